What follows belongs to an exercise in optimizing a design on an open flow for small area and a short achievable clock period; a production flow would make more cautious choices.
At most, simulation tests tie the RTL to the original design; equivalence was not proved.
The runs stand in the order in which they began. Some may have run side by side, so a run need not build on the results above it, and the first need not be the original design.
The series may have gaps, and a smaller design here may also do less where the tests do not look.
No functional check of the RTL was part of runs 18, 19, 21, 25 and 26.
No activity file was given, so power comes from the tool's default toggle rates.

--- run.sh ---
#!/bin/bash
# synth_recipe.tcl (not shown) runs the flow's synth.tcl, then flattens the netlist and writes it again
# the make line also repeats each setting of config.mk as NAME=value (left out here)
make -C /OpenROAD-flow-scripts/flow DESIGN_CONFIG=/design/flow/config.mk WORK_HOME=/design/flow/orfs CLKGATE_MAP_FILE= SYNTH_SCRIPT=/design/flow/synth_recipe.tcl finish
--- config.mk ---
export PLATFORM = sky130hd
export DESIGN_NAME = multi_channel_snooper
export DESIGN_NICKNAME = multi_channel_snooper
export VERILOG_FILES = /design/flow/design.v
export SDC_FILE = /design/flow/constraint.sdc
export NUM_CORES = 4
export LEC_CHECK = 0
export CAP_MARGIN = 20
export CORE_MARGIN = 2
export CORE_UTILIZATION = 40
export SLEW_MARGIN = 20
--- constraint.sdc ---
create_clock -name core_clock -period 14.0 [get_ports {clk}]
set_input_delay 2.8000 -clock core_clock [delete_from_list [all_inputs] [get_ports {clk}]]
set_output_delay 2.8000 -clock core_clock [all_outputs]
set_load 0.01 [all_outputs]
--- design.v ---
package snoop_pkg;
    typedef enum logic [1:0] {IDLE, MEASURE, REPORT} state_t;
    localparam int WORDS_PER_CH = 5;
    localparam int KEEP_MAX = 128;
    function automatic logic [7:0] popcount(input logic [KEEP_MAX-1:0] v);
        logic [7:0] n;
        n = '0;
        for (int i = 0; i < KEEP_MAX; i++) begin
            n = n + {7'd0, v[i]};
        end
        popcount = n;
    endfunction
    function automatic logic [63:0] sat_add(input logic [63:0] a, input logic [63:0] b,
                                            input int width);
        logic [64:0] sum;
        logic [64:0] lim;
        lim = (65'd1 << width) - 65'd1;
        sum = {1'b0, a} + {1'b0, b};
        sat_add = (sum > lim) ? lim[63:0] : sum[63:0];
    endfunction
endpackage
import snoop_pkg::*;
module snoop_channel
#(
    parameter int TKEEP_WIDTH = 64,
    parameter int CNT_WIDTH   = 64
) (
    input  logic                   clk,
    input  logic                   areset,
    input  logic                   clear,
    input  logic                   beat,
    input  logic                   last,
    input  logic [TKEEP_WIDTH-1:0] keep,
    output logic [CNT_WIDTH-1:0]   flits,
    output logic [CNT_WIDTH-1:0]   pkts,
    output logic [CNT_WIDTH-1:0]   byte_cnt,
    output logic [CNT_WIDTH-1:0]   min_size,
    output logic [CNT_WIDTH-1:0]   max_size,
    output logic [CNT_WIDTH-1:0]   pkt_size,
    output logic                   pkt_size_valid
);
    logic [CNT_WIDTH-1:0] acc;
    logic [63:0]          pc64;
    logic [CNT_WIDTH-1:0] size_now;
    assign pc64     = 64'(snoop_pkg::popcount(KEEP_MAX'(keep)));
    assign size_now = CNT_WIDTH'(snoop_pkg::sat_add(64'(acc), pc64, CNT_WIDTH));
    always_ff @(posedge clk or posedge areset) begin
        if (areset) begin
            flits          <= '0;
            pkts           <= '0;
            byte_cnt       <= '0;
            acc            <= '0;
            pkt_size       <= '0;
            pkt_size_valid <= 1'b0;
        end else begin
            pkt_size_valid <= 1'b0;
            if (clear) begin
                flits    <= '0;
                pkts     <= '0;
                byte_cnt <= '0;
                acc      <= '0;
            end else if (beat) begin
                flits    <= CNT_WIDTH'(snoop_pkg::sat_add(64'(flits), 64'd1, CNT_WIDTH));
                byte_cnt <= CNT_WIDTH'(snoop_pkg::sat_add(64'(byte_cnt), pc64, CNT_WIDTH));
                if (last) begin
                    pkts           <= CNT_WIDTH'(snoop_pkg::sat_add(64'(pkts), 64'd1, CNT_WIDTH));
                    pkt_size       <= size_now;
                    pkt_size_valid <= 1'b1;
                    acc            <= '0;
                end else begin
                    acc <= size_now;
                end
            end
        end
    end
    logic [CNT_WIDTH-1:0] min_r;
    always_ff @(posedge clk or posedge areset) begin
        if (areset) begin
            min_r    <= '0;
            max_size <= '0;
        end else if (clear) begin
            min_r    <= '1;
            max_size <= '0;
        end else if (beat && last) begin
            if (size_now < min_r) min_r <= size_now;
            if (size_now > max_size) max_size <= size_now;
        end
    end
    assign min_size = (pkts == '0) ? '0 : min_r;
endmodule
import snoop_pkg::*;
module multi_channel_snooper
#(
    parameter int NUM_CH      = 4,
    parameter int TDATA_WIDTH = 512,
    parameter int TKEEP_WIDTH = TDATA_WIDTH / 8,
    parameter int CNT_WIDTH   = 20
) (
    input  logic                          clk,
    input  logic                          areset,
    input  logic [NUM_CH*TKEEP_WIDTH-1:0] mon_TKEEP,
    input  logic [NUM_CH-1:0]             mon_TVALID,
    input  logic [NUM_CH-1:0]             mon_TREADY,
    input  logic [NUM_CH-1:0]             mon_TLAST,
    input  logic [NUM_CH-1:0]             ch_enable,
    input  logic                          measure,
    output logic [63:0]                   report_TDATA,
    output logic [7:0]                    report_TKEEP,
    output logic                          report_TVALID,
    input  logic                          report_TREADY,
    output logic                          report_TLAST,
    output logic                          busy,
    output logic [NUM_CH*CNT_WIDTH-1:0]   pkt_size,
    output logic [NUM_CH-1:0]             pkt_size_valid,
    output logic                          measure_sync_out
);
    localparam int NUM_WORDS = 1 + WORDS_PER_CH * NUM_CH;
    localparam int IDX_W     = $clog2(NUM_WORDS);
    snoop_pkg::state_t    state, state_nx;
    logic                 clear;
    logic                 accept;
    logic [NUM_CH-1:0]    beat;
    logic [CNT_WIDTH-1:0] cycle_cnt;
    logic [IDX_W-1:0]     idx;
    logic [IDX_W-1:0]     nxt_idx;
    logic [63:0]          words [NUM_WORDS];
    logic [CNT_WIDTH-1:0] flits    [NUM_CH];
    logic [CNT_WIDTH-1:0] pkts     [NUM_CH];
    logic [CNT_WIDTH-1:0] byte_cnt [NUM_CH];
    logic [CNT_WIDTH-1:0] min_size [NUM_CH];
    logic [CNT_WIDTH-1:0] max_size [NUM_CH];
    always_ff @(posedge clk or posedge areset) begin
        if (areset) state <= IDLE;
        else        state <= state_nx;
    end
    always_comb begin
        state_nx = state;
        case (state)
            IDLE:    if (measure) state_nx = MEASURE;
            MEASURE: if (!measure) state_nx = REPORT;
            REPORT:  if (accept && report_TLAST) state_nx = IDLE;
            default: state_nx = IDLE;
        endcase
    end
    assign clear   = (state == IDLE) && measure;
    assign accept  = report_TVALID && report_TREADY;
    assign busy    = (state != IDLE);
    assign beat    = {NUM_CH{state == MEASURE}} & mon_TVALID & mon_TREADY & ch_enable;
    assign nxt_idx = idx + IDX_W'(1);
    for (genvar c = 0; c < NUM_CH; c++) begin : g_ch
        snoop_channel #(
            .TKEEP_WIDTH(TKEEP_WIDTH),
            .CNT_WIDTH  (CNT_WIDTH)
        ) u_ch (
            .clk           (clk),
            .areset        (areset),
            .clear         (clear),
            .beat          (beat[c]),
            .last          (mon_TLAST[c]),
            .keep          (mon_TKEEP[c*TKEEP_WIDTH +: TKEEP_WIDTH]),
            .flits         (flits[c]),
            .pkts          (pkts[c]),
            .byte_cnt      (byte_cnt[c]),
            .min_size      (min_size[c]),
            .max_size      (max_size[c]),
            .pkt_size      (pkt_size[c*CNT_WIDTH +: CNT_WIDTH]),
            .pkt_size_valid(pkt_size_valid[c])
        );
    end
    always_ff @(posedge clk or posedge areset) begin
        if (areset)                 cycle_cnt <= '0;
        else if (clear)             cycle_cnt <= '0;
        else if (state == MEASURE)  cycle_cnt <= CNT_WIDTH'(snoop_pkg::sat_add(64'(cycle_cnt), 64'd1, CNT_WIDTH));
    end
    always_comb begin
        words[0] = 64'(cycle_cnt);
        for (int c = 0; c < NUM_CH; c++) begin
            words[1 + c*WORDS_PER_CH]     = 64'(flits[c]);
            words[1 + c*WORDS_PER_CH + 1] = 64'(pkts[c]);
            words[1 + c*WORDS_PER_CH + 2] = 64'(byte_cnt[c]);
            words[1 + c*WORDS_PER_CH + 3] = 64'(min_size[c]);
            words[1 + c*WORDS_PER_CH + 4] = 64'(max_size[c]);
        end
    end
    always_ff @(posedge clk or posedge areset) begin
        if (areset) begin
            idx           <= '0;
            report_TDATA  <= '0;
            report_TKEEP  <= '0;
            report_TVALID <= 1'b0;
            report_TLAST  <= 1'b0;
        end else if (state == REPORT) begin
            if (!report_TVALID) begin
                idx           <= '0;
                report_TDATA  <= words[0];
                report_TKEEP  <= 8'hFF;
                report_TVALID <= 1'b1;
                report_TLAST  <= 1'b0;
            end else if (report_TREADY) begin
                if (report_TLAST) begin
                    report_TDATA  <= '0;
                    report_TKEEP  <= '0;
                    report_TVALID <= 1'b0;
                    report_TLAST  <= 1'b0;
                end else begin
                    idx          <= nxt_idx;
                    report_TDATA <= words[nxt_idx];
                    report_TLAST <= (nxt_idx == IDX_W'(NUM_WORDS - 1));
                end
            end
        end
    end
    always_ff @(posedge clk or posedge areset) begin
        if (areset) measure_sync_out <= 1'b0;
        else        measure_sync_out <= measure;
    end
endmodule
==> notes.md, run 1 <==
worst slack at placement=between 0.5 and 0.6 ns; hold endpoint=g_ch[3].u_ch.pkt_size[6]$_DFFE_PP0P_; number of hold violations in the final report=0; DIE AREA=approximately 0.12 mm²; Synth cell types=97; average wire per standard cell=around 23 µm; nature of the critical path startpoint=primary input; vias in the first global route=41500; status=finished clean; R2R cell count=19; Ys Warns=9; top_reg_cell synth=dfrtp_1; final WL=170 mm; Cells after Synth=5466; hold-fix buffers at CTS=0; die height=about 350 µm; Slew HR=0.279; CP dominant cell by count=fa_1; TritonCTS clock tree=built; GRT Overall Usage=0.276; Num CTS Buffers=between 70 and 80; fin nets=between 6000 and 7000; Synth async-reset ratio=1.00; CTS Buffer Depth=3; core area=about 0.12 mm²; Final Setup Violations=0; initial core utilization=0.403; global-route wire length before repair=between 200 and 300 mm; Antenna Nets Post-Route=0; worst setup margin=1.20 ns; R2R Setup Slk=8.70 ns; initial antenna violation count=5; via count=between 40000 and 50000; port bufs=391; Synth area leader=dfrtp_1; largest stage delay on the critical path=0.80 ns; mean number of vias per cell=5.87; hold_sp=g_ch[3].u_ch.pkt_size[6]$_DFFE_PP0P_; RSZ-0062 raised after global routing=no; pin count of the biggest net entering global routing=between 150 and 200; Yosys reg bits=about 600; DRC viols=0; Yosys top cell area share=0.324; Pins Over Slew Limit=0; slowest CP cell=nor3_1; fin crit share=0.914; WP data required=roughly 15 ns; clock latency (worst-skew pair)=about 0.65 ns; Hold WC Path Type=reg2reg; synth top area cells=dfrtp_1 (32%), fa_1 (9.4%), ha_1 (8.1%); FF-to-FF End=g_ch[1].u_ch.max_size[5]$_DFFE_PP0P_; Fin Clk Skew=between 0.02 and 0.025 ns; critical path class=in2reg; mapped cell area=0.0475 mm²; syn avg cell area=8.70 µm²; Hold Path Cell Cnt=2; setup bufs post-CTS=0; Initial DRC Count=4462; ratio of cells with drive above 1 in the final layout=0.0561; worst-path maximum fanout=10; I/O pins=roughly 440; site row count=126; DR pass1 iterations=14; top-count cell post-synth=inv_1; layout overhead on the synthesized area=16.7%; Max Clock Freq=78.2 MHz; crit path DAT=~13 ns; Reg clk slew, reported paths=approximately 0.060 ns; kind of end point of the critical path=register; Post-synth EDFFs=0; slew at the pin closest to its max-slew limit=1.08 ns; DP HPWL=131 mm; synth cell count leaders=inv_1 (670), dfrtp_1 (615), nand2_1 (464); Die Wd=349 µm; setup TNS=0 ns; Critical R2R Launch=g_ch[1].u_ch.acc[0]$_DFFE_PP0P_; Final min period=roughly 13 ns; CTS sink count=between 600 and 700; sequential element share of the synthesized area=0.324; post-cts repair resize count=0; GRT overflow=0; Max-Cap Viols=0; placer's final routability congestion estimate=1.04; root buf cell=clkbuf_16; CTS H-tree depth=3
cell usage in the layout (no fill, tap or decap), types with 22 or more instances in the layout:
cell and count:
a211oi_1 56, a21o_1 66, a21oi_1 303, a221oi_1 28, a222oi_1 34, a22o_1 29
a22oi_1 136, a311oi_1 38, a31oi_1 107, and2_1 38, and3_1 88, and4_1 44
buf_4 88, clkbuf_16 77, clkdlybuf4s50_1 391, conb_1 44, dfrtp_1 615, fa_1 224
ha_1 308, inv_1 669, mux2_2 32, mux2i_1 87, nand2_1 464, nand2b_1 35
nand3_1 161, nand4_1 116, nor2_1 368, nor2b_1 46, nor3_1 168, nor4_1 51
o211ai_1 35, o21a_1 46, o21ai_0 255, o22ai_1 23, o31ai_1 22, or3_1 23
xnor2_1 65, xor2_1 43
cell type report:
class | instances | area [µm²]
fill | 11400 | 62400
multi-input combinational | 3865 | 28400
sequential | 615 | 15400
timing repair buffer | 483 | 4650
inverter | 673 | 2530
clock buffer | 105 | 2170
tap | 1536 | 1920
clock inverter | 30 | 425
antenna | 1 | 2.50
layer usage:
layer | wire (µm) | global-route usage | vias to the layer above | part of all wire
met1 | 71700 | 0.375 | 21200 | 0.42
met3 | 14100 | 0.0541 | 318 | 0.083
met2 | 76400 | 0.428 | 1726 | 0.45
met4 | 7590 | 0.114 | 8 | 0.045
li1 | - | - | 19700 | -
met5 | 142 | 0.00600 | - | 0.00084
kinds of logic after synthesis:
logic type / synth area share
flip-flops: 0.324
AND/OR/NAND/NOR: 0.178
other: 0.0000789
buffers and inverters: 0.0864
adder cells (fa/ha/maj): 0.175
XOR/XNOR: 0.0199
multiplexers: 0.0259
AO/OA/AOI/OAI: 0.191
worst max path at each step:
stage	to	from
after floorplan	g_ch[0].u_ch.max_size[3]$_DFFE_PP0P_	mon_TKEEP[0]
after global placement	g_ch[2].u_ch.max_size[14]$_DFFE_PP0P_	mon_TKEEP[128]
after detailed placement	g_ch[2].u_ch.max_size[12]$_DFFE_PP0P_	mon_TKEEP[128]
after CTS	g_ch[2].u_ch.max_size[12]$_DFFE_PP0P_	mon_TKEEP[128]
after global routing	g_ch[3].u_ch.max_size[10]$_DFFE_PP0P_	mon_TKEEP[192]
final	g_ch[2].u_ch.max_size[12]$_DFFE_PP0P_	mon_TKEEP[128]
registers in the layout, indices dropped and copies added, names as in the netlist, 80 cells and up:
register / flops
g_ch.u_ch.acc: 80
g_ch.u_ch.byte_cnt: 80
g_ch.u_ch.flits: 80
g_ch.u_ch.max_size: 80
g_ch.u_ch.min_r: 80
g_ch.u_ch.pkt_size: 80
g_ch.u_ch.pkts: 80
through the flow:
step | cell area (µm²) | utilization | std cells | hold slack (ns)
after floorplan | 47700 | - | 5509 | 0.456
after detailed placement | 52900 | 0.448 | 7172 | 0.455
after global routing | 55500 | 0.470 | 7307 | 0.493
after CTS | 55500 | 0.470 | 7307 | 0.467
after global placement | 52900 | 0.448 | 7172 | 0.455
final | 55500 | 0.470 | 7308 | 0.464
worst max-delay path: cells and delay by family:
family | cells | cell delay [ns]
xor+xnor | 1 | 0.19
simple gates | 4 | 1.45
fa+ha+maj | 12 | 5.14
compound gates | 11 | 2.29
buf+inv | 8 | 1.27
mux | 1 | 0.21
Power of run 1 is not shown: default switching activity piles up to over one toggle a cycle in this logic, so the estimate is an artifact.
==> inputs of run 2 (changes only) <==
==> design.v (replaced) <==
package snoop_pkg;
    typedef enum logic [1:0] {IDLE, MEASURE, REPORT} state_t;
    localparam int WORDS_PER_CH = 5;
endpackage
module snoop_channel
#(
    parameter int TKEEP_WIDTH = 64,
    parameter int CNT_WIDTH   = 20
) (
    input  logic                   clk,
    input  logic                   areset,
    input  logic                   clear,
    input  logic                   beat,
    input  logic                   last,
    input  logic [TKEEP_WIDTH-1:0] keep,
    output logic [CNT_WIDTH-1:0]   flits,
    output logic [CNT_WIDTH-1:0]   pkts,
    output logic [CNT_WIDTH-1:0]   byte_cnt,
    output logic [CNT_WIDTH-1:0]   min_size,
    output logic [CNT_WIDTH-1:0]   max_size,
    output logic                   has_pkt,
    output logic [CNT_WIDTH-1:0]   pkt_size,
    output logic                   pkt_size_valid
);
    localparam int PW = $clog2(TKEEP_WIDTH + 1);
    localparam logic [CNT_WIDTH-1:0] ONES = '1;
    logic [PW-1:0]        p_r;       
    logic                 bd;        
    logic                 bl;        
    logic [CNT_WIDTH-1:0] acc;
    logic [CNT_WIDTH:0]   acc_sum;
    logic [CNT_WIDTH:0]   byte_sum;
    logic [CNT_WIDTH-1:0] size_now;
    logic [PW-1:0]        pc;
    always_comb begin
        pc = '0;
        for (int i = 0; i < TKEEP_WIDTH; i++) pc = pc + PW'(keep[i]);
    end
    always_ff @(posedge clk or posedge areset) begin
        if (areset) begin
            bd <= 1'b0;
            bl <= 1'b0;
        end else begin
            bd <= beat;
            bl <= beat & last;
        end
    end
    always_ff @(posedge clk) p_r <= beat ? pc : '0;
    assign acc_sum  = {1'b0, acc} + (CNT_WIDTH+1)'(p_r);
    assign size_now = acc_sum[CNT_WIDTH] ? ONES : acc_sum[CNT_WIDTH-1:0];
    assign byte_sum = {1'b0, byte_cnt} + (CNT_WIDTH+1)'(p_r);
    always_ff @(posedge clk) begin
        if (clear) begin
            flits    <= '0;
            pkts     <= '0;
            byte_cnt <= '0;
            acc      <= '0;
            has_pkt  <= 1'b0;
        end else begin
            if (bd && flits != ONES) flits <= flits + 1'b1;
            if (bl && pkts != ONES)  pkts  <= pkts + 1'b1;
            byte_cnt <= byte_sum[CNT_WIDTH] ? ONES : byte_sum[CNT_WIDTH-1:0];
            acc      <= bl ? '0 : size_now;
            if (bl) has_pkt <= 1'b1;
        end
    end
    always_ff @(posedge clk) begin
        if (bl && (!has_pkt || size_now < min_size)) min_size <= size_now;
        if (bl && (!has_pkt || size_now > max_size)) max_size <= size_now;
    end
    assign pkt_size       = size_now;
    assign pkt_size_valid = bl;
endmodule
module multi_channel_snooper
#(
    parameter int NUM_CH      = 4,
    parameter int TDATA_WIDTH = 512,
    parameter int TKEEP_WIDTH = TDATA_WIDTH / 8,
    parameter int CNT_WIDTH   = 20
) (
    input  logic                          clk,
    input  logic                          areset,
    input  logic [NUM_CH*TKEEP_WIDTH-1:0] mon_TKEEP,
    input  logic [NUM_CH-1:0]             mon_TVALID,
    input  logic [NUM_CH-1:0]             mon_TREADY,
    input  logic [NUM_CH-1:0]             mon_TLAST,
    input  logic [NUM_CH-1:0]             ch_enable,
    input  logic                          measure,
    output logic [63:0]                   report_TDATA,
    output logic [7:0]                    report_TKEEP,
    output logic                          report_TVALID,
    input  logic                          report_TREADY,
    output logic                          report_TLAST,
    output logic                          busy,
    output logic [NUM_CH*CNT_WIDTH-1:0]   pkt_size,
    output logic [NUM_CH-1:0]             pkt_size_valid,
    output logic                          measure_sync_out
);
    localparam int NUM_WORDS = 1 + snoop_pkg::WORDS_PER_CH * NUM_CH;
    localparam int IDX_W     = $clog2(NUM_WORDS);
    localparam logic [CNT_WIDTH-1:0] ONES = '1;
    snoop_pkg::state_t    state;
    logic                 clear;
    logic                 in_measure;
    logic [NUM_CH-1:0]    beat;
    logic [CNT_WIDTH-1:0] cycle_cnt;
    logic [IDX_W-1:0]     idx;
    logic                 at_last;
    logic [CNT_WIDTH-1:0] word;
    logic [CNT_WIDTH-1:0] flits    [NUM_CH];
    logic [CNT_WIDTH-1:0] pkts     [NUM_CH];
    logic [CNT_WIDTH-1:0] byte_cnt [NUM_CH];
    logic [CNT_WIDTH-1:0] min_size [NUM_CH];
    logic [CNT_WIDTH-1:0] max_size [NUM_CH];
    logic [NUM_CH-1:0]    has_pkt;
    assign in_measure = (state == snoop_pkg::MEASURE);
    assign clear      = (state == snoop_pkg::IDLE) && measure;
    assign busy       = (state != snoop_pkg::IDLE);
    assign beat       = {NUM_CH{in_measure}} & mon_TVALID & mon_TREADY & ch_enable;
    assign at_last    = (idx == IDX_W'(NUM_WORDS - 1));
    always_ff @(posedge clk or posedge areset) begin
        if (areset) begin
            state         <= snoop_pkg::IDLE;
            report_TVALID <= 1'b0;
        end else begin
            case (state)
                snoop_pkg::IDLE:    if (measure) state <= snoop_pkg::MEASURE;
                snoop_pkg::MEASURE: if (!measure) state <= snoop_pkg::REPORT;
                snoop_pkg::REPORT: begin
                    if (!report_TVALID) report_TVALID <= 1'b1;
                    else if (report_TREADY && at_last) begin
                        report_TVALID <= 1'b0;
                        state         <= snoop_pkg::IDLE;
                    end
                end
                default: state <= snoop_pkg::IDLE;
            endcase
        end
    end
    always_ff @(posedge clk) begin
        if (!report_TVALID) idx <= '0;
        else if (report_TREADY) idx <= idx + 1'b1;
    end
    always_ff @(posedge clk) begin
        if (clear) cycle_cnt <= '0;
        else if (in_measure && cycle_cnt != ONES) cycle_cnt <= cycle_cnt + 1'b1;
    end
    always_ff @(posedge clk or posedge areset) begin
        if (areset) measure_sync_out <= 1'b0;
        else        measure_sync_out <= measure;
    end
    for (genvar c = 0; c < NUM_CH; c++) begin : g_ch
        snoop_channel #(
            .TKEEP_WIDTH(TKEEP_WIDTH),
            .CNT_WIDTH  (CNT_WIDTH)
        ) u_ch (
            .clk           (clk),
            .areset        (areset),
            .clear         (clear),
            .beat          (beat[c]),
            .last          (mon_TLAST[c]),
            .keep          (mon_TKEEP[c*TKEEP_WIDTH +: TKEEP_WIDTH]),
            .flits         (flits[c]),
            .pkts          (pkts[c]),
            .byte_cnt      (byte_cnt[c]),
            .min_size      (min_size[c]),
            .max_size      (max_size[c]),
            .has_pkt       (has_pkt[c]),
            .pkt_size      (pkt_size[c*CNT_WIDTH +: CNT_WIDTH]),
            .pkt_size_valid(pkt_size_valid[c])
        );
    end
    logic [CNT_WIDTH-1:0] words [NUM_WORDS];
    always_comb begin
        words[0] = cycle_cnt;
        for (int c = 0; c < NUM_CH; c++) begin
            words[1 + c*5] = flits[c];
            words[2 + c*5] = pkts[c];
            words[3 + c*5] = byte_cnt[c];
            words[4 + c*5] = min_size[c] & {CNT_WIDTH{has_pkt[c]}};
            words[5 + c*5] = max_size[c] & {CNT_WIDTH{has_pkt[c]}};
        end
        word = '0;
        for (int k = 0; k < NUM_WORDS; k++)
            word = word | (words[k] & {CNT_WIDTH{idx == IDX_W'(k)}});
    end
    assign report_TDATA = 64'(word);
    assign report_TKEEP = {8{report_TVALID}};
    assign report_TLAST = report_TVALID & at_last;
endmodule
==> notes.md, run 2 <==
average wire per standard cell=20.8 µm (-10%); Pins Over Slew Limit=0 (unchanged); mean number of vias per cell=5.42 (-7.7%); Fill cells=8824 (-22%); kind of end point of the critical path=register; CTS Buffer Depth=3 (unchanged); port bufs=391 (unchanged); Max Clock Freq=117 MHz (+50%); Antenna Nets Post-Route=0 (unchanged); setup TNS=0 ns (unchanged); via count=30600 (-29%); status=finished clean; post-synthesis adder-cell area fraction=0.219 (+0.0432); CTS sink count=549 (-11%); DIE AREA=0.0952 mm² (-22%); Post-synth EDFFs=160 (+160); die height=309 µm (-12%); Hold Path Cell Cnt=2 (unchanged); P_leak=19.2 nW; DR pass1 iterations=9 (-5); post-synthesis mux area share=0.00829 (-0.0176); commonest cells after routing, fill and taps aside=inv_1 (589), clkdlybuf4s50_1 (391), dfxtp_1 (377); CP Cell Sequence=clkdlybuf4s50_1, ha_1, inv_1, fa_1, fa_1, inv_1, fa_1, fa_1, fa_1, fa_1, fa_1, inv_1, fa_1, inv_1, ha_1, nor2b_1, o21ai_0, a21boi_0, o21a_1, or4_1, nand2_1; initial core utilization=0.404 (+0.00109); initial antenna violation count=3 (-2); Slew HR=0.241 (-0.0388); Final Non-Filler Cells=5649 (-23%); root buf cell=clkbuf_16; post-cts repair resize count=0 (unchanged); top-count cell post-synth=inv_1; Cells after Synth=3977 (-27%); Die Wd=309 µm (-12%); commonest non-fill, non-tap cell in the layout=inv_1; I/O pins=436 (unchanged); fin nets=5144 (-21%); Initial DRC Count=2886 (-35%); Fin Clk Skew=0.0335 ns (+0.00871 ns); layout overhead on the synthesized area=19.5%; ratio of cells with drive above 1 in the final layout=0.0440 (-0.0121); largest family of logic cells by synthesized area=adder cells; slew at the pin closest to its max-slew limit=1.14 ns (+0.0567 ns); Yosys reg bits=549 (-11%); DRC viols=0 (unchanged); ANT cells=0 (-1); nature of the critical path startpoint=primary input; largest stage delay on the critical path=0.58 ns (-0.22 ns); Num CTS Buffers=67 (-11%); Max-Cap Viols=0 (unchanged); Yosys top cell area share=0.203 (-0.120); crit path DAT=9.12 ns (-4.24 ns); pwr dens=198 mW/mm²; Synth area leader=dfxtp_1; worst-path maximum fanout=2 (-8); fin crit share=0.611 (-0.303); post-synthesis xor/xnor area fraction=0.0481 (+0.0282); Reg clk slew, reported paths=0.06 ns (about the same); vias in the first global route=29400 (-29%); Synth cell types=86 (-11%); clock latency (worst-skew pair)=0.63 ns (-0.02 ns); Final min period=8.55 ns (-4.24 ns); Synth async-reset ratio=0.0219 (-0.978); WP data required=14.57 ns (about the same); synth top area cells=dfxtp_1 (20%), edfxtp_1 (13%), fa_1 (12%); RSZ-0062 raised after global routing=no; critical path class=in2reg; synth cell count leaders=inv_1 (589), dfxtp_1 (377), nor2_1 (291); pin count of the biggest net entering global routing=196 (+26%); top_reg_cell synth=dfxtp_1; sequential element share of the synthesized area=0.341 (+0.0172); Compound-Gate Fraction of Synth Area=0.140 (-0.0510); GRT Overall Usage=0.245 (-0.0309); CP dominant cell by count=fa_1; core area=0.0918 mm² (-22%); setup bufs post-CTS=0 (unchanged); placer's final routability congestion estimate=0.987 (-5.4%); syn avg cell area=9.33 µm² (+7.3%); mapped cell area=0.0371 mm² (-22%); Ys Warns=9 (unchanged); Hold WC Path Type=reg2reg; site row count=111 (-12%); GRT overflow=0 (unchanged); hold-fix buffers at CTS=0 (unchanged); Final Setup Violations=0 (unchanged); number of hold violations in the final report=0 (unchanged); placed insts=5528 (-23%); DP HPWL=93.0 mm (-29%); slowest CP cell=fa_1; simple-gate share of the synthesized area=0.161 (-0.0171); TritonCTS clock tree=built; final WL=118 mm (-31%); R2R cell count=16 (-3); CTS H-tree depth=3 (unchanged); maximum vdd drop=approximately 0.33 mV; global-route wire length before repair=177 mm (-32%)
[run 2: changes by cell type after synthesis, sizes merged, moves of 62 or more]
| cell | before | now |
|---|---|---|
| edfxtp | 0 | 160 |
| nor2 | 374 | 292 |
| dfrtp | 615 | 12 |
| xor2 | 43 | 105 |
| a31oi | 108 | 28 |
| nor3 | 174 | 80 |
| nand2 | 464 | 193 |
| clkbuf | 267 | 78 |
| inv | 670 | 589 |
| dfxtp | 0 | 377 |
| o21ai | 263 | 112 |
| mux2i | 87 | 15 |
| a21oi | 303 | 235 |
[run 2: kinds of logic (layout without fill, tap and decap cells)]
family          count (synthesis)  count (layout)
compound gates                780             780
other cells                     1              44
buf+inv                       756            1142
flops                         549             549
mux                            29              29
xor+xnor                      204             204
fa+ha+maj                     514             514
simple gates                 1144            1144
[run 2: layout make-up]
type	count	area [µm²]	share of cell area
clock buffers	93	1870	0.0421
clock inverters	28	205	0.00462
inverters	589	2210	0.0498
multi-input cells	2715	21600	0.488
flip-flops and latches	549	12700	0.285
well taps	1243	1560	0.0351
repair buffers	432	4230	0.0954
[run 2: layer usage]
metal  routed length [µm]  global-route usage
met5                    0                   0
met4                 4810               0.100
met3                 8450              0.0375
met2                54600               0.397
met1                49800               0.327
[run 2: critical path, delay by kind of cell]
| family | cells | cell delay (ns) |
|---|---|---|
| adders and majority gates | 10 | 4.57 |
| AOI/OAI and AO/OA | 3 | 0.51 |
| buffers and inverters | 5 | 0.66 |
| and+or+nand+nor | 3 | 0.58 |
[run 2: path summary, 6_finish.rpt]
kind                                                       from                                    to  slack [ns]
max reg2reg                      g_ch[0].u_ch.p_r[0]$_SDFF_PN0_    g_ch[0].u_ch.min_size[5]$_DFFE_PP_        8.36
max                                                mon_TKEEP[0]        g_ch[0].u_ch.p_r[5]$_SDFF_PN0_        5.45
min                        g_ch[0].u_ch.byte_cnt[18]$_SDFF_PP0_  g_ch[0].u_ch.byte_cnt[18]$_SDFF_PP0_        0.50
min reg2reg                g_ch[0].u_ch.byte_cnt[18]$_SDFF_PP0_  g_ch[0].u_ch.byte_cnt[18]$_SDFF_PP0_        0.50
min in group asynchronous                                areset             g_ch[3].u_ch.bl$_DFF_PP0_        2.72
max in group asynchronous                                areset             g_ch[1].u_ch.bd$_DFF_PP0_       10.65
[run 2: metrics by stage]
stage	power (W)	utilization	worst slack (ns)	area [µm²]	hold slack (ns)
5_1_grt	0.00986	0.483	5.11	44400	0.522
2_1_floorplan	0.00601	-	5.44	37300	0.451
4_1_cts	0.00893	0.483	5.39	44400	0.503
3_5_place_dp	0.00719	0.461	4.74	42300	0.492
3_3_place_gp	0.00716	0.461	4.73	42300	0.484
6_report	0.00879	0.483	5.45	44400	0.504
[run 2: power by group]
part	switching [W]	internal (W)	total [W]
Clock	0.000712	0.000956	0.00167
Sequential	0.000135	0.00176	0.00189
Combinational	0.00282	0.00240	0.00523
Total	0.00367	0.00512	0.00879
==> inputs of run 3 (changes only) <==
--- a/design.v
+++ b/design.v
@@ -24,16 +24,704 @@
 );
-    localparam int PW = $clog2(TKEEP_WIDTH + 1);
     localparam logic [CNT_WIDTH-1:0] ONES = '1;
-    logic [PW-1:0]        p_r;       
+    localparam int HW = CNT_WIDTH - 7;
     logic                 bd;        
     logic                 bl;        
+    logic [6:0]          pr;        
+    logic [6:0]          pr_d;
+    logic [7:0]           acc_lo;
     logic [CNT_WIDTH-1:0] acc;
-    logic [CNT_WIDTH:0]   acc_sum;
-    logic [CNT_WIDTH:0]   byte_sum;
     logic [CNT_WIDTH-1:0] size_now;
-    logic [PW-1:0]        pc;
-    always_comb begin
-        pc = '0;
-        for (int i = 0; i < TKEEP_WIDTH; i++) pc = pc + PW'(keep[i]);
-    end
+    logic [7:0]           byte_lo;
+    logic [HW-1:0]        acc_hi1;
+    logic [HW-1:0]        byte_hi1;
+    logic                 acc_sat;
+    logic                 byte_sat;
+    logic                 lt_min;
+    logic                 gt_max;
+    logic as1;
+    logic ac2;
+    logic as3;
+    logic ac4;
+    logic as5;
+    logic ac6;
+    logic as7;
+    logic ac8;
+    logic as9;
+    logic ac10;
+    logic as11;
+    logic ac12;
+    logic as13;
+    logic ac14;
+    logic as15;
+    logic ac16;
+    logic as17;
+    logic ac18;
+    logic as19;
+    logic ac20;
+    logic as21;
+    logic ac22;
+    logic as23;
+    logic ac24;
+    logic as25;
+    logic ac26;
+    logic as27;
+    logic ac28;
+    logic as29;
+    logic ac30;
+    logic as31;
+    logic ac32;
+    logic as33;
+    logic ac34;
+    logic as35;
+    logic ac36;
+    logic as37;
+    logic ac38;
+    logic as39;
+    logic ac40;
+    logic as41;
+    logic ac42;
+    logic as43;
+    logic ac44;
+    logic as45;
+    logic ac46;
+    logic as47;
+    logic ac48;
+    logic as49;
+    logic ac50;
+    logic as51;
+    logic ac52;
+    logic as53;
+    logic ac54;
+    logic as55;
+    logic ac56;
+    logic as57;
+    logic ac58;
+    logic as59;
+    logic ac60;
+    logic as61;
+    logic ac62;
+    logic as63;
+    logic ac64;
+    logic as65;
+    logic ac66;
+    logic as67;
+    logic ac68;
+    logic as69;
+    logic ac70;
+    logic as71;
+    logic ac72;
+    logic as73;
+    logic ac74;
+    logic as75;
+    logic ac76;
+    logic as77;
+    logic ac78;
+    logic as79;
+    logic ac80;
+    logic as81;
+    logic ac82;
+    logic as83;
+    logic ac84;
+    logic as85;
+    logic ac86;
+    logic as87;
+    logic ac88;
+    logic as89;
+    logic ac90;
+    logic as91;
+    logic ac92;
+    logic as93;
+    logic ac94;
+    logic as95;
+    logic ac96;
+    logic as97;
+    logic ac98;
+    logic as99;
+    logic ac100;
+    logic as101;
+    logic ac102;
+    logic as103;
+    logic ac104;
+    logic as105;
+    logic ac106;
+    logic as107;
+    logic ac108;
+    logic as109;
+    logic ac110;
+    logic as111;
+    logic ac112;
+    logic as113;
+    logic ac114;
+    logic qs115;
+    logic qc116;
+    logic qs117;
+    logic qc118;
+    logic qs119;
+    logic qc120;
+    logic qs121;
+    logic qc122;
+    logic qs123;
+    logic qc124;
+    logic qs125;
+    logic qc126;
+    logic [7:0] xa127;
+    logic [7:0] xb128;
+    logic xg129;
+    logic xp130;
+    logic xg131;
+    logic xp132;
+    logic xg133;
+    logic xp134;
+    logic xg135;
+    logic xp136;
+    logic xg137;
+    logic xp138;
+    logic xg139;
+    logic xp140;
+    logic xg141;
+    logic xp142;
+    logic xg143;
+    logic xp144;
+    logic xg145;
+    logic xp146;
+    logic xg147;
+    logic xp148;
+    logic xg149;
+    logic xp150;
+    logic xg151;
+    logic xp152;
+    logic xg153;
+    logic xp154;
+    logic xg155;
+    logic xp156;
+    logic xg157;
+    logic xp158;
+    logic xg159;
+    logic xp160;
+    logic xg161;
+    logic xp162;
+    logic xg163;
+    logic xp164;
+    logic xg165;
+    logic xp166;
+    logic xg167;
+    logic xp168;
+    logic [7:0] xr169;
+    logic bs170;
+    logic bc171;
+    logic bs172;
+    logic bc173;
+    logic bs174;
+    logic bc175;
+    logic bs176;
+    logic bc177;
+    logic bs178;
+    logic bc179;
+    logic bs180;
+    logic bc181;
+    logic ml182;
+    logic me183;
+    logic ml184;
+    logic me185;
+    logic ml186;
+    logic me187;
+    logic ml188;
+    logic me189;
+    logic ml190;
+    logic me191;
+    logic ml192;
+    logic me193;
+    logic ml194;
+    logic me195;
+    logic ml196;
+    logic me197;
+    logic ml198;
+    logic me199;
+    logic ml200;
+    logic me201;
+    logic ml202;
+    logic me203;
+    logic ml204;
+    logic me205;
+    logic ml206;
+    logic me207;
+    logic ml208;
+    logic me209;
+    logic ml210;
+    logic me211;
+    logic ml212;
+    logic me213;
+    logic ml214;
+    logic me215;
+    logic ml216;
+    logic me217;
+    logic ml218;
+    logic me219;
+    logic ml220;
+    logic me221;
+    logic ml222;
+    logic me223;
+    logic ml224;
+    logic me225;
+    logic ml226;
+    logic me227;
+    logic ml228;
+    logic me229;
+    logic ml230;
+    logic me231;
+    logic ml232;
+    logic me233;
+    logic ml234;
+    logic me235;
+    logic ml236;
+    logic me237;
+    logic ml238;
+    logic me239;
+    logic ml240;
+    logic me241;
+    logic ml242;
+    logic me243;
+    logic ml244;
+    logic me245;
+    logic ml246;
+    logic me247;
+    logic ml248;
+    logic me249;
+    logic ml250;
+    logic me251;
+    logic ml252;
+    logic me253;
+    logic ml254;
+    logic me255;
+    logic ml256;
+    logic me257;
+    logic ml258;
+    logic me259;
+    logic nl260;
+    logic ne261;
+    logic nl262;
+    logic ne263;
+    logic nl264;
+    logic ne265;
+    logic nl266;
+    logic ne267;
+    logic nl268;
+    logic ne269;
+    logic nl270;
+    logic ne271;
+    logic nl272;
+    logic ne273;
+    logic nl274;
+    logic ne275;
+    logic nl276;
+    logic ne277;
+    logic nl278;
+    logic ne279;
+    logic nl280;
+    logic ne281;
+    logic nl282;
+    logic ne283;
+    logic nl284;
+    logic ne285;
+    logic nl286;
+    logic ne287;
+    logic nl288;
+    logic ne289;
+    logic nl290;
+    logic ne291;
+    logic nl292;
+    logic ne293;
+    logic nl294;
+    logic ne295;
+    logic nl296;
+    logic ne297;
+    logic nl298;
+    logic ne299;
+    logic nl300;
+    logic ne301;
+    logic nl302;
+    logic ne303;
+    logic nl304;
+    logic ne305;
+    logic nl306;
+    logic ne307;
+    logic nl308;
+    logic ne309;
+    logic nl310;
+    logic ne311;
+    logic nl312;
+    logic ne313;
+    logic nl314;
+    logic ne315;
+    logic nl316;
+    logic ne317;
+    logic nl318;
+    logic ne319;
+    logic nl320;
+    logic ne321;
+    logic nl322;
+    logic ne323;
+    logic nl324;
+    logic ne325;
+    logic nl326;
+    logic ne327;
+    logic nl328;
+    logic ne329;
+    logic nl330;
+    logic ne331;
+    logic nl332;
+    logic ne333;
+    logic nl334;
+    logic ne335;
+    logic nl336;
+    logic ne337;
+    assign as1 = ~(~keep[0] ^ keep[10] ^ keep[11]);
+    assign ac2 = ~((~keep[0] & ~keep[10]) | (~keep[0] & ~keep[11]) | (~keep[10] & ~keep[11]));
+    assign as3 = ~(~keep[12] ^ keep[13] ^ keep[14]);
+    assign ac4 = ~((~keep[12] & ~keep[13]) | (~keep[12] & ~keep[14]) | (~keep[13] & ~keep[14]));
+    assign as5 = ~(~keep[15] ^ keep[16] ^ keep[17]);
+    assign ac6 = ~((~keep[15] & ~keep[16]) | (~keep[15] & ~keep[17]) | (~keep[16] & ~keep[17]));
+    assign as7 = ~(~keep[18] ^ keep[19] ^ keep[1]);
+    assign ac8 = ~((~keep[18] & ~keep[19]) | (~keep[18] & ~keep[1]) | (~keep[19] & ~keep[1]));
+    assign as9 = ~(~keep[20] ^ keep[21] ^ keep[22]);
+    assign ac10 = ~((~keep[20] & ~keep[21]) | (~keep[20] & ~keep[22]) | (~keep[21] & ~keep[22]));
+    assign as11 = ~(~keep[23] ^ keep[24] ^ keep[25]);
+    assign ac12 = ~((~keep[23] & ~keep[24]) | (~keep[23] & ~keep[25]) | (~keep[24] & ~keep[25]));
+    assign as13 = ~(~keep[26] ^ keep[27] ^ keep[28]);
+    assign ac14 = ~((~keep[26] & ~keep[27]) | (~keep[26] & ~keep[28]) | (~keep[27] & ~keep[28]));
+    assign as15 = ~(~keep[29] ^ keep[2] ^ keep[30]);
+    assign ac16 = ~((~keep[29] & ~keep[2]) | (~keep[29] & ~keep[30]) | (~keep[2] & ~keep[30]));
+    assign as17 = ~(~keep[31] ^ keep[32] ^ keep[33]);
+    assign ac18 = ~((~keep[31] & ~keep[32]) | (~keep[31] & ~keep[33]) | (~keep[32] & ~keep[33]));
+    assign as19 = ~(~keep[34] ^ keep[35] ^ keep[36]);
+    assign ac20 = ~((~keep[34] & ~keep[35]) | (~keep[34] & ~keep[36]) | (~keep[35] & ~keep[36]));
+    assign as21 = ~(~keep[37] ^ keep[38] ^ keep[39]);
+    assign ac22 = ~((~keep[37] & ~keep[38]) | (~keep[37] & ~keep[39]) | (~keep[38] & ~keep[39]));
+    assign as23 = ~(~keep[3] ^ keep[40] ^ keep[41]);
+    assign ac24 = ~((~keep[3] & ~keep[40]) | (~keep[3] & ~keep[41]) | (~keep[40] & ~keep[41]));
+    assign as25 = ~(~keep[42] ^ keep[43] ^ keep[44]);
+    assign ac26 = ~((~keep[42] & ~keep[43]) | (~keep[42] & ~keep[44]) | (~keep[43] & ~keep[44]));
+    assign as27 = ~(~keep[45] ^ keep[46] ^ keep[47]);
+    assign ac28 = ~((~keep[45] & ~keep[46]) | (~keep[45] & ~keep[47]) | (~keep[46] & ~keep[47]));
+    assign as29 = ~(~keep[48] ^ keep[49] ^ keep[4]);
+    assign ac30 = ~((~keep[48] & ~keep[49]) | (~keep[48] & ~keep[4]) | (~keep[49] & ~keep[4]));
+    assign as31 = ~(~keep[50] ^ keep[51] ^ keep[52]);
+    assign ac32 = ~((~keep[50] & ~keep[51]) | (~keep[50] & ~keep[52]) | (~keep[51] & ~keep[52]));
+    assign as33 = ~(~keep[53] ^ keep[54] ^ keep[55]);
+    assign ac34 = ~((~keep[53] & ~keep[54]) | (~keep[53] & ~keep[55]) | (~keep[54] & ~keep[55]));
+    assign as35 = ~(~keep[56] ^ keep[57] ^ keep[58]);
+    assign ac36 = ~((~keep[56] & ~keep[57]) | (~keep[56] & ~keep[58]) | (~keep[57] & ~keep[58]));
+    assign as37 = ~(~keep[59] ^ keep[5] ^ keep[60]);
+    assign ac38 = ~((~keep[59] & ~keep[5]) | (~keep[59] & ~keep[60]) | (~keep[5] & ~keep[60]));
+    assign as39 = ~(~keep[61] ^ keep[62] ^ keep[63]);
+    assign ac40 = ~((~keep[61] & ~keep[62]) | (~keep[61] & ~keep[63]) | (~keep[62] & ~keep[63]));
+    assign as41 = ~(~keep[6] ^ keep[7] ^ keep[8]);
+    assign ac42 = ~((~keep[6] & ~keep[7]) | (~keep[6] & ~keep[8]) | (~keep[7] & ~keep[8]));
+    assign as43 = ~(~keep[9] ^ as1 ^ as11);
+    assign ac44 = ~((~keep[9] & ~as1) | (~keep[9] & ~as11) | (~as1 & ~as11));
+    assign as45 = ~(~as13 ^ as15 ^ as17);
+    assign ac46 = ~((~as13 & ~as15) | (~as13 & ~as17) | (~as15 & ~as17));
+    assign as47 = ~(~as19 ^ as21 ^ as23);
+    assign ac48 = ~((~as19 & ~as21) | (~as19 & ~as23) | (~as21 & ~as23));
+    assign as49 = ~(~as25 ^ as27 ^ as29);
+    assign ac50 = ~((~as25 & ~as27) | (~as25 & ~as29) | (~as27 & ~as29));
+    assign as51 = ~(~as3 ^ as31 ^ as33);
+    assign ac52 = ~((~as3 & ~as31) | (~as3 & ~as33) | (~as31 & ~as33));
+    assign as53 = ~(~as35 ^ as37 ^ as39);
+    assign ac54 = ~((~as35 & ~as37) | (~as35 & ~as39) | (~as37 & ~as39));
+    assign as55 = ~(~as41 ^ as5 ^ as7);
+    assign ac56 = ~((~as41 & ~as5) | (~as41 & ~as7) | (~as5 & ~as7));
+    assign as57 = ~(~as9 ^ as43 ^ as45);
+    assign ac58 = ~((~as9 & ~as43) | (~as9 & ~as45) | (~as43 & ~as45));
+    assign as59 = ~(~as47 ^ as49 ^ as51);
+    assign ac60 = ~((~as47 & ~as49) | (~as47 & ~as51) | (~as49 & ~as51));
+    assign as61 = ~(~as53 ^ as55 ^ as57);
+    assign ac62 = ~((~as53 & ~as55) | (~as53 & ~as57) | (~as55 & ~as57));
+    assign as63 = ~(~ac10 ^ ac12 ^ ac14);
+    assign ac64 = ~((~ac10 & ~ac12) | (~ac10 & ~ac14) | (~ac12 & ~ac14));
+    assign as65 = ~(~ac16 ^ ac18 ^ ac2);
+    assign ac66 = ~((~ac16 & ~ac18) | (~ac16 & ~ac2) | (~ac18 & ~ac2));
+    assign as67 = ~(~ac20 ^ ac22 ^ ac24);
+    assign ac68 = ~((~ac20 & ~ac22) | (~ac20 & ~ac24) | (~ac22 & ~ac24));
+    assign as69 = ~(~ac26 ^ ac28 ^ ac30);
+    assign ac70 = ~((~ac26 & ~ac28) | (~ac26 & ~ac30) | (~ac28 & ~ac30));
+    assign as71 = ~(~ac32 ^ ac34 ^ ac36);
+    assign ac72 = ~((~ac32 & ~ac34) | (~ac32 & ~ac36) | (~ac34 & ~ac36));
+    assign as73 = ~(~ac38 ^ ac4 ^ ac40);
+    assign ac74 = ~((~ac38 & ~ac4) | (~ac38 & ~ac40) | (~ac4 & ~ac40));
+    assign as75 = ~(~ac42 ^ ac6 ^ ac8);
+    assign ac76 = ~((~ac42 & ~ac6) | (~ac42 & ~ac8) | (~ac6 & ~ac8));
+    assign as77 = ~(~ac44 ^ ac46 ^ ac48);
+    assign ac78 = ~((~ac44 & ~ac46) | (~ac44 & ~ac48) | (~ac46 & ~ac48));
+    assign as79 = ~(~ac50 ^ ac52 ^ ac54);
+    assign ac80 = ~((~ac50 & ~ac52) | (~ac50 & ~ac54) | (~ac52 & ~ac54));
+    assign as81 = ~(~ac56 ^ as63 ^ as65);
+    assign ac82 = ~((~ac56 & ~as63) | (~ac56 & ~as65) | (~as63 & ~as65));
+    assign as83 = ~(~as67 ^ as69 ^ as71);
+    assign ac84 = ~((~as67 & ~as69) | (~as67 & ~as71) | (~as69 & ~as71));
+    assign as85 = ~(~as73 ^ as75 ^ ac58);
+    assign ac86 = ~((~as73 & ~as75) | (~as73 & ~ac58) | (~as75 & ~ac58));
+    assign as87 = ~(~ac60 ^ as77 ^ as79);
+    assign ac88 = ~((~ac60 & ~as77) | (~ac60 & ~as79) | (~as77 & ~as79));
+    assign as89 = ~(~as81 ^ as83 ^ ac62);
+    assign ac90 = ~((~as81 & ~as83) | (~as81 & ~ac62) | (~as83 & ~ac62));
+    assign as91 = ~(~as85 ^ as87 ^ as89);
+    assign ac92 = ~((~as85 & ~as87) | (~as85 & ~as89) | (~as87 & ~as89));
+    assign as93 = ~(~ac64 ^ ac66 ^ ac68);
+    assign ac94 = ~((~ac64 & ~ac66) | (~ac64 & ~ac68) | (~ac66 & ~ac68));
+    assign as95 = ~(~ac70 ^ ac72 ^ ac74);
+    assign ac96 = ~((~ac70 & ~ac72) | (~ac70 & ~ac74) | (~ac72 & ~ac74));
+    assign as97 = ~(~ac76 ^ ac78 ^ ac80);
+    assign ac98 = ~((~ac76 & ~ac78) | (~ac76 & ~ac80) | (~ac78 & ~ac80));
+    assign as99 = ~(~ac82 ^ ac84 ^ as93);
+    assign ac100 = ~((~ac82 & ~ac84) | (~ac82 & ~as93) | (~ac84 & ~as93));
+    assign as101 = ~(~as95 ^ ac86 ^ ac88);
+    assign ac102 = ~((~as95 & ~ac86) | (~as95 & ~ac88) | (~ac86 & ~ac88));
+    assign as103 = ~(~as97 ^ as99 ^ ac90);
+    assign ac104 = ~((~as97 & ~as99) | (~as97 & ~ac90) | (~as99 & ~ac90));
+    assign as105 = ~(~as101 ^ ac92 ^ as103);
+    assign ac106 = ~((~as101 & ~ac92) | (~as101 & ~as103) | (~ac92 & ~as103));
+    assign as107 = ~(~ac94 ^ ac96 ^ ac100);
+    assign ac108 = ~((~ac94 & ~ac96) | (~ac94 & ~ac100) | (~ac96 & ~ac100));
+    assign as109 = ~(~ac98 ^ ac102 ^ as107);
+    assign ac110 = ~((~ac98 & ~ac102) | (~ac98 & ~as107) | (~ac102 & ~as107));
+    assign as111 = ~(~ac104 ^ as109 ^ ac106);
+    assign ac112 = ~((~ac104 & ~as109) | (~ac104 & ~ac106) | (~as109 & ~ac106));
+    assign as113 = ~(~ac108 ^ ac110 ^ ac112);
+    assign ac114 = ~((~ac108 & ~ac110) | (~ac108 & ~ac112) | (~ac110 & ~ac112));
+    assign qs115 = ~(~acc[0] ^ pr[0] ^ pr[1]);
+    assign qc116 = ~((~acc[0] & ~pr[0]) | (~acc[0] & ~pr[1]) | (~pr[0] & ~pr[1]));
+    assign qs117 = ~(~acc[1] ^ pr[2] ^ qc116);
+    assign qc118 = ~((~acc[1] & ~pr[2]) | (~acc[1] & ~qc116) | (~pr[2] & ~qc116));
+    assign qs119 = ~(~acc[2] ^ pr[3] ^ qc118);
+    assign qc120 = ~((~acc[2] & ~pr[3]) | (~acc[2] & ~qc118) | (~pr[3] & ~qc118));
+    assign qs121 = ~(~acc[3] ^ pr[4] ^ qc120);
+    assign qc122 = ~((~acc[3] & ~pr[4]) | (~acc[3] & ~qc120) | (~pr[4] & ~qc120));
+    assign qs123 = ~(~acc[4] ^ pr[5] ^ qc122);
+    assign qc124 = ~((~acc[4] & ~pr[5]) | (~acc[4] & ~qc122) | (~pr[5] & ~qc122));
+    assign qs125 = ~(~acc[5] ^ pr[6] ^ qc124);
+    assign qc126 = ~((~acc[5] & ~pr[6]) | (~acc[5] & ~qc124) | (~pr[6] & ~qc124));
+    assign xa127 = {1'b0, acc[6], qs125, qs123, qs121, qs119, qs117, qs115};
+    assign xb128 = {1'b0, qc126, 1'b0, 1'b0, 1'b0, 1'b0, 1'b0, 1'b0};
+    assign xg129 = (xa127[0] & xb128[0]);
+    assign xp130 = (xa127[0] ^ xb128[0]);
+    assign xg131 = (xa127[1] & xb128[1]);
+    assign xp132 = (xa127[1] ^ xb128[1]);
+    assign xg133 = (xa127[2] & xb128[2]);
+    assign xp134 = (xa127[2] ^ xb128[2]);
+    assign xg135 = (xa127[3] & xb128[3]);
+    assign xp136 = (xa127[3] ^ xb128[3]);
+    assign xg137 = (xa127[4] & xb128[4]);
+    assign xp138 = (xa127[4] ^ xb128[4]);
+    assign xg139 = (xa127[5] & xb128[5]);
+    assign xp140 = (xa127[5] ^ xb128[5]);
+    assign xg141 = (xa127[6] & xb128[6]);
+    assign xp142 = (xa127[6] ^ xb128[6]);
+    assign xg143 = (xa127[7] & xb128[7]);
+    assign xp144 = (xa127[7] ^ xb128[7]);
+    assign xg145 = xg131 | (xp132 & xg129);
+    assign xp146 = xp132 & xp130;
+    assign xg147 = xg135 | (xp136 & xg133);
+    assign xp148 = xp136 & xp134;
+    assign xg149 = xg139 | (xp140 & xg137);
+    assign xp150 = xp140 & xp138;
+    assign xg151 = xg143 | (xp144 & xg141);
+    assign xp152 = xp144 & xp142;
+    assign xg153 = xg133 | (xp134 & xg145);
+    assign xp154 = xp134 & xp146;
+    assign xg155 = xg147 | (xp148 & xg145);
+    assign xp156 = xp148 & xp146;
+    assign xg157 = xg141 | (xp142 & xg149);
+    assign xp158 = xp142 & xp150;
+    assign xg159 = xg151 | (xp152 & xg149);
+    assign xp160 = xp152 & xp150;
+    assign xg161 = xg137 | (xp138 & xg155);
+    assign xp162 = xp138 & xp156;
+    assign xg163 = xg149 | (xp150 & xg155);
+    assign xp164 = xp150 & xp156;
+    assign xg165 = xg157 | (xp158 & xg155);
+    assign xp166 = xp158 & xp156;
+    assign xg167 = xg159 | (xp160 & xg155);
+    assign xp168 = xp160 & xp156;
+    assign xr169[0] = xa127[0] ^ xb128[0];
+    assign xr169[1] = xa127[1] ^ xb128[1] ^ xg129;
+    assign xr169[2] = xa127[2] ^ xb128[2] ^ xg145;
+    assign xr169[3] = xa127[3] ^ xb128[3] ^ xg153;
+    assign xr169[4] = xa127[4] ^ xb128[4] ^ xg155;
+    assign xr169[5] = xa127[5] ^ xb128[5] ^ xg161;
+    assign xr169[6] = xa127[6] ^ xb128[6] ^ xg163;
+    assign xr169[7] = xa127[7] ^ xb128[7] ^ xg165;
+    assign acc_lo = xr169;
+    assign bs170 = ~(~byte_cnt[0] ^ pr[0] ^ pr[1]);
+    assign bc171 = ~((~byte_cnt[0] & ~pr[0]) | (~byte_cnt[0] & ~pr[1]) | (~pr[0] & ~pr[1]));
+    assign bs172 = ~(~byte_cnt[1] ^ pr[2] ^ bc171);
+    assign bc173 = ~((~byte_cnt[1] & ~pr[2]) | (~byte_cnt[1] & ~bc171) | (~pr[2] & ~bc171));
+    assign bs174 = ~(~byte_cnt[2] ^ pr[3] ^ bc173);
+    assign bc175 = ~((~byte_cnt[2] & ~pr[3]) | (~byte_cnt[2] & ~bc173) | (~pr[3] & ~bc173));
+    assign bs176 = ~(~byte_cnt[3] ^ pr[4] ^ bc175);
+    assign bc177 = ~((~byte_cnt[3] & ~pr[4]) | (~byte_cnt[3] & ~bc175) | (~pr[4] & ~bc175));
+    assign bs178 = ~(~byte_cnt[4] ^ pr[5] ^ bc177);
+    assign bc179 = ~((~byte_cnt[4] & ~pr[5]) | (~byte_cnt[4] & ~bc177) | (~pr[5] & ~bc177));
+    assign bs180 = ~(~byte_cnt[5] ^ pr[6] ^ bc179);
+    assign bc181 = ~((~byte_cnt[5] & ~pr[6]) | (~byte_cnt[5] & ~bc179) | (~pr[6] & ~bc179));
+    assign byte_lo = {1'b0, byte_cnt[6], bs180, bs178, bs176, bs174, bs172, bs170} + {1'b0, bc181, 1'b0, 1'b0, 1'b0, 1'b0, 1'b0, 1'b0};
+    assign ml182 = ~size_now[0] & min_size[0];
+    assign me183 = ~(size_now[0] ^ min_size[0]);
+    assign ml184 = ~size_now[1] & min_size[1];
+    assign me185 = ~(size_now[1] ^ min_size[1]);
+    assign ml186 = ~size_now[2] & min_size[2];
+    assign me187 = ~(size_now[2] ^ min_size[2]);
+    assign ml188 = ~size_now[3] & min_size[3];
+    assign me189 = ~(size_now[3] ^ min_size[3]);
+    assign ml190 = ~size_now[4] & min_size[4];
+    assign me191 = ~(size_now[4] ^ min_size[4]);
+    assign ml192 = ~size_now[5] & min_size[5];
+    assign me193 = ~(size_now[5] ^ min_size[5]);
+    assign ml194 = ~size_now[6] & min_size[6];
+    assign me195 = ~(size_now[6] ^ min_size[6]);
+    assign ml196 = ~size_now[7] & min_size[7];
+    assign me197 = ~(size_now[7] ^ min_size[7]);
+    assign ml198 = ~size_now[8] & min_size[8];
+    assign me199 = ~(size_now[8] ^ min_size[8]);
+    assign ml200 = ~size_now[9] & min_size[9];
+    assign me201 = ~(size_now[9] ^ min_size[9]);
+    assign ml202 = ~size_now[10] & min_size[10];
+    assign me203 = ~(size_now[10] ^ min_size[10]);
+    assign ml204 = ~size_now[11] & min_size[11];
+    assign me205 = ~(size_now[11] ^ min_size[11]);
+    assign ml206 = ~size_now[12] & min_size[12];
+    assign me207 = ~(size_now[12] ^ min_size[12]);
+    assign ml208 = ~size_now[13] & min_size[13];
+    assign me209 = ~(size_now[13] ^ min_size[13]);
+    assign ml210 = ~size_now[14] & min_size[14];
+    assign me211 = ~(size_now[14] ^ min_size[14]);
+    assign ml212 = ~size_now[15] & min_size[15];
+    assign me213 = ~(size_now[15] ^ min_size[15]);
+    assign ml214 = ~size_now[16] & min_size[16];
+    assign me215 = ~(size_now[16] ^ min_size[16]);
+    assign ml216 = ~size_now[17] & min_size[17];
+    assign me217 = ~(size_now[17] ^ min_size[17]);
+    assign ml218 = ~size_now[18] & min_size[18];
+    assign me219 = ~(size_now[18] ^ min_size[18]);
+    assign ml220 = ~size_now[19] & min_size[19];
+    assign me221 = ~(size_now[19] ^ min_size[19]);
+    assign ml222 = ml184 | (me185 & ml182);
+    assign me223 = me185 & me183;
+    assign ml224 = ml188 | (me189 & ml186);
+    assign me225 = me189 & me187;
+    assign ml226 = ml192 | (me193 & ml190);
+    assign me227 = me193 & me191;
+    assign ml228 = ml196 | (me197 & ml194);
+    assign me229 = me197 & me195;
+    assign ml230 = ml200 | (me201 & ml198);
+    assign me231 = me201 & me199;
+    assign ml232 = ml204 | (me205 & ml202);
+    assign me233 = me205 & me203;
+    assign ml234 = ml208 | (me209 & ml206);
+    assign me235 = me209 & me207;
+    assign ml236 = ml212 | (me213 & ml210);
+    assign me237 = me213 & me211;
+    assign ml238 = ml216 | (me217 & ml214);
+    assign me239 = me217 & me215;
+    assign ml240 = ml220 | (me221 & ml218);
+    assign me241 = me221 & me219;
+    assign ml242 = ml224 | (me225 & ml222);
+    assign me243 = me225 & me223;
+    assign ml244 = ml228 | (me229 & ml226);
+    assign me245 = me229 & me227;
+    assign ml246 = ml232 | (me233 & ml230);
+    assign me247 = me233 & me231;
+    assign ml248 = ml236 | (me237 & ml234);
+    assign me249 = me237 & me235;
+    assign ml250 = ml240 | (me241 & ml238);
+    assign me251 = me241 & me239;
+    assign ml252 = ml244 | (me245 & ml242);
+    assign me253 = me245 & me243;
+    assign ml254 = ml248 | (me249 & ml246);
+    assign me255 = me249 & me247;
+    assign ml256 = ml254 | (me255 & ml252);
+    assign me257 = me255 & me253;
+    assign ml258 = ml250 | (me251 & ml256);
+    assign me259 = me251 & me257;
+    assign nl260 = ~max_size[0] & size_now[0];
+    assign ne261 = ~(max_size[0] ^ size_now[0]);
+    assign nl262 = ~max_size[1] & size_now[1];
+    assign ne263 = ~(max_size[1] ^ size_now[1]);
+    assign nl264 = ~max_size[2] & size_now[2];
+    assign ne265 = ~(max_size[2] ^ size_now[2]);
+    assign nl266 = ~max_size[3] & size_now[3];
+    assign ne267 = ~(max_size[3] ^ size_now[3]);
+    assign nl268 = ~max_size[4] & size_now[4];
+    assign ne269 = ~(max_size[4] ^ size_now[4]);
+    assign nl270 = ~max_size[5] & size_now[5];
+    assign ne271 = ~(max_size[5] ^ size_now[5]);
+    assign nl272 = ~max_size[6] & size_now[6];
+    assign ne273 = ~(max_size[6] ^ size_now[6]);
+    assign nl274 = ~max_size[7] & size_now[7];
+    assign ne275 = ~(max_size[7] ^ size_now[7]);
+    assign nl276 = ~max_size[8] & size_now[8];
+    assign ne277 = ~(max_size[8] ^ size_now[8]);
+    assign nl278 = ~max_size[9] & size_now[9];
+    assign ne279 = ~(max_size[9] ^ size_now[9]);
+    assign nl280 = ~max_size[10] & size_now[10];
+    assign ne281 = ~(max_size[10] ^ size_now[10]);
+    assign nl282 = ~max_size[11] & size_now[11];
+    assign ne283 = ~(max_size[11] ^ size_now[11]);
+    assign nl284 = ~max_size[12] & size_now[12];
+    assign ne285 = ~(max_size[12] ^ size_now[12]);
+    assign nl286 = ~max_size[13] & size_now[13];
+    assign ne287 = ~(max_size[13] ^ size_now[13]);
+    assign nl288 = ~max_size[14] & size_now[14];
+    assign ne289 = ~(max_size[14] ^ size_now[14]);
+    assign nl290 = ~max_size[15] & size_now[15];
+    assign ne291 = ~(max_size[15] ^ size_now[15]);
+    assign nl292 = ~max_size[16] & size_now[16];
+    assign ne293 = ~(max_size[16] ^ size_now[16]);
+    assign nl294 = ~max_size[17] & size_now[17];
+    assign ne295 = ~(max_size[17] ^ size_now[17]);
+    assign nl296 = ~max_size[18] & size_now[18];
+    assign ne297 = ~(max_size[18] ^ size_now[18]);
+    assign nl298 = ~max_size[19] & size_now[19];
+    assign ne299 = ~(max_size[19] ^ size_now[19]);
+    assign nl300 = nl262 | (ne263 & nl260);
+    assign ne301 = ne263 & ne261;
+    assign nl302 = nl266 | (ne267 & nl264);
+    assign ne303 = ne267 & ne265;
+    assign nl304 = nl270 | (ne271 & nl268);
+    assign ne305 = ne271 & ne269;
+    assign nl306 = nl274 | (ne275 & nl272);
+    assign ne307 = ne275 & ne273;
+    assign nl308 = nl278 | (ne279 & nl276);
+    assign ne309 = ne279 & ne277;
+    assign nl310 = nl282 | (ne283 & nl280);
+    assign ne311 = ne283 & ne281;
+    assign nl312 = nl286 | (ne287 & nl284);
+    assign ne313 = ne287 & ne285;
+    assign nl314 = nl290 | (ne291 & nl288);
+    assign ne315 = ne291 & ne289;
+    assign nl316 = nl294 | (ne295 & nl292);
+    assign ne317 = ne295 & ne293;
+    assign nl318 = nl298 | (ne299 & nl296);
+    assign ne319 = ne299 & ne297;
+    assign nl320 = nl302 | (ne303 & nl300);
+    assign ne321 = ne303 & ne301;
+    assign nl322 = nl306 | (ne307 & nl304);
+    assign ne323 = ne307 & ne305;
+    assign nl324 = nl310 | (ne311 & nl308);
+    assign ne325 = ne311 & ne309;
+    assign nl326 = nl314 | (ne315 & nl312);
+    assign ne327 = ne315 & ne313;
+    assign nl328 = nl318 | (ne319 & nl316);
+    assign ne329 = ne319 & ne317;
+    assign nl330 = nl322 | (ne323 & nl320);
+    assign ne331 = ne323 & ne321;
+    assign nl332 = nl326 | (ne327 & nl324);
+    assign ne333 = ne327 & ne325;
+    assign nl334 = nl332 | (ne333 & nl330);
+    assign ne335 = ne333 & ne331;
+    assign nl336 = nl328 | (ne329 & nl334);
+    assign ne337 = ne329 & ne335;
+    assign lt_min = ml258;
+    assign gt_max = nl336;
+    assign pr_d = {7{beat}} & {ac114, as113, as111, as105, as91, as61, as59};
     always_ff @(posedge clk or posedge areset) begin
@@ -47,6 +735,9 @@
     end
-    always_ff @(posedge clk) p_r <= beat ? pc : '0;
-    assign acc_sum  = {1'b0, acc} + (CNT_WIDTH+1)'(p_r);
-    assign size_now = acc_sum[CNT_WIDTH] ? ONES : acc_sum[CNT_WIDTH-1:0];
-    assign byte_sum = {1'b0, byte_cnt} + (CNT_WIDTH+1)'(p_r);
+    always_ff @(posedge clk) pr <= pr_d;
+    assign acc_hi1  = acc[CNT_WIDTH-1:7] + 1'b1;
+    assign acc_sat  = acc_lo[7] & (&acc[CNT_WIDTH-1:7]);
+    assign size_now = acc_sat ? ONES :
+                      {(acc_lo[7] ? acc_hi1 : acc[CNT_WIDTH-1:7]), acc_lo[6:0]};
+    assign byte_hi1 = byte_cnt[CNT_WIDTH-1:7] + 1'b1;
+    assign byte_sat = byte_lo[7] & (&byte_cnt[CNT_WIDTH-1:7]);
     always_ff @(posedge clk) begin
@@ -61,3 +752,4 @@
             if (bl && pkts != ONES)  pkts  <= pkts + 1'b1;
-            byte_cnt <= byte_sum[CNT_WIDTH] ? ONES : byte_sum[CNT_WIDTH-1:0];
+            byte_cnt <= byte_sat ? ONES :
+                        {(byte_lo[7] ? byte_hi1 : byte_cnt[CNT_WIDTH-1:7]), byte_lo[6:0]};
             acc      <= bl ? '0 : size_now;
@@ -67,4 +759,4 @@
     always_ff @(posedge clk) begin
-        if (bl && (!has_pkt || size_now < min_size)) min_size <= size_now;
-        if (bl && (!has_pkt || size_now > max_size)) max_size <= size_now;
+        if (bl && (!has_pkt || lt_min)) min_size <= size_now;
+        if (bl && (!has_pkt || gt_max)) max_size <= size_now;
     end
==> notes.md, run 3 <==
pin count of the biggest net entering global routing=220 (+12%); hold-fix buffers at CTS=0 (unchanged); clock latency (worst-skew pair)=0.64 ns (about the same); largest stage delay on the critical path=0.51 ns (-0.07 ns); core area=0.0850 mm² (-7.4%); mapped cell area=0.0343 mm² (-7.7%); GRT overflow=0 (unchanged); pwr dens=132 mW/mm² (-33%); Cells after Synth=3419 (-14%); I/O pins=436 (unchanged); worst-path maximum fanout=17 (+15); Slew HR=0.138 (-0.102); setup bufs post-CTS=0 (unchanged); commonest non-fill, non-tap cell in the layout=clkdlybuf4s50_1; CP dominant cell by count=fa_1; placed cell area=0.0393 mm² (-7.1%); kind of cell adding the most delay to the critical path=adder cells; port bufs=391 (unchanged); Pins Over Slew Limit=0 (unchanged); synth top area cells=dfxtp_1 (22%), fa_1 (16%), edfxtp_1 (14%); Yosys reg bits=549 (unchanged); CTS sink count=549 (unchanged); commonest cells after routing, fill and taps aside=clkdlybuf4s50_1 (391), dfxtp_1 (376), nor2_1 (332); status=finished clean; kind of end point of the critical path=primary output; CTS H-tree depth=2 (-1); Fin Clk Skew=0.0247 ns (-0.00877 ns); Antenna Nets Post-Route=0 (unchanged); final non-filler cell area=0.0413 mm² (-6.8%); Synth cell types=80 (-7.0%); fin nets=4504 (-12%); GRT Overall Usage=0.266 (+0.0207); critical path class=reg2out; P_leak=16.5 nW (-14%); ratio of cells with drive above 1 in the final layout=0.0476 (+0.00361); Fill cells=7943 (-10%); DR pass1 iterations=6 (-3); slowest CP cell=clkdlybuf4s50_1; DIE AREA=0.0880 mm² (-7.6%); post-cts repair resize count=0 (unchanged); synth cell count leaders=dfxtp_1 (377), nor2_1 (332), inv_1 (327); layout overhead on the synthesized area=20.7%; slew at the pin closest to its max-slew limit=1.29 ns (+0.155 ns); Max Clock Freq=120 MHz (+2.9%); via count=27800 (-9.4%); TritonCTS clock tree=built; CP Cell Sequence=inv_1, fa_1, inv_1, fa_1, fa_1, fa_1, fa_1, inv_1, fa_1, inv_1, ha_1, and4_1, and4_1, a211oi_1, inv_1, clkdlybuf4s50_1; mean number of vias per cell=5.59 (+3.0%); number of hold violations in the final report=0 (unchanged); DP HPWL=94.7 mm (+1.8%); Die Wd=297 µm (-3.9%); Num CTS Buffers=61 (-9.0%); initial antenna violation count=3 (unchanged); setup TNS=0 ns (unchanged); vias in the first global route=26700 (-9.0%); average wire per standard cell=23.8 µm (+14%); Final min period=8.31 ns (-0.241 ns); final WL=118 mm (+0.58%); maximum vdd drop=0.130 mV (-61%); fin crit share=0.594 (-0.0172); nature of the critical path startpoint=register; top_reg_cell synth=dfxtp_1; Max-Cap Viols=0 (unchanged); top-count cell post-synth=dfxtp_1; crit path DAT=5.51 ns (-3.61 ns); Post-synth EDFFs=160 (unchanged); syn avg cell area=10.0 µm² (+7.4%); CTS Buffer Depth=3 (unchanged); Synth async-reset ratio=0.0219 (unchanged); Final Setup Violations=0 (unchanged); initial core utilization=0.403 (-0.00134); die height=297 µm (-3.9%); placer's final routability congestion estimate=0.972 (-1.5%); CP bufs+invs=6 (+1); Synth area leader=dfxtp_1; sequential element share of the synthesized area=0.369 (+0.0284); WP data required=11.20 ns (-3.37 ns); DRC viols=0 (unchanged); Hold WC Path Type=reg2reg; Reg clk slew, reported paths=0.07 ns (about the same); site row count=107 (-3.6%); Ys Warns=9 (unchanged); root buf cell=clkbuf_16; WHS=0.496 ns (-0.00743 ns); global-route wire length before repair=173 mm (-2.3%); Initial DRC Count=2867 (-0.66%); Yosys top cell area share=0.220 (+0.0170); RSZ-0062 raised after global routing=no
-- run 3: kinds of logic after synthesis --
family	count (synthesis)	synth area share
and+or+nand+nor	1098	0.166
buffers and inverters	507	0.0623
AOI/OAI and AO/OA	583	0.116
muxes	38	0.0114
DFF	549	0.369
adders and majority gates	458	0.228
xor gates and xnor gates	185	0.0473
other	1	0.000109
-- run 3: metal layers --
layer	vias up	global-route usage	part of all wire
met4	4	0.110	0.046
li1	12700	-	-
met3	231	0.0497	0.085
met2	1215	0.410	0.45
met5	-	0	0.00023
met1	13600	0.367	0.42
-- run 3: final timing paths --
| check | from | endpoint | slack, ns | depth (start not counted) |
|---|---|---|---|---|
| setup / recovery | g_ch[2].u_ch.pr[0]$_DFF_P_ | pkt_size[48] | 5.69 | 16 |
| setup reg to reg | g_ch[3].u_ch.pr[0]$_DFF_P_ | g_ch[3].u_ch.min_size[12]$_DFFE_PP_ | 7.12 | 23 |
| hold / removal | g_ch[2].u_ch.flits[13]$_SDFFE_PP0P_ | g_ch[2].u_ch.flits[13]$_SDFFE_PP0P_ | 0.50 | 2 |
| min in group asynchronous | areset | g_ch[2].u_ch.bl$_DFF_PP0_ | 2.48 | 2 |
| hold reg to reg | g_ch[2].u_ch.flits[13]$_SDFFE_PP0P_ | g_ch[2].u_ch.flits[13]$_SDFFE_PP0P_ | 0.50 | 2 |
| max in group asynchronous | areset | g_ch[3].u_ch.bd$_DFF_PP0_ | 11.17 | 2 |
-- run 3: metrics by stage --
| stage | setup slack [ns] | instances | util | power [W] |
|---|---|---|---|---|
| 3_3_place_gp | 6.39 | 4850 | 0.462 | 0.00384 |
| 2_1_floorplan | 7.09 | 3462 | - | 0.00311 |
| 6_report | 5.69 | 4967 | 0.486 | 0.00546 |
| 4_1_cts | 5.64 | 4963 | 0.486 | 0.00551 |
| 5_1_grt | 5.36 | 4964 | 0.486 | 0.00583 |
| 3_5_place_dp | 6.31 | 4850 | 0.462 | 0.00386 |
-- run 3: layout make-up --
type | count | area (µm²) | share of cell area
Tap cell | 1144 | 1430 | 0.0346
Clock buffer | 89 | 1800 | 0.0435
Sequential cell | 549 | 12700 | 0.306
Antenna cell | 3 | 7.51 | 0.000182
Clock inverter | 24 | 243 | 0.00587
Timing Repair Buffer | 425 | 4190 | 0.101
Inverter | 327 | 1230 | 0.0297
Multi-Input combinational cell | 2406 | 19800 | 0.479
-- run 3: worst register-to-register path, cell delays in order, from the launching register on --
cell and delay (ns):
dfxtp_1 0.35, inv_1 0.07, fa_1 0.38, inv_1 0.09, fa_1 0.20, fa_1 0.21
fa_1 0.21, fa_1 0.17, inv_1 0.05, fa_1 0.40, inv_1 0.07, ha_1 0.27
nand4_1 0.28, nor2_1 0.32, nand4_1 0.62, nand2_1 0.49, inv_1 0.12, ha_1 0.31
a21oi_1 0.06, o21ai_0 0.22, a2111oi_0 0.12, a2111o_1 0.40, a221oi_2 0.77, buf_4 0.37
-- run 3: where the power goes --
| part | leakage (nW) | internal (W) | switching, W |
|---|---|---|---|
| sequential | 4.69 | 0.00175 | 0.000108 |
| combinational | 10.8 | 0.000825 | 0.00113 |
| clock | 0.994 | 0.000960 | 0.000685 |
| total | 16.5 | 0.00354 | 0.00192 |
==> inputs of run 4 (changes only) <==
--- a/design.v
+++ b/design.v
@@ -154,225 +154,186 @@
     logic ac114;
-    logic qs115;
-    logic qc116;
-    logic qs117;
-    logic qc118;
-    logic qs119;
-    logic qc120;
-    logic qs121;
-    logic qc122;
-    logic qs123;
-    logic qc124;
-    logic qs125;
-    logic qc126;
-    logic [7:0] xa127;
-    logic [7:0] xb128;
-    logic xg129;
-    logic xp130;
-    logic xg131;
-    logic xp132;
-    logic xg133;
-    logic xp134;
-    logic xg135;
-    logic xp136;
-    logic xg137;
-    logic xp138;
-    logic xg139;
-    logic xp140;
-    logic xg141;
-    logic xp142;
-    logic xg143;
-    logic xp144;
-    logic xg145;
-    logic xp146;
-    logic xg147;
-    logic xp148;
-    logic xg149;
-    logic xp150;
-    logic xg151;
-    logic xp152;
-    logic xg153;
-    logic xp154;
-    logic xg155;
-    logic xp156;
-    logic xg157;
-    logic xp158;
-    logic xg159;
-    logic xp160;
-    logic xg161;
-    logic xp162;
-    logic xg163;
-    logic xp164;
-    logic xg165;
-    logic xp166;
-    logic xg167;
-    logic xp168;
-    logic [7:0] xr169;
-    logic bs170;
-    logic bc171;
-    logic bs172;
-    logic bc173;
-    logic bs174;
-    logic bc175;
-    logic bs176;
-    logic bc177;
-    logic bs178;
-    logic bc179;
-    logic bs180;
-    logic bc181;
-    logic ml182;
-    logic me183;
-    logic ml184;
-    logic me185;
-    logic ml186;
-    logic me187;
-    logic ml188;
-    logic me189;
-    logic ml190;
-    logic me191;
-    logic ml192;
-    logic me193;
-    logic ml194;
-    logic me195;
-    logic ml196;
-    logic me197;
-    logic ml198;
-    logic me199;
-    logic ml200;
-    logic me201;
-    logic ml202;
-    logic me203;
-    logic ml204;
-    logic me205;
-    logic ml206;
-    logic me207;
-    logic ml208;
-    logic me209;
-    logic ml210;
-    logic me211;
-    logic ml212;
-    logic me213;
-    logic ml214;
-    logic me215;
-    logic ml216;
-    logic me217;
-    logic ml218;
-    logic me219;
-    logic ml220;
-    logic me221;
-    logic ml222;
-    logic me223;
-    logic ml224;
-    logic me225;
-    logic ml226;
-    logic me227;
-    logic ml228;
-    logic me229;
-    logic ml230;
-    logic me231;
-    logic ml232;
-    logic me233;
-    logic ml234;
-    logic me235;
-    logic ml236;
-    logic me237;
-    logic ml238;
-    logic me239;
-    logic ml240;
-    logic me241;
-    logic ml242;
-    logic me243;
-    logic ml244;
-    logic me245;
-    logic ml246;
-    logic me247;
-    logic ml248;
-    logic me249;
-    logic ml250;
-    logic me251;
-    logic ml252;
-    logic me253;
-    logic ml254;
-    logic me255;
-    logic ml256;
-    logic me257;
-    logic ml258;
-    logic me259;
-    logic nl260;
-    logic ne261;
-    logic nl262;
-    logic ne263;
-    logic nl264;
-    logic ne265;
-    logic nl266;
-    logic ne267;
-    logic nl268;
-    logic ne269;
-    logic nl270;
-    logic ne271;
-    logic nl272;
-    logic ne273;
-    logic nl274;
-    logic ne275;
-    logic nl276;
-    logic ne277;
-    logic nl278;
-    logic ne279;
-    logic nl280;
-    logic ne281;
-    logic nl282;
-    logic ne283;
-    logic nl284;
-    logic ne285;
-    logic nl286;
-    logic ne287;
-    logic nl288;
-    logic ne289;
-    logic nl290;
-    logic ne291;
-    logic nl292;
-    logic ne293;
-    logic nl294;
-    logic ne295;
-    logic nl296;
-    logic ne297;
-    logic nl298;
-    logic ne299;
-    logic nl300;
-    logic ne301;
-    logic nl302;
-    logic ne303;
-    logic nl304;
-    logic ne305;
-    logic nl306;
-    logic ne307;
-    logic nl308;
-    logic ne309;
-    logic nl310;
-    logic ne311;
-    logic nl312;
-    logic ne313;
-    logic nl314;
-    logic ne315;
-    logic nl316;
-    logic ne317;
-    logic nl318;
-    logic ne319;
-    logic nl320;
-    logic ne321;
-    logic nl322;
-    logic ne323;
-    logic nl324;
-    logic ne325;
-    logic nl326;
-    logic ne327;
-    logic nl328;
-    logic ne329;
-    logic nl330;
-    logic ne331;
-    logic nl332;
-    logic ne333;
-    logic nl334;
-    logic ne335;
-    logic nl336;
-    logic ne337;
+    logic bs115;
+    logic bc116;
+    logic bs117;
+    logic bc118;
+    logic bs119;
+    logic bc120;
+    logic bs121;
+    logic bc122;
+    logic bs123;
+    logic bc124;
+    logic bs125;
+    logic bc126;
+    logic bs127;
+    logic bc128;
+    logic brs129;
+    logic brc130;
+    logic brs131;
+    logic brc132;
+    logic brs133;
+    logic brc134;
+    logic brs135;
+    logic brc136;
+    logic brs137;
+    logic brc138;
+    logic brs139;
+    logic brc140;
+    logic brs141;
+    logic brc142;
+    logic ml143;
+    logic me144;
+    logic ml145;
+    logic me146;
+    logic ml147;
+    logic me148;
+    logic ml149;
+    logic me150;
+    logic ml151;
+    logic me152;
+    logic ml153;
+    logic me154;
+    logic ml155;
+    logic me156;
+    logic ml157;
+    logic me158;
+    logic ml159;
+    logic me160;
+    logic ml161;
+    logic me162;
+    logic ml163;
+    logic me164;
+    logic ml165;
+    logic me166;
+    logic ml167;
+    logic me168;
+    logic ml169;
+    logic me170;
+    logic ml171;
+    logic me172;
+    logic ml173;
+    logic me174;
+    logic ml175;
+    logic me176;
+    logic ml177;
+    logic me178;
+    logic ml179;
+    logic me180;
+    logic ml181;
+    logic me182;
+    logic ml183;
+    logic me184;
+    logic ml185;
+    logic me186;
+    logic ml187;
+    logic me188;
+    logic ml189;
+    logic me190;
+    logic ml191;
+    logic me192;
+    logic ml193;
+    logic me194;
+    logic ml195;
+    logic me196;
+    logic ml197;
+    logic me198;
+    logic ml199;
+    logic me200;
+    logic ml201;
+    logic me202;
+    logic ml203;
+    logic me204;
+    logic ml205;
+    logic me206;
+    logic ml207;
+    logic me208;
+    logic ml209;
+    logic me210;
+    logic ml211;
+    logic me212;
+    logic ml213;
+    logic me214;
+    logic ml215;
+    logic me216;
+    logic ml217;
+    logic me218;
+    logic ml219;
+    logic me220;
+    logic nl221;
+    logic ne222;
+    logic nl223;
+    logic ne224;
+    logic nl225;
+    logic ne226;
+    logic nl227;
+    logic ne228;
+    logic nl229;
+    logic ne230;
+    logic nl231;
+    logic ne232;
+    logic nl233;
+    logic ne234;
+    logic nl235;
+    logic ne236;
+    logic nl237;
+    logic ne238;
+    logic nl239;
+    logic ne240;
+    logic nl241;
+    logic ne242;
+    logic nl243;
+    logic ne244;
+    logic nl245;
+    logic ne246;
+    logic nl247;
+    logic ne248;
+    logic nl249;
+    logic ne250;
+    logic nl251;
+    logic ne252;
+    logic nl253;
+    logic ne254;
+    logic nl255;
+    logic ne256;
+    logic nl257;
+    logic ne258;
+    logic nl259;
+    logic ne260;
+    logic nl261;
+    logic ne262;
+    logic nl263;
+    logic ne264;
+    logic nl265;
+    logic ne266;
+    logic nl267;
+    logic ne268;
+    logic nl269;
+    logic ne270;
+    logic nl271;
+    logic ne272;
+    logic nl273;
+    logic ne274;
+    logic nl275;
+    logic ne276;
+    logic nl277;
+    logic ne278;
+    logic nl279;
+    logic ne280;
+    logic nl281;
+    logic ne282;
+    logic nl283;
+    logic ne284;
+    logic nl285;
+    logic ne286;
+    logic nl287;
+    logic ne288;
+    logic nl289;
+    logic ne290;
+    logic nl291;
+    logic ne292;
+    logic nl293;
+    logic ne294;
+    logic nl295;
+    logic ne296;
+    logic nl297;
+    logic ne298;
     assign as1 = ~(~keep[0] ^ keep[10] ^ keep[11]);
@@ -491,236 +452,197 @@
     assign ac114 = ~((~ac108 & ~ac110) | (~ac108 & ~ac112) | (~ac110 & ~ac112));
-    assign qs115 = ~(~acc[0] ^ pr[0] ^ pr[1]);
-    assign qc116 = ~((~acc[0] & ~pr[0]) | (~acc[0] & ~pr[1]) | (~pr[0] & ~pr[1]));
-    assign qs117 = ~(~acc[1] ^ pr[2] ^ qc116);
-    assign qc118 = ~((~acc[1] & ~pr[2]) | (~acc[1] & ~qc116) | (~pr[2] & ~qc116));
-    assign qs119 = ~(~acc[2] ^ pr[3] ^ qc118);
-    assign qc120 = ~((~acc[2] & ~pr[3]) | (~acc[2] & ~qc118) | (~pr[3] & ~qc118));
-    assign qs121 = ~(~acc[3] ^ pr[4] ^ qc120);
-    assign qc122 = ~((~acc[3] & ~pr[4]) | (~acc[3] & ~qc120) | (~pr[4] & ~qc120));
-    assign qs123 = ~(~acc[4] ^ pr[5] ^ qc122);
-    assign qc124 = ~((~acc[4] & ~pr[5]) | (~acc[4] & ~qc122) | (~pr[5] & ~qc122));
-    assign qs125 = ~(~acc[5] ^ pr[6] ^ qc124);
-    assign qc126 = ~((~acc[5] & ~pr[6]) | (~acc[5] & ~qc124) | (~pr[6] & ~qc124));
-    assign xa127 = {1'b0, acc[6], qs125, qs123, qs121, qs119, qs117, qs115};
-    assign xb128 = {1'b0, qc126, 1'b0, 1'b0, 1'b0, 1'b0, 1'b0, 1'b0};
-    assign xg129 = (xa127[0] & xb128[0]);
-    assign xp130 = (xa127[0] ^ xb128[0]);
-    assign xg131 = (xa127[1] & xb128[1]);
-    assign xp132 = (xa127[1] ^ xb128[1]);
-    assign xg133 = (xa127[2] & xb128[2]);
-    assign xp134 = (xa127[2] ^ xb128[2]);
-    assign xg135 = (xa127[3] & xb128[3]);
-    assign xp136 = (xa127[3] ^ xb128[3]);
-    assign xg137 = (xa127[4] & xb128[4]);
-    assign xp138 = (xa127[4] ^ xb128[4]);
-    assign xg139 = (xa127[5] & xb128[5]);
-    assign xp140 = (xa127[5] ^ xb128[5]);
-    assign xg141 = (xa127[6] & xb128[6]);
-    assign xp142 = (xa127[6] ^ xb128[6]);
-    assign xg143 = (xa127[7] & xb128[7]);
-    assign xp144 = (xa127[7] ^ xb128[7]);
-    assign xg145 = xg131 | (xp132 & xg129);
-    assign xp146 = xp132 & xp130;
-    assign xg147 = xg135 | (xp136 & xg133);
-    assign xp148 = xp136 & xp134;
-    assign xg149 = xg139 | (xp140 & xg137);
-    assign xp150 = xp140 & xp138;
-    assign xg151 = xg143 | (xp144 & xg141);
-    assign xp152 = xp144 & xp142;
-    assign xg153 = xg133 | (xp134 & xg145);
-    assign xp154 = xp134 & xp146;
-    assign xg155 = xg147 | (xp148 & xg145);
-    assign xp156 = xp148 & xp146;
-    assign xg157 = xg141 | (xp142 & xg149);
-    assign xp158 = xp142 & xp150;
-    assign xg159 = xg151 | (xp152 & xg149);
-    assign xp160 = xp152 & xp150;
-    assign xg161 = xg137 | (xp138 & xg155);
-    assign xp162 = xp138 & xp156;
-    assign xg163 = xg149 | (xp150 & xg155);
-    assign xp164 = xp150 & xp156;
-    assign xg165 = xg157 | (xp158 & xg155);
-    assign xp166 = xp158 & xp156;
-    assign xg167 = xg159 | (xp160 & xg155);
-    assign xp168 = xp160 & xp156;
-    assign xr169[0] = xa127[0] ^ xb128[0];
-    assign xr169[1] = xa127[1] ^ xb128[1] ^ xg129;
-    assign xr169[2] = xa127[2] ^ xb128[2] ^ xg145;
-    assign xr169[3] = xa127[3] ^ xb128[3] ^ xg153;
-    assign xr169[4] = xa127[4] ^ xb128[4] ^ xg155;
-    assign xr169[5] = xa127[5] ^ xb128[5] ^ xg161;
-    assign xr169[6] = xa127[6] ^ xb128[6] ^ xg163;
-    assign xr169[7] = xa127[7] ^ xb128[7] ^ xg165;
-    assign acc_lo = xr169;
-    assign bs170 = ~(~byte_cnt[0] ^ pr[0] ^ pr[1]);
-    assign bc171 = ~((~byte_cnt[0] & ~pr[0]) | (~byte_cnt[0] & ~pr[1]) | (~pr[0] & ~pr[1]));
-    assign bs172 = ~(~byte_cnt[1] ^ pr[2] ^ bc171);
-    assign bc173 = ~((~byte_cnt[1] & ~pr[2]) | (~byte_cnt[1] & ~bc171) | (~pr[2] & ~bc171));
-    assign bs174 = ~(~byte_cnt[2] ^ pr[3] ^ bc173);
-    assign bc175 = ~((~byte_cnt[2] & ~pr[3]) | (~byte_cnt[2] & ~bc173) | (~pr[3] & ~bc173));
-    assign bs176 = ~(~byte_cnt[3] ^ pr[4] ^ bc175);
-    assign bc177 = ~((~byte_cnt[3] & ~pr[4]) | (~byte_cnt[3] & ~bc175) | (~pr[4] & ~bc175));
-    assign bs178 = ~(~byte_cnt[4] ^ pr[5] ^ bc177);
-    assign bc179 = ~((~byte_cnt[4] & ~pr[5]) | (~byte_cnt[4] & ~bc177) | (~pr[5] & ~bc177));
-    assign bs180 = ~(~byte_cnt[5] ^ pr[6] ^ bc179);
-    assign bc181 = ~((~byte_cnt[5] & ~pr[6]) | (~byte_cnt[5] & ~bc179) | (~pr[6] & ~bc179));
-    assign byte_lo = {1'b0, byte_cnt[6], bs180, bs178, bs176, bs174, bs172, bs170} + {1'b0, bc181, 1'b0, 1'b0, 1'b0, 1'b0, 1'b0, 1'b0};
-    assign ml182 = ~size_now[0] & min_size[0];
-    assign me183 = ~(size_now[0] ^ min_size[0]);
-    assign ml184 = ~size_now[1] & min_size[1];
-    assign me185 = ~(size_now[1] ^ min_size[1]);
-    assign ml186 = ~size_now[2] & min_size[2];
-    assign me187 = ~(size_now[2] ^ min_size[2]);
-    assign ml188 = ~size_now[3] & min_size[3];
-    assign me189 = ~(size_now[3] ^ min_size[3]);
-    assign ml190 = ~size_now[4] & min_size[4];
-    assign me191 = ~(size_now[4] ^ min_size[4]);
-    assign ml192 = ~size_now[5] & min_size[5];
-    assign me193 = ~(size_now[5] ^ min_size[5]);
-    assign ml194 = ~size_now[6] & min_size[6];
-    assign me195 = ~(size_now[6] ^ min_size[6]);
-    assign ml196 = ~size_now[7] & min_size[7];
-    assign me197 = ~(size_now[7] ^ min_size[7]);
-    assign ml198 = ~size_now[8] & min_size[8];
-    assign me199 = ~(size_now[8] ^ min_size[8]);
-    assign ml200 = ~size_now[9] & min_size[9];
-    assign me201 = ~(size_now[9] ^ min_size[9]);
-    assign ml202 = ~size_now[10] & min_size[10];
-    assign me203 = ~(size_now[10] ^ min_size[10]);
-    assign ml204 = ~size_now[11] & min_size[11];
-    assign me205 = ~(size_now[11] ^ min_size[11]);
-    assign ml206 = ~size_now[12] & min_size[12];
-    assign me207 = ~(size_now[12] ^ min_size[12]);
-    assign ml208 = ~size_now[13] & min_size[13];
-    assign me209 = ~(size_now[13] ^ min_size[13]);
-    assign ml210 = ~size_now[14] & min_size[14];
-    assign me211 = ~(size_now[14] ^ min_size[14]);
-    assign ml212 = ~size_now[15] & min_size[15];
-    assign me213 = ~(size_now[15] ^ min_size[15]);
-    assign ml214 = ~size_now[16] & min_size[16];
-    assign me215 = ~(size_now[16] ^ min_size[16]);
-    assign ml216 = ~size_now[17] & min_size[17];
-    assign me217 = ~(size_now[17] ^ min_size[17]);
-    assign ml218 = ~size_now[18] & min_size[18];
-    assign me219 = ~(size_now[18] ^ min_size[18]);
-    assign ml220 = ~size_now[19] & min_size[19];
-    assign me221 = ~(size_now[19] ^ min_size[19]);
-    assign ml222 = ml184 | (me185 & ml182);
-    assign me223 = me185 & me183;
-    assign ml224 = ml188 | (me189 & ml186);
-    assign me225 = me189 & me187;
-    assign ml226 = ml192 | (me193 & ml190);
-    assign me227 = me193 & me191;
-    assign ml228 = ml196 | (me197 & ml194);
-    assign me229 = me197 & me195;
-    assign ml230 = ml200 | (me201 & ml198);
-    assign me231 = me201 & me199;
-    assign ml232 = ml204 | (me205 & ml202);
-    assign me233 = me205 & me203;
-    assign ml234 = ml208 | (me209 & ml206);
-    assign me235 = me209 & me207;
-    assign ml236 = ml212 | (me213 & ml210);
-    assign me237 = me213 & me211;
-    assign ml238 = ml216 | (me217 & ml214);
-    assign me239 = me217 & me215;
-    assign ml240 = ml220 | (me221 & ml218);
-    assign me241 = me221 & me219;
-    assign ml242 = ml224 | (me225 & ml222);
-    assign me243 = me225 & me223;
-    assign ml244 = ml228 | (me229 & ml226);
-    assign me245 = me229 & me227;
-    assign ml246 = ml232 | (me233 & ml230);
-    assign me247 = me233 & me231;
-    assign ml248 = ml236 | (me237 & ml234);
-    assign me249 = me237 & me235;
-    assign ml250 = ml240 | (me241 & ml238);
-    assign me251 = me241 & me239;
-    assign ml252 = ml244 | (me245 & ml242);
-    assign me253 = me245 & me243;
-    assign ml254 = ml248 | (me249 & ml246);
-    assign me255 = me249 & me247;
-    assign ml256 = ml254 | (me255 & ml252);
-    assign me257 = me255 & me253;
-    assign ml258 = ml250 | (me251 & ml256);
-    assign me259 = me251 & me257;
-    assign nl260 = ~max_size[0] & size_now[0];
-    assign ne261 = ~(max_size[0] ^ size_now[0]);
-    assign nl262 = ~max_size[1] & size_now[1];
-    assign ne263 = ~(max_size[1] ^ size_now[1]);
-    assign nl264 = ~max_size[2] & size_now[2];
-    assign ne265 = ~(max_size[2] ^ size_now[2]);
-    assign nl266 = ~max_size[3] & size_now[3];
-    assign ne267 = ~(max_size[3] ^ size_now[3]);
-    assign nl268 = ~max_size[4] & size_now[4];
-    assign ne269 = ~(max_size[4] ^ size_now[4]);
-    assign nl270 = ~max_size[5] & size_now[5];
-    assign ne271 = ~(max_size[5] ^ size_now[5]);
-    assign nl272 = ~max_size[6] & size_now[6];
-    assign ne273 = ~(max_size[6] ^ size_now[6]);
-    assign nl274 = ~max_size[7] & size_now[7];
-    assign ne275 = ~(max_size[7] ^ size_now[7]);
-    assign nl276 = ~max_size[8] & size_now[8];
-    assign ne277 = ~(max_size[8] ^ size_now[8]);
-    assign nl278 = ~max_size[9] & size_now[9];
-    assign ne279 = ~(max_size[9] ^ size_now[9]);
-    assign nl280 = ~max_size[10] & size_now[10];
-    assign ne281 = ~(max_size[10] ^ size_now[10]);
-    assign nl282 = ~max_size[11] & size_now[11];
-    assign ne283 = ~(max_size[11] ^ size_now[11]);
-    assign nl284 = ~max_size[12] & size_now[12];
-    assign ne285 = ~(max_size[12] ^ size_now[12]);
-    assign nl286 = ~max_size[13] & size_now[13];
-    assign ne287 = ~(max_size[13] ^ size_now[13]);
-    assign nl288 = ~max_size[14] & size_now[14];
-    assign ne289 = ~(max_size[14] ^ size_now[14]);
-    assign nl290 = ~max_size[15] & size_now[15];
-    assign ne291 = ~(max_size[15] ^ size_now[15]);
-    assign nl292 = ~max_size[16] & size_now[16];
-    assign ne293 = ~(max_size[16] ^ size_now[16]);
-    assign nl294 = ~max_size[17] & size_now[17];
-    assign ne295 = ~(max_size[17] ^ size_now[17]);
-    assign nl296 = ~max_size[18] & size_now[18];
-    assign ne297 = ~(max_size[18] ^ size_now[18]);
-    assign nl298 = ~max_size[19] & size_now[19];
-    assign ne299 = ~(max_size[19] ^ size_now[19]);
-    assign nl300 = nl262 | (ne263 & nl260);
-    assign ne301 = ne263 & ne261;
-    assign nl302 = nl266 | (ne267 & nl264);
-    assign ne303 = ne267 & ne265;
-    assign nl304 = nl270 | (ne271 & nl268);
-    assign ne305 = ne271 & ne269;
-    assign nl306 = nl274 | (ne275 & nl272);
-    assign ne307 = ne275 & ne273;
-    assign nl308 = nl278 | (ne279 & nl276);
-    assign ne309 = ne279 & ne277;
-    assign nl310 = nl282 | (ne283 & nl280);
-    assign ne311 = ne283 & ne281;
-    assign nl312 = nl286 | (ne287 & nl284);
-    assign ne313 = ne287 & ne285;
-    assign nl314 = nl290 | (ne291 & nl288);
-    assign ne315 = ne291 & ne289;
-    assign nl316 = nl294 | (ne295 & nl292);
-    assign ne317 = ne295 & ne293;
-    assign nl318 = nl298 | (ne299 & nl296);
-    assign ne319 = ne299 & ne297;
-    assign nl320 = nl302 | (ne303 & nl300);
-    assign ne321 = ne303 & ne301;
-    assign nl322 = nl306 | (ne307 & nl304);
-    assign ne323 = ne307 & ne305;
-    assign nl324 = nl310 | (ne311 & nl308);
-    assign ne325 = ne311 & ne309;
-    assign nl326 = nl314 | (ne315 & nl312);
-    assign ne327 = ne315 & ne313;
-    assign nl328 = nl318 | (ne319 & nl316);
-    assign ne329 = ne319 & ne317;
-    assign nl330 = nl322 | (ne323 & nl320);
-    assign ne331 = ne323 & ne321;
-    assign nl332 = nl326 | (ne327 & nl324);
-    assign ne333 = ne327 & ne325;
-    assign nl334 = nl332 | (ne333 & nl330);
-    assign ne335 = ne333 & ne331;
-    assign nl336 = nl328 | (ne329 & nl334);
-    assign ne337 = ne329 & ne335;
-    assign lt_min = ml258;
-    assign gt_max = nl336;
+    assign acc_lo = {1'b0, acc[6:0]} + {1'b0, 1'b0, pr[6], pr[5], pr[4], pr[3], pr[2], pr[0]} + {1'b0, 1'b0, 1'b0, 1'b0, 1'b0, 1'b0, 1'b0, pr[1]};
+    assign bs115 = ~(~byte_cnt[0] ^ pr[0] ^ pr[1]);
+    assign bc116 = ~((~byte_cnt[0] & ~pr[0]) | (~byte_cnt[0] & ~pr[1]) | (~pr[0] & ~pr[1]));
+    assign bs117 = ~(~byte_cnt[1] ^ pr[2] ^ bc116);
+    assign bc118 = ~((~byte_cnt[1] & ~pr[2]) | (~byte_cnt[1] & ~bc116) | (~pr[2] & ~bc116));
+    assign bs119 = ~(~byte_cnt[2] ^ pr[3] ^ bc118);
+    assign bc120 = ~((~byte_cnt[2] & ~pr[3]) | (~byte_cnt[2] & ~bc118) | (~pr[3] & ~bc118));
+    assign bs121 = ~(~byte_cnt[3] ^ pr[4] ^ bc120);
+    assign bc122 = ~((~byte_cnt[3] & ~pr[4]) | (~byte_cnt[3] & ~bc120) | (~pr[4] & ~bc120));
+    assign bs123 = ~(~byte_cnt[4] ^ pr[5] ^ bc122);
+    assign bc124 = ~((~byte_cnt[4] & ~pr[5]) | (~byte_cnt[4] & ~bc122) | (~pr[5] & ~bc122));
+    assign bs125 = ~(~byte_cnt[5] ^ pr[6] ^ bc124);
+    assign bc126 = ~((~byte_cnt[5] & ~pr[6]) | (~byte_cnt[5] & ~bc124) | (~pr[6] & ~bc124));
+    assign bs127 = bs115 ^ 1'b0;
+    assign bc128 = bs115 & 1'b0;
+    assign byte_lo[0] = bs127;
+    assign brs129 = ~(~bs117 ^ 1'b0 ^ bc128);
+    assign brc130 = ~((~bs117 & ~1'b0) | (~bs117 & ~bc128) | (~1'b0 & ~bc128));
+    assign byte_lo[1] = brs129;
+    assign brs131 = ~(~bs119 ^ 1'b0 ^ brc130);
+    assign brc132 = ~((~bs119 & ~1'b0) | (~bs119 & ~brc130) | (~1'b0 & ~brc130));
+    assign byte_lo[2] = brs131;
+    assign brs133 = ~(~bs121 ^ 1'b0 ^ brc132);
+    assign brc134 = ~((~bs121 & ~1'b0) | (~bs121 & ~brc132) | (~1'b0 & ~brc132));
+    assign byte_lo[3] = brs133;
+    assign brs135 = ~(~bs123 ^ 1'b0 ^ brc134);
+    assign brc136 = ~((~bs123 & ~1'b0) | (~bs123 & ~brc134) | (~1'b0 & ~brc134));
+    assign byte_lo[4] = brs135;
+    assign brs137 = ~(~bs125 ^ 1'b0 ^ brc136);
+    assign brc138 = ~((~bs125 & ~1'b0) | (~bs125 & ~brc136) | (~1'b0 & ~brc136));
+    assign byte_lo[5] = brs137;
+    assign brs139 = ~(~byte_cnt[6] ^ bc126 ^ brc138);
+    assign brc140 = ~((~byte_cnt[6] & ~bc126) | (~byte_cnt[6] & ~brc138) | (~bc126 & ~brc138));
+    assign byte_lo[6] = brs139;
+    assign brs141 = ~(~1'b0 ^ 1'b0 ^ brc140);
+    assign brc142 = ~((~1'b0 & ~1'b0) | (~1'b0 & ~brc140) | (~1'b0 & ~brc140));
+    assign byte_lo[7] = brs141;
+    assign ml143 = ~size_now[0] & min_size[0];
+    assign me144 = ~(size_now[0] ^ min_size[0]);
+    assign ml145 = ~size_now[1] & min_size[1];
+    assign me146 = ~(size_now[1] ^ min_size[1]);
+    assign ml147 = ~size_now[2] & min_size[2];
+    assign me148 = ~(size_now[2] ^ min_size[2]);
+    assign ml149 = ~size_now[3] & min_size[3];
+    assign me150 = ~(size_now[3] ^ min_size[3]);
+    assign ml151 = ~size_now[4] & min_size[4];
+    assign me152 = ~(size_now[4] ^ min_size[4]);
+    assign ml153 = ~size_now[5] & min_size[5];
+    assign me154 = ~(size_now[5] ^ min_size[5]);
+    assign ml155 = ~size_now[6] & min_size[6];
+    assign me156 = ~(size_now[6] ^ min_size[6]);
+    assign ml157 = ~size_now[7] & min_size[7];
+    assign me158 = ~(size_now[7] ^ min_size[7]);
+    assign ml159 = ~size_now[8] & min_size[8];
+    assign me160 = ~(size_now[8] ^ min_size[8]);
+    assign ml161 = ~size_now[9] & min_size[9];
+    assign me162 = ~(size_now[9] ^ min_size[9]);
+    assign ml163 = ~size_now[10] & min_size[10];
+    assign me164 = ~(size_now[10] ^ min_size[10]);
+    assign ml165 = ~size_now[11] & min_size[11];
+    assign me166 = ~(size_now[11] ^ min_size[11]);
+    assign ml167 = ~size_now[12] & min_size[12];
+    assign me168 = ~(size_now[12] ^ min_size[12]);
+    assign ml169 = ~size_now[13] & min_size[13];
+    assign me170 = ~(size_now[13] ^ min_size[13]);
+    assign ml171 = ~size_now[14] & min_size[14];
+    assign me172 = ~(size_now[14] ^ min_size[14]);
+    assign ml173 = ~size_now[15] & min_size[15];
+    assign me174 = ~(size_now[15] ^ min_size[15]);
+    assign ml175 = ~size_now[16] & min_size[16];
+    assign me176 = ~(size_now[16] ^ min_size[16]);
+    assign ml177 = ~size_now[17] & min_size[17];
+    assign me178 = ~(size_now[17] ^ min_size[17]);
+    assign ml179 = ~size_now[18] & min_size[18];
+    assign me180 = ~(size_now[18] ^ min_size[18]);
+    assign ml181 = ~size_now[19] & min_size[19];
+    assign me182 = ~(size_now[19] ^ min_size[19]);
+    assign ml183 = ml145 | (me146 & ml143);
+    assign me184 = me146 & me144;
+    assign ml185 = ml149 | (me150 & ml147);
+    assign me186 = me150 & me148;
+    assign ml187 = ml153 | (me154 & ml151);
+    assign me188 = me154 & me152;
+    assign ml189 = ml157 | (me158 & ml155);
+    assign me190 = me158 & me156;
+    assign ml191 = ml161 | (me162 & ml159);
+    assign me192 = me162 & me160;
+    assign ml193 = ml165 | (me166 & ml163);
+    assign me194 = me166 & me164;
+    assign ml195 = ml169 | (me170 & ml167);
+    assign me196 = me170 & me168;
+    assign ml197 = ml173 | (me174 & ml171);
+    assign me198 = me174 & me172;
+    assign ml199 = ml177 | (me178 & ml175);
+    assign me200 = me178 & me176;
+    assign ml201 = ml181 | (me182 & ml179);
+    assign me202 = me182 & me180;
+    assign ml203 = ml185 | (me186 & ml183);
+    assign me204 = me186 & me184;
+    assign ml205 = ml189 | (me190 & ml187);
+    assign me206 = me190 & me188;
+    assign ml207 = ml193 | (me194 & ml191);
+    assign me208 = me194 & me192;
+    assign ml209 = ml197 | (me198 & ml195);
+    assign me210 = me198 & me196;
+    assign ml211 = ml201 | (me202 & ml199);
+    assign me212 = me202 & me200;
+    assign ml213 = ml205 | (me206 & ml203);
+    assign me214 = me206 & me204;
+    assign ml215 = ml209 | (me210 & ml207);
+    assign me216 = me210 & me208;
+    assign ml217 = ml215 | (me216 & ml213);
+    assign me218 = me216 & me214;
+    assign ml219 = ml211 | (me212 & ml217);
+    assign me220 = me212 & me218;
+    assign nl221 = ~max_size[0] & size_now[0];
+    assign ne222 = ~(max_size[0] ^ size_now[0]);
+    assign nl223 = ~max_size[1] & size_now[1];
+    assign ne224 = ~(max_size[1] ^ size_now[1]);
+    assign nl225 = ~max_size[2] & size_now[2];
+    assign ne226 = ~(max_size[2] ^ size_now[2]);
+    assign nl227 = ~max_size[3] & size_now[3];
+    assign ne228 = ~(max_size[3] ^ size_now[3]);
+    assign nl229 = ~max_size[4] & size_now[4];
+    assign ne230 = ~(max_size[4] ^ size_now[4]);
+    assign nl231 = ~max_size[5] & size_now[5];
+    assign ne232 = ~(max_size[5] ^ size_now[5]);
+    assign nl233 = ~max_size[6] & size_now[6];
+    assign ne234 = ~(max_size[6] ^ size_now[6]);
+    assign nl235 = ~max_size[7] & size_now[7];
+    assign ne236 = ~(max_size[7] ^ size_now[7]);
+    assign nl237 = ~max_size[8] & size_now[8];
+    assign ne238 = ~(max_size[8] ^ size_now[8]);
+    assign nl239 = ~max_size[9] & size_now[9];
+    assign ne240 = ~(max_size[9] ^ size_now[9]);
+    assign nl241 = ~max_size[10] & size_now[10];
+    assign ne242 = ~(max_size[10] ^ size_now[10]);
+    assign nl243 = ~max_size[11] & size_now[11];
+    assign ne244 = ~(max_size[11] ^ size_now[11]);
+    assign nl245 = ~max_size[12] & size_now[12];
+    assign ne246 = ~(max_size[12] ^ size_now[12]);
+    assign nl247 = ~max_size[13] & size_now[13];
+    assign ne248 = ~(max_size[13] ^ size_now[13]);
+    assign nl249 = ~max_size[14] & size_now[14];
+    assign ne250 = ~(max_size[14] ^ size_now[14]);
+    assign nl251 = ~max_size[15] & size_now[15];
+    assign ne252 = ~(max_size[15] ^ size_now[15]);
+    assign nl253 = ~max_size[16] & size_now[16];
+    assign ne254 = ~(max_size[16] ^ size_now[16]);
+    assign nl255 = ~max_size[17] & size_now[17];
+    assign ne256 = ~(max_size[17] ^ size_now[17]);
+    assign nl257 = ~max_size[18] & size_now[18];
+    assign ne258 = ~(max_size[18] ^ size_now[18]);
+    assign nl259 = ~max_size[19] & size_now[19];
+    assign ne260 = ~(max_size[19] ^ size_now[19]);
+    assign nl261 = nl223 | (ne224 & nl221);
+    assign ne262 = ne224 & ne222;
+    assign nl263 = nl227 | (ne228 & nl225);
+    assign ne264 = ne228 & ne226;
+    assign nl265 = nl231 | (ne232 & nl229);
+    assign ne266 = ne232 & ne230;
+    assign nl267 = nl235 | (ne236 & nl233);
+    assign ne268 = ne236 & ne234;
+    assign nl269 = nl239 | (ne240 & nl237);
+    assign ne270 = ne240 & ne238;
+    assign nl271 = nl243 | (ne244 & nl241);
+    assign ne272 = ne244 & ne242;
+    assign nl273 = nl247 | (ne248 & nl245);
+    assign ne274 = ne248 & ne246;
+    assign nl275 = nl251 | (ne252 & nl249);
+    assign ne276 = ne252 & ne250;
+    assign nl277 = nl255 | (ne256 & nl253);
+    assign ne278 = ne256 & ne254;
+    assign nl279 = nl259 | (ne260 & nl257);
+    assign ne280 = ne260 & ne258;
+    assign nl281 = nl263 | (ne264 & nl261);
+    assign ne282 = ne264 & ne262;
+    assign nl283 = nl267 | (ne268 & nl265);
+    assign ne284 = ne268 & ne266;
+    assign nl285 = nl271 | (ne272 & nl269);
+    assign ne286 = ne272 & ne270;
+    assign nl287 = nl275 | (ne276 & nl273);
+    assign ne288 = ne276 & ne274;
+    assign nl289 = nl279 | (ne280 & nl277);
+    assign ne290 = ne280 & ne278;
+    assign nl291 = nl283 | (ne284 & nl281);
+    assign ne292 = ne284 & ne282;
+    assign nl293 = nl287 | (ne288 & nl285);
+    assign ne294 = ne288 & ne286;
+    assign nl295 = nl293 | (ne294 & nl291);
+    assign ne296 = ne294 & ne292;
+    assign nl297 = nl289 | (ne290 & nl295);
+    assign ne298 = ne290 & ne296;
+    assign lt_min = ml219;
+    assign gt_max = nl297;
     assign pr_d = {7{beat}} & {ac114, as113, as111, as105, as91, as61, as59};
@@ -865,4 +787,6 @@
     logic [CNT_WIDTH-1:0] words [NUM_WORDS];
+    logic [NUM_WORDS-1:0] sel;
     always_comb begin
         words[0] = cycle_cnt;
+        for (int k = 0; k < NUM_WORDS; k++) sel[k] = (idx == IDX_W'(k));
         for (int c = 0; c < NUM_CH; c++) begin
@@ -871,4 +795,6 @@
             words[3 + c*5] = byte_cnt[c];
-            words[4 + c*5] = min_size[c] & {CNT_WIDTH{has_pkt[c]}};
-            words[5 + c*5] = max_size[c] & {CNT_WIDTH{has_pkt[c]}};
+            words[4 + c*5] = min_size[c];
+            words[5 + c*5] = max_size[c];
+            sel[4 + c*5]   = sel[4 + c*5] & has_pkt[c];
+            sel[5 + c*5]   = sel[5 + c*5] & has_pkt[c];
         end
@@ -876,3 +802,3 @@
         for (int k = 0; k < NUM_WORDS; k++)
-            word = word | (words[k] & {CNT_WIDTH{idx == IDX_W'(k)}});
+            word = word | (words[k] & {CNT_WIDTH{sel[k]}});
     end
==> notes.md, run 4 <==
status=finished clean; top-count cell post-synth=nor2_1; worst setup path start=idx[0]$_SDFFE_PN0P_; CP bufs+invs=1 (-5); Initial DRC Count=2698 (-5.9%); Ys Warns=9 (unchanged); GRT Overall Usage=0.250 (-0.0152); internal power=0.00354 W (about the same); Critical R2R Launch=g_ch[2].u_ch.pr[1]$_DFF_P_; Antenna Nets Post-Route=0 (unchanged); Hold WC Path Type=reg2reg; Final Setup Violations=0 (unchanged); RSZ-0062 raised after global routing=no; WP data required=11.20 ns (about the same); commonest non-fill, non-tap cell in the layout=nor2_1; setup bufs post-CTS=0 (unchanged); Reg clk slew, reported paths=0.06 ns (about the same); DIE AREA=0.0888 mm² (+0.93%); hold-fix buffers at CTS=0 (unchanged); global-route wire length before repair=169 mm (-2.3%); Final min period=7.34 ns (-0.975 ns); mean number of vias per cell=5.50 (-1.6%); CP Cell Sequence=ha_1, and3_1, ha_1, and2_1, a22o_1, a221o_1, a221oi_1, and3_1, nand4_1, clkdlybuf4s50_1; Post-synth EDFFs=160 (unchanged); DR pass1 iterations=10 (+4); Max-Cap Viols=0 (unchanged); Num CTS Buffers=61 (unchanged); Die Wd=298 µm (+0.46%); WP depth=10 (-6); CTS Buffer Depth=3 (unchanged); slowest CP cell=clkdlybuf4s50_1; site row count=107 (unchanged); nature of the critical path startpoint=register; Slew HR=0.277 (+0.139); critical path class=reg2out; switching pwr=0.00194 W (+0.94%); placer's final routability congestion estimate=0.972 (unchanged); Setup crit end=report_TDATA[11]; initial antenna violation count=4 (+1); Comb pwr share=0.356 (-0.002); slew at the pin closest to its max-slew limit=1.08 ns (-0.209 ns); CTS sink count=549 (unchanged); via count=27900 (+0.49%); DP HPWL=91.1 mm (-3.8%); ratio of cells with drive above 1 in the final layout=0.0448 (-0.00284); setup TNS=0 ns (unchanged); Max Clock Freq=136 MHz (+13%); top_reg_cell synth=dfxtp_1; largest family of logic cells by synthesized area=adder cells; post-synthesis adder-cell area fraction=0.222 (-0.00559); largest stage delay on the critical path=0.58 ns (+0.07 ns); pwr dens=132 mW/mm² (-0.18%); kind of end point of the critical path=primary output; Clk pwr share=0.305 (+0.004); worst slack at placement=6.53 ns (+0.223 ns); Yosys top cell area share=0.218 (-0.00205); post-synthesis xor/xnor area fraction=0.0471 (-0.000187); Yosys reg bits=549 (unchanged); Fin Clk Skew=0.0206 ns (-0.00409 ns); vias in the first global route=27200 (+1.7%); P_leak=17.0 nW (+3.3%); average wire per standard cell=22.4 µm (-5.9%); Synth area leader=dfxtp_1; commonest cells after routing, fill and taps aside=nor2_1 (394), clkdlybuf4s50_1 (391), dfxtp_1 (377); final WL=114 mm (-3.9%); post-synthesis mux area share=0.0107 (-0.000649); number of hold violations in the final report=0 (unchanged); worst setup margin=6.66 ns (+0.975 ns); Reg power frac=0.340 (about the same); GRT overflow=0 (unchanged); post-cts repair resize count=0 (unchanged); CTS H-tree depth=2 (unchanged); synth top area cells=dfxtp_1 (22%), fa_1 (15%), edfxtp_1 (14%); simple-gate share of the synthesized area=0.163 (-0.00302); Synth cell types=94 (+18%); sequential element share of the synthesized area=0.366 (-0.00343); layout overhead on the synthesized area=20.2%; R2R Setup Slk=8.79 ns (+1.67 ns); die height=298 µm (+0.46%); core area=0.0854 mm² (+0.47%); I/O pins=436 (unchanged); WHS=0.502 ns (+0.00580 ns); fin crit share=0.524 (-0.0696); Pins Over Slew Limit=0 (unchanged); crit path DAT=4.54 ns (-0.97 ns); pin count of the biggest net entering global routing=89 (-60%); mapped cell area=0.0346 mm² (+0.94%); Compound-Gate Fraction of Synth Area=0.127 (+0.0108); Final Non-Filler Cells=5072 (+2.1%); ANT cells=0 (-3); worst-path maximum fanout=20 (+3); kind of cell adding the most delay to the critical path=simple AND/OR/NAND/NOR gates; clock latency (worst-skew pair)=0.66 ns (+0.02 ns); utilization after layout=0.487 (about the same); Fill cells=8135 (+2.4%); fin nets=4609 (+2.3%); maximum vdd drop=0.106 mV (-18%); DRC viols=0 (unchanged); root buf cell=clkbuf_16; synth cell count leaders=nor2_1 (394), dfxtp_1 (377), inv_1 (360); Sw Ratio=0.354 (+0.00199); R2R cell count=15 (-35%); port bufs=391 (unchanged); FF-to-FF End=g_ch[2].u_ch.min_size[2]$_DFFE_PP_; syn avg cell area=9.84 µm² (-1.8%); Synth async-reset ratio=0.0219 (unchanged); initial core utilization=0.405 (+0.00187); placed insts=4956 (+2.2%); Cells after Synth=3514 (+2.8%); TritonCTS clock tree=built
## run 4: cell count changes in the layout (fill, tap and decap cells not counted), moves of 17 or more
cell     before  now
nor2_1      332  394
a21o_1       19   41
a22oi_1      88  114
nand3_1     117  152
inv_1       327  360
xor2_1       88  105
## run 4: through the flow
step                      power, W  instance area (µm²)
after floorplan            0.00315                34700
after global placement     0.00385                39500
after detailed placement   0.00386                39500
after CTS                  0.00553                41600
after global routing       0.00588                41600
final                      0.00548                41600
## run 4: worst register-to-register path, delay by kind of cell (launching register included)
| kind | cells | cell delay (ns) |
|---|---|---|
| simple gates | 4 | 1.10 |
| mux | 1 | 0.48 |
| compound gates | 5 | 1.74 |
| flops | 1 | 0.57 |
| buf+inv | 3 | 0.42 |
| fa+ha+maj | 2 | 0.52 |
## run 4: final cells by class
class,instances,area (µm²),share of cell area
clock buffer,80,1710,0.0411
timing repair buffer,423,4150,0.0999
multi-input combinational,2480,19900,0.479
tap,1144,1430,0.0344
clock inverter,36,357,0.00858
inverter,360,1350,0.0325
sequential,549,12700,0.304
## run 4: per-layer routing
layer / up-vias / global-route usage / wire (µm)
met4: 2 / 0.106 / 5250
met5: - / 0 / 13
met3: 212 / 0.0354 / 8500
li1: 13000 / - / -
met1: 13500 / 0.338 / 47300
met2: 1150 / 0.403 / 52700
## run 4: kinds of logic (layout without fill, tap and decap cells)
logic type / count (synthesis) / count (layout)
AND/OR/NAND/NOR: 1126 / 1126
AO/OA/AOI/OAI: 629 / 629
flip-flops: 549 / 549
buffers and inverters: 528 / 899
adder cells (fa/ha/maj): 458 / 458
XOR/XNOR: 186 / 186
multiplexers: 37 / 37
other: 1 / 44
## run 4: worst min path at each step
stage          slack, ns                                 from                                   to  cells past startpoint
6_report            0.50  g_ch[3].u_ch.flits[12]$_SDFFE_PP0P_  g_ch[3].u_ch.flits[12]$_SDFFE_PP0P_                      1
5_1_grt             0.53  g_ch[3].u_ch.flits[12]$_SDFFE_PP0P_  g_ch[3].u_ch.flits[12]$_SDFFE_PP0P_                      1
4_1_cts             0.50  g_ch[3].u_ch.flits[12]$_SDFFE_PP0P_  g_ch[3].u_ch.flits[12]$_SDFFE_PP0P_                      1
3_5_place_dp        0.48  g_ch[3].u_ch.flits[12]$_SDFFE_PP0P_  g_ch[3].u_ch.flits[12]$_SDFFE_PP0P_                      1
3_3_place_gp        0.50  g_ch[3].u_ch.flits[12]$_SDFFE_PP0P_  g_ch[3].u_ch.flits[12]$_SDFFE_PP0P_                      1
2_1_floorplan       0.44  g_ch[3].u_ch.flits[12]$_SDFFE_PP0P_  g_ch[3].u_ch.flits[12]$_SDFFE_PP0P_                      1
## run 4: power by group through the flow
stage          registers (W)  clock network [W]  logic [W]
3_3_place_gp         0.00189                  0    0.00195
5_1_grt              0.00187            0.00176    0.00225
4_1_cts              0.00186            0.00169    0.00198
2_1_floorplan        0.00184                  0    0.00131
6_report             0.00186            0.00167    0.00195
3_5_place_dp         0.00189                  0    0.00197
==> inputs of run 5 (changes only) <==
--- a/config.mk
+++ b/config.mk
@@ -9,3 +9,4 @@
 export CORE_MARGIN = 2
-export CORE_UTILIZATION = 40
+export CORE_UTILIZATION = 65
+export CTS_BUF_LIST = sky130_fd_sc_hd__clkbuf_8
 export SLEW_MARGIN = 20
==> notes.md, run 5 <==
CTS H-tree depth=3 (+1); CTS Buffer Depth=3 (unchanged); clock latency (worst-skew pair)=0.72 ns (+0.06 ns); internal power=0.00338 W (-4.5%); Initial DRC Count=3835 (+42%); Pins Over Slew Limit=0 (unchanged); Max-Cap Viols=0 (unchanged); synth top area cells=dfxtp_1 (22%), fa_1 (15%), edfxtp_1 (14%); WL met3=12.9 mm (+52%); Num CTS Buffers=93 (+52%); Reg power frac=0.347 (+0.007); GRT overflow=0 (unchanged); CP dominant cell by count=a21oi_1; top-count cell post-synth=nor2_1; site row count=84 (-21%); Hold WC Path Type=reg2reg; Top Metal Used=met5; average wire per standard cell=25.2 µm (+12%); layout overhead on the synthesized area=17.9%; status=finished clean; commonest cells after routing, fill and taps aside=inv_1 (400), nor2_1 (392), clkdlybuf4s50_1 (391); P_leak=17.1 nW (+0.39%); post-synthesis mux area share=0.0107 (unchanged); sequential element share of the synthesized area=0.366 (unchanged); Antenna Nets Post-Route=0 (unchanged); Final Non-Filler Cells=4669 (-7.9%); maximum vdd drop=0.170 mV (+61%); Synth cell types=94 (unchanged); Final min period=7.32 ns (-0.0123 ns); ratio of cells with drive above 1 in the final layout=0.0501 (+0.00526); Clk pwr share=0.269 (-0.036); worst-path maximum fanout=14 (-30%); TritonCTS clock tree=built; Ys Warns=9 (unchanged); top_reg_cell synth=dfxtp_1; DRC viols=0 (unchanged); Cells after Synth=3514 (unchanged); final non-filler cell area=0.0408 mm² (-1.9%); pwr dens=133 mW/mm² (+1.0%); synth cell count leaders=nor2_1 (394), dfxtp_1 (377), inv_1 (360); placed cell area=0.0389 mm² (-1.6%); DP HPWL=92.8 mm (+1.8%); setup TNS=0 ns (unchanged); Synth area leader=dfxtp_1; syn avg cell area=9.84 µm² (unchanged); CTS sink count=549 (unchanged); root buf cell=clkbuf_8; Die Wd=235 µm (-21%); utilization after layout=0.776 (+0.289); critical path class=reg2out; number of hold violations in the final report=0 (unchanged); I/O pins=436 (unchanged); Final Setup Violations=0 (unchanged); slew at the pin closest to its max-slew limit=1.14 ns (+0.0608 ns); R2R cell count=15 (unchanged); fin nets=4632 (+0.50%); initial antenna violation count=8 (+4); mean number of vias per cell=6.42 (+17%); DIE AREA=0.0551 mm² (-38%); Yosys top cell area share=0.218 (unchanged); Slew HR=0.235 (-0.0422); setup bufs post-CTS=0 (unchanged); met2 wire length=54.5 mm (+3.6%); pin count of the biggest net entering global routing=104 (+17%); post-synthesis adder-cell area fraction=0.222 (unchanged); Sw Ratio=0.377 (+0.0231); WP data required=11.20 ns (about the same); kind of cell adding the most delay to the critical path=compound AO/OA/AOI/OAI gates; Fill cells=3535 (-57%); Comb pwr share=0.384 (+0.028); Post-synth EDFFs=160 (unchanged); Met1 Wirelength=41.8 mm (-12%); port bufs=391 (unchanged); Fin Clk Skew=0.0486 ns (+0.0280 ns); Synth async-reset ratio=0.0219 (unchanged); die height=235 µm (-21%); simple-gate share of the synthesized area=0.163 (unchanged); GRT Overall Usage=0.417 (+0.167); switching pwr=0.00205 W (+5.5%); kind of end point of the critical path=primary output; largest family of logic cells by synthesized area=adder cells; slowest CP cell=a21boi_1; CP Cell Sequence=inv_1, fa_1, nor2b_1, o211ai_1, a21boi_1, o21a_1, a21oi_1, a21oi_1, clkdlybuf4s50_1; hold-fix buffers at CTS=0 (unchanged); largest stage delay on the critical path=0.92 ns (+0.34 ns); fin crit share=0.523 (-0.000876); placed insts=4491 (-9.4%); nature of the critical path startpoint=register; core area=0.0526 mm² (-38%); WP depth=9 (-1); post-cts repair resize count=0 (unchanged); commonest non-fill, non-tap cell in the layout=inv_1; Reg clk slew, reported paths=0.06 ns (about the same); Yosys reg bits=549 (unchanged); crit path DAT=4.52 ns (-0.02 ns); mapped cell area=0.0346 mm² (unchanged); via count=30000 (+7.6%); Compound-Gate Fraction of Synth Area=0.127 (unchanged); CP bufs+invs=2 (+1); vias in the first global route=30200 (+11%); Max Clock Freq=137 MHz (+0.17%); DR pass1 iterations=8 (-2); RSZ-0062 raised after global routing=no; placer's final routability congestion estimate=1.06 (+9.3%); initial core utilization=0.658 (+0.253); final WL=117 mm (+3.3%); Hold Path Cell Cnt=2 (+1); total power=0.00543 W (-0.95%); global-route wire length before repair=176 mm (+3.9%); post-synthesis xor/xnor area fraction=0.0471 (unchanged)
-- run 5: cell types whose count changed in the layout (fill, tap and decap cells not counted), sizes merged --
| cell | change |
|---|---|
| inv | +41 |
| buf | -9 |
| diode | +6 |
| clkbuf | +32 |
| clkinvlp | -2 |
| clkinv | -11 |
| bufinv | -4 |
-- run 5: cell families (layout without fill, tap and decap cells) --
group                    Yosys count  in the layout
buffers and inverters            528            946
multiplexers                      37             37
flip-flops                       549            549
AO/OA/AOI/OAI                    629            629
XOR/XNOR                         186            186
adder cells (fa/ha/maj)          458            458
AND/OR/NAND/NOR                 1126           1126
other                              1             50
-- run 5: worst paths after layout --
check,start,endpoint,slack [ns]
setup / recovery,g_ch[0].u_ch.pr[0]$_DFF_P_,pkt_size[9],6.68
hold / removal,g_ch[3].u_ch.byte_cnt[19]$_SDFFE_PP0P_,g_ch[3].u_ch.byte_cnt[19]$_SDFFE_PP0P_,0.52
setup reg to reg,g_ch[1].u_ch.pr[0]$_DFF_P_,g_ch[1].u_ch.max_size[3]$_DFFE_PP_,8.60
hold reg to reg,g_ch[3].u_ch.byte_cnt[19]$_SDFFE_PP0P_,g_ch[3].u_ch.byte_cnt[19]$_SDFFE_PP0P_,0.52
max in group asynchronous,areset,g_ch[1].u_ch.bd$_DFF_PP0_,10.64
min in group asynchronous,areset,measure_sync_out$_DFF_PP0_,2.67
-- run 5: per-layer routing --
layer / vias to the layer above / track usage
li1: 13100 / -
met1: 14500 / 0.508
met2: 1989 / 0.671
met3: 429 / 0.108
met4: 6 / 0.248
met5: - / 0
-- run 5: power by group through the flow --
stage	clock, W	sequential, W	combinational, W
2_1_floorplan	0	0.00184	0.00131
3_3_place_gp	0	0.00190	0.00190
3_5_place_dp	0	0.00191	0.00204
4_1_cts	0.00146	0.00187	0.00205
5_1_grt	0.00153	0.00189	0.00232
6_report	0.00146	0.00188	0.00208
-- run 5: cell type report --
class | count | area (µm²) | area share
Tap cell | 688 | 861 | 0.0211
Inverter | 360 | 1350 | 0.0332
Timing Repair Buffer | 414 | 4090 | 0.100
Antenna cell | 6 | 15.0 | 0.000368
Sequential cell | 549 | 12700 | 0.310
Multi-Input combinational cell | 2480 | 19900 | 0.489
Clock buffer | 112 | 1540 | 0.0378
Clock inverter | 60 | 320 | 0.00786
-- run 5: worst reg2reg max path, delay by kind of cell (launching register included) --
kind	cells	cell delay, ns
adder cells (fa/ha/maj)	2	0.75
buffers and inverters	1	0.10
flip-flops	1	0.46
AND/OR/NAND/NOR	1	0.19
AO/OA/AOI/OAI	11	3.53
-- run 5: per-stage QoR --
| step | setup slack [ns] | hold WS [ns] |
|---|---|---|
| 6_report | 6.68 | 0.518 |
| 5_1_grt | 6.55 | 0.541 |
| 4_1_cts | 6.52 | 0.516 |
| 3_5_place_dp | 6.49 | 0.502 |
| 3_3_place_gp | 6.53 | 0.488 |
| 2_1_floorplan | 7.16 | 0.444 |
==> inputs of run 6 (changes only) <==
--- a/design.v
+++ b/design.v
@@ -183,157 +183,41 @@
     logic ml143;
-    logic me144;
+    logic ml144;
     logic ml145;
-    logic me146;
+    logic ml146;
     logic ml147;
-    logic me148;
+    logic ml148;
     logic ml149;
-    logic me150;
+    logic ml150;
     logic ml151;
-    logic me152;
+    logic ml152;
     logic ml153;
-    logic me154;
+    logic ml154;
     logic ml155;
-    logic me156;
+    logic ml156;
     logic ml157;
-    logic me158;
+    logic ml158;
     logic ml159;
-    logic me160;
+    logic ml160;
     logic ml161;
-    logic me162;
-    logic ml163;
-    logic me164;
-    logic ml165;
-    logic me166;
-    logic ml167;
-    logic me168;
-    logic ml169;
-    logic me170;
-    logic ml171;
-    logic me172;
-    logic ml173;
-    logic me174;
-    logic ml175;
-    logic me176;
-    logic ml177;
-    logic me178;
-    logic ml179;
-    logic me180;
-    logic ml181;
-    logic me182;
-    logic ml183;
-    logic me184;
-    logic ml185;
-    logic me186;
-    logic ml187;
-    logic me188;
-    logic ml189;
-    logic me190;
-    logic ml191;
-    logic me192;
-    logic ml193;
-    logic me194;
-    logic ml195;
-    logic me196;
-    logic ml197;
-    logic me198;
-    logic ml199;
-    logic me200;
-    logic ml201;
-    logic me202;
-    logic ml203;
-    logic me204;
-    logic ml205;
-    logic me206;
-    logic ml207;
-    logic me208;
-    logic ml209;
-    logic me210;
-    logic ml211;
-    logic me212;
-    logic ml213;
-    logic me214;
-    logic ml215;
-    logic me216;
-    logic ml217;
-    logic me218;
-    logic ml219;
-    logic me220;
-    logic nl221;
-    logic ne222;
-    logic nl223;
-    logic ne224;
-    logic nl225;
-    logic ne226;
-    logic nl227;
-    logic ne228;
-    logic nl229;
-    logic ne230;
-    logic nl231;
-    logic ne232;
-    logic nl233;
-    logic ne234;
-    logic nl235;
-    logic ne236;
-    logic nl237;
-    logic ne238;
-    logic nl239;
-    logic ne240;
-    logic nl241;
-    logic ne242;
-    logic nl243;
-    logic ne244;
-    logic nl245;
-    logic ne246;
-    logic nl247;
-    logic ne248;
-    logic nl249;
-    logic ne250;
-    logic nl251;
-    logic ne252;
-    logic nl253;
-    logic ne254;
-    logic nl255;
-    logic ne256;
-    logic nl257;
-    logic ne258;
-    logic nl259;
-    logic ne260;
-    logic nl261;
-    logic ne262;
-    logic nl263;
-    logic ne264;
-    logic nl265;
-    logic ne266;
-    logic nl267;
-    logic ne268;
-    logic nl269;
-    logic ne270;
-    logic nl271;
-    logic ne272;
-    logic nl273;
-    logic ne274;
-    logic nl275;
-    logic ne276;
-    logic nl277;
-    logic ne278;
-    logic nl279;
-    logic ne280;
-    logic nl281;
-    logic ne282;
-    logic nl283;
-    logic ne284;
-    logic nl285;
-    logic ne286;
-    logic nl287;
-    logic ne288;
-    logic nl289;
-    logic ne290;
-    logic nl291;
-    logic ne292;
-    logic nl293;
-    logic ne294;
-    logic nl295;
-    logic ne296;
-    logic nl297;
-    logic ne298;
+    logic ml162;
+    logic nl163;
+    logic nl164;
+    logic nl165;
+    logic nl166;
+    logic nl167;
+    logic nl168;
+    logic nl169;
+    logic nl170;
+    logic nl171;
+    logic nl172;
+    logic nl173;
+    logic nl174;
+    logic nl175;
+    logic nl176;
+    logic nl177;
+    logic nl178;
+    logic nl179;
+    logic nl180;
+    logic nl181;
+    logic nl182;
     assign as1 = ~(~keep[0] ^ keep[10] ^ keep[11]);
@@ -489,160 +373,44 @@
     assign byte_lo[7] = brs141;
-    assign ml143 = ~size_now[0] & min_size[0];
-    assign me144 = ~(size_now[0] ^ min_size[0]);
-    assign ml145 = ~size_now[1] & min_size[1];
-    assign me146 = ~(size_now[1] ^ min_size[1]);
-    assign ml147 = ~size_now[2] & min_size[2];
-    assign me148 = ~(size_now[2] ^ min_size[2]);
-    assign ml149 = ~size_now[3] & min_size[3];
-    assign me150 = ~(size_now[3] ^ min_size[3]);
-    assign ml151 = ~size_now[4] & min_size[4];
-    assign me152 = ~(size_now[4] ^ min_size[4]);
-    assign ml153 = ~size_now[5] & min_size[5];
-    assign me154 = ~(size_now[5] ^ min_size[5]);
-    assign ml155 = ~size_now[6] & min_size[6];
-    assign me156 = ~(size_now[6] ^ min_size[6]);
-    assign ml157 = ~size_now[7] & min_size[7];
-    assign me158 = ~(size_now[7] ^ min_size[7]);
-    assign ml159 = ~size_now[8] & min_size[8];
-    assign me160 = ~(size_now[8] ^ min_size[8]);
-    assign ml161 = ~size_now[9] & min_size[9];
-    assign me162 = ~(size_now[9] ^ min_size[9]);
-    assign ml163 = ~size_now[10] & min_size[10];
-    assign me164 = ~(size_now[10] ^ min_size[10]);
-    assign ml165 = ~size_now[11] & min_size[11];
-    assign me166 = ~(size_now[11] ^ min_size[11]);
-    assign ml167 = ~size_now[12] & min_size[12];
-    assign me168 = ~(size_now[12] ^ min_size[12]);
-    assign ml169 = ~size_now[13] & min_size[13];
-    assign me170 = ~(size_now[13] ^ min_size[13]);
-    assign ml171 = ~size_now[14] & min_size[14];
-    assign me172 = ~(size_now[14] ^ min_size[14]);
-    assign ml173 = ~size_now[15] & min_size[15];
-    assign me174 = ~(size_now[15] ^ min_size[15]);
-    assign ml175 = ~size_now[16] & min_size[16];
-    assign me176 = ~(size_now[16] ^ min_size[16]);
-    assign ml177 = ~size_now[17] & min_size[17];
-    assign me178 = ~(size_now[17] ^ min_size[17]);
-    assign ml179 = ~size_now[18] & min_size[18];
-    assign me180 = ~(size_now[18] ^ min_size[18]);
-    assign ml181 = ~size_now[19] & min_size[19];
-    assign me182 = ~(size_now[19] ^ min_size[19]);
-    assign ml183 = ml145 | (me146 & ml143);
-    assign me184 = me146 & me144;
-    assign ml185 = ml149 | (me150 & ml147);
-    assign me186 = me150 & me148;
-    assign ml187 = ml153 | (me154 & ml151);
-    assign me188 = me154 & me152;
-    assign ml189 = ml157 | (me158 & ml155);
-    assign me190 = me158 & me156;
-    assign ml191 = ml161 | (me162 & ml159);
-    assign me192 = me162 & me160;
-    assign ml193 = ml165 | (me166 & ml163);
-    assign me194 = me166 & me164;
-    assign ml195 = ml169 | (me170 & ml167);
-    assign me196 = me170 & me168;
-    assign ml197 = ml173 | (me174 & ml171);
-    assign me198 = me174 & me172;
-    assign ml199 = ml177 | (me178 & ml175);
-    assign me200 = me178 & me176;
-    assign ml201 = ml181 | (me182 & ml179);
-    assign me202 = me182 & me180;
-    assign ml203 = ml185 | (me186 & ml183);
-    assign me204 = me186 & me184;
-    assign ml205 = ml189 | (me190 & ml187);
-    assign me206 = me190 & me188;
-    assign ml207 = ml193 | (me194 & ml191);
-    assign me208 = me194 & me192;
-    assign ml209 = ml197 | (me198 & ml195);
-    assign me210 = me198 & me196;
-    assign ml211 = ml201 | (me202 & ml199);
-    assign me212 = me202 & me200;
-    assign ml213 = ml205 | (me206 & ml203);
-    assign me214 = me206 & me204;
-    assign ml215 = ml209 | (me210 & ml207);
-    assign me216 = me210 & me208;
-    assign ml217 = ml215 | (me216 & ml213);
-    assign me218 = me216 & me214;
-    assign ml219 = ml211 | (me212 & ml217);
-    assign me220 = me212 & me218;
-    assign nl221 = ~max_size[0] & size_now[0];
-    assign ne222 = ~(max_size[0] ^ size_now[0]);
-    assign nl223 = ~max_size[1] & size_now[1];
-    assign ne224 = ~(max_size[1] ^ size_now[1]);
-    assign nl225 = ~max_size[2] & size_now[2];
-    assign ne226 = ~(max_size[2] ^ size_now[2]);
-    assign nl227 = ~max_size[3] & size_now[3];
-    assign ne228 = ~(max_size[3] ^ size_now[3]);
-    assign nl229 = ~max_size[4] & size_now[4];
-    assign ne230 = ~(max_size[4] ^ size_now[4]);
-    assign nl231 = ~max_size[5] & size_now[5];
-    assign ne232 = ~(max_size[5] ^ size_now[5]);
-    assign nl233 = ~max_size[6] & size_now[6];
-    assign ne234 = ~(max_size[6] ^ size_now[6]);
-    assign nl235 = ~max_size[7] & size_now[7];
-    assign ne236 = ~(max_size[7] ^ size_now[7]);
-    assign nl237 = ~max_size[8] & size_now[8];
-    assign ne238 = ~(max_size[8] ^ size_now[8]);
-    assign nl239 = ~max_size[9] & size_now[9];
-    assign ne240 = ~(max_size[9] ^ size_now[9]);
-    assign nl241 = ~max_size[10] & size_now[10];
-    assign ne242 = ~(max_size[10] ^ size_now[10]);
-    assign nl243 = ~max_size[11] & size_now[11];
-    assign ne244 = ~(max_size[11] ^ size_now[11]);
-    assign nl245 = ~max_size[12] & size_now[12];
-    assign ne246 = ~(max_size[12] ^ size_now[12]);
-    assign nl247 = ~max_size[13] & size_now[13];
-    assign ne248 = ~(max_size[13] ^ size_now[13]);
-    assign nl249 = ~max_size[14] & size_now[14];
-    assign ne250 = ~(max_size[14] ^ size_now[14]);
-    assign nl251 = ~max_size[15] & size_now[15];
-    assign ne252 = ~(max_size[15] ^ size_now[15]);
-    assign nl253 = ~max_size[16] & size_now[16];
-    assign ne254 = ~(max_size[16] ^ size_now[16]);
-    assign nl255 = ~max_size[17] & size_now[17];
-    assign ne256 = ~(max_size[17] ^ size_now[17]);
-    assign nl257 = ~max_size[18] & size_now[18];
-    assign ne258 = ~(max_size[18] ^ size_now[18]);
-    assign nl259 = ~max_size[19] & size_now[19];
-    assign ne260 = ~(max_size[19] ^ size_now[19]);
-    assign nl261 = nl223 | (ne224 & nl221);
-    assign ne262 = ne224 & ne222;
-    assign nl263 = nl227 | (ne228 & nl225);
-    assign ne264 = ne228 & ne226;
-    assign nl265 = nl231 | (ne232 & nl229);
-    assign ne266 = ne232 & ne230;
-    assign nl267 = nl235 | (ne236 & nl233);
-    assign ne268 = ne236 & ne234;
-    assign nl269 = nl239 | (ne240 & nl237);
-    assign ne270 = ne240 & ne238;
-    assign nl271 = nl243 | (ne244 & nl241);
-    assign ne272 = ne244 & ne242;
-    assign nl273 = nl247 | (ne248 & nl245);
-    assign ne274 = ne248 & ne246;
-    assign nl275 = nl251 | (ne252 & nl249);
-    assign ne276 = ne252 & ne250;
-    assign nl277 = nl255 | (ne256 & nl253);
-    assign ne278 = ne256 & ne254;
-    assign nl279 = nl259 | (ne260 & nl257);
-    assign ne280 = ne260 & ne258;
-    assign nl281 = nl263 | (ne264 & nl261);
-    assign ne282 = ne264 & ne262;
-    assign nl283 = nl267 | (ne268 & nl265);
-    assign ne284 = ne268 & ne266;
-    assign nl285 = nl271 | (ne272 & nl269);
-    assign ne286 = ne272 & ne270;
-    assign nl287 = nl275 | (ne276 & nl273);
-    assign ne288 = ne276 & ne274;
-    assign nl289 = nl279 | (ne280 & nl277);
-    assign ne290 = ne280 & ne278;
-    assign nl291 = nl283 | (ne284 & nl281);
-    assign ne292 = ne284 & ne282;
-    assign nl293 = nl287 | (ne288 & nl285);
-    assign ne294 = ne288 & ne286;
-    assign nl295 = nl293 | (ne294 & nl291);
-    assign ne296 = ne294 & ne292;
-    assign nl297 = nl289 | (ne290 & nl295);
-    assign ne298 = ne290 & ne296;
-    assign lt_min = ml219;
-    assign gt_max = nl297;
+    assign ml143 = (size_now[0] == min_size[0]) ? 1'b0 : min_size[0];
+    assign ml144 = (size_now[1] == min_size[1]) ? ml143 : min_size[1];
+    assign ml145 = (size_now[2] == min_size[2]) ? ml144 : min_size[2];
+    assign ml146 = (size_now[3] == min_size[3]) ? ml145 : min_size[3];
+    assign ml147 = (size_now[4] == min_size[4]) ? ml146 : min_size[4];
+    assign ml148 = (size_now[5] == min_size[5]) ? ml147 : min_size[5];
+    assign ml149 = (size_now[6] == min_size[6]) ? ml148 : min_size[6];
+    assign ml150 = (size_now[7] == min_size[7]) ? ml149 : min_size[7];
+    assign ml151 = (size_now[8] == min_size[8]) ? ml150 : min_size[8];
+    assign ml152 = (size_now[9] == min_size[9]) ? ml151 : min_size[9];
+    assign ml153 = (size_now[10] == min_size[10]) ? ml152 : min_size[10];
+    assign ml154 = (size_now[11] == min_size[11]) ? ml153 : min_size[11];
+    assign ml155 = (size_now[12] == min_size[12]) ? ml154 : min_size[12];
+    assign ml156 = (size_now[13] == min_size[13]) ? ml155 : min_size[13];
+    assign ml157 = (size_now[14] == min_size[14]) ? ml156 : min_size[14];
+    assign ml158 = (size_now[15] == min_size[15]) ? ml157 : min_size[15];
+    assign ml159 = (size_now[16] == min_size[16]) ? ml158 : min_size[16];
+    assign ml160 = (size_now[17] == min_size[17]) ? ml159 : min_size[17];
+    assign ml161 = (size_now[18] == min_size[18]) ? ml160 : min_size[18];
+    assign ml162 = (size_now[19] == min_size[19]) ? ml161 : min_size[19];
+    assign nl163 = (max_size[0] == size_now[0]) ? 1'b0 : size_now[0];
+    assign nl164 = (max_size[1] == size_now[1]) ? nl163 : size_now[1];
+    assign nl165 = (max_size[2] == size_now[2]) ? nl164 : size_now[2];
+    assign nl166 = (max_size[3] == size_now[3]) ? nl165 : size_now[3];
+    assign nl167 = (max_size[4] == size_now[4]) ? nl166 : size_now[4];
+    assign nl168 = (max_size[5] == size_now[5]) ? nl167 : size_now[5];
+    assign nl169 = (max_size[6] == size_now[6]) ? nl168 : size_now[6];
+    assign nl170 = (max_size[7] == size_now[7]) ? nl169 : size_now[7];
+    assign nl171 = (max_size[8] == size_now[8]) ? nl170 : size_now[8];
+    assign nl172 = (max_size[9] == size_now[9]) ? nl171 : size_now[9];
+    assign nl173 = (max_size[10] == size_now[10]) ? nl172 : size_now[10];
+    assign nl174 = (max_size[11] == size_now[11]) ? nl173 : size_now[11];
+    assign nl175 = (max_size[12] == size_now[12]) ? nl174 : size_now[12];
+    assign nl176 = (max_size[13] == size_now[13]) ? nl175 : size_now[13];
+    assign nl177 = (max_size[14] == size_now[14]) ? nl176 : size_now[14];
+    assign nl178 = (max_size[15] == size_now[15]) ? nl177 : size_now[15];
+    assign nl179 = (max_size[16] == size_now[16]) ? nl178 : size_now[16];
+    assign nl180 = (max_size[17] == size_now[17]) ? nl179 : size_now[17];
+    assign nl181 = (max_size[18] == size_now[18]) ? nl180 : size_now[18];
+    assign nl182 = (max_size[19] == size_now[19]) ? nl181 : size_now[19];
+    assign lt_min = ml162;
+    assign gt_max = nl182;
     assign pr_d = {7{beat}} & {ac114, as113, as111, as105, as91, as61, as59};
@@ -723,2 +491,3 @@
     logic [CNT_WIDTH-1:0] word;
+    logic [CNT_WIDTH-1:0] tdata_r;
     logic [CNT_WIDTH-1:0] flits    [NUM_CH];
@@ -753,5 +522,11 @@
     end
+    logic [IDX_W-1:0] nidx;
+    logic             load;
+    assign nidx = report_TVALID ? idx + 1'b1 : '0;
+    assign load = (state == snoop_pkg::REPORT) && (!report_TVALID || report_TREADY);
     always_ff @(posedge clk) begin
-        if (!report_TVALID) idx <= '0;
-        else if (report_TREADY) idx <= idx + 1'b1;
+        if (load) begin
+            idx      <= nidx;
+            tdata_r  <= word;
+        end
     end
@@ -790,3 +565,3 @@
         words[0] = cycle_cnt;
-        for (int k = 0; k < NUM_WORDS; k++) sel[k] = (idx == IDX_W'(k));
+        for (int k = 0; k < NUM_WORDS; k++) sel[k] = (nidx == IDX_W'(k));
         for (int c = 0; c < NUM_CH; c++) begin
@@ -804,3 +579,3 @@
     end
-    assign report_TDATA = 64'(word);
+    assign report_TDATA = 64'(tdata_r);
     assign report_TKEEP = {8{report_TVALID}};
--- a/config.mk
+++ b/config.mk
@@ -9,4 +9,3 @@
 export CORE_MARGIN = 2
-export CORE_UTILIZATION = 65
-export CTS_BUF_LIST = sky130_fd_sc_hd__clkbuf_8
+export CORE_UTILIZATION = 40
 export SLEW_MARGIN = 20
==> notes.md, run 6 <==
hold endpoint=g_ch[3].u_ch.pkts[4]$_SDFFE_PP0P_; top_reg_cell synth=dfxtp_1; Hold WC Path Type=reg2reg; setup bufs post-CTS=0 (unchanged); R2R Setup Slk=9.02 ns (+0.42 ns); slew at the pin closest to its max-slew limit=1.08 ns (-0.0662 ns); crit path DAT=4.30 ns (-0.22 ns); site row count=105 (+25%); WP data required=11.20 ns (about the same); CTS H-tree depth=2 (-1); met2 wire length=51.9 mm (-4.8%); DP HPWL=90.0 mm (-3.0%); synth cell count leaders=nor2_1 (388), dfxtp_1 (372), fa_1 (260); DRC viols=0 (unchanged); Met1 Wirelength=46.8 mm (+12%); Fin Clk Skew=0.0320 ns (-0.0166 ns); number of hold violations in the final report=0 (unchanged); synth top area cells=dfxtp_1 (22%), edfxtp_1 (17%), fa_1 (16%); Final Setup Violations=0 (unchanged); pwr dens=139 mW/mm² (+4.3%); fin nets=4292 (-7.3%); nature of the critical path startpoint=register; GRT Overall Usage=0.263 (-0.154); critical path class=reg2out; Max-Cap Viols=0 (unchanged); Critical R2R Launch=g_ch[2].u_ch.byte_cnt[0]$_SDFF_PP0_; hold_sp=g_ch[3].u_ch.pkts[4]$_SDFFE_PP0P_; mapped cell area=0.0333 mm² (-3.6%); commonest cells after routing, fill and taps aside=clkdlybuf4s50_1 (391), nor2_1 (388), dfxtp_1 (372); Synth area leader=dfxtp_1; final WL=114 mm (-2.7%); ratio of cells with drive above 1 in the final layout=0.0539 (+0.00384); CTS sink count=569 (+3.6%); worst-path maximum fanout=9 (-5); DR pass1 iterations=9 (+1); Slew HR=0.278 (+0.0431); Final min period=7.10 ns (-0.227 ns); post-cts repair resize count=0 (unchanged); pin count of the biggest net entering global routing=159 (+53%); top-count cell post-synth=nor2_1; initial core utilization=0.405 (-0.253); worst slack at placement=6.55 ns (+0.0521 ns); Num CTS Buffers=61 (-34%); maximum vdd drop=0.106 mV (-38%); status=finished clean; Die Wd=293 µm (+25%); mean number of vias per cell=5.63 (-12%); CTS Buffer Depth=3 (unchanged); Top Metal Used=met5; Reg clk slew, reported paths=0.06 ns (about the same); Ys Warns=9 (unchanged); P_leak=15.5 nW (-9.1%); die height=293 µm (+25%); total power=0.00560 W (+3.2%); average wire per standard cell=23.6 µm (-6.0%); R2R cell count=15 (unchanged); WL met3=10.4 mm (-20%); TritonCTS clock tree=built; hold-fix buffers at CTS=0 (unchanged); Yosys reg bits=569 (+3.6%); placer's final routability congestion estimate=0.993 (-6.5%); area of the multi-input gates=0.0185 mm² (-7.3%); Pins Over Slew Limit=0 (unchanged); Post-synth EDFFs=185 (+16%); setup TNS=0 ns (unchanged); layout overhead on the synthesized area=20.9%; vias in the first global route=26400 (-13%); WHS=0.501 ns (-0.0175 ns); Fill cells=7691 (+120%); via count=27200 (-9.2%); clock latency (worst-skew pair)=0.65 ns (-0.07 ns); fin crit share=0.507 (-0.0162); global-route wire length before repair=169 mm (-4.1%); Hold Path Cell Cnt=2 (unchanged); register area=0.0133 mm² (+5.1%); root buf cell=clkbuf_16; Synth async-reset ratio=0.0211 (-0.000768); sequential element share of the synthesized area=0.399 (+0.0332); Cells after Synth=3347 (-4.8%); Initial DRC Count=2941 (-23%); GRT overflow=0 (unchanged); syn avg cell area=9.96 µm² (+1.2%); Max Clock Freq=141 MHz (+3.2%); Antenna Nets Post-Route=0 (unchanged); FF-to-FF End=g_ch[2].u_ch.byte_cnt[15]$_SDFFE_PP0P_; worst setup margin=6.90 ns (+0.227 ns); Yosys top cell area share=0.223 (+0.00518); I/O pins=436 (unchanged); port bufs=391 (unchanged); commonest non-fill, non-tap cell in the layout=clkdlybuf4s50_1; RSZ-0062 raised after global routing=no; Synth cell types=98 (+4.3%); DIE AREA=0.0856 mm² (+56%); core area=0.0822 mm² (+57%); worst setup path start=g_ch[2].u_ch.pr[0]$_DFF_P_; kind of end point of the critical path=primary output; initial antenna violation count=7 (-1)
run 6: logic make-up (layout without fill, tap and decap cells):
| kind of cell | count (synthesis) | after routing | synth area share |
|---|---|---|---|
| AND/OR/NAND/NOR | 1134 | 1134 | 0.163 |
| AO/OA/AOI/OAI | 664 | 664 | 0.141 |
| flip-flops | 569 | 569 | 0.399 |
| buffers and inverters | 416 | 792 | 0.0538 |
| adder cells (fa/ha/maj) | 321 | 321 | 0.178 |
| XOR/XNOR | 211 | 211 | 0.0554 |
| multiplexers | 31 | 31 | 0.00950 |
| other | 1 | 45 | 0.000113 |
run 6: per-stage QoR:
stage          cell area [µm²]  utilization  cells
4_1_cts                  40300        0.490   4835
6_report                 40300        0.490   4837
5_1_grt                  40300        0.490   4836
2_1_floorplan            33500            -   3390
3_3_place_gp             38200        0.465   4719
3_5_place_dp             38200        0.465   4719
run 6: area by class of cell:
class	instances	area share
multi-input combinational	2405	0.458
antenna	1	0.0000621
timing repair buffer	425	0.104
inverter	251	0.0234
clock inverter	31	0.00711
sequential	569	0.330
tap	1070	0.0332
clock buffer	85	0.0437
run 6: how the worst max path moves through the flow:
stage                                 end  depth (start not counted)
5_1_grt                      pkt_size[57]                         11
4_1_cts                      pkt_size[57]                         11
6_report                     pkt_size[57]                         11
3_3_place_gp   g_ch[1].u_ch.pr[5]$_DFF_P_                         14
2_1_floorplan  g_ch[3].u_ch.pr[5]$_DFF_P_                         13
3_5_place_dp   g_ch[2].u_ch.pr[5]$_DFF_P_                         14
run 6: power breakdown:
part,switching (W),internal [W]
sequential,0.000133,0.00184
clock,0.000705,0.000967
combinational,0.00112,0.000834
total,0.00196,0.00364
run 6: critical path, cell delays in order (launching register included):
cell,delay (ns)
dfxtp_1,0.40
inv_1,0.08
fa_1,0.43
nor2b_1,0.21
o211ai_2,0.23
a21o_1,0.34
nor3_1,0.48
and3_1,0.24
nand3_1,0.07
o21ai_0,0.34
inv_1,0.26
clkdlybuf4s50_1,0.55
run 6: metal layers:
layer / GRT usage / up-vias
li1: - / 12500
met1: 0.351 / 13300
met5: 0 / -
met3: 0.0583 / 232
met2: 0.412 / 1172
met4: 0.111 / 8
==> inputs of run 7 (changes only) <==
==> flow/run.sh (new file) <==
#!/bin/bash
# Layout flow: the standard layout (standard synthesis unchanged), with the port buffers
# made from a small, fast buffer instead of the resizer's default delay cell. Every tool's
# output goes to a log file in this folder; ORFS keeps its per-step logs under orfs/logs/.
set -euo pipefail
bash standard.sh synth > synth.log 2>&1
bash standard.sh "BUFFER_PORTS_ARGS=-buffer_cell sky130_fd_sc_hd__buf_1" finish > layout.log 2>&1
==> standard.sh (new file) <==
#!/bin/bash
# synth_recipe.tcl (not shown) runs the flow's synth.tcl, then flattens the netlist and writes it again
# the make line also repeats each setting of config.mk as NAME=value (left out here)
make -C /OpenROAD-flow-scripts/flow DESIGN_CONFIG=/design/flow/config.mk WORK_HOME=/design/flow/orfs CLKGATE_MAP_FILE= SYNTH_SCRIPT=/design/flow/synth_recipe.tcl "${@:-finish}"
removed: run.sh
==> notes.md, run 7 <==
Synth async-reset ratio=0.0211 (unchanged); clock latency (worst-skew pair)=0.63 ns (-0.02 ns); CTS Buffer Depth=3 (unchanged); CP dominant cell by count=inv_1; final WL=113 mm (-1.6%); slew at the pin closest to its max-slew limit=1.16 ns (+0.0828 ns); initial core utilization=0.405 (unchanged); DR pass1 iterations=7 (-2); Antenna Nets Post-Route=0 (unchanged); die height=293 µm (unchanged); Yosys top cell area share=0.223 (unchanged); slowest CP cell=nor2_1; CP Cell Sequence=inv_1, fa_1, nor2b_1, o211ai_2, a21o_1, nor4_1, xor2_1, nor2_1, inv_1, buf_1; ratio of cells with drive above 1 in the final layout=0.0540 (+0.0000792); mean number of vias per cell=5.65 (+0.28%); global-route wire length before repair=166 mm (-1.4%); synth cell count leaders=nor2_1 (388), dfxtp_1 (372), fa_1 (260); placer's final routability congestion estimate=1.02 (+3.0%); Fill cells=7923 (+3.0%); CTS H-tree depth=3 (+1); crit path DAT=3.78 ns (-0.52 ns); Die Wd=293 µm (unchanged); DRC viols=0 (unchanged); Cells after Synth=3347 (unchanged); Reg clk slew, reported paths=0.06 ns (about the same); DP HPWL=88.5 mm (-1.7%); CTS sink count=569 (unchanged); commonest cells after routing, fill and taps aside=buf_1 (391), nor2_1 (388), dfxtp_1 (372); I/O pins=436 (unchanged); final non-filler cell area=0.0381 mm² (-5.6%); fin crit share=0.470 (-0.0366); nature of the critical path startpoint=register; sequential element share of the synthesized area=0.399 (unchanged); Num CTS Buffers=69 (+13%); R2R cell count=15 (unchanged); site row count=105 (unchanged); Fin Clk Skew=0.0464 ns (+0.0144 ns); Final min period=6.58 ns (-0.512 ns); Slew HR=0.223 (-0.0554); Top Metal Used=met5; Max-Cap Viols=0 (unchanged); Final Setup Violations=0 (unchanged); Ys Warns=9 (unchanged); largest stage delay on the critical path=0.58 ns (+0.03 ns); P_leak=14.6 nW (-6.1%); R2R Setup Slk=9.06 ns (+0.04 ns); placed cell area=0.0358 mm² (-6.3%); kind of end point of the critical path=primary output; Critical R2R Launch=g_ch[2].u_ch.byte_cnt[0]$_SDFF_PP0_; top_reg_cell synth=dfxtp_1; vias in the first global route=26200 (-0.52%); Hold Path Cell Cnt=2 (unchanged); RSZ-0062 raised after global routing=no; maximum vdd drop=0.101 mV (-4.7%); commonest non-fill, non-tap cell in the layout=buf_1; GRT overflow=0 (unchanged); hold endpoint=g_ch[1].u_ch.flits[1]$_SDFFE_PP0P_; syn avg cell area=9.96 µm² (unchanged); critical path class=reg2out; initial antenna violation count=4 (-3); fin nets=4305 (+0.30%); average wire per standard cell=23.2 µm (-1.8%); ANT cells=0 (-1); pin count of the biggest net entering global routing=181 (+14%); hold-fix buffers at CTS=0 (unchanged); Max Clock Freq=152 MHz (+7.8%); via count=27400 (+0.53%); Hold WC Path Type=reg2reg; port bufs=391 (unchanged); post-cts repair resize count=0 (unchanged); Yosys reg bits=569 (unchanged); CP bufs+invs=3 (unchanged); Synth cell types=98 (unchanged); Synth area leader=dfxtp_1; root buf cell=clkbuf_16; core area=0.0822 mm² (unchanged); hold_sp=g_ch[1].u_ch.flits[1]$_SDFFE_PP0P_; synth top area cells=dfxtp_1 (22%), edfxtp_1 (17%), fa_1 (16%); status=finished clean; met2 wire length=50.2 mm (-3.3%); layout overhead on the synthesized area=14.2%; top-count cell post-synth=nor2_1; DIE AREA=0.0856 mm² (unchanged); WL met3=10.4 mm (-0.34%); Pins Over Slew Limit=0 (unchanged); worst-path maximum fanout=9 (unchanged); register area=0.0133 mm² (unchanged); FF-to-FF End=g_ch[2].u_ch.byte_cnt[14]$_SDFFE_PP0P_; Initial DRC Count=2756 (-6.3%); area of the multi-input gates=0.0185 mm² (about the same); setup bufs post-CTS=0 (unchanged); Met1 Wirelength=46.1 mm (-1.5%); TritonCTS clock tree=built; GRT Overall Usage=0.259 (-0.00376); number of hold violations in the final report=0 (unchanged); kind of cell adding the most delay to the critical path=simple AND/OR/NAND/NOR gates; pwr dens=147 mW/mm² (+6.0%); WP data required=11.20 ns (about the same); Post-synth EDFFs=185 (unchanged); mapped cell area=0.0333 mm² (unchanged); setup TNS=0 ns (unchanged)
## run 7: cell counts after synthesis
No cell type changed its count.
## run 7: power by group
group | internal (W) | switching [W] | total, W
combinational | 0.000701 | 0.00113 | 0.00183
sequential | 0.00184 | 0.000130 | 0.00197
clock | 0.00109 | 0.000717 | 0.00180
## run 7: cell type report
cell class,instances,area share
tap,1070,0.0352
clock inverter,33,0.00957
sequential,569,0.350
clock buffer,91,0.0492
multi-input combinational,2405,0.485
timing repair buffer,430,0.0466
inverter,251,0.0248
## run 7: stage by stage
step | setup slack [ns] | power, W | hold slack [ns] | utilization | instances
after global routing | 7.21 | 0.00598 | 0.535 | 0.463 | 4849
after detailed placement | 6.89 | 0.00386 | 0.494 | 0.436 | 4725
final | 7.42 | 0.00561 | 0.507 | 0.463 | 4849
after floorplan | 7.16 | 0.00328 | 0.457 | - | 3390
after global placement | 6.95 | 0.00381 | 0.489 | 0.436 | 4725
after CTS | 7.39 | 0.00566 | 0.509 | 0.463 | 4849
## run 7: tightest hold or removal path: stages (launching register included)
cell and delay (ns):
dfxtp_1 0.34, nand2_1 0.06, a21oi_1 0.05
## run 7: kinds of logic after synthesis
kind of cell    Yosys count  share of synthesized area
simple gates           1134                      0.163
buf+inv                 416                     0.0538
flops                   569                      0.399
compound gates          664                      0.141
mux                      31                    0.00950
xor+xnor                211                     0.0554
fa+ha+maj               321                      0.178
other cells               1                   0.000113
## run 7: routing by layer
layer  up-vias  global-route usage
li1      12500                   -
met2      1274               0.399
met3       260              0.0597
met1     13300               0.345
met4         2               0.125
met5         -                   0
## run 7: worst max path at each step
| stage | startpoint | endpoint | slack (ns) | depth (start not counted) |
|---|---|---|---|---|
| 2_1_floorplan | mon_TKEEP[192] | g_ch[3].u_ch.pr[5]$_DFF_P_ | 7.16 | 13 |
| 3_3_place_gp | mon_TKEEP[154] | g_ch[2].u_ch.pr[5]$_DFF_P_ | 6.95 | 14 |
| 3_5_place_dp | mon_TKEEP[215] | g_ch[3].u_ch.pr[5]$_DFF_P_ | 6.89 | 14 |
| 4_1_cts | g_ch[2].u_ch.pr[0]$_DFF_P_ | pkt_size[58] | 7.39 | 10 |
| 5_1_grt | g_ch[2].u_ch.pr[0]$_DFF_P_ | pkt_size[58] | 7.21 | 10 |
| 6_report | g_ch[2].u_ch.pr[0]$_DFF_P_ | pkt_size[58] | 7.42 | 10 |
==> inputs of run 8 (changes only) <==
==> flow/run.sh (replaced) <==
#!/bin/bash
# Layout flow: the standard layout (standard synthesis unchanged), with the port buffers
# made from a small buffer instead of the resizer's default delay cell, and timing repair
# aiming for a setup slack of 8 ns at the design's clock. Every tool's output goes to a log
# file in this folder; ORFS keeps its per-step logs under orfs/logs/.
set -euo pipefail
bash standard.sh synth > synth.log 2>&1
bash standard.sh "BUFFER_PORTS_ARGS=-buffer_cell sky130_fd_sc_hd__buf_1" SETUP_SLACK_MARGIN=8 finish > layout.log 2>&1
==> notes.md, run 8 <==
vias in the first global route=26500 (+0.79%); DRC viols=0 (unchanged); initial core utilization=0.405 (unchanged); WP data required=14.48 ns (+3.28 ns); port bufs=391 (unchanged); layout overhead on the synthesized area=17.1%; Synth area leader=dfxtp_1; Max-Cap Viols=0 (unchanged); Fill cells=7838 (-1.1%); clock latency (worst-skew pair)=0.64 ns (about the same); TritonCTS clock tree=built; Slew HR=0.319 (+0.0959); kind of end point of the critical path=register; Num CTS Buffers=67 (-2.9%); global-route wire length before repair=168 mm (+1.2%); site row count=105 (unchanged); fin crit share=0.454 (-0.0163); syn avg cell area=9.96 µm² (unchanged); CTS Buffer Depth=3 (unchanged); worst-path maximum fanout=1 (-8); Ys Warns=9 (unchanged); synth top area cells=dfxtp_1 (22%), edfxtp_1 (17%), fa_1 (16%); root buf cell=clkbuf_16; area of the multi-input gates=0.0191 mm² (+3.2%); DIE AREA=0.0856 mm² (unchanged); GRT overflow=0 (unchanged); CTS H-tree depth=3 (unchanged); commonest cells after routing, fill and taps aside=buf_1 (383), nor2_1 (380), dfxtp_1 (367); via count=27700 (+1.2%); Die Wd=293 µm (unchanged); fin nets=4339 (+0.79%); Yosys top cell area share=0.223 (unchanged); worst setup margin=7.64 ns (+0.228 ns); Antenna Nets Post-Route=0 (unchanged); Final min period=6.36 ns (-0.228 ns); Final Setup Violations=0 (unchanged); crit path DAT=6.83 ns (+3.05 ns); Max Clock Freq=157 MHz (+3.6%); critical path class=in2reg; Yosys reg bits=569 (unchanged); maximum vdd drop=0.104 mV (+2.4%); status=finished clean; pwr dens=147 mW/mm² (-0.43%); Synth cell types=98 (unchanged); Reg clk slew, reported paths=0.06 ns (about the same); RSZ-0062 raised after global routing=yes; average wire per standard cell=23.3 µm (+0.53%); synth cell count leaders=nor2_1 (388), dfxtp_1 (372), fa_1 (260); register area=0.0133 mm² (about the same); top-count cell post-synth=nor2_1; number of hold violations in the final report=0 (unchanged); core area=0.0822 mm² (unchanged); placer's final routability congestion estimate=1.02 (-0.60%); Synth async-reset ratio=0.0211 (unchanged); DP HPWL=88.2 mm (-0.30%); WHS=0.506 ns (-0.00151 ns); slew at the pin closest to its max-slew limit=1.02 ns (-0.143 ns); sequential element share of the synthesized area=0.399 (unchanged); pin count of the biggest net entering global routing=181 (unchanged); commonest non-fill, non-tap cell in the layout=buf_1; mapped cell area=0.0333 mm² (unchanged); Initial DRC Count=3333 (+21%); setup TNS=0 ns (unchanged); Post-synth EDFFs=185 (unchanged); final WL=114 mm (+1.3%); Pins Over Slew Limit=0 (unchanged); Cells after Synth=3347 (unchanged); nature of the critical path startpoint=primary input; Fin Clk Skew=0.0403 ns (-0.00612 ns); DR pass1 iterations=9 (+2); worst slack at placement=7.04 ns (+0.148 ns); initial antenna violation count=6 (+2); die height=293 µm (unchanged); CTS sink count=569 (unchanged); GRT Overall Usage=0.262 (+0.00284); Hold WC Path Type=reg2reg; I/O pins=436 (unchanged); mean number of vias per cell=5.67 (+0.49%); ratio of cells with drive above 1 in the final layout=0.0967 (+0.0428); P_leak=14.9 nW (+2.4%); top_reg_cell synth=dfxtp_1
==> run 8: cell counts after synthesis <==
Identical to the previous run, type by type.
==> run 8: worst max-delay path, cell delays in order <==
cell and delay (ns):
buf_6 0.09, fa_1 0.50, fa_1 0.58, fa_1 0.42, inv_1 0.08, fa_2 0.19, inv_2 0.04, fa_2 0.52
inv_2 0.04, fa_2 0.33, fa_2 0.34, fa_2 0.35, fa_2 0.52, nor2_1 0.04
==> run 8: final timing paths <==
path                                                     start                                     end  slack (ns)  depth (start not counted)
setup reg to reg           g_ch[2].u_ch.byte_cnt[0]$_SDFF_PP0_  g_ch[2].u_ch.byte_cnt[17]$_SDFFE_PP0P_        8.99                         15
setup / recovery                                mon_TKEEP[155]              g_ch[2].u_ch.pr[5]$_DFF_P_        7.64                         14
hold reg to reg             g_ch[3].u_ch.flits[5]$_SDFFE_PP0P_      g_ch[3].u_ch.flits[5]$_SDFFE_PP0P_        0.51                          2
min in group asynchronous                               areset               report_TVALID$_DFFE_PP0P_        2.33                          2
hold / removal              g_ch[3].u_ch.flits[5]$_SDFFE_PP0P_      g_ch[3].u_ch.flits[5]$_SDFFE_PP0P_        0.51                          2
max in group asynchronous                               areset               g_ch[3].u_ch.bd$_DFF_PP0_       11.08                          2
==> run 8: metal layers <==
metal,up-vias,track usage,share of wire
li1,12600,-,-
met1,13600,0.358,0.42
met2,1294,0.403,0.45
met3,251,0.0467,0.084
met4,4,0.124,0.052
met5,-,0,0.00027
==> run 8: area by class of cell <==
class                   count  area share
diodes                      1   0.0000641
clock inverters            31     0.00945
repair buffers            466      0.0547
inverters                 251      0.0241
multi-input cells        2405       0.488
flip-flops and latches    569       0.341
well taps                1070      0.0343
clock buffers              92      0.0485
==> run 8: report_power, final <==
| group | switching (W) | internal [W] |
|---|---|---|
| Clock | 0.000737 | 0.00108 |
| Sequential | 0.000137 | 0.00184 |
| Combinational | 0.00116 | 0.000762 |
| Total | 0.00204 | 0.00369 |
==> run 8: stage by stage <==
step	util	total power [W]	cells	cell area, µm²
global placement	0.436	0.00385	4720	35800
detailed placement	0.436	0.00389	4721	35800
global route	0.475	0.00612	4884	39000
finish	0.475	0.00573	4885	39000
floorplan	-	0.00332	3390	33500
CTS	0.468	0.00571	4858	38500
==> run 8: what timing repair did <==
item                                   in CTS  in global routing
hold buffers                                0                  0
resized for setup                          72                 75
endpoints found under the hold margin       0                  0
setup buffers                              14                 24
pin swaps                                  15                 28
setup endpoints to repair                  58                 70
==> run 8: cells by family (layout without fill, tap and decap cells) <==
kind of cell             Yosys count  after routing  share of synthesized area
AND/OR/NAND/NOR                 1134           1134                      0.163
AO/OA/AOI/OAI                    664            664                      0.141
flip-flops                       569            569                      0.399
buffers and inverters            416            840                     0.0538
adder cells (fa/ha/maj)          321            321                      0.178
XOR/XNOR                         211            211                     0.0554
multiplexers                      31             31                    0.00950
other                              1             45                   0.000113
==> inputs of run 9 (changes only) <==
==> flow/run.sh (replaced) <==
#!/bin/bash
# Layout flow: the standard layout (standard synthesis unchanged), with the port buffers
# made from a small buffer instead of the resizer's default delay cell, and timing repair
# aiming for a setup slack of 9 ns at the design's clock. Every tool's output goes to a log
# file in this folder; ORFS keeps its per-step logs under orfs/logs/.
set -euo pipefail
bash standard.sh synth > synth.log 2>&1
bash standard.sh "BUFFER_PORTS_ARGS=-buffer_cell sky130_fd_sc_hd__buf_1" SETUP_SLACK_MARGIN=9 finish > layout.log 2>&1
==> notes.md, run 9 <==
status=finished clean; CTS H-tree depth=3 (unchanged); core area=0.0822 mm² (unchanged); Pins Over Slew Limit=0 (unchanged); R2R cell count=31 (+16); Critical R2R Launch=g_ch[2].u_ch.pr[1]$_DFF_P_; fin crit share=0.451 (-0.00265); initial antenna violation count=7 (+1); Max-Cap Viols=0 (unchanged); hold_sp=g_ch[3].u_ch.pkts[4]$_SDFFE_PP0P_; DIE AREA=0.0856 mm² (unchanged); Initial DRC Count=3421 (+2.6%); CTS Buffer Depth=3 (unchanged); via count=29400 (+6.1%); CTS sink count=569 (unchanged); met3 usage=0.0650 (+0.0183); placer's final routability congestion estimate=1.02 (+0.42%); Fin Clk Skew=0.0381 ns (-0.00222 ns); Hold Path Cell Cnt=2 (unchanged); layout overhead on the synthesized area=28.5%; port bufs=391 (unchanged); pwr dens=140 mW/mm² (-4.7%); critical path class=in2reg; TritonCTS clock tree=built; Synth async-reset ratio=0.0211 (unchanged); CP dominant cell by count=fa_2; number of hold violations in the final report=0 (unchanged); pin count of the biggest net entering global routing=81 (-55%); Ys Warns=9 (unchanged); kind of end point of the critical path=register; Synth area leader=dfxtp_1; largest stage delay on the critical path=0.57 ns (about the same); R2R Setup Slk=8.58 ns (-0.41 ns); commonest non-fill, non-tap cell in the layout=nor2_1; placed cell area=0.0360 mm² (+0.34%); register area=0.0134 mm² (+0.40%); Reg clk slew, reported paths=0.06 ns (about the same); top_reg_cell synth=dfxtp_1; hold endpoint=g_ch[3].u_ch.pkts[4]$_SDFFE_PP0P_; DR pass1 iterations=9 (unchanged); FF-to-FF End=g_ch[2].u_ch.min_size[17]$_DFFE_PP_; Max Clock Freq=158 MHz (+0.59%); mapped cell area=0.0333 mm² (unchanged); root buf cell=clkbuf_16; Final min period=6.32 ns (-0.0371 ns); mean number of vias per cell=5.72 (+0.84%); met2 Use GR=0.425 (+0.0224); Slew HR=0.337 (+0.0187); DP HPWL=89.1 mm (+0.97%); P_leak=16.7 nW (+12%); maximum vdd drop=0.103 mV (about the same); area of the multi-input gates=0.0202 mm² (+6.2%); nature of the critical path startpoint=primary input; Final Setup Violations=0 (unchanged); Num CTS Buffers=68 (+1.5%); crit path DAT=6.80 ns (-0.03 ns); DRC viols=0 (unchanged); vias in the first global route=28300 (+7.1%); Yosys reg bits=569 (unchanged); synth cell count leaders=nor2_1 (388), dfxtp_1 (372), fa_1 (260); global-route wire length before repair=178 mm (+5.9%); RSZ-0062 raised after global routing=yes; GR peak layer=met2; setup TNS=0 ns (unchanged); Cells after Synth=3347 (unchanged); Post-synth EDFFs=185 (unchanged); I/O pins=436 (unchanged); ratio of cells with drive above 1 in the final layout=0.219 (+0.122); GRT Overall Usage=0.276 (+0.0144); WHS=0.499 ns (-0.00650 ns); worst-path maximum fanout=1 (unchanged); commonest cells after routing, fill and taps aside=nor2_1 (370), dfxtp_1 (339), buf_1 (308); CP bufs+invs=4 (unchanged); Die Wd=293 µm (unchanged); slowest CP cell=fa_1; site row count=105 (unchanged); average wire per standard cell=23.9 µm (+2.5%); WP data required=14.48 ns (about the same); final non-filler cell area=0.0428 mm² (+9.7%); slew at the pin closest to its max-slew limit=0.994 ns (-0.0250 ns); clock latency (worst-skew pair)=0.63 ns (about the same); Yosys top cell area share=0.223 (unchanged); GRT overflow=0 (unchanged); Hold WC Path Type=reg2reg; synth top area cells=dfxtp_1 (22%), edfxtp_1 (17%), fa_1 (16%); CP Cell Sequence=buf_6, fa_1, fa_1, fa_1, inv_2, fa_2, inv_2, fa_2, inv_2, fa_2, fa_2, fa_2, fa_1, nor2_1; kind of cell adding the most delay to the critical path=adder cells; syn avg cell area=9.96 µm² (unchanged); Fill cells=7431 (-5.2%); GR Util met1=0.363 (+0.00490); top-count cell post-synth=nor2_1; Antenna Nets Post-Route=0 (unchanged); sequential element share of the synthesized area=0.399 (unchanged); initial core utilization=0.405 (unchanged); die height=293 µm (unchanged); final WL=123 mm (+7.8%); fin nets=4593 (+5.9%); Synth cell types=98 (unchanged)
==> run 9: cell counts after synthesis <==
No cell type changed its count.
==> run 9: report_power, final <==
group	switching [W]	internal [W]	leakage, nW
sequential	0.000143	0.00185	4.89
combinational	0.00126	0.000934	10.7
clock	0.000745	0.00106	1.10
total	0.00215	0.00384	16.7
==> run 9: area by class of cell <==
type,count,area share
timing repair buffer,714,0.110
sequential,569,0.312
inverter,251,0.0225
tap,1070,0.0313
antenna,1,0.0000584
clock buffer,98,0.0460
multi-input combinational,2410,0.472
clock inverter,28,0.00628
==> run 9: what timing repair did <==
action / in CTS / in global routing
hold buffers: 0 / 0
gates cloned: 4 / 4
resized for setup: 442 / 212
endpoints found under the setup margin: 115 / 203
setup buffers: 178 / 103
pin swaps: 104 / 86
==> run 9: kinds of logic (layout without fill, tap and decap cells) <==
kind of cell    after synthesis  after routing  synth area share
compound gates              664            667             0.141
simple gates               1134           1136             0.163
xor+xnor                    211            211            0.0554
other cells                   1             45          0.000113
mux                          31             31           0.00950
fa+ha+maj                   321            321             0.178
buf+inv                     416           1091            0.0538
flops                       569            569             0.399
==> run 9: worst max-delay path by stage <==
stage,depth (start not counted),end,startpoint
floorplan,13,g_ch[0].u_ch.pr[5]$_DFF_P_,mon_TKEEP[33]
global placement,14,g_ch[1].u_ch.pr[5]$_DFF_P_,mon_TKEEP[97]
detailed placement,14,g_ch[1].u_ch.pr[5]$_DFF_P_,mon_TKEEP[64]
CTS,14,g_ch[1].u_ch.pr[5]$_DFF_P_,mon_TKEEP[64]
global route,14,g_ch[2].u_ch.pr[5]$_DFF_P_,mon_TKEEP[161]
finish,14,g_ch[0].u_ch.pr[5]$_DFF_P_,mon_TKEEP[23]
==> run 9: worst register-to-register path, delay by kind of cell, from the launching register on <==
kind            cells  cell delay, ns
simple gates        5            1.02
compound gates      6            1.35
flops               1            0.34
buf+inv            18            1.83
fa+ha+maj           2            0.62
==> run 9: layer usage <==
metal,wire (µm),up-vias
li1,-,13100
met1,48500,14500
met2,55100,1463
met3,11700,353
met4,7520,6
met5,32,-
==> run 9: stage by stage <==
step,setup WS (ns),std cells,util,total power (W)
final,7.68,5141,0.521,0.00599
after global routing,7.57,5140,0.521,0.00639
after CTS,7.71,5031,0.501,0.00589
after detailed placement,7.05,4723,0.437,0.00391
after global placement,7.08,4723,0.437,0.00387
after floorplan,7.30,3390,-,0.00332
==> inputs of run 10 (changes only) <==
==> flow/run.sh (replaced) <==
#!/bin/bash
# Layout flow: the standard layout (standard synthesis unchanged), with the port buffers
# made from a small buffer instead of the resizer's default delay cell, timing repair aiming
# for a setup slack of 8 ns at the design's clock, and a leaner clock tree. Every tool's
# output goes to a log file in this folder; ORFS keeps its per-step logs under orfs/logs/.
set -euo pipefail
bash standard.sh synth > synth.log 2>&1
bash standard.sh "BUFFER_PORTS_ARGS=-buffer_cell sky130_fd_sc_hd__buf_1" SETUP_SLACK_MARGIN=8 \
    "CTS_ARGS=-sink_clustering_enable -repair_clock_nets -dont_use_dummy_load" finish > layout.log 2>&1
==> notes.md, run 10 <==
Final min period=6.39 ns (+0.0662 ns); hold-fix buffers at CTS=0 (unchanged); die height=293 µm (unchanged); Num CTS Buffers=67 (-1.5%); R2R Setup Slk=9.01 ns (+0.43 ns); slew at the pin closest to its max-slew limit=1.04 ns (+0.0447 ns); initial antenna violation count=6 (-1); Die Wd=293 µm (unchanged); Ys Warns=9 (unchanged); nature of the critical path startpoint=primary input; slowest CP cell=fa_1; CP dominant cell by count=fa_2; fin nets=4340 (-5.5%); fin crit share=0.456 (+0.00473); global-route wire length before repair=168 mm (-5.9%); placer's final routability congestion estimate=1.02 (-0.42%); pwr dens=140 mW/mm² (+0.43%); TritonCTS clock tree=built; WP data required=14.45 ns (-0.03 ns); DRC viols=0 (unchanged); maximum vdd drop=0.104 mV (+0.27%); P_leak=14.6 nW (-13%); register area=0.0133 mm² (-0.40%); kind of end point of the critical path=register; Max-Cap Viols=0 (unchanged); CTS sink count=569 (unchanged); via count=27500 (-6.5%); Max Clock Freq=157 MHz (-1.0%); synth cell count leaders=nor2_1 (388), dfxtp_1 (372), fa_1 (260); initial core utilization=0.405 (unchanged); Pins Over Slew Limit=0 (unchanged); layout overhead on the synthesized area=15.3%; DR pass1 iterations=6 (-3); Synth cell types=98 (unchanged); top-count cell post-synth=nor2_1; vias in the first global route=26400 (-6.9%); mean number of vias per cell=5.69 (-0.49%); sequential element share of the synthesized area=0.399 (unchanged); CTS H-tree depth=3 (unchanged); Hold WC Path Type=reg2reg; critical path class=in2reg; Final Non-Filler Cells=4830 (-6.0%); setup TNS=0 ns (unchanged); number of hold violations in the final report=0 (unchanged); CP Cell Sequence=buf_6, fa_1, fa_1, fa_1, inv_1, fa_2, inv_2, fa_2, inv_2, fa_2, fa_2, fa_2, fa_2, nor2_1; Antenna Nets Post-Route=0 (unchanged); commonest non-fill, non-tap cell in the layout=buf_1; clock latency (worst-skew pair)=0.63 ns (about the same); placed insts=4721 (-0.042%); DIE AREA=0.0856 mm² (unchanged); pin count of the biggest net entering global routing=181 (+120%); Yosys reg bits=569 (unchanged); Slew HR=0.306 (-0.0318); Synth async-reset ratio=0.0211 (unchanged); GRT overflow=0 (unchanged); mapped cell area=0.0333 mm² (unchanged); CTS Buffer Depth=3 (unchanged); top_reg_cell synth=dfxtp_1; port bufs=391 (unchanged); GRT Overall Usage=0.261 (-0.0150); final WL=114 mm (-7.5%); Fill cells=7894 (+6.2%); area of the multi-input gates=0.0190 mm² (-5.9%); worst setup margin=7.61 ns (-0.0662 ns); average wire per standard cell=23.5 µm (-1.5%); Final Setup Violations=0 (unchanged); commonest cells after routing, fill and taps aside=buf_1 (384), nor2_1 (380), dfxtp_1 (367); ratio of cells with drive above 1 in the final layout=0.0881 (-0.131); crit path DAT=6.83 ns (+0.03 ns); largest stage delay on the critical path=0.58 ns (about the same); DP HPWL=88.2 mm (-0.96%); status=finished clean; core area=0.0822 mm² (unchanged); syn avg cell area=9.96 µm² (unchanged); Post-synth EDFFs=185 (unchanged); root buf cell=clkbuf_16; synth top area cells=dfxtp_1 (22%), edfxtp_1 (17%), fa_1 (16%); worst slack at placement=7.04 ns (-0.00522 ns); worst-path maximum fanout=1 (unchanged); Initial DRC Count=3270 (-4.4%); Cells after Synth=3347 (unchanged); Synth area leader=dfxtp_1; Yosys top cell area share=0.223 (unchanged); Reg clk slew, reported paths=0.06 ns (about the same); RSZ-0062 raised after global routing=yes; site row count=105 (unchanged); I/O pins=436 (unchanged); Fin Clk Skew=0.0614 ns (+0.0233 ns)
-- run 10: cell count changes in the layout (fill, tap and decap cells not counted), moves of 12 or more --
cell      change
dfxtp_1      +28
nand2_4      -14
buf_2        -13
nand2_1      +22
inv_2        -54
buf_4       -184
clkinv_2     -12
buf_1        +76
dfxtp_2      -21
buf_6       -114
clkbuf_1     -18
inv_1        +63
-- run 10: path summary, 6_finish.rpt --
check                                                     from                                endpoint  depth (start not counted)
setup / recovery                                mon_TKEEP[155]              g_ch[2].u_ch.pr[5]$_DFF_P_                         14
hold / removal             g_ch[1].u_ch.flits[18]$_SDFFE_PP0P_     g_ch[1].u_ch.flits[18]$_SDFFE_PP0P_                          2
setup reg to reg           g_ch[2].u_ch.byte_cnt[0]$_SDFF_PP0_  g_ch[2].u_ch.byte_cnt[17]$_SDFFE_PP0P_                         15
hold reg to reg            g_ch[1].u_ch.flits[18]$_SDFFE_PP0P_     g_ch[1].u_ch.flits[18]$_SDFFE_PP0P_                          2
max in group asynchronous                               areset               g_ch[2].u_ch.bl$_DFF_PP0_                          2
min in group asynchronous                               areset               report_TVALID$_DFFE_PP0P_                          2
-- run 10: kinds of logic after synthesis --
group,synth area share
AO/OA/AOI/OAI,0.141
XOR/XNOR,0.0554
adder cells (fa/ha/maj),0.178
buffers and inverters,0.0538
flip-flops,0.399
multiplexers,0.00950
other,0.000113
AND/OR/NAND/NOR,0.163
-- run 10: routing by layer --
metal / routed length (µm) / share of wire / up-vias / GRT usage
met4: 6170 / 0.054 / 4 / 0.129
li1: - / - / 12500 / -
met3: 9890 / 0.087 / 262 / 0.0510
met2: 50600 / 0.45 / 1247 / 0.399
met5: 27 / 0.00024 / - / 0
met1: 47000 / 0.41 / 13400 / 0.355
-- run 10: layout make-up --
cell class,instances,share of cell area
well taps,1070,0.0348
diodes,1,0.0000651
inverters,251,0.0245
multi-input cells,2405,0.495
flip-flops and latches,569,0.346
clock buffers,67,0.0436
repair buffers,467,0.0557
-- run 10: report_power, final --
group	switching (W)	total, W	internal, W
clock network	0.000652	0.00149	0.000838
logic	0.00116	0.00192	0.000760
registers	0.000136	0.00198	0.00184
total	0.00195	0.00540	0.00344
-- run 10: what timing repair did --
| item | 4_1_cts | 5_1_grt |
|---|---|---|
| setup endpoints to repair | 59 | 74 |
| setup buffers | 15 | 24 |
| gates resized for setup | 68 | 73 |
| pin swaps | 16 | 27 |
| gates cloned | 0 | 0 |
-- run 10: critical path, delay by kind of cell --
family	cells	cell delay (ns)
adder cells (fa/ha/maj)	9	3.75
AND/OR/NAND/NOR	1	0.04
buffers and inverters	4	0.25
-- run 10: per-stage QoR --
stage	power, W	cell area, µm²	utilization	hold slack (ns)
5_1_grt	0.00579	38400	0.467	0.535
6_report	0.00540	38400	0.467	0.504
4_1_cts	0.00539	37900	0.461	0.503
2_1_floorplan	0.00332	33500	-	0.457
3_3_place_gp	0.00385	35800	0.436	0.481
3_5_place_dp	0.00389	35800	0.436	0.496
==> inputs of run 11 (changes only) <==
--- a/flow/run.sh
+++ b/flow/run.sh
@@ -8,2 +8,2 @@
 bash standard.sh "BUFFER_PORTS_ARGS=-buffer_cell sky130_fd_sc_hd__buf_1" SETUP_SLACK_MARGIN=8 \
-    "CTS_ARGS=-sink_clustering_enable -repair_clock_nets -dont_use_dummy_load" finish > layout.log 2>&1
+    "CTS_ARGS=-sink_clustering_enable -repair_clock_nets -dont_use_dummy_load -sink_clustering_size 24 -sink_clustering_max_diameter 120" finish > layout.log 2>&1
==> notes.md, run 11 <==
status=finished clean; kind of cell adding the most delay to the critical path=adder cells; average wire per standard cell=23.5 µm (-0.31%); site row count=105 (unchanged); Ys Warns=9 (unchanged); Num CTS Buffers=28 (-58%); worst-path maximum fanout=1 (unchanged); Die Wd=293 µm (unchanged); Max Clock Freq=158 MHz (+0.86%); nature of the critical path startpoint=primary input; worst setup path start=mon_TKEEP[155]; clock latency (worst-skew pair)=0.64 ns (about the same); Final min period=6.33 ns (-0.0545 ns); CTS H-tree depth=1 (-2); Setup crit end=g_ch[2].u_ch.pr[5]$_DFF_P_; setup TNS=0 ns (unchanged); Final Setup Violations=0 (unchanged); commonest non-fill, non-tap cell in the layout=buf_1; Initial DRC Count=3378 (+3.3%); DR pass1 iterations=9 (+3); Reg clk slew, reported paths=0.09 ns (+0.03 ns); initial core utilization=0.405 (unchanged); CP dominant cell by count=fa_2; syn avg cell area=9.96 µm² (unchanged); pin count of the biggest net entering global routing=181 (unchanged); fin crit share=0.452 (-0.00389); P_leak=14.2 nW (-2.8%); top-count cell post-synth=nor2_1; largest stage delay on the critical path=0.58 ns (about the same); Pins Over Slew Limit=0 (unchanged); GRT overflow=0 (unchanged); Cells after Synth=3347 (unchanged); vias in the first global route=26000 (-1.6%); mapped cell area=0.0333 mm² (unchanged); placer's final routability congestion estimate=1.02 (unchanged); ratio of cells with drive above 1 in the final layout=0.0858 (-0.00229); Max-Cap Viols=0 (unchanged); slew at the pin closest to its max-slew limit=1.01 ns (-0.0274 ns); CP bufs+invs=4 (unchanged); DIE AREA=0.0856 mm² (unchanged); TritonCTS clock tree=built; root buf cell=clkbuf_16; critical path class=in2reg; port bufs=391 (unchanged); fin nets=4312 (-0.65%); Fin Clk Skew=0.0540 ns (-0.00736 ns); Slew HR=0.324 (+0.0183); Critical R2R Launch=g_ch[2].u_ch.byte_cnt[0]$_SDFF_PP0_; synth top area cells=dfxtp_1 (22%), edfxtp_1 (17%), fa_1 (16%); die height=293 µm (unchanged); final WL=113 mm (-0.88%); crit path DAT=6.84 ns (about the same); CTS sink count=569 (unchanged); top_reg_cell synth=dfxtp_1; Yosys reg bits=569 (unchanged); number of hold violations in the final report=0 (unchanged); FF-to-FF End=g_ch[2].u_ch.byte_cnt[17]$_SDFFE_PP0P_; mean number of vias per cell=5.69 (about the same); slowest CP cell=fa_1; DP HPWL=88.2 mm (unchanged); RSZ-0062 raised after global routing=yes; maximum vdd drop=0.104 mV (+0.24%); global-route wire length before repair=166 mm (-1.0%); Synth cell types=98 (unchanged); via count=27300 (-0.59%); initial antenna violation count=2 (-4); GRT Overall Usage=0.257 (-0.00431); Antenna Nets Post-Route=0 (unchanged); Yosys top cell area share=0.223 (unchanged); commonest cells after routing, fill and taps aside=buf_1 (380), nor2_1 (379), dfxtp_1 (364); I/O pins=436 (unchanged); WP data required=14.51 ns (+0.06 ns); kind of end point of the critical path=register; Synth async-reset ratio=0.0211 (unchanged); DRC viols=0 (unchanged); sequential element share of the synthesized area=0.399 (unchanged); utilization after layout=0.457 (-0.0101); core area=0.0822 mm² (unchanged); Hold WC Path Type=reg2reg; synth cell count leaders=nor2_1 (388), dfxtp_1 (372), fa_1 (260); R2R Setup Slk=8.97 ns (-0.04 ns); layout overhead on the synthesized area=12.8%; Synth area leader=dfxtp_1; CTS Buffer Depth=3 (unchanged); WP depth=14 (unchanged); pwr dens=128 mW/mm² (-9.0%); R2R cell count=15 (unchanged); CP Cell Sequence=buf_6, fa_1, fa_1, fa_1, inv_1, fa_2, inv_2, fa_2, inv_1, fa_2, fa_2, fa_2, fa_2, nor2_1; Post-synth EDFFs=185 (unchanged)
run 11: cell count changes in the layout (fill, tap and decap cells not counted), sizes merged:
| cell | delta |
|---|---|
| buf | +7 |
| clkbuf | -35 |
run 11: metrics by stage:
step	hold WS, ns	setup WS (ns)	power (W)	std cells	cell area (µm²)
2_1_floorplan	0.457	7.30	0.00332	3390	33500
3_3_place_gp	0.481	7.07	0.00385	4720	35800
3_5_place_dp	0.496	7.04	0.00389	4721	35800
4_1_cts	0.509	7.71	0.00479	4769	37000
5_1_grt	0.542	7.57	0.00518	4801	37600
6_report	0.513	7.67	0.00480	4802	37600
run 11: how the worst min path moves through the flow:
stage / end / from / slack [ns] / cells after the start
finish: g_ch[3].u_ch.flits[13]$_SDFFE_PP0P_ / g_ch[3].u_ch.flits[13]$_SDFFE_PP0P_ / 0.51 / 2
floorplan: g_ch[0].u_ch.byte_cnt[19]$_SDFFE_PP0P_ / g_ch[0].u_ch.byte_cnt[19]$_SDFFE_PP0P_ / 0.46 / 2
global placement: cycle_cnt[7]$_SDFFE_PP0P_ / cycle_cnt[7]$_SDFFE_PP0P_ / 0.48 / 2
detailed placement: g_ch[3].u_ch.flits[5]$_SDFFE_PP0P_ / g_ch[3].u_ch.flits[5]$_SDFFE_PP0P_ / 0.50 / 2
global route: g_ch[1].u_ch.flits[18]$_SDFFE_PP0P_ / g_ch[1].u_ch.flits[18]$_SDFFE_PP0P_ / 0.54 / 2
CTS: g_ch[3].u_ch.flits[5]$_SDFFE_PP0P_ / g_ch[3].u_ch.flits[5]$_SDFFE_PP0P_ / 0.51 / 2
run 11: routing by layer:
| metal | routed length (µm) | up-vias | share of wire | track usage |
|---|---|---|---|---|
| met4 | 5710 | 0 | 0.051 | 0.110 |
| met1 | 47100 | 13500 | 0.42 | 0.356 |
| met5 | 0 | - | 0 | 0 |
| met2 | 50600 | 1185 | 0.45 | 0.399 |
| li1 | - | 12500 | - | - |
| met3 | 9300 | 217 | 0.083 | 0.0414 |
run 11: final cells by class:
cell class              count  area (µm²)
diodes                      1        2.50
clock buffers              28         701
fillers                  7959       44600
inverters                 251         942
multi-input cells        2405       19100
flip-flops and latches    569       13300
well taps                1070        1340
repair buffers            478        2210
run 11: repair_timing:
action / in CTS / in global routing
pin swaps: 17 / 30
hold buffers: 0 / 0
setup buffers: 20 / 30
endpoints found under the setup margin: 63 / 80
resized for setup: 81 / 81
cloned: 0 / 0
run 11: worst register-to-register path, delay by kind of cell (launching register included):
kind,cells,cell delay (ns)
fa+ha+maj,7,2.84
compound gates,1,0.15
flops,1,0.39
buf+inv,2,0.15
simple gates,5,1.32
run 11: where the power goes:
part | internal, W | switching, W
sequential | 0.00184 | 0.000137
clock | 0.000357 | 0.000543
combinational | 0.000760 | 0.00117
total | 0.00296 | 0.00185
run 11: cell families (layout without fill, tap and decap cells):
group | after synthesis | count (layout) | synth area share
AND/OR/NAND/NOR | 1134 | 1134 | 0.163
AO/OA/AOI/OAI | 664 | 664 | 0.141
flip-flops | 569 | 569 | 0.399
buffers and inverters | 416 | 757 | 0.0538
adder cells (fa/ha/maj) | 321 | 321 | 0.178
XOR/XNOR | 211 | 211 | 0.0554
multiplexers | 31 | 31 | 0.00950
other | 1 | 45 | 0.000113
==> inputs of run 12 (changes only) <==
--- a/design.v
+++ b/design.v
@@ -146,41 +146,41 @@
     logic ac106;
-    logic as107;
-    logic ac108;
-    logic as109;
-    logic ac110;
-    logic as111;
-    logic ac112;
-    logic as113;
-    logic ac114;
-    logic bs115;
-    logic bc116;
-    logic bs117;
-    logic bc118;
-    logic bs119;
-    logic bc120;
-    logic bs121;
-    logic bc122;
-    logic bs123;
-    logic bc124;
-    logic bs125;
-    logic bc126;
-    logic bs127;
-    logic bc128;
-    logic brs129;
-    logic brc130;
-    logic brs131;
-    logic brc132;
-    logic brs133;
-    logic brc134;
-    logic brs135;
-    logic brc136;
-    logic brs137;
-    logic brc138;
-    logic brs139;
-    logic brc140;
-    logic brs141;
-    logic brc142;
-    logic ml143;
-    logic ml144;
-    logic ml145;
+    logic ax107;
+    logic as108;
+    logic ac109;
+    logic as110;
+    logic ac111;
+    logic as112;
+    logic ac113;
+    logic ax114;
+    logic as115;
+    logic ac116;
+    logic ax117;
+    logic bs118;
+    logic bc119;
+    logic bs120;
+    logic bc121;
+    logic bs122;
+    logic bc123;
+    logic bs124;
+    logic bc125;
+    logic bs126;
+    logic bc127;
+    logic bs128;
+    logic bc129;
+    logic bs130;
+    logic bc131;
+    logic brs132;
+    logic brc133;
+    logic brs134;
+    logic brc135;
+    logic brs136;
+    logic brc137;
+    logic brs138;
+    logic brc139;
+    logic brs140;
+    logic brc141;
+    logic brs142;
+    logic brc143;
+    logic brs144;
+    logic brc145;
     logic ml146;
@@ -202,5 +202,5 @@
     logic ml162;
-    logic nl163;
-    logic nl164;
-    logic nl165;
+    logic ml163;
+    logic ml164;
+    logic ml165;
     logic nl166;
@@ -222,2 +222,5 @@
     logic nl182;
+    logic nl183;
+    logic nl184;
+    logic nl185;
     assign as1 = ~(~keep[0] ^ keep[10] ^ keep[11]);
@@ -326,92 +329,95 @@
     assign ac104 = ~((~as97 & ~as99) | (~as97 & ~ac90) | (~as99 & ~ac90));
-    assign as105 = ~(~as101 ^ ac92 ^ as103);
-    assign ac106 = ~((~as101 & ~ac92) | (~as101 & ~as103) | (~ac92 & ~as103));
-    assign as107 = ~(~ac94 ^ ac96 ^ ac100);
-    assign ac108 = ~((~ac94 & ~ac96) | (~ac94 & ~ac100) | (~ac96 & ~ac100));
-    assign as109 = ~(~ac98 ^ ac102 ^ as107);
-    assign ac110 = ~((~ac98 & ~ac102) | (~ac98 & ~as107) | (~ac102 & ~as107));
-    assign as111 = ~(~ac104 ^ as109 ^ ac106);
-    assign ac112 = ~((~ac104 & ~as109) | (~ac104 & ~ac106) | (~as109 & ~ac106));
-    assign as113 = ~(~ac108 ^ ac110 ^ ac112);
-    assign ac114 = ~((~ac108 & ~ac110) | (~ac108 & ~ac112) | (~ac110 & ~ac112));
+    assign ax107 = as101 ^ ac92;
+    assign as105 = ax107 ^ as103;
+    assign ac106 = ax107 ? as103 : as101;
+    assign as108 = ~(~ac94 ^ ac96 ^ ac100);
+    assign ac109 = ~((~ac94 & ~ac96) | (~ac94 & ~ac100) | (~ac96 & ~ac100));
+    assign as110 = ~(~ac98 ^ ac102 ^ as108);
+    assign ac111 = ~((~ac98 & ~ac102) | (~ac98 & ~as108) | (~ac102 & ~as108));
+    assign ax114 = ac104 ^ as110;
+    assign as112 = ax114 ^ ac106;
+    assign ac113 = ax114 ? ac106 : ac104;
+    assign ax117 = ac109 ^ ac111;
+    assign as115 = ax117 ^ ac113;
+    assign ac116 = ax117 ? ac113 : ac109;
     assign acc_lo = {1'b0, acc[6:0]} + {1'b0, 1'b0, pr[6], pr[5], pr[4], pr[3], pr[2], pr[0]} + {1'b0, 1'b0, 1'b0, 1'b0, 1'b0, 1'b0, 1'b0, pr[1]};
-    assign bs115 = ~(~byte_cnt[0] ^ pr[0] ^ pr[1]);
-    assign bc116 = ~((~byte_cnt[0] & ~pr[0]) | (~byte_cnt[0] & ~pr[1]) | (~pr[0] & ~pr[1]));
-    assign bs117 = ~(~byte_cnt[1] ^ pr[2] ^ bc116);
-    assign bc118 = ~((~byte_cnt[1] & ~pr[2]) | (~byte_cnt[1] & ~bc116) | (~pr[2] & ~bc116));
-    assign bs119 = ~(~byte_cnt[2] ^ pr[3] ^ bc118);
-    assign bc120 = ~((~byte_cnt[2] & ~pr[3]) | (~byte_cnt[2] & ~bc118) | (~pr[3] & ~bc118));
-    assign bs121 = ~(~byte_cnt[3] ^ pr[4] ^ bc120);
-    assign bc122 = ~((~byte_cnt[3] & ~pr[4]) | (~byte_cnt[3] & ~bc120) | (~pr[4] & ~bc120));
-    assign bs123 = ~(~byte_cnt[4] ^ pr[5] ^ bc122);
-    assign bc124 = ~((~byte_cnt[4] & ~pr[5]) | (~byte_cnt[4] & ~bc122) | (~pr[5] & ~bc122));
-    assign bs125 = ~(~byte_cnt[5] ^ pr[6] ^ bc124);
-    assign bc126 = ~((~byte_cnt[5] & ~pr[6]) | (~byte_cnt[5] & ~bc124) | (~pr[6] & ~bc124));
-    assign bs127 = bs115 ^ 1'b0;
-    assign bc128 = bs115 & 1'b0;
-    assign byte_lo[0] = bs127;
-    assign brs129 = ~(~bs117 ^ 1'b0 ^ bc128);
-    assign brc130 = ~((~bs117 & ~1'b0) | (~bs117 & ~bc128) | (~1'b0 & ~bc128));
-    assign byte_lo[1] = brs129;
-    assign brs131 = ~(~bs119 ^ 1'b0 ^ brc130);
-    assign brc132 = ~((~bs119 & ~1'b0) | (~bs119 & ~brc130) | (~1'b0 & ~brc130));
-    assign byte_lo[2] = brs131;
-    assign brs133 = ~(~bs121 ^ 1'b0 ^ brc132);
-    assign brc134 = ~((~bs121 & ~1'b0) | (~bs121 & ~brc132) | (~1'b0 & ~brc132));
-    assign byte_lo[3] = brs133;
-    assign brs135 = ~(~bs123 ^ 1'b0 ^ brc134);
-    assign brc136 = ~((~bs123 & ~1'b0) | (~bs123 & ~brc134) | (~1'b0 & ~brc134));
-    assign byte_lo[4] = brs135;
-    assign brs137 = ~(~bs125 ^ 1'b0 ^ brc136);
-    assign brc138 = ~((~bs125 & ~1'b0) | (~bs125 & ~brc136) | (~1'b0 & ~brc136));
-    assign byte_lo[5] = brs137;
-    assign brs139 = ~(~byte_cnt[6] ^ bc126 ^ brc138);
-    assign brc140 = ~((~byte_cnt[6] & ~bc126) | (~byte_cnt[6] & ~brc138) | (~bc126 & ~brc138));
-    assign byte_lo[6] = brs139;
-    assign brs141 = ~(~1'b0 ^ 1'b0 ^ brc140);
-    assign brc142 = ~((~1'b0 & ~1'b0) | (~1'b0 & ~brc140) | (~1'b0 & ~brc140));
-    assign byte_lo[7] = brs141;
-    assign ml143 = (size_now[0] == min_size[0]) ? 1'b0 : min_size[0];
-    assign ml144 = (size_now[1] == min_size[1]) ? ml143 : min_size[1];
-    assign ml145 = (size_now[2] == min_size[2]) ? ml144 : min_size[2];
-    assign ml146 = (size_now[3] == min_size[3]) ? ml145 : min_size[3];
-    assign ml147 = (size_now[4] == min_size[4]) ? ml146 : min_size[4];
-    assign ml148 = (size_now[5] == min_size[5]) ? ml147 : min_size[5];
-    assign ml149 = (size_now[6] == min_size[6]) ? ml148 : min_size[6];
-    assign ml150 = (size_now[7] == min_size[7]) ? ml149 : min_size[7];
-    assign ml151 = (size_now[8] == min_size[8]) ? ml150 : min_size[8];
-    assign ml152 = (size_now[9] == min_size[9]) ? ml151 : min_size[9];
-    assign ml153 = (size_now[10] == min_size[10]) ? ml152 : min_size[10];
-    assign ml154 = (size_now[11] == min_size[11]) ? ml153 : min_size[11];
-    assign ml155 = (size_now[12] == min_size[12]) ? ml154 : min_size[12];
-    assign ml156 = (size_now[13] == min_size[13]) ? ml155 : min_size[13];
-    assign ml157 = (size_now[14] == min_size[14]) ? ml156 : min_size[14];
-    assign ml158 = (size_now[15] == min_size[15]) ? ml157 : min_size[15];
-    assign ml159 = (size_now[16] == min_size[16]) ? ml158 : min_size[16];
-    assign ml160 = (size_now[17] == min_size[17]) ? ml159 : min_size[17];
-    assign ml161 = (size_now[18] == min_size[18]) ? ml160 : min_size[18];
-    assign ml162 = (size_now[19] == min_size[19]) ? ml161 : min_size[19];
-    assign nl163 = (max_size[0] == size_now[0]) ? 1'b0 : size_now[0];
-    assign nl164 = (max_size[1] == size_now[1]) ? nl163 : size_now[1];
-    assign nl165 = (max_size[2] == size_now[2]) ? nl164 : size_now[2];
-    assign nl166 = (max_size[3] == size_now[3]) ? nl165 : size_now[3];
-    assign nl167 = (max_size[4] == size_now[4]) ? nl166 : size_now[4];
-    assign nl168 = (max_size[5] == size_now[5]) ? nl167 : size_now[5];
-    assign nl169 = (max_size[6] == size_now[6]) ? nl168 : size_now[6];
-    assign nl170 = (max_size[7] == size_now[7]) ? nl169 : size_now[7];
-    assign nl171 = (max_size[8] == size_now[8]) ? nl170 : size_now[8];
-    assign nl172 = (max_size[9] == size_now[9]) ? nl171 : size_now[9];
-    assign nl173 = (max_size[10] == size_now[10]) ? nl172 : size_now[10];
-    assign nl174 = (max_size[11] == size_now[11]) ? nl173 : size_now[11];
-    assign nl175 = (max_size[12] == size_now[12]) ? nl174 : size_now[12];
-    assign nl176 = (max_size[13] == size_now[13]) ? nl175 : size_now[13];
-    assign nl177 = (max_size[14] == size_now[14]) ? nl176 : size_now[14];
-    assign nl178 = (max_size[15] == size_now[15]) ? nl177 : size_now[15];
-    assign nl179 = (max_size[16] == size_now[16]) ? nl178 : size_now[16];
-    assign nl180 = (max_size[17] == size_now[17]) ? nl179 : size_now[17];
-    assign nl181 = (max_size[18] == size_now[18]) ? nl180 : size_now[18];
-    assign nl182 = (max_size[19] == size_now[19]) ? nl181 : size_now[19];
-    assign lt_min = ml162;
-    assign gt_max = nl182;
-    assign pr_d = {7{beat}} & {ac114, as113, as111, as105, as91, as61, as59};
+    assign bs118 = ~(~byte_cnt[0] ^ pr[0] ^ pr[1]);
+    assign bc119 = ~((~byte_cnt[0] & ~pr[0]) | (~byte_cnt[0] & ~pr[1]) | (~pr[0] & ~pr[1]));
+    assign bs120 = ~(~byte_cnt[1] ^ pr[2] ^ bc119);
+    assign bc121 = ~((~byte_cnt[1] & ~pr[2]) | (~byte_cnt[1] & ~bc119) | (~pr[2] & ~bc119));
+    assign bs122 = ~(~byte_cnt[2] ^ pr[3] ^ bc121);
+    assign bc123 = ~((~byte_cnt[2] & ~pr[3]) | (~byte_cnt[2] & ~bc121) | (~pr[3] & ~bc121));
+    assign bs124 = ~(~byte_cnt[3] ^ pr[4] ^ bc123);
+    assign bc125 = ~((~byte_cnt[3] & ~pr[4]) | (~byte_cnt[3] & ~bc123) | (~pr[4] & ~bc123));
+    assign bs126 = ~(~byte_cnt[4] ^ pr[5] ^ bc125);
+    assign bc127 = ~((~byte_cnt[4] & ~pr[5]) | (~byte_cnt[4] & ~bc125) | (~pr[5] & ~bc125));
+    assign bs128 = ~(~byte_cnt[5] ^ pr[6] ^ bc127);
+    assign bc129 = ~((~byte_cnt[5] & ~pr[6]) | (~byte_cnt[5] & ~bc127) | (~pr[6] & ~bc127));
+    assign bs130 = bs118 ^ 1'b0;
+    assign bc131 = bs118 & 1'b0;
+    assign byte_lo[0] = bs130;
+    assign brs132 = ~(~bs120 ^ 1'b0 ^ bc131);
+    assign brc133 = ~((~bs120 & ~1'b0) | (~bs120 & ~bc131) | (~1'b0 & ~bc131));
+    assign byte_lo[1] = brs132;
+    assign brs134 = ~(~bs122 ^ 1'b0 ^ brc133);
+    assign brc135 = ~((~bs122 & ~1'b0) | (~bs122 & ~brc133) | (~1'b0 & ~brc133));
+    assign byte_lo[2] = brs134;
+    assign brs136 = ~(~bs124 ^ 1'b0 ^ brc135);
+    assign brc137 = ~((~bs124 & ~1'b0) | (~bs124 & ~brc135) | (~1'b0 & ~brc135));
+    assign byte_lo[3] = brs136;
+    assign brs138 = ~(~bs126 ^ 1'b0 ^ brc137);
+    assign brc139 = ~((~bs126 & ~1'b0) | (~bs126 & ~brc137) | (~1'b0 & ~brc137));
+    assign byte_lo[4] = brs138;
+    assign brs140 = ~(~bs128 ^ 1'b0 ^ brc139);
+    assign brc141 = ~((~bs128 & ~1'b0) | (~bs128 & ~brc139) | (~1'b0 & ~brc139));
+    assign byte_lo[5] = brs140;
+    assign brs142 = ~(~byte_cnt[6] ^ bc129 ^ brc141);
+    assign brc143 = ~((~byte_cnt[6] & ~bc129) | (~byte_cnt[6] & ~brc141) | (~bc129 & ~brc141));
+    assign byte_lo[6] = brs142;
+    assign brs144 = ~(~1'b0 ^ 1'b0 ^ brc143);
+    assign brc145 = ~((~1'b0 & ~1'b0) | (~1'b0 & ~brc143) | (~1'b0 & ~brc143));
+    assign byte_lo[7] = brs144;
+    assign ml146 = (size_now[0] == min_size[0]) ? 1'b0 : min_size[0];
+    assign ml147 = (size_now[1] == min_size[1]) ? ml146 : min_size[1];
+    assign ml148 = (size_now[2] == min_size[2]) ? ml147 : min_size[2];
+    assign ml149 = (size_now[3] == min_size[3]) ? ml148 : min_size[3];
+    assign ml150 = (size_now[4] == min_size[4]) ? ml149 : min_size[4];
+    assign ml151 = (size_now[5] == min_size[5]) ? ml150 : min_size[5];
+    assign ml152 = (size_now[6] == min_size[6]) ? ml151 : min_size[6];
+    assign ml153 = (size_now[7] == min_size[7]) ? ml152 : min_size[7];
+    assign ml154 = (size_now[8] == min_size[8]) ? ml153 : min_size[8];
+    assign ml155 = (size_now[9] == min_size[9]) ? ml154 : min_size[9];
+    assign ml156 = (size_now[10] == min_size[10]) ? ml155 : min_size[10];
+    assign ml157 = (size_now[11] == min_size[11]) ? ml156 : min_size[11];
+    assign ml158 = (size_now[12] == min_size[12]) ? ml157 : min_size[12];
+    assign ml159 = (size_now[13] == min_size[13]) ? ml158 : min_size[13];
+    assign ml160 = (size_now[14] == min_size[14]) ? ml159 : min_size[14];
+    assign ml161 = (size_now[15] == min_size[15]) ? ml160 : min_size[15];
+    assign ml162 = (size_now[16] == min_size[16]) ? ml161 : min_size[16];
+    assign ml163 = (size_now[17] == min_size[17]) ? ml162 : min_size[17];
+    assign ml164 = (size_now[18] == min_size[18]) ? ml163 : min_size[18];
+    assign ml165 = (size_now[19] == min_size[19]) ? ml164 : min_size[19];
+    assign nl166 = (max_size[0] == size_now[0]) ? 1'b0 : size_now[0];
+    assign nl167 = (max_size[1] == size_now[1]) ? nl166 : size_now[1];
+    assign nl168 = (max_size[2] == size_now[2]) ? nl167 : size_now[2];
+    assign nl169 = (max_size[3] == size_now[3]) ? nl168 : size_now[3];
+    assign nl170 = (max_size[4] == size_now[4]) ? nl169 : size_now[4];
+    assign nl171 = (max_size[5] == size_now[5]) ? nl170 : size_now[5];
+    assign nl172 = (max_size[6] == size_now[6]) ? nl171 : size_now[6];
+    assign nl173 = (max_size[7] == size_now[7]) ? nl172 : size_now[7];
+    assign nl174 = (max_size[8] == size_now[8]) ? nl173 : size_now[8];
+    assign nl175 = (max_size[9] == size_now[9]) ? nl174 : size_now[9];
+    assign nl176 = (max_size[10] == size_now[10]) ? nl175 : size_now[10];
+    assign nl177 = (max_size[11] == size_now[11]) ? nl176 : size_now[11];
+    assign nl178 = (max_size[12] == size_now[12]) ? nl177 : size_now[12];
+    assign nl179 = (max_size[13] == size_now[13]) ? nl178 : size_now[13];
+    assign nl180 = (max_size[14] == size_now[14]) ? nl179 : size_now[14];
+    assign nl181 = (max_size[15] == size_now[15]) ? nl180 : size_now[15];
+    assign nl182 = (max_size[16] == size_now[16]) ? nl181 : size_now[16];
+    assign nl183 = (max_size[17] == size_now[17]) ? nl182 : size_now[17];
+    assign nl184 = (max_size[18] == size_now[18]) ? nl183 : size_now[18];
+    assign nl185 = (max_size[19] == size_now[19]) ? nl184 : size_now[19];
+    assign lt_min = ml165;
+    assign gt_max = nl185;
+    assign pr_d = {7{beat}} & {ac116, as115, as112, as105, as91, as61, as59};
     always_ff @(posedge clk or posedge areset) begin
@@ -487,7 +493,8 @@
     logic [NUM_CH-1:0]    beat;
-    logic [CNT_WIDTH-1:0] cycle_cnt;
     logic [IDX_W-1:0]     idx;
+    logic [IDX_W-1:0]     nidx;
     logic                 at_last;
+    logic                 next_word;
     logic [CNT_WIDTH-1:0] word;
-    logic [CNT_WIDTH-1:0] tdata_r;
+    logic [CNT_WIDTH-1:0] cyc_data;
     logic [CNT_WIDTH-1:0] flits    [NUM_CH];
@@ -503,2 +510,3 @@
     assign at_last    = (idx == IDX_W'(NUM_WORDS - 1));
+    assign next_word  = report_TVALID && report_TREADY;
     always_ff @(posedge clk or posedge areset) begin
@@ -522,15 +530,11 @@
     end
-    logic [IDX_W-1:0] nidx;
-    logic             load;
-    assign nidx = report_TVALID ? idx + 1'b1 : '0;
-    assign load = (state == snoop_pkg::REPORT) && (!report_TVALID || report_TREADY);
+    assign nidx = idx + 1'b1;
     always_ff @(posedge clk) begin
-        if (load) begin
-            idx      <= nidx;
-            tdata_r  <= word;
-        end
+        if (!report_TVALID) idx <= '0;
+        else if (report_TREADY) idx <= nidx;
     end
     always_ff @(posedge clk) begin
-        if (clear) cycle_cnt <= '0;
-        else if (in_measure && cycle_cnt != ONES) cycle_cnt <= cycle_cnt + 1'b1;
+        if (clear)                               cyc_data <= '0;
+        else if (in_measure && cyc_data != ONES) cyc_data <= cyc_data + 1'b1;
+        else if (next_word)                      cyc_data <= word;
     end
@@ -561,7 +565,6 @@
     end
-    logic [CNT_WIDTH-1:0] words [NUM_WORDS];
-    logic [NUM_WORDS-1:0] sel;
+    logic [CNT_WIDTH-1:0] words [1:NUM_WORDS-1];
+    logic [NUM_WORDS-1:1] sel;
     always_comb begin
-        words[0] = cycle_cnt;
-        for (int k = 0; k < NUM_WORDS; k++) sel[k] = (nidx == IDX_W'(k));
+        for (int k = 1; k < NUM_WORDS; k++) sel[k] = (nidx == IDX_W'(k));
         for (int c = 0; c < NUM_CH; c++) begin
@@ -576,6 +579,6 @@
         word = '0;
-        for (int k = 0; k < NUM_WORDS; k++)
+        for (int k = 1; k < NUM_WORDS; k++)
             word = word | (words[k] & {CNT_WIDTH{sel[k]}});
     end
-    assign report_TDATA = 64'(tdata_r);
+    assign report_TDATA = 64'(cyc_data);
     assign report_TKEEP = {8{report_TVALID}};
--- a/flow/run.sh
+++ b/flow/run.sh
@@ -7,3 +7,3 @@
 bash standard.sh synth > synth.log 2>&1
-bash standard.sh "BUFFER_PORTS_ARGS=-buffer_cell sky130_fd_sc_hd__buf_1" SETUP_SLACK_MARGIN=8 \
+bash standard.sh "BUFFER_PORTS_ARGS=-buffer_cell sky130_fd_sc_hd__buf_1" \
     "CTS_ARGS=-sink_clustering_enable -repair_clock_nets -dont_use_dummy_load -sink_clustering_size 24 -sink_clustering_max_diameter 120" finish > layout.log 2>&1
==> notes.md, run 12 <==
worst setup margin=7.16 ns (-0.506 ns); Initial DRC Count=3147 (-6.8%); mean number of vias per cell=5.66 (-0.57%); status=finished clean; pin count of the biggest net entering global routing=86 (-52%); Synth area leader=dfxtp_1; DIE AREA=0.0845 mm² (-1.4%); CTS Buffer Depth=3 (unchanged); mapped cell area=0.0329 mm² (-1.4%); WP data required=11.20 ns (-3.31 ns); final non-filler cell area=0.0360 mm² (-4.2%); Fin Clk Skew=0.0432 ns (-0.0109 ns); DP HPWL=87.9 mm (-0.34%); hold-fix buffers at CTS=0 (unchanged); crit path DAT=4.04 ns (-2.80 ns); fin crit share=0.488 (+0.0361); Yosys top cell area share=0.230 (+0.00625); post-cts repair resize count=0 (-100%); top_reg_cell synth=dfxtp_1; CTS H-tree depth=1 (unchanged); Max Clock Freq=146 MHz (-7.4%); maximum vdd drop=0.117 mV (+13%); I/O pins=436 (unchanged); sequential element share of the synthesized area=0.385 (-0.0141); Synth async-reset ratio=0.0219 (+0.000768); initial core utilization=0.402 (-0.00315); Final min period=6.84 ns (+0.506 ns); Die Wd=291 µm (-0.70%); kind of cell adding the most delay to the critical path=compound AO/OA/AOI/OAI gates; CTS sink count=549 (-3.5%); pwr dens=132 mW/mm² (+3.1%); placed cell area=0.0353 mm² (-1.4%); Fill cells=8100 (+1.8%); Hold Path Cell Cnt=1 (-1); Hold WC Path Type=reg2reg; worst-path maximum fanout=9 (+8); global-route wire length before repair=163 mm (-1.9%); FF-to-FF End=g_ch[2].u_ch.min_size[15]$_DFFE_PP_; Ys Warns=9 (unchanged); top-count cell post-synth=nor2_1; die height=291 µm (-0.70%); fin nets=4288 (-0.56%); kind of end point of the critical path=primary output; nature of the critical path startpoint=register; critical path class=reg2out; hold endpoint=g_ch[2].u_ch.acc[17]$_SDFF_PP0_; CP Cell Sequence=inv_1, fa_1, nor2b_1, o21ai_1, a21boi_1, o211ai_2, a211oi_1, a31oi_1, a21oi_1, buf_1; Num CTS Buffers=26 (-7.1%); commonest cells after routing, fill and taps aside=nor2_1 (404), buf_1 (391), dfxtp_1 (377); Synth cell types=94 (-4.1%); port bufs=391 (unchanged); site row count=105 (unchanged); Pins Over Slew Limit=0 (unchanged); DR pass1 iterations=9 (unchanged); Cells after Synth=3378 (+0.93%); R2R cell count=15 (unchanged); largest stage delay on the critical path=0.62 ns (+0.04 ns); average wire per standard cell=22.9 µm (-2.2%); root buf cell=clkbuf_16; RSZ-0062 raised after global routing=no; Max-Cap Viols=0 (unchanged); hold_sp=g_ch[2].u_ch.acc[17]$_SDFF_PP0_; Final Setup Violations=0 (unchanged); final WL=110 mm (-2.5%); setup TNS=0 ns (unchanged); ratio of cells with drive above 1 in the final layout=0.0336 (-0.0521); Yosys reg bits=549 (-3.5%); slew at the pin closest to its max-slew limit=1.17 ns (+0.160 ns); initial antenna violation count=3 (+1); CP bufs+invs=2 (-2); R2R Setup Slk=8.94 ns (-0.03 ns); synth cell count leaders=nor2_1 (405), dfxtp_1 (377), fa_1 (248); Antenna Nets Post-Route=0 (unchanged); slowest CP cell=a21oi_1; P_leak=13.6 nW (-4.1%); clock latency (worst-skew pair)=0.62 ns (-0.02 ns); Slew HR=0.217 (-0.107); TritonCTS clock tree=built; Critical R2R Launch=g_ch[2].u_ch.pr[0]$_DFF_P_; Post-synth EDFFs=160 (-14%); commonest non-fill, non-tap cell in the layout=nor2_1; utilization after layout=0.441 (-0.0163); DRC viols=0 (unchanged); GRT Overall Usage=0.253 (-0.00396); placer's final routability congestion estimate=0.939 (-7.6%); core area=0.0817 mm² (-0.64%); GRT overflow=0 (unchanged); layout overhead on the synthesized area=9.65%; worst slack at placement=7.32 ns (+0.282 ns); number of hold violations in the final report=0 (unchanged); setup bufs post-CTS=0 (-100%); Reg clk slew, reported paths=0.10 ns (about the same); syn avg cell area=9.73 µm² (-2.3%); WHS=0.499 ns (-0.0140 ns); synth top area cells=dfxtp_1 (23%), fa_1 (15%), edfxtp_1 (15%); via count=27100 (-0.88%); vias in the first global route=25400 (-2.2%)
-- run 12: cell count changes after synthesis, sizes merged, moves of 17 or more --
cell,change
xnor2,+23
and3,+18
maj3,+17
nand2,-36
a21oi,+31
nor2,+17
o21ai,+31
edfxtp,-25
and4,-18
-- run 12: cell type report --
cell class	count	area, µm²	share of cell area
flip-flops and latches	549	12700	0.351
repair buffers	431	1780	0.0494
diodes	1	2.50	0.0000695
well taps	1070	1340	0.0372
inverters	245	920	0.0255
multi-input cells	2465	18700	0.519
clock buffers	26	651	0.0181
-- run 12: worst max-delay path by stage --
stage                                     startpoint                          to  slack (ns)  cells past startpoint
after floorplan                       mon_TKEEP[192]  g_ch[3].u_ch.pr[6]$_DFF_P_        7.61                     13
after global placement                mon_TKEEP[192]  g_ch[3].u_ch.pr[6]$_DFF_P_        7.35                     14
after detailed placement              mon_TKEEP[192]  g_ch[3].u_ch.pr[6]$_DFF_P_        7.32                     14
after CTS                 g_ch[2].u_ch.pr[0]$_DFF_P_                pkt_size[57]        7.20                     10
after global routing      g_ch[1].u_ch.pr[0]$_DFF_P_                pkt_size[36]        7.02                     10
final                     g_ch[2].u_ch.pr[0]$_DFF_P_                pkt_size[57]        7.16                     10
-- run 12: worst reg2reg max path, delay by kind of cell, from the launching register on --
family | cells | cell delay [ns]
compound gates | 9 | 2.66
mux | 1 | 0.58
flops | 1 | 0.48
fa+ha+maj | 1 | 0.43
buf+inv | 2 | 0.35
simple gates | 2 | 0.22
-- run 12: through the flow --
stage,total power [W],std cells
global route,0.00512,4786
global placement,0.00392,4758
CTS,0.00479,4784
detailed placement,0.00395,4758
floorplan,0.00342,3421
finish,0.00475,4787
-- run 12: per-layer routing --
metal / up-vias / wire, µm / track usage
met5: - / 10 / 0
met1: 13300 / 46200 / 0.350
li1: 12500 / - / -
met2: 1101 / 50400 / 0.401
met3: 168 / 8440 / 0.0346
met4: 2 / 4800 / 0.100
-- run 12: cell families (layout without fill, tap and decap cells) --
family                     count (synthesis)  after routing  share of synthesized area
and+or+nand+nor                         1109           1109                      0.159
adders and majority gates                329            329                      0.179
muxes                                     32             32                    0.00990
DFF                                      549            549                      0.385
xor gates and xnor gates                 231            231                     0.0616
other                                      1             45                   0.000114
buffers and inverters                    407            702                     0.0531
AOI/OAI and AO/OA                        720            720                      0.152
-- run 12: report_power, final --
group | switching (W) | leakage, nW | internal (W) | total, W
registers | 0.000123 | 4.68 | 0.00175 | 0.00187
clock network | 0.000525 | 0.320 | 0.000333 | 0.000858
logic | 0.00115 | 8.64 | 0.000863 | 0.00201
total | 0.00180 | 13.6 | 0.00295 | 0.00475
==> inputs of run 13 (changes only) <==
--- a/flow/run.sh
+++ b/flow/run.sh
@@ -7,3 +7,3 @@
 bash standard.sh synth > synth.log 2>&1
-bash standard.sh "BUFFER_PORTS_ARGS=-buffer_cell sky130_fd_sc_hd__buf_1" \
+bash standard.sh "BUFFER_PORTS_ARGS=-buffer_cell sky130_fd_sc_hd__buf_1" SETUP_SLACK_MARGIN=8 \
     "CTS_ARGS=-sink_clustering_enable -repair_clock_nets -dont_use_dummy_load -sink_clustering_size 24 -sink_clustering_max_diameter 120" finish > layout.log 2>&1
==> notes.md, run 13 <==
ratio of cells with drive above 1 in the final layout=0.0882 (+0.0546); syn avg cell area=9.73 µm² (unchanged); largest family of logic cells by synthesized area=adder cells; Fin Clk Skew=0.0472 ns (+0.00402 ns); status=finished clean; Synth cell types=94 (unchanged); site row count=105 (unchanged); Comb pwr share=0.451 (+0.027); port bufs=391 (unchanged); Cells after Synth=3378 (unchanged); Final Setup Violations=0 (unchanged); WP data required=11.20 ns (about the same); TritonCTS clock tree=built; simple-gate share of the synthesized area=0.159 (unchanged); placer's final routability congestion estimate=0.987 (+5.1%); DR pass1 iterations=8 (-1); nature of the critical path startpoint=register; mean number of vias per cell=5.65 (-0.26%); clock latency (worst-skew pair)=0.62 ns (about the same); fin crit share=0.427 (-0.0615); vias in the first global route=25900 (+2.0%); I/O pins=436 (unchanged); slew at the pin closest to its max-slew limit=1.20 ns (+0.0331 ns); commonest non-fill, non-tap cell in the layout=nor2_1; average wire per standard cell=22.9 µm (-0.19%); ANT cells=0 (-1); Reg clk slew, reported paths=0.10 ns (about the same); global-route wire length before repair=164 mm (+0.49%); setup TNS=0 ns (unchanged); CP bufs+invs=2 (unchanged); slowest CP cell=o21ai_1; P_leak=14.1 nW (+3.2%); Reg power frac=0.375 (-0.020); DRC viols=0 (unchanged); Synth area leader=dfxtp_1; post-synthesis xor/xnor area fraction=0.0616 (unchanged); Pins Over Slew Limit=0 (unchanged); Yosys top cell area share=0.230 (unchanged); post-synthesis adder-cell area fraction=0.179 (unchanged); Final min period=5.98 ns (-0.861 ns); pwr dens=133 mW/mm² (+1.2%); DIE AREA=0.0845 mm² (unchanged); Hold WC Path Type=reg2reg; Synth async-reset ratio=0.0219 (unchanged); Die Wd=291 µm (unchanged); number of hold violations in the final report=0 (unchanged); Clk pwr share=0.174 (-0.007); Antenna Nets Post-Route=0 (unchanged); Yosys reg bits=549 (unchanged); Num CTS Buffers=27 (+3.8%); top-count cell post-synth=nor2_1; Final Non-Filler Cells=4845 (+1.2%); pin count of the biggest net entering global routing=89 (+3.5%); critical path class=reg2out; Initial DRC Count=2802 (-11%); CP Cell Sequence=ha_1, o21ai_1, a21o_4, nor3_4, a31oi_1, inv_1, buf_1; synth cell count leaders=nor2_1 (405), dfxtp_1 (377), fa_1 (248); crit path DAT=3.18 ns (-0.86 ns); CTS Buffer Depth=3 (unchanged); mapped cell area=0.0329 mm² (unchanged); synth top area cells=dfxtp_1 (23%), fa_1 (15%), edfxtp_1 (15%); RSZ-0062 raised after global routing=yes; largest stage delay on the critical path=0.76 ns (+0.14 ns); final WL=111 mm (+1.0%); Max Clock Freq=167 MHz (+14%); Max-Cap Viols=0 (unchanged); Slew HR=0.193 (-0.0235); Sw Ratio=0.378 (-0.000890); internal power=0.00309 W (+4.8%); post-synthesis mux area share=0.00990 (unchanged); fin nets=4347 (+1.4%); DP HPWL=88.0 mm (about the same); CTS H-tree depth=1 (unchanged); sequential element share of the synthesized area=0.385 (unchanged); worst-path maximum fanout=8 (-1); kind of cell adding the most delay to the critical path=compound AO/OA/AOI/OAI gates; Post-synth EDFFs=160 (unchanged); initial core utilization=0.402 (unchanged); root buf cell=clkbuf_16; initial antenna violation count=1 (-2); maximum vdd drop=0.146 mV (+25%); kind of end point of the critical path=primary output; layout overhead on the synthesized area=13.4%; top_reg_cell synth=dfxtp_1; via count=27400 (+0.95%); core area=0.0817 mm² (unchanged); placed insts=4761 (+0.063%); GRT Overall Usage=0.254 (+0.000960); die height=291 µm (unchanged); CTS sink count=549 (unchanged); GRT overflow=0 (unchanged); switching pwr=0.00188 W (+4.4%); Ys Warns=9 (unchanged); commonest cells after routing, fill and taps aside=nor2_1 (396), buf_1 (387), dfxtp_1 (372); Compound-Gate Fraction of Synth Area=0.152 (unchanged)
==> run 13: cell count changes in the layout (fill, tap and decap cells not counted), sizes merged <==
cell | before | now
buf | 431 | 486
clkbuf | 26 | 29
a211o | 3 | 4
diode | 1 | 0
==> run 13: routing by layer <==
metal | part of all wire | up-vias | GRT usage
met5 | 0 | - | 0
met4 | 0.045 | 0 | 0.104
met3 | 0.078 | 178 | 0.0476
met2 | 0.45 | 1047 | 0.392
met1 | 0.43 | 13500 | 0.351
li1 | - | 12600 | -
==> run 13: cell families after synthesis <==
group	Yosys count
and+or+nand+nor	1109
AOI/OAI and AO/OA	720
DFF	549
buffers and inverters	407
adders and majority gates	329
xor gates and xnor gates	231
muxes	32
other	1
==> run 13: worst min-delay path, delay by kind of cell (launching register included) <==
kind,cells,cell delay (ns)
flops,1,0.35
simple gates,1,0.06
compound gates,1,0.05
==> run 13: worst paths after layout <==
kind,cells past startpoint,startpoint,slack [ns],end
max,7,g_ch[1].u_ch.pr[6]$_DFF_P_,8.02,pkt_size[39]
min,2,g_ch[0].u_ch.pkts[1]$_SDFFE_PP0P_,0.50,g_ch[0].u_ch.pkts[1]$_SDFFE_PP0P_
max reg2reg,17,g_ch[1].u_ch.pr[0]$_DFF_P_,9.13,g_ch[1].u_ch.max_size[1]$_DFFE_PP_
min reg2reg,2,g_ch[0].u_ch.pkts[1]$_SDFFE_PP0P_,0.50,g_ch[0].u_ch.pkts[1]$_SDFFE_PP0P_
max in group asynchronous,2,areset,11.00,g_ch[0].u_ch.bl$_DFF_PP0_
min in group asynchronous,2,areset,2.39,state[0]$_DFFE_PP0P_
==> run 13: area by class of cell <==
| cell class | count | area (µm²) |
|---|---|---|
| clock buffers | 27 | 676 |
| fillers | 7978 | 44500 |
| inverters | 245 | 920 |
| multi-input cells | 2466 | 19400 |
| flip-flops and latches | 549 | 12700 |
| well taps | 1070 | 1340 |
| repair buffers | 488 | 2220 |
==> run 13: stage by stage <==
step           hold slack (ns)  setup WS, ns  total power (W)  instance area (µm²)   util
2_1_floorplan            0.448          7.70          0.00348                33100      -
5_1_grt                  0.532          7.89          0.00533                37300  0.456
3_3_place_gp             0.478          7.45          0.00401                35500  0.434
4_1_cts                  0.498          7.85          0.00490                36600  0.448
6_report                 0.502          8.02          0.00497                37300  0.456
3_5_place_dp             0.484          7.41          0.00404                35500  0.434
==> run 13: repair_timing <==
item | CTS | global route
pin swaps | 8 | 58
gates resized for setup | 72 | 80
setup buffers | 18 | 37
cloned | 0 | 1
hold buffers | 0 | 0
setup endpoints to repair | 66 | 60
==> run 13: power by group through the flow <==
stage	Sequential, W	Clock [W]	Combinational [W]
after global routing	0.00187	0.000931	0.00252
after global placement	0.00190	0	0.00211
final	0.00186	0.000864	0.00224
after floorplan	0.00185	0	0.00164
after detailed placement	0.00190	0	0.00214
after CTS	0.00186	0.000880	0.00215
==> inputs of run 14 (changes only) <==
--- a/flow/run.sh
+++ b/flow/run.sh
@@ -7,3 +7,3 @@
 bash standard.sh synth > synth.log 2>&1
-bash standard.sh "BUFFER_PORTS_ARGS=-buffer_cell sky130_fd_sc_hd__buf_1" SETUP_SLACK_MARGIN=8 \
+bash standard.sh "BUFFER_PORTS_ARGS=-buffer_cell sky130_fd_sc_hd__buf_1" SETUP_SLACK_MARGIN=8.6 \
     "CTS_ARGS=-sink_clustering_enable -repair_clock_nets -dont_use_dummy_load -sink_clustering_size 24 -sink_clustering_max_diameter 120" finish > layout.log 2>&1
==> notes.md, run 14 <==
global-route wire length before repair=174 mm (+6.4%); CTS sink count=549 (unchanged); placed cell area=0.0355 mm² (about the same); initial antenna violation count=2 (+1); P_leak=16.1 nW (+15%); Pins Over Slew Limit=0 (unchanged); kind of end point of the critical path=register; Die Wd=291 µm (unchanged); Max Clock Freq=169 MHz (+0.85%); DR pass1 iterations=8 (unchanged); average wire per standard cell=23.3 µm (+1.8%); worst-path maximum fanout=2 (-6); worst slack at placement=7.43 ns (+0.0192 ns); I/O pins=436 (unchanged); via count=29200 (+6.8%); root buf cell=clkbuf_16; final non-filler cell area=0.0416 mm² (+12%); Max-Cap Viols=0 (unchanged); DRC viols=0 (unchanged); Yosys reg bits=549 (unchanged); Fill cells=7449 (-6.6%); Synth cell types=94 (unchanged); Fin Clk Skew=0.0837 ns (+0.0366 ns); vias in the first global route=27700 (+7.1%); top_reg_cell synth=dfxtp_1; Final min period=5.93 ns (-0.0503 ns); die height=291 µm (unchanged); hold-fix buffers at CTS=0 (unchanged); critical path class=in2reg; Final Setup Violations=0 (unchanged); nature of the critical path startpoint=primary input; top-count cell post-synth=nor2_1; clock latency (worst-skew pair)=0.65 ns (+0.03 ns); Yosys top cell area share=0.230 (unchanged); site row count=105 (unchanged); fin nets=4635 (+6.6%); Num CTS Buffers=27 (unchanged); GRT overflow=0 (unchanged); Cells after Synth=3378 (unchanged); syn avg cell area=9.73 µm² (unchanged); crit path DAT=6.41 ns (+3.23 ns); Synth area leader=dfxtp_1; worst setup margin=8.07 ns (+0.0503 ns); RSZ-0062 raised after global routing=yes; layout overhead on the synthesized area=26.7%; number of hold violations in the final report=0 (unchanged); sequential element share of the synthesized area=0.385 (unchanged); fin crit share=0.423 (-0.00360); Reg clk slew, reported paths=0.10 ns (about the same); synth cell count leaders=nor2_1 (405), dfxtp_1 (377), fa_1 (248); DP HPWL=86.9 mm (-1.2%); CTS H-tree depth=1 (unchanged); synth top area cells=dfxtp_1 (23%), fa_1 (15%), edfxtp_1 (15%); DIE AREA=0.0845 mm² (unchanged); Ys Warns=9 (unchanged); GRT Overall Usage=0.270 (+0.0155); CTS Buffer Depth=3 (unchanged); slew at the pin closest to its max-slew limit=1.14 ns (-0.0628 ns); setup TNS=0 ns (unchanged); WP data required=14.48 ns (+3.28 ns); mapped cell area=0.0329 mm² (unchanged); core area=0.0817 mm² (unchanged); ratio of cells with drive above 1 in the final layout=0.235 (+0.147); port bufs=391 (unchanged); status=finished clean; TritonCTS clock tree=built; Synth async-reset ratio=0.0219 (unchanged); placer's final routability congestion estimate=1.01 (+1.9%); Slew HR=0.239 (+0.0462); Hold WC Path Type=reg2reg; maximum vdd drop=0.169 mV (+16%); final WL=120 mm (+7.9%); commonest non-fill, non-tap cell in the layout=nor2_1; Antenna Nets Post-Route=0 (unchanged); commonest cells after routing, fill and taps aside=nor2_1 (390), dfxtp_1 (346), buf_1 (300); pwr dens=134 mW/mm² (+0.66%); Post-synth EDFFs=160 (unchanged); mean number of vias per cell=5.69 (+0.80%); R2R Setup Slk=8.45 ns (-0.68 ns); initial core utilization=0.402 (unchanged); pin count of the biggest net entering global routing=168 (+89%); Initial DRC Count=3130 (+12%)
## run 14: where the power goes
group | switching, W | internal, W | leakage [nW]
combinational | 0.00145 | 0.00138 | 11.1
clock | 0.000529 | 0.000345 | 0.333
sequential | 0.000128 | 0.00175 | 4.70
## run 14: cell families (layout without fill, tap and decap cells)
logic type	Yosys count	count (layout)	synth area share
multiplexers	32	32	0.00990
buffers and inverters	407	1045	0.0531
adder cells (fa/ha/maj)	329	329	0.179
other	1	46	0.000114
AO/OA/AOI/OAI	720	723	0.152
AND/OR/NAND/NOR	1109	1110	0.159
flip-flops	549	549	0.385
XOR/XNOR	231	231	0.0616
## run 14: worst max-delay path, cell delays in order
cell	delay [ns]
buf_1	0.10
fa_2	0.57
fa_1	0.43
fa_1	0.52
inv_1	0.05
fa_2	0.33
inv_2	0.06
fa_1	0.16
inv_1	0.05
fa_1	0.51
maj3_2	0.23
a21oi_2	0.07
maj3_1	0.36
and2_1	0.17
## run 14: what timing repair did
item,4_1_cts,5_1_grt
endpoints found under the setup margin,97,101
cloned,4,1
pin swaps,140,136
setup buffers,241,104
gates resized for setup,505,268
## run 14: final timing paths
kind | endpoint | startpoint | cells after the start
min reg2reg | g_ch[1].u_ch.pkts[4]$_SDFFE_PP0P_ | g_ch[1].u_ch.pkts[4]$_SDFFE_PP0P_ | 2
max reg2reg | g_ch[2].u_ch.min_size[6]$_DFFE_PP_ | g_ch[2].u_ch.pr[1]$_DFF_P_ | 43
max | g_ch[3].u_ch.pr[6]$_DFF_P_ | mon_TKEEP[215] | 14
max in group asynchronous | g_ch[2].u_ch.bl$_DFF_PP0_ | areset | 2
min | g_ch[1].u_ch.pkts[4]$_SDFFE_PP0P_ | g_ch[1].u_ch.pkts[4]$_SDFFE_PP0P_ | 2
min in group asynchronous | report_TVALID$_DFFE_PP0N_ | areset | 2
## run 14: layer usage
metal	routed length [µm]	vias up	track usage
li1	-	13200	-
met1	48200	14400	0.359
met2	55300	1282	0.429
met3	10100	267	0.0513
met4	6170	2	0.116
met5	19	-	0
## run 14: area by class of cell
type                    count  area (µm²)  share of cell area
diodes                      2        5.00            0.000120
multi-input cells        2469       20700               0.498
well taps                1070        1340              0.0322
inverters                 245         930              0.0223
clock buffers              27         676              0.0162
repair buffers            773        5260               0.126
flip-flops and latches    549       12700               0.305
## run 14: metrics by stage
| step | utilization | hold slack (ns) | total power, W | std cells |
|---|---|---|---|---|
| after floorplan | - | 0.448 | 0.00349 | 3421 |
| after global placement | 0.434 | 0.473 | 0.00401 | 4756 |
| after detailed placement | 0.434 | 0.476 | 0.00403 | 4756 |
| after CTS | 0.487 | 0.509 | 0.00526 | 5028 |
| after global routing | 0.509 | 0.534 | 0.00594 | 5133 |
| final | 0.509 | 0.512 | 0.00559 | 5135 |
==> inputs of run 15 (changes only) <==
--- a/flow/run.sh
+++ b/flow/run.sh
@@ -7,3 +7,3 @@
 bash standard.sh synth > synth.log 2>&1
-bash standard.sh "BUFFER_PORTS_ARGS=-buffer_cell sky130_fd_sc_hd__buf_1" SETUP_SLACK_MARGIN=8.6 \
+bash standard.sh "BUFFER_PORTS_ARGS=-buffer_cell sky130_fd_sc_hd__buf_1" SETUP_SLACK_MARGIN=8.25 \
     "CTS_ARGS=-sink_clustering_enable -repair_clock_nets -dont_use_dummy_load -sink_clustering_size 24 -sink_clustering_max_diameter 120" finish > layout.log 2>&1
==> notes.md, run 15 <==
status=finished clean; Final Setup Violations=0 (unchanged); synth cell count leaders=nor2_1 (405), dfxtp_1 (377), fa_1 (248); Die Wd=291 µm (unchanged); die height=291 µm (unchanged); worst-path maximum fanout=2 (unchanged); clock latency (worst-skew pair)=0.62 ns (-0.03 ns); root buf cell=clkbuf_16; Final min period=5.89 ns (-0.0365 ns); P_leak=14.8 nW (-8.0%); area of the multi-input gates=0.0200 mm² (-3.4%); initial core utilization=0.402 (unchanged); commonest cells after routing, fill and taps aside=nor2_1 (396), dfxtp_1 (362), buf_1 (343); CTS Buffer Depth=3 (unchanged); syn avg cell area=9.73 µm² (unchanged); total power=0.00525 W (-6.0%); RSZ-0062 raised after global routing=yes; GRT overflow=0 (unchanged); Synth async-reset ratio=0.0219 (unchanged); Max Clock Freq=170 MHz (+0.62%); kind of end point of the critical path=register; CTS H-tree depth=1 (unchanged); placer's final routability congestion estimate=1.00 (-0.21%); Pins Over Slew Limit=0 (unchanged); Final Non-Filler Cells=4963 (-3.3%); Synth cell types=94 (unchanged); site row count=105 (unchanged); Initial DRC Count=2966 (-5.2%); average wire per standard cell=23.0 µm (-1.6%); Post-synth EDFFs=160 (unchanged); placed insts=4760 (+0.084%); slew at the pin closest to its max-slew limit=1.06 ns (-0.0814 ns); synth top area cells=dfxtp_1 (23%), fa_1 (15%), edfxtp_1 (15%); WP data required=14.53 ns (+0.05 ns); Num CTS Buffers=27 (unchanged); final WL=114 mm (-4.9%); global-route wire length before repair=166 mm (-4.6%); DIE AREA=0.0845 mm² (unchanged); I/O pins=436 (unchanged); mean number of vias per cell=5.66 (-0.55%); crit path DAT=6.42 ns (about the same); DR pass1 iterations=8 (unchanged); DRC viols=0 (unchanged); ANT cells=0 (-2); Hold WC Path Type=reg2reg; core area=0.0817 mm² (unchanged); mapped cell area=0.0329 mm² (unchanged); critical path class=in2reg; Yosys reg bits=549 (unchanged); fin nets=4465 (-3.7%); Yosys top cell area share=0.230 (unchanged); CTS sink count=549 (unchanged); sequential element share of the synthesized area=0.385 (unchanged); pwr dens=135 mW/mm² (+0.31%); register area=0.0127 mm² (-0.22%); via count=28100 (-3.9%); setup TNS=0 ns (unchanged); layout overhead on the synthesized area=18.7%; WHS=0.501 ns (-0.0116 ns); top_reg_cell synth=dfxtp_1; number of hold violations in the final report=0 (unchanged); ratio of cells with drive above 1 in the final layout=0.162 (-0.0732); Cells after Synth=3378 (unchanged); Max-Cap Viols=0 (unchanged); fin crit share=0.421 (-0.00261); port bufs=391 (unchanged); Fin Clk Skew=0.0305 ns (-0.0532 ns); Fill cells=7736 (+3.9%); Slew HR=0.294 (+0.0543); TritonCTS clock tree=built; maximum vdd drop=0.172 mV (+1.7%); nature of the critical path startpoint=primary input; Ys Warns=9 (unchanged); utilization after layout=0.477 (-0.0323); top-count cell post-synth=nor2_1; DP HPWL=87.2 mm (+0.34%); Reg clk slew, reported paths=0.10 ns (about the same); vias in the first global route=26400 (-4.9%); Synth area leader=dfxtp_1; commonest non-fill, non-tap cell in the layout=nor2_1; Antenna Nets Post-Route=0 (unchanged); GRT Overall Usage=0.257 (-0.0122); pin count of the biggest net entering global routing=189 (+13%); initial antenna violation count=1 (-1)
run 15: cell families (layout without fill, tap and decap cells):
family                     after synthesis  in the layout  synth area share
buffers and inverters                  407            877            0.0531
adders and majority gates              329            329             0.179
DFF                                    549            549             0.385
and+or+nand+nor                       1109           1109             0.159
other                                    1             44          0.000114
AOI/OAI and AO/OA                      720            722             0.152
xor gates and xnor gates               231            231            0.0616
muxes                                   32             32           0.00990
run 15: through the flow:
stage,setup WS [ns],area [µm²]
after floorplan,7.70,33100
after global placement,7.47,35500
after detailed placement,7.44,35500
after CTS,8.01,37500
after global routing,8.02,39000
final,8.11,39000
run 15: final cells by class:
| type | count | area share |
|---|---|---|
| multi-input cells | 2467 | 0.513 |
| flip-flops and latches | 549 | 0.325 |
| repair buffers | 605 | 0.0862 |
| well taps | 1070 | 0.0343 |
| inverters | 245 | 0.0238 |
| clock buffers | 27 | 0.0173 |
run 15: critical path, stage by stage:
cell and delay [ns]:
buf_1 0.09, fa_1 0.50, fa_1 0.57, fa_1 0.42, inv_1 0.08, fa_2 0.19
inv_2 0.04, fa_2 0.53, inv_2 0.04, fa_2 0.34, maj3_2 0.35, a21oi_2 0.17
maj3_2 0.19, and2_1 0.11
run 15: worst paths after layout:
path                                                    from                                  to  slack (ns)  depth (start not counted)
max                                            mon_TKEEP[23]          g_ch[0].u_ch.pr[6]$_DFF_P_        8.11                         14
min                        g_ch[0].u_ch.pkts[1]$_SDFFE_PP0P_   g_ch[0].u_ch.pkts[1]$_SDFFE_PP0P_        0.50                          2
max reg2reg                       g_ch[1].u_ch.pr[1]$_DFF_P_  g_ch[1].u_ch.min_size[3]$_DFFE_PP_        8.30                         38
min reg2reg                g_ch[0].u_ch.pkts[1]$_SDFFE_PP0P_   g_ch[0].u_ch.pkts[1]$_SDFFE_PP0P_        0.50                          2
max in group asynchronous                             areset           g_ch[1].u_ch.bd$_DFF_PP0_       11.22                          2
min in group asynchronous                             areset           g_ch[3].u_ch.bd$_DFF_PP0_        2.29                          2
run 15: repair_timing:
item,in CTS,in global routing
endpoints found under the setup margin,88,105
resized for setup,188,240
setup buffers,81,92
pin swaps,82,109
hold buffers,0,0
gates cloned,1,2
run 15: power by group:
| group | internal (W) | switching [W] | leakage [nW] |
|---|---|---|---|
| clock network | 0.000345 | 0.000526 | 0.333 |
| registers | 0.00175 | 0.000117 | 4.69 |
| logic | 0.00117 | 0.00134 | 9.81 |
run 15: layer usage:
metal / global-route usage / share of wire / routed length, µm
met3: 0.0426 / 0.076 / 8700
met2: 0.410 / 0.46 / 52200
met1: 0.351 / 0.42 / 47600
met4: 0.0995 / 0.047 / 5380
met5: 0 / 0 / 0
==> inputs of run 16 (changes only) <==
--- a/flow/run.sh
+++ b/flow/run.sh
@@ -7,3 +7,3 @@
 bash standard.sh synth > synth.log 2>&1
-bash standard.sh "BUFFER_PORTS_ARGS=-buffer_cell sky130_fd_sc_hd__buf_1" SETUP_SLACK_MARGIN=8.25 \
+bash standard.sh "BUFFER_PORTS_ARGS=-buffer_cell sky130_fd_sc_hd__buf_1" SETUP_SLACK_MARGIN=7.8 \
     "CTS_ARGS=-sink_clustering_enable -repair_clock_nets -dont_use_dummy_load -sink_clustering_size 24 -sink_clustering_max_diameter 120" finish > layout.log 2>&1
==> notes.md, run 16 <==
status=finished clean; synth top area cells=dfxtp_1 (23%), fa_1 (15%), edfxtp_1 (15%); area of the multi-input gates=0.0192 mm² (-4.3%); worst-path maximum fanout=8 (+6); CP Cell Sequence=inv_1, fa_1, nor2b_1, o21a_1, o211ai_1, buf_4, a21o_1, nor4_2, nand3_1, o21ai_2, inv_1, buf_1; Yosys top cell area share=0.230 (unchanged); pin count of the biggest net entering global routing=80 (-58%); I/O pins=436 (unchanged); core area=0.0817 mm² (unchanged); initial antenna violation count=0 (-1); DR pass1 iterations=7 (-1); vias in the first global route=25900 (-2.0%); Sw Ratio=0.378 (about the same); clock latency (worst-skew pair)=0.63 ns (about the same); P_leak=13.8 nW (-7.1%); Final min period=6.18 ns (+0.289 ns); placer's final routability congestion estimate=1.00 (-0.34%); Comb pwr share=0.435 (-0.043); TritonCTS clock tree=built; commonest cells after routing, fill and taps aside=nor2_1 (398), buf_1 (391), dfxtp_1 (375); Synth area leader=dfxtp_1; Pins Over Slew Limit=0 (unchanged); sequential element share of the synthesized area=0.385 (unchanged); final WL=110 mm (-3.5%); Slew HR=0.336 (+0.0427); Final Setup Violations=0 (unchanged); largest stage delay on the critical path=0.42 ns (-0.15 ns); internal power=0.00300 W (-8.0%); setup TNS=0 ns (unchanged); Max Clock Freq=162 MHz (-4.7%); top_reg_cell synth=dfxtp_1; critical path class=reg2out; initial core utilization=0.402 (unchanged); DIE AREA=0.0845 mm² (unchanged); root buf cell=clkbuf_16; nature of the critical path startpoint=register; Fill cells=8012 (+3.6%); Synth async-reset ratio=0.0219 (unchanged); maximum vdd drop=0.118 mV (-31%); top-count cell post-synth=nor2_1; register area=0.0127 mm² (-0.17%); fin crit share=0.441 (+0.0207); Antenna Nets Post-Route=0 (unchanged); GRT Overall Usage=0.254 (-0.00357); synth cell count leaders=nor2_1 (405), dfxtp_1 (377), fa_1 (248); die height=291 µm (unchanged); WP data required=11.20 ns (-3.33 ns); Initial DRC Count=3069 (+3.5%); Post-synth EDFFs=160 (unchanged); DRC viols=0 (unchanged); port bufs=391 (unchanged); commonest non-fill, non-tap cell in the layout=nor2_1; mean number of vias per cell=5.67 (+0.20%); site row count=105 (unchanged); Die Wd=291 µm (unchanged); CTS sink count=549 (unchanged); Reg clk slew, reported paths=0.10 ns (about the same); Hold WC Path Type=reg2reg; utilization after layout=0.448 (-0.0290); layout overhead on the synthesized area=11.5%; CTS H-tree depth=1 (unchanged); switching pwr=0.00182 W (-8.1%); slowest CP cell=fa_1; GRT overflow=0 (unchanged); Ys Warns=9 (unchanged); mapped cell area=0.0329 mm² (unchanged); ratio of cells with drive above 1 in the final layout=0.0630 (-0.0991); slew at the pin closest to its max-slew limit=0.996 ns (-0.0640 ns); hold-fix buffers at CTS=0 (unchanged); syn avg cell area=9.73 µm² (unchanged); fin nets=4304 (-3.6%); DP HPWL=87.8 mm (+0.68%); Fin Clk Skew=0.0515 ns (+0.0210 ns); CP dominant cell by count=inv_1; pwr dens=132 mW/mm² (-2.1%); Yosys reg bits=549 (unchanged); global-route wire length before repair=164 mm (-1.5%); crit path DAT=3.38 ns (-3.04 ns); Synth cell types=94 (unchanged); WHS=0.496 ns (-0.00461 ns); ANT cells=0 (unchanged); average wire per standard cell=22.9 µm (-0.27%); number of hold violations in the final report=0 (unchanged); Cells after Synth=3378 (unchanged); RSZ-0062 raised after global routing=yes; Clk pwr share=0.179 (+0.013); via count=27200 (-3.1%); CTS Buffer Depth=3 (unchanged); Num CTS Buffers=27 (unchanged); Reg power frac=0.386 (+0.030); kind of end point of the critical path=primary output; Max-Cap Viols=0 (unchanged)
-- run 16: cell counts after synthesis --
Identical to the previous run, type by type.
-- run 16: what timing repair did --
| item | CTS | global route |
|---|---|---|
| gates resized for setup | 29 | 48 |
| pin swaps | 1 | 6 |
| setup endpoints to repair | 32 | 46 |
| setup buffers | 6 | 7 |
| hold endpoints to repair | 0 | 0 |
-- run 16: kinds of logic after synthesis --
family          Yosys count  share of synthesized area
mux                      32                    0.00990
simple gates           1109                      0.159
compound gates          720                      0.152
other cells               1                   0.000114
flops                   549                      0.385
fa+ha+maj               329                      0.179
xor+xnor                231                     0.0616
buf+inv                 407                     0.0531
-- run 16: worst paths after layout --
check | from | to | slack, ns | cells after the start
worst max-delay path | g_ch[1].u_ch.pr[0]$_DFF_P_ | pkt_size[37] | 7.82 | 12
min in group asynchronous | areset | measure_sync_out$_DFF_PP0_ | 2.28 | 2
worst min-delay path | g_ch[0].u_ch.pkts[1]$_SDFFE_PP0P_ | g_ch[0].u_ch.pkts[1]$_SDFFE_PP0P_ | 0.50 | 2
worst min register to register | g_ch[0].u_ch.pkts[1]$_SDFFE_PP0P_ | g_ch[0].u_ch.pkts[1]$_SDFFE_PP0P_ | 0.50 | 2
max in group asynchronous | areset | g_ch[3].u_ch.bd$_DFF_PP0_ | 11.16 | 2
worst max register to register | g_ch[3].u_ch.byte_cnt[0]$_SDFF_PP0_ | g_ch[3].u_ch.byte_cnt[2]$_SDFF_PP0_ | 9.15 | 15
-- run 16: power by group through the flow --
| stage | clock (W) | combinational, W | sequential [W] |
|---|---|---|---|
| CTS | 0.000882 | 0.00212 | 0.00186 |
| finish | 0.000863 | 0.00210 | 0.00186 |
| global placement | 0 | 0.00209 | 0.00190 |
| global route | 0.000934 | 0.00239 | 0.00187 |
| floorplan | 0 | 0.00163 | 0.00185 |
| detailed placement | 0 | 0.00211 | 0.00190 |
-- run 16: stage by stage --
stage / cell area, µm² / setup WS, ns / instances / power, W
final: 36600 / 7.82 / 4802 / 0.00483
after global routing: 36600 / 7.59 / 4802 / 0.00520
after CTS: 36300 / 7.68 / 4795 / 0.00487
after detailed placement: 35500 / 7.40 / 4762 / 0.00401
after global placement: 35500 / 7.45 / 4762 / 0.00399
after floorplan: 33100 / 7.70 / 3421 / 0.00348
-- run 16: layout make-up --
type                    count  share of cell area
repair buffers            446              0.0513
flip-flops and latches    549               0.346
inverters                 245              0.0251
clock buffers              27              0.0184
multi-input cells        2465               0.523
well taps                1070              0.0366
-- run 16: routing by layer --
metal	global-route usage	share of wire
met1	0.353	0.42
met2	0.397	0.45
met3	0.0408	0.081
met4	0.0978	0.045
met5	0	0
-- run 16: critical path, delay by kind of cell (launching register included) --
kind	cells	cell delay, ns
AO/OA/AOI/OAI	4	0.76
adder cells (fa/ha/maj)	1	0.42
buffers and inverters	4	0.53
flip-flops	1	0.38
AND/OR/NAND/NOR	3	0.71
==> inputs of run 17 (changes only) <==
--- a/flow/run.sh
+++ b/flow/run.sh
@@ -7,3 +7,3 @@
 bash standard.sh synth > synth.log 2>&1
-bash standard.sh "BUFFER_PORTS_ARGS=-buffer_cell sky130_fd_sc_hd__buf_1" SETUP_SLACK_MARGIN=7.8 \
+bash standard.sh "BUFFER_PORTS_ARGS=-buffer_cell sky130_fd_sc_hd__buf_1" SETUP_SLACK_MARGIN=8 \
     "CTS_ARGS=-sink_clustering_enable -repair_clock_nets -dont_use_dummy_load -sink_clustering_size 24 -sink_clustering_max_diameter 120" finish > layout.log 2>&1
--- a/config.mk
+++ b/config.mk
@@ -9,3 +9,3 @@
 export CORE_MARGIN = 2
-export CORE_UTILIZATION = 40
+export CORE_UTILIZATION = 60
 export SLEW_MARGIN = 20
==> notes.md, run 17 <==
Die Wd=238 µm (-18%); average wire per standard cell=24.1 µm (+5.2%); TritonCTS clock tree=built; commonest non-fill, non-tap cell in the layout=nor2_1; Setup crit end=g_ch[3].u_ch.pr[6]$_DFF_P_; clock latency (worst-skew pair)=0.63 ns (about the same); worst setup margin=7.98 ns (+0.155 ns); maximum vdd drop=0.132 mV (+11%); mean number of vias per cell=6.32 (+11%); synth top area cells=dfxtp_1 (23%), fa_1 (15%), edfxtp_1 (15%); pwr dens=139 mW/mm² (+5.4%); vias in the first global route=27000 (+4.5%); DIE AREA=0.0567 mm² (-33%); Initial DRC Count=3430 (+12%); sequential element share of the synthesized area=0.385 (unchanged); DR pass1 iterations=9 (+2); pin count of the biggest net entering global routing=93 (+16%); top-count cell post-synth=nor2_1; CTS Buffer Depth=3 (unchanged); Ys Warns=9 (unchanged); Fin Clk Skew=0.0651 ns (+0.0135 ns); setup TNS=0 ns (unchanged); final WL=107 mm (-2.6%); fin crit share=0.430 (-0.0111); commonest cells after routing, fill and taps aside=nor2_1 (394), buf_1 (384), dfxtp_1 (372); Synth async-reset ratio=0.0219 (unchanged); Final Setup Violations=0 (unchanged); slew at the pin closest to its max-slew limit=1.23 ns (+0.239 ns); number of hold violations in the final report=0 (unchanged); core area=0.0540 mm² (-34%); port bufs=391 (unchanged); DP HPWL=84.1 mm (-4.2%); Final min period=6.02 ns (-0.155 ns); GRT overflow=0 (unchanged); top_reg_cell synth=dfxtp_1; CTS H-tree depth=1 (unchanged); DRC viols=0 (unchanged); worst setup path start=mon_TKEEP[225]; Yosys reg bits=549 (unchanged); P_leak=13.9 nW (+1.2%); crit path DAT=6.51 ns (+3.13 ns); placer's final routability congestion estimate=1.03 (+2.5%); FF-to-FF End=g_ch[1].u_ch.max_size[8]$_DFFE_PP_; syn avg cell area=9.73 µm² (unchanged); fin nets=4322 (+0.42%); Slew HR=0.174 (-0.162); WP data required=14.48 ns (+3.28 ns); Antenna Nets Post-Route=0 (unchanged); status=finished clean; root buf cell=clkbuf_16; initial antenna violation count=5 (+5); GRT Overall Usage=0.367 (+0.114); Num CTS Buffers=26 (-3.7%); Max Clock Freq=166 MHz (+2.6%); ratio of cells with drive above 1 in the final layout=0.0856 (+0.0226); Synth area leader=dfxtp_1; site row count=85 (-19%); Pins Over Slew Limit=0 (unchanged); CTS sink count=549 (unchanged); via count=28100 (+3.2%); I/O pins=436 (unchanged); Post-synth EDFFs=160 (unchanged); Max-Cap Viols=0 (unchanged); worst-path maximum fanout=2 (-6); die height=238 µm (-18%); Cells after Synth=3378 (unchanged); mapped cell area=0.0329 mm² (unchanged); total power=0.00508 W (+5.3%); Yosys top cell area share=0.230 (unchanged); Reg clk slew, reported paths=0.10 ns (about the same); R2R Setup Slk=8.95 ns (-0.20 ns); nature of the critical path startpoint=primary input; worst slack at placement=7.36 ns (-0.0350 ns); initial core utilization=0.608 (+0.206); kind of end point of the critical path=register; Synth cell types=94 (unchanged); critical path class=in2reg; layout overhead on the synthesized area=11.4% (about the same); global-route wire length before repair=159 mm (-3.0%); Critical R2R Launch=g_ch[1].u_ch.pr[0]$_DFF_P_; Hold WC Path Type=reg2reg; R2R cell count=17 (+2); synth cell count leaders=nor2_1 (405), dfxtp_1 (377), fa_1 (248); RSZ-0062 raised after global routing=yes
run 17: stage by stage:
step	instance area, µm²	utilization	cells	hold WS (ns)
after detailed placement	34900	0.647	4377	0.487
after floorplan	33100	-	3421	0.448
after global routing	36600	0.677	4448	0.525
after global placement	34900	0.646	4377	0.473
after CTS	36000	0.666	4415	0.505
final	36600	0.677	4448	0.501
run 17: final cells by class:
| class | count | area, µm² |
|---|---|---|
| antenna | 2 | 5.00 |
| clock buffer | 26 | 651 |
| fill | 4340 | 17400 |
| inverter | 245 | 920 |
| multi-input combinational | 2465 | 19400 |
| sequential | 549 | 12700 |
| tap | 696 | 871 |
| timing repair buffer | 465 | 2060 |
run 17: power by group:
| part | leakage, nW | switching, W | internal [W] |
|---|---|---|---|
| Sequential | 4.69 | 0.000122 | 0.00175 |
| Combinational | 8.94 | 0.00132 | 0.00105 |
| Clock | 0.320 | 0.000508 | 0.000332 |
run 17: how the worst min path moves through the flow:
| stage | startpoint | endpoint | slack [ns] | cells past startpoint |
|---|---|---|---|---|
| after floorplan | state[1]$_DFFE_PP0P_ | state[0]$_DFFE_PP0P_ | 0.45 | 1 |
| after CTS | state[1]$_DFFE_PP0P_ | state[0]$_DFFE_PP0P_ | 0.50 | 1 |
| after global routing | g_ch[1].u_ch.flits[1]$_SDFFE_PP0P_ | g_ch[1].u_ch.flits[1]$_SDFFE_PP0P_ | 0.52 | 2 |
| final | state[1]$_DFFE_PP0P_ | state[0]$_DFFE_PP0P_ | 0.50 | 1 |
| after detailed placement | g_ch[2].u_ch.acc[17]$_SDFF_PP0_ | g_ch[2].u_ch.acc[17]$_SDFF_PP0_ | 0.49 | 1 |
| after global placement | state[1]$_DFFE_PP0P_ | state[0]$_DFFE_PP0P_ | 0.47 | 1 |
run 17: cells by family after synthesis:
logic type | synth area share
DFF | 0.385
muxes | 0.00990
and+or+nand+nor | 0.159
other | 0.000114
xor gates and xnor gates | 0.0616
adders and majority gates | 0.179
AOI/OAI and AO/OA | 0.152
buffers and inverters | 0.0531
run 17: per-layer routing:
layer / track usage / vias to the layer above / routed length, µm
met5: 0 / - / 23
met4: 0.162 / 4 / 5610
met3: 0.0669 / 249 / 9990
met2: 0.591 / 1454 / 49600
met1: 0.489 / 13800 / 41900
li1: - / 12600 / -
run 17: worst max-delay path: stages:
cell	delay [ns]
buf_6	0.09
fa_1	0.49
fa_1	0.54
fa_1	0.55
inv_2	0.05
fa_2	0.35
inv_2	0.06
fa_2	0.18
inv_2	0.04
fa_1	0.55
maj3_2	0.27
a21oi_4	0.08
maj3_2	0.31
and2_1	0.15
run 17: what timing repair did:
action,CTS,global route
gates resized for setup,65,97
hold buffers,0,0
pin swaps,4,58
setup endpoints to repair,60,71
setup buffers,12,30
==> inputs of run 18 (changes only) <==
--- a/design.v
+++ b/design.v
@@ -102,94 +102,94 @@
     logic ac62;
-    logic as63;
-    logic ac64;
-    logic as65;
-    logic ac66;
-    logic as67;
-    logic ac68;
-    logic as69;
-    logic ac70;
-    logic as71;
-    logic ac72;
-    logic as73;
-    logic ac74;
-    logic as75;
-    logic ac76;
-    logic as77;
-    logic ac78;
-    logic as79;
-    logic ac80;
-    logic as81;
-    logic ac82;
-    logic as83;
-    logic ac84;
-    logic as85;
-    logic ac86;
-    logic as87;
-    logic ac88;
-    logic as89;
-    logic ac90;
-    logic as91;
-    logic ac92;
+    logic ax63;
+    logic as64;
+    logic ac65;
+    logic as66;
+    logic ac67;
+    logic as68;
+    logic ac69;
+    logic as70;
+    logic ac71;
+    logic as72;
+    logic ac73;
+    logic as74;
+    logic ac75;
+    logic as76;
+    logic ac77;
+    logic as78;
+    logic ac79;
+    logic as80;
+    logic ac81;
+    logic as82;
+    logic ac83;
+    logic as84;
+    logic ac85;
+    logic as86;
+    logic ac87;
+    logic as88;
+    logic ac89;
+    logic as90;
+    logic ac91;
+    logic ax92;
     logic as93;
     logic ac94;
-    logic as95;
-    logic ac96;
-    logic as97;
-    logic ac98;
-    logic as99;
-    logic ac100;
-    logic as101;
-    logic ac102;
-    logic as103;
-    logic ac104;
-    logic as105;
-    logic ac106;
-    logic ax107;
-    logic as108;
-    logic ac109;
+    logic ax95;
+    logic as96;
+    logic ac97;
+    logic as98;
+    logic ac99;
+    logic as100;
+    logic ac101;
+    logic as102;
+    logic ac103;
+    logic as104;
+    logic ac105;
+    logic ax106;
+    logic as107;
+    logic ac108;
+    logic ax109;
     logic as110;
     logic ac111;
-    logic as112;
-    logic ac113;
-    logic ax114;
-    logic as115;
-    logic ac116;
-    logic ax117;
-    logic bs118;
-    logic bc119;
-    logic bs120;
-    logic bc121;
-    logic bs122;
-    logic bc123;
-    logic bs124;
-    logic bc125;
-    logic bs126;
-    logic bc127;
-    logic bs128;
-    logic bc129;
-    logic bs130;
-    logic bc131;
-    logic brs132;
-    logic brc133;
-    logic brs134;
-    logic brc135;
-    logic brs136;
-    logic brc137;
-    logic brs138;
-    logic brc139;
-    logic brs140;
-    logic brc141;
-    logic brs142;
-    logic brc143;
-    logic brs144;
-    logic brc145;
-    logic ml146;
-    logic ml147;
-    logic ml148;
-    logic ml149;
-    logic ml150;
-    logic ml151;
-    logic ml152;
-    logic ml153;
-    logic ml154;
+    logic ax112;
+    logic as113;
+    logic ac114;
+    logic ax115;
+    logic as116;
+    logic ac117;
+    logic ax118;
+    logic as119;
+    logic ac120;
+    logic ax121;
+    logic as122;
+    logic ac123;
+    logic ax124;
+    logic bs125;
+    logic bc126;
+    logic bs127;
+    logic bc128;
+    logic bs129;
+    logic bc130;
+    logic bs131;
+    logic bc132;
+    logic bs133;
+    logic bc134;
+    logic bx135;
+    logic bs136;
+    logic bc137;
+    logic bx138;
+    logic bs139;
+    logic bc140;
+    logic brs141;
+    logic brc142;
+    logic brs143;
+    logic brc144;
+    logic brs145;
+    logic brc146;
+    logic brs147;
+    logic brc148;
+    logic brs149;
+    logic brc150;
+    logic brs151;
+    logic brc152;
+    logic brs153;
+    logic brc154;
     logic ml155;
@@ -205,11 +205,11 @@
     logic ml165;
-    logic nl166;
-    logic nl167;
-    logic nl168;
-    logic nl169;
-    logic nl170;
-    logic nl171;
-    logic nl172;
-    logic nl173;
-    logic nl174;
+    logic ml166;
+    logic ml167;
+    logic ml168;
+    logic ml169;
+    logic ml170;
+    logic ml171;
+    logic ml172;
+    logic ml173;
+    logic ml174;
     logic nl175;
@@ -225,2 +225,11 @@
     logic nl185;
+    logic nl186;
+    logic nl187;
+    logic nl188;
+    logic nl189;
+    logic nl190;
+    logic nl191;
+    logic nl192;
+    logic nl193;
+    logic nl194;
     assign as1 = ~(~keep[0] ^ keep[10] ^ keep[11]);
@@ -285,139 +294,148 @@
     assign ac60 = ~((~as47 & ~as49) | (~as47 & ~as51) | (~as49 & ~as51));
-    assign as61 = ~(~as53 ^ as55 ^ as57);
-    assign ac62 = ~((~as53 & ~as55) | (~as53 & ~as57) | (~as55 & ~as57));
-    assign as63 = ~(~ac10 ^ ac12 ^ ac14);
-    assign ac64 = ~((~ac10 & ~ac12) | (~ac10 & ~ac14) | (~ac12 & ~ac14));
-    assign as65 = ~(~ac16 ^ ac18 ^ ac2);
-    assign ac66 = ~((~ac16 & ~ac18) | (~ac16 & ~ac2) | (~ac18 & ~ac2));
-    assign as67 = ~(~ac20 ^ ac22 ^ ac24);
-    assign ac68 = ~((~ac20 & ~ac22) | (~ac20 & ~ac24) | (~ac22 & ~ac24));
-    assign as69 = ~(~ac26 ^ ac28 ^ ac30);
-    assign ac70 = ~((~ac26 & ~ac28) | (~ac26 & ~ac30) | (~ac28 & ~ac30));
-    assign as71 = ~(~ac32 ^ ac34 ^ ac36);
-    assign ac72 = ~((~ac32 & ~ac34) | (~ac32 & ~ac36) | (~ac34 & ~ac36));
-    assign as73 = ~(~ac38 ^ ac4 ^ ac40);
-    assign ac74 = ~((~ac38 & ~ac4) | (~ac38 & ~ac40) | (~ac4 & ~ac40));
-    assign as75 = ~(~ac42 ^ ac6 ^ ac8);
-    assign ac76 = ~((~ac42 & ~ac6) | (~ac42 & ~ac8) | (~ac6 & ~ac8));
-    assign as77 = ~(~ac44 ^ ac46 ^ ac48);
-    assign ac78 = ~((~ac44 & ~ac46) | (~ac44 & ~ac48) | (~ac46 & ~ac48));
-    assign as79 = ~(~ac50 ^ ac52 ^ ac54);
-    assign ac80 = ~((~ac50 & ~ac52) | (~ac50 & ~ac54) | (~ac52 & ~ac54));
-    assign as81 = ~(~ac56 ^ as63 ^ as65);
-    assign ac82 = ~((~ac56 & ~as63) | (~ac56 & ~as65) | (~as63 & ~as65));
-    assign as83 = ~(~as67 ^ as69 ^ as71);
-    assign ac84 = ~((~as67 & ~as69) | (~as67 & ~as71) | (~as69 & ~as71));
-    assign as85 = ~(~as73 ^ as75 ^ ac58);
-    assign ac86 = ~((~as73 & ~as75) | (~as73 & ~ac58) | (~as75 & ~ac58));
-    assign as87 = ~(~ac60 ^ as77 ^ as79);
-    assign ac88 = ~((~ac60 & ~as77) | (~ac60 & ~as79) | (~as77 & ~as79));
-    assign as89 = ~(~as81 ^ as83 ^ ac62);
-    assign ac90 = ~((~as81 & ~as83) | (~as81 & ~ac62) | (~as83 & ~ac62));
-    assign as91 = ~(~as85 ^ as87 ^ as89);
-    assign ac92 = ~((~as85 & ~as87) | (~as85 & ~as89) | (~as87 & ~as89));
-    assign as93 = ~(~ac64 ^ ac66 ^ ac68);
-    assign ac94 = ~((~ac64 & ~ac66) | (~ac64 & ~ac68) | (~ac66 & ~ac68));
-    assign as95 = ~(~ac70 ^ ac72 ^ ac74);
-    assign ac96 = ~((~ac70 & ~ac72) | (~ac70 & ~ac74) | (~ac72 & ~ac74));
-    assign as97 = ~(~ac76 ^ ac78 ^ ac80);
-    assign ac98 = ~((~ac76 & ~ac78) | (~ac76 & ~ac80) | (~ac78 & ~ac80));
-    assign as99 = ~(~ac82 ^ ac84 ^ as93);
-    assign ac100 = ~((~ac82 & ~ac84) | (~ac82 & ~as93) | (~ac84 & ~as93));
-    assign as101 = ~(~as95 ^ ac86 ^ ac88);
-    assign ac102 = ~((~as95 & ~ac86) | (~as95 & ~ac88) | (~ac86 & ~ac88));
-    assign as103 = ~(~as97 ^ as99 ^ ac90);
-    assign ac104 = ~((~as97 & ~as99) | (~as97 & ~ac90) | (~as99 & ~ac90));
-    assign ax107 = as101 ^ ac92;
-    assign as105 = ax107 ^ as103;
-    assign ac106 = ax107 ? as103 : as101;
-    assign as108 = ~(~ac94 ^ ac96 ^ ac100);
-    assign ac109 = ~((~ac94 & ~ac96) | (~ac94 & ~ac100) | (~ac96 & ~ac100));
-    assign as110 = ~(~ac98 ^ ac102 ^ as108);
-    assign ac111 = ~((~ac98 & ~ac102) | (~ac98 & ~as108) | (~ac102 & ~as108));
-    assign ax114 = ac104 ^ as110;
-    assign as112 = ax114 ^ ac106;
-    assign ac113 = ax114 ? ac106 : ac104;
-    assign ax117 = ac109 ^ ac111;
-    assign as115 = ax117 ^ ac113;
-    assign ac116 = ax117 ? ac113 : ac109;
+    assign ax63 = as53 ^ as55;
+    assign as61 = ax63 ^ as57;
+    assign ac62 = ax63 ? as57 : as53;
+    assign as64 = ~(~ac10 ^ ac12 ^ ac14);
+    assign ac65 = ~((~ac10 & ~ac12) | (~ac10 & ~ac14) | (~ac12 & ~ac14));
+    assign as66 = ~(~ac16 ^ ac18 ^ ac2);
+    assign ac67 = ~((~ac16 & ~ac18) | (~ac16 & ~ac2) | (~ac18 & ~ac2));
+    assign as68 = ~(~ac20 ^ ac22 ^ ac24);
+    assign ac69 = ~((~ac20 & ~ac22) | (~ac20 & ~ac24) | (~ac22 & ~ac24));
+    assign as70 = ~(~ac26 ^ ac28 ^ ac30);
+    assign ac71 = ~((~ac26 & ~ac28) | (~ac26 & ~ac30) | (~ac28 & ~ac30));
+    assign as72 = ~(~ac32 ^ ac34 ^ ac36);
+    assign ac73 = ~((~ac32 & ~ac34) | (~ac32 & ~ac36) | (~ac34 & ~ac36));
+    assign as74 = ~(~ac38 ^ ac4 ^ ac40);
+    assign ac75 = ~((~ac38 & ~ac4) | (~ac38 & ~ac40) | (~ac4 & ~ac40));
+    assign as76 = ~(~ac42 ^ ac6 ^ ac8);
+    assign ac77 = ~((~ac42 & ~ac6) | (~ac42 & ~ac8) | (~ac6 & ~ac8));
+    assign as78 = ~(~ac44 ^ ac46 ^ ac48);
+    assign ac79 = ~((~ac44 & ~ac46) | (~ac44 & ~ac48) | (~ac46 & ~ac48));
+    assign as80 = ~(~ac50 ^ ac52 ^ ac54);
+    assign ac81 = ~((~ac50 & ~ac52) | (~ac50 & ~ac54) | (~ac52 & ~ac54));
+    assign as82 = ~(~ac56 ^ as64 ^ as66);
+    assign ac83 = ~((~ac56 & ~as64) | (~ac56 & ~as66) | (~as64 & ~as66));
+    assign as84 = ~(~as68 ^ as70 ^ as72);
+    assign ac85 = ~((~as68 & ~as70) | (~as68 & ~as72) | (~as70 & ~as72));
+    assign as86 = ~(~as74 ^ as76 ^ ac58);
+    assign ac87 = ~((~as74 & ~as76) | (~as74 & ~ac58) | (~as76 & ~ac58));
+    assign as88 = ~(~ac60 ^ as78 ^ as80);
+    assign ac89 = ~((~ac60 & ~as78) | (~ac60 & ~as80) | (~as78 & ~as80));
+    assign ax92 = as82 ^ as84;
+    assign as90 = ax92 ^ ac62;
+    assign ac91 = ax92 ? ac62 : as82;
+    assign ax95 = as86 ^ as88;
+    assign as93 = ax95 ^ as90;
+    assign ac94 = ax95 ? as90 : as86;
+    assign as96 = ~(~ac65 ^ ac67 ^ ac69);
+    assign ac97 = ~((~ac65 & ~ac67) | (~ac65 & ~ac69) | (~ac67 & ~ac69));
+    assign as98 = ~(~ac71 ^ ac73 ^ ac75);
+    assign ac99 = ~((~ac71 & ~ac73) | (~ac71 & ~ac75) | (~ac73 & ~ac75));
+    assign as100 = ~(~ac77 ^ ac79 ^ ac81);
+    assign ac101 = ~((~ac77 & ~ac79) | (~ac77 & ~ac81) | (~ac79 & ~ac81));
+    assign as102 = ~(~ac83 ^ ac85 ^ as96);
+    assign ac103 = ~((~ac83 & ~ac85) | (~ac83 & ~as96) | (~ac85 & ~as96));
+    assign ax106 = as98 ^ ac87;
+    assign as104 = ax106 ^ ac89;
+    assign ac105 = ax106 ? ac89 : as98;
+    assign ax109 = as100 ^ as102;
+    assign as107 = ax109 ^ ac91;
+    assign ac108 = ax109 ? ac91 : as100;
+    assign ax112 = as104 ^ ac94;
+    assign as110 = ax112 ^ as107;
+    assign ac111 = ax112 ? as107 : as104;
+    assign ax115 = ac97 ^ ac99;
+    assign as113 = ax115 ^ ac101;
+    assign ac114 = ax115 ? ac101 : ac97;
+    assign ax118 = ac103 ^ ac105;
+    assign as116 = ax118 ^ as113;
+    assign ac117 = ax118 ? as113 : ac103;
+    assign ax121 = ac108 ^ as116;
+    assign as119 = ax121 ^ ac111;
+    assign ac120 = ax121 ? ac111 : ac108;
+    assign ax124 = ac114 ^ ac117;
+    assign as122 = ax124 ^ ac120;
+    assign ac123 = ax124 ? ac120 : ac114;
     assign acc_lo = {1'b0, acc[6:0]} + {1'b0, 1'b0, pr[6], pr[5], pr[4], pr[3], pr[2], pr[0]} + {1'b0, 1'b0, 1'b0, 1'b0, 1'b0, 1'b0, 1'b0, pr[1]};
-    assign bs118 = ~(~byte_cnt[0] ^ pr[0] ^ pr[1]);
-    assign bc119 = ~((~byte_cnt[0] & ~pr[0]) | (~byte_cnt[0] & ~pr[1]) | (~pr[0] & ~pr[1]));
-    assign bs120 = ~(~byte_cnt[1] ^ pr[2] ^ bc119);
-    assign bc121 = ~((~byte_cnt[1] & ~pr[2]) | (~byte_cnt[1] & ~bc119) | (~pr[2] & ~bc119));
-    assign bs122 = ~(~byte_cnt[2] ^ pr[3] ^ bc121);
-    assign bc123 = ~((~byte_cnt[2] & ~pr[3]) | (~byte_cnt[2] & ~bc121) | (~pr[3] & ~bc121));
-    assign bs124 = ~(~byte_cnt[3] ^ pr[4] ^ bc123);
-    assign bc125 = ~((~byte_cnt[3] & ~pr[4]) | (~byte_cnt[3] & ~bc123) | (~pr[4] & ~bc123));
-    assign bs126 = ~(~byte_cnt[4] ^ pr[5] ^ bc125);
-    assign bc127 = ~((~byte_cnt[4] & ~pr[5]) | (~byte_cnt[4] & ~bc125) | (~pr[5] & ~bc125));
-    assign bs128 = ~(~byte_cnt[5] ^ pr[6] ^ bc127);
-    assign bc129 = ~((~byte_cnt[5] & ~pr[6]) | (~byte_cnt[5] & ~bc127) | (~pr[6] & ~bc127));
-    assign bs130 = bs118 ^ 1'b0;
-    assign bc131 = bs118 & 1'b0;
-    assign byte_lo[0] = bs130;
-    assign brs132 = ~(~bs120 ^ 1'b0 ^ bc131);
-    assign brc133 = ~((~bs120 & ~1'b0) | (~bs120 & ~bc131) | (~1'b0 & ~bc131));
-    assign byte_lo[1] = brs132;
-    assign brs134 = ~(~bs122 ^ 1'b0 ^ brc133);
-    assign brc135 = ~((~bs122 & ~1'b0) | (~bs122 & ~brc133) | (~1'b0 & ~brc133));
-    assign byte_lo[2] = brs134;
-    assign brs136 = ~(~bs124 ^ 1'b0 ^ brc135);
-    assign brc137 = ~((~bs124 & ~1'b0) | (~bs124 & ~brc135) | (~1'b0 & ~brc135));
-    assign byte_lo[3] = brs136;
-    assign brs138 = ~(~bs126 ^ 1'b0 ^ brc137);
-    assign brc139 = ~((~bs126 & ~1'b0) | (~bs126 & ~brc137) | (~1'b0 & ~brc137));
-    assign byte_lo[4] = brs138;
-    assign brs140 = ~(~bs128 ^ 1'b0 ^ brc139);
-    assign brc141 = ~((~bs128 & ~1'b0) | (~bs128 & ~brc139) | (~1'b0 & ~brc139));
-    assign byte_lo[5] = brs140;
-    assign brs142 = ~(~byte_cnt[6] ^ bc129 ^ brc141);
-    assign brc143 = ~((~byte_cnt[6] & ~bc129) | (~byte_cnt[6] & ~brc141) | (~bc129 & ~brc141));
-    assign byte_lo[6] = brs142;
-    assign brs144 = ~(~1'b0 ^ 1'b0 ^ brc143);
-    assign brc145 = ~((~1'b0 & ~1'b0) | (~1'b0 & ~brc143) | (~1'b0 & ~brc143));
-    assign byte_lo[7] = brs144;
-    assign ml146 = (size_now[0] == min_size[0]) ? 1'b0 : min_size[0];
-    assign ml147 = (size_now[1] == min_size[1]) ? ml146 : min_size[1];
-    assign ml148 = (size_now[2] == min_size[2]) ? ml147 : min_size[2];
-    assign ml149 = (size_now[3] == min_size[3]) ? ml148 : min_size[3];
-    assign ml150 = (size_now[4] == min_size[4]) ? ml149 : min_size[4];
-    assign ml151 = (size_now[5] == min_size[5]) ? ml150 : min_size[5];
-    assign ml152 = (size_now[6] == min_size[6]) ? ml151 : min_size[6];
-    assign ml153 = (size_now[7] == min_size[7]) ? ml152 : min_size[7];
-    assign ml154 = (size_now[8] == min_size[8]) ? ml153 : min_size[8];
-    assign ml155 = (size_now[9] == min_size[9]) ? ml154 : min_size[9];
-    assign ml156 = (size_now[10] == min_size[10]) ? ml155 : min_size[10];
-    assign ml157 = (size_now[11] == min_size[11]) ? ml156 : min_size[11];
-    assign ml158 = (size_now[12] == min_size[12]) ? ml157 : min_size[12];
-    assign ml159 = (size_now[13] == min_size[13]) ? ml158 : min_size[13];
-    assign ml160 = (size_now[14] == min_size[14]) ? ml159 : min_size[14];
-    assign ml161 = (size_now[15] == min_size[15]) ? ml160 : min_size[15];
-    assign ml162 = (size_now[16] == min_size[16]) ? ml161 : min_size[16];
-    assign ml163 = (size_now[17] == min_size[17]) ? ml162 : min_size[17];
-    assign ml164 = (size_now[18] == min_size[18]) ? ml163 : min_size[18];
-    assign ml165 = (size_now[19] == min_size[19]) ? ml164 : min_size[19];
-    assign nl166 = (max_size[0] == size_now[0]) ? 1'b0 : size_now[0];
-    assign nl167 = (max_size[1] == size_now[1]) ? nl166 : size_now[1];
-    assign nl168 = (max_size[2] == size_now[2]) ? nl167 : size_now[2];
-    assign nl169 = (max_size[3] == size_now[3]) ? nl168 : size_now[3];
-    assign nl170 = (max_size[4] == size_now[4]) ? nl169 : size_now[4];
-    assign nl171 = (max_size[5] == size_now[5]) ? nl170 : size_now[5];
-    assign nl172 = (max_size[6] == size_now[6]) ? nl171 : size_now[6];
-    assign nl173 = (max_size[7] == size_now[7]) ? nl172 : size_now[7];
-    assign nl174 = (max_size[8] == size_now[8]) ? nl173 : size_now[8];
-    assign nl175 = (max_size[9] == size_now[9]) ? nl174 : size_now[9];
-    assign nl176 = (max_size[10] == size_now[10]) ? nl175 : size_now[10];
-    assign nl177 = (max_size[11] == size_now[11]) ? nl176 : size_now[11];
-    assign nl178 = (max_size[12] == size_now[12]) ? nl177 : size_now[12];
-    assign nl179 = (max_size[13] == size_now[13]) ? nl178 : size_now[13];
-    assign nl180 = (max_size[14] == size_now[14]) ? nl179 : size_now[14];
-    assign nl181 = (max_size[15] == size_now[15]) ? nl180 : size_now[15];
-    assign nl182 = (max_size[16] == size_now[16]) ? nl181 : size_now[16];
-    assign nl183 = (max_size[17] == size_now[17]) ? nl182 : size_now[17];
-    assign nl184 = (max_size[18] == size_now[18]) ? nl183 : size_now[18];
-    assign nl185 = (max_size[19] == size_now[19]) ? nl184 : size_now[19];
-    assign lt_min = ml165;
-    assign gt_max = nl185;
-    assign pr_d = {7{beat}} & {ac116, as115, as112, as105, as91, as61, as59};
+    assign bs125 = ~(~byte_cnt[0] ^ pr[0] ^ pr[1]);
+    assign bc126 = ~((~byte_cnt[0] & ~pr[0]) | (~byte_cnt[0] & ~pr[1]) | (~pr[0] & ~pr[1]));
+    assign bs127 = ~(~byte_cnt[1] ^ pr[2] ^ bc126);
+    assign bc128 = ~((~byte_cnt[1] & ~pr[2]) | (~byte_cnt[1] & ~bc126) | (~pr[2] & ~bc126));
+    assign bs129 = ~(~byte_cnt[2] ^ pr[3] ^ bc128);
+    assign bc130 = ~((~byte_cnt[2] & ~pr[3]) | (~byte_cnt[2] & ~bc128) | (~pr[3] & ~bc128));
+    assign bs131 = ~(~byte_cnt[3] ^ pr[4] ^ bc130);
+    assign bc132 = ~((~byte_cnt[3] & ~pr[4]) | (~byte_cnt[3] & ~bc130) | (~pr[4] & ~bc130));
+    assign bx135 = byte_cnt[4] ^ pr[5];
+    assign bs133 = bx135 ^ bc132;
+    assign bc134 = bx135 ? bc132 : byte_cnt[4];
+    assign bx138 = byte_cnt[5] ^ pr[6];
+    assign bs136 = bx138 ^ bc134;
+    assign bc137 = bx138 ? bc134 : byte_cnt[5];
+    assign bs139 = bs125 ^ 1'b0;
+    assign bc140 = bs125 & 1'b0;
+    assign byte_lo[0] = bs139;
+    assign brs141 = ~(~bs127 ^ 1'b0 ^ bc140);
+    assign brc142 = ~((~bs127 & ~1'b0) | (~bs127 & ~bc140) | (~1'b0 & ~bc140));
+    assign byte_lo[1] = brs141;
+    assign brs143 = ~(~bs129 ^ 1'b0 ^ brc142);
+    assign brc144 = ~((~bs129 & ~1'b0) | (~bs129 & ~brc142) | (~1'b0 & ~brc142));
+    assign byte_lo[2] = brs143;
+    assign brs145 = ~(~bs131 ^ 1'b0 ^ brc144);
+    assign brc146 = ~((~bs131 & ~1'b0) | (~bs131 & ~brc144) | (~1'b0 & ~brc144));
+    assign byte_lo[3] = brs145;
+    assign brs147 = ~(~bs133 ^ 1'b0 ^ brc146);
+    assign brc148 = ~((~bs133 & ~1'b0) | (~bs133 & ~brc146) | (~1'b0 & ~brc146));
+    assign byte_lo[4] = brs147;
+    assign brs149 = ~(~bs136 ^ 1'b0 ^ brc148);
+    assign brc150 = ~((~bs136 & ~1'b0) | (~bs136 & ~brc148) | (~1'b0 & ~brc148));
+    assign byte_lo[5] = brs149;
+    assign brs151 = ~(~byte_cnt[6] ^ bc137 ^ brc150);
+    assign brc152 = ~((~byte_cnt[6] & ~bc137) | (~byte_cnt[6] & ~brc150) | (~bc137 & ~brc150));
+    assign byte_lo[6] = brs151;
+    assign brs153 = ~(~1'b0 ^ 1'b0 ^ brc152);
+    assign brc154 = ~((~1'b0 & ~1'b0) | (~1'b0 & ~brc152) | (~1'b0 & ~brc152));
+    assign byte_lo[7] = brs153;
+    assign ml155 = (size_now[0] == min_size[0]) ? 1'b0 : min_size[0];
+    assign ml156 = (size_now[1] == min_size[1]) ? ml155 : min_size[1];
+    assign ml157 = (size_now[2] == min_size[2]) ? ml156 : min_size[2];
+    assign ml158 = (size_now[3] == min_size[3]) ? ml157 : min_size[3];
+    assign ml159 = (size_now[4] == min_size[4]) ? ml158 : min_size[4];
+    assign ml160 = (size_now[5] == min_size[5]) ? ml159 : min_size[5];
+    assign ml161 = (size_now[6] == min_size[6]) ? ml160 : min_size[6];
+    assign ml162 = (size_now[7] == min_size[7]) ? ml161 : min_size[7];
+    assign ml163 = (size_now[8] == min_size[8]) ? ml162 : min_size[8];
+    assign ml164 = (size_now[9] == min_size[9]) ? ml163 : min_size[9];
+    assign ml165 = (size_now[10] == min_size[10]) ? ml164 : min_size[10];
+    assign ml166 = (size_now[11] == min_size[11]) ? ml165 : min_size[11];
+    assign ml167 = (size_now[12] == min_size[12]) ? ml166 : min_size[12];
+    assign ml168 = (size_now[13] == min_size[13]) ? ml167 : min_size[13];
+    assign ml169 = (size_now[14] == min_size[14]) ? ml168 : min_size[14];
+    assign ml170 = (size_now[15] == min_size[15]) ? ml169 : min_size[15];
+    assign ml171 = (size_now[16] == min_size[16]) ? ml170 : min_size[16];
+    assign ml172 = (size_now[17] == min_size[17]) ? ml171 : min_size[17];
+    assign ml173 = (size_now[18] == min_size[18]) ? ml172 : min_size[18];
+    assign ml174 = (size_now[19] == min_size[19]) ? ml173 : min_size[19];
+    assign nl175 = (max_size[0] == size_now[0]) ? 1'b0 : size_now[0];
+    assign nl176 = (max_size[1] == size_now[1]) ? nl175 : size_now[1];
+    assign nl177 = (max_size[2] == size_now[2]) ? nl176 : size_now[2];
+    assign nl178 = (max_size[3] == size_now[3]) ? nl177 : size_now[3];
+    assign nl179 = (max_size[4] == size_now[4]) ? nl178 : size_now[4];
+    assign nl180 = (max_size[5] == size_now[5]) ? nl179 : size_now[5];
+    assign nl181 = (max_size[6] == size_now[6]) ? nl180 : size_now[6];
+    assign nl182 = (max_size[7] == size_now[7]) ? nl181 : size_now[7];
+    assign nl183 = (max_size[8] == size_now[8]) ? nl182 : size_now[8];
+    assign nl184 = (max_size[9] == size_now[9]) ? nl183 : size_now[9];
+    assign nl185 = (max_size[10] == size_now[10]) ? nl184 : size_now[10];
+    assign nl186 = (max_size[11] == size_now[11]) ? nl185 : size_now[11];
+    assign nl187 = (max_size[12] == size_now[12]) ? nl186 : size_now[12];
+    assign nl188 = (max_size[13] == size_now[13]) ? nl187 : size_now[13];
+    assign nl189 = (max_size[14] == size_now[14]) ? nl188 : size_now[14];
+    assign nl190 = (max_size[15] == size_now[15]) ? nl189 : size_now[15];
+    assign nl191 = (max_size[16] == size_now[16]) ? nl190 : size_now[16];
+    assign nl192 = (max_size[17] == size_now[17]) ? nl191 : size_now[17];
+    assign nl193 = (max_size[18] == size_now[18]) ? nl192 : size_now[18];
+    assign nl194 = (max_size[19] == size_now[19]) ? nl193 : size_now[19];
+    assign lt_min = ml174;
+    assign gt_max = nl194;
+    assign pr_d = {7{beat}} & {ac123, as122, as119, as110, as93, as61, as59};
     always_ff @(posedge clk or posedge areset) begin
--- a/flow/run.sh
+++ b/flow/run.sh
@@ -7,3 +7,3 @@
 bash standard.sh synth > synth.log 2>&1
-bash standard.sh "BUFFER_PORTS_ARGS=-buffer_cell sky130_fd_sc_hd__buf_1" SETUP_SLACK_MARGIN=8 \
+bash standard.sh "BUFFER_PORTS_ARGS=-buffer_cell sky130_fd_sc_hd__buf_1" SETUP_SLACK_MARGIN=8.3 \
     "CTS_ARGS=-sink_clustering_enable -repair_clock_nets -dont_use_dummy_load -sink_clustering_size 24 -sink_clustering_max_diameter 120" finish > layout.log 2>&1
--- a/config.mk
+++ b/config.mk
@@ -9,3 +9,3 @@
 export CORE_MARGIN = 2
-export CORE_UTILIZATION = 60
+export CORE_UTILIZATION = 40
 export SLEW_MARGIN = 20
==> notes.md, run 18 <==
status=finished clean; I/O pins=436 (unchanged); Ys Warns=9 (unchanged); FF-to-FF End=g_ch[3].u_ch.byte_cnt[1]$_SDFF_PP0_; placed insts=4867 (+11%); Hold Path Cell Cnt=2 (+1); Die Wd=292 µm (+23%); number of hold violations in the final report=0 (unchanged); slowest CP cell=fa_2; initial core utilization=0.405 (-0.203); DIE AREA=0.0854 mm² (+51%); Slew HR=0.258 (+0.0843); R2R cell count=14 (-3); R2R Setup Slk=8.90 ns (-0.05 ns); utilization after layout=0.474 (-0.203); ratio of cells with drive above 1 in the final layout=0.137 (+0.0515); Synth async-reset ratio=0.0219 (unchanged); Synth cell types=87 (-7.4%); core area=0.0821 mm² (+52%); global-route wire length before repair=160 mm (+0.37%); CTS Buffer Depth=3 (unchanged); Cells after Synth=3499 (+3.6%); pwr dens=145 mW/mm² (+4.3%); GRT overflow=0 (unchanged); initial antenna violation count=2 (-3); Num CTS Buffers=26 (unchanged); WHS=0.510 ns (+0.00878 ns); synth top area cells=dfxtp_1 (23%), edfxtp_1 (14%), fa_1 (13%); worst slack at placement=7.69 ns (+0.329 ns); mapped cell area=0.0332 mm² (+1.1%); kind of cell adding the most delay to the critical path=compound AO/OA/AOI/OAI gates; TritonCTS clock tree=built; CTS sink count=549 (unchanged); setup TNS=0 ns (unchanged); fin nets=4489 (+3.9%); Initial DRC Count=2659 (-22%); fin crit share=0.410 (-0.0203); DR pass1 iterations=6 (-3); Final min period=5.74 ns (-0.285 ns); via count=28400 (+1.2%); Critical R2R Launch=g_ch[3].u_ch.pr[0]$_DFF_P_; site row count=105 (+24%); crit path DAT=2.94 ns (-3.57 ns); vias in the first global route=26100 (-3.3%); CP Cell Sequence=inv_1, fa_2, buf_4, inv_1, fa_2, a21o_1, a21oi_2, o21bai_1, a21oi_2, xor2_1, and2_4, inv_2, buf_2; kind of end point of the critical path=primary output; Reg clk slew, reported paths=0.10 ns (about the same); maximum vdd drop=0.141 mV (+7.5%); pin count of the biggest net entering global routing=78 (-16%); Max Clock Freq=174 MHz (+5.0%); Yosys reg bits=549 (unchanged); average wire per standard cell=21.4 µm (-11%); nature of the critical path startpoint=register; critical path class=reg2out; Pins Over Slew Limit=0 (unchanged); layout overhead on the synthesized area=17.2%; worst-path maximum fanout=4 (+2); slew at the pin closest to its max-slew limit=1.10 ns (-0.132 ns); Yosys top cell area share=0.227 (-0.00259); die height=292 µm (+23%); RSZ-0062 raised after global routing=yes; placer's final routability congestion estimate=0.886 (-14%); Post-synth EDFFs=160 (unchanged); top_reg_cell synth=dfxtp_1; P_leak=14.8 nW (+6.5%); Fin Clk Skew=0.0306 ns (-0.0345 ns); Final Non-Filler Cells=5024 (+13%); Max-Cap Viols=0 (unchanged); largest stage delay on the critical path=0.37 ns (-0.18 ns); Hold WC Path Type=reg2reg; Antenna Nets Post-Route=0 (unchanged); CTS H-tree depth=1 (unchanged); mean number of vias per cell=5.66 (-10%); GRT Overall Usage=0.240 (-0.128); port bufs=391 (unchanged); DRC viols=0 (unchanged); hold_sp=g_ch[1].u_ch.flits[1]$_SDFFE_PP0P_; DP HPWL=82.4 mm (-2.1%); root buf cell=clkbuf_16; hold endpoint=g_ch[1].u_ch.flits[1]$_SDFFE_PP0P_; commonest cells after routing, fill and taps aside=buf_1 (362), dfxtp_1 (358), nor2_1 (357); CP bufs+invs=5 (+1); syn avg cell area=9.50 µm² (-2.4%); commonest non-fill, non-tap cell in the layout=buf_1; synth cell count leaders=dfxtp_1 (377), nor2_1 (377), nand2_1 (244); final WL=107 mm (+0.38%); WP data required=11.20 ns (-3.28 ns); Final Setup Violations=0 (unchanged); sequential element share of the synthesized area=0.381 (-0.00433); Synth area leader=dfxtp_1; clock latency (worst-skew pair)=0.61 ns (-0.02 ns); worst setup margin=8.26 ns (+0.285 ns)
run 18: changes by cell type after synthesis, sizes merged, moves of 8 or more:
cell and change:
nor2 -27, o31ai +10, nor2b +15, xnor2 +45, nor3 +9, a21o +8, inv -28, o21ai +21
o22ai +14, nand3 +8, xor2 +9, nand2 +26, fa -36
run 18: cells by family (layout without fill, tap and decap cells):
logic type                 count (synthesis)  count (layout)  share of synthesized area
muxes                                     25              25                    0.00761
buffers and inverters                    389             797                     0.0504
and+or+nand+nor                         1157            1157                      0.166
other                                      1              45                   0.000113
AOI/OAI and AO/OA                        798             800                      0.164
xor gates and xnor gates                 285             285                     0.0751
DFF                                      549             549                      0.381
adders and majority gates                295             296                      0.156
run 18: worst reg2reg max path, cell delays in order (launching register included):
cell and delay (ns):
dfxtp_4 0.37, buf_4 0.13, fa_1 0.41, fa_1 0.47
fa_1 0.46, fa_1 0.49, maj3_1 0.41, maj3_1 0.44
ha_1 0.32, nand2_1 0.13, nor2_1 0.08, and3_1 0.22
and3_1 0.21, nand4_1 0.66, a21oi_1 0.17
run 18: report_power, final:
part	internal, W	leakage, nW	switching (W)	total [W]
combinational	0.00131	9.83	0.00160	0.00291
clock	0.000333	0.320	0.000520	0.000853
sequential	0.00176	4.70	0.000126	0.00188
run 18: area by class of cell:
type / count / area (µm²)
repair buffers: 554 / 2870
clock buffers: 26 / 651
multi-input cells: 2607 / 20600
flip-flops and latches: 549 / 12700
fillers: 7800 / 43200
diodes: 1 / 2.50
inverters: 217 / 817
well taps: 1070 / 1340
run 18: worst max path at each step:
stage               slack (ns)  cells past startpoint                  startpoint                         end
floorplan                 8.03                     13               mon_TKEEP[49]  g_ch[0].u_ch.pr[4]$_DFF_P_
finish                    8.26                     13  g_ch[2].u_ch.pr[0]$_DFF_P_                pkt_size[46]
global placement          7.68                     16              mon_TKEEP[225]  g_ch[3].u_ch.pr[4]$_DFF_P_
detailed placement        7.69                     13               mon_TKEEP[90]  g_ch[1].u_ch.pr[6]$_DFF_P_
global route              8.14                     13  g_ch[2].u_ch.pr[0]$_DFF_P_                pkt_size[46]
CTS                       8.26                     11  g_ch[3].u_ch.pr[0]$_DFF_P_                pkt_size[73]
run 18: what timing repair did:
action	4_1_cts	5_1_grt
hold buffers	0	0
setup endpoints to repair	76	82
setup buffers	42	82
gates resized for setup	193	172
pin swaps	36	122
gates cloned	1	3
run 18: routing by layer:
metal	wire length (µm)	share of wire	up-vias	track usage
met3	6680	0.062	123	0.0236
met1	46900	0.44	14000	0.342
met4	3390	0.032	2	0.0717
li1	-	-	13300	-
met2	50500	0.47	998	0.386
met5	16	0.00015	-	0
run 18: metrics by stage:
| stage | instance area, µm² | power, W |
|---|---|---|
| after CTS | 37600 | 0.00543 |
| after global placement | 35900 | 0.00453 |
| after floorplan | 33600 | 0.00399 |
| after global routing | 39000 | 0.00601 |
| after detailed placement | 35900 | 0.00457 |
| final | 39000 | 0.00564 |
==> inputs of run 19 (changes only) <==
==> design.v (replaced) <==
package snoop_pkg;
    typedef enum logic [1:0] {IDLE, MEASURE, REPORT} state_t;
    localparam int WORDS_PER_CH = 5;
endpackage
module snoop_channel
#(
    parameter int TKEEP_WIDTH = 64,
    parameter int CNT_WIDTH   = 20
) (
    input  logic                   clk,
    input  logic                   areset,
    input  logic                   clear,
    input  logic                   beat,
    input  logic                   last,
    input  logic [TKEEP_WIDTH-1:0] keep,
    output logic [CNT_WIDTH-1:0]   flits,
    output logic [CNT_WIDTH-1:0]   pkts,
    output logic [CNT_WIDTH-1:0]   byte_cnt,
    output logic [CNT_WIDTH-1:0]   min_size,
    output logic [CNT_WIDTH-1:0]   max_size,
    output logic                   has_pkt,
    output logic [CNT_WIDTH-1:0]   pkt_size,
    output logic                   pkt_size_valid
);
    localparam logic [CNT_WIDTH-1:0] ONES = '1;
    localparam int HW = CNT_WIDTH - 7;
    logic                 bd;        
    logic                 bl;        
    logic [6:0]          pr;        
    logic [6:0]          pr_d;
    logic [7:0]           acc_lo;
    logic [CNT_WIDTH-1:0] acc;
    logic [CNT_WIDTH-1:0] size_now;
    logic [7:0]           byte_lo;
    logic [HW-1:0]        acc_hi1;
    logic [HW-1:0]        byte_hi1;
    logic                 acc_sat;
    logic                 byte_sat;
    logic                 lt_min;
    logic                 gt_max;
    logic as1;
    logic ac2;
    logic ax3;
    logic as4;
    logic ac5;
    logic ax6;
    logic as7;
    logic ac8;
    logic ax9;
    logic as10;
    logic ac11;
    logic ax12;
    logic as13;
    logic ac14;
    logic ax15;
    logic as16;
    logic ac17;
    logic ax18;
    logic as19;
    logic ac20;
    logic ax21;
    logic as22;
    logic ac23;
    logic ax24;
    logic as25;
    logic ac26;
    logic ax27;
    logic as28;
    logic ac29;
    logic ax30;
    logic as31;
    logic ac32;
    logic ax33;
    logic as34;
    logic ac35;
    logic ax36;
    logic as37;
    logic ac38;
    logic ax39;
    logic as40;
    logic ac41;
    logic ax42;
    logic as43;
    logic ac44;
    logic ax45;
    logic as46;
    logic ac47;
    logic ax48;
    logic as49;
    logic ac50;
    logic ax51;
    logic as52;
    logic ac53;
    logic ax54;
    logic as55;
    logic ac56;
    logic ax57;
    logic as58;
    logic ac59;
    logic ax60;
    logic as61;
    logic ac62;
    logic ax63;
    logic as64;
    logic ac65;
    logic ax66;
    logic as67;
    logic ac68;
    logic ax69;
    logic as70;
    logic ac71;
    logic ax72;
    logic as73;
    logic ac74;
    logic ax75;
    logic as76;
    logic ac77;
    logic ax78;
    logic as79;
    logic ac80;
    logic ax81;
    logic as82;
    logic ac83;
    logic ax84;
    logic as85;
    logic ac86;
    logic ax87;
    logic as88;
    logic ac89;
    logic ax90;
    logic as91;
    logic ac92;
    logic ax93;
    logic as94;
    logic ac95;
    logic ax96;
    logic as97;
    logic ac98;
    logic ax99;
    logic as100;
    logic ac101;
    logic ax102;
    logic as103;
    logic ac104;
    logic ax105;
    logic as106;
    logic ac107;
    logic ax108;
    logic as109;
    logic ac110;
    logic ax111;
    logic as112;
    logic ac113;
    logic ax114;
    logic as115;
    logic ac116;
    logic ax117;
    logic as118;
    logic ac119;
    logic ax120;
    logic as121;
    logic ac122;
    logic ax123;
    logic as124;
    logic ac125;
    logic ax126;
    logic as127;
    logic ac128;
    logic ax129;
    logic as130;
    logic ac131;
    logic ax132;
    logic as133;
    logic ac134;
    logic ax135;
    logic as136;
    logic ac137;
    logic ax138;
    logic as139;
    logic ac140;
    logic ax141;
    logic as142;
    logic ac143;
    logic ax144;
    logic as145;
    logic ac146;
    logic ax147;
    logic as148;
    logic ac149;
    logic ax150;
    logic as151;
    logic ac152;
    logic ax153;
    logic as154;
    logic ac155;
    logic ax156;
    logic as157;
    logic ac158;
    logic ax159;
    logic as160;
    logic ac161;
    logic ax162;
    logic as163;
    logic ac164;
    logic ax165;
    logic as166;
    logic ac167;
    logic ax168;
    logic as169;
    logic ac170;
    logic ax171;
    logic bs172;
    logic bc173;
    logic bx174;
    logic bs175;
    logic bc176;
    logic bx177;
    logic bs178;
    logic bc179;
    logic bx180;
    logic bs181;
    logic bc182;
    logic bx183;
    logic bs184;
    logic bc185;
    logic bx186;
    logic bs187;
    logic bc188;
    logic bx189;
    logic bs190;
    logic bc191;
    logic brs192;
    logic brc193;
    logic brx194;
    logic brs195;
    logic brc196;
    logic brx197;
    logic brs198;
    logic brc199;
    logic brx200;
    logic brs201;
    logic brc202;
    logic brx203;
    logic brs204;
    logic brc205;
    logic brx206;
    logic brs207;
    logic brc208;
    logic brx209;
    logic brs210;
    logic brc211;
    logic brx212;
    logic ml213;
    logic ml214;
    logic ml215;
    logic ml216;
    logic ml217;
    logic ml218;
    logic ml219;
    logic ml220;
    logic ml221;
    logic ml222;
    logic ml223;
    logic ml224;
    logic ml225;
    logic ml226;
    logic ml227;
    logic ml228;
    logic ml229;
    logic ml230;
    logic ml231;
    logic ml232;
    logic nl233;
    logic nl234;
    logic nl235;
    logic nl236;
    logic nl237;
    logic nl238;
    logic nl239;
    logic nl240;
    logic nl241;
    logic nl242;
    logic nl243;
    logic nl244;
    logic nl245;
    logic nl246;
    logic nl247;
    logic nl248;
    logic nl249;
    logic nl250;
    logic nl251;
    logic nl252;
    assign ax3 = keep[0] ^ keep[10];
    assign as1 = ax3 ^ keep[11];
    assign ac2 = ax3 ? keep[11] : keep[0];
    assign ax6 = keep[12] ^ keep[13];
    assign as4 = ax6 ^ keep[14];
    assign ac5 = ax6 ? keep[14] : keep[12];
    assign ax9 = keep[15] ^ keep[16];
    assign as7 = ax9 ^ keep[17];
    assign ac8 = ax9 ? keep[17] : keep[15];
    assign ax12 = keep[18] ^ keep[19];
    assign as10 = ax12 ^ keep[1];
    assign ac11 = ax12 ? keep[1] : keep[18];
    assign ax15 = keep[20] ^ keep[21];
    assign as13 = ax15 ^ keep[22];
    assign ac14 = ax15 ? keep[22] : keep[20];
    assign ax18 = keep[23] ^ keep[24];
    assign as16 = ax18 ^ keep[25];
    assign ac17 = ax18 ? keep[25] : keep[23];
    assign ax21 = keep[26] ^ keep[27];
    assign as19 = ax21 ^ keep[28];
    assign ac20 = ax21 ? keep[28] : keep[26];
    assign ax24 = keep[29] ^ keep[2];
    assign as22 = ax24 ^ keep[30];
    assign ac23 = ax24 ? keep[30] : keep[29];
    assign ax27 = keep[31] ^ keep[32];
    assign as25 = ax27 ^ keep[33];
    assign ac26 = ax27 ? keep[33] : keep[31];
    assign ax30 = keep[34] ^ keep[35];
    assign as28 = ax30 ^ keep[36];
    assign ac29 = ax30 ? keep[36] : keep[34];
    assign ax33 = keep[37] ^ keep[38];
    assign as31 = ax33 ^ keep[39];
    assign ac32 = ax33 ? keep[39] : keep[37];
    assign ax36 = keep[3] ^ keep[40];
    assign as34 = ax36 ^ keep[41];
    assign ac35 = ax36 ? keep[41] : keep[3];
    assign ax39 = keep[42] ^ keep[43];
    assign as37 = ax39 ^ keep[44];
    assign ac38 = ax39 ? keep[44] : keep[42];
    assign ax42 = keep[45] ^ keep[46];
    assign as40 = ax42 ^ keep[47];
    assign ac41 = ax42 ? keep[47] : keep[45];
    assign ax45 = keep[48] ^ keep[49];
    assign as43 = ax45 ^ keep[4];
    assign ac44 = ax45 ? keep[4] : keep[48];
    assign ax48 = keep[50] ^ keep[51];
    assign as46 = ax48 ^ keep[52];
    assign ac47 = ax48 ? keep[52] : keep[50];
    assign ax51 = keep[53] ^ keep[54];
    assign as49 = ax51 ^ keep[55];
    assign ac50 = ax51 ? keep[55] : keep[53];
    assign ax54 = keep[56] ^ keep[57];
    assign as52 = ax54 ^ keep[58];
    assign ac53 = ax54 ? keep[58] : keep[56];
    assign ax57 = keep[59] ^ keep[5];
    assign as55 = ax57 ^ keep[60];
    assign ac56 = ax57 ? keep[60] : keep[59];
    assign ax60 = keep[61] ^ keep[62];
    assign as58 = ax60 ^ keep[63];
    assign ac59 = ax60 ? keep[63] : keep[61];
    assign ax63 = keep[6] ^ keep[7];
    assign as61 = ax63 ^ keep[8];
    assign ac62 = ax63 ? keep[8] : keep[6];
    assign ax66 = keep[9] ^ as1;
    assign as64 = ax66 ^ as10;
    assign ac65 = ax66 ? as10 : keep[9];
    assign ax69 = as13 ^ as16;
    assign as67 = ax69 ^ as19;
    assign ac68 = ax69 ? as19 : as13;
    assign ax72 = as22 ^ as25;
    assign as70 = ax72 ^ as28;
    assign ac71 = ax72 ? as28 : as22;
    assign ax75 = as31 ^ as34;
    assign as73 = ax75 ^ as37;
    assign ac74 = ax75 ? as37 : as31;
    assign ax78 = as4 ^ as40;
    assign as76 = ax78 ^ as43;
    assign ac77 = ax78 ? as43 : as4;
    assign ax81 = as46 ^ as49;
    assign as79 = ax81 ^ as52;
    assign ac80 = ax81 ? as52 : as46;
    assign ax84 = as55 ^ as58;
    assign as82 = ax84 ^ as61;
    assign ac83 = ax84 ? as61 : as55;
    assign ax87 = as7 ^ as64;
    assign as85 = ax87 ^ as67;
    assign ac86 = ax87 ? as67 : as7;
    assign ax90 = as70 ^ as73;
    assign as88 = ax90 ^ as76;
    assign ac89 = ax90 ? as76 : as70;
    assign ax93 = as79 ^ as82;
    assign as91 = ax93 ^ as85;
    assign ac92 = ax93 ? as85 : as79;
    assign ax96 = ac11 ^ ac14;
    assign as94 = ax96 ^ ac17;
    assign ac95 = ax96 ? ac17 : ac11;
    assign ax99 = ac2 ^ ac20;
    assign as97 = ax99 ^ ac23;
    assign ac98 = ax99 ? ac23 : ac2;
    assign ax102 = ac26 ^ ac29;
    assign as100 = ax102 ^ ac32;
    assign ac101 = ax102 ? ac32 : ac26;
    assign ax105 = ac35 ^ ac38;
    assign as103 = ax105 ^ ac41;
    assign ac104 = ax105 ? ac41 : ac35;
    assign ax108 = ac44 ^ ac47;
    assign as106 = ax108 ^ ac5;
    assign ac107 = ax108 ? ac5 : ac44;
    assign ax111 = ac50 ^ ac53;
    assign as109 = ax111 ^ ac56;
    assign ac110 = ax111 ? ac56 : ac50;
    assign ax114 = ac59 ^ ac62;
    assign as112 = ax114 ^ ac8;
    assign ac113 = ax114 ? ac8 : ac59;
    assign ax117 = ac65 ^ ac68;
    assign as115 = ax117 ^ ac71;
    assign ac116 = ax117 ? ac71 : ac65;
    assign ax120 = ac74 ^ ac77;
    assign as118 = ax120 ^ ac80;
    assign ac119 = ax120 ? ac80 : ac74;
    assign ax123 = ac83 ^ as100;
    assign as121 = ax123 ^ as103;
    assign ac122 = ax123 ? as103 : ac83;
    assign ax126 = as106 ^ as109;
    assign as124 = ax126 ^ as112;
    assign ac125 = ax126 ? as112 : as106;
    assign ax129 = as94 ^ as97;
    assign as127 = ax129 ^ ac86;
    assign ac128 = ax129 ? ac86 : as94;
    assign ax132 = ac89 ^ as115;
    assign as130 = ax132 ^ as118;
    assign ac131 = ax132 ? as118 : ac89;
    assign ax135 = as121 ^ as124;
    assign as133 = ax135 ^ ac92;
    assign ac134 = ax135 ? ac92 : as121;
    assign ax138 = as127 ^ as130;
    assign as136 = ax138 ^ as133;
    assign ac137 = ax138 ? as133 : as127;
    assign ax141 = ac101 ^ ac104;
    assign as139 = ax141 ^ ac107;
    assign ac140 = ax141 ? ac107 : ac101;
    assign ax144 = ac110 ^ ac113;
    assign as142 = ax144 ^ ac95;
    assign ac143 = ax144 ? ac95 : ac110;
    assign ax147 = ac98 ^ ac116;
    assign as145 = ax147 ^ ac119;
    assign ac146 = ax147 ? ac119 : ac98;
    assign ax150 = ac122 ^ ac125;
    assign as148 = ax150 ^ as139;
    assign ac149 = ax150 ? as139 : ac122;
    assign ax153 = as142 ^ ac128;
    assign as151 = ax153 ^ ac131;
    assign ac152 = ax153 ? ac131 : as142;
    assign ax156 = as145 ^ as148;
    assign as154 = ax156 ^ ac134;
    assign ac155 = ax156 ? ac134 : as145;
    assign ax159 = as151 ^ ac137;
    assign as157 = ax159 ^ as154;
    assign ac158 = ax159 ? as154 : as151;
    assign ax162 = ac140 ^ ac143;
    assign as160 = ax162 ^ ac146;
    assign ac161 = ax162 ? ac146 : ac140;
    assign ax165 = ac149 ^ ac152;
    assign as163 = ax165 ^ as160;
    assign ac164 = ax165 ? as160 : ac149;
    assign ax168 = ac155 ^ as163;
    assign as166 = ax168 ^ ac158;
    assign ac167 = ax168 ? ac158 : ac155;
    assign ax171 = ac161 ^ ac164;
    assign as169 = ax171 ^ ac167;
    assign ac170 = ax171 ? ac167 : ac161;
    assign acc_lo = {1'b0, acc[6:0]} + {1'b0, 1'b0, pr[6], pr[5], pr[4], pr[3], pr[2], pr[0]} + {1'b0, 1'b0, 1'b0, 1'b0, 1'b0, 1'b0, 1'b0, pr[1]};
    assign bx174 = byte_cnt[0] ^ pr[0];
    assign bs172 = bx174 ^ pr[1];
    assign bc173 = bx174 ? pr[1] : byte_cnt[0];
    assign bx177 = byte_cnt[1] ^ pr[2];
    assign bs175 = bx177 ^ bc173;
    assign bc176 = bx177 ? bc173 : byte_cnt[1];
    assign bx180 = byte_cnt[2] ^ pr[3];
    assign bs178 = bx180 ^ bc176;
    assign bc179 = bx180 ? bc176 : byte_cnt[2];
    assign bx183 = byte_cnt[3] ^ pr[4];
    assign bs181 = bx183 ^ bc179;
    assign bc182 = bx183 ? bc179 : byte_cnt[3];
    assign bx186 = byte_cnt[4] ^ pr[5];
    assign bs184 = bx186 ^ bc182;
    assign bc185 = bx186 ? bc182 : byte_cnt[4];
    assign bx189 = byte_cnt[5] ^ pr[6];
    assign bs187 = bx189 ^ bc185;
    assign bc188 = bx189 ? bc185 : byte_cnt[5];
    assign bs190 = bs172 ^ 1'b0;
    assign bc191 = bs172 & 1'b0;
    assign byte_lo[0] = bs190;
    assign brx194 = bs175 ^ 1'b0;
    assign brs192 = brx194 ^ bc191;
    assign brc193 = brx194 ? bc191 : bs175;
    assign byte_lo[1] = brs192;
    assign brx197 = bs178 ^ 1'b0;
    assign brs195 = brx197 ^ brc193;
    assign brc196 = brx197 ? brc193 : bs178;
    assign byte_lo[2] = brs195;
    assign brx200 = bs181 ^ 1'b0;
    assign brs198 = brx200 ^ brc196;
    assign brc199 = brx200 ? brc196 : bs181;
    assign byte_lo[3] = brs198;
    assign brx203 = bs184 ^ 1'b0;
    assign brs201 = brx203 ^ brc199;
    assign brc202 = brx203 ? brc199 : bs184;
    assign byte_lo[4] = brs201;
    assign brx206 = bs187 ^ 1'b0;
    assign brs204 = brx206 ^ brc202;
    assign brc205 = brx206 ? brc202 : bs187;
    assign byte_lo[5] = brs204;
    assign brx209 = byte_cnt[6] ^ bc188;
    assign brs207 = brx209 ^ brc205;
    assign brc208 = brx209 ? brc205 : byte_cnt[6];
    assign byte_lo[6] = brs207;
    assign brx212 = 1'b0 ^ 1'b0;
    assign brs210 = brx212 ^ brc208;
    assign brc211 = brx212 ? brc208 : 1'b0;
    assign byte_lo[7] = brs210;
    assign ml213 = (size_now[0] == min_size[0]) ? 1'b0 : min_size[0];
    assign ml214 = (size_now[1] == min_size[1]) ? ml213 : min_size[1];
    assign ml215 = (size_now[2] == min_size[2]) ? ml214 : min_size[2];
    assign ml216 = (size_now[3] == min_size[3]) ? ml215 : min_size[3];
    assign ml217 = (size_now[4] == min_size[4]) ? ml216 : min_size[4];
    assign ml218 = (size_now[5] == min_size[5]) ? ml217 : min_size[5];
    assign ml219 = (size_now[6] == min_size[6]) ? ml218 : min_size[6];
    assign ml220 = (size_now[7] == min_size[7]) ? ml219 : min_size[7];
    assign ml221 = (size_now[8] == min_size[8]) ? ml220 : min_size[8];
    assign ml222 = (size_now[9] == min_size[9]) ? ml221 : min_size[9];
    assign ml223 = (size_now[10] == min_size[10]) ? ml222 : min_size[10];
    assign ml224 = (size_now[11] == min_size[11]) ? ml223 : min_size[11];
    assign ml225 = (size_now[12] == min_size[12]) ? ml224 : min_size[12];
    assign ml226 = (size_now[13] == min_size[13]) ? ml225 : min_size[13];
    assign ml227 = (size_now[14] == min_size[14]) ? ml226 : min_size[14];
    assign ml228 = (size_now[15] == min_size[15]) ? ml227 : min_size[15];
    assign ml229 = (size_now[16] == min_size[16]) ? ml228 : min_size[16];
    assign ml230 = (size_now[17] == min_size[17]) ? ml229 : min_size[17];
    assign ml231 = (size_now[18] == min_size[18]) ? ml230 : min_size[18];
    assign ml232 = (size_now[19] == min_size[19]) ? ml231 : min_size[19];
    assign nl233 = (max_size[0] == size_now[0]) ? 1'b0 : size_now[0];
    assign nl234 = (max_size[1] == size_now[1]) ? nl233 : size_now[1];
    assign nl235 = (max_size[2] == size_now[2]) ? nl234 : size_now[2];
    assign nl236 = (max_size[3] == size_now[3]) ? nl235 : size_now[3];
    assign nl237 = (max_size[4] == size_now[4]) ? nl236 : size_now[4];
    assign nl238 = (max_size[5] == size_now[5]) ? nl237 : size_now[5];
    assign nl239 = (max_size[6] == size_now[6]) ? nl238 : size_now[6];
    assign nl240 = (max_size[7] == size_now[7]) ? nl239 : size_now[7];
    assign nl241 = (max_size[8] == size_now[8]) ? nl240 : size_now[8];
    assign nl242 = (max_size[9] == size_now[9]) ? nl241 : size_now[9];
    assign nl243 = (max_size[10] == size_now[10]) ? nl242 : size_now[10];
    assign nl244 = (max_size[11] == size_now[11]) ? nl243 : size_now[11];
    assign nl245 = (max_size[12] == size_now[12]) ? nl244 : size_now[12];
    assign nl246 = (max_size[13] == size_now[13]) ? nl245 : size_now[13];
    assign nl247 = (max_size[14] == size_now[14]) ? nl246 : size_now[14];
    assign nl248 = (max_size[15] == size_now[15]) ? nl247 : size_now[15];
    assign nl249 = (max_size[16] == size_now[16]) ? nl248 : size_now[16];
    assign nl250 = (max_size[17] == size_now[17]) ? nl249 : size_now[17];
    assign nl251 = (max_size[18] == size_now[18]) ? nl250 : size_now[18];
    assign nl252 = (max_size[19] == size_now[19]) ? nl251 : size_now[19];
    assign lt_min = ml232;
    assign gt_max = nl252;
    assign pr_d = {7{beat}} & {ac170, as169, as166, as157, as136, as91, as88};
    always_ff @(posedge clk or posedge areset) begin
        if (areset) begin
            bd <= 1'b0;
            bl <= 1'b0;
        end else begin
            bd <= beat;
            bl <= beat & last;
        end
    end
    always_ff @(posedge clk) pr <= pr_d;
    assign acc_hi1  = acc[CNT_WIDTH-1:7] + 1'b1;
    assign acc_sat  = acc_lo[7] & (&acc[CNT_WIDTH-1:7]);
    assign size_now = acc_sat ? ONES :
                      {(acc_lo[7] ? acc_hi1 : acc[CNT_WIDTH-1:7]), acc_lo[6:0]};
    assign byte_hi1 = byte_cnt[CNT_WIDTH-1:7] + 1'b1;
    assign byte_sat = byte_lo[7] & (&byte_cnt[CNT_WIDTH-1:7]);
    always_ff @(posedge clk) begin
        if (clear) begin
            flits    <= '0;
            pkts     <= '0;
            byte_cnt <= '0;
            acc      <= '0;
            has_pkt  <= 1'b0;
        end else begin
            if (bd && flits != ONES) flits <= flits + 1'b1;
            if (bl && pkts != ONES)  pkts  <= pkts + 1'b1;
            byte_cnt <= byte_sat ? ONES :
                        {(byte_lo[7] ? byte_hi1 : byte_cnt[CNT_WIDTH-1:7]), byte_lo[6:0]};
            acc      <= bl ? '0 : size_now;
            if (bl) has_pkt <= 1'b1;
        end
    end
    always_ff @(posedge clk) begin
        if (bl && (!has_pkt || lt_min)) min_size <= size_now;
        if (bl && (!has_pkt || gt_max)) max_size <= size_now;
    end
    assign pkt_size       = size_now;
    assign pkt_size_valid = bl;
endmodule
module multi_channel_snooper
#(
    parameter int NUM_CH      = 4,
    parameter int TDATA_WIDTH = 512,
    parameter int TKEEP_WIDTH = TDATA_WIDTH / 8,
    parameter int CNT_WIDTH   = 20
) (
    input  logic                          clk,
    input  logic                          areset,
    input  logic [NUM_CH*TKEEP_WIDTH-1:0] mon_TKEEP,
    input  logic [NUM_CH-1:0]             mon_TVALID,
    input  logic [NUM_CH-1:0]             mon_TREADY,
    input  logic [NUM_CH-1:0]             mon_TLAST,
    input  logic [NUM_CH-1:0]             ch_enable,
    input  logic                          measure,
    output logic [63:0]                   report_TDATA,
    output logic [7:0]                    report_TKEEP,
    output logic                          report_TVALID,
    input  logic                          report_TREADY,
    output logic                          report_TLAST,
    output logic                          busy,
    output logic [NUM_CH*CNT_WIDTH-1:0]   pkt_size,
    output logic [NUM_CH-1:0]             pkt_size_valid,
    output logic                          measure_sync_out
);
    localparam int NUM_WORDS = 1 + snoop_pkg::WORDS_PER_CH * NUM_CH;
    localparam int IDX_W     = $clog2(NUM_WORDS);
    localparam logic [CNT_WIDTH-1:0] ONES = '1;
    snoop_pkg::state_t    state;
    logic                 clear;
    logic                 in_measure;
    logic [NUM_CH-1:0]    beat;
    logic [IDX_W-1:0]     idx;
    logic [IDX_W-1:0]     nidx;
    logic                 at_last;
    logic                 next_word;
    logic [CNT_WIDTH-1:0] word;
    logic [CNT_WIDTH-1:0] cyc_data;
    logic [CNT_WIDTH-1:0] flits    [NUM_CH];
    logic [CNT_WIDTH-1:0] pkts     [NUM_CH];
    logic [CNT_WIDTH-1:0] byte_cnt [NUM_CH];
    logic [CNT_WIDTH-1:0] min_size [NUM_CH];
    logic [CNT_WIDTH-1:0] max_size [NUM_CH];
    logic [NUM_CH-1:0]    has_pkt;
    assign in_measure = (state == snoop_pkg::MEASURE);
    assign clear      = (state == snoop_pkg::IDLE) && measure;
    assign busy       = (state != snoop_pkg::IDLE);
    assign beat       = {NUM_CH{in_measure}} & mon_TVALID & mon_TREADY & ch_enable;
    assign at_last    = (idx == IDX_W'(NUM_WORDS - 1));
    assign next_word  = report_TVALID && report_TREADY;
    always_ff @(posedge clk or posedge areset) begin
        if (areset) begin
            state         <= snoop_pkg::IDLE;
            report_TVALID <= 1'b0;
        end else begin
            case (state)
                snoop_pkg::IDLE:    if (measure) state <= snoop_pkg::MEASURE;
                snoop_pkg::MEASURE: if (!measure) state <= snoop_pkg::REPORT;
                snoop_pkg::REPORT: begin
                    if (!report_TVALID) report_TVALID <= 1'b1;
                    else if (report_TREADY && at_last) begin
                        report_TVALID <= 1'b0;
                        state         <= snoop_pkg::IDLE;
                    end
                end
                default: state <= snoop_pkg::IDLE;
            endcase
        end
    end
    assign nidx = idx + 1'b1;
    always_ff @(posedge clk) begin
        if (!report_TVALID) idx <= '0;
        else if (report_TREADY) idx <= nidx;
    end
    always_ff @(posedge clk) begin
        if (clear)                               cyc_data <= '0;
        else if (in_measure && cyc_data != ONES) cyc_data <= cyc_data + 1'b1;
        else if (next_word)                      cyc_data <= word;
    end
    always_ff @(posedge clk or posedge areset) begin
        if (areset) measure_sync_out <= 1'b0;
        else        measure_sync_out <= measure;
    end
    for (genvar c = 0; c < NUM_CH; c++) begin : g_ch
        snoop_channel #(
            .TKEEP_WIDTH(TKEEP_WIDTH),
            .CNT_WIDTH  (CNT_WIDTH)
        ) u_ch (
            .clk           (clk),
            .areset        (areset),
            .clear         (clear),
            .beat          (beat[c]),
            .last          (mon_TLAST[c]),
            .keep          (mon_TKEEP[c*TKEEP_WIDTH +: TKEEP_WIDTH]),
            .flits         (flits[c]),
            .pkts          (pkts[c]),
            .byte_cnt      (byte_cnt[c]),
            .min_size      (min_size[c]),
            .max_size      (max_size[c]),
            .has_pkt       (has_pkt[c]),
            .pkt_size      (pkt_size[c*CNT_WIDTH +: CNT_WIDTH]),
            .pkt_size_valid(pkt_size_valid[c])
        );
    end
    logic [CNT_WIDTH-1:0] words [1:NUM_WORDS-1];
    logic [NUM_WORDS-1:1] sel;
    always_comb begin
        for (int k = 1; k < NUM_WORDS; k++) sel[k] = (nidx == IDX_W'(k));
        for (int c = 0; c < NUM_CH; c++) begin
            words[1 + c*5] = flits[c];
            words[2 + c*5] = pkts[c];
            words[3 + c*5] = byte_cnt[c];
            words[4 + c*5] = min_size[c];
            words[5 + c*5] = max_size[c];
            sel[4 + c*5]   = sel[4 + c*5] & has_pkt[c];
            sel[5 + c*5]   = sel[5 + c*5] & has_pkt[c];
        end
        word = '0;
        for (int k = 1; k < NUM_WORDS; k++)
            word = word | (words[k] & {CNT_WIDTH{sel[k]}});
    end
    assign report_TDATA = 64'(cyc_data);
    assign report_TKEEP = {8{report_TVALID}};
    assign report_TLAST = report_TVALID & at_last;
endmodule
--- a/flow/run.sh
+++ b/flow/run.sh
@@ -7,3 +7,3 @@
 bash standard.sh synth > synth.log 2>&1
-bash standard.sh "BUFFER_PORTS_ARGS=-buffer_cell sky130_fd_sc_hd__buf_1" SETUP_SLACK_MARGIN=8.3 \
+bash standard.sh "BUFFER_PORTS_ARGS=-buffer_cell sky130_fd_sc_hd__buf_1" SETUP_SLACK_MARGIN=8.4 \
     "CTS_ARGS=-sink_clustering_enable -repair_clock_nets -dont_use_dummy_load -sink_clustering_size 24 -sink_clustering_max_diameter 120" finish > layout.log 2>&1
==> notes.md, run 19 <==
GRT overflow=0 (unchanged); global-route wire length before repair=175 mm (+9.3%); placed cell area=0.0370 mm² (+3.1%); average wire per standard cell=22.1 µm (+3.3%); status=finished clean; Final Setup Violations=0 (unchanged); site row count=107 (+1.9%); Reg clk slew, reported paths=0.11 ns (about the same); DP HPWL=89.9 mm (+9.2%); met2 Use GR=0.411 (+0.0247); final non-filler cell area=0.0413 mm² (+6.0%); RSZ-0062 raised after global routing=yes; mean number of vias per cell=5.69 (+0.62%); root buf cell=clkbuf_16; R2R cell count=39 (+25); Num CTS Buffers=27 (+3.8%); maximum vdd drop=0.138 mV (-2.6%); fin nets=4606 (+2.6%); fin crit share=0.414 (+0.00422); Pins Over Slew Limit=0 (unchanged); Max Clock Freq=173 MHz (-1.0%); WP data required=11.20 ns (about the same); hold-fix buffers at CTS=0 (unchanged); syn avg cell area=9.31 µm² (-2.0%); top-count cell post-synth=nor2_1; pwr dens=138 mW/mm² (-5.0%); setup TNS=0 ns (unchanged); I/O pins=436 (unchanged); clock latency (worst-skew pair)=0.62 ns (about the same); P_leak=15.7 nW (+6.0%); Hold Path Cell Cnt=2 (unchanged); Cells after Synth=3711 (+6.1%); placer's final routability congestion estimate=1.01 (+14%); Synth area leader=dfxtp_1; top_reg_cell synth=dfxtp_1; Final min period=5.80 ns (+0.0591 ns); initial core utilization=0.404 (about the same); Yosys reg bits=549 (unchanged); GR Util met1=0.329 (-0.0128); ratio of cells with drive above 1 in the final layout=0.162 (+0.0248); Slew HR=0.283 (+0.0241); via count=30800 (+8.5%); port bufs=391 (unchanged); critical path class=reg2out; CTS Buffer Depth=3 (unchanged); Antenna Nets Post-Route=0 (unchanged); DR pass1 iterations=9 (+3); TritonCTS clock tree=built; Max-Cap Viols=0 (unchanged); GR peak layer=met2; mapped cell area=0.0345 mm² (+3.9%); DIE AREA=0.0887 mm² (+3.9%); worst-path maximum fanout=4 (unchanged); Initial DRC Count=3563 (+34%); Synth cell types=86 (-1.1%); slew at the pin closest to its max-slew limit=1.08 ns (-0.0260 ns); CTS sink count=549 (unchanged); largest stage delay on the critical path=0.42 ns (+0.05 ns); nature of the critical path startpoint=register; WHS=0.515 ns (+0.00426 ns); ANT cells=0 (-1); kind of end point of the critical path=primary output; initial antenna violation count=3 (+1); Yosys top cell area share=0.218 (-0.00862); met3 usage=0.0454 (+0.0218); sequential element share of the synthesized area=0.366 (-0.0145); total power=0.00568 W (+0.72%); final WL=120 mm (+11%); layout overhead on the synthesized area=19.6%; CTS H-tree depth=1 (unchanged); vias in the first global route=28200 (+8.0%); DRC viols=0 (unchanged); utilization after layout=0.484 (+0.00917); Hold WC Path Type=reg2reg; slowest CP cell=fa_2; GRT Overall Usage=0.254 (+0.0143); CP Cell Sequence=inv_2, fa_2, nor2b_4, o21ai_2, a21boi_2, o41a_4, and2_4, nand2_2, xnor2_2, a21oi_2, inv_2, buf_6, buf_6; synth top area cells=dfxtp_1 (22%), edfxtp_1 (14%), xnor2_1 (8.5%); Post-synth EDFFs=160 (unchanged); number of hold violations in the final report=0 (unchanged); pin count of the biggest net entering global routing=192 (+150%); commonest non-fill, non-tap cell in the layout=nor2_1; Die Wd=298 µm (+1.9%); crit path DAT=3.00 ns (+0.06 ns); commonest cells after routing, fill and taps aside=nor2_1 (380), dfxtp_1 (355), buf_1 (334); Fin Clk Skew=0.0415 ns (+0.0109 ns); die height=298 µm (+1.9%); synth cell count leaders=nor2_1 (393), dfxtp_1 (377), xnor2_1 (335); core area=0.0854 mm² (+4.0%); Ys Warns=9 (unchanged); Synth async-reset ratio=0.0219 (unchanged)
[run 19: changes by cell type in the layout (fill, tap and decap cells not counted), sizes merged, moves of 13 or more]
cell	before	now
a211oi	22	9
buf	544	650
fa	212	8
inv	217	146
maj3	38	245
nor2	378	394
nor2b	37	22
nor3	63	38
xnor2	147	341
xnor3	0	32
xor2	138	245
xor3	0	29
[run 19: logic make-up after synthesis]
kind of cell	share of synthesized area
and+or+nand+nor	0.157
AOI/OAI and AO/OA	0.144
xor gates and xnor gates	0.192
DFF	0.366
buffers and inverters	0.0409
adders and majority gates	0.0928
muxes	0.00670
other	0.000109
[run 19: worst max-delay path: cells and delay by family (launching register included)]
kind	cells	cell delay, ns
buf+inv	4	0.38
compound gates	4	0.69
flops	1	0.35
fa+ha+maj	1	0.42
xor+xnor	1	0.15
simple gates	3	0.39
[run 19: area by class of cell]
class,count,area [µm²]
fill,8215,44100
multi-input combinational,2890,21900
sequential,549,12700
timing repair buffer,662,3990
tap,1144,1430
clock buffer,27,676
inverter,146,581
[run 19: final timing paths]
kind,endpoint,start,slack (ns)
max reg2reg,g_ch[0].u_ch.max_size[16]$_DFFE_PP_,g_ch[0].u_ch.pr[0]$_DFF_P_,8.22
max,pkt_size[54],g_ch[2].u_ch.pr[0]$_DFF_P_,8.20
min reg2reg,g_ch[3].u_ch.flits[12]$_SDFFE_PP0P_,g_ch[3].u_ch.flits[12]$_SDFFE_PP0P_,0.51
min,g_ch[3].u_ch.flits[12]$_SDFFE_PP0P_,g_ch[3].u_ch.flits[12]$_SDFFE_PP0P_,0.51
min in group asynchronous,g_ch[3].u_ch.bd$_DFF_PP0_,areset,2.37
max in group asynchronous,g_ch[1].u_ch.bd$_DFF_PP0_,areset,11.04
[run 19: metrics by stage]
stage | std cells | setup slack [ns]
6_report | 5418 | 8.20
5_1_grt | 5418 | 8.10
4_1_cts | 5322 | 8.25
3_5_place_dp | 5147 | 7.90
3_3_place_gp | 5147 | 7.92
2_1_floorplan | 3754 | 8.29
[run 19: where the power goes]
group          internal (W)  switching [W]
combinational       0.00131        0.00162
sequential          0.00175       0.000131
clock              0.000345       0.000525
[run 19: routing by layer]
metal  up-vias  part of all wire
li1      14400                 -
met1     14900              0.40
met2      1294              0.46
met3       270             0.083
met4         2             0.058
met5         -          0.000092
[run 19: timing repair]
item | 4_1_cts | 5_1_grt
setup endpoints to repair | 79 | 90
gates cloned | 3 | 2
pin swaps | 64 | 78
resized for setup | 323 | 202
setup buffers | 145 | 94
==> inputs of run 20 (changes only) <==
==> design.v: back to that of run 12 <==
==> run.sh (new file) <==
#!/bin/bash
# synth_recipe.tcl (not shown) runs the flow's synth.tcl, then flattens the netlist and writes it again
# the make line also repeats each setting of config.mk as NAME=value (left out here)
make -C /OpenROAD-flow-scripts/flow DESIGN_CONFIG=/design/flow/config.mk WORK_HOME=/design/flow/orfs CLKGATE_MAP_FILE= SYNTH_SCRIPT=/design/flow/synth_recipe.tcl finish
--- a/config.mk
+++ b/config.mk
@@ -10,2 +10,4 @@
 export CORE_UTILIZATION = 40
+export CTS_CLUSTER_DIAMETER = 120
+export CTS_CLUSTER_SIZE = 24
 export SLEW_MARGIN = 20
removed: flow/run.sh
removed: standard.sh
==> notes.md, run 20 <==
status=finished clean; root buf cell=clkbuf_16; nature of the critical path startpoint=register; pwr dens=128 mW/mm² (-6.9%); Slew HR=0.242 (-0.0404); initial core utilization=0.402 (-0.00232); GRT overflow=0 (unchanged); kind of cell adding the most delay to the critical path=compound AO/OA/AOI/OAI gates; top_reg_cell synth=dfxtp_1; Final min period=7.32 ns (+1.52 ns); commonest cells after routing, fill and taps aside=nor2_1 (405), clkdlybuf4s50_1 (391), dfxtp_1 (377); fin crit share=0.523 (+0.109); Pins Over Slew Limit=0 (unchanged); Max-Cap Viols=0 (unchanged); hold-fix buffers at CTS=0 (unchanged); top-count cell post-synth=nor2_1; final non-filler cell area=0.0386 mm² (-6.6%); setup bufs post-CTS=0 (-100%); GRT Overall Usage=0.259 (+0.00509); Reg power frac=0.380 (+0.049); P_leak=14.7 nW (-6.5%); switching pwr=0.00183 W (-20%); layout overhead on the synthesized area=17.4%; Yosys reg bits=549 (unchanged); pin count of the biggest net entering global routing=138 (-28%); largest stage delay on the critical path=0.68 ns (+0.26 ns); total power=0.00494 W (-13%); Initial DRC Count=3124 (-12%); final WL=112 mm (-6.3%); setup TNS=0 ns (unchanged); average wire per standard cell=23.3 µm (+5.7%); R2R cell count=15 (-62%); synth cell count leaders=nor2_1 (405), dfxtp_1 (377), fa_1 (248); number of hold violations in the final report=0 (unchanged); worst-path maximum fanout=9 (+5); post-cts repair resize count=0 (-100%); I/O pins=436 (unchanged); commonest non-fill, non-tap cell in the layout=nor2_1; register area=0.0127 mm² (-0.26%); simple-gate share of the synthesized area=0.159 (+0.00179); CTS sink count=549 (unchanged); CTS H-tree depth=1 (unchanged); CP bufs+invs=2 (-2); Cells after Synth=3378 (-9.0%); initial antenna violation count=2 (-1); slowest CP cell=clkdlybuf4s50_1; RSZ-0062 raised after global routing=no; placer's final routability congestion estimate=0.979 (-3.3%); Yosys top cell area share=0.230 (+0.0112); DR pass1 iterations=6 (-3); port bufs=391 (unchanged); Comb pwr share=0.438 (-0.078); Final Non-Filler Cells=4804 (-11%); post-synthesis xor/xnor area fraction=0.0616 (-0.130); crit path DAT=4.52 ns (+1.52 ns); Num CTS Buffers=26 (-3.7%); vias in the first global route=25900 (-8.4%); Post-synth EDFFs=160 (unchanged); sequential element share of the synthesized area=0.385 (+0.0188); Max Clock Freq=137 MHz (-21%); clock latency (worst-skew pair)=0.62 ns (about the same); die height=291 µm (-2.4%); Synth cell types=94 (+9.3%); mapped cell area=0.0329 mm² (-4.9%); Reg clk slew, reported paths=0.10 ns (about the same); Final Setup Violations=0 (unchanged); placed cell area=0.0378 mm² (+2.1%); DRC viols=0 (unchanged); hold endpoint=g_ch[2].u_ch.acc[17]$_SDFF_PP0_; R2R Setup Slk=8.80 ns (+0.58 ns); Synth async-reset ratio=0.0219 (unchanged); DP HPWL=89.9 mm (about the same); post-synthesis mux area share=0.00990 (+0.00320); TritonCTS clock tree=built; Critical R2R Launch=g_ch[2].u_ch.pr[0]$_DFF_P_; Hold WC Path Type=reg2reg; hold_sp=g_ch[2].u_ch.acc[17]$_SDFF_PP0_; fin nets=4288 (-6.9%); via count=27200 (-12%); synth top area cells=dfxtp_1 (23%), fa_1 (15%), edfxtp_1 (15%); WP data required=11.20 ns (about the same); Die Wd=291 µm (-2.4%); maximum vdd drop=0.146 mV (+6.1%); syn avg cell area=9.73 µm² (+4.5%); kind of end point of the critical path=primary output; area of the multi-input gates=0.0187 mm² (-15%); Hold Path Cell Cnt=1 (-1); site row count=105 (-1.9%); Compound-Gate Fraction of Synth Area=0.152 (+0.00733); Fin Clk Skew=0.0210 ns (-0.0205 ns); slew at the pin closest to its max-slew limit=1.13 ns (+0.0530 ns); Sw Ratio=0.370 (-0.0307); placed insts=4758 (-7.6%); Antenna Nets Post-Route=0 (unchanged); CP Cell Sequence=inv_1, fa_1, nor2b_1, o21ai_1, a21boi_1, o211ai_2, a211oi_1, a31oi_1, a21oi_1, clkdlybuf4s50_1; CTS Buffer Depth=3 (unchanged); internal power=0.00311 W (-8.6%); mean number of vias per cell=5.67 (-0.43%); global-route wire length before repair=166 mm (-4.7%); DIE AREA=0.0845 mm² (-4.8%); ratio of cells with drive above 1 in the final layout=0.0338 (-0.128); Fill cells=7851 (-4.4%); Synth area leader=dfxtp_1; post-synthesis adder-cell area fraction=0.179 (+0.0866); core area=0.0817 mm² (-4.3%); FF-to-FF End=g_ch[2].u_ch.min_size[11]$_DFFE_PP_; critical path class=reg2out; largest family of logic cells by synthesized area=adder cells; Clk pwr share=0.182 (+0.029); Ys Warns=9 (unchanged)
## run 20: power groups by stage
stage	clock (W)	sequential [W]	combinational, W
floorplan	0	0.00185	0.00157
global placement	0	0.00191	0.00215
detailed placement	0	0.00191	0.00218
CTS	0.000917	0.00187	0.00219
global route	0.000968	0.00189	0.00245
finish	0.000901	0.00188	0.00216
## run 20: how the worst max path moves through the flow
stage	slack, ns	to	from	depth (start not counted)
5_1_grt	6.48	pkt_size[57]	g_ch[2].u_ch.pr[0]$_DFF_P_	10
2_1_floorplan	7.61	g_ch[3].u_ch.pr[6]$_DFF_P_	mon_TKEEP[192]	13
3_5_place_dp	6.96	g_ch[1].u_ch.pr[6]$_DFF_P_	mon_TKEEP[66]	14
3_3_place_gp	7.00	g_ch[3].u_ch.pr[6]$_DFF_P_	mon_TKEEP[192]	14
6_report	6.68	pkt_size[57]	g_ch[2].u_ch.pr[0]$_DFF_P_	10
4_1_cts	6.70	pkt_size[57]	g_ch[2].u_ch.pr[0]$_DFF_P_	10
## run 20: kinds of logic (layout without fill, tap and decap cells)
kind of cell,count (synthesis),count (layout)
and+or+nand+nor,1109,1109
other,1,45
DFF,549,549
muxes,32,32
buffers and inverters,407,719
AOI/OAI and AO/OA,720,720
xor gates and xnor gates,231,231
adders and majority gates,329,329
## run 20: cell type report
| type | count | share of cell area |
|---|---|---|
| multi-input combinational | 2465 | 0.484 |
| timing repair buffer | 431 | 0.110 |
| tap | 1070 | 0.0347 |
| clock buffer | 43 | 0.0193 |
| sequential | 549 | 0.328 |
| antenna | 1 | 0.0000649 |
| inverter | 245 | 0.0238 |
## run 20: per-layer routing
layer,wire length (µm),up-vias,GRT usage
met3,8680,170,0.0354
met4,4440,2,0.0868
met1,46700,13400,0.356
li1,-,12500,-
met2,52300,1143,0.421
met5,9,-,0
## run 20: stage by stage
stage                     hold WS, ns   util  setup WS [ns]
after floorplan                 0.448      -           7.61
after global placement          0.486  0.463           7.00
after detailed placement        0.483  0.463           6.96
after CTS                       0.502  0.472           6.70
after global routing            0.539  0.472           6.48
final                           0.507  0.472           6.68
==> inputs of run 21 (changes only) <==
--- a/design.v
+++ b/design.v
@@ -132,19 +132,19 @@
     logic ac92;
-    logic as93;
-    logic ac94;
-    logic as95;
-    logic ac96;
-    logic as97;
-    logic ac98;
-    logic as99;
-    logic ac100;
-    logic as101;
-    logic ac102;
-    logic as103;
-    logic ac104;
-    logic as105;
-    logic ac106;
-    logic ax107;
-    logic as108;
-    logic ac109;
+    logic ax93;
+    logic as94;
+    logic ac95;
+    logic as96;
+    logic ac97;
+    logic as98;
+    logic ac99;
+    logic as100;
+    logic ac101;
+    logic as102;
+    logic ac103;
+    logic as104;
+    logic ac105;
+    logic ax106;
+    logic as107;
+    logic ac108;
+    logic ax109;
     logic as110;
@@ -157,20 +157,20 @@
     logic ax117;
-    logic bs118;
-    logic bc119;
-    logic bs120;
-    logic bc121;
-    logic bs122;
-    logic bc123;
-    logic bs124;
-    logic bc125;
-    logic bs126;
-    logic bc127;
-    logic bs128;
-    logic bc129;
-    logic bs130;
-    logic bc131;
-    logic brs132;
-    logic brc133;
-    logic brs134;
-    logic brc135;
+    logic as118;
+    logic ac119;
+    logic ax120;
+    logic bs121;
+    logic bc122;
+    logic bs123;
+    logic bc124;
+    logic bs125;
+    logic bc126;
+    logic bs127;
+    logic bc128;
+    logic bs129;
+    logic bc130;
+    logic bs131;
+    logic bc132;
+    logic bx133;
+    logic bs134;
+    logic bc135;
     logic brs136;
@@ -185,6 +185,6 @@
     logic brc145;
-    logic ml146;
-    logic ml147;
-    logic ml148;
-    logic ml149;
+    logic brs146;
+    logic brc147;
+    logic brs148;
+    logic brc149;
     logic ml150;
@@ -205,6 +205,6 @@
     logic ml165;
-    logic nl166;
-    logic nl167;
-    logic nl168;
-    logic nl169;
+    logic ml166;
+    logic ml167;
+    logic ml168;
+    logic ml169;
     logic nl170;
@@ -225,2 +225,6 @@
     logic nl185;
+    logic nl186;
+    logic nl187;
+    logic nl188;
+    logic nl189;
     assign as1 = ~(~keep[0] ^ keep[10] ^ keep[11]);
@@ -315,109 +319,113 @@
     assign ac90 = ~((~as81 & ~as83) | (~as81 & ~ac62) | (~as83 & ~ac62));
-    assign as91 = ~(~as85 ^ as87 ^ as89);
-    assign ac92 = ~((~as85 & ~as87) | (~as85 & ~as89) | (~as87 & ~as89));
-    assign as93 = ~(~ac64 ^ ac66 ^ ac68);
-    assign ac94 = ~((~ac64 & ~ac66) | (~ac64 & ~ac68) | (~ac66 & ~ac68));
-    assign as95 = ~(~ac70 ^ ac72 ^ ac74);
-    assign ac96 = ~((~ac70 & ~ac72) | (~ac70 & ~ac74) | (~ac72 & ~ac74));
-    assign as97 = ~(~ac76 ^ ac78 ^ ac80);
-    assign ac98 = ~((~ac76 & ~ac78) | (~ac76 & ~ac80) | (~ac78 & ~ac80));
-    assign as99 = ~(~ac82 ^ ac84 ^ as93);
-    assign ac100 = ~((~ac82 & ~ac84) | (~ac82 & ~as93) | (~ac84 & ~as93));
-    assign as101 = ~(~as95 ^ ac86 ^ ac88);
-    assign ac102 = ~((~as95 & ~ac86) | (~as95 & ~ac88) | (~ac86 & ~ac88));
-    assign as103 = ~(~as97 ^ as99 ^ ac90);
-    assign ac104 = ~((~as97 & ~as99) | (~as97 & ~ac90) | (~as99 & ~ac90));
-    assign ax107 = as101 ^ ac92;
-    assign as105 = ax107 ^ as103;
-    assign ac106 = ax107 ? as103 : as101;
-    assign as108 = ~(~ac94 ^ ac96 ^ ac100);
-    assign ac109 = ~((~ac94 & ~ac96) | (~ac94 & ~ac100) | (~ac96 & ~ac100));
-    assign as110 = ~(~ac98 ^ ac102 ^ as108);
-    assign ac111 = ~((~ac98 & ~ac102) | (~ac98 & ~as108) | (~ac102 & ~as108));
-    assign ax114 = ac104 ^ as110;
-    assign as112 = ax114 ^ ac106;
-    assign ac113 = ax114 ? ac106 : ac104;
-    assign ax117 = ac109 ^ ac111;
-    assign as115 = ax117 ^ ac113;
-    assign ac116 = ax117 ? ac113 : ac109;
+    assign ax93 = as85 ^ as87;
+    assign as91 = ax93 ^ as89;
+    assign ac92 = ax93 ? as89 : as85;
+    assign as94 = ~(~ac64 ^ ac66 ^ ac68);
+    assign ac95 = ~((~ac64 & ~ac66) | (~ac64 & ~ac68) | (~ac66 & ~ac68));
+    assign as96 = ~(~ac70 ^ ac72 ^ ac74);
+    assign ac97 = ~((~ac70 & ~ac72) | (~ac70 & ~ac74) | (~ac72 & ~ac74));
+    assign as98 = ~(~ac76 ^ ac78 ^ ac80);
+    assign ac99 = ~((~ac76 & ~ac78) | (~ac76 & ~ac80) | (~ac78 & ~ac80));
+    assign as100 = ~(~ac82 ^ ac84 ^ as94);
+    assign ac101 = ~((~ac82 & ~ac84) | (~ac82 & ~as94) | (~ac84 & ~as94));
+    assign as102 = ~(~as96 ^ ac86 ^ ac88);
+    assign ac103 = ~((~as96 & ~ac86) | (~as96 & ~ac88) | (~ac86 & ~ac88));
+    assign ax106 = as100 ^ as98;
+    assign as104 = ax106 ^ ac90;
+    assign ac105 = ax106 ? ac90 : as100;
+    assign ax109 = as102 ^ ac92;
+    assign as107 = ax109 ^ as104;
+    assign ac108 = ax109 ? as104 : as102;
+    assign as110 = ~(~ac95 ^ ac97 ^ ac101);
+    assign ac111 = ~((~ac95 & ~ac97) | (~ac95 & ~ac101) | (~ac97 & ~ac101));
+    assign ax114 = ac99 ^ ac103;
+    assign as112 = ax114 ^ as110;
+    assign ac113 = ax114 ? as110 : ac99;
+    assign ax117 = ac105 ^ as112;
+    assign as115 = ax117 ^ ac108;
+    assign ac116 = ax117 ? ac108 : ac105;
+    assign ax120 = ac111 ^ ac113;
+    assign as118 = ax120 ^ ac116;
+    assign ac119 = ax120 ? ac116 : ac111;
     assign acc_lo = {1'b0, acc[6:0]} + {1'b0, 1'b0, pr[6], pr[5], pr[4], pr[3], pr[2], pr[0]} + {1'b0, 1'b0, 1'b0, 1'b0, 1'b0, 1'b0, 1'b0, pr[1]};
-    assign bs118 = ~(~byte_cnt[0] ^ pr[0] ^ pr[1]);
-    assign bc119 = ~((~byte_cnt[0] & ~pr[0]) | (~byte_cnt[0] & ~pr[1]) | (~pr[0] & ~pr[1]));
-    assign bs120 = ~(~byte_cnt[1] ^ pr[2] ^ bc119);
-    assign bc121 = ~((~byte_cnt[1] & ~pr[2]) | (~byte_cnt[1] & ~bc119) | (~pr[2] & ~bc119));
-    assign bs122 = ~(~byte_cnt[2] ^ pr[3] ^ bc121);
-    assign bc123 = ~((~byte_cnt[2] & ~pr[3]) | (~byte_cnt[2] & ~bc121) | (~pr[3] & ~bc121));
-    assign bs124 = ~(~byte_cnt[3] ^ pr[4] ^ bc123);
-    assign bc125 = ~((~byte_cnt[3] & ~pr[4]) | (~byte_cnt[3] & ~bc123) | (~pr[4] & ~bc123));
-    assign bs126 = ~(~byte_cnt[4] ^ pr[5] ^ bc125);
-    assign bc127 = ~((~byte_cnt[4] & ~pr[5]) | (~byte_cnt[4] & ~bc125) | (~pr[5] & ~bc125));
-    assign bs128 = ~(~byte_cnt[5] ^ pr[6] ^ bc127);
-    assign bc129 = ~((~byte_cnt[5] & ~pr[6]) | (~byte_cnt[5] & ~bc127) | (~pr[6] & ~bc127));
-    assign bs130 = bs118 ^ 1'b0;
-    assign bc131 = bs118 & 1'b0;
-    assign byte_lo[0] = bs130;
-    assign brs132 = ~(~bs120 ^ 1'b0 ^ bc131);
-    assign brc133 = ~((~bs120 & ~1'b0) | (~bs120 & ~bc131) | (~1'b0 & ~bc131));
-    assign byte_lo[1] = brs132;
-    assign brs134 = ~(~bs122 ^ 1'b0 ^ brc133);
-    assign brc135 = ~((~bs122 & ~1'b0) | (~bs122 & ~brc133) | (~1'b0 & ~brc133));
-    assign byte_lo[2] = brs134;
-    assign brs136 = ~(~bs124 ^ 1'b0 ^ brc135);
-    assign brc137 = ~((~bs124 & ~1'b0) | (~bs124 & ~brc135) | (~1'b0 & ~brc135));
-    assign byte_lo[3] = brs136;
-    assign brs138 = ~(~bs126 ^ 1'b0 ^ brc137);
-    assign brc139 = ~((~bs126 & ~1'b0) | (~bs126 & ~brc137) | (~1'b0 & ~brc137));
-    assign byte_lo[4] = brs138;
-    assign brs140 = ~(~bs128 ^ 1'b0 ^ brc139);
-    assign brc141 = ~((~bs128 & ~1'b0) | (~bs128 & ~brc139) | (~1'b0 & ~brc139));
-    assign byte_lo[5] = brs140;
-    assign brs142 = ~(~byte_cnt[6] ^ bc129 ^ brc141);
-    assign brc143 = ~((~byte_cnt[6] & ~bc129) | (~byte_cnt[6] & ~brc141) | (~bc129 & ~brc141));
-    assign byte_lo[6] = brs142;
-    assign brs144 = ~(~1'b0 ^ 1'b0 ^ brc143);
-    assign brc145 = ~((~1'b0 & ~1'b0) | (~1'b0 & ~brc143) | (~1'b0 & ~brc143));
-    assign byte_lo[7] = brs144;
-    assign ml146 = (size_now[0] == min_size[0]) ? 1'b0 : min_size[0];
-    assign ml147 = (size_now[1] == min_size[1]) ? ml146 : min_size[1];
-    assign ml148 = (size_now[2] == min_size[2]) ? ml147 : min_size[2];
-    assign ml149 = (size_now[3] == min_size[3]) ? ml148 : min_size[3];
-    assign ml150 = (size_now[4] == min_size[4]) ? ml149 : min_size[4];
-    assign ml151 = (size_now[5] == min_size[5]) ? ml150 : min_size[5];
-    assign ml152 = (size_now[6] == min_size[6]) ? ml151 : min_size[6];
-    assign ml153 = (size_now[7] == min_size[7]) ? ml152 : min_size[7];
-    assign ml154 = (size_now[8] == min_size[8]) ? ml153 : min_size[8];
-    assign ml155 = (size_now[9] == min_size[9]) ? ml154 : min_size[9];
-    assign ml156 = (size_now[10] == min_size[10]) ? ml155 : min_size[10];
-    assign ml157 = (size_now[11] == min_size[11]) ? ml156 : min_size[11];
-    assign ml158 = (size_now[12] == min_size[12]) ? ml157 : min_size[12];
-    assign ml159 = (size_now[13] == min_size[13]) ? ml158 : min_size[13];
-    assign ml160 = (size_now[14] == min_size[14]) ? ml159 : min_size[14];
-    assign ml161 = (size_now[15] == min_size[15]) ? ml160 : min_size[15];
-    assign ml162 = (size_now[16] == min_size[16]) ? ml161 : min_size[16];
-    assign ml163 = (size_now[17] == min_size[17]) ? ml162 : min_size[17];
-    assign ml164 = (size_now[18] == min_size[18]) ? ml163 : min_size[18];
-    assign ml165 = (size_now[19] == min_size[19]) ? ml164 : min_size[19];
-    assign nl166 = (max_size[0] == size_now[0]) ? 1'b0 : size_now[0];
-    assign nl167 = (max_size[1] == size_now[1]) ? nl166 : size_now[1];
-    assign nl168 = (max_size[2] == size_now[2]) ? nl167 : size_now[2];
-    assign nl169 = (max_size[3] == size_now[3]) ? nl168 : size_now[3];
-    assign nl170 = (max_size[4] == size_now[4]) ? nl169 : size_now[4];
-    assign nl171 = (max_size[5] == size_now[5]) ? nl170 : size_now[5];
-    assign nl172 = (max_size[6] == size_now[6]) ? nl171 : size_now[6];
-    assign nl173 = (max_size[7] == size_now[7]) ? nl172 : size_now[7];
-    assign nl174 = (max_size[8] == size_now[8]) ? nl173 : size_now[8];
-    assign nl175 = (max_size[9] == size_now[9]) ? nl174 : size_now[9];
-    assign nl176 = (max_size[10] == size_now[10]) ? nl175 : size_now[10];
-    assign nl177 = (max_size[11] == size_now[11]) ? nl176 : size_now[11];
-    assign nl178 = (max_size[12] == size_now[12]) ? nl177 : size_now[12];
-    assign nl179 = (max_size[13] == size_now[13]) ? nl178 : size_now[13];
-    assign nl180 = (max_size[14] == size_now[14]) ? nl179 : size_now[14];
-    assign nl181 = (max_size[15] == size_now[15]) ? nl180 : size_now[15];
-    assign nl182 = (max_size[16] == size_now[16]) ? nl181 : size_now[16];
-    assign nl183 = (max_size[17] == size_now[17]) ? nl182 : size_now[17];
-    assign nl184 = (max_size[18] == size_now[18]) ? nl183 : size_now[18];
-    assign nl185 = (max_size[19] == size_now[19]) ? nl184 : size_now[19];
-    assign lt_min = ml165;
-    assign gt_max = nl185;
-    assign pr_d = {7{beat}} & {ac116, as115, as112, as105, as91, as61, as59};
+    assign bs121 = ~(~byte_cnt[0] ^ pr[0] ^ pr[1]);
+    assign bc122 = ~((~byte_cnt[0] & ~pr[0]) | (~byte_cnt[0] & ~pr[1]) | (~pr[0] & ~pr[1]));
+    assign bs123 = ~(~byte_cnt[1] ^ pr[2] ^ bc122);
+    assign bc124 = ~((~byte_cnt[1] & ~pr[2]) | (~byte_cnt[1] & ~bc122) | (~pr[2] & ~bc122));
+    assign bs125 = ~(~byte_cnt[2] ^ pr[3] ^ bc124);
+    assign bc126 = ~((~byte_cnt[2] & ~pr[3]) | (~byte_cnt[2] & ~bc124) | (~pr[3] & ~bc124));
+    assign bs127 = ~(~byte_cnt[3] ^ pr[4] ^ bc126);
+    assign bc128 = ~((~byte_cnt[3] & ~pr[4]) | (~byte_cnt[3] & ~bc126) | (~pr[4] & ~bc126));
+    assign bs129 = ~(~byte_cnt[4] ^ pr[5] ^ bc128);
+    assign bc130 = ~((~byte_cnt[4] & ~pr[5]) | (~byte_cnt[4] & ~bc128) | (~pr[5] & ~bc128));
+    assign bx133 = byte_cnt[5] ^ pr[6];
+    assign bs131 = bx133 ^ bc130;
+    assign bc132 = bx133 ? bc130 : byte_cnt[5];
+    assign bs134 = bs121 ^ 1'b0;
+    assign bc135 = bs121 & 1'b0;
+    assign byte_lo[0] = bs134;
+    assign brs136 = ~(~bs123 ^ 1'b0 ^ bc135);
+    assign brc137 = ~((~bs123 & ~1'b0) | (~bs123 & ~bc135) | (~1'b0 & ~bc135));
+    assign byte_lo[1] = brs136;
+    assign brs138 = ~(~bs125 ^ 1'b0 ^ brc137);
+    assign brc139 = ~((~bs125 & ~1'b0) | (~bs125 & ~brc137) | (~1'b0 & ~brc137));
+    assign byte_lo[2] = brs138;
+    assign brs140 = ~(~bs127 ^ 1'b0 ^ brc139);
+    assign brc141 = ~((~bs127 & ~1'b0) | (~bs127 & ~brc139) | (~1'b0 & ~brc139));
+    assign byte_lo[3] = brs140;
+    assign brs142 = ~(~bs129 ^ 1'b0 ^ brc141);
+    assign brc143 = ~((~bs129 & ~1'b0) | (~bs129 & ~brc141) | (~1'b0 & ~brc141));
+    assign byte_lo[4] = brs142;
+    assign brs144 = ~(~bs131 ^ 1'b0 ^ brc143);
+    assign brc145 = ~((~bs131 & ~1'b0) | (~bs131 & ~brc143) | (~1'b0 & ~brc143));
+    assign byte_lo[5] = brs144;
+    assign brs146 = ~(~byte_cnt[6] ^ bc132 ^ brc145);
+    assign brc147 = ~((~byte_cnt[6] & ~bc132) | (~byte_cnt[6] & ~brc145) | (~bc132 & ~brc145));
+    assign byte_lo[6] = brs146;
+    assign brs148 = ~(~1'b0 ^ 1'b0 ^ brc147);
+    assign brc149 = ~((~1'b0 & ~1'b0) | (~1'b0 & ~brc147) | (~1'b0 & ~brc147));
+    assign byte_lo[7] = brs148;
+    assign ml150 = (size_now[0] == min_size[0]) ? 1'b0 : min_size[0];
+    assign ml151 = (size_now[1] == min_size[1]) ? ml150 : min_size[1];
+    assign ml152 = (size_now[2] == min_size[2]) ? ml151 : min_size[2];
+    assign ml153 = (size_now[3] == min_size[3]) ? ml152 : min_size[3];
+    assign ml154 = (size_now[4] == min_size[4]) ? ml153 : min_size[4];
+    assign ml155 = (size_now[5] == min_size[5]) ? ml154 : min_size[5];
+    assign ml156 = (size_now[6] == min_size[6]) ? ml155 : min_size[6];
+    assign ml157 = (size_now[7] == min_size[7]) ? ml156 : min_size[7];
+    assign ml158 = (size_now[8] == min_size[8]) ? ml157 : min_size[8];
+    assign ml159 = (size_now[9] == min_size[9]) ? ml158 : min_size[9];
+    assign ml160 = (size_now[10] == min_size[10]) ? ml159 : min_size[10];
+    assign ml161 = (size_now[11] == min_size[11]) ? ml160 : min_size[11];
+    assign ml162 = (size_now[12] == min_size[12]) ? ml161 : min_size[12];
+    assign ml163 = (size_now[13] == min_size[13]) ? ml162 : min_size[13];
+    assign ml164 = (size_now[14] == min_size[14]) ? ml163 : min_size[14];
+    assign ml165 = (size_now[15] == min_size[15]) ? ml164 : min_size[15];
+    assign ml166 = (size_now[16] == min_size[16]) ? ml165 : min_size[16];
+    assign ml167 = (size_now[17] == min_size[17]) ? ml166 : min_size[17];
+    assign ml168 = (size_now[18] == min_size[18]) ? ml167 : min_size[18];
+    assign ml169 = (size_now[19] == min_size[19]) ? ml168 : min_size[19];
+    assign nl170 = (max_size[0] == size_now[0]) ? 1'b0 : size_now[0];
+    assign nl171 = (max_size[1] == size_now[1]) ? nl170 : size_now[1];
+    assign nl172 = (max_size[2] == size_now[2]) ? nl171 : size_now[2];
+    assign nl173 = (max_size[3] == size_now[3]) ? nl172 : size_now[3];
+    assign nl174 = (max_size[4] == size_now[4]) ? nl173 : size_now[4];
+    assign nl175 = (max_size[5] == size_now[5]) ? nl174 : size_now[5];
+    assign nl176 = (max_size[6] == size_now[6]) ? nl175 : size_now[6];
+    assign nl177 = (max_size[7] == size_now[7]) ? nl176 : size_now[7];
+    assign nl178 = (max_size[8] == size_now[8]) ? nl177 : size_now[8];
+    assign nl179 = (max_size[9] == size_now[9]) ? nl178 : size_now[9];
+    assign nl180 = (max_size[10] == size_now[10]) ? nl179 : size_now[10];
+    assign nl181 = (max_size[11] == size_now[11]) ? nl180 : size_now[11];
+    assign nl182 = (max_size[12] == size_now[12]) ? nl181 : size_now[12];
+    assign nl183 = (max_size[13] == size_now[13]) ? nl182 : size_now[13];
+    assign nl184 = (max_size[14] == size_now[14]) ? nl183 : size_now[14];
+    assign nl185 = (max_size[15] == size_now[15]) ? nl184 : size_now[15];
+    assign nl186 = (max_size[16] == size_now[16]) ? nl185 : size_now[16];
+    assign nl187 = (max_size[17] == size_now[17]) ? nl186 : size_now[17];
+    assign nl188 = (max_size[18] == size_now[18]) ? nl187 : size_now[18];
+    assign nl189 = (max_size[19] == size_now[19]) ? nl188 : size_now[19];
+    assign lt_min = ml169;
+    assign gt_max = nl189;
+    assign pr_d = {7{beat}} & {ac119, as118, as115, as107, as91, as61, as59};
     always_ff @(posedge clk or posedge areset) begin
==> flow/run.sh (new file) <==
#!/bin/bash
# Layout flow: the standard layout (standard synthesis unchanged), with the port buffers
# made from a small buffer instead of the resizer's default delay cell, timing repair aiming
# for a setup slack of 8 ns at the design's clock, and a leaner clock tree. Every tool's
# output goes to a log file in this folder; ORFS keeps its per-step logs under orfs/logs/.
set -euo pipefail
bash standard.sh synth > synth.log 2>&1
bash standard.sh "BUFFER_PORTS_ARGS=-buffer_cell sky130_fd_sc_hd__buf_1" SETUP_SLACK_MARGIN=8.15 \
    "CTS_ARGS=-sink_clustering_enable -repair_clock_nets -dont_use_dummy_load -sink_clustering_size 24 -sink_clustering_max_diameter 120" finish > layout.log 2>&1
==> standard.sh (new file) <==
#!/bin/bash
# synth_recipe.tcl (not shown) runs the flow's synth.tcl, then flattens the netlist and writes it again
# the make line also repeats each setting of config.mk as NAME=value (left out here)
make -C /OpenROAD-flow-scripts/flow DESIGN_CONFIG=/design/flow/config.mk WORK_HOME=/design/flow/orfs CLKGATE_MAP_FILE= SYNTH_SCRIPT=/design/flow/synth_recipe.tcl "${@:-finish}"
--- a/config.mk
+++ b/config.mk
@@ -10,4 +10,2 @@
 export CORE_UTILIZATION = 40
-export CTS_CLUSTER_DIAMETER = 120
-export CTS_CLUSTER_SIZE = 24
 export SLEW_MARGIN = 20
removed: run.sh
==> notes.md, run 21 <==
status=finished clean; ratio of cells with drive above 1 in the final layout=0.117 (+0.0835); pin count of the biggest net entering global routing=70 (-49%); site row count=105 (unchanged); placed cell area=0.0358 mm² (-5.4%); CTS sink count=549 (unchanged); core area=0.0821 mm² (+0.48%); P_leak=14.4 nW (-2.1%); mapped cell area=0.0332 mm² (+1.1%); fin crit share=0.445 (-0.0776); RSZ-0062 raised after global routing=yes; pwr dens=151 mW/mm² (+18%); Fin Clk Skew=0.0300 ns (+0.00898 ns); placer's final routability congestion estimate=0.955 (-2.5%); DP HPWL=88.9 mm (-1.2%); commonest non-fill, non-tap cell in the layout=nor2_1; Synth cell types=89 (-5.3%); post-synthesis xor/xnor area fraction=0.0627 (+0.00117); Die Wd=292 µm (+0.55%); crit path DAT=6.68 ns (+2.16 ns); clock latency (worst-skew pair)=0.61 ns (about the same); WP data required=14.45 ns (+3.25 ns); hold-fix buffers at CTS=0 (unchanged); simple-gate share of the synthesized area=0.162 (+0.00239); DR pass1 iterations=7 (+1); final non-filler cell area=0.0383 mm² (-0.76%); sequential element share of the synthesized area=0.381 (-0.00423); GRT overflow=0 (unchanged); Compound-Gate Fraction of Synth Area=0.164 (+0.0119); port bufs=391 (unchanged); Yosys reg bits=549 (unchanged); Cells after Synth=3472 (+2.8%); worst-path maximum fanout=3 (-6); setup TNS=0 ns (unchanged); Final min period=6.23 ns (-1.09 ns); post-synthesis adder-cell area fraction=0.168 (-0.0110); DRC viols=0 (unchanged); nature of the critical path startpoint=primary input; TritonCTS clock tree=built; largest family of logic cells by synthesized area=adder cells; layout overhead on the synthesized area=15.2%; Initial DRC Count=2934 (-6.1%); maximum vdd drop=0.120 mV (-18%); average wire per standard cell=22.7 µm (-2.9%); Reg clk slew, reported paths=0.10 ns (about the same); Slew HR=0.268 (+0.0258); GRT Overall Usage=0.256 (-0.00352); I/O pins=436 (unchanged); fin nets=4455 (+3.9%); Final Setup Violations=0 (unchanged); root buf cell=clkbuf_16; critical path class=in2reg; mean number of vias per cell=5.67 (about the same); Yosys top cell area share=0.227 (-0.00253); initial antenna violation count=1 (-1); via count=28200 (+3.5%); Pins Over Slew Limit=0 (unchanged); final WL=113 mm (+0.41%); Max-Cap Viols=0 (unchanged); Max Clock Freq=161 MHz (+17%); ANT cells=0 (-1); Synth area leader=dfxtp_1; global-route wire length before repair=166 mm (-0.16%); synth top area cells=dfxtp_1 (23%), edfxtp_1 (14%), fa_1 (14%); slew at the pin closest to its max-slew limit=1.10 ns (-0.0335 ns); top-count cell post-synth=nor2_1; kind of end point of the critical path=register; number of hold violations in the final report=0 (unchanged); CTS H-tree depth=1 (unchanged); total power=0.00576 W (+17%); initial core utilization=0.405 (+0.00252); Antenna Nets Post-Route=0 (unchanged); CTS Buffer Depth=3 (unchanged); commonest cells after routing, fill and taps aside=nor2_1 (393), dfxtp_1 (362), buf_1 (354); Synth async-reset ratio=0.0219 (unchanged); Hold WC Path Type=reg2reg; Num CTS Buffers=26 (unchanged); vias in the first global route=26600 (+2.7%); post-synthesis mux area share=0.00908 (-0.000824); Post-synth EDFFs=160 (unchanged); top_reg_cell synth=dfxtp_1; die height=292 µm (+0.55%); syn avg cell area=9.57 µm² (-1.6%); Ys Warns=9 (unchanged); DIE AREA=0.0854 mm² (+1.1%); synth cell count leaders=nor2_1 (409), dfxtp_1 (377), inv_1 (249)
run 21: cells by family after synthesis:
group                      Yosys count
DFF                                549
other                                1
buffers and inverters              417
muxes                               30
and+or+nand+nor                   1140
adders and majority gates          315
AOI/OAI and AO/OA                  782
xor gates and xnor gates           238
run 21: stage by stage:
stage	utilization	setup slack (ns)	hold slack (ns)	instances
after floorplan	-	7.42	0.459	3515
after global placement	0.435	7.19	0.479	4844
after detailed placement	0.435	7.10	0.492	4845
after CTS	0.455	7.83	0.515	4921
after global routing	0.466	7.65	0.548	4969
final	0.466	7.77	0.521	4969
run 21: critical path, stage by stage:
cell	delay, ns
buf_6	0.09
fa_1	0.50
fa_1	0.51
fa_1	0.54
inv_2	0.04
fa_2	0.33
inv_2	0.06
fa_1	0.44
maj3_2	0.34
or2_4	0.25
nand2_1	0.08
nand2_2	0.07
a22oi_2	0.18
o221ai_2	0.13
a21oi_2	0.14
xnor2_1	0.12
nor2_1	0.05
run 21: power by group:
part | internal (W) | total (W) | leakage [nW] | switching [W]
logic | 0.00135 | 0.00298 | 9.38 | 0.00163
clock network | 0.000333 | 0.000857 | 0.320 | 0.000524
registers | 0.00177 | 0.00193 | 4.70 | 0.000159
run 21: layer usage:
layer | global-route usage | vias up | wire [µm]
met4 | 0.0865 | 0 | 4380
met3 | 0.0451 | 171 | 9370
met1 | 0.344 | 13700 | 46900
met2 | 0.416 | 1204 | 52000
li1 | - | 13100 | -
met5 | 0 | - | 0
run 21: path summary, 6_finish.rpt:
path	to	start	cells past startpoint	slack, ns
max in group asynchronous	g_ch[3].u_ch.bl$_DFF_PP0_	areset	3	11.34
max reg2reg	g_ch[3].u_ch.byte_cnt[1]$_SDFF_PP0_	g_ch[3].u_ch.byte_cnt[0]$_SDFF_PP0_	13	8.99
min in group asynchronous	g_ch[1].u_ch.bd$_DFF_PP0_	areset	2	2.15
max	g_ch[2].u_ch.pr[4]$_DFF_P_	mon_TKEEP[154]	17	7.77
min	g_ch[3].u_ch.pkts[13]$_SDFFE_PP0P_	g_ch[3].u_ch.pkts[13]$_SDFFE_PP0P_	2	0.52
min reg2reg	g_ch[3].u_ch.pkts[13]$_SDFFE_PP0P_	g_ch[3].u_ch.pkts[13]$_SDFFE_PP0P_	2	0.52
run 21: cell type report:
type | instances | area [µm²]
Clock buffer | 26 | 651
Fill cell | 7814 | 43800
Inverter | 249 | 937
Multi-Input combinational cell | 2549 | 20000
Sequential cell | 549 | 12700
Tap cell | 1070 | 1340
Timing Repair Buffer | 526 | 2680
run 21: what timing repair did:
action / CTS / global route
cloned: 1 / 0
pin swaps: 61 / 75
setup buffers: 49 / 47
endpoints found under the setup margin: 80 / 81
resized for setup: 153 / 146
==> inputs of run 22 (changes only) <==
==> design.v: back to that of run 12 <==
--- a/flow/run.sh
+++ b/flow/run.sh
@@ -7,3 +7,3 @@
 bash standard.sh synth > synth.log 2>&1
-bash standard.sh "BUFFER_PORTS_ARGS=-buffer_cell sky130_fd_sc_hd__buf_1" SETUP_SLACK_MARGIN=8.15 \
-    "CTS_ARGS=-sink_clustering_enable -repair_clock_nets -dont_use_dummy_load -sink_clustering_size 24 -sink_clustering_max_diameter 120" finish > layout.log 2>&1
+bash standard.sh "BUFFER_PORTS_ARGS=-buffer_cell sky130_fd_sc_hd__buf_1" SETUP_SLACK_MARGIN=8 \
+    "CTS_ARGS=-sink_clustering_enable -repair_clock_nets -dont_use_dummy_load -sink_clustering_size 28 -sink_clustering_max_diameter 110" finish > layout.log 2>&1
==> notes.md, run 22 <==
Max Clock Freq=167 MHz (+4.0%); final WL=111 mm (-1.4%); Critical R2R Launch=g_ch[1].u_ch.pr[0]$_DFF_P_; Max-Cap Viols=0 (unchanged); Pins Over Slew Limit=0 (unchanged); worst-path maximum fanout=7 (+4); R2R cell count=17 (+4); port bufs=391 (unchanged); Yosys reg bits=549 (unchanged); WHS=0.502 ns (-0.0189 ns); Initial DRC Count=2855 (-2.7%); average wire per standard cell=22.9 µm (+0.98%); TritonCTS clock tree=built; top-count cell post-synth=nor2_1; worst setup path start=g_ch[3].u_ch.pr[2]$_DFF_P_; WP data required=11.20 ns (-3.25 ns); Post-synth EDFFs=160 (unchanged); nature of the critical path startpoint=register; worst setup margin=8.01 ns (+0.241 ns); initial antenna violation count=2 (+1); DR pass1 iterations=7 (unchanged); clock latency (worst-skew pair)=0.62 ns (about the same); Die Wd=291 µm (-0.54%); Synth area leader=dfxtp_1; final non-filler cell area=0.0373 mm² (-2.5%); Synth async-reset ratio=0.0219 (unchanged); initial core utilization=0.402 (-0.00252); crit path DAT=3.19 ns (-3.49 ns); vias in the first global route=25900 (-2.5%); site row count=105 (unchanged); placer's final routability congestion estimate=0.987 (+3.4%); mean number of vias per cell=5.63 (-0.66%); die height=291 µm (-0.54%); Setup crit end=pkt_size[79]; kind of end point of the critical path=primary output; Final min period=5.99 ns (-0.241 ns); setup TNS=0 ns (unchanged); fin nets=4354 (-2.3%); ratio of cells with drive above 1 in the final layout=0.0894 (-0.0278); CTS sink count=549 (unchanged); Hold WC Path Type=reg2reg; Yosys top cell area share=0.230 (+0.00253); pin count of the biggest net entering global routing=89 (+27%); status=finished clean; utilization after layout=0.457 (-0.00949); fin crit share=0.428 (-0.0172); Final Setup Violations=0 (unchanged); critical path class=reg2out; ANT cells=0 (unchanged); slew at the pin closest to its max-slew limit=1.13 ns (+0.0313 ns); P_leak=14.1 nW (-2.2%); Antenna Nets Post-Route=0 (unchanged); worst slack at placement=7.41 ns (+0.310 ns); FF-to-FF End=g_ch[1].u_ch.max_size[17]$_DFFE_PP_; Cells after Synth=3378 (-2.7%); core area=0.0817 mm² (-0.48%); commonest cells after routing, fill and taps aside=nor2_1 (397), buf_1 (387), dfxtp_1 (373); GRT overflow=0 (unchanged); via count=27300 (-3.0%); synth top area cells=dfxtp_1 (23%), fa_1 (15%), edfxtp_1 (15%); DIE AREA=0.0845 mm² (-1.1%); root buf cell=clkbuf_16; R2R Setup Slk=9.08 ns (+0.09 ns); number of hold violations in the final report=0 (unchanged); syn avg cell area=9.73 µm² (+1.7%); DP HPWL=88.0 mm (-0.96%); Num CTS Buffers=26 (unchanged); I/O pins=436 (unchanged); Slew HR=0.245 (-0.0234); DRC viols=0 (unchanged); sequential element share of the synthesized area=0.385 (+0.00423); pwr dens=134 mW/mm² (-11%); Reg clk slew, reported paths=0.11 ns (about the same); maximum vdd drop=0.142 mV (+19%); RSZ-0062 raised after global routing=yes; CTS H-tree depth=1 (unchanged); Ys Warns=9 (unchanged); GRT Overall Usage=0.254 (-0.00211); placed cell area=0.0355 mm² (-0.79%); layout overhead on the synthesized area=13.6%; Synth cell types=94 (+5.6%); hold-fix buffers at CTS=0 (unchanged); global-route wire length before repair=163 mm (-1.7%); commonest non-fill, non-tap cell in the layout=nor2_1; synth cell count leaders=nor2_1 (405), dfxtp_1 (377), fa_1 (248); Fin Clk Skew=0.0436 ns (+0.0136 ns); Fill cells=7987 (+2.2%); CTS Buffer Depth=3 (unchanged); top_reg_cell synth=dfxtp_1; mapped cell area=0.0329 mm² (-1.1%)
==> run 22: report_power, final <==
group          total, W  leakage, nW  internal [W]  switching [W]
combinational   0.00227         9.08       0.00101        0.00126
clock          0.000848        0.320      0.000333       0.000515
sequential      0.00186         4.69       0.00175       0.000112
==> run 22: how the worst min path moves through the flow <==
stage                                            from                                end  slack [ns]  cells past startpoint
finish              g_ch[0].u_ch.pkts[1]$_SDFFE_PP0P_  g_ch[0].u_ch.pkts[1]$_SDFFE_PP0P_        0.50                      2
global route                     state[1]$_DFFE_PP0P_               state[0]$_DFFE_PP0P_        0.53                      1
CTS                 g_ch[0].u_ch.pkts[1]$_SDFFE_PP0P_  g_ch[0].u_ch.pkts[1]$_SDFFE_PP0P_        0.50                      2
detailed placement               state[1]$_DFFE_PP0P_               state[0]$_DFFE_PP0P_        0.48                      1
global placement      g_ch[2].u_ch.acc[17]$_SDFF_PP0_    g_ch[2].u_ch.acc[17]$_SDFF_PP0_        0.48                      1
floorplan                        state[1]$_DFFE_PP0P_               state[0]$_DFFE_PP0P_        0.45                      1
==> run 22: cells by family (layout without fill, tap and decap cells) <==
family | count (synthesis) | after routing | synth area share
muxes | 32 | 32 | 0.00990
adders and majority gates | 329 | 329 | 0.179
AOI/OAI and AO/OA | 720 | 721 | 0.152
and+or+nand+nor | 1109 | 1109 | 0.159
xor gates and xnor gates | 231 | 231 | 0.0616
DFF | 549 | 549 | 0.385
other | 1 | 44 | 0.000114
buffers and inverters | 407 | 767 | 0.0531
==> run 22: metrics by stage <==
stage / power, W / instances
floorplan: 0.00348 / 3421
global placement: 0.00401 / 4761
detailed placement: 0.00404 / 4761
CTS: 0.00488 / 4802
global route: 0.00534 / 4852
finish: 0.00498 / 4852
==> run 22: timing repair <==
| action | CTS | global route |
|---|---|---|
| gates cloned | 0 | 1 |
| gates resized for setup | 66 | 88 |
| setup buffers | 15 | 47 |
| pin swaps | 5 | 61 |
| endpoints found under the setup margin | 65 | 60 |
==> run 22: critical path, cell delays in order (launching register included) <==
cell	delay, ns
dfxtp_1	0.44
ha_1	0.27
nor2b_2	0.17
o221a_2	0.29
o21ai_2	0.35
nor3_4	0.11
buf_4	0.16
a31oi_2	0.39
inv_1	0.21
buf_1	0.17
==> run 22: routing by layer <==
metal  up-vias  wire, µm  track usage  share of wire
met5         -        11            0       0.000099
met4         2      5510        0.110          0.050
met1     13400     46900        0.347           0.42
met3       200      9030       0.0515          0.081
met2      1093     49600        0.389           0.45
li1      12600         -            -              -
==> run 22: cell type report <==
type,instances,area (µm²),area share
Multi-Input combinational cell,2466,19500,0.522
Sequential cell,549,12700,0.339
Timing Repair Buffer,496,2280,0.0611
Tap cell,1070,1340,0.0359
Inverter,245,920,0.0246
Clock buffer,26,651,0.0174
==> inputs of run 23 (changes only) <==
--- a/flow/run.sh
+++ b/flow/run.sh
@@ -7,3 +7,3 @@
 bash standard.sh synth > synth.log 2>&1
-bash standard.sh "BUFFER_PORTS_ARGS=-buffer_cell sky130_fd_sc_hd__buf_1" SETUP_SLACK_MARGIN=8 \
-    "CTS_ARGS=-sink_clustering_enable -repair_clock_nets -dont_use_dummy_load -sink_clustering_size 28 -sink_clustering_max_diameter 110" finish > layout.log 2>&1
+bash standard.sh "BUFFER_PORTS_ARGS=-buffer_cell sky130_fd_sc_hd__buf_1" SETUP_SLACK_MARGIN=8.3 TNS_END_PERCENT=5 \
+    "CTS_ARGS=-sink_clustering_enable -repair_clock_nets -dont_use_dummy_load -sink_clustering_size 24 -sink_clustering_max_diameter 120" finish > layout.log 2>&1
==> notes.md, run 23 <==
number of hold violations in the final report=0 (unchanged); CP dominant cell by count=fa_1; utilization after layout=0.458 (+0.00115); sequential element share of the synthesized area=0.385 (unchanged); pin count of the biggest net entering global routing=70 (-21%); CTS H-tree depth=1 (unchanged); worst-path maximum fanout=3 (-4); clock latency (worst-skew pair)=0.62 ns (about the same); port bufs=391 (unchanged); final WL=111 mm (-0.18%); critical path class=in2reg; commonest cells after routing, fill and taps aside=nor2_1 (396), buf_1 (380), dfxtp_1 (369); CTS Buffer Depth=3 (unchanged); area of the multi-input gates=0.0195 mm² (+0.25%); worst setup margin=8.09 ns (+0.0811 ns); core area=0.0817 mm² (unchanged); DP HPWL=87.1 mm (-1.0%); commonest non-fill, non-tap cell in the layout=nor2_1; Reg clk slew, reported paths=0.09 ns (-0.02 ns); Max-Cap Viols=0 (unchanged); R2R Setup Slk=9.22 ns (+0.14 ns); global-route wire length before repair=163 mm (-0.21%); Num CTS Buffers=27 (+3.8%); slew at the pin closest to its max-slew limit=1.09 ns (-0.0366 ns); top_reg_cell synth=dfxtp_1; layout overhead on the synthesized area=13.9%; Ys Warns=9 (unchanged); RSZ-0062 raised after global routing=yes; Max Clock Freq=169 MHz (+1.4%); I/O pins=436 (unchanged); synth cell count leaders=nor2_1 (405), dfxtp_1 (377), fa_1 (248); mapped cell area=0.0329 mm² (unchanged); vias in the first global route=25700 (-0.61%); root buf cell=clkbuf_16; CP bufs+invs=3 (unchanged); DIE AREA=0.0845 mm² (unchanged); initial core utilization=0.402 (unchanged); Cells after Synth=3378 (unchanged); die height=291 µm (unchanged); Synth area leader=dfxtp_1; Fin Clk Skew=0.0320 ns (-0.0116 ns); slowest CP cell=fa_1; Final Setup Violations=0 (unchanged); P_leak=14.2 nW (+0.49%); kind of cell adding the most delay to the critical path=adder cells; GRT Overall Usage=0.252 (-0.00127); Final min period=5.91 ns (-0.0811 ns); DR pass1 iterations=7 (unchanged); Fill cells=7883 (-1.3%); Hold WC Path Type=reg2reg; average wire per standard cell=22.8 µm (-0.22%); worst slack at placement=7.40 ns (-0.0110 ns); crit path DAT=6.40 ns (+3.21 ns); Post-synth EDFFs=160 (unchanged); Yosys reg bits=549 (unchanged); fin nets=4354 (unchanged); WP data required=14.49 ns (+3.29 ns); via count=27400 (+0.25%); WP depth=13 (+4); largest stage delay on the critical path=0.52 ns (+0.08 ns); R2R cell count=16 (-1); DRC viols=0 (unchanged); initial antenna violation count=2 (unchanged); Slew HR=0.273 (+0.0285); Initial DRC Count=3010 (+5.4%); Synth cell types=94 (unchanged); Antenna Nets Post-Route=0 (unchanged); setup TNS=0 ns (unchanged); Yosys top cell area share=0.230 (unchanged); nature of the critical path startpoint=primary input; register area=0.0127 mm² (about the same); Hold Path Cell Cnt=2 (unchanged); fin crit share=0.422 (-0.00579); mean number of vias per cell=5.64 (+0.21%); synth top area cells=dfxtp_1 (23%), fa_1 (15%), edfxtp_1 (15%); kind of end point of the critical path=register; maximum vdd drop=0.129 mV (-9.5%); syn avg cell area=9.73 µm² (unchanged); Die Wd=291 µm (unchanged); ratio of cells with drive above 1 in the final layout=0.0949 (+0.00555); CP Cell Sequence=buf_1, fa_1, fa_1, fa_2, fa_1, inv_1, fa_1, inv_1, fa_1, nor2b_1, a21oi_4, maj3_2, and2_1; placer's final routability congestion estimate=1.00 (+1.8%); top-count cell post-synth=nor2_1; pwr dens=133 mW/mm² (-0.61%); hold-fix buffers at CTS=0 (unchanged); GRT overflow=0 (unchanged); Pins Over Slew Limit=0 (unchanged); total power=0.00497 W (-0.36%); status=finished clean; Synth async-reset ratio=0.0219 (unchanged); site row count=105 (unchanged); CTS sink count=549 (unchanged); TritonCTS clock tree=built
[run 23: logic make-up after synthesis]
family,count (synthesis),synth area share
buffers and inverters,407,0.0531
AND/OR/NAND/NOR,1109,0.159
XOR/XNOR,231,0.0616
AO/OA/AOI/OAI,720,0.152
adder cells (fa/ha/maj),329,0.179
multiplexers,32,0.00990
flip-flops,549,0.385
other,1,0.000114
[run 23: stage by stage]
| stage | std cells | hold WS [ns] | instance area (µm²) |
|---|---|---|---|
| after CTS | 4821 | 0.506 | 36700 |
| after floorplan | 3421 | 0.448 | 33100 |
| after detailed placement | 4759 | 0.482 | 35400 |
| after global placement | 4759 | 0.475 | 35400 |
| final | 4854 | 0.501 | 37400 |
| after global routing | 4852 | 0.517 | 37400 |
[run 23: report_power, final]
part / switching, W / internal, W / total, W
clock network: 0.000518 / 0.000344 / 0.000862
logic: 0.00125 / 0.000985 / 0.00223
registers: 0.000119 / 0.00175 / 0.00187
total: 0.00188 / 0.00308 / 0.00497
[run 23: layout make-up]
| type | count | area share |
|---|---|---|
| Antenna cell | 2 | 0.000134 |
| Clock buffer | 27 | 0.0181 |
| Inverter | 245 | 0.0246 |
| Multi-Input combinational cell | 2465 | 0.522 |
| Sequential cell | 549 | 0.339 |
| Tap cell | 1070 | 0.0358 |
| Timing Repair Buffer | 496 | 0.0611 |
[run 23: worst register-to-register path: stages (launching register included)]
cell     delay, ns
dfxtp_2       0.33
buf_4         0.13
fa_1          0.42
fa_1          0.47
fa_1          0.47
fa_1          0.47
fa_1          0.47
inv_1         0.10
fa_1          0.18
inv_1         0.05
ha_1          0.25
nand2_1       0.12
nor2_1        0.08
and3_1        0.25
and3_1        0.28
nand2_1       0.43
a21oi_1       0.15
[run 23: final timing paths]
| check | from | to |
|---|---|---|
| setup / recovery | mon_TKEEP[42] | g_ch[0].u_ch.pr[6]$_DFF_P_ |
| hold / removal | g_ch[0].u_ch.pkts[1]$_SDFFE_PP0P_ | g_ch[0].u_ch.pkts[1]$_SDFFE_PP0P_ |
| setup reg to reg | g_ch[2].u_ch.pr[0]$_DFF_P_ | g_ch[2].u_ch.byte_cnt[5]$_SDFF_PP0_ |
| hold reg to reg | g_ch[0].u_ch.pkts[1]$_SDFFE_PP0P_ | g_ch[0].u_ch.pkts[1]$_SDFFE_PP0P_ |
| max in group asynchronous | areset | g_ch[2].u_ch.bd$_DFF_PP0_ |
| min in group asynchronous | areset | measure_sync_out$_DFF_PP0_ |
[run 23: what timing repair did]
item,4_1_cts,5_1_grt
endpoints found under the hold margin,0,0
pin swaps,14,53
setup endpoints to repair,89,94
gates resized for setup,86,107
setup buffers,35,31
[run 23: metal layers]
metal,part of all wire,global-route usage
met2,0.46,0.397
met3,0.083,0.0460
met4,0.042,0.0897
met5,0.00011,0
met1,0.42,0.348
==> inputs of run 24 (changes only) <==
--- a/flow/run.sh
+++ b/flow/run.sh
@@ -7,3 +7,3 @@
 bash standard.sh synth > synth.log 2>&1
-bash standard.sh "BUFFER_PORTS_ARGS=-buffer_cell sky130_fd_sc_hd__buf_1" SETUP_SLACK_MARGIN=8.3 TNS_END_PERCENT=5 \
+bash standard.sh "BUFFER_PORTS_ARGS=-buffer_cell sky130_fd_sc_hd__buf_1" SETUP_SLACK_MARGIN=8.6 TNS_END_PERCENT=5 \
     "CTS_ARGS=-sink_clustering_enable -repair_clock_nets -dont_use_dummy_load -sink_clustering_size 24 -sink_clustering_max_diameter 120" finish > layout.log 2>&1
==> notes.md, run 24 <==
global-route wire length before repair=165 mm (+0.96%); Final min period=5.91 ns (+0.000560 ns); vias in the first global route=26000 (+0.93%); Ys Warns=9 (unchanged); CTS Buffer Depth=3 (unchanged); I/O pins=436 (unchanged); final WL=111 mm (+0.46%); largest family of logic cells by synthesized area=adder cells; port bufs=391 (unchanged); slew at the pin closest to its max-slew limit=1.16 ns (+0.0710 ns); Synth area leader=dfxtp_1; FF-to-FF End=g_ch[2].u_ch.byte_cnt[5]$_SDFF_PP0_; die height=291 µm (unchanged); average wire per standard cell=22.9 µm (+0.46%); TritonCTS clock tree=built; internal power=0.00312 W (+1.4%); crit path DAT=6.46 ns (+0.06 ns); CP dominant cell by count=fa_1; status=finished clean; fin nets=4356 (+0.046%); worst-path maximum fanout=2 (-1); largest stage delay on the critical path=0.53 ns (about the same); commonest non-fill, non-tap cell in the layout=nor2_1; Post-synth EDFFs=160 (unchanged); Synth async-reset ratio=0.0219 (unchanged); DR pass1 iterations=9 (+2); Reg power frac=0.372 (-0.005); Yosys top cell area share=0.230 (unchanged); Pins Over Slew Limit=0 (unchanged); Compound-Gate Fraction of Synth Area=0.152 (unchanged); Clk pwr share=0.171 (-0.003); Final Setup Violations=0 (unchanged); total power=0.00503 W (+1.3%); hold_sp=g_ch[0].u_ch.pkts[1]$_SDFFE_PP0P_; maximum vdd drop=0.129 mV (about the same); switching pwr=0.00191 W (+1.1%); kind of end point of the critical path=register; syn avg cell area=9.73 µm² (unchanged); DRC viols=0 (unchanged); Max-Cap Viols=0 (unchanged); WP data required=14.55 ns (+0.06 ns); number of hold violations in the final report=0 (unchanged); GRT overflow=0 (unchanged); CP bufs+invs=4 (+1); ANT cells=0 (-2); initial antenna violation count=2 (unchanged); Max Clock Freq=169 MHz (about the same); initial core utilization=0.402 (unchanged); Top Metal Used=met5; CP Cell Sequence=buf_6, fa_1, fa_1, fa_1, inv_2, fa_2, inv_2, fa_2, inv_2, fa_1, maj3_2, a21oi_4, maj3_2, and2_4; pin count of the biggest net entering global routing=70 (unchanged); Hold Path Cell Cnt=2 (unchanged); Synth cell types=94 (unchanged); mapped cell area=0.0329 mm² (unchanged); Num CTS Buffers=27 (unchanged); slowest CP cell=fa_1; post-synthesis mux area share=0.00990 (unchanged); critical path class=in2reg; sequential element share of the synthesized area=0.385 (unchanged); top-count cell post-synth=nor2_1; simple-gate share of the synthesized area=0.159 (unchanged); DIE AREA=0.0845 mm² (unchanged); worst slack at placement=7.40 ns (unchanged); post-synthesis adder-cell area fraction=0.179 (unchanged); commonest cells after routing, fill and taps aside=nor2_1 (396), buf_1 (378), dfxtp_1 (369); Met1 Wirelength=46.7 mm (+0.72%); core area=0.0817 mm² (unchanged); Reg clk slew, reported paths=0.09 ns (about the same); WL met3=8.88 mm (-3.1%); CTS H-tree depth=1 (unchanged); Slew HR=0.226 (-0.0474); R2R Setup Slk=9.23 ns (about the same); via count=27400 (+0.14%); Comb pwr share=0.457 (+0.007); post-synthesis xor/xnor area fraction=0.0616 (unchanged); CTS sink count=549 (unchanged); Antenna Nets Post-Route=0 (unchanged); worst setup margin=8.09 ns (-0.000560 ns); root buf cell=clkbuf_16; met2 wire length=51.2 mm (+1.2%); site row count=105 (unchanged); R2R cell count=16 (unchanged); Fin Clk Skew=0.0311 ns (-0.000842 ns); pwr dens=134 mW/mm² (+1.1%); nature of the critical path startpoint=primary input; utilization after layout=0.459 (+0.000613); Die Wd=291 µm (unchanged); kind of cell adding the most delay to the critical path=adder cells; setup TNS=0 ns (unchanged); layout overhead on the synthesized area=14.0%; placer's final routability congestion estimate=1.00 (unchanged); Cells after Synth=3378 (unchanged); Hold WC Path Type=reg2reg; top_reg_cell synth=dfxtp_1; P_leak=14.2 nW (+0.23%); synth top area cells=dfxtp_1 (23%), fa_1 (15%), edfxtp_1 (15%); hold endpoint=g_ch[0].u_ch.pkts[1]$_SDFFE_PP0P_; clock latency (worst-skew pair)=0.62 ns (about the same); fin crit share=0.422 (about the same); Yosys reg bits=549 (unchanged); DP HPWL=87.1 mm (unchanged); Critical R2R Launch=g_ch[2].u_ch.pr[0]$_DFF_P_; Initial DRC Count=2835 (-5.8%); ratio of cells with drive above 1 in the final layout=0.0986 (+0.00365); mean number of vias per cell=5.65 (+0.14%); GRT Overall Usage=0.255 (+0.00262); Fill cells=7852 (-0.39%); RSZ-0062 raised after global routing=yes; synth cell count leaders=nor2_1 (405), dfxtp_1 (377), fa_1 (248); Sw Ratio=0.379 (-0.000506)
run 24: cell counts after synthesis:
Identical to the previous run, type by type.
run 24: cell families after synthesis:
| family | count (synthesis) |
|---|---|
| simple gates | 1109 |
| mux | 32 |
| flops | 549 |
| buf+inv | 407 |
| fa+ha+maj | 329 |
| compound gates | 720 |
| xor+xnor | 231 |
| other cells | 1 |
run 24: what timing repair did:
item,CTS,global route
setup endpoints to repair,98,100
hold buffers,0,0
cloned,1,0
setup buffers,52,15
gates resized for setup,154,51
pin swaps,44,43
run 24: through the flow:
step	hold WS [ns]	area [µm²]	std cells
floorplan	0.448	33100	3421
global placement	0.475	35400	4759
detailed placement	0.482	35400	4759
CTS	0.506	37200	4839
global route	0.517	37500	4854
finish	0.502	37500	4854
run 24: cell type report:
cell class / instances / area [µm²] / share of cell area
Inverter: 245 / 920 / 0.0245
Clock buffer: 27 / 676 / 0.0180
Tap cell: 1070 / 1340 / 0.0357
Timing Repair Buffer: 497 / 2310 / 0.0617
Multi-Input combinational cell: 2466 / 19600 / 0.522
Sequential cell: 549 / 12700 / 0.338
run 24: layer usage:
| layer | global-route usage | vias to the layer above |
|---|---|---|
| met5 | 0 | - |
| met4 | 0.0878 | 2 |
| met3 | 0.0452 | 176 |
| met2 | 0.405 | 1071 |
| met1 | 0.350 | 13600 |
| li1 | - | 12600 |
run 24: worst reg2reg max path, cell delays in order (launching register included):
cell	delay, ns
dfxtp_2	0.33
buf_4	0.13
fa_1	0.42
fa_1	0.47
fa_1	0.46
fa_1	0.47
fa_1	0.48
inv_1	0.10
fa_1	0.18
inv_1	0.05
ha_1	0.25
nand2_1	0.13
nor2_1	0.08
and3_1	0.25
and3_1	0.27
nand2_1	0.42
a21oi_1	0.15
run 24: how the worst max path moves through the flow:
| stage | start | end | slack (ns) | depth (start not counted) |
|---|---|---|---|---|
| 2_1_floorplan | mon_TKEEP[33] | g_ch[0].u_ch.pr[6]$_DFF_P_ | 7.70 | 13 |
| 3_3_place_gp | mon_TKEEP[64] | g_ch[1].u_ch.pr[6]$_DFF_P_ | 7.45 | 14 |
| 3_5_place_dp | mon_TKEEP[135] | g_ch[2].u_ch.pr[6]$_DFF_P_ | 7.40 | 13 |
| 4_1_cts | mon_TKEEP[92] | g_ch[1].u_ch.pr[6]$_DFF_P_ | 8.10 | 14 |
| 5_1_grt | mon_TKEEP[161] | g_ch[2].u_ch.pr[6]$_DFF_P_ | 7.99 | 14 |
| 6_report | mon_TKEEP[161] | g_ch[2].u_ch.pr[6]$_DFF_P_ | 8.09 | 14 |
run 24: power by group through the flow:
stage               Sequential, W  Clock [W]  Combinational, W
finish                    0.00187   0.000861           0.00230
global route              0.00188   0.000926           0.00258
CTS                       0.00187   0.000879           0.00220
detailed placement        0.00191          0           0.00211
global placement          0.00191          0           0.00209
floorplan                 0.00185          0           0.00163
==> inputs of run 25 (changes only) <==
==> design.v: back to that of run 18 <==
==> notes.md, run 25 <==
status=finished clean; site row count=105 (unchanged); pwr dens=142 mW/mm² (+5.8%); average wire per standard cell=21.2 µm (-7.7%); initial core utilization=0.405 (+0.00263); number of hold violations in the final report=0 (unchanged); Final min period=5.76 ns (-0.149 ns); Fill cells=7762 (-1.1%); simple-gate share of the synthesized area=0.166 (+0.00660); fin nets=4470 (+2.6%); Pins Over Slew Limit=0 (unchanged); kind of end point of the critical path=primary output; Slew HR=0.263 (+0.0376); critical path class=reg2out; Yosys reg bits=549 (unchanged); mapped cell area=0.0332 mm² (+1.1%); core area=0.0821 mm² (+0.48%); GRT overflow=0 (unchanged); Antenna Nets Post-Route=0 (unchanged); WP data required=11.20 ns (-3.35 ns); sequential element share of the synthesized area=0.381 (-0.00433); crit path DAT=2.96 ns (-3.50 ns); Synth async-reset ratio=0.0219 (unchanged); initial antenna violation count=1 (-1); root buf cell=clkbuf_16; ratio of cells with drive above 1 in the final layout=0.115 (+0.0168); TritonCTS clock tree=built; Hold Path Cell Cnt=2 (unchanged); port bufs=391 (unchanged); Cells after Synth=3499 (+3.6%); top_reg_cell synth=dfxtp_1; hold-fix buffers at CTS=0 (unchanged); Hold WC Path Type=reg2reg; Num CTS Buffers=27 (unchanged); commonest non-fill, non-tap cell in the layout=buf_1; largest family of logic cells by synthesized area=simple AND/OR/NAND/NOR gates; via count=28100 (+2.5%); Synth cell types=87 (-7.4%); GRT Overall Usage=0.241 (-0.0141); placed insts=4867 (+2.3%); DRC viols=0 (unchanged); CTS Buffer Depth=3 (unchanged); P_leak=14.6 nW (+3.1%); post-synthesis xor/xnor area fraction=0.0751 (+0.0135); Fin Clk Skew=0.0422 ns (+0.0111 ns); Die Wd=292 µm (+0.56%); DR pass1 iterations=6 (-3); Reg clk slew, reported paths=0.10 ns (about the same); nature of the critical path startpoint=register; fin crit share=0.411 (-0.0107); synth top area cells=dfxtp_1 (23%), edfxtp_1 (14%), fa_1 (13%); Initial DRC Count=2661 (-6.1%); Compound-Gate Fraction of Synth Area=0.164 (+0.0124); worst setup margin=8.24 ns (+0.149 ns); Synth area leader=dfxtp_1; Post-synth EDFFs=160 (unchanged); total power=0.00546 W (+8.6%); final WL=106 mm (-4.8%); Yosys top cell area share=0.227 (-0.00259); setup TNS=0 ns (unchanged); Critical R2R Launch=g_ch[2].u_ch.acc[0]$_SDFF_PP0_; worst slack at placement=7.70 ns (+0.293 ns); vias in the first global route=26700 (+2.7%); CTS sink count=549 (unchanged); Final Setup Violations=0 (unchanged); Max Clock Freq=174 MHz (+2.6%); worst setup path start=g_ch[0].u_ch.pr[2]$_DFF_P_; slew at the pin closest to its max-slew limit=1.10 ns (-0.0665 ns); Setup crit end=pkt_size[17]; pin count of the biggest net entering global routing=89 (+27%); R2R cell count=38 (+22); DP HPWL=82.0 mm (-5.9%); R2R Setup Slk=8.35 ns (-0.88 ns); syn avg cell area=9.50 µm² (-2.4%); FF-to-FF End=g_ch[2].u_ch.min_size[10]$_DFFE_PP_; DIE AREA=0.0854 mm² (+1.1%); synth cell count leaders=dfxtp_1 (377), nor2_1 (377), nand2_1 (244); maximum vdd drop=0.104 mV (-19%); Max-Cap Viols=0 (unchanged); post-synthesis mux area share=0.00761 (-0.00230); I/O pins=436 (unchanged); placer's final routability congestion estimate=0.916 (-8.8%); RSZ-0062 raised after global routing=yes; layout overhead on the synthesized area=15.7%; global-route wire length before repair=161 mm (-2.3%); Final Non-Filler Cells=5006 (+3.1%); die height=292 µm (+0.56%); worst-path maximum fanout=5 (+3); mean number of vias per cell=5.62 (-0.64%); clock latency (worst-skew pair)=0.60 ns (-0.02 ns); CTS H-tree depth=1 (unchanged); commonest cells after routing, fill and taps aside=buf_1 (376), nor2_1 (362), dfxtp_1 (357); post-synthesis adder-cell area fraction=0.156 (-0.0233); Ys Warns=9 (unchanged)
-- run 25: cell types whose count changed after synthesis, moves of 8 or more --
cell	before	now
nor3_1	52	63
nand2_1	217	244
fa_1	248	212
xnor2_1	102	147
inv_1	242	217
o21ai_0	89	133
a21o_1	12	20
xor2_1	129	138
o22ai_1	14	29
o21ai_1	26	5
o31ai_1	6	17
nor2b_1	22	37
nor2_1	405	377
-- run 25: critical path: stages (launching register included) --
cell,delay (ns)
dfxtp_4,0.39
ha_1,0.26
nor2b_1,0.13
o21a_2,0.24
o211ai_1,0.35
nand2_2,0.19
nand4_1,0.24
mux2i_4,0.30
inv_1,0.10
buf_2,0.16
-- run 25: report_power, final --
part / leakage (nW) / total (W) / internal (W) / switching (W)
clock: 0.333 / 0.000861 / 0.000345 / 0.000517
combinational: 9.60 / 0.00272 / 0.00121 / 0.00151
sequential: 4.70 / 0.00188 / 0.00176 / 0.000127
-- run 25: final cells by class --
class | count | area [µm²] | area share
Multi-Input combinational cell | 2605 | 20200 | 0.527
Timing Repair Buffer | 536 | 2660 | 0.0693
Antenna cell | 2 | 5.00 | 0.000130
Tap cell | 1070 | 1340 | 0.0348
Clock buffer | 27 | 676 | 0.0176
Inverter | 217 | 820 | 0.0213
Sequential cell | 549 | 12700 | 0.330
-- run 25: per-layer routing --
layer,vias to the layer above,part of all wire,global-route usage
li1,13200,-,-
met1,13700,0.44,0.343
met2,1044,0.46,0.389
met3,146,0.063,0.0199
met4,0,0.036,0.0762
met5,-,0,0
-- run 25: stage by stage --
stage	util	instance area, µm²	hold slack, ns
floorplan	-	33600	0.459
global placement	0.436	35800	0.482
detailed placement	0.437	35900	0.485
CTS	0.462	37900	0.500
global route	0.468	38400	0.530
finish	0.468	38400	0.505
-- run 25: how the worst min path moves through the flow --
stage,start,endpoint,slack [ns]
2_1_floorplan,g_ch[3].u_ch.byte_cnt[19]$_SDFFE_PP0P_,g_ch[3].u_ch.byte_cnt[19]$_SDFFE_PP0P_,0.46
3_3_place_gp,g_ch[2].u_ch.byte_cnt[19]$_SDFFE_PP0P_,g_ch[2].u_ch.byte_cnt[19]$_SDFFE_PP0P_,0.48
3_5_place_dp,g_ch[1].u_ch.flits[1]$_SDFFE_PP0P_,g_ch[1].u_ch.flits[1]$_SDFFE_PP0P_,0.49
4_1_cts,g_ch[1].u_ch.flits[1]$_SDFFE_PP0P_,g_ch[1].u_ch.flits[1]$_SDFFE_PP0P_,0.50
5_1_grt,g_ch[1].u_ch.flits[1]$_SDFFE_PP0P_,g_ch[1].u_ch.flits[1]$_SDFFE_PP0P_,0.53
6_report,g_ch[1].u_ch.flits[1]$_SDFFE_PP0P_,g_ch[1].u_ch.flits[1]$_SDFFE_PP0P_,0.50
-- run 25: cells by family after synthesis --
group,count (synthesis)
simple gates,1157
compound gates,798
flops,549
buf+inv,389
fa+ha+maj,295
xor+xnor,285
mux,25
other cells,1
-- run 25: timing repair --
item / in CTS / in global routing
endpoints found under the setup margin: 92 / 97
pin swaps: 44 / 32
gates resized for setup: 198 / 67
cloned: 1 / 1
setup buffers: 81 / 26
==> inputs of run 26 (changes only) <==
--- a/flow/run.sh
+++ b/flow/run.sh
@@ -7,3 +7,3 @@
 bash standard.sh synth > synth.log 2>&1
-bash standard.sh "BUFFER_PORTS_ARGS=-buffer_cell sky130_fd_sc_hd__buf_1" SETUP_SLACK_MARGIN=8.6 TNS_END_PERCENT=5 \
+bash standard.sh "BUFFER_PORTS_ARGS=-buffer_cell sky130_fd_sc_hd__buf_1" SETUP_SLACK_MARGIN=8.9 TNS_END_PERCENT=5 \
     "CTS_ARGS=-sink_clustering_enable -repair_clock_nets -dont_use_dummy_load -sink_clustering_size 24 -sink_clustering_max_diameter 120" finish > layout.log 2>&1
==> notes.md, run 26 <==
DRC viols=0 (unchanged); synth top area cells=dfxtp_1 (23%), edfxtp_1 (14%), fa_1 (13%); largest stage delay on the critical path=0.39 ns (about the same); Reg clk slew, reported paths=0.10 ns (about the same); R2R cell count=38 (unchanged); Critical R2R Launch=g_ch[2].u_ch.acc[0]$_SDFF_PP0_; Compound-Gate Fraction of Synth Area=0.164 (unchanged); placer's final routability congestion estimate=0.916 (unchanged); average wire per standard cell=21.2 µm (about the same); FF-to-FF End=g_ch[2].u_ch.min_size[10]$_DFFE_PP_; GR peak layer=met2; Hold WC Path Type=reg2reg; maximum vdd drop=0.106 mV (+1.7%); Final Non-Filler Cells=5012 (+0.12%); pin count of the biggest net entering global routing=89 (unchanged); synth cell count leaders=dfxtp_1 (377), nor2_1 (377), nand2_1 (244); CP bufs+invs=2 (unchanged); die height=292 µm (unchanged); kind of end point of the critical path=primary output; utilization after layout=0.469 (+0.00125); commonest non-fill, non-tap cell in the layout=buf_1; WP data required=11.20 ns (about the same); Initial DRC Count=2804 (+5.4%); Synth cell types=87 (unchanged); Pins Over Slew Limit=0 (unchanged); mean number of vias per cell=5.61 (about the same); post-synthesis mux area share=0.00761 (unchanged); Antenna Nets Post-Route=0 (unchanged); final WL=106 mm (+0.11%); DP HPWL=82.0 mm (unchanged); Post-synth EDFFs=160 (unchanged); met3 usage=0.0199 (unchanged); Synth async-reset ratio=0.0219 (unchanged); post-synthesis adder-cell area fraction=0.156 (unchanged); DR pass1 iterations=6 (unchanged); Max-Cap Viols=0 (unchanged); clock latency (worst-skew pair)=0.61 ns (about the same); number of hold violations in the final report=0 (unchanged); port bufs=391 (unchanged); sequential element share of the synthesized area=0.381 (unchanged); WHS=0.500 ns (-0.00408 ns); slew at the pin closest to its max-slew limit=1.13 ns (+0.0337 ns); placed insts=4867 (unchanged); commonest cells after routing, fill and taps aside=buf_1 (374), nor2_1 (361), dfxtp_1 (355); critical path class=reg2out; fin nets=4475 (+0.11%); Max Clock Freq=174 MHz (about the same); vias in the first global route=26700 (+0.022%); setup TNS=0 ns (unchanged); Final Setup Violations=0 (unchanged); Num CTS Buffers=27 (unchanged); Cells after Synth=3499 (unchanged); hold_sp=g_ch[1].u_ch.flits[1]$_SDFFE_PP0P_; Fin Clk Skew=0.0435 ns (+0.00129 ns); R2R Setup Slk=8.35 ns (about the same); largest family of logic cells by synthesized area=simple AND/OR/NAND/NOR gates; simple-gate share of the synthesized area=0.166 (unchanged); DIE AREA=0.0854 mm² (unchanged); I/O pins=436 (unchanged); Ys Warns=9 (unchanged); pwr dens=141 mW/mm² (-0.66%); WP depth=9 (unchanged); fin crit share=0.411 (about the same); via count=28100 (+0.060%); GRT Overall Usage=0.241 (about the same); Setup crit end=pkt_size[17]; status=finished clean; CTS Buffer Depth=3 (unchanged); worst-path maximum fanout=5 (unchanged); layout overhead on the synthesized area=16.0%; CTS H-tree depth=1 (unchanged); P_leak=14.7 nW (+0.28%); core area=0.0821 mm² (unchanged); hold-fix buffers at CTS=0 (unchanged); TritonCTS clock tree=built; RSZ-0062 raised after global routing=yes; Synth area leader=dfxtp_1; Slew HR=0.241 (-0.0227); Die Wd=292 µm (unchanged); ratio of cells with drive above 1 in the final layout=0.121 (+0.00518); worst setup path start=g_ch[0].u_ch.pr[2]$_DFF_P_; Yosys reg bits=549 (unchanged); kind of cell adding the most delay to the critical path=compound AO/OA/AOI/OAI gates; Final min period=5.76 ns (+0.00104 ns); site row count=105 (unchanged); crit path DAT=2.96 ns (about the same); initial antenna violation count=1 (unchanged); GRT overflow=0 (unchanged); mapped cell area=0.0332 mm² (unchanged); post-synthesis xor/xnor area fraction=0.0751 (unchanged); met2 Use GR=0.389 (unchanged); GR Util met1=0.343 (about the same); syn avg cell area=9.50 µm² (unchanged); Yosys top cell area share=0.227 (unchanged); CP Cell Sequence=ha_1, nor2b_1, o21a_2, o211ai_1, nand2_2, nand4_1, mux2i_4, inv_1, buf_2; slowest CP cell=dfxtp_4; initial core utilization=0.405 (unchanged); root buf cell=clkbuf_16; CTS sink count=549 (unchanged); nature of the critical path startpoint=register; top_reg_cell synth=dfxtp_1; global-route wire length before repair=161 mm (about the same)
run 26: changes by cell type in the layout (fill, tap and decap cells not counted), moves of 2 or more:
cell,before,now
buf_6,7,11
inv_2,20,28
fa_1,188,190
nor2_2,13,11
buf_1,376,374
fa_2,24,22
inv_1,195,186
buf_4,139,143
nor2_4,3,6
dfxtp_1,357,355
dfxtp_2,13,15
run 26: kinds of logic after synthesis:
| kind of cell | count (synthesis) |
|---|---|
| buffers and inverters | 389 |
| and+or+nand+nor | 1157 |
| other | 1 |
| DFF | 549 |
| muxes | 25 |
| adders and majority gates | 295 |
| AOI/OAI and AO/OA | 798 |
| xor gates and xnor gates | 285 |
run 26: layer usage:
layer | part of all wire | vias to the layer above
li1 | - | 13200
met1 | 0.43 | 13700
met2 | 0.46 | 1048
met3 | 0.069 | 147
met4 | 0.035 | 0
met5 | 0 | -
run 26: stage by stage:
stage               setup slack, ns  area (µm²)  total power, W
finish                         8.24       38500         0.00544
global route                   8.15       38500         0.00584
CTS                            8.27       37900         0.00539
detailed placement             7.70       35900         0.00453
global placement               7.73       35800         0.00449
floorplan                      8.03       33600         0.00394
run 26: area by class of cell:
class,instances,area [µm²]
inverters,217,822
flip-flops and latches,549,12700
multi-input cells,2605,20300
well taps,1070,1340
repair buffers,541,2730
fillers,7751,43600
clock buffers,27,676
diodes,3,7.51
run 26: how the worst min path moves through the flow:
stage / to / cells after the start
after floorplan: g_ch[3].u_ch.byte_cnt[19]$_SDFFE_PP0P_ / 2
after global placement: g_ch[2].u_ch.byte_cnt[19]$_SDFFE_PP0P_ / 2
after detailed placement: g_ch[1].u_ch.flits[1]$_SDFFE_PP0P_ / 2
after CTS: g_ch[1].u_ch.flits[1]$_SDFFE_PP0P_ / 2
after global routing: g_ch[1].u_ch.flits[1]$_SDFFE_PP0P_ / 2
final: g_ch[1].u_ch.flits[1]$_SDFFE_PP0P_ / 2
run 26: report_power, final:
group / switching [W] / internal (W) / leakage [nW]
clock network: 0.000517 / 0.000345 / 0.333
registers: 0.000127 / 0.00176 / 4.70
logic: 0.00151 / 0.00119 / 9.64
total: 0.00215 / 0.00329 / 14.7
run 26: worst min-delay path: stages (launching register included):
cell and delay, ns:
dfxtp_1 0.35, nand2_1 0.06, a21oi_1 0.05
run 26: repair_timing:
action,CTS,global route
setup buffers,82,30
pin swaps,45,31
gates cloned,1,1
resized for setup,204,90
setup endpoints to repair,116,157
==> inputs of run 27 (changes only) <==
==> design.v: back to that of run 12 <==
==> flow/run.sh (replaced) <==
#!/bin/bash
# Layout flow: the standard layout (standard synthesis unchanged), with the port buffers
# made from a small buffer instead of the resizer's default delay cell, timing repair aiming
# for a setup slack of 8.6 ns at the design's clock on the worst 5% of endpoints, and a leaner
# clock tree. Every tool's
# output goes to a log file in this folder; ORFS keeps its per-step logs under orfs/logs/.
set -euo pipefail
bash standard.sh synth > synth.log 2>&1
bash standard.sh "BUFFER_PORTS_ARGS=-buffer_cell sky130_fd_sc_hd__buf_1" SETUP_SLACK_MARGIN=8.6 TNS_END_PERCENT=5 \
    "CTS_ARGS=-sink_clustering_enable -repair_clock_nets -dont_use_dummy_load -sink_clustering_size 24 -sink_clustering_max_diameter 120" finish > layout.log 2>&1
==> notes.md, run 27 <==
status=finished clean; worst slack at placement=7.40 ns (-0.293 ns); slew at the pin closest to its max-slew limit=1.16 ns (+0.0328 ns); Fin Clk Skew=0.0311 ns (-0.0124 ns); hold-fix buffers at CTS=0 (unchanged); Pins Over Slew Limit=0 (unchanged); number of hold violations in the final report=0 (unchanged); sequential element share of the synthesized area=0.385 (+0.00433); nature of the critical path startpoint=primary input; Post-synth EDFFs=160 (unchanged); Max-Cap Viols=0 (unchanged); pin count of the biggest net entering global routing=70 (-21%); slowest CP cell=fa_1; site row count=105 (unchanged); Num CTS Buffers=27 (unchanged); largest stage delay on the critical path=0.53 ns (+0.14 ns); global-route wire length before repair=165 mm (+2.4%); Die Wd=291 µm (-0.56%); setup TNS=0 ns (unchanged); Fill cells=7852 (+1.3%); Initial DRC Count=2835 (+1.1%); fin crit share=0.422 (+0.0106); final non-filler cell area=0.0375 mm² (-2.8%); clock latency (worst-skew pair)=0.62 ns (about the same); final WL=111 mm (+4.9%); synth top area cells=dfxtp_1 (23%), fa_1 (15%), edfxtp_1 (15%); commonest cells after routing, fill and taps aside=nor2_1 (396), buf_1 (378), dfxtp_1 (369); Cells after Synth=3378 (-3.5%); maximum vdd drop=0.129 mV (+22%); worst setup path start=mon_TKEEP[161]; vias in the first global route=26000 (-2.7%); initial antenna violation count=2 (+1); syn avg cell area=9.73 µm² (+2.4%); port bufs=391 (unchanged); pwr dens=134 mW/mm² (-4.9%); mapped cell area=0.0329 mm² (-1.1%); placed insts=4759 (-2.2%); CTS sink count=549 (unchanged); commonest non-fill, non-tap cell in the layout=nor2_1; DR pass1 iterations=9 (+3); worst-path maximum fanout=2 (-3); I/O pins=436 (unchanged); DP HPWL=87.1 mm (+6.3%); kind of end point of the critical path=register; average wire per standard cell=22.9 µm (+8.4%); Hold WC Path Type=reg2reg; Final Non-Filler Cells=4854 (-3.2%); Ys Warns=9 (unchanged); fin nets=4356 (-2.7%); Max Clock Freq=169 MHz (-2.5%); CTS H-tree depth=1 (unchanged); Reg clk slew, reported paths=0.09 ns (about the same); WP data required=14.55 ns (+3.35 ns); root buf cell=clkbuf_16; mean number of vias per cell=5.65 (+0.71%); DRC viols=0 (unchanged); crit path DAT=6.46 ns (+3.50 ns); core area=0.0817 mm² (-0.48%); Synth area leader=dfxtp_1; worst setup margin=8.09 ns (-0.148 ns); Final min period=5.91 ns (+0.148 ns); initial core utilization=0.402 (-0.00263); Critical R2R Launch=g_ch[2].u_ch.pr[0]$_DFF_P_; placed cell area=0.0354 mm² (-1.2%); Final Setup Violations=0 (unchanged); Slew HR=0.226 (-0.0149); P_leak=14.2 nW (-3.3%); die height=291 µm (-0.56%); Synth async-reset ratio=0.0219 (unchanged); Yosys reg bits=549 (unchanged); CP dominant cell by count=fa_1; Synth cell types=94 (+8.0%); layout overhead on the synthesized area=14.0%; CP Cell Sequence=buf_6, fa_1, fa_1, fa_1, inv_2, fa_2, inv_2, fa_2, inv_2, fa_1, maj3_2, a21oi_4, maj3_2, and2_4; top-count cell post-synth=nor2_1; ratio of cells with drive above 1 in the final layout=0.0986 (-0.0220); Antenna Nets Post-Route=0 (unchanged); synth cell count leaders=nor2_1 (405), dfxtp_1 (377), fa_1 (248); DIE AREA=0.0845 mm² (-1.1%); GRT Overall Usage=0.255 (+0.0141); CTS Buffer Depth=3 (unchanged); GRT overflow=0 (unchanged); ANT cells=0 (-3); hold_sp=g_ch[0].u_ch.pkts[1]$_SDFFE_PP0P_; Yosys top cell area share=0.230 (+0.00259); via count=27400 (-2.5%); top_reg_cell synth=dfxtp_1; RSZ-0062 raised after global routing=yes; critical path class=in2reg; placer's final routability congestion estimate=1.00 (+9.7%); TritonCTS clock tree=built; WHS=0.502 ns (+0.00199 ns)
[run 27: cell types whose count changed after synthesis, sizes merged, moves of 14 or more]
cell | before | now
xnor2 | 147 | 102
nand2 | 244 | 218
nor2 | 378 | 405
fa | 212 | 248
o21ai | 138 | 117
o22ai | 29 | 15
nor2b | 37 | 22
inv | 217 | 245
[run 27: final timing paths]
path / end / slack, ns / cells past startpoint
min in group asynchronous: measure_sync_out$_DFF_PP0_ / 2.37 / 2
min reg2reg: g_ch[0].u_ch.pkts[1]$_SDFFE_PP0P_ / 0.50 / 2
min: g_ch[0].u_ch.pkts[1]$_SDFFE_PP0P_ / 0.50 / 2
max reg2reg: g_ch[2].u_ch.byte_cnt[5]$_SDFF_PP0_ / 9.23 / 16
max in group asynchronous: g_ch[2].u_ch.bd$_DFF_PP0_ / 11.04 / 2
max: g_ch[2].u_ch.pr[6]$_DFF_P_ / 8.09 / 14
[run 27: repair_timing]
item                       in CTS  in global routing
setup endpoints to repair      98                100
resized for setup             154                 51
setup buffers                  52                 15
pin swaps                      44                 43
gates cloned                    1                  0
[run 27: layer usage]
layer / vias to the layer above / global-route usage / wire length [µm]
li1: 12600 / - / -
met1: 13600 / 0.350 / 46700
met2: 1071 / 0.405 / 51200
met3: 176 / 0.0452 / 8880
met4: 2 / 0.0878 / 4550
met5: - / 0 / 12
[run 27: cell type report]
cell class                 instances  area [µm²]  area share
clock buffer                      27         676      0.0180
timing repair buffer             497        2310      0.0617
inverter                         245         920      0.0245
tap                             1070        1340      0.0357
sequential                       549       12700       0.338
multi-input combinational       2466       19600       0.522
[run 27: cells by family after synthesis]
group / after synthesis / share of synthesized area
other: 1 / 0.000114
AO/OA/AOI/OAI: 720 / 0.152
buffers and inverters: 407 / 0.0531
flip-flops: 549 / 0.385
XOR/XNOR: 231 / 0.0616
AND/OR/NAND/NOR: 1109 / 0.159
adder cells (fa/ha/maj): 329 / 0.179
multiplexers: 32 / 0.00990
[run 27: worst max-delay path, delay by kind of cell]
family / cells / cell delay, ns
adders and majority gates: 8 / 3.14
AOI/OAI and AO/OA: 1 / 0.17
buffers and inverters: 4 / 0.23
and+or+nand+nor: 1 / 0.12
[run 27: where the power goes]
part	internal (W)	switching [W]	total (W)	leakage, nW
clock	0.000344	0.000517	0.000861	0.333
sequential	0.00175	0.000120	0.00187	4.69
combinational	0.00103	0.00127	0.00230	9.17
[run 27: metrics by stage]
stage / total power, W / util
6_report: 0.00503 / 0.459
3_3_place_gp: 0.00399 / 0.434
4_1_cts: 0.00495 / 0.455
3_5_place_dp: 0.00402 / 0.434
5_1_grt: 0.00538 / 0.459
2_1_floorplan: 0.00348 / -

## afterwards: timing with drivers on the ports
How much do the figures lean on ideal ports? The routed layouts below were timed once more, with nothing changed but the port constraints. Step 1 (the two cells are an assumption about what drives the block):
set clk [get_ports {clk}]
set_driving_cell -lib_cell sky130_fd_sc_hd__clkbuf_16 $clk
set_driving_cell -lib_cell sky130_fd_sc_hd__buf_2 [delete_from_list [all_inputs] $clk]
Step 2 moves the port delays by t, midway between the first and last clock arrival at a register: inputs arrive t later, outputs are due t later. That takes back most of the time a late clock gives input paths. Slacks: ideal ports / drivers / drivers and shift; pairs: ideal ports / drivers.
run	t (ns)	setup slack, ns	hold slack, ns	worst setup path at the end	worst data-port slew with drivers (ns)
run 1	0.716	1.205 / 1.259 / 0.543	0.464 / 0.464 / 0.464	input to register	0.07
run 2	0.678	5.448 / 5.497 / 4.819	0.504 / 0.504 / 0.504	input to register	0.12
run 3	0.699	5.689 / 5.620 / 6.318	0.496 / 0.496 / 0.496	register to output	0.13
run 4	0.714	6.664 / 6.594 / 6.550	0.502 / 0.502 / 0.502	input to register	0.06
run 5	0.760	6.677 / 6.613 / 6.443	0.518 / 0.518 / 0.518	input to register	0.10
run 6	0.706	6.904 / 6.836 / 6.569	0.501 / 0.501 / 0.501	input to register	0.06
run 7	0.672	7.415 / 7.347 / 6.909	0.507 / 0.507 / 0.507	input to register	0.05
run 8	0.689	7.644 / 7.676 / 6.987	0.506 / 0.506 / 0.506	input to register	0.09
run 9	0.681	7.681 / 7.710 / 7.029	0.499 / 0.499 / 0.499	input to register	0.05
run 10	0.670	7.615 / 7.648 / 6.978	0.504 / 0.504 / 0.504	input to register	0.10
run 11	0.681	7.669 / 7.700 / 7.019	0.513 / 0.513 / 0.513	input to register	0.09
run 12	0.672	7.163 / 7.092 / 7.353	0.499 / 0.499 / 0.499	input to register	0.06
run 13	0.673	8.025 / 7.953 / 7.422	0.502 / 0.502 / 0.502	input to register	0.08
run 14	0.681	8.075 / 8.050 / 7.438	0.512 / 0.512 / 0.512	input to register	0.08
run 15	0.667	8.111 / 8.110 / 7.473	0.501 / 0.501 / 0.501	input to register	0.08
run 16	0.667	7.822 / 7.757 / 7.428	0.496 / 0.496 / 0.496	input to register	0.09
run 17	0.643	7.977 / 7.991 / 7.348	0.501 / 0.501 / 0.501	input to register	0.09
run 18	0.655	8.262 / 8.201 / 7.743	0.510 / 0.510 / 0.510	input to register	0.06
run 19	0.673	8.203 / 8.131 / 7.928	0.515 / 0.515 / 0.515	input to register	0.06
run 20	0.683	6.683 / 6.611 / 7.005	0.507 / 0.507 / 0.507	input to register	0.07
run 21	0.649	7.770 / 7.782 / 7.134	0.521 / 0.521 / 0.521	input to register	0.08
run 22	0.663	8.011 / 7.944 / 7.417	0.502 / 0.502 / 0.502	input to register	0.08
run 23	0.665	8.092 / 8.029 / 7.461	0.501 / 0.501 / 0.501	input to register	0.09
run 24	0.664	8.092 / 8.055 / 7.441	0.502 / 0.502 / 0.502	input to register	0.09
run 25	0.644	8.241 / 8.180 / 7.713	0.505 / 0.505 / 0.505	input to register	0.07
run 26	0.644	8.240 / 8.179 / 7.735	0.500 / 0.500 / 0.500	input to register	0.07
run 27	0.664	8.092 / 8.055 / 7.441	0.502 / 0.502 / 0.502	input to register	0.09
After both steps setup and hold are still met in every run listed. The setup slack of run 1, which loses most, moves by +0.054 ns with the drivers and by -0.662 ns with both steps.
